Source: an optimization exercise on an open RTL-to-GDS flow (aim: small area, a short achievable clock period and few clock cycles). Production flows keep margins and buffers that such runs may drop. In this exercise RTL edits were held to simulation tests only and were not proved equivalent to the original. Runs are listed by start time; runs that overlapped did not see each other's results, and the first one shown may already differ from the original design. The series may have gaps, and a smaller design here may also do less where the tests do not look.

### config.mk
export PLATFORM = sky130hd
export DESIGN_NAME = infix_expression_evaluator_unit
export DESIGN_NICKNAME = infix_expression_evaluator_unit
export VERILOG_FILES = /design/flow/design.v
export SDC_FILE = /design/flow/constraint.sdc
export NUM_CORES = 4
export LEC_CHECK = 0
export CAP_MARGIN = 20
export CORE_MARGIN = 2
export CORE_UTILIZATION = 40
export SLEW_MARGIN = 20
### constraint.sdc
create_clock -name core_clock -period 9.0 [get_ports {clock}]
set_input_delay 1.8000 -clock core_clock [delete_from_list [all_inputs] [get_ports {clock}]]
set_output_delay 1.8000 -clock core_clock [all_outputs]
set_load 0.01 [all_outputs]
### design.v
package iee_pkg;
   localparam int unsigned DATA_W   = 32;
   localparam int unsigned DIV_CNT_W = $clog2(DATA_W);
   localparam logic [7:0] CH_NEWLINE = 8'd10;
   localparam logic [7:0] CH_SPACE   = 8'd32;
   localparam logic [7:0] CH_STAR    = 8'd42;
   localparam logic [7:0] CH_PLUS    = 8'd43;
   localparam logic [7:0] CH_MINUS   = 8'd45;
   localparam logic [7:0] CH_SLASH   = 8'd47;
   localparam logic [7:0] CH_ZERO    = 8'd48;
   localparam logic [7:0] CH_NINE    = 8'd57;
   typedef enum logic [1:0] {
      OP_LOAD = 2'd0,
      OP_MUL  = 2'd1,
      OP_DIV  = 2'd2
   } term_op_type;
   typedef enum logic [1:0] {
      ST_OK      = 2'd0,
      ST_INVALID = 2'd1,
      ST_DIVZERO = 2'd2
   } status_type;
   typedef enum logic [2:0] {
      CC_DIGIT,
      CC_SPACE,
      CC_ADDSUB,
      CC_MULDIV,
      CC_NEWLINE,
      CC_INVALID
   } char_class_type;
   typedef enum logic [1:0] {
      CK_SUM,
      CK_TERM,
      CK_END
   } close_kind_type;
   typedef enum logic [2:0] {
      S_IDLE,
      S_DECODE,
      S_CLOSE,
      S_DIVIDE,
      S_APPLY
   } state_type;
   function automatic logic [2:0] classify(input logic [7:0] c);
      logic [2:0] cls;
      if (c >= CH_ZERO && c <= CH_NINE) cls = CC_DIGIT;
      else if (c == CH_SPACE) cls = CC_SPACE;
      else if (c == CH_PLUS || c == CH_MINUS) cls = CC_ADDSUB;
      else if (c == CH_STAR || c == CH_SLASH) cls = CC_MULDIV;
      else if (c == CH_NEWLINE) cls = CC_NEWLINE;
      else cls = CC_INVALID;
      classify = cls;
   endfunction
endpackage
import iee_pkg::*;
module iee_divider (
   input  logic                         clock,
   input  logic                         reset,
   input  logic                         start,
   input  logic [iee_pkg::DATA_W-1:0]   dividend,
   input  logic [iee_pkg::DATA_W-1:0]   divisor,
   output logic                         done,
   output logic [iee_pkg::DATA_W-1:0]   quotient
);
   logic                 busy_ff, busy_in;
   logic                 done_ff, done_in;
   logic [DIV_CNT_W-1:0] cnt_ff, cnt_in;
   logic                 neg_ff, neg_in;
   logic [DATA_W-1:0]    rem_ff, rem_in;
   logic [DATA_W-1:0]    quo_ff, quo_in;
   logic [DATA_W-1:0]    div_ff, div_in;
   logic [DATA_W:0]      diff;
   assign diff = {rem_ff, quo_ff[DATA_W-1]} - {1'b0, div_ff};
   always_comb begin
      busy_in = busy_ff;
      done_in = 1'b0;
      cnt_in  = cnt_ff;
      neg_in  = neg_ff;
      rem_in  = rem_ff;
      quo_in  = quo_ff;
      div_in  = div_ff;
      if (start) begin
         busy_in = 1'b1;
         cnt_in  = '0;
         neg_in  = dividend[DATA_W-1] ^ divisor[DATA_W-1];
         rem_in  = '0;
         quo_in  = dividend[DATA_W-1] ? (~dividend + 1'b1) : dividend;
         div_in  = divisor[DATA_W-1] ? (~divisor + 1'b1) : divisor;
      end else if (busy_ff) begin
         rem_in = diff[DATA_W] ? {rem_ff[DATA_W-2:0], quo_ff[DATA_W-1]} : diff[DATA_W-1:0];
         quo_in = {quo_ff[DATA_W-2:0], ~diff[DATA_W]};
         cnt_in = cnt_ff + 1'b1;
         if (cnt_ff == '1) begin
            busy_in = 1'b0;
            done_in = 1'b1;
         end
      end
   end
   always_ff @(posedge clock) begin
      if (reset) begin
         busy_ff <= 1'b0;
         done_ff <= 1'b0;
      end else begin
         busy_ff <= busy_in;
         done_ff <= done_in;
      end
      cnt_ff <= cnt_in;
      neg_ff <= neg_in;
      rem_ff <= rem_in;
      quo_ff <= quo_in;
      div_ff <= div_in;
   end
   assign done     = done_ff;
   assign quotient = neg_ff ? (~quo_ff + 1'b1) : quo_ff;
endmodule
import iee_pkg::*;
module infix_expression_evaluator_unit (
   input  logic                        clock,
   input  logic                        reset,
   input  logic                        req_tvalid,
   output logic                        req_tready,
   input  logic [7:0]                  req_tdata,   
   input  logic                        req_tlast,   
   output logic                        rsp_tvalid,
   input  logic                        rsp_tready,
   output logic signed [31:0]          rsp_tdata,   
   output logic [1:0]                  rsp_tuser    
);
   iee_pkg::state_type         state_ff, state_in;
   iee_pkg::close_kind_type    kind_ff, kind_in;
   logic [7:0]        char_ff, char_in;
   logic              end_ff, end_in;
   logic [DATA_W-1:0] sum_ff, sum_in;
   logic [DATA_W-1:0] term_ff, term_in;
   logic [DATA_W-1:0] num_ff, num_in;
   iee_pkg::term_op_type       op_ff, op_in;
   logic              sign_ff, sign_in;
   iee_pkg::status_type        err_ff, err_in;
   logic [DATA_W-1:0] factor_ff, factor_in;
   logic              rsp_valid_ff, rsp_valid_in;
   logic [DATA_W-1:0] rsp_value_ff, rsp_value_in;
   iee_pkg::status_type        rsp_status_ff, rsp_status_in;
   logic [2:0]        cls;
   logic              out_free;
   logic              div_start;
   logic              div_done;
   logic [DATA_W-1:0] div_quotient;
   logic [DATA_W-1:0] product;
   logic [DATA_W-1:0] total;
   logic [7:0]        digit;
   assign cls      = iee_pkg::classify(char_ff);
   assign out_free = !rsp_valid_ff || rsp_tready;
   assign product  = term_ff * num_ff;
   assign total    = sign_ff ? (sum_ff - factor_ff) : (sum_ff + factor_ff);
   assign digit    = char_ff - CH_ZERO;
   iee_divider u_div (
      .clock    (clock),
      .reset    (reset),
      .start    (div_start),
      .dividend (term_ff),
      .divisor  (num_ff),
      .done     (div_done),
      .quotient (div_quotient)
   );
   always_comb begin
      state_in = state_ff;
      unique case (state_ff)
         S_IDLE: begin
            if (req_tvalid) state_in = S_DECODE;
         end
         S_DECODE: begin
            if (cls == CC_ADDSUB || cls == CC_MULDIV || end_ff) state_in = S_CLOSE;
            else state_in = S_IDLE;
         end
         S_CLOSE: begin
            if (op_ff == OP_DIV && num_ff != '0) state_in = S_DIVIDE;
            else state_in = S_APPLY;
         end
         S_DIVIDE: begin
            if (div_done) state_in = S_APPLY;
         end
         S_APPLY: begin
            if (kind_ff == CK_END) begin
               if (out_free) state_in = S_IDLE;
            end else begin
               state_in = end_ff ? S_CLOSE : S_IDLE;
            end
         end
         default: state_in = S_IDLE;
      endcase
   end
   always_comb begin
      req_tready = 1'b0;
      div_start  = 1'b0;
      unique case (state_ff)
         S_IDLE:  req_tready = 1'b1;
         S_CLOSE: div_start  = (op_ff == OP_DIV) && (num_ff != '0);
         default: ;
      endcase
   end
   always_comb begin
      kind_in       = kind_ff;
      char_in       = char_ff;
      end_in        = end_ff;
      sum_in        = sum_ff;
      term_in       = term_ff;
      num_in        = num_ff;
      op_in         = op_ff;
      sign_in       = sign_ff;
      err_in        = err_ff;
      factor_in     = factor_ff;
      rsp_valid_in  = rsp_valid_ff && !rsp_tready;
      rsp_value_in  = rsp_value_ff;
      rsp_status_in = rsp_status_ff;
      unique case (state_ff)
         S_IDLE: begin
            char_in = req_tdata;
            end_in  = req_tlast || (req_tdata == CH_NEWLINE);
         end
         S_DECODE: begin
            unique case (cls)
               CC_DIGIT:   num_in = (num_ff << 3) + (num_ff << 1) + {24'd0, digit};
               CC_INVALID: err_in = ST_INVALID;
               default: ;
            endcase
            unique case (cls)
               CC_ADDSUB: kind_in = CK_SUM;
               CC_MULDIV: kind_in = CK_TERM;
               default:   kind_in = CK_END;
            endcase
         end
         S_CLOSE: begin
            unique case (op_ff)
               OP_MUL: factor_in = product;
               OP_DIV: begin
                  factor_in = '0;
                  if (num_ff == '0 && err_ff == ST_OK) err_in = ST_DIVZERO;
               end
               default: factor_in = num_ff;
            endcase
         end
         S_DIVIDE: begin
            if (div_done) factor_in = div_quotient;
         end
         S_APPLY: begin
            unique case (kind_ff)
               CK_SUM: begin
                  sum_in  = total;
                  term_in = '0;
                  op_in   = OP_LOAD;
                  sign_in = (char_ff == CH_MINUS);
                  num_in  = '0;
                  kind_in = CK_END;
               end
               CK_TERM: begin
                  term_in = factor_ff;
                  op_in   = (char_ff == CH_STAR) ? OP_MUL : OP_DIV;
                  num_in  = '0;
                  kind_in = CK_END;
               end
               default: begin
                  if (out_free) begin
                     rsp_valid_in  = 1'b1;
                     rsp_value_in  = (err_ff == ST_OK) ? total : '0;
                     rsp_status_in = err_ff;
                     sum_in        = '0;
                     term_in       = '0;
                     num_in        = '0;
                     op_in         = OP_LOAD;
                     sign_in       = 1'b0;
                     err_in        = ST_OK;
                  end
               end
            endcase
         end
         default: ;
      endcase
   end
   always_ff @(posedge clock) begin
      if (reset) begin
         state_ff     <= S_IDLE;
         kind_ff      <= CK_END;
         end_ff       <= 1'b0;
         sum_ff       <= '0;
         term_ff      <= '0;
         num_ff       <= '0;
         op_ff        <= OP_LOAD;
         sign_ff      <= 1'b0;
         err_ff       <= ST_OK;
         rsp_valid_ff <= 1'b0;
      end else begin
         state_ff     <= state_in;
         kind_ff      <= kind_in;
         end_ff       <= end_in;
         sum_ff       <= sum_in;
         term_ff      <= term_in;
         num_ff       <= num_in;
         op_ff        <= op_in;
         sign_ff      <= sign_in;
         err_ff       <= err_in;
         rsp_valid_ff <= rsp_valid_in;
      end
      char_ff       <= char_in;
      factor_ff     <= factor_in;
      rsp_value_ff  <= rsp_value_in;
      rsp_status_ff <= rsp_status_in;
   end
   assign rsp_tvalid = rsp_valid_ff;
   assign rsp_tdata  = rsp_value_ff;
   assign rsp_tuser  = rsp_status_ff;
endmodule
### run.sh
#!/bin/bash
# synth_recipe.tcl (not shown) runs the flow's synth.tcl, then flattens the netlist and writes it again
# the make line also repeats each setting of config.mk as NAME=value (left out here)
make -C /OpenROAD-flow-scripts/flow DESIGN_CONFIG=/design/flow/config.mk WORK_HOME=/design/flow/orfs CLKGATE_MAP_FILE= SYNTH_SCRIPT=/design/flow/synth_recipe.tcl finish
==> out/metrics.cfg, run 1 <==
[run]
cap_violations = 0

[cts]
ctsHoldBuffers = 0
cts_buffer_depth = 3
path_clk_slew_ns = 0.06
cts_buffers = 36
cts_setup_buffers = 0
clk_latency_ns = 0.57
cts_tree = done
cts.sinks = 286
cts.htree.levels = 2
cts_root_buf = clkbuf_16
cts_resized = 0

[placement]
io_buffers = 48
post-dp-hpwl_microns = 79790
placed_cell_area_sq_um = 36270
routabilityCongestion = 0.9666

[setup_path]
end_kind = register
crit_start = num_ff[5]$_SDFFE_PP0P_
crit_path_end = factor_ff[28]$_DFFE_PP_
arrival_ns = 8.57
required_ns = 9.28
cp_num_buf_inv = 5
cp.depth = 23
reg2reg_slack_ns = 0.72
crit_top_cell = fa_1
cp_slowest_cell = dfxtp_1
rr_endpoint = factor_ff[28]$_DFFE_PP_
crit_chain = buf_4 -> and2_1 -> fa_1 -> fa_1 -> fa_1 -> inv_1 -> fa_1 -> inv_1 -> fa_1 -> fa_1 -> fa_1 -> inv_1 -> fa_1 -> inv_1 -> ha_1 -> nand4_1 -> nand2b_1 -> a31oi_1 -> nor3b_1 -> o41a_1 -> xnor2_1 -> a221oi_1 -> a21oi_1
slowest_delay_ns = 0.77
crit_fanout = 13
worst-setup-path-type = register to register
timing.rr.start = num_ff[5]$_SDFFE_PP0P_
critical_path.startpoint_type = register
worst_r2r_path_depth = 23
crit_family = adder cells

[layout]
drive_gt1_share_pct = 4.590
final_cell_mix = inv_1 (522), fa_1 (416), nand2_1 (391)
synthToLayoutAreaGrowth_pct = 8.876
final_nets = 4530
final_common_cell = inv_1
num_antenna_cells = 0
fin_area_sq_um = 37490

[timing]
timing.slew.headroom_pct = 29.40
rsz0062_at_grt = false
setup_tns_ns = 0
tightest_slew_ns = 1.058
hold_viol = 0
post-route-min-period_ns = 8.285
clock-skew-final_ns = 0.02410
max_freq_mhz = 120.7
setup-violations-final = 0
finalCritPeriodShare_pct = 92.06
hold_ws_ns = 0.4816
slew_viol_final = 0

[global_route]
grt.overflow.total = 0
grt_start_max_net_pins = 80
grt_pass1_wl_microns = 161600
grt_pass1_vias = 27860
grt_usage_pct = 23.36
antenna_found_initial = 5

[logic_synthesis]
netlist_instances = 3888
synthTopCellsByArea = fa_1 (24%), edfxtp_1 (12%), ha_1 (9.1%)
ys.flop_type = dfxtp_1
avgSynthCellArea_sq_um = 8.857
ys_warn_count = 2
synth_edf_count = 139
ys_types = 74
synth-seq-area-share_pct = 20.67
syn-cell-area_sq_um = 34440
syn-num-nets = 4568
synth_top_cell_by_area = fa_1
ys_seq_elements = 286
async_flop_share_pct = 0
yosysTopAreaCellShare_pct = 24.18

[routing]
vias = 27180
viasPerCell = 5.413
wl_per_cell_microns = 20.34
first_pass_iters = 7
drc = 0
drtIter0Drc = 1995
wirelength_microns = 102100
detail-route-antenna-nets = 0

[outcome]
status = complete, no violations

[floorplan]
die-area_sq_um = 88460
start_util_pct = 40.38
core_region_area_sq_um = 85280
pin_count = 49
die_width_microns = 297.4
rows = 107
die_y_microns = 297.4

[min_path]
min_path_type = register to register

[registers in the layout (all words and copies together) (netlist names), 8 cells and up]
signal,count
factor_ff,32
num_ff,32
rsp_value_ff,32
sum_ff,32
term_ff,32
u_div.div_ff,32
u_div.quo_ff,32
u_div.rem_ff,32
char_ff,8
[metal layers]
layer | GRT usage (%) | share of wire (%)
met1 | 31.87 | 45
met4 | 7.047 | 3.0
met3 | 3.601 | 6.8
met5 | 0 | 0.053
met2 | 38.23 | 46
[synth_stat cells (5+ instances only)]
master,number
a41oi_1,6
nand3_1,61
nor4_1,10
dfxtp_1,147
inv_1,522
a211oi_1,36
or4_1,17
a22oi_1,57
or3_1,22
and2_1,335
o211ai_1,19
a221oi_1,20
mux2i_1,25
ha_1,251
and3_1,14
o31ai_1,32
nor2b_1,26
fa_1,416
or2_2,5
o41ai_1,12
clkbuf_1,200
nor3b_1,10
nor3_1,45
o2111ai_1,6
a32oi_1,5
xor2_1,95
o21ai_0,149
nand4_1,19
nand2b_1,29
nor2_1,215
edfxtp_1,139
nand2_1,393
o21bai_1,11
a31oi_1,18
xnor2_1,180
buf_2,7
o21a_1,18
a21oi_1,191
a21boi_0,5
and4_1,6
a21o_1,49
buf_1,10
[through the flow]
step	utilization, %	worst slack (ns)	std cells
2_1_floorplan	-	1.594	3888
3_3_place_gp	42.53	0.7999	4956
3_5_place_dp	42.53	0.8146	4956
5_1_grt	43.96	0.4913	5022
4_1_cts	43.96	0.8053	5022
6_report	43.96	0.7150	5022
[worst reg2reg max path: cells and delay by family, from the launching register on]
family / cells / cell delay, ns
adders and majority gates: 9 / 4.29
AOI/OAI and AO/OA: 4 / 1.44
and+or+nand+nor: 4 / 0.81
DFF: 1 / 0.77
buffers and inverters: 5 / 0.55
xor gates and xnor gates: 1 / 0.13
[worst min-delay path by stage]
| stage | slack [ns] | start | endpoint | cells after the start |
|---|---|---|---|---|
| finish | 0.48 | sum_ff[24]$_SDFFE_PP0P_ | sum_ff[24]$_SDFFE_PP0P_ | 2 |
| global route | 0.49 | err_ff[0]$_SDFFE_PP0P_ | rsp_status_ff[0]$_DFFE_PP_ | 0 |
| CTS | 0.48 | sum_ff[24]$_SDFFE_PP0P_ | sum_ff[24]$_SDFFE_PP0P_ | 2 |
| detailed placement | 0.47 | err_ff[0]$_SDFFE_PP0P_ | rsp_status_ff[0]$_DFFE_PP_ | 0 |
| global placement | 0.46 | sum_ff[24]$_SDFFE_PP0P_ | sum_ff[24]$_SDFFE_PP0P_ | 2 |
| floorplan | 0.44 | err_ff[1]$_SDFFE_PP0P_ | rsp_status_ff[1]$_DFFE_PP_ | 0 |
[final cells by class]
cell class	instances	area, sq um
inverter	524	1967
multi-input combinational	2860	24550
timing repair buffer	142	1196
clock inverter	20	257.7
clock buffer	46	968.4
fill	8375	47790
tap	1144	1431
sequential	286	7118
[cell families (layout without fill, tap and decap cells)]
family	count (synthesis)	after routing	share of synthesized area (%)
buffers and inverters	742	732	8.135
AOI/OAI and AO/OA	668	668	12.34
xor gates and xnor gates	276	276	7.060
DFF	286	286	20.67
and+or+nand+nor	1223	1223	17.74
muxes	26	26	0.7594
adders and majority gates	667	667	33.30
Testbench counts, summed over its fixed seeds: cycles 110,079.
Power of run 1 is not shown: the default activity estimate is doubtful for this run.
==> run 2: changes to the inputs <==
==> design.v (replaced) <==
package iee_pkg;
   localparam int unsigned DATA_W = 32;
   localparam logic [7:0] CH_NEWLINE = 8'd10;
   localparam logic [7:0] CH_SPACE   = 8'd32;
   localparam logic [7:0] CH_STAR    = 8'd42;
   localparam logic [7:0] CH_PLUS    = 8'd43;
   localparam logic [7:0] CH_MINUS   = 8'd45;
   localparam logic [7:0] CH_SLASH   = 8'd47;
   localparam logic [7:0] CH_ZERO    = 8'd48;
   localparam logic [7:0] CH_NINE    = 8'd57;
   localparam logic [1:0] OP_LOAD = 2'd0;
   localparam logic [1:0] OP_MUL  = 2'd1;
   localparam logic [1:0] OP_DIV  = 2'd2;
   localparam logic [1:0] ST_OK      = 2'd0;
   localparam logic [1:0] ST_INVALID = 2'd1;
   localparam logic [1:0] ST_DIVZERO = 2'd2;
   localparam logic [1:0] PK_ADDSUB = 2'd0;
   localparam logic [1:0] PK_MULDIV = 2'd1;
   localparam logic [1:0] PK_END    = 2'd2;
   localparam logic [1:0] S_RUN   = 2'd0;   
   localparam logic [1:0] S_PEND  = 2'd1;   
   localparam logic [1:0] S_DIV   = 2'd2;   
   localparam logic [1:0] S_APPLY = 2'd3;   
endpackage
module iee_divider (
   input  logic [31:0] x,
   input  logic [31:0] rem,
   input  logic [31:0] divisor,
   input  logic [4:0]  pos,
   output logic [31:0] x_next,
   output logic [31:0] rem_next
);
   logic        bit_in;
   logic [32:0] diff;
   logic        qbit;
   logic [31:0] keep;
   assign bit_in = x[pos];
   assign diff   = {rem, bit_in} - {1'b0, divisor};
   assign qbit   = ~diff[32];
   always_comb begin
      for (int i = 0; i < 32; i++) keep[i] = (i[4:0] <= pos);
   end
   assign rem_next = qbit ? diff[31:0] : {rem[30:0], bit_in};
   assign x_next   = {x[30:0], qbit} & keep;
endmodule
import iee_pkg::*;
module infix_expression_evaluator_unit (
   input  logic                        clock,
   input  logic                        reset,
   input  logic                        req_tvalid,
   output logic                        req_tready,
   input  logic [7:0]                  req_tdata,
   input  logic                        req_tlast,
   output logic                        rsp_tvalid,
   input  logic                        rsp_tready,
   output logic signed [31:0]          rsp_tdata,
   output logic [1:0]                  rsp_tuser
);
   logic [1:0]  state_q, state_d;
   logic [31:0] sum_q, sum_d;
   logic [31:0] term_q, term_d;
   logic [31:0] acc_q, acc_d;
   logic [31:0] rem_q, rem_d;
   logic [1:0]  op_q, op_d;
   logic        sign_q, sign_d;
   logic [1:0]  st_q, st_d;
   logic        fresh_q, fresh_d;
   logic        rv_q, rv_d;
   logic [1:0]  rst_q, rst_d;
   logic [1:0]  pk_q, pk_d;
   logic        pa_q, pa_d;
   logic        pl_q, pl_d;
   logic [4:0]  pos_q, pos_d;
   logic [4:0]  cnt_q, cnt_d;
   logic        qn_q, qn_d;
   logic [7:0] c;
   logic       is_digit, is_space, is_addsub, is_muldiv, is_nl, is_inv;
   assign c         = req_tdata;
   assign is_digit  = (c >= CH_ZERO) && (c <= CH_NINE);
   assign is_space  = (c == CH_SPACE);
   assign is_addsub = (c == CH_PLUS) || (c == CH_MINUS);
   assign is_muldiv = (c == CH_STAR) || (c == CH_SLASH);
   assign is_nl     = (c == CH_NEWLINE);
   assign is_inv    = !(is_digit || is_space || is_addsub || is_muldiv || is_nl);
   logic [3:0]  d;
   logic [31:0] m;
   logic [31:0] acc_digit;
   assign d = c[3:0];
   assign m = (op_q == OP_MUL) ? term_q : 32'd1;
   assign acc_digit = (acc_q << 3) + (acc_q << 1)
                    + (d[3] ? (m << 3) : (d[2] ? (m << 2) : 32'd0))
                    + (d[1] ? (m << 1) : 32'd0)
                    + (d[0] ? m : 32'd0);
   logic [31:0] x_next, rem_next;
   iee_divider u_div (
      .x        (term_q),
      .rem      (rem_q),
      .divisor  (acc_q),
      .pos      (pos_q),
      .x_next   (x_next),
      .rem_next (rem_next)
   );
   logic [31:0] dvd_mag, dvs_mag;
   logic [4:0]  dvd_msb;
   logic        dvd_zero;
   assign dvd_mag  = term_q[31] ? (~term_q + 32'd1) : term_q;
   assign dvs_mag  = acc_q[31] ? (~acc_q + 32'd1) : acc_q;
   assign dvd_zero = (term_q == 32'd0);
   always_comb begin
      dvd_msb = 5'd0;
      for (int i = 0; i < 32; i++) if (dvd_mag[i]) dvd_msb = i[4:0];
   end
   logic       run, a_addsub, a_muldiv, a_end, a_attr, a_last, a_close;
   assign run      = (state_q == S_RUN);
   assign a_addsub = run ? is_addsub : (pk_q == PK_ADDSUB);
   assign a_muldiv = run ? is_muldiv : (pk_q == PK_MULDIV);
   assign a_end    = run ? is_nl     : (pk_q == PK_END);
   assign a_attr   = run ? (c == CH_MINUS || c == CH_SLASH) : pa_q;
   assign a_last   = run ? req_tlast : pl_q;
   assign a_close  = a_addsub || a_muldiv || a_end;
   logic        apply, needs_div, dz;
   logic [31:0] f, sumv, total;
   logic        fsub;
   logic [1:0]  st_close;
   logic        out_free;
   assign apply     = (state_q == S_APPLY);
   assign needs_div = !apply && (op_q == OP_DIV) && (acc_q != 32'd0);
   assign dz        = !apply && (op_q == OP_DIV) && (acc_q == 32'd0);
   assign f         = apply ? (qn_q ? (~term_q + 32'd1) : term_q)
                            : ((op_q == OP_DIV) ? 32'd0 : acc_q);
   assign sumv      = fresh_q ? 32'd0 : sum_q;
   assign fsub      = sign_q;
   assign total     = fsub ? (sumv - f) : (sumv + f);
   assign st_close  = (dz && st_q == ST_OK) ? ST_DIVZERO : st_q;
   assign out_free  = !rv_q || rsp_tready;
   logic take;
   assign take       = run && req_tvalid;
   assign req_tready = run;
   always_comb begin
      state_d = state_q;
      sum_d   = sum_q;
      term_d  = term_q;
      acc_d   = acc_q;
      rem_d   = rem_q;
      op_d    = op_q;
      sign_d  = sign_q;
      st_d    = st_q;
      fresh_d = fresh_q;
      rv_d    = rv_q && !rsp_tready;
      rst_d   = rst_q;
      pk_d    = pk_q;
      pa_d    = pa_q;
      pl_d    = pl_q;
      pos_d   = pos_q;
      cnt_d   = cnt_q;
      qn_d    = qn_q;
      if (state_q == S_DIV) begin
         term_d = x_next;
         rem_d  = rem_next;
         cnt_d  = cnt_q - 5'd1;
         if (cnt_q == 5'd0) state_d = S_APPLY;
      end else if (take && !a_close) begin
         if (is_digit) acc_d = acc_digit;
         if (is_inv) st_d = ST_INVALID;
         if (req_tlast) begin
            state_d = S_PEND;
            pk_d    = PK_END;
         end
      end else if (take || !run) begin
         pk_d = a_addsub ? PK_ADDSUB : (a_muldiv ? PK_MULDIV : PK_END);
         pa_d = a_attr;
         pl_d = a_last && !a_end;
         if (needs_div) begin
            term_d  = dvd_mag;
            acc_d   = dvs_mag;
            rem_d   = 32'd0;
            qn_d    = term_q[31] ^ acc_q[31];
            pos_d   = dvd_msb;
            cnt_d   = dvd_msb;
            state_d = dvd_zero ? S_APPLY : S_DIV;
         end else if (a_muldiv) begin
            st_d   = st_close;
            term_d = f;
            acc_d  = 32'd0;
            op_d   = a_attr ? OP_DIV : OP_MUL;
            if (a_last) begin
               state_d = S_PEND;
               pk_d    = PK_END;
            end else begin
               state_d = S_RUN;
            end
         end else if (!out_free) begin
            state_d = S_PEND;
            if (apply) state_d = S_APPLY;
         end else if (a_addsub) begin
            st_d    = st_close;
            sum_d   = total;
            fresh_d = 1'b0;
            sign_d  = a_attr;
            op_d    = OP_LOAD;
            acc_d   = 32'd0;
            if (a_last) begin
               state_d = S_PEND;
               pk_d    = PK_END;
            end else begin
               state_d = S_RUN;
            end
         end else begin
            rv_d    = 1'b1;
            rst_d   = st_close;
            sum_d   = (st_close == ST_OK) ? total : 32'd0;
            fresh_d = 1'b1;
            sign_d  = 1'b0;
            op_d    = OP_LOAD;
            acc_d   = 32'd0;
            st_d    = ST_OK;
            state_d = S_RUN;
         end
      end
   end
   always_ff @(posedge clock) begin
      if (reset) begin
         state_q <= S_RUN;
         acc_q   <= 32'd0;
         op_q    <= OP_LOAD;
         sign_q  <= 1'b0;
         st_q    <= ST_OK;
         fresh_q <= 1'b1;
         rv_q    <= 1'b0;
      end else begin
         state_q <= state_d;
         acc_q   <= acc_d;
         op_q    <= op_d;
         sign_q  <= sign_d;
         st_q    <= st_d;
         fresh_q <= fresh_d;
         rv_q    <= rv_d;
      end
      sum_q  <= sum_d;
      term_q <= term_d;
      rem_q  <= rem_d;
      rst_q  <= rst_d;
      pk_q   <= pk_d;
      pa_q   <= pa_d;
      pl_q   <= pl_d;
      pos_q  <= pos_d;
      cnt_q  <= cnt_d;
      qn_q   <= qn_d;
   end
   assign rsp_tvalid = rv_q;
   assign rsp_tdata  = sum_q;
   assign rsp_tuser  = rst_q;
endmodule
==> run 2 against run 1 <==
Wire length decreased by 45%. Synthesized area decreased by 47%. Worst hold slack got worse by 0.0033 ns. Global-route usage increased by 0.47 points. Cell count decreased by 43%. Maximum frequency increased by 11%. Cell area decreased by 47%. Register-to-register slack improved by 0.80 ns. Flip-flop and latch count decreased by 132. Core utilization increased by 0.074 points. Clock-buffer cell count decreased by 27.
==> out/metrics.cfg, run 2 <==
[layout]
final_nets = 2440  ; -46%
final_cell_mix = nor2_1 (252), nand2_1 (196), a21oi_1 (167)
final_common_cell = nor2_1
synthToLayoutAreaGrowth_pct = 8.556
layoutNonFillerInstCount = 2856  ; -43%
drive_gt1_share_pct = 5.280  ; +0.69 points

[min_path]
hold_start = fresh_q$_SDFFE_PP1P_
min_path_type = register to register

[logic_synthesis]
avgSynthCellArea_sq_um = 8.032  ; -9.3%
synthTopCellsByArea = edfxtp_1 (18%), fa_1 (9.8%), ha_1 (6.5%)
synth_edf_count = 113  ; -19%
ys_types = 77  ; +4.1%
synth_most_common_cell = nor2_1
syn-num-nets = 2491  ; -45%
synth_top_cell_by_area = edfxtp_1
yosysTopAreaCellShare_pct = 18.43  ; -5.8 points
netlist_top_cells_count = nor2_1 (255), nand2_1 (196), a21oi_1 (169)
ys.flop_type = edfxtp_1
ys_warn_count = 2  ; unchanged
syn-cell-area_sq_um = 18410  ; -47%
netlist_instances = 2292  ; -41%
synth-seq-area-share_pct = 22.89  ; +2.2 points
async_flop_share_pct = 0  ; unchanged
ys_seq_elements = 154  ; -46%

[global_route]
antenna_found_initial = 0  ; -5
grt.overflow.total = 0  ; unchanged
grt_pass1_vias = 16690  ; -40%
grt_usage_pct = 23.83  ; +0.47 points
grt_start_max_net_pins = 53  ; -34%
grt_pass1_wl_microns = 90670  ; -44%

[setup_path]
arrival_ns = 7.71  ; -0.86 ns
end_kind = register
crit_chain = or4_1 -> or3_1 -> buf_4 -> o41ai_1 -> xor2_1 -> o21ai_0 -> nor2_1 -> o21ai_0 -> a21oi_1 -> xor2_1 -> ha_1 -> and3_1 -> a221oi_1 -> a21oi_1 -> a211o_1 -> a211o_1 -> a31o_2 -> a2111oi_0 -> o41ai_1 -> xnor2_1 -> nor2_1
reg2reg_slack_ns = 1.51  ; +0.80 ns
timing.rr.start = term_q[2]$_DFFE_PP_
required_ns = 9.22  ; -0.06 ns
cp_slowest_cell = or4_1
cp_num_buf_inv = 1  ; -4
crit_fanout = 18  ; +5
slowest_delay_ns = 0.85  ; +0.08 ns
critical_path.startpoint_type = register
worst-setup-path-type = register to register
crit_family = compound AO/OA/AOI/OAI gates
crit_start = term_q[2]$_DFFE_PP_

[timing]
rsz0062_at_grt = false
slew_viol_final = 0  ; unchanged
timing.slew.headroom_pct = 27.09  ; -2.3 points
hold_viol = 0  ; unchanged
tightest_slew_ns = 1.091  ; +0.03341 ns
finalCritPeriodShare_pct = 83.22  ; -8.8 points
clock-skew-final_ns = 0.02000  ; -0.004101 ns
max_freq_mhz = 133.5  ; +11%
setup-violations-final = 0  ; unchanged
post-route-min-period_ns = 7.490  ; -0.7950 ns
setup_tns_ns = 0  ; unchanged

[cts]
cts_buffer_depth = 2  ; -1
cts.htree.levels = 4  ; +2
cts_root_buf = clkbuf_16
cts_buffers = 17  ; -53%
path_clk_slew_ns = 0.08  ; +0.02 ns
ctsHoldBuffers = 0  ; unchanged
cts_tree = done
cts.sinks = 154  ; -46%
clk_latency_ns = 0.49  ; -0.08 ns
cts_resized = 0  ; unchanged
cts_setup_buffers = 0  ; unchanged

[routing]
viasPerCell = 6.069  ; +12%
wl_per_cell_microns = 19.69  ; -3.2%
vias = 17330  ; -36%
wirelength_microns = 56230  ; -45%
first_pass_iters = 6  ; -1
detail-route-antenna-nets = 0  ; unchanged
drc = 0  ; unchanged
drtIter0Drc = 1490  ; -25%

[floorplan]
rows = 78  ; -27%
pin_count = 49  ; unchanged
die_y_microns = 218.5  ; -27%
start_util_pct = 40.57  ; +0.19 points
die_width_microns = 218.5  ; -27%
core_region_area_sq_um = 45380  ; -47%
die-area_sq_um = 47760  ; -46%

[placement]
io_buffers = 48  ; unchanged
routabilityCongestion = 0.9213  ; -4.7%
post-dp-hpwl_microns = 41720  ; -48%
dp.cells = 2822  ; -43%

[run]
cap_violations = 0  ; unchanged

[outcome]
status = complete, no violations

run 2: final timing paths:
check                               to  cells past startpoint
setup reg to reg   sum_q[30]$_DFFE_PP_                     21
setup / recovery   sum_q[30]$_DFFE_PP_                     21
hold / removal    fresh_q$_SDFFE_PP1P_                      1
hold reg to reg   fresh_q$_SDFFE_PP1P_                      1
run 2: through the flow:
step	setup slack, ns	hold WS (ns)	area, sq um	utilization [%]
3_3_place_gp	1.445	0.4471	19370	42.69
3_5_place_dp	1.282	0.4684	19380	42.70
2_1_floorplan	1.961	0.4617	18410	-
4_1_cts	1.619	0.4842	19980	44.03
5_1_grt	1.203	0.5094	19980	44.03
6_report	1.510	0.4783	19990	44.04
run 2: cells by family (layout without fill, tap and decap cells):
logic type | count (synthesis) | after routing | synth area share (%)
and+or+nand+nor | 860 | 860 | 22.70
AOI/OAI and AO/OA | 643 | 643 | 22.39
buffers and inverters | 248 | 210 | 5.152
adders and majority gates | 186 | 186 | 16.31
xor gates and xnor gates | 159 | 159 | 7.564
DFF | 154 | 154 | 22.89
muxes | 42 | 42 | 2.990
other | 0 | 2 | 0
run 2: layout make-up:
type / instances / area, sq um
Tap cell: 600 / 750.7
Timing Repair Buffer: 86 / 755.7
Inverter: 92 / 345.3
Fill cell: 4497 / 25400
Clock buffer: 19 / 432.9
Sequential cell: 154 / 4214
Antenna cell: 2 / 5.005
Clock inverter: 13 / 168.9
Multi-Input combinational cell: 1890 / 13310
run 2: layer usage:
metal | vias up | share of wire (%) | track usage (%)
li1 | 8200 | - | -
met1 | 8404 | 45 | 32.61
met2 | 642 | 47 | 38.51
met3 | 86 | 6.2 | 3.132
met4 | 0 | 2.5 | 8.367
met5 | - | 0 | 0
run 2: worst register-to-register path, cell delays in order (launching register included):
cell and delay [ns]:
edfxtp_1 0.66, or4_1 0.86, or3_1 0.45, buf_4 0.21
o41ai_1 0.32, xor2_1 0.10, o21ai_0 0.52, nor2_1 0.14
o21ai_0 0.57, a21oi_1 0.12, xor2_1 0.18, ha_1 0.38
and3_1 0.23, a221oi_1 0.32, a21oi_1 0.12, a211o_1 0.30
a211o_1 0.26, a31o_2 0.25, a2111oi_0 0.79, o41ai_1 0.23
xnor2_1 0.17, nor2_1 0.06
Testbench counts for the RTL of run 2, summed over its fixed seeds: cycles 41,417.
Power of run 2 is not shown: the default activity estimate is doubtful for this run.
==> run 3: changes to the inputs <==
--- a/design.v
+++ b/design.v
@@ -31,11 +31,15 @@
    output logic [31:0] rem_next
 );
    logic        bit_in;
+   logic        dneg;
+   logic [32:0] addend;
    logic [32:0] diff;
    logic        qbit;
    logic [31:0] keep;
    assign bit_in = x[pos];
-   assign diff   = {rem, bit_in} - {1'b0, divisor};
+   assign dneg   = divisor[31];
+   assign addend = dneg ? {1'b1, divisor} : {1'b1, ~divisor};
+   assign diff   = {rem, bit_in} + addend + {32'd0, ~dneg};
    assign qbit   = ~diff[32];
    always_comb begin
       for (int i = 0; i < 32; i++) keep[i] = (i[4:0] <= pos);
@@ -59,6 +63,7 @@
    logic [1:0]  state_q, state_d;
    logic [31:0] sum_q, sum_d;
    logic [31:0] term_q, term_d;
+   logic        ts_q, ts_d;        
    logic [31:0] acc_q, acc_d;
    logic [31:0] rem_q, rem_d;
    logic [1:0]  op_q, op_d;
@@ -100,12 +105,13 @@
       .x_next   (x_next),
       .rem_next (rem_next)
    );
-   logic [31:0] dvd_mag, dvs_mag;
+   logic [31:0] dvd_mag;
    logic [4:0]  dvd_msb;
-   logic        dvd_zero;
+   logic        dvd_zero, dvd_min, dvd_neg;
    assign dvd_mag  = term_q[31] ? (~term_q + 32'd1) : term_q;
-   assign dvs_mag  = acc_q[31] ? (~acc_q + 32'd1) : acc_q;
    assign dvd_zero = (term_q == 32'd0);
+   assign dvd_min  = (term_q == 32'h8000_0000);
+   assign dvd_neg  = dvd_min || (ts_q ^ term_q[31]);
    always_comb begin
       dvd_msb = 5'd0;
       for (int i = 0; i < 32; i++) if (dvd_mag[i]) dvd_msb = i[4:0];
@@ -120,16 +126,16 @@
    assign a_close  = a_addsub || a_muldiv || a_end;
    logic        apply, needs_div, dz;
    logic [31:0] f, sumv, total;
-   logic        fsub;
+   logic        fs, fsub;
    logic [1:0]  st_close;
    logic        out_free;
    assign apply     = (state_q == S_APPLY);
    assign needs_div = !apply && (op_q == OP_DIV) && (acc_q != 32'd0);
    assign dz        = !apply && (op_q == OP_DIV) && (acc_q == 32'd0);
-   assign f         = apply ? (qn_q ? (~term_q + 32'd1) : term_q)
-                            : ((op_q == OP_DIV) ? 32'd0 : acc_q);
+   assign f         = apply ? term_q : ((op_q == OP_DIV) ? 32'd0 : acc_q);
+   assign fs        = apply ? qn_q : ((op_q == OP_MUL) && ts_q);
    assign sumv      = fresh_q ? 32'd0 : sum_q;
-   assign fsub      = sign_q;
+   assign fsub      = sign_q ^ fs;
    assign total     = fsub ? (sumv - f) : (sumv + f);
    assign st_close  = (dz && st_q == ST_OK) ? ST_DIVZERO : st_q;
    assign out_free  = !rv_q || rsp_tready;
@@ -140,6 +146,7 @@
       state_d = state_q;
       sum_d   = sum_q;
       term_d  = term_q;
+      ts_d    = ts_q;
       acc_d   = acc_q;
       rem_d   = rem_q;
       op_d    = op_q;
@@ -172,15 +179,15 @@
          pl_d = a_last && !a_end;
          if (needs_div) begin
             term_d  = dvd_mag;
-            acc_d   = dvs_mag;
             rem_d   = 32'd0;
-            qn_d    = term_q[31] ^ acc_q[31];
+            qn_d    = dvd_neg ^ acc_q[31];
             pos_d   = dvd_msb;
             cnt_d   = dvd_msb;
             state_d = dvd_zero ? S_APPLY : S_DIV;
          end else if (a_muldiv) begin
             st_d   = st_close;
             term_d = f;
+            ts_d   = fs;
             acc_d  = 32'd0;
             op_d   = a_attr ? OP_DIV : OP_MUL;
             if (a_last) begin
@@ -238,6 +245,7 @@
       end
       sum_q  <= sum_d;
       term_q <= term_d;
+      ts_q   <= ts_d;
       rem_q  <= rem_d;
       rst_q  <= rst_d;
       pk_q   <= pk_d;
--- a/config.mk
+++ b/config.mk
@@ -5,7 +5,9 @@
 export SDC_FILE = /design/flow/constraint.sdc
 export NUM_CORES = 4
 export LEC_CHECK = 0
+export ABC_CLOCK_PERIOD_IN_PS = 4000
 export CAP_MARGIN = 20
 export CORE_MARGIN = 2
 export CORE_UTILIZATION = 40
+export SETUP_SLACK_MARGIN = 4
 export SLEW_MARGIN = 20
==> run 3 against run 2 <==
Register-to-register slack improved by 2.4 ns. Maximum frequency rose by 33%. First-iteration DRC count rose by 8.8%. Wire length fell by 2.1%. Via count fell by 8.1%. Worst hold slack got worse by 0.031 ns. Clock-buffer cell count fell by 1. Critical path depth did not move. Flip-flop and latch count rose by 1. Highest routed layer unchanged.
==> out/metrics.cfg, run 3 <==
[cts]
cts_buffer_depth = 2  ; unchanged
path_clk_slew_ns = 0.07  ; about the same
cts_tree = done
cts.htree.levels = 4  ; unchanged
cts_buffers = 17  ; unchanged
cts_root_buf = clkbuf_16
ctsHoldBuffers = 0  ; unchanged
clk_latency_ns = 0.48  ; about the same
cts.sinks = 155  ; +0.65%

[setup_path]
crit_fanout = 6  ; -12
required_ns = 9.33  ; +0.11 ns
rr_endpoint = acc_q[30]$_SDFFE_PP0P_
timing.rr.start = op_q[0]$_SDFFE_PP0P_
worst_r2r_path_depth = 21  ; unchanged
worst-setup-path-type = input port to register
arrival_ns = 5.97  ; -1.74 ns
end_kind = register
critical_path.startpoint_type = input port
reg2reg_slack_ns = 3.88  ; +2.37 ns

[routing]
detail-route-antenna-nets = 0  ; unchanged
viasPerCell = 5.903  ; -2.7%
wl_per_cell_microns = 20.40  ; +3.6%
drc = 0  ; unchanged
wirelength_microns = 55030  ; -2.1%
first_pass_iters = 5  ; -1
vias = 15920  ; -8.1%
drtIter0Drc = 1621  ; +8.8%

[min_path]
min_to = fresh_q$_SDFFE_PP1P_
min_path_cells = 2  ; +1
hold_start = fresh_q$_SDFFE_PP1P_
min_path_type = register to register

[global_route]
grt_pass1_wl_microns = 85090  ; -6.2%
antenna_found_initial = 1  ; +1
grt_start_max_net_pins = 64  ; +21%
grt.overflow.total = 0  ; unchanged
grt_pass1_vias = 15410  ; -7.7%
grt_usage_pct = 24.24  ; +0.41 points

[layout]
multi_input_area_sq_um = 13130  ; -1.4%
drive_gt1_share_pct = 14.63  ; +9.4 points
final_common_cell = nor2_1
nFillCells = 4070  ; -9.5%
final_cell_mix = nor2_1 (225), nand2_1 (179), a21oi_1 (145)
fin_util_pct = 47.61  ; +3.6 points
final_nets = 2296  ; -5.9%
num_antenna_cells = 0  ; -2
synthToLayoutAreaGrowth_pct = 18.04
seqCellArea_sq_um = 4255  ; +0.98%

[outcome]
status = complete, no violations

[floorplan]
die_y_microns = 212.0  ; -3.0%
rows = 76  ; -2.6%
pin_count = 49  ; unchanged
core_region_area_sq_um = 42890  ; -5.5%
start_util_pct = 40.34  ; -0.23 points
die-area_sq_um = 44930  ; -5.9%
die_width_microns = 212.0  ; -3.0%

[timing]
post-route-min-period_ns = 5.642  ; -1.848 ns
hold_viol = 0  ; unchanged
rsz0062_at_grt = true
tightest_slew_ns = 1.111  ; +0.01982 ns
hold_ws_ns = 0.4478  ; -0.03051 ns
finalCritPeriodShare_pct = 62.69  ; -21 points
slew_viol_final = 0  ; unchanged
max_freq_mhz = 177.2  ; +33%
timing.slew.headroom_pct = 25.77  ; -1.3 points
setup-violations-final = 0  ; unchanged
setup_tns_ns = 0  ; unchanged
clock-skew-final_ns = 0.01539  ; -0.004615 ns

[placement]
io_buffers = 48  ; unchanged
post-dp-hpwl_microns = 37830  ; -9.3%
routabilityCongestion = 0.9311  ; +1.1%

[logic_synthesis]
syn-cell-area_sq_um = 17300  ; -6.0%
ys_warn_count = 2  ; unchanged
netlist_top_cells_count = nor2_1 (241), nand2_1 (185), a21oi_1 (162)
syn-num-nets = 2260  ; -9.3%
ys.flop_type = edfxtp_1
synthTopCellsByArea = edfxtp_1 (20%), fa_1 (10%), ha_1 (6.7%)
synth-seq-area-share_pct = 24.53  ; +1.6 points
synth_most_common_cell = nor2_1
ys_types = 89  ; +16%
async_flop_share_pct = 0  ; unchanged
yosysTopAreaCellShare_pct = 19.79  ; +1.4 points
avgSynthCellArea_sq_um = 8.381  ; +4.3%
synth_top_cell_by_area = edfxtp_1
synth_edf_count = 114  ; +0.88%
ys_seq_elements = 155  ; +0.65%
netlist_instances = 2064  ; -9.9%

[run]
cap_violations = 0  ; unchanged

-- run 3: changes by cell type in the layout (fill, tap and decap cells not counted), sizes merged, moves of 18 or more --
cell	delta
a22oi	+18
buf	+67
inv	-36
nand3	-18
o21ai	-41
o31ai	-22
or3	-19
-- run 3: final cells by class --
cell class              count  share of cell area (%)
multi-input cells        1715                   64.30
flip-flops and latches    155                   20.84
repair buffers            154                   7.396
well taps                 585                   3.585
clock buffers              18                   2.102
inverters                  57                   1.048
clock inverters            13                  0.7353
-- run 3: logic make-up after synthesis --
group | share of synthesized area (%)
compound gates | 20.24
xor+xnor | 9.113
fa+ha+maj | 17.14
buf+inv | 4.665
flops | 24.53
mux | 2.915
simple gates | 21.39
-- run 3: metal layers --
layer	global-route usage (%)	vias up	wire [microns]
li1	-	7453	-
met1	31.87	7736	23630
met2	39.47	604	25650
met3	4.525	128	3956
met4	9.276	0	1792
met5	0	-	0
-- run 3: what timing repair did --
item / CTS / global route
setup buffers: 37 / 38
cloned: 3 / 3
pin swaps: 46 / 75
resized for setup: 91 / 115
setup endpoints to repair: 151 / 72
-- run 3: worst max-delay path by stage --
| stage | startpoint | to | slack (ns) | cells past startpoint |
|---|---|---|---|---|
| floorplan | req_tdata[3] | acc_q[30]$_SDFFE_PP0P_ | 3.04 | 21 |
| global placement | req_tdata[2] | acc_q[30]$_SDFFE_PP0P_ | 1.61 | 21 |
| global route | req_tdata[2] | acc_q[28]$_SDFFE_PP0P_ | 3.19 | 20 |
| detailed placement | req_tdata[2] | acc_q[31]$_SDFFE_PP0P_ | 1.55 | 20 |
| finish | req_tdata[2] | acc_q[30]$_SDFFE_PP0P_ | 3.36 | 21 |
| CTS | req_tdata[2] | acc_q[30]$_SDFFE_PP0P_ | 3.47 | 21 |
-- run 3: worst max-delay path: stages --
cell,delay [ns]
buf_16,0.13
nand2_4,0.07
nor2_2,0.03
a21oi_2,0.11
nor2_2,0.05
fa_1,0.52
fa_1,0.44
fa_1,0.52
ha_4,0.19
fa_2,0.34
a21o_1,0.19
a21o_1,0.23
a21oi_4,0.25
nor3_4,0.08
nor2_4,0.17
a2111oi_4,0.10
o21ai_2,0.23
a21oi_1,0.09
a21oi_1,0.16
xor2_1,0.16
o32ai_1,0.08
-- run 3: stage by stage --
step                cell area [sq um]  instances  setup WS [ns]
floorplan                       17470       2064          3.037
detailed placement              18240       2585          1.554
global placement                18240       2585          1.608
finish                          20420       2697          3.358
global route                    20420       2697          3.189
CTS                             19530       2656          3.472
Testbench counts for the RTL of run 3, summed over its fixed seeds: cycles 41,417.
Power of run 3 is not shown: the default activity estimate is doubtful for this run.
==> run 4: changes to the inputs <==
--- a/config.mk
+++ b/config.mk
@@ -5,9 +5,7 @@
 export SDC_FILE = /design/flow/constraint.sdc
 export NUM_CORES = 4
 export LEC_CHECK = 0
-export ABC_CLOCK_PERIOD_IN_PS = 4000
 export CAP_MARGIN = 20
 export CORE_MARGIN = 2
 export CORE_UTILIZATION = 40
-export SETUP_SLACK_MARGIN = 4
 export SLEW_MARGIN = 20
==> run 4 against run 3 <==
Flip-flop and latch count unchanged. Still clean on timing, DRC and antenna. Global-route usage shrank 0.84 points. Clock skew about the same. Synthesized area stayed put. Cell count is 2.9% lower. Non-clock buffer count decreased by 79. Clock-buffer cell count grew 3. Worst setup slack got worse by 1.6 ns. Die area unchanged.
==> out/metrics.cfg, run 4 <==
[outcome]
status = complete, no violations

[timing]
setup_tns_ns = 0  ; unchanged
rsz0062_at_grt = false
hold_viol = 0  ; unchanged
slew_viol_final = 0  ; unchanged
max_freq_mhz = 138.1  ; -22%
clock-skew-final_ns = 0.01573  ; +0.0003411 ns
setup-violations-final = 0  ; unchanged
timing.slew.headroom_pct = 26.06  ; +0.29 points
tightest_slew_ns = 1.106  ; -0.004287 ns
finalCritPeriodShare_pct = 80.43  ; +18 points
post-route-min-period_ns = 7.239  ; +1.596 ns

[logic_synthesis]
netlist_instances = 2064  ; unchanged
synth_edf_count = 114  ; unchanged
async_flop_share_pct = 0  ; unchanged
avgSynthCellArea_sq_um = 8.381  ; unchanged
ys_types = 89  ; unchanged
syn-cell-area_sq_um = 17300  ; unchanged
ys.flop_type = edfxtp_1
ys_warn_count = 2  ; unchanged
synth_most_common_cell = nor2_1
synth-seq-area-share_pct = 24.53  ; unchanged
netlist_top_cells_count = nor2_1 (241), nand2_1 (185), a21oi_1 (162)
synthTopCellsByArea = edfxtp_1 (20%), fa_1 (10%), ha_1 (6.7%)
synth_top_cell_by_area = edfxtp_1
syn-num-nets = 2260  ; unchanged
yosysTopAreaCellShare_pct = 19.79  ; unchanged
ys_seq_elements = 155  ; unchanged

[routing]
drtIter0Drc = 1179  ; -27%
wirelength_microns = 50220  ; -8.7%
wl_per_cell_microns = 19.17  ; -6.0%
vias = 15110  ; -5.1%
drc = 0  ; unchanged
viasPerCell = 5.770  ; -2.3%
first_pass_iters = 8  ; +3
detail-route-antenna-nets = 0  ; unchanged

[setup_path]
arrival_ns = 7.58  ; +1.61 ns
rr_endpoint = sum_q[28]$_DFFE_PP_
crit_fanout = 25  ; +19
critical_path.startpoint_type = input port
slowest_delay_ns = 0.93  ; +0.41 ns
required_ns = 9.34  ; about the same
end_kind = register
crit_top_cell = nor2_1
cp_slowest_cell = clkdlybuf4s50_1
crit_chain = clkdlybuf4s50_1 -> buf_4 -> nand2_1 -> nor2_1 -> a21oi_1 -> nor2_1 -> fa_1 -> fa_1 -> fa_1 -> ha_1 -> nand3_1 -> nor2_1 -> nand3_1 -> nor3_1 -> nor2_1 -> a2111oi_0 -> o21ai_0 -> a21boi_0 -> xor2_1 -> a22oi_1 -> nor2_1
reg2reg_slack_ns = 2.82  ; -1.06 ns
timing.rr.start = state_q[0]$_SDFFE_PP0P_
worst-setup-path-type = input port to register
crit_path_end = acc_q[28]$_SDFFE_PP0P_
worst_r2r_path_depth = 18  ; -14%
crit_start = req_tdata[2]

[cts]
cts_setup_buffers = 0  ; -100%
cts_tree = done
cts_resized = 0  ; -100%
ctsHoldBuffers = 0  ; unchanged
path_clk_slew_ns = 0.07  ; about the same
cts_buffer_depth = 2  ; unchanged
cts.sinks = 155  ; unchanged
cts_buffers = 17  ; unchanged
clk_latency_ns = 0.47  ; about the same
cts_root_buf = clkbuf_16
cts.htree.levels = 4  ; unchanged

[layout]
final_cell_mix = nor2_1 (238), nand2_1 (185), a21oi_1 (162)
synthToLayoutAreaGrowth_pct = 8.513
final_nets = 2216  ; -3.5%
final_common_cell = nor2_1
drive_gt1_share_pct = 5.558  ; -9.1 points

[floorplan]
die-area_sq_um = 44930  ; unchanged
pin_count = 49  ; unchanged
die_y_microns = 212.0  ; unchanged
rows = 76  ; unchanged
start_util_pct = 40.34  ; unchanged
die_width_microns = 212.0  ; unchanged
core_region_area_sq_um = 42890  ; unchanged

[run]
cap_violations = 0  ; unchanged

[placement]
post-dp-hpwl_microns = 37740  ; -0.22%
io_buffers = 48  ; unchanged
routabilityCongestion = 0.9182  ; -1.4%

[global_route]
antenna_found_initial = 0  ; -1
grt_usage_pct = 23.40  ; -0.84 points
grt.overflow.total = 0  ; unchanged
grt_pass1_vias = 14870  ; -3.5%
grt_start_max_net_pins = 64  ; unchanged
grt_pass1_wl_microns = 82260  ; -3.3%

[min_path]
min_path_type = register to register
min_path_cells = 2  ; unchanged

==> run 4: per-stage QoR <==
step / worst slack, ns / util [%] / hold slack (ns) / cells / cell area, sq um
floorplan: 2.257 / - / 0.4462 / 2064 / 17300
global placement: 1.497 / 42.30 / 0.4360 / 2586 / 18140
detailed placement: 1.375 / 42.30 / 0.4530 / 2586 / 18140
CTS: 1.861 / 43.76 / 0.4642 / 2618 / 18770
global route: 1.224 / 43.77 / 0.5116 / 2618 / 18770
finish: 1.761 / 43.77 / 0.4523 / 2619 / 18770
==> run 4: how the worst min path moves through the flow <==
stage / from / to / slack [ns]
global route: fresh_q$_SDFFE_PP1P_ / fresh_q$_SDFFE_PP1P_ / 0.51
CTS: fresh_q$_SDFFE_PP1P_ / fresh_q$_SDFFE_PP1P_ / 0.46
detailed placement: fresh_q$_SDFFE_PP1P_ / fresh_q$_SDFFE_PP1P_ / 0.45
global placement: fresh_q$_SDFFE_PP1P_ / fresh_q$_SDFFE_PP1P_ / 0.44
finish: fresh_q$_SDFFE_PP1P_ / fresh_q$_SDFFE_PP1P_ / 0.45
floorplan: st_q[1]$_SDFFE_PP0P_ / st_q[1]$_SDFFE_PP0P_ / 0.45
==> run 4: worst max-delay path, delay by kind of cell <==
| family | cells | cell delay, ns |
|---|---|---|
| fa+ha+maj | 4 | 1.90 |
| simple gates | 9 | 1.07 |
| xor+xnor | 1 | 0.11 |
| compound gates | 5 | 1.35 |
| buf+inv | 2 | 1.34 |
==> run 4: logic make-up after synthesis <==
group | Yosys count | share of synthesized area [%]
compound gates | 543 | 20.24
xor+xnor | 180 | 9.113
fa+ha+maj | 183 | 17.14
buf+inv | 195 | 4.665
flops | 155 | 24.53
mux | 45 | 2.915
simple gates | 763 | 21.39
==> run 4: per-layer routing <==
metal,wire (microns),GRT usage (%),part of all wire (%)
met2,22850,37.24,45
met1,23220,32.08,46
met3,2959,4.050,5.9
met5,0,0,0
met4,1192,7.916,2.4
==> run 4: final cells by class <==
type	count	area (sq um)
Antenna cell	1	2.502
Clock buffer	21	471.7
Clock inverter	11	153.9
Fill cell	4349	24110
Inverter	57	214.0
Multi-Input combinational cell	1714	12270
Sequential cell	155	4245
Tap cell	585	732.0
Timing Repair Buffer	75	678.2
Power of run 4 is not shown: the default activity estimate is doubtful for this run.
==> run 5: changes to the inputs <==
==> design.v (replaced) <==
package iee_pkg;
   localparam int unsigned DATA_W = 32;
   localparam logic [7:0] CH_NEWLINE = 8'd10;
   localparam logic [7:0] CH_SPACE   = 8'd32;
   localparam logic [7:0] CH_STAR    = 8'd42;
   localparam logic [7:0] CH_PLUS    = 8'd43;
   localparam logic [7:0] CH_MINUS   = 8'd45;
   localparam logic [7:0] CH_SLASH   = 8'd47;
   localparam logic [7:0] CH_ZERO    = 8'd48;
   localparam logic [7:0] CH_NINE    = 8'd57;
   localparam logic [1:0] OP_LOAD = 2'd0;
   localparam logic [1:0] OP_MUL  = 2'd1;
   localparam logic [1:0] OP_DIV  = 2'd2;
   localparam logic [1:0] ST_OK      = 2'd0;
   localparam logic [1:0] ST_INVALID = 2'd1;
   localparam logic [1:0] ST_DIVZERO = 2'd2;
   localparam logic [1:0] PK_ADDSUB = 2'd0;
   localparam logic [1:0] PK_MULDIV = 2'd1;
   localparam logic [1:0] PK_END    = 2'd2;
   localparam logic [1:0] S_RUN   = 2'd0;   
   localparam logic [1:0] S_PEND  = 2'd1;   
   localparam logic [1:0] S_DIV   = 2'd2;   
   localparam logic [1:0] S_APPLY = 2'd3;   
endpackage
module iee_divider (
   input  logic [31:0] x,
   input  logic [31:0] rem,
   input  logic [31:0] divisor,
   input  logic [4:0]  pos,
   input  logic        bit_in,
   output logic [31:0] x_next,
   output logic [31:0] rem_next,
   output logic        next_bit
);
   logic        dneg;
   logic [32:0] addend;
   logic [32:0] diff;
   logic        qbit;
   logic [31:0] keep;
   logic [4:0]  pos_m1;
   assign dneg   = divisor[31];
   assign addend = dneg ? {1'b1, divisor} : {1'b1, ~divisor};
   iee_add #(.W(33)) u_add (
      .a   ({rem, bit_in}),
      .b   (addend),
      .cin (~dneg),
      .s   (diff)
   );
   assign qbit   = ~diff[32];
   always_comb begin
      for (int i = 0; i < 32; i++) keep[i] = (i[4:0] <= pos);
   end
   assign pos_m1   = pos - 5'd1;
   assign next_bit = x[pos_m1];
   assign rem_next = qbit ? diff[31:0] : {rem[30:0], bit_in};
   assign x_next   = {x[30:0], qbit} & keep;
endmodule
module iee_add #(
   parameter int W = 32
) (
   input  logic [W-1:0] a,
   input  logic [W-1:0] b,
   input  logic         cin,
   output logic [W-1:0] s
);
   logic [W-1:0] p, g;
   logic [W-1:0] gg [0:$clog2(W)];
   logic [W-1:0] pp [0:$clog2(W)];
   always_comb begin
      p = a ^ b;
      g = a & b;
      gg[0] = g;
      pp[0] = p;
      gg[0][0] = g[0] | (p[0] & cin);
      for (int l = 0; l < $clog2(W); l++) begin
         for (int i = 0; i < W; i++) begin
            if (i >= (1 << l)) begin
               gg[l+1][i] = gg[l][i] | (pp[l][i] & gg[l][i - (1 << l)]);
               pp[l+1][i] = pp[l][i] & pp[l][i - (1 << l)];
            end else begin
               gg[l+1][i] = gg[l][i];
               pp[l+1][i] = pp[l][i];
            end
         end
      end
      s[0] = p[0] ^ cin;
      for (int i = 1; i < W; i++) s[i] = p[i] ^ gg[$clog2(W)][i-1];
   end
endmodule
import iee_pkg::*;
module infix_expression_evaluator_unit (
   input  logic                        clock,
   input  logic                        reset,
   input  logic                        req_tvalid,
   output logic                        req_tready,
   input  logic [7:0]                  req_tdata,
   input  logic                        req_tlast,
   output logic                        rsp_tvalid,
   input  logic                        rsp_tready,
   output logic signed [31:0]          rsp_tdata,
   output logic [1:0]                  rsp_tuser
);
   logic        iv_q;
   logic        ic_dig_q, ic_as_q, ic_md_q, ic_nl_q, ic_inv_q, ia_q, il_q;
   logic [3:0]  id_q;
   logic        ip1_1_q, ip1_2_q, ip1_4_q, ip1_8_q, ip2_1_q, ip2_2_q, ineg_q;
   logic [1:0]  state_q, state_d;
   logic [31:0] sum_q, sum_d;
   logic [31:0] term_q, term_d;
   logic        ts_q, ts_d;
   logic [31:0] acc_q, acc_d;
   logic [31:0] rem_q, rem_d;
   logic [1:0]  op_q, op_d;
   logic        sign_q, sign_d;
   logic [1:0]  st_q, st_d;
   logic        fresh_q, fresh_d;
   logic        rv_q, rv_d;
   logic [1:0]  rst_q, rst_d;
   logic [1:0]  pk_q, pk_d;
   logic        pa_q, pa_d;
   logic        pl_q, pl_d;
   logic [4:0]  pos_q, pos_d;
   logic [4:0]  cnt_q, cnt_d;
   logic        qn_q, qn_d;
   logic        nb_q, nb_d;
   logic [7:0] c;
   logic       run, take, extra;
   assign c          = req_tdata;
   assign run        = (state_q == S_RUN);
   assign take       = run && iv_q;
   assign req_tready = !iv_q || run || extra;
   always_ff @(posedge clock) begin
      if (reset) begin
         iv_q <= 1'b0;
      end else if (req_tready) begin
         iv_q <= req_tvalid;
      end
      if (req_tready) begin
         ic_dig_q <= (c >= CH_ZERO) && (c <= CH_NINE);
         ic_as_q  <= (c == CH_PLUS) || (c == CH_MINUS);
         ic_md_q  <= (c == CH_STAR) || (c == CH_SLASH);
         ic_nl_q  <= (c == CH_NEWLINE);
         ic_inv_q <= !(((c >= CH_ZERO) && (c <= CH_NINE)) || (c == CH_SPACE) ||
                       (c == CH_PLUS) || (c == CH_MINUS) || (c == CH_STAR) ||
                       (c == CH_SLASH) || (c == CH_NEWLINE));
         ia_q     <= (c == CH_MINUS) || (c == CH_SLASH);
         il_q     <= req_tlast;
         id_q     <= c[3:0];
         ip1_1_q  <= (c[3:0] == 4'd1);
         ip1_2_q  <= (c[3:0] == 4'd2);
         ip1_4_q  <= (c[3:0] == 4'd3) || (c[3:0] == 4'd4) || (c[3:0] == 4'd5);
         ip1_8_q  <= (c[3:0] == 4'd6) || (c[3:0] == 4'd7) || (c[3:0] == 4'd8) ||
                     (c[3:0] == 4'd9);
         ip2_1_q  <= (c[3:0] == 4'd3) || (c[3:0] == 4'd5) || (c[3:0] == 4'd7) ||
                     (c[3:0] == 4'd9);
         ip2_2_q  <= (c[3:0] == 4'd6);
         ineg_q   <= (c[3:0] == 4'd3) || (c[3:0] == 4'd6) || (c[3:0] == 4'd7);
      end
   end
   logic [31:0] m, p1, p2;
   logic        p2neg;
   logic [31:0] acc_digit;
   assign m = term_q;
   assign p1 = ({32{ip1_1_q}} & m) | ({32{ip1_2_q}} & (m << 1)) |
               ({32{ip1_4_q}} & (m << 2)) | ({32{ip1_8_q}} & (m << 3));
   assign p2 = ({32{ip2_1_q}} & m) | ({32{ip2_2_q}} & (m << 1));
   assign p2neg = ineg_q;
   logic [31:0] o1, o2, o3, o4, s1, c1, s2, c2;
   assign o1 = acc_q << 3;
   assign o2 = {acc_q[30:0], p2neg};
   assign o3 = p1;
   assign o4 = p2neg ? ~p2 : p2;
   assign s1 = o1 ^ o2 ^ o3;
   assign c1 = {(o1[30:0] & o2[30:0]) | (o1[30:0] & o3[30:0]) | (o2[30:0] & o3[30:0]), 1'b0};
   assign s2 = s1 ^ c1 ^ o4;
   assign c2 = {(s1[30:0] & c1[30:0]) | (s1[30:0] & o4[30:0]) | (c1[30:0] & o4[30:0]), 1'b0};
   iee_add #(.W(32)) u_acc_add (
      .a   (s2),
      .b   (c2),
      .cin (1'b0),
      .s   (acc_digit)
   );
   logic [31:0] x_next, rem_next;
   logic        next_bit;
   iee_divider u_div (
      .x        (term_q),
      .rem      (rem_q),
      .divisor  (acc_q),
      .pos      (pos_q),
      .bit_in   (nb_q),
      .x_next   (x_next),
      .rem_next (rem_next),
      .next_bit (next_bit)
   );
   logic [31:0] dvd_mag;
   logic [4:0]  dvd_msb;
   logic        dvd_zero, dvd_min, dvd_neg;
   assign dvd_mag  = rem_q[31] ? (~rem_q + 32'd1) : rem_q;
   assign dvd_zero = (rem_q == 32'd0);
   assign dvd_min  = (rem_q == 32'h8000_0000);
   assign dvd_neg  = dvd_min || (ts_q ^ rem_q[31]);
   always_comb begin
      dvd_msb = 5'd0;
      for (int i = 0; i < 32; i++) if (dvd_mag[i]) dvd_msb = i[4:0];
   end
   logic a_addsub, a_muldiv, a_end, a_attr, a_last, a_close;
   assign a_addsub = run ? ic_as_q : (pk_q == PK_ADDSUB);
   assign a_muldiv = run ? ic_md_q : (pk_q == PK_MULDIV);
   assign a_end    = run ? ic_nl_q : (pk_q == PK_END);
   assign a_attr   = run ? ia_q    : pa_q;
   assign a_last   = run ? il_q    : pl_q;
   assign a_close  = a_addsub || a_muldiv || a_end;
   logic        apply, needs_div, dz;
   logic [31:0] f, sumv, total;
   logic        fs, fsub;
   logic [1:0]  st_close;
   logic        out_free;
   assign apply     = (state_q == S_APPLY);
   assign needs_div = !apply && (op_q == OP_DIV) && (acc_q != 32'd0);
   assign dz        = !apply && (op_q == OP_DIV) && (acc_q == 32'd0);
   assign f         = apply ? term_q : ((op_q == OP_DIV) ? 32'd0 : acc_q);
   assign fs        = apply ? qn_q : ts_q;
   assign sumv      = fresh_q ? 32'd0 : sum_q;
   assign fsub      = sign_q ^ fs;
   iee_add #(.W(32)) u_total_add (
      .a   (sumv),
      .b   (fsub ? ~f : f),
      .cin (fsub),
      .s   (total)
   );
   assign st_close  = (dz && st_q == ST_OK) ? ST_DIVZERO : st_q;
   assign out_free  = !rv_q || rsp_tready;
   logic ic_plain;
   assign ic_plain = iv_q && !il_q && !(ic_as_q || ic_md_q || ic_nl_q);
   always_comb begin
      extra = 1'b0;
      if (ic_plain) begin
         if (state_q == S_APPLY) begin
            unique case (pk_q)
               PK_ADDSUB: extra = !rv_q && !pl_q;
               PK_MULDIV: extra = pa_q && !pl_q;
               default:   extra = !rv_q;
            endcase
         end else if (state_q == S_PEND) begin
            extra = (pk_q == PK_END) && !rv_q && (op_q != OP_DIV);
         end
      end
   end
   always_comb begin
      state_d = state_q;
      sum_d   = sum_q;
      term_d  = term_q;
      ts_d    = ts_q;
      acc_d   = acc_q;
      rem_d   = rem_q;
      op_d    = op_q;
      sign_d  = sign_q;
      st_d    = st_q;
      fresh_d = fresh_q;
      rv_d    = rv_q && !rsp_tready;
      rst_d   = rst_q;
      pk_d    = pk_q;
      pa_d    = pa_q;
      pl_d    = pl_q;
      pos_d   = pos_q;
      cnt_d   = cnt_q;
      qn_d    = qn_q;
      nb_d    = nb_q;
      if (state_q == S_DIV) begin
         term_d = x_next;
         rem_d  = rem_next;
         nb_d   = next_bit;
         cnt_d  = cnt_q - 5'd1;
         if (cnt_q == 5'd0) state_d = S_APPLY;
      end else if (run && !(iv_q && a_close)) begin
         if (iv_q) begin
            if (ic_dig_q) acc_d = acc_digit;
            if (ic_inv_q) st_d = ST_INVALID;
            if (il_q) begin
               state_d = S_PEND;
               pk_d    = PK_END;
            end
         end
      end else begin
         pk_d = a_addsub ? PK_ADDSUB : (a_muldiv ? PK_MULDIV : PK_END);
         pa_d = a_attr;
         pl_d = a_last && !a_end;
         if (needs_div) begin
            term_d  = dvd_mag;
            rem_d   = 32'd0;
            qn_d    = dvd_neg ^ acc_q[31];
            pos_d   = dvd_msb;
            cnt_d   = dvd_msb;
            nb_d    = 1'b1;
            state_d = dvd_zero ? S_APPLY : S_DIV;
         end else if (a_muldiv) begin
            st_d   = st_close;
            term_d = a_attr ? 32'd1 : f;
            if (a_attr) rem_d = f;
            ts_d   = fs;
            acc_d  = 32'd0;
            op_d   = a_attr ? OP_DIV : OP_MUL;
            if (a_last) begin
               state_d = S_PEND;
               pk_d    = PK_END;
            end else begin
               state_d = S_RUN;
            end
         end else if (!out_free) begin
            state_d = apply ? S_APPLY : S_PEND;
         end else if (a_addsub) begin
            st_d    = st_close;
            sum_d   = total;
            fresh_d = 1'b0;
            sign_d  = a_attr;
            op_d    = OP_LOAD;
            term_d  = 32'd1;
            ts_d    = 1'b0;
            acc_d   = 32'd0;
            if (a_last) begin
               state_d = S_PEND;
               pk_d    = PK_END;
            end else begin
               state_d = S_RUN;
            end
         end else begin
            rv_d    = 1'b1;
            rst_d   = st_close;
            sum_d   = (st_close == ST_OK) ? total : 32'd0;
            fresh_d = 1'b1;
            sign_d  = 1'b0;
            op_d    = OP_LOAD;
            term_d  = 32'd1;
            ts_d    = 1'b0;
            acc_d   = 32'd0;
            st_d    = ST_OK;
            state_d = S_RUN;
         end
         if (extra) begin
            if (ic_dig_q) acc_d = {28'd0, id_q};
            if (ic_inv_q) st_d = ST_INVALID;
         end
      end
   end
   always_ff @(posedge clock) begin
      if (reset) begin
         state_q <= S_RUN;
         acc_q   <= 32'd0;
         term_q  <= 32'd1;
         ts_q    <= 1'b0;
         op_q    <= OP_LOAD;
         sign_q  <= 1'b0;
         st_q    <= ST_OK;
         fresh_q <= 1'b1;
         rv_q    <= 1'b0;
      end else begin
         state_q <= state_d;
         acc_q   <= acc_d;
         term_q  <= term_d;
         ts_q    <= ts_d;
         op_q    <= op_d;
         sign_q  <= sign_d;
         st_q    <= st_d;
         fresh_q <= fresh_d;
         rv_q    <= rv_d;
      end
      sum_q  <= sum_d;
      rem_q  <= rem_d;
      rst_q  <= rst_d;
      pk_q   <= pk_d;
      pa_q   <= pa_d;
      pl_q   <= pl_d;
      pos_q  <= pos_d;
      cnt_q  <= cnt_d;
      qn_q   <= qn_d;
      nb_q   <= nb_d;
   end
   assign rsp_tvalid = rv_q;
   assign rsp_tdata  = sum_q;
   assign rsp_tuser  = rst_q;
endmodule
--- a/config.mk
+++ b/config.mk
@@ -8,4 +8,5 @@
 export CAP_MARGIN = 20
 export CORE_MARGIN = 2
 export CORE_UTILIZATION = 40
+export SETUP_SLACK_MARGIN = 5
 export SLEW_MARGIN = 20
==> run 5 against run 4 <==
Still clean on timing, DRC and antenna. Core utilization up 4.0 points. Flip-flop and latch count up 20. Clock-buffer cell count down 3. Largest cell class unchanged. Highest routed layer unchanged.
==> out/metrics.cfg, run 5 <==
[timing]
max_freq_mhz = 220.5  ; +60%
slew_viol_final = 0  ; unchanged
setup_tns_ns = 0  ; unchanged
finalCritPeriodShare_pct = 50.39  ; -30 points
clock-skew-final_ns = 0.01586  ; +0.0001292 ns
post-route-min-period_ns = 4.535  ; -2.704 ns
timing.slew.headroom_pct = 28.21  ; +2.2 points
rsz0062_at_grt = true
setup-violations-final = 0  ; unchanged
hold_ws_ns = 0.5311  ; +0.07887 ns
tightest_slew_ns = 1.077  ; -0.02959 ns
hold_viol = 0  ; unchanged

[routing]
viasPerCell = 6.204  ; +7.5%
detail-route-antenna-nets = 0  ; unchanged
wl_per_cell_microns = 22.55  ; +18%
vias = 17130  ; +13%
drc = 0  ; unchanged
drtIter0Drc = 2081  ; +77%
first_pass_iters = 6  ; -2
wirelength_microns = 62270  ; +24%

[outcome]
status = complete, no violations

[logic_synthesis]
netlist_instances = 2138  ; +3.6%
ys_types = 78  ; -12%
avgSynthCellArea_sq_um = 8.382  ; about the same
synth_top_cell_by_area = edfxtp_1
netlist_top_cells_count = nor2_1 (191), xnor2_1 (158), inv_1 (133)
ys_warn_count = 8  ; +6
synthTopCellsByArea = edfxtp_1 (17%), dfxtp_1 (8.4%), xnor2_1 (7.7%)
ys.flop_type = edfxtp_1
synth_edf_count = 100  ; -12%
synth_most_common_cell = nor2_1
ys_seq_elements = 175  ; +13%
async_flop_share_pct = 0  ; unchanged
syn-num-nets = 2315  ; +2.4%
syn-cell-area_sq_um = 17920  ; +3.6%
yosysTopAreaCellShare_pct = 16.76  ; -3.0 points
synth-seq-area-share_pct = 25.14  ; +0.60 points

[cts]
cts_buffers = 17  ; unchanged
cts.sinks = 175  ; +13%
cts_root_buf = clkbuf_16
cts.htree.levels = 4  ; unchanged
path_clk_slew_ns = 0.07  ; about the same
ctsHoldBuffers = 0  ; unchanged
clk_latency_ns = 0.51  ; +0.04 ns
cts_tree = done
cts_buffer_depth = 2  ; unchanged

[placement]
io_buffers = 48  ; unchanged
routabilityCongestion = 0.9431  ; +2.7%
post-dp-hpwl_microns = 44120  ; +17%

[floorplan]
pin_count = 49  ; unchanged
start_util_pct = 40.52  ; +0.19 points
die_width_microns = 215.7  ; +1.7%
core_region_area_sq_um = 44220  ; +3.1%
rows = 77  ; +1.3%
die-area_sq_um = 46510  ; +3.5%
die_y_microns = 215.7  ; +1.7%

[layout]
nFillCells = 4180  ; -3.9%
synthToLayoutAreaGrowth_pct = 17.83
final_cell_mix = nor2_1 (186), xnor2_1 (156), inv_1 (127)
final_nets = 2333  ; +5.3%
drive_gt1_share_pct = 15.35  ; +9.8 points
multi_input_area_sq_um = 13250  ; +8.0%
num_antenna_cells = 0  ; -1
final_common_cell = nor2_1
seqCellArea_sq_um = 4518  ; +6.4%

[global_route]
grt_usage_pct = 26.29  ; +2.9 points
grt_pass1_vias = 16100  ; +8.3%
antenna_found_initial = 1  ; +1
grt_pass1_wl_microns = 94990  ; +15%
grt_start_max_net_pins = 85  ; +33%
grt.overflow.total = 0  ; unchanged

[min_path]
min_path_type = register to register
hold_start = st_q[1]$_SDFFE_PP0P_
min_path_cells = 2  ; unchanged
min_to = st_q[1]$_SDFFE_PP0P_

[setup_path]
rr_endpoint = acc_q[30]$_SDFFE_PP0P_
critical_path.startpoint_type = register
crit_family = compound AO/OA/AOI/OAI gates
cp_slowest_cell = dfxtp_1
crit_chain = a22o_1 -> a221oi_2 -> fa_1 -> inv_2 -> fa_1 -> ha_4 -> a21o_1 -> a21o_1 -> buf_6 -> nor3_4 -> a211oi_2 -> a221oi_4 -> a31oi_4 -> a21oi_4 -> a2111oi_4 -> or3_1 -> a32o_1
arrival_ns = 4.93  ; -2.65 ns
cp_num_buf_inv = 2  ; unchanged
worst-setup-path-type = register to register
timing.rr.start = term_q[6]$_SDFFE_PP0P_
end_kind = register
worst_r2r_path_depth = 17  ; -1
slowest_delay_ns = 0.63  ; -0.30 ns
required_ns = 9.39  ; +0.05 ns
reg2reg_slack_ns = 4.47  ; +1.65 ns
crit_fanout = 10  ; -60%

[run]
cap_violations = 0  ; unchanged

[run 5: cell count changes after synthesis, sizes merged, moves of 38 or more]
cell,change
inv,+76
a22o,+38
a22oi,+38
and3,-59
a221oi,+43
nor2,-49
xnor2,+48
nand2,-67
a21oi,-45
[run 5: logic make-up (layout without fill, tap and decap cells)]
logic type	after synthesis	after routing	share of synthesized area, %
compound gates	655	656	25.68
simple gates	622	623	16.91
buf+inv	292	321	6.179
xor+xnor	212	212	10.36
flops	175	175	25.14
fa+ha+maj	164	164	14.01
mux	18	18	1.725
[run 5: layout make-up]
type	count	share of cell area (%)
repair buffers	156	7.051
clock buffers	18	2.080
inverters	133	2.364
clock inverters	14	0.8296
flip-flops and latches	175	21.40
well taps	592	3.508
multi-input cells	1673	62.77
[run 5: worst reg2reg max path, cell delays in order, from the launching register on]
cell,delay (ns)
dfxtp_1,0.63
a22o_1,0.22
a221oi_2,0.05
fa_1,0.57
inv_2,0.05
fa_1,0.46
ha_4,0.26
a21o_1,0.17
a21o_1,0.22
buf_6,0.14
nor3_4,0.12
a211oi_2,0.11
a221oi_4,0.35
a31oi_4,0.18
a21oi_4,0.22
a2111oi_4,0.10
or3_1,0.32
a32o_1,0.25
[run 5: per-stage QoR]
step | cell area (sq um) | setup slack [ns] | utilization, % | instances
floorplan | 18080 | 4.648 | - | 2138
global placement | 18880 | 3.828 | 42.70 | 2643
detailed placement | 18890 | 3.782 | 42.71 | 2643
CTS | 20430 | 4.501 | 46.20 | 2730
global route | 21120 | 4.321 | 47.75 | 2761
finish | 21120 | 4.465 | 47.75 | 2761
[run 5: worst max-delay path by stage]
stage,startpoint,end,cells past startpoint
after global placement,ip1_1_q$_DFFE_PP_,acc_q[30]$_SDFFE_PP0P_,16
after detailed placement,ip1_1_q$_DFFE_PP_,acc_q[30]$_SDFFE_PP0P_,16
after CTS,ip1_1_q$_DFFE_PP_,acc_q[30]$_SDFFE_PP0P_,17
after global routing,ip1_1_q$_DFFE_PP_,acc_q[30]$_SDFFE_PP0P_,18
after floorplan,ip1_1_q$_DFFE_PP_,acc_q[30]$_SDFFE_PP0P_,17
final,term_q[6]$_SDFFE_PP0P_,acc_q[30]$_SDFFE_PP0P_,17
[run 5: layer usage]
metal / track usage, % / share of wire (%) / vias up
met2: 40.87 / 45 / 786
met3: 4.722 / 7.8 / 147
met1: 36.21 / 43 / 8336
li1: - / - / 7860
met5: 0 / 0 / -
met4: 10.32 / 3.9 / 0
[run 5: timing repair]
action	in CTS	in global routing
setup buffers	52	28
cloned	3	3
resized for setup	104	98
endpoints found under the setup margin	201	82
pin swaps	37	40
Testbench counts for the RTL of run 5, summed over its fixed seeds: cycles 40,032.
Power of run 5 is not shown: the default activity estimate is doubtful for this run.
==> run 6: changes to the inputs <==
--- a/design.v
+++ b/design.v
@@ -122,6 +122,7 @@
    logic [4:0]  pos_q, pos_d;
    logic [4:0]  cnt_q, cnt_d;
    logic        qn_q, qn_d;
+   logic        dz_q, dz_d;        
    logic        nb_q, nb_d;
    logic [7:0] c;
    logic       run, take, extra;
@@ -199,6 +200,8 @@
    assign dvd_zero = (rem_q == 32'd0);
    assign dvd_min  = (rem_q == 32'h8000_0000);
    assign dvd_neg  = dvd_min || (ts_q ^ rem_q[31]);
+   logic dvs_zero;
+   assign dvs_zero = (acc_q == 32'd0);
    always_comb begin
       dvd_msb = 5'd0;
       for (int i = 0; i < 32; i++) if (dvd_mag[i]) dvd_msb = i[4:0];
@@ -216,9 +219,9 @@
    logic [1:0]  st_close;
    logic        out_free;
    assign apply     = (state_q == S_APPLY);
-   assign needs_div = !apply && (op_q == OP_DIV) && (acc_q != 32'd0);
-   assign dz        = !apply && (op_q == OP_DIV) && (acc_q == 32'd0);
-   assign f         = apply ? term_q : ((op_q == OP_DIV) ? 32'd0 : acc_q);
+   assign needs_div = !apply && (op_q == OP_DIV);
+   assign dz        = apply && dz_q;
+   assign f         = apply ? term_q : acc_q;
    assign fs        = apply ? qn_q : ts_q;
    assign sumv      = fresh_q ? 32'd0 : sum_q;
    assign fsub      = sign_q ^ fs;
@@ -265,6 +268,7 @@
       pos_d   = pos_q;
       cnt_d   = cnt_q;
       qn_d    = qn_q;
+      dz_d    = dz_q;
       nb_d    = nb_q;
       if (state_q == S_DIV) begin
          term_d = x_next;
@@ -286,13 +290,14 @@
          pa_d = a_attr;
          pl_d = a_last && !a_end;
          if (needs_div) begin
-            term_d  = dvd_mag;
+            term_d  = dvs_zero ? 32'd0 : dvd_mag;
+            dz_d    = dvs_zero;
             rem_d   = 32'd0;
             qn_d    = dvd_neg ^ acc_q[31];
             pos_d   = dvd_msb;
             cnt_d   = dvd_msb;
             nb_d    = 1'b1;
-            state_d = dvd_zero ? S_APPLY : S_DIV;
+            state_d = (dvd_zero || dvs_zero) ? S_APPLY : S_DIV;
          end else if (a_muldiv) begin
             st_d   = st_close;
             term_d = a_attr ? 32'd1 : f;
@@ -373,6 +378,7 @@
       pos_q  <= pos_d;
       cnt_q  <= cnt_d;
       qn_q   <= qn_d;
+      dz_q   <= dz_d;
       nb_q   <= nb_d;
    end
    assign rsp_tvalid = rv_q;
==> run 6 against run 5 <==
First-iteration DRC count decreased by 29%. Synthesized cell count decreased by 2.2%. Clock skew decreased by 0.0036 ns. Flip-flop and latch count increased by 1. Cell area increased by 0.27%. Largest cell class unchanged.
==> out/metrics.cfg, run 6 <==
[global_route]
grt_start_max_net_pins = 67  ; -21%
grt_pass1_vias = 15610  ; -3.1%
grt_usage_pct = 24.04  ; -2.2 points
grt.overflow.total = 0  ; unchanged
antenna_found_initial = 0  ; -1
grt_pass1_wl_microns = 88490  ; -6.9%

[setup_path]
arrival_ns = 4.66  ; -0.27 ns
worst-setup-path-type = register to register
cp_slowest_cell = edfxtp_1
reg2reg_slack_ns = 4.70  ; +0.24 ns
worst_r2r_path_depth = 18  ; +1
crit_path_end = acc_q[29]$_SDFFE_PP0P_
required_ns = 9.36  ; -0.03 ns
end_kind = register
crit_start = ip1_2_q$_DFFE_PP_
slowest_delay_ns = 0.52  ; -0.11 ns
timing.rr.start = ip1_2_q$_DFFE_PP_
crit_fanout = 6  ; -4
crit_chain = buf_4 -> a22o_1 -> a221oi_2 -> fa_1 -> inv_2 -> fa_1 -> ha_4 -> o21ai_4 -> buf_4 -> a21o_1 -> a31oi_4 -> a21boi_4 -> a21oi_4 -> a221oi_2 -> o211a_1 -> nor2b_4 -> xnor2_1 -> a22o_1
crit_family = compound AO/OA/AOI/OAI gates
rr_endpoint = acc_q[29]$_SDFFE_PP0P_
critical_path.startpoint_type = register
cp.depth = 18  ; +1
cp_num_buf_inv = 3  ; +1

[logic_synthesis]
netlist_top_cells_count = nor2_1 (188), xnor2_1 (163), inv_1 (131)
ys.flop_type = edfxtp_1
synth_most_common_cell = nor2_1
syn-num-nets = 2269  ; -2.0%
ys_seq_elements = 176  ; +0.57%
synth_top_cell_by_area = edfxtp_1
synth-seq-area-share_pct = 25.26  ; +0.12 points
netlist_instances = 2092  ; -2.2%
synth_edf_count = 101  ; +1.0%
yosysTopAreaCellShare_pct = 16.89  ; +0.14 points
avgSynthCellArea_sq_um = 8.581  ; +2.4%
ys_types = 82  ; +5.1%
synthTopCellsByArea = edfxtp_1 (17%), dfxtp_1 (8.4%), xnor2_1 (8.0%)
ys_warn_count = 8  ; unchanged
syn-cell-area_sq_um = 17950  ; +0.18%
async_flop_share_pct = 0  ; unchanged

[min_path]
min_path_type = register to register

[floorplan]
rows = 77  ; unchanged
die-area_sq_um = 46590  ; +0.18%
start_util_pct = 40.60  ; +0.074 points
pin_count = 49  ; unchanged
die_width_microns = 215.9  ; about the same
core_region_area_sq_um = 44220  ; unchanged
die_y_microns = 215.9  ; about the same

[outcome]
status = complete, no violations

[layout]
fin_area_sq_um = 21170  ; +0.27%
synthToLayoutAreaGrowth_pct = 17.94  ; about the same
num_antenna_cells = 0  ; unchanged
layoutNonFillerInstCount = 2715  ; -1.7%
final_nets = 2287  ; -2.0%
final_common_cell = nor2_1
fin_util_pct = 47.88  ; +0.13 points
drive_gt1_share_pct = 15.31  ; -0.044 points
final_cell_mix = nor2_1 (179), xnor2_1 (157), inv_1 (125)

[placement]
dp.cells = 2606  ; -1.4%
placed_cell_area_sq_um = 18970  ; +0.44%
post-dp-hpwl_microns = 41850  ; -5.2%
routabilityCongestion = 0.9108  ; -3.4%
io_buffers = 48  ; unchanged

[timing]
setup-violations-final = 0  ; unchanged
finalCritPeriodShare_pct = 47.77  ; -2.6 points
setup_tns_ns = 0  ; unchanged
max_freq_mhz = 232.6  ; +5.5%
clock-skew-final_ns = 0.01229  ; -0.003568 ns
slew_viol_final = 0  ; unchanged
rsz0062_at_grt = true
hold_viol = 0  ; unchanged
post-route-min-period_ns = 4.299  ; -0.2358 ns
tightest_slew_ns = 1.089  ; +0.01229 ns
timing.slew.headroom_pct = 26.83  ; -1.4 points

[routing]
first_pass_iters = 6  ; unchanged
drtIter0Drc = 1468  ; -29%
wirelength_microns = 57590  ; -7.5%
drc = 0  ; unchanged
vias = 16280  ; -5.0%
viasPerCell = 5.995  ; -3.4%
wl_per_cell_microns = 21.21  ; -6.0%
detail-route-antenna-nets = 0  ; unchanged

[cts]
cts_tree = done
ctsHoldBuffers = 0  ; unchanged
cts.htree.levels = 4  ; unchanged
clk_latency_ns = 0.47  ; -0.04 ns
cts_buffer_depth = 2  ; unchanged
cts_buffers = 17  ; unchanged
cts.sinks = 176  ; +0.57%
cts_root_buf = clkbuf_16
path_clk_slew_ns = 0.07  ; about the same

[run]
cap_violations = 0  ; unchanged

==> run 6: cell types whose count changed after synthesis, sizes merged, moves of 7 or more <==
cell,delta
a21o,-17
a221oi,-9
a22oi,-22
a32oi,+11
clkbuf,-9
mux2i,+49
nand3,-11
nor3,-35
o21ai,-8
o221ai,-12
o22ai,+38
or2,-7
==> run 6: area by class of cell <==
cell class                 count  area [sq um]
fill                        4135         23050
clock buffer                  20         469.2
clock inverter                12         127.6
inverter                     131         491.7
tap                          592         740.7
multi-input combinational   1638         13350
timing repair buffer         146          1448
sequential                   176          4544
==> run 6: timing repair <==
action / in CTS / in global routing
resized for setup: 80 / 107
setup buffers: 34 / 36
cloned: 2 / 4
setup endpoints to repair: 80 / 63
pin swaps: 26 / 82
==> run 6: through the flow <==
stage,hold WS [ns],setup slack [ns]
finish,0.4753,4.701
floorplan,0.4630,5.002
global placement,0.4508,4.060
CTS,0.4735,4.705
global route,0.4860,4.508
detailed placement,0.4566,3.869
==> run 6: routing by layer <==
layer / share of wire (%) / GRT usage, %
met1: 44 / 32.02
met2: 48 / 39.73
met3: 5.4 / 2.847
met4: 3.3 / 9.540
met5: 0 / 0
==> run 6: logic make-up after synthesis <==
family / synth area share, %
AOI/OAI and AO/OA: 24.24
xor gates and xnor gates: 10.76
adders and majority gates: 13.98
buffers and inverters: 5.931
DFF: 25.26
muxes: 4.600
and+or+nand+nor: 15.23
==> run 6: worst min-delay path by stage <==
stage | cells after the start | endpoint | startpoint | slack, ns
6_report | 1 | fresh_q$_SDFFE_PP1P_ | fresh_q$_SDFFE_PP1P_ | 0.48
5_1_grt | 1 | fresh_q$_SDFFE_PP1P_ | fresh_q$_SDFFE_PP1P_ | 0.49
4_1_cts | 1 | fresh_q$_SDFFE_PP1P_ | fresh_q$_SDFFE_PP1P_ | 0.47
3_5_place_dp | 1 | fresh_q$_SDFFE_PP1P_ | fresh_q$_SDFFE_PP1P_ | 0.46
3_3_place_gp | 1 | fresh_q$_SDFFE_PP1P_ | fresh_q$_SDFFE_PP1P_ | 0.45
2_1_floorplan | 2 | op_q[1]$_SDFFE_PP0P_ | op_q[1]$_SDFFE_PP0P_ | 0.46
Testbench counts for the RTL of run 6, summed over its fixed seeds: cycles 40,047.
Power of run 6 is not shown: the default activity estimate is doubtful for this run.
==> run 7: changes to the inputs <==
--- a/config.mk
+++ b/config.mk
@@ -7,6 +7,6 @@
 export LEC_CHECK = 0
 export CAP_MARGIN = 20
 export CORE_MARGIN = 2
-export CORE_UTILIZATION = 40
+export CORE_UTILIZATION = 60
 export SETUP_SLACK_MARGIN = 5
 export SLEW_MARGIN = 20
==> run 7 against run 6 <==
Still clean. Via count increased by 2.7%. Worst hold slack improved by 0.024 ns. Core utilization increased by 23 points. Register-to-register slack got worse by 0.12 ns. Die area decreased by 33%. Maximum frequency decreased by 2.7%. Worst setup slack got worse by 0.12 ns. Flip-flop and latch count unchanged.
==> out/metrics.cfg, run 7 <==
[logic_synthesis]
synthAdderAreaFrac_pct = 13.98  ; unchanged
syn-cell-area_sq_um = 17950  ; unchanged
synth_comb_area_leader = compound AO/OA/AOI/OAI gates
ys_types = 82  ; unchanged
avgSynthCellArea_sq_um = 8.581  ; unchanged
synthMuxAreaShare_pct = 4.600  ; unchanged
synthSimpleGateAreaFrac_pct = 15.23  ; unchanged
synthXorXnorAreaFrac_pct = 10.76  ; unchanged
synth_compound_area_share_pct = 24.24  ; unchanged
synth-seq-area-share_pct = 25.26  ; unchanged
synth_edf_count = 101  ; unchanged
async_flop_share_pct = 0  ; unchanged
yosysTopAreaCellShare_pct = 16.89  ; unchanged
ys.flop_type = edfxtp_1
netlist_instances = 2092  ; unchanged
synth_most_common_cell = nor2_1
ys_warn_count = 8  ; unchanged
synthTopCellsByArea = edfxtp_1 (17%), dfxtp_1 (8.4%), xnor2_1 (8.0%)
netlist_top_cells_count = nor2_1 (188), xnor2_1 (163), inv_1 (131)
syn-num-nets = 2269  ; unchanged
synth_top_cell_by_area = edfxtp_1
ys_seq_elements = 176  ; unchanged

[setup_path]
end_kind = register
slowest_delay_ns = 0.46  ; -0.06 ns
timing.rr.start = ip1_1_q$_DFFE_PP_
worst-setup-path-type = register to register
crit_fanout = 7  ; +1
arrival_ns = 4.78  ; +0.12 ns
rr_endpoint = acc_q[30]$_SDFFE_PP0P_
required_ns = 9.36  ; about the same
cp_slowest_cell = fa_1
critical_path.startpoint_type = register
crit_chain = buf_6 -> buf_12 -> a22o_1 -> a221oi_2 -> fa_1 -> inv_1 -> fa_1 -> ha_4 -> a21oi_2 -> o21ai_2 -> a211oi_2 -> o21bai_1 -> a41oi_2 -> a21oi_2 -> a311o_1 -> a211oi_2 -> xnor2_1 -> a22o_1
reg2reg_slack_ns = 4.58  ; -0.12 ns
worst_r2r_path_depth = 18  ; unchanged

[cts]
ctsHoldBuffers = 0  ; unchanged
cts.sinks = 176  ; unchanged
cts.htree.levels = 4  ; unchanged
clk_latency_ns = 0.47  ; about the same
cts_buffer_depth = 2  ; unchanged
path_clk_slew_ns = 0.08  ; about the same
cts_tree = done
cts_root_buf = clkbuf_16
cts_buffers = 17  ; unchanged

[layout]
fin_util_pct = 70.95  ; +23 points
fin_area_sq_um = 20970  ; -0.94%
final_common_cell = nor2_1
final_nets = 2291  ; +0.17%
seqCellArea_sq_um = 4546  ; about the same
synthToLayoutAreaGrowth_pct = 16.83
drive_gt1_share_pct = 15.75  ; +0.44 points
multi_input_area_sq_um = 13380  ; +0.19%
final_cell_mix = nor2_1 (179), xnor2_1 (157), inv_1 (125)
num_antenna_cells = 0  ; unchanged
nFillCells = 2380  ; -42%

[floorplan]
die_y_microns = 177.0  ; -18%
pin_count = 49  ; unchanged
die_width_microns = 177.0  ; -18%
start_util_pct = 60.73  ; +20 points
die-area_sq_um = 31320  ; -33%
core_region_area_sq_um = 29560  ; -33%
rows = 63  ; -18%

[placement]
routabilityCongestion = 0.9533  ; +4.7%
io_buffers = 48  ; unchanged
placed_cell_area_sq_um = 18710  ; -1.4%
post-dp-hpwl_microns = 40300  ; -3.7%

[routing]
drtIter0Drc = 1811  ; +23%
drc = 0  ; unchanged
wl_per_cell_microns = 22.71  ; +7.1%
first_pass_iters = 8  ; +2
wirelength_microns = 57160  ; -0.74%
viasPerCell = 6.639  ; +11%
vias = 16710  ; +2.7%
detail-route-antenna-nets = 0  ; unchanged

[timing]
hold_viol = 0  ; unchanged
setup_tns_ns = 0  ; unchanged
post-route-min-period_ns = 4.421  ; +0.1214 ns
max_freq_mhz = 226.2  ; -2.7%
timing.slew.headroom_pct = 27.89  ; +1.1 points
finalCritPeriodShare_pct = 49.12  ; +1.3 points
rsz0062_at_grt = true
slew_viol_final = 0  ; unchanged
setup-violations-final = 0  ; unchanged
clock-skew-final_ns = 0.01369  ; +0.001396 ns
tightest_slew_ns = 1.079  ; -0.01016 ns

[global_route]
grt_pass1_vias = 15510  ; -0.62%
grt_start_max_net_pins = 67  ; unchanged
antenna_found_initial = 0  ; unchanged
grt_usage_pct = 35.22  ; +11 points
grt_pass1_wl_microns = 85910  ; -2.9%
grt.overflow.total = 0  ; unchanged

[min_path]
hold_start = op_q[1]$_SDFFE_PP0P_
min_to = op_q[1]$_SDFFE_PP0P_
min_path_cells = 2  ; +1
min_path_type = register to register

[run]
cap_violations = 0  ; unchanged

[outcome]
status = complete, no violations

==> run 7: kinds of logic (layout without fill, tap and decap cells) <==
| group | count (synthesis) | in the layout |
|---|---|---|
| AND/OR/NAND/NOR | 565 | 565 |
| buffers and inverters | 278 | 313 |
| multiplexers | 69 | 69 |
| flip-flops | 176 | 176 |
| AO/OA/AOI/OAI | 622 | 622 |
| adder cells (fa/ha/maj) | 164 | 164 |
| XOR/XNOR | 218 | 218 |
==> run 7: cell type report <==
cell class | instances | area share [%]
multi-input combinational | 1638 | 63.78
sequential | 176 | 21.67
timing repair buffer | 150 | 7.057
inverter | 131 | 2.344
tap | 390 | 2.327
clock buffer | 19 | 2.160
clock inverter | 13 | 0.6622
==> run 7: timing repair <==
| item | 4_1_cts | 5_1_grt |
|---|---|---|
| gates cloned | 0 | 6 |
| setup endpoints to repair | 80 | 64 |
| pin swaps | 9 | 68 |
| resized for setup | 68 | 109 |
| setup buffers | 22 | 54 |
==> run 7: worst max-delay path by stage <==
stage          depth (start not counted)                    start                     end  slack (ns)
2_1_floorplan                         17        ip1_2_q$_DFFE_PP_  acc_q[29]$_SDFFE_PP0P_        5.00
3_3_place_gp                          17  state_q[1]$_SDFFE_PP0P_     sum_q[30]$_DFFE_PP_        4.08
3_5_place_dp                          17  state_q[1]$_SDFFE_PP0P_     sum_q[30]$_DFFE_PP_        3.96
4_1_cts                               17        ip1_1_q$_DFFE_PP_  acc_q[30]$_SDFFE_PP0P_        4.72
5_1_grt                               18        ip1_1_q$_DFFE_PP_  acc_q[30]$_SDFFE_PP0P_        4.42
6_report                              18        ip1_1_q$_DFFE_PP_  acc_q[30]$_SDFFE_PP0P_        4.58
==> run 7: through the flow <==
step                cells  worst slack [ns]  hold slack, ns
finish               2517             4.579          0.4997
global route         2517             4.422          0.5271
CTS                  2457             4.723          0.4981
detailed placement   2403             3.959          0.4859
global placement     2403             4.077          0.4785
floorplan            2092             5.002          0.4630
==> run 7: worst max-delay path, delay by kind of cell (launching register included) <==
kind                       cells  cell delay (ns)
DFF                            1             0.40
buffers and inverters          3             0.37
xor gates and xnor gates       1             0.10
AOI/OAI and AO/OA             11             2.27
adders and majority gates      3             1.14
==> run 7: per-layer routing <==
metal	part of all wire, %	track usage (%)
met1	42	46.98
met3	7.8	6.551
met2	47	56.45
met5	0	0
met4	3.6	14.19
Power of run 7 is not shown: the default activity estimate is doubtful for this run.
==> run 8: changes to the inputs <==
--- a/config.mk
+++ b/config.mk
@@ -7,6 +7,6 @@
 export LEC_CHECK = 0
 export CAP_MARGIN = 20
 export CORE_MARGIN = 2
-export CORE_UTILIZATION = 60
-export SETUP_SLACK_MARGIN = 5
+export CORE_UTILIZATION = 40
+export SETUP_SLACK_MARGIN = 4
 export SLEW_MARGIN = 20
==> run 8 against run 7 <==
Highest routed layer unchanged. Global-route usage fell by 12 points. Still clean on timing, DRC and antenna. Register-to-register slack worse by 0.33 ns. Largest cell class unchanged. Maximum frequency down 6.9%. First-iteration DRC count decreased by 17%. Worst hold slack worse by 0.030 ns. Flip-flop and latch count unchanged. Core utilization is 27 points lower.
==> out/metrics.cfg, run 8 <==
[outcome]
status = complete, no violations

[placement]
routabilityCongestion = 0.9090  ; -4.6%
post-dp-hpwl_microns = 41420  ; +2.8%
io_buffers = 48  ; unchanged

[cts]
cts.htree.levels = 4  ; unchanged
path_clk_slew_ns = 0.07  ; about the same
cts.sinks = 176  ; unchanged
cts_buffers = 17  ; unchanged
cts_root_buf = clkbuf_16
clk_latency_ns = 0.47  ; about the same
cts_buffer_depth = 2  ; unchanged
cts_tree = done

[timing]
rsz0062_at_grt = true
clock-skew-final_ns = 0.01339  ; -0.0002953 ns
setup_tns_ns = 0  ; unchanged
finalCritPeriodShare_pct = 52.74  ; +3.6 points
slew_viol_final = 0  ; unchanged
max_freq_mhz = 210.7  ; -6.9%
setup-violations-final = 0  ; unchanged
tightest_slew_ns = 1.044  ; -0.03463 ns
post-route-min-period_ns = 4.747  ; +0.3264 ns
hold_viol = 0  ; unchanged
timing.slew.headroom_pct = 30.21  ; +2.3 points

[logic_synthesis]
avgSynthCellArea_sq_um = 8.581  ; unchanged
synth_compound_area_share_pct = 24.24  ; unchanged
synthSimpleGateAreaFrac_pct = 15.23  ; unchanged
synth_most_common_cell = nor2_1
synthXorXnorAreaFrac_pct = 10.76  ; unchanged
synthTopCellsByArea = edfxtp_1 (17%), dfxtp_1 (8.4%), xnor2_1 (8.0%)
async_flop_share_pct = 0  ; unchanged
synth-seq-area-share_pct = 25.26  ; unchanged
synth_edf_count = 101  ; unchanged
ys.flop_type = edfxtp_1
ys_seq_elements = 176  ; unchanged
yosysTopAreaCellShare_pct = 16.89  ; unchanged
synth_comb_area_leader = compound AO/OA/AOI/OAI gates
synthMuxAreaShare_pct = 4.600  ; unchanged
ys_types = 82  ; unchanged
netlist_instances = 2092  ; unchanged
syn-num-nets = 2269  ; unchanged
syn-cell-area_sq_um = 17950  ; unchanged
synth_top_cell_by_area = edfxtp_1
synthAdderAreaFrac_pct = 13.98  ; unchanged
ys_warn_count = 8  ; unchanged
netlist_top_cells_count = nor2_1 (188), xnor2_1 (163), inv_1 (131)

[setup_path]
end_kind = register
worst_r2r_path_depth = 18  ; unchanged
crit_start = ip1_2_q$_DFFE_PP_
slowest_delay_ns = 0.48  ; +0.02 ns
rr_endpoint = acc_q[29]$_SDFFE_PP0P_
arrival_ns = 5.11  ; +0.33 ns
cp_slowest_cell = edfxtp_1
critical_path.startpoint_type = register
crit_chain = buf_4 -> buf_4 -> a22o_1 -> a221oi_1 -> fa_1 -> inv_1 -> fa_1 -> ha_1 -> and2_1 -> a22oi_1 -> nor2b_1 -> a21boi_2 -> a21oi_1 -> a221oi_1 -> o211a_1 -> nor2b_1 -> xnor2_1 -> a22o_1
reg2reg_slack_ns = 4.25  ; -0.33 ns
timing.rr.start = ip1_2_q$_DFFE_PP_
worst-setup-path-type = register to register
required_ns = 9.36  ; about the same
crit_fanout = 7  ; unchanged

[floorplan]
pin_count = 49  ; unchanged
die_width_microns = 215.9  ; +22%
die_y_microns = 215.9  ; +22%
core_region_area_sq_um = 44220  ; +50%
start_util_pct = 40.60  ; -20 points
rows = 77  ; +22%
die-area_sq_um = 46590  ; +49%

[layout]
nFillCells = 4379  ; +84%
final_cell_mix = nor2_1 (184), xnor2_1 (162), inv_1 (131)
seqCellArea_sq_um = 4536  ; -0.22%
num_antenna_cells = 0  ; unchanged
drive_gt1_share_pct = 6.518  ; -9.2 points
synthToLayoutAreaGrowth_pct = 8.872
final_common_cell = nor2_1
final_nets = 2220  ; -3.1%
multi_input_area_sq_um = 12450  ; -6.9%

[global_route]
grt_start_max_net_pins = 67  ; unchanged
grt.overflow.total = 0  ; unchanged
grt_pass1_wl_microns = 85080  ; -0.97%
antenna_found_initial = 0  ; unchanged
grt_usage_pct = 23.01  ; -12 points
grt_pass1_vias = 15210  ; -1.9%

[min_path]
min_path_type = register to register
min_to = fresh_q$_SDFFE_PP1P_
hold_start = fresh_q$_SDFFE_PP1P_
min_path_cells = 1  ; -1

[routing]
wl_per_cell_microns = 20.31  ; -11%
viasPerCell = 6.036  ; -9.1%
detail-route-antenna-nets = 0  ; unchanged
first_pass_iters = 8  ; unchanged
drtIter0Drc = 1499  ; -17%
wirelength_microns = 53790  ; -5.9%
drc = 0  ; unchanged
vias = 15980  ; -4.3%

[run]
cap_violations = 0  ; unchanged

[run 8: cell count changes in the layout (fill, tap and decap cells not counted), moves of 10 or more]
| cell | before | now |
|---|---|---|
| a21oi_1 | 98 | 114 |
| ha_1 | 80 | 103 |
| a21oi_2 | 14 | 1 |
| a221oi_2 | 22 | 2 |
| a221oi_1 | 13 | 33 |
| o21ai_0 | 72 | 82 |
| buf_6 | 14 | 2 |
| ha_4 | 19 | 0 |
| buf_4 | 75 | 27 |
[run 8: final cells by class]
cell class | count | share of cell area [%]
clock buffers | 22 | 2.548
clock inverters | 10 | 0.5185
inverters | 131 | 2.516
multi-input cells | 1638 | 63.69
flip-flops and latches | 176 | 23.21
well taps | 592 | 3.790
repair buffers | 79 | 3.732
[run 8: per-layer routing]
metal / GRT usage [%] / part of all wire [%]
met5: 0 / 0
met4: 10.51 / 4.3
met3: 3.214 / 5.8
met2: 37.64 / 46
met1: 30.12 / 43
[run 8: logic make-up (layout without fill, tap and decap cells)]
logic type	after synthesis	after routing
muxes	69	69
xor gates and xnor gates	218	218
adders and majority gates	164	164
and+or+nand+nor	565	565
buffers and inverters	278	242
AOI/OAI and AO/OA	622	622
DFF	176	176
[run 8: critical path: cells and delay by family (launching register included)]
kind            cells  cell delay, ns
compound gates      8            1.90
xor+xnor            1            0.08
fa+ha+maj           3            1.20
buf+inv             3            0.45
flops               1            0.48
simple gates        3            0.52
[run 8: worst max-delay path by stage]
stage,cells past startpoint,end
after CTS,16,acc_q[30]$_SDFFE_PP0P_
after floorplan,17,acc_q[30]$_SDFFE_PP0P_
after global routing,15,acc_q[29]$_SDFFE_PP0P_
final,18,acc_q[29]$_SDFFE_PP0P_
after detailed placement,16,acc_q[30]$_SDFFE_PP0P_
after global placement,16,acc_q[30]$_SDFFE_PP0P_
[run 8: through the flow]
stage	utilization [%]	hold WS [ns]	cell area [sq um]	instances	setup slack, ns
CTS	43.94	0.4743	19430	2643	3.902
global route	44.20	0.5142	19550	2648	3.958
floorplan	-	0.4630	17950	2092	4.500
global placement	42.47	0.4525	18780	2605	3.782
finish	44.20	0.4694	19550	2648	4.253
detailed placement	42.47	0.4581	18780	2605	3.642
[run 8: repair_timing]
item,in CTS,in global routing
hold buffers,0,0
setup endpoints to repair,10,16
gates resized for setup,2,16
pin swaps,0,0
setup buffers,6,4
Power of run 8 is not shown: the default activity estimate is doubtful for this run.
==> run 9: changes to the inputs <==
--- a/design.v
+++ b/design.v
@@ -25,35 +25,20 @@
 module iee_divider (
    input  logic [31:0] x,
    input  logic [31:0] rem,
-   input  logic [31:0] divisor,
-   input  logic [4:0]  pos,
+   input  logic [32:0] diff,
+   input  logic [4:0]  cnt,
    input  logic        bit_in,
    output logic [31:0] x_next,
    output logic [31:0] rem_next,
    output logic        next_bit
 );
-   logic        dneg;
-   logic [32:0] addend;
-   logic [32:0] diff;
-   logic        qbit;
-   logic [31:0] keep;
-   logic [4:0]  pos_m1;
-   assign dneg   = divisor[31];
-   assign addend = dneg ? {1'b1, divisor} : {1'b1, ~divisor};
-   iee_add #(.W(33)) u_add (
-      .a   ({rem, bit_in}),
-      .b   (addend),
-      .cin (~dneg),
-      .s   (diff)
-   );
-   assign qbit   = ~diff[32];
+   logic qbit;
+   assign qbit = ~diff[32];
    always_comb begin
-      for (int i = 0; i < 32; i++) keep[i] = (i[4:0] <= pos);
+      for (int i = 0; i < 32; i++) x_next[i] = (i[4:0] == cnt) ? qbit : x[i];
    end
-   assign pos_m1   = pos - 5'd1;
-   assign next_bit = x[pos_m1];
+   assign next_bit = x[cnt - 5'd1];
    assign rem_next = qbit ? diff[31:0] : {rem[30:0], bit_in};
-   assign x_next   = {x[30:0], qbit} & keep;
 endmodule
 module iee_add #(
    parameter int W = 32
@@ -119,7 +104,6 @@
    logic [1:0]  pk_q, pk_d;
    logic        pa_q, pa_d;
    logic        pl_q, pl_d;
-   logic [4:0]  pos_q, pos_d;
    logic [4:0]  cnt_q, cnt_d;
    logic        qn_q, qn_d;
    logic        dz_q, dz_d;        
@@ -182,12 +166,13 @@
       .s   (acc_digit)
    );
    logic [31:0] x_next, rem_next;
+   logic [32:0] sum33;
    logic        next_bit;
    iee_divider u_div (
       .x        (term_q),
       .rem      (rem_q),
-      .divisor  (acc_q),
-      .pos      (pos_q),
+      .diff     (sum33),
+      .cnt      (cnt_q),
       .bit_in   (nb_q),
       .x_next   (x_next),
       .rem_next (rem_next),
@@ -223,14 +208,20 @@
    assign dz        = apply && dz_q;
    assign f         = apply ? term_q : acc_q;
    assign fs        = apply ? qn_q : ts_q;
+   logic        dividing;
+   logic [32:0] add_a, add_b;
+   assign dividing  = (state_q == S_DIV);
    assign sumv      = fresh_q ? 32'd0 : sum_q;
-   assign fsub      = sign_q ^ fs;
-   iee_add #(.W(32)) u_total_add (
-      .a   (sumv),
-      .b   (fsub ? ~f : f),
+   assign fsub      = dividing ? !acc_q[31] : (sign_q ^ fs);
+   assign add_a     = dividing ? {rem_q, nb_q} : {1'b0, sumv};
+   assign add_b     = fsub ? ~{f[31], f} : {f[31], f};
+   iee_add #(.W(33)) u_total_add (
+      .a   (add_a),
+      .b   (add_b),
       .cin (fsub),
-      .s   (total)
+      .s   (sum33)
    );
+   assign total = sum33[31:0];
    assign st_close  = (dz && st_q == ST_OK) ? ST_DIVZERO : st_q;
    assign out_free  = !rv_q || rsp_tready;
    logic ic_plain;
@@ -265,7 +256,6 @@
       pk_d    = pk_q;
       pa_d    = pa_q;
       pl_d    = pl_q;
-      pos_d   = pos_q;
       cnt_d   = cnt_q;
       qn_d    = qn_q;
       dz_d    = dz_q;
@@ -294,7 +284,6 @@
             dz_d    = dvs_zero;
             rem_d   = 32'd0;
             qn_d    = dvd_neg ^ acc_q[31];
-            pos_d   = dvd_msb;
             cnt_d   = dvd_msb;
             nb_d    = 1'b1;
             state_d = (dvd_zero || dvs_zero) ? S_APPLY : S_DIV;
@@ -375,7 +364,6 @@
       pk_q   <= pk_d;
       pa_q   <= pa_d;
       pl_q   <= pl_d;
-      pos_q  <= pos_d;
       cnt_q  <= cnt_d;
       qn_q   <= qn_d;
       dz_q   <= dz_d;
--- a/config.mk
+++ b/config.mk
@@ -8,5 +8,5 @@
 export CAP_MARGIN = 20
 export CORE_MARGIN = 2
 export CORE_UTILIZATION = 40
-export SETUP_SLACK_MARGIN = 4
+export SETUP_SLACK_MARGIN = 5
 export SLEW_MARGIN = 20
==> run 9 against run 8 <==
Still clean on timing, DRC and antenna. Cell area up 1.0%. Maximum frequency up 2.2%. Clock-buffer cell count down 2. Cell count down 5.5%. Flip-flop and latch count down 5. Worst setup slack better by 0.10 ns. Die area down 8.3%. Largest cell class unchanged.
==> out/metrics.cfg, run 9 <==
[cts]
cts.sinks = 171  ; -2.8%
path_clk_slew_ns = 0.07  ; about the same
cts.htree.levels = 4  ; unchanged
cts_tree = done
ctsHoldBuffers = 0  ; unchanged
cts_root_buf = clkbuf_16
cts_buffers = 17  ; unchanged
cts_buffer_depth = 2  ; unchanged
clk_latency_ns = 0.47  ; about the same

[min_path]
min_path_type = register to register

[logic_synthesis]
ys_seq_elements = 171  ; -2.8%
synthTopCellsByArea = edfxtp_1 (18%), dfxtp_1 (9.1%), fa_1 (7.3%)
synthAdderAreaFrac_pct = 12.71  ; -1.3 points
netlist_top_cells_count = nand2_1 (130), inv_1 (120), a21oi_1 (118)
synthXorXnorAreaFrac_pct = 8.135  ; -2.6 points
synth_edf_count = 96  ; -5.0%
synth_top_cell_by_area = edfxtp_1
synth_comb_area_leader = compound AO/OA/AOI/OAI gates
ys_warn_count = 8  ; unchanged
ys.flop_type = edfxtp_1
ys_types = 84  ; +2.4%
avgSynthCellArea_sq_um = 8.576  ; about the same
synthSimpleGateAreaFrac_pct = 17.82  ; +2.6 points
syn-num-nets = 2061  ; -9.2%
syn-cell-area_sq_um = 16440  ; -8.4%
yosysTopAreaCellShare_pct = 17.53  ; +0.64 points
synth_compound_area_share_pct = 23.10  ; -1.1 points
synthMuxAreaShare_pct = 5.221  ; +0.62 points
synth_most_common_cell = nand2_1
netlist_instances = 1917  ; -8.4%
synth-seq-area-share_pct = 26.67  ; +1.4 points
async_flop_share_pct = 0  ; unchanged

[setup_path]
cp_slowest_cell = mux2i_1
worst-setup-path-type = register to register
crit_chain = nand2_1 -> clkbuf_8 -> mux2i_1 -> xor2_1 -> ha_1 -> nand2_1 -> a21o_1 -> a21oi_2 -> o211ai_1 -> buf_4 -> a2111o_1 -> and4_4 -> a211oi_4 -> buf_12 -> buf_12 -> buf_12 -> buf_16 -> mux2i_1 -> o22ai_1
critical_path.startpoint_type = register
cp_num_buf_inv = 6  ; +3
crit_fanout = 24  ; +17
required_ns = 9.18  ; -0.18 ns
slowest_delay_ns = 0.45  ; -0.03 ns
arrival_ns = 4.83  ; -0.28 ns
crit_top_cell = buf_12
crit_family = compound AO/OA/AOI/OAI gates
end_kind = register

[layout]
final_nets = 2102  ; -5.3%
fin_area_sq_um = 19750  ; +1.0%
num_antenna_cells = 0  ; unchanged
synthToLayoutAreaGrowth_pct = 20.11
drive_gt1_share_pct = 16.84  ; +10 points
final_cell_mix = nand2_1 (128), inv_1 (115), nor2_1 (105)
final_common_cell = nand2_1

[timing]
hold_viol = 0  ; unchanged
finalCritPeriodShare_pct = 51.61  ; -1.1 points
setup-violations-final = 0  ; unchanged
setup_tns_ns = 0  ; unchanged
max_freq_mhz = 215.3  ; +2.2%
rsz0062_at_grt = true
tightest_slew_ns = 1.088  ; +0.04364 ns
slew_viol_final = 0  ; unchanged
timing.slew.headroom_pct = 27.29  ; -2.9 points
clock-skew-final_ns = 0.02201  ; +0.008617 ns
post-route-min-period_ns = 4.645  ; -0.1016 ns

[routing]
viasPerCell = 6.195  ; +2.6%
detail-route-antenna-nets = 0  ; unchanged
wirelength_microns = 54960  ; +2.2%
drtIter0Drc = 1669  ; +11%
drc = 0  ; unchanged
wl_per_cell_microns = 21.96  ; +8.1%
vias = 15510  ; -3.0%
first_pass_iters = 7  ; -1

[floorplan]
die_width_microns = 206.7  ; -4.2%
rows = 74  ; -3.9%
start_util_pct = 40.36  ; -0.24 points
pin_count = 49  ; unchanged
die-area_sq_um = 42740  ; -8.3%
core_region_area_sq_um = 40740  ; -7.9%
die_y_microns = 206.7  ; -4.2%

[placement]
placed_cell_area_sq_um = 17360  ; -7.6%
io_buffers = 48  ; unchanged
routabilityCongestion = 0.8850  ; -2.6%
post-dp-hpwl_microns = 36640  ; -12%

[global_route]
grt.overflow.total = 0  ; unchanged
grt_pass1_wl_microns = 85420  ; +0.41%
grt_start_max_net_pins = 78  ; +16%
antenna_found_initial = 0  ; unchanged
grt_pass1_vias = 14840  ; -2.4%
grt_usage_pct = 25.84  ; +2.8 points

[outcome]
status = complete, no violations

[run]
cap_violations = 0  ; unchanged

==> run 9: changes by cell type after synthesis, sizes merged, moves of 16 or more <==
cell / before / now
o22ai: 51 / 29
buf: 33 / 53
clkbuf: 114 / 96
xor2: 55 / 75
nand3: 33 / 103
nor2: 188 / 113
nand2b: 27 / 43
ha: 103 / 71
xnor2: 163 / 76
nor3: 45 / 22
o221ai: 5 / 36
==> run 9: worst register-to-register path, stage by stage, from the launching register on <==
cell,delay (ns)
dfxtp_4,0.40
nand2_1,0.09
clkbuf_8,0.31
mux2i_1,0.47
xor2_1,0.14
ha_1,0.41
nand2_1,0.15
a21o_1,0.22
a21oi_2,0.19
o211ai_1,0.11
buf_4,0.17
a2111o_1,0.41
and4_4,0.20
a211oi_4,0.25
buf_12,0.16
buf_12,0.10
buf_12,0.13
buf_16,0.14
mux2i_1,0.21
o22ai_1,0.10
==> run 9: worst paths after layout <==
| path | from | to | slack [ns] | depth (start not counted) |
|---|---|---|---|---|
| max | state_q[0]$_SDFFE_PP0P_ | rem_q[27]$_DFFE_PP_ | 4.35 | 19 |
| min | fresh_q$_SDFFE_PP1P_ | fresh_q$_SDFFE_PP1P_ | 0.47 | 1 |
| max reg2reg | state_q[0]$_SDFFE_PP0P_ | rem_q[27]$_DFFE_PP_ | 4.35 | 19 |
| min reg2reg | fresh_q$_SDFFE_PP1P_ | fresh_q$_SDFFE_PP1P_ | 0.47 | 1 |
==> run 9: kinds of logic after synthesis <==
family	Yosys count
buffers and inverters	269
AND/OR/NAND/NOR	574
XOR/XNOR	151
adder cells (fa/ha/maj)	131
multiplexers	73
flip-flops	171
AO/OA/AOI/OAI	548
==> run 9: what timing repair did <==
item                                    CTS  global route
gates resized for setup                 117            73
setup buffers                            63            23
endpoints found under the setup margin  111           103
gates cloned                             12             1
pin swaps                                77            33
==> run 9: cell type report <==
cell class | instances | area (sq um)
Clock buffer | 20 | 489.2
Inverter | 120 | 454.2
Sequential cell | 171 | 4400
Multi-Input combinational cell | 1478 | 11780
Tap cell | 532 | 665.6
Clock inverter | 12 | 98.84
Timing Repair Buffer | 170 | 1859
Fill cell | 3807 | 20990
==> run 9: per-stage QoR <==
stage	util [%]	setup WS [ns]	instances	hold slack (ns)
finish	48.47	4.355	2503	0.4665
global route	48.47	4.215	2503	0.4982
CTS	47.26	4.385	2479	0.4736
detailed placement	42.61	3.521	2372	0.4576
global placement	42.61	3.637	2372	0.4475
floorplan	-	4.625	1917	0.4359
==> run 9: per-layer routing <==
layer	vias to the layer above	GRT usage, %	wire length [microns]
met5	-	0	0
met4	0	8.257	1661
met3	100	4.694	4274
met2	709	40.56	25410
met1	7615	36.05	23620
li1	7081	-	-
Testbench counts for the RTL of run 9, summed over its fixed seeds: cycles 40,047.
Power of run 9 is not shown: the default activity estimate is doubtful for this run.
==> run 10: changes to the inputs <==
--- a/design.v
+++ b/design.v
@@ -187,9 +187,31 @@
    assign dvd_neg  = dvd_min || (ts_q ^ rem_q[31]);
    logic dvs_zero;
    assign dvs_zero = (acc_q == 32'd0);
+   logic [7:0] dvd_nib, dvs_nib, dvs_nib_above;
+   logic       q_zero;
    always_comb begin
-      dvd_msb = 5'd0;
-      for (int i = 0; i < 32; i++) if (dvd_mag[i]) dvd_msb = i[4:0];
+      for (int k = 0; k < 8; k++) begin
+         dvd_nib[k] = |dvd_mag[4*k +: 4];
+         dvs_nib[k] = acc_q[31] ? !(&acc_q[4*k +: 4]) : (|acc_q[4*k +: 4]);
+      end
+      dvs_nib_above[7] = 1'b0;
+      for (int k = 6; k >= 0; k--) dvs_nib_above[k] = dvs_nib_above[k+1] | dvs_nib[k+1];
+   end
+   assign q_zero = dvs_zero || ((dvd_nib & ~dvs_nib_above) == 8'd0);
+   logic [15:0] lz16;
+   logic [7:0]  lz8;
+   logic [3:0]  lz4;
+   logic [1:0]  lz2;
+   always_comb begin
+      dvd_msb[4] = |dvd_mag[31:16];
+      lz16       = dvd_msb[4] ? dvd_mag[31:16] : dvd_mag[15:0];
+      dvd_msb[3] = |lz16[15:8];
+      lz8        = dvd_msb[3] ? lz16[15:8] : lz16[7:0];
+      dvd_msb[2] = |lz8[7:4];
+      lz4        = dvd_msb[2] ? lz8[7:4] : lz8[3:0];
+      dvd_msb[1] = |lz4[3:2];
+      lz2        = dvd_msb[1] ? lz4[3:2] : lz4[1:0];
+      dvd_msb[0] = lz2[1];
    end
    logic a_addsub, a_muldiv, a_end, a_attr, a_last, a_close;
    assign a_addsub = run ? ic_as_q : (pk_q == PK_ADDSUB);
@@ -280,13 +302,13 @@
          pa_d = a_attr;
          pl_d = a_last && !a_end;
          if (needs_div) begin
-            term_d  = dvs_zero ? 32'd0 : dvd_mag;
+            term_d  = q_zero ? 32'd0 : dvd_mag;
             dz_d    = dvs_zero;
             rem_d   = 32'd0;
             qn_d    = dvd_neg ^ acc_q[31];
             cnt_d   = dvd_msb;
             nb_d    = 1'b1;
-            state_d = (dvd_zero || dvs_zero) ? S_APPLY : S_DIV;
+            state_d = (dvd_zero || q_zero) ? S_APPLY : S_DIV;
          end else if (a_muldiv) begin
             st_d   = st_close;
             term_d = a_attr ? 32'd1 : f;
==> run 10 against run 9 <==
Core utilization rose by 1.7 points. First-iteration DRC count fell by 9.8%. Critical path type unchanged. Register-to-register slack improved by 0.10 ns. Clock-buffer cell count fell by 1. Maximum frequency rose by 2.2%.
==> out/metrics.cfg, run 10 <==
[routing]
detail-route-antenna-nets = 0  ; unchanged
wl_per_cell_microns = 22.32  ; +1.7%
first_pass_iters = 7  ; unchanged
drc = 0  ; unchanged
drtIter0Drc = 1505  ; -9.8%
wirelength_microns = 57480  ; +4.6%
viasPerCell = 6.264  ; +1.1%
vias = 16130  ; +4.0%

[floorplan]
core_region_area_sq_um = 41760  ; +2.5%
pin_count = 49  ; unchanged
die_y_microns = 209.2  ; +1.2%
start_util_pct = 40.34  ; about the same
rows = 75  ; +1.4%
die_width_microns = 209.2  ; +1.2%
die-area_sq_um = 43770  ; +2.4%

[min_path]
hold_start = op_q[0]$_SDFFE_PP0P_
min_path_cells = 2  ; +1
min_to = op_q[0]$_SDFFE_PP0P_
min_path_type = register to register

[cts]
cts.sinks = 171  ; unchanged
cts.htree.levels = 4  ; unchanged
cts_buffer_depth = 2  ; unchanged
cts_root_buf = clkbuf_16
clk_latency_ns = 0.48  ; about the same
path_clk_slew_ns = 0.07  ; about the same
cts_buffers = 17  ; unchanged
cts_tree = done

[setup_path]
timing.rr.start = acc_q[31]$_SDFFE_PP0P_
reg2reg_slack_ns = 4.46  ; +0.10 ns
crit_fanout = 7  ; -71%
critical_path.startpoint_type = register
end_kind = register
worst_r2r_path_depth = 22  ; +3
arrival_ns = 4.88  ; +0.05 ns
worst-setup-path-type = register to register
required_ns = 9.34  ; +0.16 ns
rr_endpoint = term_q[28]$_SDFFE_PP0P_

[timing]
max_freq_mhz = 220.1  ; +2.2%
timing.slew.headroom_pct = 19.55  ; -7.7 points
layout_setup_ws_ns = 4.456  ; +0.1017 ns
post-route-min-period_ns = 4.544  ; -0.1017 ns
rsz0062_at_grt = true
setup_tns_ns = 0  ; unchanged
clock-skew-final_ns = 0.01498  ; -0.007028 ns
hold_viol = 0  ; unchanged
hold_ws_ns = 0.5028  ; +0.03630 ns
tightest_slew_ns = 1.202  ; +0.1142 ns
slew_viol_final = 0  ; unchanged
setup-violations-final = 0  ; unchanged
finalCritPeriodShare_pct = 50.48  ; -1.1 points

[logic_synthesis]
avgSynthCellArea_sq_um = 8.612  ; +0.42%
syn-num-nets = 2101  ; +1.9%
ys.flop_type = edfxtp_1
synthXorXnorAreaFrac_pct = 7.903  ; -0.23 points
synth_top_cell_by_area = edfxtp_1
synth_comb_area_leader = compound AO/OA/AOI/OAI gates
synth_compound_area_share_pct = 24.76  ; +1.7 points
netlist_instances = 1956  ; +2.0%
yosysTopAreaCellShare_pct = 17.11  ; -0.42 points
ys_warn_count = 8  ; unchanged
synthMuxAreaShare_pct = 5.459  ; +0.24 points
synth_most_common_cell = nand2_1
netlist_top_cells_count = nand2_1 (141), inv_1 (127), nor2_1 (122)
ys_seq_elements = 171  ; unchanged
async_flop_share_pct = 0  ; unchanged
synth_edf_count = 96  ; unchanged
synth-seq-area-share_pct = 26.03  ; -0.64 points
synthSimpleGateAreaFrac_pct = 16.99  ; -0.84 points
ys_types = 91  ; +8.3%
synthAdderAreaFrac_pct = 12.48  ; -0.23 points
synthTopCellsByArea = edfxtp_1 (17%), dfxtp_1 (8.9%), fa_1 (7.1%)
syn-cell-area_sq_um = 16840  ; +2.5%

[placement]
post-dp-hpwl_microns = 39450  ; +7.7%
pre_cts_ws_ns = 3.454  ; -0.06695 ns
routabilityCongestion = 0.9229  ; +4.3%
io_buffers = 48  ; unchanged

[global_route]
grt_usage_pct = 25.92  ; +0.076 points
grt_start_max_net_pins = 51  ; -35%
grt_pass1_vias = 15680  ; +5.7%
grt.overflow.total = 0  ; unchanged
grt_pass1_wl_microns = 89090  ; +4.3%
antenna_found_initial = 1  ; +1

[layout]
synthToLayoutAreaGrowth_pct = 24.26
drive_gt1_share_pct = 22.10  ; +5.3 points
final_common_cell = nand2_1
num_antenna_cells = 0  ; unchanged
final_nets = 2168  ; +3.1%
final_cell_mix = nand2_1 (134), inv_1 (122), nor2_1 (119)
fin_util_pct = 50.12  ; +1.7 points

[run]
cap_violations = 0  ; unchanged

[outcome]
status = complete, no violations

[run 10: cell types whose count changed in the layout (fill, tap and decap cells not counted), moves of 10 or more]
cell      change
xor2_1       +10
o21ai_0      +18
a21o_1       -18
nor2_1       +14
o221a_2      +24
o221ai_1     -28
buf_4        +30
ha_4         +15
nor2b_1      -10
nand3b_1     +32
nand2b_1     -17
a211oi_2     +19
xnor2_1      -14
nand3_1      -70
[run 10: worst max-delay path, cell delays in order, from the launching register on]
cell and delay [ns]:
dfxtp_2 0.33, buf_12 0.13, nor2b_4 0.12, a211oi_2 0.31
nor2_4 0.08, buf_12 0.16, xor2_2 0.17, ha_1 0.33
nor2b_4 0.14, o31a_1 0.31, o31a_1 0.33, o41ai_4 0.36
a21o_1 0.25, a31o_4 0.20, a21o_4 0.15, a211oi_4 0.06
buf_6 0.18, buf_12 0.14, buf_12 0.13, a21boi_4 0.17
buf_6 0.13, buf_12 0.13, a211oi_2 0.07
[run 10: cell families (layout without fill, tap and decap cells)]
| family | after synthesis | count (layout) |
|---|---|---|
| adder cells (fa/ha/maj) | 132 | 132 |
| buffers and inverters | 282 | 360 |
| flip-flops | 171 | 171 |
| multiplexers | 79 | 79 |
| XOR/XNOR | 152 | 152 |
| AO/OA/AOI/OAI | 595 | 596 |
| AND/OR/NAND/NOR | 545 | 546 |
[run 10: layer usage]
metal  share of wire, %  routed length, microns  global-route usage, %  vias to the layer above
li1                   -                       -                      -                     7348
met1                 42                   24390                  34.13                     8014
met3                7.5                    4293                  5.621                      112
met4                2.9                    1668                  9.458                        0
met5                  0                       0                      0                        -
met2                 47                   27130                  41.89                      656
[run 10: metrics by stage]
stage / std cells / area, sq um
after floorplan: 1956 / 17360
after global placement: 2414 / 17990
after detailed placement: 2414 / 17990
after CTS: 2524 / 20000
after global routing: 2575 / 20930
final: 2575 / 20930
[run 10: worst max-delay path by stage]
stage | start | endpoint | cells past startpoint
floorplan | ip1_1_q$_DFFE_PP_ | acc_q[30]$_SDFFE_PP0P_ | 17
global placement | state_q[1]$_SDFFE_PP0P_ | term_q[30]$_SDFFE_PP0P_ | 17
detailed placement | state_q[1]$_SDFFE_PP0P_ | term_q[2]$_SDFFE_PP0P_ | 15
CTS | qn_q$_DFFE_PP_ | term_q[25]$_SDFFE_PP0P_ | 21
global route | qn_q$_DFFE_PP_ | term_q[28]$_SDFFE_PP0P_ | 22
finish | acc_q[31]$_SDFFE_PP0P_ | term_q[28]$_SDFFE_PP0P_ | 22
[run 10: timing repair]
action                     4_1_cts  5_1_grt
hold buffers                     0        0
gates cloned                    10        1
pin swaps                       67       70
gates resized for setup        141      101
setup buffers                   68       50
setup endpoints to repair      108      100
[run 10: layout make-up]
type	count	area [sq um]
Fill cell	3861	20830
Multi-Input combinational cell	1505	12810
Clock buffer	19	454.2
Tap cell	539	674.4
Timing Repair Buffer	200	2001
Inverter	128	480.5
Sequential cell	171	4394
Clock inverter	13	117.6
Testbench counts for the RTL of run 10, summed over its fixed seeds: cycles 38,127.
Power of run 10 is not shown: the default activity estimate is doubtful for this run.
==> run 11: changes to the inputs <==
--- a/design.v
+++ b/design.v
@@ -24,10 +24,8 @@
 endpackage
 module iee_divider (
    input  logic [31:0] x,
-   input  logic [31:0] rem,
    input  logic [32:0] diff,
    input  logic [4:0]  cnt,
-   input  logic        bit_in,
    output logic [31:0] x_next,
    output logic [31:0] rem_next,
    output logic        next_bit
@@ -38,7 +36,7 @@
       for (int i = 0; i < 32; i++) x_next[i] = (i[4:0] == cnt) ? qbit : x[i];
    end
    assign next_bit = x[cnt - 5'd1];
-   assign rem_next = qbit ? diff[31:0] : {rem[30:0], bit_in};
+   assign rem_next = diff[31:0];
 endmodule
 module iee_add #(
    parameter int W = 32
@@ -107,6 +105,7 @@
    logic [4:0]  cnt_q, cnt_d;
    logic        qn_q, qn_d;
    logic        dz_q, dz_d;        
+   logic        apply_q, div_q;    
    logic        nb_q, nb_d;
    logic [7:0] c;
    logic       run, take, extra;
@@ -170,10 +169,8 @@
    logic        next_bit;
    iee_divider u_div (
       .x        (term_q),
-      .rem      (rem_q),
       .diff     (sum33),
       .cnt      (cnt_q),
-      .bit_in   (nb_q),
       .x_next   (x_next),
       .rem_next (rem_next),
       .next_bit (next_bit)
@@ -225,16 +222,16 @@
    logic        fs, fsub;
    logic [1:0]  st_close;
    logic        out_free;
-   assign apply     = (state_q == S_APPLY);
+   assign apply     = apply_q;
    assign needs_div = !apply && (op_q == OP_DIV);
    assign dz        = apply && dz_q;
    assign f         = apply ? term_q : acc_q;
    assign fs        = apply ? qn_q : ts_q;
    logic        dividing;
    logic [32:0] add_a, add_b;
-   assign dividing  = (state_q == S_DIV);
+   assign dividing  = div_q;
    assign sumv      = fresh_q ? 32'd0 : sum_q;
-   assign fsub      = dividing ? !acc_q[31] : (sign_q ^ fs);
+   assign fsub      = dividing ? (rem_q[31] == acc_q[31]) : (sign_q ^ fs);
    assign add_a     = dividing ? {rem_q, nb_q} : {1'b0, sumv};
    assign add_b     = fsub ? ~{f[31], f} : {f[31], f};
    iee_add #(.W(33)) u_total_add (
@@ -361,6 +358,8 @@
    always_ff @(posedge clock) begin
       if (reset) begin
          state_q <= S_RUN;
+         apply_q <= 1'b0;
+         div_q   <= 1'b0;
          acc_q   <= 32'd0;
          term_q  <= 32'd1;
          ts_q    <= 1'b0;
@@ -371,6 +370,8 @@
          rv_q    <= 1'b0;
       end else begin
          state_q <= state_d;
+         apply_q <= (state_d == S_APPLY);
+         div_q   <= (state_d == S_DIV);
          acc_q   <= acc_d;
          term_q  <= term_d;
          ts_q    <= ts_d;
==> run 11 against run 10 <==
Still clean. Worst hold slack worse by 0.0061 ns. Die area down 2.5%. Sequential share of layout area up 0.92 points. Critical path type unchanged. Critical endpoint is now acc_q[31]$_SDFFE_PP0P_.
==> out/metrics.cfg, run 11 <==
[outcome]
status = complete, no violations

[timing]
tightest_slew_ns = 0.9227  ; -0.2796 ns
rsz0062_at_grt = true
timing.slew.headroom_pct = 38.49  ; +19 points
slew_viol_final = 0  ; unchanged
max_freq_mhz = 214.9  ; -2.4%
setup-violations-final = 0  ; unchanged
setup_tns_ns = 0  ; unchanged
finalCritPeriodShare_pct = 51.70  ; +1.2 points
post-route-min-period_ns = 4.653  ; +0.1096 ns
hold_viol = 0  ; unchanged
clock-skew-final_ns = 0.01178  ; -0.003195 ns

[setup_path]
arrival_ns = 5.01  ; +0.13 ns
worst-setup-path-type = register to register
critical_path.startpoint_type = register
crit_start = ip1_4_q$_DFFE_PP_
timing.rr.start = ip1_4_q$_DFFE_PP_
crit_fanout = 30  ; +23
end_kind = register
required_ns = 9.36  ; +0.02 ns

[cts]
cts.sinks = 173  ; +1.2%
cts_tree = done
clk_latency_ns = 0.47  ; about the same
path_clk_slew_ns = 0.07  ; about the same
cts_buffer_depth = 2  ; unchanged
cts_buffers = 17  ; unchanged
cts_root_buf = clkbuf_16
cts.htree.levels = 4  ; unchanged

[logic_synthesis]
syn-num-nets = 2070  ; -1.5%
async_flop_share_pct = 0  ; unchanged
ys_types = 85  ; -6.6%
ys.flop_type = edfxtp_1
ys_seq_elements = 173  ; +1.2%
syn-cell-area_sq_um = 16420  ; -2.5%
ys_warn_count = 8  ; unchanged
avgSynthCellArea_sq_um = 8.526  ; -1.0%
synth_edf_count = 96  ; unchanged
synth_top_cell_by_area = edfxtp_1
netlist_instances = 1926  ; -1.5%
synthTopCellsByArea = edfxtp_1 (18%), dfxtp_1 (9.4%), fa_1 (7.3%)
synth-seq-area-share_pct = 26.94  ; +0.92 points
synth_most_common_cell = a21oi_1
yosysTopAreaCellShare_pct = 17.56  ; +0.44 points
netlist_top_cells_count = a21oi_1 (150), nor2_1 (138), inv_1 (132)

[routing]
detail-route-antenna-nets = 0  ; unchanged
wl_per_cell_microns = 22.87  ; +2.4%
first_pass_iters = 6  ; -1
drtIter0Drc = 1613  ; +7.2%
viasPerCell = 6.236  ; -0.45%
drc = 0  ; unchanged
wirelength_microns = 58230  ; +1.3%
vias = 15880  ; -1.6%

[global_route]
grt_usage_pct = 27.02  ; +1.1 points
grt_start_max_net_pins = 83  ; +63%
grt_pass1_wl_microns = 88090  ; -1.1%
grt.overflow.total = 0  ; unchanged
antenna_found_initial = 0  ; -1
grt_pass1_vias = 14980  ; -4.5%

[layout]
final_nets = 2145  ; -1.1%
final_cell_mix = nor2_1 (129), a21oi_1 (128), buf_4 (128)
final_common_cell = nor2_1
num_antenna_cells = 0  ; unchanged
nFillCells = 3796  ; -1.7%
drive_gt1_share_pct = 20.75  ; -1.3 points
multi_input_area_sq_um = 12110  ; -5.5%
synthToLayoutAreaGrowth_pct = 23.07
seqCellArea_sq_um = 4428  ; +0.77%

[floorplan]
start_util_pct = 40.40  ; +0.060 points
rows = 74  ; -1.3%
die-area_sq_um = 42690  ; -2.5%
die_y_microns = 206.6  ; -1.2%
core_region_area_sq_um = 40650  ; -2.7%
pin_count = 49  ; unchanged
die_width_microns = 206.6  ; -1.2%

[placement]
io_buffers = 48  ; unchanged
post-dp-hpwl_microns = 39720  ; +0.68%
routabilityCongestion = 0.9494  ; +2.9%

[min_path]
min_path_type = register to register
hold_start = op_q[0]$_SDFFE_PP0P_

[run]
cap_violations = 0  ; unchanged

==> run 11: per-layer routing <==
| metal | vias up | global-route usage, % | wire [microns] |
|---|---|---|---|
| li1 | 7202 | - | - |
| met4 | 0 | 12.12 | 2509 |
| met1 | 7796 | 36.52 | 24410 |
| met3 | 131 | 4.035 | 4489 |
| met2 | 748 | 42.82 | 26820 |
| met5 | - | 0 | 0 |
==> run 11: final timing paths <==
path                            end  slack (ns)  depth (start not counted)
min            op_q[0]$_SDFFE_PP0P_        0.50                          2
min reg2reg    op_q[0]$_SDFFE_PP0P_        0.50                          2
max reg2reg  acc_q[31]$_SDFFE_PP0P_        4.35                         17
max          acc_q[31]$_SDFFE_PP0P_        4.35                         17
==> run 11: final cells by class <==
cell class | instances | area share (%)
clock buffers | 23 | 2.476
clock inverters | 9 | 0.3962
inverters | 132 | 2.452
multi-input cells | 1468 | 59.90
flip-flops and latches | 173 | 21.91
well taps | 532 | 3.294
repair buffers | 209 | 9.572
==> run 11: stage by stage <==
step / setup WS, ns / std cells / utilization (%) / cell area [sq um] / hold slack [ns]
floorplan: 4.704 / 1926 / - / 16790 / 0.4506
global placement: 4.125 / 2392 / 43.05 / 17500 / 0.4652
detailed placement: 3.988 / 2393 / 43.07 / 17510 / 0.4715
CTS: 4.366 / 2492 / 47.41 / 19270 / 0.5053
global route: 4.178 / 2546 / 49.72 / 20210 / 0.5299
finish: 4.347 / 2546 / 49.72 / 20210 / 0.4967
==> run 11: cell families after synthesis <==
kind of cell | after synthesis | synth area share [%]
AOI/OAI and AO/OA | 658 | 27.19
xor gates and xnor gates | 158 | 8.427
adders and majority gates | 131 | 12.72
buffers and inverters | 286 | 7.094
DFF | 173 | 26.94
muxes | 37 | 3.048
and+or+nand+nor | 483 | 14.57
==> run 11: timing repair <==
item,CTS,global route
cloned,4,2
gates resized for setup,121,104
pin swaps,76,89
hold buffers,0,0
setup endpoints to repair,90,84
setup buffers,63,52
==> run 11: critical path, stage by stage, from the launching register on <==
cell and delay, ns:
edfxtp_1 0.36, buf_4 0.29, a221oi_2 0.41, fa_1 0.47, fa_1 0.53, inv_2 0.05
ha_4 0.21, and3_4 0.17, a221o_1 0.37, a21oi_2 0.22, o31ai_4 0.12, a21oi_2 0.24
o2111ai_2 0.14, a21o_1 0.22, a221o_1 0.32, a21oi_2 0.15, xnor2_1 0.09, a22o_1 0.18
Testbench counts for the RTL of run 11, summed over its fixed seeds: cycles 38,127.
Power of run 11 is not shown: the default activity estimate is doubtful for this run.
==> run 12: changes to the inputs <==
--- a/config.mk
+++ b/config.mk
@@ -5,8 +5,8 @@
 export SDC_FILE = /design/flow/constraint.sdc
 export NUM_CORES = 4
 export LEC_CHECK = 0
-export CAP_MARGIN = 20
+export CAP_MARGIN = 0
 export CORE_MARGIN = 2
 export CORE_UTILIZATION = 40
 export SETUP_SLACK_MARGIN = 5
-export SLEW_MARGIN = 20
+export SLEW_MARGIN = 0
==> run 12 against run 11 <==
Synthesized cell count unchanged. Worst setup slack worse by 0.020 ns. Synthesized area unchanged. Wire length up 1.3%. Maximum frequency down 0.42%. Die area unchanged. Non-clock buffer count up 21.
==> out/metrics.cfg, run 12 <==
[outcome]
status = complete, no violations

[cts]
cts.sinks = 173  ; unchanged
cts_buffer_depth = 2  ; unchanged
clk_latency_ns = 0.48  ; about the same
path_clk_slew_ns = 0.07  ; about the same
cts_buffers = 17  ; unchanged
cts_root_buf = clkbuf_16
cts_tree = done
ctsHoldBuffers = 0  ; unchanged
cts.htree.levels = 4  ; unchanged

[global_route]
global_route.usage.met3_pct = 3.736  ; -0.30 points
grtUsageMet1_pct = 37.17  ; +0.65 points
grt_pass1_wl_microns = 89300  ; +1.4%
grt.overflow.total = 0  ; unchanged
grt_util_met2_pct = 42.53  ; -0.29 points
grt_start_max_net_pins = 83  ; unchanged
antenna_found_initial = 0  ; unchanged
grt_busiest_layer = met2
grt_usage_pct = 27.38  ; +0.36 points
grt_pass1_vias = 15340  ; +2.4%

[setup_path]
crit_fanout = 15  ; -50%
worst-setup-path-type = register to register
end_kind = register
crit_chain = buf_12 -> a22o_1 -> a221oi_2 -> fa_1 -> fa_1 -> inv_2 -> ha_4 -> and3_4 -> a221o_1 -> a21oi_2 -> o31ai_4 -> a21oi_2 -> o2111ai_2 -> a21o_1 -> a221o_1 -> a21oi_2 -> xnor2_1 -> a22o_1
crit_top_cell = a21oi_2
cp_slowest_cell = fa_1
slowest_delay_ns = 0.53  ; about the same
cp_num_buf_inv = 2  ; unchanged
required_ns = 9.36  ; about the same
crit_start = ip1_1_q$_DFFE_PP_
timing.rr.start = ip1_1_q$_DFFE_PP_
arrival_ns = 5.03  ; +0.02 ns
worst_r2r_path_depth = 18  ; +1
critical_path.startpoint_type = register
crit_family = compound AO/OA/AOI/OAI gates
cp.depth = 18  ; +1

[logic_synthesis]
synth_most_common_cell = a21oi_1
ys_types = 85  ; unchanged
ys.flop_type = edfxtp_1
syn-num-nets = 2070  ; unchanged
synth_edf_count = 96  ; unchanged
synth_compound_area_share_pct = 27.19  ; unchanged
synth_comb_area_leader = compound AO/OA/AOI/OAI gates
synthSimpleGateAreaFrac_pct = 14.57  ; unchanged
syn-cell-area_sq_um = 16420  ; unchanged
netlist_instances = 1926  ; unchanged
synth-seq-area-share_pct = 26.94  ; unchanged
synth_top_cell_by_area = edfxtp_1
synthAdderAreaFrac_pct = 12.72  ; unchanged
async_flop_share_pct = 0  ; unchanged
ys_warn_count = 8  ; unchanged
synthTopCellsByArea = edfxtp_1 (18%), dfxtp_1 (9.4%), fa_1 (7.3%)
yosysTopAreaCellShare_pct = 17.56  ; unchanged
synthMuxAreaShare_pct = 3.048  ; unchanged
ys_seq_elements = 173  ; unchanged
avgSynthCellArea_sq_um = 8.526  ; unchanged
synthXorXnorAreaFrac_pct = 8.427  ; unchanged
netlist_top_cells_count = a21oi_1 (150), nor2_1 (138), inv_1 (132)

[min_path]
hold_start = op_q[0]$_SDFFE_PP0P_
min_path_cells = 2  ; unchanged
min_path_type = register to register

[timing]
finalCritPeriodShare_pct = 51.92  ; +0.22 points
max_freq_mhz = 214.0  ; -0.42%
slew_viol_final = 0  ; unchanged
clock-skew-final_ns = 0.01828  ; +0.006493 ns
tightest_slew_ns = 1.246  ; +0.3236 ns
timing.slew.headroom_pct = 16.61  ; -22 points
hold_viol = 0  ; unchanged
rsz0062_at_grt = true
hold_ws_ns = 0.5081  ; +0.01142 ns
post-route-min-period_ns = 4.673  ; +0.01983 ns
setup-violations-final = 0  ; unchanged
setup_tns_ns = 0  ; unchanged

[placement]
post-dp-hpwl_microns = 39630  ; -0.24%
routabilityCongestion = 0.9494  ; unchanged
io_buffers = 48  ; unchanged

[routing]
first_pass_iters = 6  ; unchanged
drc = 0  ; unchanged
vias = 16040  ; +1.0%
viasPerCell = 6.245  ; +0.14%
wirelength_microns = 58980  ; +1.3%
wl_per_cell_microns = 22.97  ; +0.42%
detail-route-antenna-nets = 0  ; unchanged
drtIter0Drc = 2000  ; +24%

[floorplan]
die-area_sq_um = 42690  ; unchanged
start_util_pct = 40.40  ; unchanged
die_y_microns = 206.6  ; unchanged
rows = 74  ; unchanged
pin_count = 49  ; unchanged
die_width_microns = 206.6  ; unchanged
core_region_area_sq_um = 40650  ; unchanged

[layout]
synthToLayoutAreaGrowth_pct = 25.89
final_nets = 2166  ; +0.98%
final_common_cell = buf_4
drive_gt1_share_pct = 22.41  ; +1.7 points
final_cell_mix = buf_4 (137), nor2_1 (132), inv_1 (126), a21oi_1 (126), nand2_1 (119)

[run]
cap_violations = 0  ; unchanged

run 12: cell count changes in the layout (fill, tap and decap cells not counted), sizes merged:
| cell | before | now |
|---|---|---|
| buf | 159 | 177 |
| inv | 135 | 139 |
| bufbuf | 1 | 3 |
| clkinv | 5 | 1 |
| clkinvlp | 0 | 1 |
| diode | 0 | 1 |
run 12: worst reg2reg max path, stage by stage (launching register included):
cell,delay [ns]
edfxtp_1,0.44
buf_12,0.18
a22o_1,0.23
a221oi_2,0.24
fa_1,0.49
fa_1,0.53
inv_2,0.05
ha_4,0.22
and3_4,0.18
a221o_1,0.38
a21oi_2,0.22
o31ai_4,0.13
a21oi_2,0.22
o2111ai_2,0.13
a21o_1,0.19
a221o_1,0.33
a21oi_2,0.15
xnor2_1,0.08
a22o_1,0.18
run 12: cell type report:
| class | count | area, sq um |
|---|---|---|
| multi-input combinational | 1468 | 12220 |
| timing repair buffer | 230 | 2258 |
| antenna | 1 | 2.502 |
| clock buffer | 22 | 506.7 |
| clock inverter | 10 | 93.84 |
| tap | 532 | 665.6 |
| fill | 3702 | 19970 |
| sequential | 173 | 4428 |
| inverter | 132 | 495.5 |
run 12: kinds of logic after synthesis:
logic type      Yosys count
fa+ha+maj               131
xor+xnor                158
mux                      37
compound gates          658
flops                   173
buf+inv                 286
simple gates            483
run 12: layer usage:
| layer | vias to the layer above | wire (microns) |
|---|---|---|
| met1 | 7954 | 25330 |
| met3 | 139 | 3995 |
| met2 | 695 | 26890 |
| met5 | - | 0 |
| met4 | 0 | 2766 |
| li1 | 7248 | - |
run 12: metrics by stage:
stage                     worst slack (ns)  instances  utilization, %  cell area, sq um
after floorplan                      4.704       1926               -             16790
after global placement               4.125       2392           43.05             17500
after detailed placement             4.017       2392           43.05             17500
after CTS                            4.398       2515           48.08             19540
after global routing                 4.191       2567           50.85             20670
final                                4.327       2568           50.86             20670
run 12: worst paths after layout:
| check | to | slack (ns) |
|---|---|---|
| min | op_q[0]$_SDFFE_PP0P_ | 0.51 |
| max | acc_q[31]$_SDFFE_PP0P_ | 4.33 |
| max reg2reg | acc_q[31]$_SDFFE_PP0P_ | 4.33 |
| min reg2reg | op_q[0]$_SDFFE_PP0P_ | 0.51 |
run 12: repair_timing:
item / CTS / global route
pin swaps: 45 / 80
resized for setup: 132 / 131
gates cloned: 8 / 4
setup buffers: 83 / 48
setup endpoints to repair: 90 / 87
Power of run 12 is not shown: the default activity estimate is doubtful for this run.
==> run 13: changes to the inputs <==
--- a/config.mk
+++ b/config.mk
@@ -5,8 +5,9 @@
 export SDC_FILE = /design/flow/constraint.sdc
 export NUM_CORES = 4
 export LEC_CHECK = 0
-export CAP_MARGIN = 0
+export CAP_MARGIN = 20
 export CORE_MARGIN = 2
-export CORE_UTILIZATION = 40
+export CORE_UTILIZATION = 50
+export PLACE_DENSITY = 0.8
 export SETUP_SLACK_MARGIN = 5
-export SLEW_MARGIN = 0
+export SLEW_MARGIN = 20
==> run 13 against run 12 <==
Synthesized cell count unchanged. Clock skew decreased by 0.0013 ns. Worst setup slack improved by 0.066 ns. Via count increased by 4.4%. Wire length decreased by 0.25%. Clock-buffer cell count decreased by 1. Core utilization increased by 12 points. Cell area decreased by 1.4%. Maximum frequency increased by 1.4%. Critical path type unchanged.
==> out/metrics.cfg, run 13 <==
[outcome]
status = complete, no violations

[timing]
finalCritPeriodShare_pct = 51.19  ; -0.73 points
hold_viol = 0  ; unchanged
rsz0062_at_grt = true
max_freq_mhz = 217.0  ; +1.4%
tightest_slew_ns = 1.031  ; -0.2151 ns
setup_tns_ns = 0  ; unchanged
timing.slew.headroom_pct = 31.25  ; +15 points
setup-violations-final = 0  ; unchanged
clock-skew-final_ns = 0.01698  ; -0.001299 ns
slew_viol_final = 0  ; unchanged
hold_ws_ns = 0.4912  ; -0.01699 ns
post-route-min-period_ns = 4.607  ; -0.06561 ns

[setup_path]
crit_top_cell = a21oi_2
end_kind = register
worst-setup-path-type = register to register
cp.depth = 18  ; unchanged
slowest_delay_ns = 0.55  ; +0.02 ns
crit_family = compound AO/OA/AOI/OAI gates
required_ns = 9.34  ; -0.02 ns
arrival_ns = 4.95  ; -0.08 ns
cp_num_buf_inv = 2  ; unchanged
crit_chain = buf_12 -> a22o_1 -> a221oi_2 -> fa_1 -> fa_1 -> inv_1 -> ha_2 -> a21o_1 -> a221o_1 -> a21oi_2 -> o31ai_4 -> a21oi_2 -> o2111ai_2 -> a21o_1 -> a221o_1 -> a21oi_2 -> xnor2_1 -> a22o_1
cp_slowest_cell = fa_1
reg2reg_slack_ns = 4.39  ; +0.07 ns
critical_path.startpoint_type = register
crit_fanout = 16  ; +1
worst_r2r_path_depth = 18  ; unchanged

[logic_synthesis]
syn-num-nets = 2070  ; unchanged
ys_seq_elements = 173  ; unchanged
synth-seq-area-share_pct = 26.94  ; unchanged
netlist_instances = 1926  ; unchanged
syn-cell-area_sq_um = 16420  ; unchanged
synth_most_common_cell = a21oi_1
ys_types = 85  ; unchanged
synth_edf_count = 96  ; unchanged
synthTopCellsByArea = edfxtp_1 (18%), dfxtp_1 (9.4%), fa_1 (7.3%)
ys_warn_count = 8  ; unchanged
synth_top_cell_by_area = edfxtp_1
avgSynthCellArea_sq_um = 8.526  ; unchanged
netlist_top_cells_count = a21oi_1 (150), nor2_1 (138), inv_1 (132)
ys.flop_type = edfxtp_1
async_flop_share_pct = 0  ; unchanged
yosysTopAreaCellShare_pct = 17.56  ; unchanged

[floorplan]
rows = 66  ; -11%
start_util_pct = 50.60  ; +10 points
core_region_area_sq_um = 32450  ; -20%
die_y_microns = 185.2  ; -10%
die_width_microns = 185.2  ; -10%
die-area_sq_um = 34310  ; -20%
pin_count = 49  ; unchanged

[placement]
post-dp-hpwl_microns = 37110  ; -6.4%
io_buffers = 48  ; unchanged
routabilityCongestion = 0.9625  ; +1.4%

[layout]
synthToLayoutAreaGrowth_pct = 24.11
final_nets = 2161  ; -0.23%
drive_gt1_share_pct = 22.32  ; -0.093 points
final_common_cell = buf_4
final_cell_mix = buf_4 (141), nor2_1 (129), a21oi_1 (128)
num_antenna_cells = 0  ; -1

[cts]
cts.htree.levels = 4  ; unchanged
ctsHoldBuffers = 0  ; unchanged
cts_root_buf = clkbuf_16
clk_latency_ns = 0.46  ; -0.02 ns
path_clk_slew_ns = 0.07  ; about the same
cts.sinks = 173  ; unchanged
cts_tree = done
cts_buffers = 17  ; unchanged
cts_buffer_depth = 2  ; unchanged

[routing]
vias = 16740  ; +4.4%
first_pass_iters = 9  ; +3
viasPerCell = 6.771  ; +8.4%
drtIter0Drc = 2486  ; +24%
wirelength_microns = 58830  ; -0.25%
drc = 0  ; unchanged
wl_per_cell_microns = 23.80  ; +3.6%
detail-route-antenna-nets = 0  ; unchanged

[min_path]
min_path_type = register to register
min_path_cells = 2  ; unchanged

[global_route]
grt_pass1_wl_microns = 87620  ; -1.9%
grt_start_max_net_pins = 83  ; unchanged
grt_pass1_vias = 15830  ; +3.2%
grt.overflow.total = 0  ; unchanged
antenna_found_initial = 0  ; unchanged
grt_usage_pct = 32.86  ; +5.5 points

[run]
cap_violations = 0  ; unchanged

-- run 13: final timing paths --
| path | end | start |
|---|---|---|
| worst max-delay path | acc_q[31]$_SDFFE_PP0P_ | ip1_1_q$_DFFE_PP_ |
| worst min-delay path | ts_q$_SDFFE_PP0P_ | ts_q$_SDFFE_PP0P_ |
| worst max register to register | acc_q[31]$_SDFFE_PP0P_ | ip1_1_q$_DFFE_PP_ |
| worst min register to register | ts_q$_SDFFE_PP0P_ | ts_q$_SDFFE_PP0P_ |
-- run 13: kinds of logic (layout without fill, tap and decap cells) --
logic type | after synthesis | count (layout) | synth area share, %
xor gates and xnor gates | 158 | 158 | 8.427
muxes | 37 | 37 | 3.048
buffers and inverters | 286 | 389 | 7.094
DFF | 173 | 173 | 26.94
adders and majority gates | 131 | 131 | 12.72
and+or+nand+nor | 483 | 484 | 14.57
AOI/OAI and AO/OA | 658 | 658 | 27.19
-- run 13: repair_timing --
item,CTS,global route
gates resized for setup,137,106
setup endpoints to repair,101,88
setup buffers,85,49
pin swaps,59,87
cloned,9,1
-- run 13: per-stage QoR --
stage | util [%] | instance area, sq um | cells | worst slack [ns]
6_report | 62.80 | 20380 | 2472 | 4.393
5_1_grt | 62.80 | 20380 | 2472 | 4.244
4_1_cts | 59.87 | 19430 | 2422 | 4.457
3_5_place_dp | 53.42 | 17340 | 2296 | 3.876
3_3_place_gp | 53.42 | 17340 | 2296 | 3.970
2_1_floorplan | - | 16790 | 1926 | 4.704
-- run 13: cell type report --
| cell class | count | area, sq um |
|---|---|---|
| timing repair buffer | 225 | 2122 |
| fill | 2525 | 12070 |
| sequential | 173 | 4425 |
| tap | 442 | 553.0 |
| clock inverter | 11 | 131.4 |
| multi-input combinational | 1468 | 12180 |
| clock buffer | 21 | 471.7 |
| inverter | 132 | 495.5 |
-- run 13: layer usage --
metal / global-route usage, % / vias to the layer above / routed length [microns]
li1: - / 7232 / -
met1: 42.10 / 7980 / 22210
met2: 51.93 / 1257 / 26810
met3: 6.685 / 270 / 6335
met4: 18.03 / 0 / 3465
met5: 0 / - / 0
-- run 13: tightest hold or removal path, stage by stage (launching register included) --
cell and delay (ns):
dfxtp_1 0.34, nand2_1 0.06, a21oi_1 0.05
Power of run 13 is not shown: the default activity estimate is doubtful for this run.
==> run 14: changes to the inputs <==
--- a/design.v
+++ b/design.v
@@ -26,14 +26,17 @@
    input  logic [31:0] x,
    input  logic [32:0] diff,
    input  logic [4:0]  cnt,
+   input  logic        wq,
    output logic [31:0] x_next,
    output logic [31:0] rem_next,
-   output logic        next_bit
+   output logic        next_bit,
+   output logic        qbit
 );
-   logic qbit;
+   logic [5:0] wpos;
    assign qbit = ~diff[32];
+   assign wpos = {1'b0, cnt} + 6'd1;
    always_comb begin
-      for (int i = 0; i < 32; i++) x_next[i] = (i[4:0] == cnt) ? qbit : x[i];
+      for (int i = 0; i < 32; i++) x_next[i] = (i[5:0] == wpos) ? wq : x[i];
    end
    assign next_bit = x[cnt - 5'd1];
    assign rem_next = diff[31:0];
@@ -87,6 +90,7 @@
    logic        ic_dig_q, ic_as_q, ic_md_q, ic_nl_q, ic_inv_q, ia_q, il_q;
    logic [3:0]  id_q;
    logic        ip1_1_q, ip1_2_q, ip1_4_q, ip1_8_q, ip2_1_q, ip2_2_q, ineg_q;
+   logic        ih1_1_q, ih1_2_q, ih1_4_q, ih1_8_q, ih2_1_q, ih2_2_q, ihneg_q;
    logic [1:0]  state_q, state_d;
    logic [31:0] sum_q, sum_d;
    logic [31:0] term_q, term_d;
@@ -112,6 +116,8 @@
    assign c          = req_tdata;
    assign run        = (state_q == S_RUN);
    assign take       = run && iv_q;
+   logic is_dig;
+   assign is_dig     = (c >= CH_ZERO) && (c <= CH_NINE);
    assign req_tready = !iv_q || run || extra;
    always_ff @(posedge clock) begin
       if (reset) begin
@@ -120,7 +126,7 @@
          iv_q <= req_tvalid;
       end
       if (req_tready) begin
-         ic_dig_q <= (c >= CH_ZERO) && (c <= CH_NINE);
+         ic_dig_q <= is_dig;
          ic_as_q  <= (c == CH_PLUS) || (c == CH_MINUS);
          ic_md_q  <= (c == CH_STAR) || (c == CH_SLASH);
          ic_nl_q  <= (c == CH_NEWLINE);
@@ -139,21 +145,37 @@
                      (c[3:0] == 4'd9);
          ip2_2_q  <= (c[3:0] == 4'd6);
          ineg_q   <= (c[3:0] == 4'd3) || (c[3:0] == 4'd6) || (c[3:0] == 4'd7);
+         ih1_1_q  <= is_dig && (c[3:0] == 4'd1);
+         ih1_2_q  <= is_dig && (c[3:0] == 4'd2);
+         ih1_4_q  <= is_dig && ((c[3:0] == 4'd3) || (c[3:0] == 4'd4) || (c[3:0] == 4'd5));
+         ih1_8_q  <= is_dig && ((c[3:0] == 4'd6) || (c[3:0] == 4'd7) || (c[3:0] == 4'd8) ||
+                                (c[3:0] == 4'd9));
+         ih2_1_q  <= is_dig && ((c[3:0] == 4'd3) || (c[3:0] == 4'd5) || (c[3:0] == 4'd7) ||
+                                (c[3:0] == 4'd9));
+         ih2_2_q  <= is_dig && (c[3:0] == 4'd6);
+         ihneg_q  <= is_dig && ((c[3:0] == 4'd3) || (c[3:0] == 4'd6) || (c[3:0] == 4'd7));
       end
    end
    logic [31:0] m, p1, p2;
    logic        p2neg;
    logic [31:0] acc_digit;
    assign m = term_q;
-   assign p1 = ({32{ip1_1_q}} & m) | ({32{ip1_2_q}} & (m << 1)) |
-               ({32{ip1_4_q}} & (m << 2)) | ({32{ip1_8_q}} & (m << 3));
-   assign p2 = ({32{ip2_1_q}} & m) | ({32{ip2_2_q}} & (m << 1));
+   logic [31:0] s1_1, s1_2, s1_4, s1_8, s2_1, s2_2, sneg;
+   assign s1_1 = {{16{ih1_1_q}}, {16{ip1_1_q}}};
+   assign s1_2 = {{16{ih1_2_q}}, {16{ip1_2_q}}};
+   assign s1_4 = {{16{ih1_4_q}}, {16{ip1_4_q}}};
+   assign s1_8 = {{16{ih1_8_q}}, {16{ip1_8_q}}};
+   assign s2_1 = {{16{ih2_1_q}}, {16{ip2_1_q}}};
+   assign s2_2 = {{16{ih2_2_q}}, {16{ip2_2_q}}};
+   assign sneg = {{16{ihneg_q}}, {16{ineg_q}}};
+   assign p1 = (s1_1 & m) | (s1_2 & (m << 1)) | (s1_4 & (m << 2)) | (s1_8 & (m << 3));
+   assign p2 = (s2_1 & m) | (s2_2 & (m << 1));
    assign p2neg = ineg_q;
    logic [31:0] o1, o2, o3, o4, s1, c1, s2, c2;
    assign o1 = acc_q << 3;
    assign o2 = {acc_q[30:0], p2neg};
    assign o3 = p1;
-   assign o4 = p2neg ? ~p2 : p2;
+   assign o4 = p2 ^ sneg;
    assign s1 = o1 ^ o2 ^ o3;
    assign c1 = {(o1[30:0] & o2[30:0]) | (o1[30:0] & o3[30:0]) | (o2[30:0] & o3[30:0]), 1'b0};
    assign s2 = s1 ^ c1 ^ o4;
@@ -165,12 +187,16 @@
       .s   (acc_digit)
    );
    logic [31:0] x_next, rem_next;
+   logic        qbit;
+   logic        wq_q, wq_d;        
    logic [32:0] sum33;
    logic        next_bit;
    iee_divider u_div (
       .x        (term_q),
       .diff     (sum33),
       .cnt      (cnt_q),
+      .wq       (wq_q),
+      .qbit     (qbit),
       .x_next   (x_next),
       .rem_next (rem_next),
       .next_bit (next_bit)
@@ -225,7 +251,7 @@
    assign apply     = apply_q;
    assign needs_div = !apply && (op_q == OP_DIV);
    assign dz        = apply && dz_q;
-   assign f         = apply ? term_q : acc_q;
+   assign f         = apply ? {term_q[31:1], wq_q} : acc_q;
    assign fs        = apply ? qn_q : ts_q;
    logic        dividing;
    logic [32:0] add_a, add_b;
@@ -263,6 +289,7 @@
       state_d = state_q;
       sum_d   = sum_q;
       term_d  = term_q;
+      wq_d    = wq_q;
       ts_d    = ts_q;
       acc_d   = acc_q;
       rem_d   = rem_q;
@@ -281,6 +308,7 @@
       nb_d    = nb_q;
       if (state_q == S_DIV) begin
          term_d = x_next;
+         wq_d   = qbit;
          rem_d  = rem_next;
          nb_d   = next_bit;
          cnt_d  = cnt_q - 5'd1;
@@ -300,6 +328,7 @@
          pl_d = a_last && !a_end;
          if (needs_div) begin
             term_d  = q_zero ? 32'd0 : dvd_mag;
+            wq_d    = 1'b0;
             dz_d    = dvs_zero;
             rem_d   = 32'd0;
             qn_d    = dvd_neg ^ acc_q[31];
@@ -389,6 +418,7 @@
       pl_q   <= pl_d;
       cnt_q  <= cnt_d;
       qn_q   <= qn_d;
+      wq_q   <= wq_d;
       dz_q   <= dz_d;
       nb_q   <= nb_d;
    end
--- a/config.mk
+++ b/config.mk
@@ -7,7 +7,6 @@
 export LEC_CHECK = 0
 export CAP_MARGIN = 20
 export CORE_MARGIN = 2
-export CORE_UTILIZATION = 50
-export PLACE_DENSITY = 0.8
+export CORE_UTILIZATION = 40
 export SETUP_SLACK_MARGIN = 5
 export SLEW_MARGIN = 20
==> run 14 against run 13 <==
Cell count up 3.9%. Die area up 29%. Synthesized area up 3.3%. Maximum frequency up 7.8%. Worst setup slack better by 0.33 ns. Via count down 3.6%. Wire length up 0.61%. Global-route usage down 6.4 points. Synthesized cell count up 1.3%. First-iteration DRC count down 32%. Critical path depth down 3. Flip-flop and latch count up 8. Critical endpoint is now acc_q[28]$_SDFFE_PP0P_.
==> out/metrics.cfg, run 14 <==
[logic_synthesis]
yosysTopAreaCellShare_pct = 18.40  ; +0.85 points
avgSynthCellArea_sq_um = 8.694  ; +2.0%
ys_warn_count = 8  ; unchanged
ys_seq_elements = 181  ; +4.6%
synth_top_cell_by_area = edfxtp_1
ys_types = 92  ; +8.2%
syn-cell-area_sq_um = 16970  ; +3.3%
ys.flop_type = edfxtp_1
synth-seq-area-share_pct = 27.49  ; +0.54 points
synth_most_common_cell = nor2_1
synthTopCellsByArea = edfxtp_1 (18%), dfxtp_1 (9.1%), fa_1 (7.1%)
netlist_top_cells_count = nor2_1 (168), a21oi_1 (160), clkbuf_1 (129)
async_flop_share_pct = 0  ; unchanged
syn-num-nets = 2098  ; +1.4%
netlist_instances = 1952  ; +1.3%
synth_edf_count = 104  ; +8.3%

[cts]
path_clk_slew_ns = 0.09  ; +0.02 ns
cts_buffers = 17  ; unchanged
cts_tree = done
clk_latency_ns = 0.48  ; +0.02 ns
cts.htree.levels = 4  ; unchanged
cts_root_buf = clkbuf_16
cts.sinks = 181  ; +4.6%
cts_buffer_depth = 2  ; unchanged

[setup_path]
worst-setup-path-type = register to register
cp.depth = 15  ; -3
arrival_ns = 4.63  ; -0.32 ns
cp_slowest_cell = dfxtp_1
crit_path_end = acc_q[28]$_SDFFE_PP0P_
rr_endpoint = acc_q[28]$_SDFFE_PP0P_
crit_chain = a22oi_1 -> nand2_1 -> fa_1 -> fa_1 -> ha_1 -> o21ai_2 -> o211ai_1 -> a41oi_2 -> o21ai_2 -> a41o_1 -> o211a_1 -> nor3_4 -> o21bai_1 -> xor2_1 -> a22o_1
crit_fanout = 10  ; -6
crit_family = compound AO/OA/AOI/OAI gates
slowest_delay_ns = 0.62  ; +0.07 ns
crit_start = term_q[3]$_SDFFE_PP0P_
cp_num_buf_inv = 0  ; -2
end_kind = register
worst_r2r_path_depth = 15  ; -3
timing.rr.start = term_q[3]$_SDFFE_PP0P_
required_ns = 9.36  ; +0.02 ns
critical_path.startpoint_type = register
reg2reg_slack_ns = 4.73  ; +0.33 ns

[global_route]
grt_usage_pct = 26.47  ; -6.4 points
antenna_found_initial = 0  ; unchanged
grt_pass1_vias = 15200  ; -4.0%
grt.overflow.total = 0  ; unchanged
grt_pass1_wl_microns = 90290  ; +3.1%
grt_start_max_net_pins = 71  ; -14%

[timing]
finalCritPeriodShare_pct = 47.47  ; -3.7 points
rsz0062_at_grt = true
timing.slew.headroom_pct = 25.59  ; -5.7 points
hold_viol = 0  ; unchanged
layout_setup_ws_ns = 4.727  ; +0.3347 ns
post-route-min-period_ns = 4.273  ; -0.3347 ns
clock-skew-final_ns = 0.01711  ; +0.0001333 ns
tightest_slew_ns = 1.114  ; +0.08234 ns
setup-violations-final = 0  ; unchanged
setup_tns_ns = 0  ; unchanged
slew_viol_final = 0  ; unchanged
max_freq_mhz = 234.0  ; +7.8%

[layout]
num_antenna_cells = 0  ; unchanged
multi_input_area_sq_um = 12400  ; +1.8%
nFillCells = 3777  ; +50%
fin_util_pct = 49.40  ; -13 points
final_common_cell = nor2_1
synthToLayoutAreaGrowth_pct = 22.12
final_cell_mix = nor2_1 (163), a21oi_1 (144), buf_4 (133)
drive_gt1_share_pct = 20.01  ; -2.3 points
final_nets = 2162  ; +0.046%
seqCellArea_sq_um = 4674  ; +5.6%

[placement]
post-dp-hpwl_microns = 42050  ; +13%
pre_cts_ws_ns = 4.004  ; +0.1275 ns
io_buffers = 48  ; unchanged
routabilityCongestion = 0.9557  ; -0.71%

[floorplan]
die-area_sq_um = 44090  ; +29%
pin_count = 49  ; unchanged
core_region_area_sq_um = 41950  ; +29%
rows = 75  ; +14%
die_width_microns = 210.0  ; +13%
die_y_microns = 210.0  ; +13%
start_util_pct = 40.46  ; -10 points

[routing]
viasPerCell = 6.285  ; -7.2%
first_pass_iters = 6  ; -3
vias = 16140  ; -3.6%
drtIter0Drc = 1698  ; -32%
wirelength_microns = 59190  ; +0.61%
drc = 0  ; unchanged
detail-route-antenna-nets = 0  ; unchanged
wl_per_cell_microns = 23.05  ; -3.1%

[run]
cap_violations = 0  ; unchanged

[min_path]
hold_start = sign_q$_SDFFE_PP0P_
min_path_type = register to register
min_path_cells = 2  ; unchanged

[outcome]
status = complete, no violations

==> run 14: tightest hold or removal path, delay by kind of cell, from the launching register on <==
| kind | cells | cell delay (ns) |
|---|---|---|
| flip-flops | 1 | 0.35 |
| AND/OR/NAND/NOR | 1 | 0.07 |
| AO/OA/AOI/OAI | 1 | 0.05 |
==> run 14: worst min-delay path by stage <==
stage,slack (ns),end
floorplan,0.44,sign_q$_SDFFE_PP0P_
global placement,0.47,sign_q$_SDFFE_PP0P_
detailed placement,0.48,sign_q$_SDFFE_PP0P_
CTS,0.49,sign_q$_SDFFE_PP0P_
global route,0.51,sign_q$_SDFFE_PP0P_
finish,0.51,sign_q$_SDFFE_PP0P_
==> run 14: final cells by class <==
type	instances	share of cell area [%]
Tap cell	539	3.254
Inverter	125	2.264
Clock buffer	17	2.053
Multi-Input combinational cell	1487	59.83
Clock inverter	15	0.7607
Sequential cell	181	22.56
Timing Repair Buffer	204	9.280
==> run 14: routing by layer <==
| metal | vias up | share of wire, % | GRT usage, % |
|---|---|---|---|
| met4 | 0 | 3.4 | 10.39 |
| met1 | 7912 | 44 | 37.59 |
| li1 | 7346 | - | - |
| met5 | - | 0 | 0 |
| met2 | 785 | 45 | 40.85 |
| met3 | 98 | 7.9 | 3.605 |
==> run 14: kinds of logic after synthesis <==
kind of cell / count (synthesis) / synth area share [%]
mux: 59 / 4.247
simple gates: 503 / 14.75
fa+ha+maj: 133 / 12.46
compound gates: 629 / 26.13
buf+inv: 284 / 6.473
flops: 181 / 27.49
xor+xnor: 163 / 8.457
==> run 14: stage by stage <==
step | hold WS [ns] | area (sq um) | std cells
after CTS | 0.4914 | 19940 | 2525
after global placement | 0.4687 | 17920 | 2401
final | 0.5071 | 20720 | 2568
after detailed placement | 0.4769 | 17920 | 2401
after floorplan | 0.4407 | 17250 | 1952
after global routing | 0.5101 | 20720 | 2568
==> run 14: repair_timing <==
action / in CTS / in global routing
pin swaps: 89 / 75
resized for setup: 117 / 98
endpoints found under the hold margin: 0 / 0
gates cloned: 6 / 0
hold buffers: 0 / 0
endpoints found under the setup margin: 98 / 83
setup buffers: 86 / 42
Testbench counts for the RTL of run 14, summed over its fixed seeds: cycles 38,127.
Power of run 14 is not shown: the default activity estimate is doubtful for this run.
==> run 15: changes to the inputs <==
--- a/design.v
+++ b/design.v
@@ -192,7 +192,7 @@
    logic [32:0] sum33;
    logic        next_bit;
    iee_divider u_div (
-      .x        (term_q),
+      .x        (rem_q),
       .diff     (sum33),
       .cnt      (cnt_q),
       .wq       (wq_q),
@@ -251,14 +251,14 @@
    assign apply     = apply_q;
    assign needs_div = !apply && (op_q == OP_DIV);
    assign dz        = apply && dz_q;
-   assign f         = apply ? {term_q[31:1], wq_q} : acc_q;
+   assign f         = apply ? {rem_q[31:1], wq_q} : acc_q;
    assign fs        = apply ? qn_q : ts_q;
    logic        dividing;
    logic [32:0] add_a, add_b;
    assign dividing  = div_q;
    assign sumv      = fresh_q ? 32'd0 : sum_q;
-   assign fsub      = dividing ? (rem_q[31] == acc_q[31]) : (sign_q ^ fs);
-   assign add_a     = dividing ? {rem_q, nb_q} : {1'b0, sumv};
+   assign fsub      = dividing ? (term_q[31] == acc_q[31]) : (sign_q ^ fs);
+   assign add_a     = dividing ? {term_q, nb_q} : {1'b0, sumv};
    assign add_b     = fsub ? ~{f[31], f} : {f[31], f};
    iee_add #(.W(33)) u_total_add (
       .a   (add_a),
@@ -307,9 +307,9 @@
       dz_d    = dz_q;
       nb_d    = nb_q;
       if (state_q == S_DIV) begin
-         term_d = x_next;
+         rem_d  = x_next;
          wq_d   = qbit;
-         rem_d  = rem_next;
+         term_d = rem_next;
          nb_d   = next_bit;
          cnt_d  = cnt_q - 5'd1;
          if (cnt_q == 5'd0) state_d = S_APPLY;
@@ -327,10 +327,10 @@
          pa_d = a_attr;
          pl_d = a_last && !a_end;
          if (needs_div) begin
-            term_d  = q_zero ? 32'd0 : dvd_mag;
+            rem_d   = q_zero ? 32'd0 : dvd_mag;
             wq_d    = 1'b0;
             dz_d    = dvs_zero;
-            rem_d   = 32'd0;
+            term_d  = 32'd0;
             qn_d    = dvd_neg ^ acc_q[31];
             cnt_d   = dvd_msb;
             nb_d    = 1'b1;
==> run 15 against run 14 <==
Critical endpoint is now acc_q[31]$_SDFFE_PP0P_. Synthesized cell count up 0.92%. Global-route usage down 0.078 points. Largest cell class unchanged. Critical path depth up 2. Critical path type unchanged.
==> out/metrics.cfg, run 15 <==
[outcome]
status = complete, no violations

[setup_path]
timing.rr.start = ip1_1_q$_DFFE_PP_
end_kind = register
required_ns = 9.35  ; about the same
worst_r2r_path_depth = 17  ; +2
rr_endpoint = acc_q[31]$_SDFFE_PP0P_
worst-setup-path-type = register to register
reg2reg_slack_ns = 4.51  ; -0.22 ns
crit_fanout = 7  ; -3
arrival_ns = 4.84  ; +0.21 ns
critical_path.startpoint_type = register

[logic_synthesis]
synth_edf_count = 104  ; unchanged
ys_seq_elements = 181  ; unchanged
synth_compound_area_share_pct = 25.43  ; -0.70 points
synthAdderAreaFrac_pct = 12.43  ; -0.034 points
synth-seq-area-share_pct = 27.57  ; +0.087 points
netlist_top_cells_count = nor2_1 (198), clkbuf_1 (131), a21oi_1 (127), inv_1 (127), edfxtp_1 (104)
avgSynthCellArea_sq_um = 8.587  ; -1.2%
ys.flop_type = edfxtp_1
synth_comb_area_leader = compound AO/OA/AOI/OAI gates
synthSimpleGateAreaFrac_pct = 15.71  ; +0.96 points
ys_warn_count = 8  ; unchanged
synth_top_cell_by_area = edfxtp_1
netlist_instances = 1970  ; +0.92%
ys_types = 86  ; -6.5%
syn-num-nets = 2115  ; +0.81%
synthXorXnorAreaFrac_pct = 8.129  ; -0.33 points
syn-cell-area_sq_um = 16920  ; -0.32%
synthMuxAreaShare_pct = 3.898  ; -0.35 points
async_flop_share_pct = 0  ; unchanged
synthTopCellsByArea = edfxtp_1 (18%), dfxtp_1 (9.1%), fa_1 (7.1%)
yosysTopAreaCellShare_pct = 18.46  ; +0.059 points
synth_most_common_cell = nor2_1

[timing]
hold_viol = 0  ; unchanged
clock-skew-final_ns = 0.01737  ; +0.0002573 ns
setup-violations-final = 0  ; unchanged
finalCritPeriodShare_pct = 49.87  ; +2.4 points
rsz0062_at_grt = true
tightest_slew_ns = 1.122  ; +0.008654 ns
slew_viol_final = 0  ; unchanged
setup_tns_ns = 0  ; unchanged
post-route-min-period_ns = 4.488  ; +0.2156 ns
max_freq_mhz = 222.8  ; -4.8%
timing.slew.headroom_pct = 25.01  ; -0.58 points

[cts]
cts_tree = done
cts_buffers = 17  ; unchanged
cts_root_buf = clkbuf_16
ctsHoldBuffers = 0  ; unchanged
cts_buffer_depth = 2  ; unchanged
clk_latency_ns = 0.47  ; about the same
cts.sinks = 181  ; unchanged
path_clk_slew_ns = 0.08  ; about the same
cts.htree.levels = 4  ; unchanged

[placement]
post-dp-hpwl_microns = 42680  ; +1.5%
routabilityCongestion = 0.9408  ; -1.6%
io_buffers = 48  ; unchanged

[layout]
drive_gt1_share_pct = 17.53  ; -2.5 points
final_cell_mix = nor2_1 (192), inv_1 (125), buf_4 (117)
final_common_cell = nor2_1
final_nets = 2157  ; -0.23%
num_antenna_cells = 0  ; unchanged
synthToLayoutAreaGrowth_pct = 19.67

[min_path]
min_path_type = register to register
hold_start = sign_q$_SDFFE_PP0P_
min_to = sign_q$_SDFFE_PP0P_
min_path_cells = 2  ; unchanged

[floorplan]
die_y_microns = 209.6  ; -0.16%
pin_count = 49  ; unchanged
start_util_pct = 40.42  ; about the same
die-area_sq_um = 43950  ; -0.31%
core_region_area_sq_um = 41850  ; -0.22%
die_width_microns = 209.6  ; -0.16%
rows = 75  ; unchanged

[global_route]
grt_pass1_vias = 15430  ; +1.5%
grt_start_max_net_pins = 69  ; -2.8%
grt.overflow.total = 0  ; unchanged
grt_usage_pct = 26.40  ; -0.078 points
grt_pass1_wl_microns = 90130  ; -0.18%
antenna_found_initial = 0  ; unchanged

[run]
cap_violations = 0  ; unchanged

[routing]
wl_per_cell_microns = 23.04  ; about the same
first_pass_iters = 6  ; unchanged
viasPerCell = 6.293  ; +0.11%
drtIter0Drc = 2058  ; +21%
vias = 16130  ; -0.043%
wirelength_microns = 59080  ; -0.19%
drc = 0  ; unchanged
detail-route-antenna-nets = 0  ; unchanged

-- run 15: final cells by class --
cell class,instances,area (sq um)
inverter,128,480.5
clock inverter,14,157.7
sequential,181,4669
timing repair buffer,188,1734
clock buffer,18,450.4
fill,4023,21610
multi-input combinational,1496,12080
tap,539,674.4
-- run 15: kinds of logic after synthesis --
family / after synthesis
AOI/OAI and AO/OA: 613
and+or+nand+nor: 541
buffers and inverters: 293
DFF: 181
xor gates and xnor gates: 157
adders and majority gates: 132
muxes: 53
-- run 15: how the worst max path moves through the flow --
stage / from / endpoint / slack [ns] / cells after the start
6_report: ip1_1_q$_DFFE_PP_ / acc_q[31]$_SDFFE_PP0P_ / 4.51 / 17
5_1_grt: ip1_1_q$_DFFE_PP_ / acc_q[31]$_SDFFE_PP0P_ / 4.29 / 17
4_1_cts: ip1_1_q$_DFFE_PP_ / acc_q[31]$_SDFFE_PP0P_ / 4.53 / 17
3_5_place_dp: ip1_1_q$_DFFE_PP_ / acc_q[30]$_SDFFE_PP0P_ / 4.10 / 17
3_3_place_gp: ip1_1_q$_DFFE_PP_ / acc_q[30]$_SDFFE_PP0P_ / 4.09 / 17
2_1_floorplan: ip1_1_q$_DFFE_PP_ / acc_q[30]$_SDFFE_PP0P_ / 4.58 / 19
-- run 15: metal layers --
metal | wire (microns) | GRT usage, % | share of wire, % | up-vias
met2 | 26760 | 41.18 | 45 | 783
met5 | 0 | 0 | 0 | -
li1 | - | - | - | 7363
met3 | 4573 | 3.666 | 7.7 | 112
met1 | 25710 | 37.29 | 44 | 7876
met4 | 2031 | 9.685 | 3.4 | 0
-- run 15: stage by stage --
| step | util [%] | hold slack (ns) | setup WS, ns | instance area (sq um) | std cells |
|---|---|---|---|---|---|
| after detailed placement | 42.20 | 0.4766 | 4.101 | 17660 | 2411 |
| after CTS | 45.98 | 0.4869 | 4.528 | 19240 | 2497 |
| after floorplan | - | 0.4437 | 4.577 | 17030 | 1970 |
| final | 48.37 | 0.4889 | 4.512 | 20240 | 2564 |
| after global placement | 42.20 | 0.4706 | 4.091 | 17660 | 2411 |
| after global routing | 48.37 | 0.5268 | 4.295 | 20240 | 2564 |
-- run 15: what timing repair did --
action	in CTS	in global routing
pin swaps	57	77
endpoints found under the setup margin	105	84
gates resized for setup	93	103
cloned	5	1
setup buffers	49	66
-- run 15: critical path: stages, from the launching register on --
cell and delay (ns):
edfxtp_1 0.52, buf_6 0.18, a22o_1 0.23, a221oi_2 0.24
fa_1 0.50, fa_1 0.54, inv_2 0.05, ha_4 0.22
o21ai_2 0.06, a21oi_2 0.05, or4_4 0.42, a32o_2 0.29
a31oi_4 0.22, o31ai_4 0.12, a211oi_2 0.29, o31ai_2 0.11
xnor2_1 0.14, a22o_1 0.18
Testbench counts for the RTL of run 15, summed over its fixed seeds: cycles 38,127.
Power of run 15 is not shown: the default activity estimate is doubtful for this run.
==> run 16: changes to the inputs <==
--- a/design.v
+++ b/design.v
@@ -192,7 +192,7 @@
    logic [32:0] sum33;
    logic        next_bit;
    iee_divider u_div (
-      .x        (rem_q),
+      .x        (term_q),
       .diff     (sum33),
       .cnt      (cnt_q),
       .wq       (wq_q),
@@ -251,14 +251,14 @@
    assign apply     = apply_q;
    assign needs_div = !apply && (op_q == OP_DIV);
    assign dz        = apply && dz_q;
-   assign f         = apply ? {rem_q[31:1], wq_q} : acc_q;
+   assign f         = apply ? {term_q[31:1], wq_q} : acc_q;
    assign fs        = apply ? qn_q : ts_q;
    logic        dividing;
    logic [32:0] add_a, add_b;
    assign dividing  = div_q;
    assign sumv      = fresh_q ? 32'd0 : sum_q;
-   assign fsub      = dividing ? (term_q[31] == acc_q[31]) : (sign_q ^ fs);
-   assign add_a     = dividing ? {term_q, nb_q} : {1'b0, sumv};
+   assign fsub      = dividing ? (rem_q[31] == acc_q[31]) : (sign_q ^ fs);
+   assign add_a     = dividing ? {rem_q, nb_q} : {1'b0, sumv};
    assign add_b     = fsub ? ~{f[31], f} : {f[31], f};
    iee_add #(.W(33)) u_total_add (
       .a   (add_a),
@@ -307,9 +307,9 @@
       dz_d    = dz_q;
       nb_d    = nb_q;
       if (state_q == S_DIV) begin
-         rem_d  = x_next;
+         term_d = x_next;
          wq_d   = qbit;
-         term_d = rem_next;
+         rem_d  = rem_next;
          nb_d   = next_bit;
          cnt_d  = cnt_q - 5'd1;
          if (cnt_q == 5'd0) state_d = S_APPLY;
@@ -327,10 +327,10 @@
          pa_d = a_attr;
          pl_d = a_last && !a_end;
          if (needs_div) begin
-            rem_d   = q_zero ? 32'd0 : dvd_mag;
+            term_d  = q_zero ? 32'd0 : dvd_mag;
             wq_d    = 1'b0;
             dz_d    = dvs_zero;
-            term_d  = 32'd0;
+            rem_d   = 32'd0;
             qn_d    = dvd_neg ^ acc_q[31];
             cnt_d   = dvd_msb;
             nb_d    = 1'b1;
--- a/config.mk
+++ b/config.mk
@@ -5,6 +5,7 @@
 export SDC_FILE = /design/flow/constraint.sdc
 export NUM_CORES = 4
 export LEC_CHECK = 0
+export ABC_AREA = 1
 export CAP_MARGIN = 20
 export CORE_MARGIN = 2
 export CORE_UTILIZATION = 40
==> run 16 against run 15 <==
Still clean. Via count up 6.8%. First-iteration DRC count down 16%. Core utilization down 0.11 points. Worst setup slack better by 0.34 ns. Global-route usage up 1.2 points. Critical endpoint is now acc_q[30]$_SDFFE_PP0P_. Largest cell class unchanged.
==> out/metrics.cfg, run 16 <==
[outcome]
status = complete, no violations

[floorplan]
die-area_sq_um = 44260  ; +0.70%
die_y_microns = 210.4  ; +0.35%
pin_count = 49  ; unchanged
core_region_area_sq_um = 41950  ; +0.22%
rows = 75  ; unchanged
start_util_pct = 40.61  ; +0.20 points
die_width_microns = 210.4  ; +0.35%

[cts]
cts.sinks = 181  ; unchanged
cts.htree.levels = 4  ; unchanged
cts_buffers = 17  ; unchanged
cts_buffer_depth = 2  ; unchanged
cts_root_buf = clkbuf_16
cts_tree = done
path_clk_slew_ns = 0.08  ; about the same
clk_latency_ns = 0.48  ; about the same

[layout]
num_antenna_cells = 0  ; unchanged
final_common_cell = nand2_1
final_cell_mix = nand2_1 (451), inv_1 (304), nor2_1 (197)
drive_gt1_share_pct = 14.88  ; -2.6 points
final_nets = 2619  ; +21%
synthToLayoutAreaGrowth_pct = 18.84

[timing]
hold_ws_ns = 0.4722  ; -0.01672 ns
tightest_slew_ns = 0.9524  ; -0.1698 ns
post-route-min-period_ns = 4.144  ; -0.3443 ns
setup-violations-final = 0  ; unchanged
hold_viol = 0  ; unchanged
clock-skew-final_ns = 0.01307  ; -0.004296 ns
slew_viol_final = 0  ; unchanged
rsz0062_at_grt = true
max_freq_mhz = 241.3  ; +8.3%
timing.slew.headroom_pct = 36.44  ; +11 points
finalCritPeriodShare_pct = 46.04  ; -3.8 points
setup_tns_ns = 0  ; unchanged

[global_route]
antenna_found_initial = 0  ; unchanged
grt.overflow.total = 0  ; unchanged
grt_pass1_vias = 16490  ; +6.9%
grt_pass1_wl_microns = 94620  ; +5.0%
grt_usage_pct = 27.56  ; +1.2 points
grt_start_max_net_pins = 65  ; -5.8%

[logic_synthesis]
ys.flop_type = edfxtp_1
yosysTopAreaCellShare_pct = 18.33  ; -0.13 points
ys_warn_count = 8  ; unchanged
syn-num-nets = 2538  ; +20%
synth-seq-area-share_pct = 27.38  ; -0.19 points
avgSynthCellArea_sq_um = 7.122  ; -17%
netlist_instances = 2392  ; +21%
netlist_top_cells_count = nand2_1 (471), inv_1 (320), nor2_1 (202)
synth_edf_count = 104  ; unchanged
synth_most_common_cell = nand2_1
async_flop_share_pct = 0  ; unchanged
syn-cell-area_sq_um = 17040  ; +0.71%
synthTopCellsByArea = edfxtp_1 (18%), nand2_1 (10%), dfxtp_1 (9.0%)
ys_seq_elements = 181  ; unchanged
ys_types = 57  ; -34%
synth_top_cell_by_area = edfxtp_1

[min_path]
min_path_type = register to register

[setup_path]
worst-setup-path-type = register to register
end_kind = register
required_ns = 9.35  ; about the same
crit_fanout = 5  ; -2
reg2reg_slack_ns = 4.86  ; +0.34 ns
arrival_ns = 4.49  ; -0.35 ns
critical_path.startpoint_type = register

[placement]
post-dp-hpwl_microns = 46600  ; +9.2%
routabilityCongestion = 0.9664  ; +2.7%
io_buffers = 48  ; unchanged

[routing]
vias = 17230  ; +6.8%
detail-route-antenna-nets = 0  ; unchanged
wirelength_microns = 61750  ; +4.5%
wl_per_cell_microns = 20.41  ; -11%
first_pass_iters = 6  ; unchanged
drtIter0Drc = 1731  ; -16%
drc = 0  ; unchanged
viasPerCell = 5.697  ; -9.5%

[run]
cap_violations = 0  ; unchanged

run 16: cell count changes after synthesis, moves of 56 or more:
cell / before / now
a22o_1: 67 / 0
a22oi_1: 57 / 1
clkbuf_1: 131 / 70
inv_1: 127 / 320
nand2_1: 100 / 471
nand3_1: 31 / 114
o21ai_0: 102 / 178
o22ai_1: 4 / 85
xnor2_1: 91 / 29
run 16: cell type report:
class / instances / area (sq um)
repair buffers: 152 / 1518
flip-flops and latches: 181 / 4674
clock inverters: 14 / 156.4
well taps: 539 / 674.4
inverters: 330 / 1276
fillers: 4091 / 21700
multi-input cells: 1788 / 11470
repair inverters: 3 / 22.52
clock buffers: 18 / 450.4
run 16: per-layer routing:
| layer | track usage [%] | up-vias | wire length, microns |
|---|---|---|---|
| met5 | 0 | - | 0 |
| met4 | 8.621 | 0 | 1633 |
| met3 | 3.799 | 98 | 3943 |
| met1 | 37.87 | 8192 | 27900 |
| li1 | - | 8255 | - |
| met2 | 44.95 | 689 | 28270 |
run 16: per-stage QoR:
stage          instance area, sq um  utilization (%)  std cells  worst slack [ns]
2_1_floorplan                 17070                -       2392             5.013
3_3_place_gp                  18140            43.26       2922             4.117
3_5_place_dp                  18150            43.26       2922             3.973
4_1_cts                       19440            46.34       2986             4.961
5_1_grt                       20250            48.27       3025             4.676
6_report                      20250            48.27       3025             4.856
run 16: cell families after synthesis:
logic type | share of synthesized area [%]
and+or+nand+nor | 24.59
AOI/OAI and AO/OA | 19.67
buffers and inverters | 9.459
DFF | 27.38
adders and majority gates | 12.41
xor gates and xnor gates | 6.375
muxes | 0.1175
run 16: what timing repair did:
action	in CTS	in global routing
endpoints found under the hold margin	0	0
hold buffers	0	0
gates cloned	4	4
setup buffers	28	33
pin swaps	21	74
endpoints found under the setup margin	90	66
resized for setup	87	123
run 16: worst paths after layout:
path,start,to,cells after the start
max,ip1_2_q$_DFFE_PP_,acc_q[30]$_SDFFE_PP0P_,25
min,st_q[1]$_SDFFE_PP0P_,st_q[1]$_SDFFE_PP0P_,2
max reg2reg,ip1_2_q$_DFFE_PP_,acc_q[30]$_SDFFE_PP0P_,25
min reg2reg,st_q[1]$_SDFFE_PP0P_,st_q[1]$_SDFFE_PP0P_,2
run 16: critical path: stages (launching register included):
cell,delay [ns]
edfxtp_1,0.49
clkinvlp_4,0.18
o22ai_1,0.09
a221o_1,0.31
fa_1,0.50
fa_1,0.54
ha_4,0.32
nand3_1,0.07
nand2_1,0.10
nand2_2,0.07
nand2_2,0.08
a21oi_4,0.06
o21ai_2,0.18
nand2_1,0.09
nand2_2,0.09
nand2_2,0.07
nand2_4,0.08
nand2_4,0.06
o21ai_2,0.14
nand2_1,0.08
nand2_2,0.08
nand2_2,0.06
nand2_2,0.06
a21boi_1,0.06
o21ai_1,0.07
a21oi_1,0.08
Testbench counts for the RTL of run 16, summed over its fixed seeds: cycles 38,127.
Power of run 16 is not shown: the default activity estimate is doubtful for this run.
==> run 17: changes to the inputs <==
--- a/design.v
+++ b/design.v
@@ -192,7 +192,7 @@
    logic [32:0] sum33;
    logic        next_bit;
    iee_divider u_div (
-      .x        (term_q),
+      .x        (rem_q),
       .diff     (sum33),
       .cnt      (cnt_q),
       .wq       (wq_q),
@@ -251,14 +251,14 @@
    assign apply     = apply_q;
    assign needs_div = !apply && (op_q == OP_DIV);
    assign dz        = apply && dz_q;
-   assign f         = apply ? {term_q[31:1], wq_q} : acc_q;
+   assign f         = apply ? {rem_q[31:1], wq_q} : acc_q;
    assign fs        = apply ? qn_q : ts_q;
    logic        dividing;
    logic [32:0] add_a, add_b;
    assign dividing  = div_q;
    assign sumv      = fresh_q ? 32'd0 : sum_q;
-   assign fsub      = dividing ? (rem_q[31] == acc_q[31]) : (sign_q ^ fs);
-   assign add_a     = dividing ? {rem_q, nb_q} : {1'b0, sumv};
+   assign fsub      = dividing ? (term_q[31] == acc_q[31]) : (sign_q ^ fs);
+   assign add_a     = dividing ? {term_q, nb_q} : {1'b0, sumv};
    assign add_b     = fsub ? ~{f[31], f} : {f[31], f};
    iee_add #(.W(33)) u_total_add (
       .a   (add_a),
@@ -307,9 +307,9 @@
       dz_d    = dz_q;
       nb_d    = nb_q;
       if (state_q == S_DIV) begin
-         term_d = x_next;
+         rem_d  = x_next;
          wq_d   = qbit;
-         rem_d  = rem_next;
+         term_d = rem_next;
          nb_d   = next_bit;
          cnt_d  = cnt_q - 5'd1;
          if (cnt_q == 5'd0) state_d = S_APPLY;
@@ -327,10 +327,10 @@
          pa_d = a_attr;
          pl_d = a_last && !a_end;
          if (needs_div) begin
-            term_d  = q_zero ? 32'd0 : dvd_mag;
+            rem_d   = q_zero ? 32'd0 : dvd_mag;
             wq_d    = 1'b0;
             dz_d    = dvs_zero;
-            rem_d   = 32'd0;
+            term_d  = 32'd0;
             qn_d    = dvd_neg ^ acc_q[31];
             cnt_d   = dvd_msb;
             nb_d    = 1'b1;
==> run 17 against run 16 <==
Still clean. Register-to-register slack lost 0.06 ns. Worst hold slack lost 0.0075 ns. Non-clock buffer count shrank 12. Flip-flop and latch count is the same. Cell count shrank 1.9%. Synthesized cell count shrank 1.8%. Clock-buffer cell count shrank 1. Worst setup slack lost 0.059 ns. Clock skew is essentially flat. Highest routed layer unchanged.
==> out/metrics.cfg, run 17 <==
[floorplan]
die_y_microns = 210.0  ; -0.18%
die-area_sq_um = 44100  ; -0.35%
core_region_area_sq_um = 41950  ; unchanged
pin_count = 49  ; unchanged
die_width_microns = 210.0  ; -0.18%
rows = 75  ; unchanged
start_util_pct = 40.47  ; -0.15 points

[layout]
final_nets = 2559  ; -2.3%
final_cell_mix = nand2_1 (390), inv_1 (330), nor2_1 (192)
final_common_cell = nand2_1
drive_gt1_share_pct = 15.00  ; +0.11 points
nFillCells = 4158  ; +1.6%
synthToLayoutAreaGrowth_pct = 17.85

[timing]
rsz0062_at_grt = true
max_freq_mhz = 238.0  ; -1.4%
post-route-min-period_ns = 4.202  ; +0.05855 ns
finalCritPeriodShare_pct = 46.69  ; +0.65 points
clock-skew-final_ns = 0.01332  ; +0.0002445 ns
setup-violations-final = 0  ; unchanged
timing.slew.headroom_pct = 29.51  ; -6.9 points
hold_viol = 0  ; unchanged
tightest_slew_ns = 1.053  ; +0.1010 ns
slew_viol_final = 0  ; unchanged
setup_tns_ns = 0  ; unchanged

[logic_synthesis]
synth_edf_count = 104  ; unchanged
ys_types = 62  ; +8.8%
ys.flop_type = edfxtp_1
ys_warn_count = 8  ; unchanged
syn-num-nets = 2493  ; -1.8%
synth_top_cell_by_area = edfxtp_1
syn-cell-area_sq_um = 16980  ; -0.36%
netlist_top_cells_count = nand2_1 (417), inv_1 (347), nor2_1 (199)
yosysTopAreaCellShare_pct = 18.40  ; +0.066 points
netlist_instances = 2348  ; -1.8%
synthTopCellsByArea = edfxtp_1 (18%), nand2_1 (9.2%), dfxtp_1 (9.1%)
synth_most_common_cell = nand2_1
avgSynthCellArea_sq_um = 7.230  ; +1.5%
synth-seq-area-share_pct = 27.48  ; +0.099 points
ys_seq_elements = 181  ; unchanged
async_flop_share_pct = 0  ; unchanged

[routing]
drtIter0Drc = 2144  ; +24%
vias = 17770  ; +3.1%
first_pass_iters = 6  ; unchanged
detail-route-antenna-nets = 0  ; unchanged
wl_per_cell_microns = 23.23  ; +14%
viasPerCell = 5.988  ; +5.1%
wirelength_microns = 68920  ; +12%
drc = 0  ; unchanged

[global_route]
grt_pass1_wl_microns = 102200  ; +8.1%
grt_start_max_net_pins = 59  ; -9.2%
antenna_found_initial = 0  ; unchanged
grt_pass1_vias = 17110  ; +3.7%
grt.overflow.total = 0  ; unchanged
grt_usage_pct = 30.78  ; +3.2 points

[setup_path]
cp_slowest_cell = fa_1
crit_path_end = acc_q[31]$_SDFFE_PP0P_
worst-setup-path-type = register to register
crit_chain = clkinvlp_4 -> o22ai_2 -> a221o_1 -> fa_1 -> fa_1 -> ha_4 -> nand3_2 -> nand2_2 -> a21oi_4 -> o21ai_2 -> a21boi_2 -> o21ai_2 -> buf_4 -> nand4_1 -> nand2_2 -> nand3_2 -> nand2_2 -> a21oi_2 -> o211ai_1 -> a21oi_1
arrival_ns = 4.53  ; +0.04 ns
worst_r2r_path_depth = 20  ; -20%
rr_endpoint = acc_q[31]$_SDFFE_PP0P_
crit_top_cell = nand2_2
required_ns = 9.33  ; -0.02 ns
reg2reg_slack_ns = 4.80  ; -0.06 ns
end_kind = register
crit_start = ip1_2_q$_DFFE_PP_
crit_fanout = 5  ; unchanged
timing.rr.start = ip1_2_q$_DFFE_PP_
slowest_delay_ns = 0.54  ; about the same
critical_path.startpoint_type = register

[placement]
routabilityCongestion = 0.9973  ; +3.2%
io_buffers = 48  ; unchanged
post-dp-hpwl_microns = 52350  ; +12%

[cts]
cts_buffers = 17  ; unchanged
ctsHoldBuffers = 0  ; unchanged
cts_root_buf = clkbuf_16
cts_buffer_depth = 2  ; unchanged
cts_tree = done
path_clk_slew_ns = 0.08  ; about the same
cts.htree.levels = 4  ; unchanged
cts.sinks = 181  ; unchanged
clk_latency_ns = 0.49  ; about the same

[run]
cap_violations = 0  ; unchanged

[min_path]
min_path_type = register to register

[outcome]
status = complete, no violations

run 17: cell types whose count changed after synthesis, moves of 17 or more:
cell      change
nand2_1      -54
inv_1        +27
o22ai_1      -24
nor4_1       -23
nor3_1       -22
a31oi_1      +21
o221ai_1     +17
run 17: timing repair:
item,CTS,global route
gates resized for setup,111,83
endpoints found under the hold margin,0,0
setup buffers,38,32
setup endpoints to repair,79,57
pin swaps,42,68
gates cloned,5,2
run 17: kinds of logic (layout without fill, tap and decap cells):
kind of cell / Yosys count / in the layout / synth area share, %
other cells: 0 / 1 / 0
xor+xnor: 126 / 126 / 6.501
simple gates: 852 / 852 / 21.99
flops: 181 / 181 / 27.48
mux: 1 / 1 / 0.05897
compound gates: 599 / 600 / 21.31
fa+ha+maj: 132 / 132 / 12.38
buf+inv: 457 / 535 / 10.27
run 17: worst max-delay path, delay by kind of cell (launching register included):
family | cells | cell delay (ns)
AOI/OAI and AO/OA | 9 | 1.21
DFF | 1 | 0.45
adders and majority gates | 3 | 1.39
and+or+nand+nor | 6 | 0.61
buffers and inverters | 2 | 0.37
run 17: layer usage:
metal / wire (microns) / track usage [%]
met1: 27370 / 38.60
met2: 32620 / 51.80
met3: 5215 / 4.380
met4: 3713 / 15.73
met5: 0 / 0
run 17: worst min path at each step:
stage                           end  slack (ns)                 start  depth (start not counted)
4_1_cts        st_q[1]$_SDFFE_PP0P_        0.46  st_q[1]$_SDFFE_PP0P_                          2
3_5_place_dp   st_q[1]$_SDFFE_PP0P_        0.45  st_q[1]$_SDFFE_PP0P_                          2
3_3_place_gp   op_q[1]$_SDFFE_PP0P_        0.45  op_q[1]$_SDFFE_PP0P_                          2
2_1_floorplan  st_q[1]$_SDFFE_PP0P_        0.43  st_q[1]$_SDFFE_PP0P_                          2
6_report       st_q[1]$_SDFFE_PP0P_        0.46  st_q[1]$_SDFFE_PP0P_                          2
5_1_grt        st_q[1]$_SDFFE_PP0P_        0.49  st_q[1]$_SDFFE_PP0P_                          2
run 17: area by class of cell:
class	instances	area (sq um)	share of cell area, %
clock inverters	15	135.1	0.6755
flip-flops and latches	181	4669	23.34
diodes	1	2.502	0.01251
clock buffers	17	425.4	2.126
repair inverters	2	15.01	0.07505
multi-input cells	1711	11330	56.63
inverters	361	1389	6.942
repair buffers	140	1366	6.830
well taps	539	674.4	3.371
run 17: per-stage QoR:
step	cell area (sq um)	cells	util, %	setup slack [ns]	hold WS (ns)
3_5_place_dp	17930	2857	42.74	3.961	0.4499
5_1_grt	20000	2966	47.69	4.576	0.4862
2_1_floorplan	17010	2348	-	5.008	0.4297
6_report	20010	2967	47.69	4.798	0.4646
4_1_cts	19410	2932	46.27	4.855	0.4644
3_3_place_gp	17910	2856	42.71	4.064	0.4458
Testbench counts for the RTL of run 17, summed over its fixed seeds: cycles 38,127.
Power of run 17 is not shown: the default activity estimate is doubtful for this run.
==> run 18: changes to the inputs <==
--- a/design.v
+++ b/design.v
@@ -192,7 +192,7 @@
    logic [32:0] sum33;
    logic        next_bit;
    iee_divider u_div (
-      .x        (rem_q),
+      .x        (term_q),
       .diff     (sum33),
       .cnt      (cnt_q),
       .wq       (wq_q),
@@ -251,14 +251,14 @@
    assign apply     = apply_q;
    assign needs_div = !apply && (op_q == OP_DIV);
    assign dz        = apply && dz_q;
-   assign f         = apply ? {rem_q[31:1], wq_q} : acc_q;
+   assign f         = apply ? {term_q[31:1], wq_q} : acc_q;
    assign fs        = apply ? qn_q : ts_q;
    logic        dividing;
    logic [32:0] add_a, add_b;
    assign dividing  = div_q;
    assign sumv      = fresh_q ? 32'd0 : sum_q;
-   assign fsub      = dividing ? (term_q[31] == acc_q[31]) : (sign_q ^ fs);
-   assign add_a     = dividing ? {term_q, nb_q} : {1'b0, sumv};
+   assign fsub      = dividing ? (rem_q[31] == acc_q[31]) : (sign_q ^ fs);
+   assign add_a     = dividing ? {rem_q, nb_q} : {1'b0, sumv};
    assign add_b     = fsub ? ~{f[31], f} : {f[31], f};
    iee_add #(.W(33)) u_total_add (
       .a   (add_a),
@@ -307,9 +307,9 @@
       dz_d    = dz_q;
       nb_d    = nb_q;
       if (state_q == S_DIV) begin
-         rem_d  = x_next;
+         term_d = x_next;
          wq_d   = qbit;
-         term_d = rem_next;
+         rem_d  = rem_next;
          nb_d   = next_bit;
          cnt_d  = cnt_q - 5'd1;
          if (cnt_q == 5'd0) state_d = S_APPLY;
@@ -327,10 +327,10 @@
          pa_d = a_attr;
          pl_d = a_last && !a_end;
          if (needs_div) begin
-            rem_d   = q_zero ? 32'd0 : dvd_mag;
+            term_d  = q_zero ? 32'd0 : dvd_mag;
             wq_d    = 1'b0;
             dz_d    = dvs_zero;
-            term_d  = 32'd0;
+            rem_d   = 32'd0;
             qn_d    = dvd_neg ^ acc_q[31];
             cnt_d   = dvd_msb;
             nb_d    = 1'b1;
--- a/config.mk
+++ b/config.mk
@@ -8,6 +8,6 @@
 export ABC_AREA = 1
 export CAP_MARGIN = 20
 export CORE_MARGIN = 2
-export CORE_UTILIZATION = 40
+export CORE_UTILIZATION = 50
 export SETUP_SLACK_MARGIN = 5
 export SLEW_MARGIN = 20
==> run 18 against run 17 <==
Worst hold slack worse by 0.0018 ns. Critical path depth up 2. Clock skew down 0.0035 ns. Maximum frequency up 2.0%. Synthesized cell count up 1.9%. First-iteration DRC count down 18%. Global-route usage up 3.6 points. Core utilization up 12 points. Critical endpoint is now acc_q[22]$_SDFFE_PP0P_. Largest cell class unchanged.
==> out/metrics.cfg, run 18 <==
[routing]
viasPerCell = 5.964  ; -0.40%
vias = 17490  ; -1.6%
detail-route-antenna-nets = 0  ; unchanged
drc = 0  ; unchanged
drtIter0Drc = 1763  ; -18%
first_pass_iters = 6  ; unchanged
wirelength_microns = 62070  ; -9.9%
wl_per_cell_microns = 21.17  ; -8.9%

[timing]
finalCritPeriodShare_pct = 45.80  ; -0.89 points
hold_viol = 0  ; unchanged
rsz0062_at_grt = true
setup-violations-final = 0  ; unchanged
post-route-min-period_ns = 4.122  ; -0.08054 ns
slew_viol_final = 0  ; unchanged
max_freq_mhz = 242.6  ; +2.0%
setup_tns_ns = 0  ; unchanged
tightest_slew_ns = 1.064  ; +0.01104 ns
timing.slew.headroom_pct = 28.96  ; -0.55 points
clock-skew-final_ns = 0.009865  ; -0.003452 ns

[global_route]
antenna_found_initial = 0  ; unchanged
grt_pass1_wl_microns = 94430  ; -7.6%
grt_start_max_net_pins = 66  ; +12%
grt.overflow.total = 0  ; unchanged
grt_pass1_vias = 16540  ; -3.3%
grt_usage_pct = 34.36  ; +3.6 points

[logic_synthesis]
synth_top_cell_by_area = edfxtp_1
synthXorXnorAreaFrac_pct = 6.375  ; -0.13 points
synth-seq-area-share_pct = 27.38  ; -0.099 points
yosysTopAreaCellShare_pct = 18.33  ; -0.066 points
ys_types = 57  ; -8.1%
synthSimpleGateAreaFrac_pct = 24.59  ; +2.6 points
synthAdderAreaFrac_pct = 12.41  ; +0.029 points
syn-cell-area_sq_um = 17040  ; +0.36%
synthMuxAreaShare_pct = 0.1175  ; +0.059 points
synthTopCellsByArea = edfxtp_1 (18%), nand2_1 (10%), dfxtp_1 (9.0%)
synth_most_common_cell = nand2_1
syn-num-nets = 2538  ; +1.8%
synth_compound_area_share_pct = 19.67  ; -1.6 points
ys_warn_count = 8  ; unchanged
async_flop_share_pct = 0  ; unchanged
ys_seq_elements = 181  ; unchanged
avgSynthCellArea_sq_um = 7.122  ; -1.5%
ys.flop_type = edfxtp_1
synth_comb_area_leader = simple AND/OR/NAND/NOR gates
netlist_top_cells_count = nand2_1 (471), inv_1 (320), nor2_1 (202)
synth_edf_count = 104  ; unchanged
netlist_instances = 2392  ; +1.9%

[min_path]
min_path_type = register to register

[placement]
post-dp-hpwl_microns = 46930  ; -10%
io_buffers = 48  ; unchanged
routabilityCongestion = 0.9811  ; -1.6%
dp.cells = 2835  ; -0.77%

[setup_path]
crit_fanout = 8  ; +3
end_kind = register
critical_path.startpoint_type = register
arrival_ns = 4.45  ; -0.08 ns
worst-setup-path-type = register to register
required_ns = 9.33  ; about the same

[cts]
cts_root_buf = clkbuf_16
cts_buffers = 17  ; unchanged
path_clk_slew_ns = 0.08  ; about the same
cts_tree = done
cts_buffer_depth = 2  ; unchanged
cts.sinks = 181  ; unchanged
ctsHoldBuffers = 0  ; unchanged
clk_latency_ns = 0.46  ; -0.03 ns
cts.htree.levels = 4  ; unchanged

[run]
cap_violations = 0  ; unchanged

[floorplan]
core_region_area_sq_um = 33530  ; -20%
die-area_sq_um = 35560  ; -19%
start_util_pct = 50.81  ; +10 points
die_width_microns = 188.6  ; -10%
die_y_microns = 188.6  ; -10%
pin_count = 49  ; unchanged
rows = 67  ; -11%

[layout]
layoutNonFillerInstCount = 2932  ; -1.2%
final_nets = 2617  ; +2.3%
num_antenna_cells = 0  ; -1
nFillCells = 3184  ; -23%
final_common_cell = nand2_1
final_cell_mix = nand2_1 (452), inv_1 (304), nor2_1 (199)
multi_input_area_sq_um = 11490  ; +1.4%
synthToLayoutAreaGrowth_pct = 17.81  ; about the same
drive_gt1_share_pct = 14.13  ; -0.87 points
seqCellArea_sq_um = 4672  ; about the same

[outcome]
status = complete, no violations

-- run 18: cell types whose count changed in the layout (fill, tap and decap cells not counted), sizes merged, moves of 16 or more --
cell    before  now
o22ai       61   85
o221ai      19    2
nor4         7   30
nor3        14   36
o21ai      180  196
nand2      438  501
inv        360  322
a221oi      46   30
a31oi       37   16
-- run 18: layer usage --
layer	share of wire (%)	GRT usage, %	vias to the layer above
met3	7.2	4.619	110
li1	-	-	8252
met4	3.1	11.96	0
met1	44	47.97	8354
met5	0	0	-
met2	46	54.75	770
-- run 18: area by class of cell --
type	count	area share, %
Clock inverter	15	0.8852
Timing Repair Buffer	151	7.256
Multi-Input combinational cell	1788	57.25
Clock buffer	17	2.120
Inverter	330	6.359
Sequential cell	181	23.28
Timing Repair inverter	2	0.06234
Tap cell	448	2.793
-- run 18: final timing paths --
kind         slack [ns]                     end  cells after the start            startpoint
max reg2reg        4.88  acc_q[22]$_SDFFE_PP0P_                     22     ip1_1_q$_DFFE_PP_
max                4.88  acc_q[22]$_SDFFE_PP0P_                     22     ip1_1_q$_DFFE_PP_
min                0.46    st_q[1]$_SDFFE_PP0P_                      2  st_q[1]$_SDFFE_PP0P_
min reg2reg        0.46    st_q[1]$_SDFFE_PP0P_                      2  st_q[1]$_SDFFE_PP0P_
-- run 18: metrics by stage --
| stage | hold slack [ns] | setup slack, ns | util, % | instance area (sq um) |
|---|---|---|---|---|
| floorplan | 0.4297 | 5.013 | - | 17070 |
| global placement | 0.4408 | 4.070 | 53.86 | 18060 |
| detailed placement | 0.4519 | 3.954 | 53.86 | 18060 |
| CTS | 0.4621 | 4.944 | 57.72 | 19360 |
| global route | 0.5106 | 4.638 | 59.85 | 20070 |
| finish | 0.4629 | 4.878 | 59.85 | 20070 |
-- run 18: what timing repair did --
item                                    4_1_cts  5_1_grt
pin swaps                                    28       45
cloned                                        3        2
endpoints found under the setup margin       90       61
setup buffers                                31       28
resized for setup                            91      107
-- run 18: cell families (layout without fill, tap and decap cells) --
group                      count (synthesis)  in the layout
xor gates and xnor gates                 124            124
muxes                                      2              2
adders and majority gates                133            133
DFF                                      181            181
and+or+nand+nor                          951            951
AOI/OAI and AO/OA                        578            578
buffers and inverters                    423            515
-- run 18: critical path, stage by stage, from the launching register on --
cell and delay, ns:
edfxtp_1 0.43, clkinvlp_4 0.19, o22ai_2 0.10, a221o_1 0.31
fa_1 0.50, fa_1 0.60, ha_4 0.24, a21oi_4 0.14
nand2_2 0.07, nand2_2 0.08, nand2_2 0.07, a21oi_4 0.14
o21ai_2 0.09, buf_6 0.13, a21oi_4 0.17, o31ai_4 0.10
nand2_1 0.10, nand2_2 0.07, nand2_2 0.08, nand2_2 0.06
or2_4 0.22, nand3_2 0.06, a21oi_2 0.05
Testbench counts for the RTL of run 18, summed over its fixed seeds: cycles 38,127.
Power of run 18 is not shown: the default activity estimate is doubtful for this run.
==> run 19: changes to the inputs <==
--- a/config.mk
+++ b/config.mk
@@ -8,6 +8,7 @@
 export ABC_AREA = 1
 export CAP_MARGIN = 20
 export CORE_MARGIN = 2
-export CORE_UTILIZATION = 50
+export CORE_UTILIZATION = 40
+export GPL_ROUTABILITY_DRIVEN = 0
 export SETUP_SLACK_MARGIN = 5
 export SLEW_MARGIN = 20
==> run 19 against run 18 <==
Clock skew increased by 0.0021 ns. Worst setup slack improved by 0.054 ns. Critical path type unchanged. Critical path depth increased by 3. Non-clock buffer count increased by 6. Still clean on timing, DRC and antenna. Sequential share of layout area decreased by 0.11 points. Synthesized area unchanged. Via count decreased by 0.10%. Core utilization decreased by 12 points. Clock-buffer cell count increased by 1. Cell count increased by 3.4%. Register-to-register slack improved by 0.05 ns.
==> out/metrics.cfg, run 19 <==
[outcome]
status = complete, no violations

[layout]
final_common_cell = nand2_1
multi_input_area_sq_um = 11410  ; -0.70%
drive_gt1_share_pct = 14.04  ; -0.085 points
synthToLayoutAreaGrowth_pct = 18.41
final_nets = 2625  ; +0.31%
seqCellArea_sq_um = 4673  ; about the same
nFillCells = 4163  ; +31%
final_cell_mix = nand2_1 (459), inv_1 (307), nor2_1 (199)

[global_route]
grt_pass1_vias = 16600  ; +0.34%
antenna_found_initial = 1  ; +1
grt_usage_pct = 26.63  ; -7.7 points
grt_start_max_net_pins = 65  ; -1.5%
grt.overflow.total = 0  ; unchanged
grt_pass1_wl_microns = 92550  ; -2.0%

[floorplan]
pin_count = 49  ; unchanged
die-area_sq_um = 44260  ; +24%
die_y_microns = 210.4  ; +12%
die_width_microns = 210.4  ; +12%
rows = 75  ; +12%
core_region_area_sq_um = 41950  ; +25%
start_util_pct = 40.61  ; -10 points

[routing]
detail-route-antenna-nets = 0  ; unchanged
first_pass_iters = 6  ; unchanged
wirelength_microns = 59670  ; -3.9%
wl_per_cell_microns = 19.67  ; -7.1%
drc = 0  ; unchanged
drtIter0Drc = 1997  ; +13%
viasPerCell = 5.759  ; -3.4%
vias = 17470  ; -0.10%

[timing]
slew_viol_final = 0  ; unchanged
post-route-min-period_ns = 4.068  ; -0.05419 ns
clock-skew-final_ns = 0.01199  ; +0.002124 ns
timing.slew.headroom_pct = 32.79  ; +3.8 points
finalCritPeriodShare_pct = 45.20  ; -0.60 points
setup-violations-final = 0  ; unchanged
setup_tns_ns = 0  ; unchanged
max_freq_mhz = 245.8  ; +1.3%
tightest_slew_ns = 1.007  ; -0.05738 ns
hold_viol = 0  ; unchanged
rsz0062_at_grt = true

[min_path]
min_path_type = register to register

[logic_synthesis]
ys_warn_count = 8  ; unchanged
syn-num-nets = 2538  ; unchanged
synth_edf_count = 104  ; unchanged
ys.flop_type = edfxtp_1
synth_most_common_cell = nand2_1
netlist_instances = 2392  ; unchanged
yosysTopAreaCellShare_pct = 18.33  ; unchanged
async_flop_share_pct = 0  ; unchanged
syn-cell-area_sq_um = 17040  ; unchanged
ys_types = 57  ; unchanged
synth-seq-area-share_pct = 27.38  ; unchanged
avgSynthCellArea_sq_um = 7.122  ; unchanged
synthTopCellsByArea = edfxtp_1 (18%), nand2_1 (10%), dfxtp_1 (9.0%)
synth_top_cell_by_area = edfxtp_1
ys_seq_elements = 181  ; unchanged
netlist_top_cells_count = nand2_1 (471), inv_1 (320), nor2_1 (202)

[cts]
cts_buffer_depth = 2  ; unchanged
ctsHoldBuffers = 0  ; unchanged
cts_tree = done
cts.sinks = 181  ; unchanged
cts_root_buf = clkbuf_16
cts.htree.levels = 4  ; unchanged
clk_latency_ns = 0.47  ; about the same
cts_buffers = 17  ; unchanged
path_clk_slew_ns = 0.07  ; about the same

[setup_path]
required_ns = 9.33  ; about the same
critical_path.startpoint_type = register
worst-setup-path-type = register to register
crit_fanout = 4  ; -4
end_kind = register
arrival_ns = 4.40  ; -0.05 ns

[run]
cap_violations = 0  ; unchanged

[placement]
io_buffers = 48  ; unchanged
post-dp-hpwl_microns = 45190  ; -3.7%

## run 19: cell types whose count changed in the layout (fill, tap and decap cells not counted), moves of 3 or more
cell      change
buf_4         +9
buf_6         -7
nand2_1       +7
a21oi_2       +6
a21oi_4       -4
nand2_2       -4
a21boi_0      +3
a221oi_1      +3
ha_4          +3
inv_1         +3
inv_2         -3
nand2_4       -3
## run 19: cell families after synthesis
family	Yosys count	share of synthesized area [%]
fa+ha+maj	133	12.41
simple gates	951	24.59
xor+xnor	124	6.375
mux	2	0.1175
flops	181	27.38
compound gates	578	19.67
buf+inv	423	9.459
## run 19: per-stage QoR
step                      utilization, %  std cells  area (sq um)  setup WS [ns]  hold WS (ns)
after CTS                          45.99       2983         19290          4.942        0.4637
after global routing               48.09       3032         20170          4.695        0.4856
after detailed placement           43.29       2924         18160          4.078        0.4525
after floorplan                        -       2392         17070          5.013        0.4297
final                              48.09       3033         20170          4.932        0.4660
after global placement             43.28       2923         18150          4.170        0.4423
## run 19: what timing repair did
action                                  in CTS  in global routing
resized for setup                           76                 96
pin swaps                                   25                 56
setup buffers                               22                 44
cloned                                       5                  3
endpoints found under the setup margin      71                 45
## run 19: critical path: stages (launching register included)
cell	delay, ns
edfxtp_1	0.46
clkinvlp_4	0.15
o22ai_1	0.09
a221o_1	0.30
fa_1	0.48
fa_1	0.55
ha_4	0.31
nand3_1	0.07
nand2_1	0.07
nand2_1	0.07
nand2_1	0.07
a21oi_2	0.08
o21ai_4	0.19
nand2_1	0.09
nand2_2	0.10
nand2_2	0.07
nand2_2	0.09
nand2_2	0.07
o21ai_2	0.15
nand2_1	0.08
nand2_2	0.08
nand2_1	0.05
nand2_1	0.07
a21boi_1	0.06
o21ai_1	0.07
a21oi_1	0.07
## run 19: path summary, 6_finish.rpt
path	startpoint	end	slack, ns	depth (start not counted)
setup / recovery	ip1_1_q$_DFFE_PP_	acc_q[30]$_SDFFE_PP0P_	4.93	25
hold / removal	st_q[1]$_SDFFE_PP0P_	st_q[1]$_SDFFE_PP0P_	0.47	2
setup reg to reg	ip1_1_q$_DFFE_PP_	acc_q[30]$_SDFFE_PP0P_	4.93	25
hold reg to reg	st_q[1]$_SDFFE_PP0P_	st_q[1]$_SDFFE_PP0P_	0.47	2
## run 19: metal layers
| layer | share of wire (%) | GRT usage (%) |
|---|---|---|
| met1 | 43 | 35.59 |
| met2 | 45 | 42.93 |
| met3 | 7.6 | 3.531 |
| met4 | 4.4 | 12.29 |
| met5 | 0 | 0 |
## run 19: final cells by class
cell class,instances,area share (%)
multi-input combinational,1788,56.56
sequential,181,23.17
timing repair buffer,157,7.567
inverter,330,6.357
tap,539,3.343
clock buffer,18,2.233
clock inverter,14,0.6140
timing repair inverter,4,0.1365
antenna,2,0.02481
Power of run 19 is not shown: the default activity estimate is doubtful for this run.
==> run 20: changes to the inputs <==
--- a/config.mk
+++ b/config.mk
@@ -9,6 +9,5 @@
 export CAP_MARGIN = 20
 export CORE_MARGIN = 2
 export CORE_UTILIZATION = 40
-export GPL_ROUTABILITY_DRIVEN = 0
-export SETUP_SLACK_MARGIN = 5
+export SETUP_SLACK_MARGIN = 4
 export SLEW_MARGIN = 20
==> run 20 against run 19 <==
Critical path depth is 3 lower. Synthesized area unchanged. Flip-flop and latch count is the same. Still clean on timing, DRC and antenna. Via count down 3.6%. Synthesized cell count is the same.
==> out/metrics.cfg, run 20 <==
[setup_path]
critical_path.startpoint_type = register
reg2reg_slack_ns = 4.41  ; -0.53 ns
worst-setup-path-type = register to register
arrival_ns = 4.81  ; +0.41 ns
end_kind = register
worst_r2r_path_depth = 22  ; -12%
timing.rr.start = rem_q[31]$_DFFE_PP_
crit_fanout = 38  ; +34
required_ns = 9.21  ; -0.12 ns
rr_endpoint = rem_q[30]$_DFFE_PP_

[global_route]
grt_start_max_net_pins = 67  ; +3.1%
grt_pass1_vias = 16000  ; -3.6%
grt.overflow.total = 0  ; unchanged
grt_usage_pct = 26.97  ; +0.33 points
antenna_found_initial = 0  ; -1
grt_pass1_wl_microns = 92140  ; -0.45%

[cts]
path_clk_slew_ns = 0.08  ; about the same
cts_tree = done
clk_latency_ns = 0.49  ; +0.02 ns
cts_buffer_depth = 2  ; unchanged
cts_buffers = 17  ; unchanged
cts.sinks = 181  ; unchanged
cts.htree.levels = 4  ; unchanged
ctsHoldBuffers = 0  ; unchanged
cts_root_buf = clkbuf_16

[timing]
max_freq_mhz = 217.7  ; -11%
timing.slew.headroom_pct = 36.16  ; +3.4 points
finalCritPeriodShare_pct = 51.04  ; +5.8 points
tightest_slew_ns = 0.9565  ; -0.05057 ns
setup_tns_ns = 0  ; unchanged
clock-skew-final_ns = 0.01151  ; -0.0004758 ns
setup-violations-final = 0  ; unchanged
post-route-min-period_ns = 4.594  ; +0.5263 ns
rsz0062_at_grt = false
hold_viol = 0  ; unchanged
slew_viol_final = 0  ; unchanged

[routing]
vias = 16840  ; -3.6%
drtIter0Drc = 1764  ; -12%
viasPerCell = 5.684  ; -1.3%
detail-route-antenna-nets = 0  ; unchanged
drc = 0  ; unchanged
wirelength_microns = 58960  ; -1.2%
wl_per_cell_microns = 19.91  ; +1.2%
first_pass_iters = 7  ; +1

[logic_synthesis]
synth_top_cell_by_area = edfxtp_1
ys.flop_type = edfxtp_1
netlist_instances = 2392  ; unchanged
synth_edf_count = 104  ; unchanged
ys_warn_count = 8  ; unchanged
ys_seq_elements = 181  ; unchanged
synth-seq-area-share_pct = 27.38  ; unchanged
avgSynthCellArea_sq_um = 7.122  ; unchanged
ys_types = 57  ; unchanged
synth_most_common_cell = nand2_1
syn-num-nets = 2538  ; unchanged
yosysTopAreaCellShare_pct = 18.33  ; unchanged
async_flop_share_pct = 0  ; unchanged
syn-cell-area_sq_um = 17040  ; unchanged
synthTopCellsByArea = edfxtp_1 (18%), nand2_1 (10%), dfxtp_1 (9.0%)
netlist_top_cells_count = nand2_1 (471), inv_1 (320), nor2_1 (202)

[floorplan]
die_y_microns = 210.4  ; unchanged
die_width_microns = 210.4  ; unchanged
start_util_pct = 40.61  ; unchanged
core_region_area_sq_um = 41950  ; unchanged
die-area_sq_um = 44260  ; unchanged
rows = 75  ; unchanged
pin_count = 49  ; unchanged

[layout]
nFillCells = 4327  ; +3.9%
synthToLayoutAreaGrowth_pct = 10.65
final_common_cell = nand2_1
final_cell_mix = nand2_1 (470), inv_1 (317), nor2_1 (200)
drive_gt1_share_pct = 6.975  ; -7.1 points
num_antenna_cells = 0  ; -2
layoutNonFillerInstCount = 2962  ; -2.3%
fin_area_sq_um = 18850  ; -6.6%
final_nets = 2556  ; -2.6%

[placement]
routabilityCongestion = 0.9974
io_buffers = 48  ; unchanged
dp.cells = 2927  ; +0.10%
post-dp-hpwl_microns = 46840  ; +3.6%
placed_cell_area_sq_um = 18170  ; about the same

[run]
cap_violations = 0  ; unchanged

[min_path]
min_path_type = register to register
min_path_cells = 2  ; unchanged
hold_start = st_q[1]$_SDFFE_PP0P_
min_to = st_q[1]$_SDFFE_PP0P_

[outcome]
status = complete, no violations

## run 20: cell counts after synthesis
Identical to the previous run, type by type.
## run 20: layout make-up
cell class / count / area [sq um] / area share [%]
Multi-Input combinational cell: 1788 / 10830 / 57.44
Sequential cell: 181 / 4666 / 24.75
Inverter: 330 / 1251 / 6.637
Timing Repair Buffer: 91 / 828.3 / 4.394
Tap cell: 539 / 674.4 / 3.578
Clock buffer: 18 / 439.2 / 2.330
Clock inverter: 14 / 158.9 / 0.8430
Timing Repair inverter: 1 / 5.005 / 0.02655
## run 20: worst max-delay path, stage by stage (launching register included)
cell,delay [ns]
edfxtp_1,0.37
buf_6,0.30
inv_1,0.22
nand2_1,0.11
nand3_1,0.07
nand2_1,0.11
clkbuf_8,0.34
nand2_1,0.09
nand2_1,0.10
inv_1,0.05
fa_1,0.40
nand3_1,0.09
nand2_1,0.08
a21oi_1,0.22
o21ai_0,0.21
a21boi_2,0.26
o21ai_1,0.14
a21boi_1,0.27
o21ai_1,0.18
a21oi_1,0.30
o21ai_1,0.11
xor2_1,0.18
o21ai_1,0.09
## run 20: worst max-delay path by stage
stage | cells after the start | startpoint | slack (ns) | end
4_1_cts | 20 | rem_q[31]$_DFFE_PP_ | 4.00 | rem_q[30]$_DFFE_PP_
3_3_place_gp | 19 | ip1_1_q$_DFFE_PP_ | 4.09 | acc_q[23]$_SDFFE_PP0P_
2_1_floorplan | 20 | ip1_1_q$_DFFE_PP_ | 4.54 | acc_q[23]$_SDFFE_PP0P_
3_5_place_dp | 10 | rsp_tready | 3.97 | term_q[28]$_SDFFE_PP0P_
5_1_grt | 19 | ip1_1_q$_DFFE_PP_ | 4.01 | acc_q[23]$_SDFFE_PP0P_
6_report | 22 | rem_q[31]$_DFFE_PP_ | 4.41 | rem_q[30]$_DFFE_PP_
## run 20: layer usage
layer	wire, microns	global-route usage, %	vias to the layer above
li1	-	-	8117
met1	27300	37.49	8002
met2	26060	42.48	611
met3	3577	3.471	105
met4	2030	11.00	0
met5	0	0	-
## run 20: cell families after synthesis
group | Yosys count | synth area share, %
multiplexers | 2 | 0.1175
flip-flops | 181 | 27.38
XOR/XNOR | 124 | 6.375
adder cells (fa/ha/maj) | 133 | 12.41
AO/OA/AOI/OAI | 578 | 19.67
AND/OR/NAND/NOR | 951 | 24.59
buffers and inverters | 423 | 9.459
## run 20: repair_timing
action | in CTS | in global routing
gates resized for setup | 3 | 15
setup buffers | 0 | 1
setup endpoints to repair | 3 | 21
cloned | 0 | 1
## run 20: through the flow
step | worst slack (ns) | hold WS [ns] | util, %
after global routing | 4.006 | 0.4953 | 44.94
final | 4.406 | 0.4550 | 44.94
after detailed placement | 3.969 | 0.4479 | 43.32
after floorplan | 4.537 | 0.4297 | -
after global placement | 4.088 | 0.4438 | 43.30
after CTS | 4.001 | 0.4594 | 44.75
Power of run 20 is not shown: the default activity estimate is doubtful for this run.
==> run 21: changes to the inputs <==
--- a/config.mk
+++ b/config.mk
@@ -9,5 +9,6 @@
 export CAP_MARGIN = 20
 export CORE_MARGIN = 2
 export CORE_UTILIZATION = 40
-export SETUP_SLACK_MARGIN = 4
+export GPL_ROUTABILITY_DRIVEN = 0
+export SETUP_SLACK_MARGIN = 4.5
 export SLEW_MARGIN = 20
==> run 21 against run 20 <==
Die area is the same. Still clean. Critical path depth is 14 lower. Flip-flop and latch count unchanged. Worst setup slack gained 0.37 ns. Core utilization grew 0.58 points. Via count is 1.4% higher. Non-clock buffer count up 7. Cell area rose by 1.3%. Wire length is 1.6% lower. First-iteration DRC count grew 5.0%.
==> out/metrics.cfg, run 21 <==
[outcome]
status = complete, no violations

[timing]
setup-violations-final = 0  ; unchanged
timing.slew.headroom_pct = 33.39  ; -2.8 points
max_freq_mhz = 237.0  ; +8.9%
hold_viol = 0  ; unchanged
setup_tns_ns = 0  ; unchanged
post-route-min-period_ns = 4.220  ; -0.3740 ns
clock-skew-final_ns = 0.01362  ; +0.002102 ns
tightest_slew_ns = 0.9981  ; +0.04162 ns
rsz0062_at_grt = true
finalCritPeriodShare_pct = 46.89  ; -4.2 points
slew_viol_final = 0  ; unchanged

[run]
cap_violations = 0  ; unchanged

[routing]
viasPerCell = 5.751  ; +1.2%
drc = 0  ; unchanged
wl_per_cell_microns = 19.54  ; -1.9%
vias = 17080  ; +1.4%
wirelength_microns = 58010  ; -1.6%
detail-route-antenna-nets = 0  ; unchanged
drtIter0Drc = 1853  ; +5.0%
first_pass_iters = 10  ; +3

[setup_path]
arrival_ns = 2.42  ; -2.39 ns
crit_fanout = 27  ; -29%
end_kind = output port
worst-setup-path-type = register to output port
critical_path.startpoint_type = register
required_ns = 7.20  ; -2.01 ns

[floorplan]
core_region_area_sq_um = 41950  ; unchanged
die_width_microns = 210.4  ; unchanged
die-area_sq_um = 44260  ; unchanged
pin_count = 49  ; unchanged
die_y_microns = 210.4  ; unchanged
start_util_pct = 40.61  ; unchanged
rows = 75  ; unchanged

[layout]
final_cell_mix = nand2_1 (470), inv_1 (312), nor2_1 (200)
num_antenna_cells = 0  ; unchanged
final_nets = 2563  ; +0.27%
synthToLayoutAreaGrowth_pct = 12.07
drive_gt1_share_pct = 8.230  ; +1.3 points
final_common_cell = nand2_1
nFillCells = 4264  ; -1.5%

[cts]
path_clk_slew_ns = 0.07  ; about the same
cts.sinks = 181  ; unchanged
clk_latency_ns = 0.48  ; about the same
cts_root_buf = clkbuf_16
cts_buffer_depth = 2  ; unchanged
cts_tree = done
cts.htree.levels = 4  ; unchanged
cts_buffers = 17  ; unchanged

[logic_synthesis]
synth_most_common_cell = nand2_1
syn-num-nets = 2538  ; unchanged
synthTopCellsByArea = edfxtp_1 (18%), nand2_1 (10%), dfxtp_1 (9.0%)
syn-cell-area_sq_um = 17040  ; unchanged
ys_seq_elements = 181  ; unchanged
netlist_instances = 2392  ; unchanged
netlist_top_cells_count = nand2_1 (471), inv_1 (320), nor2_1 (202)
yosysTopAreaCellShare_pct = 18.33  ; unchanged
synth_top_cell_by_area = edfxtp_1
ys_warn_count = 8  ; unchanged
avgSynthCellArea_sq_um = 7.122  ; unchanged
ys_types = 57  ; unchanged
ys.flop_type = edfxtp_1
synth-seq-area-share_pct = 27.38  ; unchanged
synth_edf_count = 104  ; unchanged
async_flop_share_pct = 0  ; unchanged

[min_path]
min_path_type = register to register

[global_route]
grt_pass1_vias = 16230  ; +1.4%
antenna_found_initial = 0  ; unchanged
grt_usage_pct = 26.37  ; -0.60 points
grt_start_max_net_pins = 57  ; -15%
grt.overflow.total = 0  ; unchanged
grt_pass1_wl_microns = 91080  ; -1.1%

[placement]
post-dp-hpwl_microns = 45100  ; -3.7%
io_buffers = 48  ; unchanged

run 21: cell counts after synthesis:
Identical to the previous run, type by type.
run 21: kinds of logic after synthesis:
family | synth area share [%]
flops | 27.38
simple gates | 24.59
mux | 0.1175
fa+ha+maj | 12.41
xor+xnor | 6.375
buf+inv | 9.459
compound gates | 19.67
run 21: routing by layer:
layer,share of wire [%],GRT usage [%],up-vias,wire length [microns]
li1,-,-,8131,-
met1,43,35.50,8070,25090
met2,46,43.27,742,26560
met3,7.4,3.561,132,4310
met4,3.5,9.762,0,2041
met5,0,0,-,0
run 21: cell type report:
type | count | area, sq um | share of cell area, %
clock buffer | 23 | 520.5 | 2.726
sequential | 181 | 4669 | 24.46
inverter | 330 | 1260 | 6.599
clock inverter | 9 | 111.4 | 0.5833
timing repair inverter | 1 | 5.005 | 0.02621
multi-input combinational | 1788 | 10930 | 57.26
timing repair buffer | 98 | 919.6 | 4.817
tap | 539 | 674.4 | 3.532
run 21: worst max-delay path, stage by stage (launching register included):
cell             delay, ns
edfxtp_1              0.40
inv_1                 0.08
nand2_1               0.07
nand3_1               0.06
nor4_1                0.17
nand3_1               0.14
nand3_1               0.09
buf_4                 0.32
clkdlybuf4s50_1       0.60
run 21: worst paths after layout:
kind	from	end	slack, ns	depth (start not counted)
max	pk_q[1]$_SDFFCE_PP1P_	req_tready	4.78	8
max reg2reg	ih1_1_q$_DFFE_PP_	acc_q[29]$_SDFFE_PP0P_	4.79	16
min reg2reg	st_q[1]$_SDFFE_PP0P_	st_q[1]$_SDFFE_PP0P_	0.46	2
min	st_q[1]$_SDFFE_PP0P_	st_q[1]$_SDFFE_PP0P_	0.46	2
run 21: through the flow:
| stage | instances | area (sq um) | util, % | hold WS, ns | setup WS [ns] |
|---|---|---|---|---|---|
| final | 2969 | 19090 | 45.52 | 0.4559 | 4.780 |
| after CTS | 2966 | 18900 | 45.06 | 0.4534 | 4.504 |
| after detailed placement | 2925 | 18150 | 43.28 | 0.4433 | 3.843 |
| after global placement | 2924 | 18150 | 43.26 | 0.4558 | 3.882 |
| after floorplan | 2392 | 17040 | - | 0.4297 | 4.537 |
| after global routing | 2969 | 19090 | 45.52 | 0.4741 | 4.484 |
run 21: timing repair:
action / in CTS / in global routing
endpoints found under the setup margin: 34 / 26
pin swaps: 0 / 3
gates resized for setup: 14 / 37
endpoints found under the hold margin: 0 / 0
hold buffers: 0 / 0
gates cloned: 1 / 0
setup buffers: 8 / 2
Power of run 21 is not shown: the default activity estimate is doubtful for this run.
==> run 22: changes to the inputs <==
--- a/config.mk
+++ b/config.mk
@@ -9,6 +9,5 @@
 export CAP_MARGIN = 20
 export CORE_MARGIN = 2
 export CORE_UTILIZATION = 40
-export GPL_ROUTABILITY_DRIVEN = 0
-export SETUP_SLACK_MARGIN = 4.5
+export SETUP_SLACK_MARGIN = 4.75
 export SLEW_MARGIN = 20
==> run 22 against run 21 <==
Largest cell class unchanged. Core utilization increased by 1.9 points. Critical endpoint is now acc_q[23]$_SDFFE_PP0P_. Flip-flop and latch count unchanged. Die area is the same. Cell area up 4.2%. Via count grew 0.82%.
==> out/metrics.cfg, run 22 <==
[routing]
drtIter0Drc = 1702  ; -8.1%
first_pass_iters = 6  ; -4
vias = 17220  ; +0.82%
wl_per_cell_microns = 20.44  ; +4.6%
drc = 0  ; unchanged
wirelength_microns = 61450  ; +5.9%
viasPerCell = 5.727  ; -0.42%
detail-route-antenna-nets = 0  ; unchanged

[setup_path]
reg2reg_slack_ns = 4.86  ; +0.07 ns
crit_fanout = 5  ; -81%
required_ns = 9.34  ; +2.14 ns
rr_endpoint = acc_q[23]$_SDFFE_PP0P_
slowest_delay_ns = 0.55  ; -0.05 ns
timing.rr.start = ip1_1_q$_DFFE_PP_
end_kind = register
critical_path.startpoint_type = register
crit_start = ip1_1_q$_DFFE_PP_
crit_chain = clkinvlp_4 -> buf_4 -> o22ai_2 -> ha_1 -> fa_1 -> ha_2 -> inv_1 -> fa_2 -> inv_1 -> nand3_2 -> nand2_2 -> a21oi_2 -> o21ai_2 -> a21boi_2 -> o21ai_4 -> a31oi_4 -> o21ai_2 -> a21oi_2 -> or2_2 -> nand3_1 -> a21oi_1
arrival_ns = 4.48  ; +2.06 ns
worst_r2r_path_depth = 21  ; +5
worst-setup-path-type = register to register
cp_slowest_cell = fa_1
crit_path_end = acc_q[23]$_SDFFE_PP0P_

[logic_synthesis]
synthMuxAreaShare_pct = 0.1175  ; unchanged
synthAdderAreaFrac_pct = 12.41  ; unchanged
synthTopCellsByArea = edfxtp_1 (18%), nand2_1 (10%), dfxtp_1 (9.0%)
synth_top_cell_by_area = edfxtp_1
synthSimpleGateAreaFrac_pct = 24.59  ; unchanged
yosysTopAreaCellShare_pct = 18.33  ; unchanged
ys_types = 57  ; unchanged
synth_compound_area_share_pct = 19.67  ; unchanged
ys_seq_elements = 181  ; unchanged
synth_comb_area_leader = simple AND/OR/NAND/NOR gates
ys.flop_type = edfxtp_1
netlist_top_cells_count = nand2_1 (471), inv_1 (320), nor2_1 (202)
syn-num-nets = 2538  ; unchanged
ys_warn_count = 8  ; unchanged
syn-cell-area_sq_um = 17040  ; unchanged
synth_most_common_cell = nand2_1
synth-seq-area-share_pct = 27.38  ; unchanged
async_flop_share_pct = 0  ; unchanged
avgSynthCellArea_sq_um = 7.122  ; unchanged
synthXorXnorAreaFrac_pct = 6.375  ; unchanged
synth_edf_count = 104  ; unchanged
netlist_instances = 2392  ; unchanged

[global_route]
grt_util_met2_pct = 44.51  ; +1.2 points
grt.overflow.total = 0  ; unchanged
antenna_found_initial = 0  ; unchanged
grtUsageMet1_pct = 37.89  ; +2.4 points
global_route.usage.met3_pct = 3.620  ; +0.060 points
grt_pass1_wl_microns = 94310  ; +3.5%
grt_usage_pct = 27.56  ; +1.2 points
grt_busiest_layer = met2
grt_pass1_vias = 16470  ; +1.5%
grt_start_max_net_pins = 65  ; +14%

[floorplan]
die-area_sq_um = 44260  ; unchanged
die_width_microns = 210.4  ; unchanged
pin_count = 49  ; unchanged
core_region_area_sq_um = 41950  ; unchanged
rows = 75  ; unchanged
die_y_microns = 210.4  ; unchanged
start_util_pct = 40.61  ; unchanged

[cts]
cts_root_buf = clkbuf_16
ctsHoldBuffers = 0  ; unchanged
cts_buffer_depth = 2  ; unchanged
cts_buffers = 17  ; unchanged
clk_latency_ns = 0.48  ; about the same
cts.sinks = 181  ; unchanged
cts.htree.levels = 4  ; unchanged
cts_tree = done
path_clk_slew_ns = 0.08  ; about the same

[placement]
dp.cells = 2923  ; -0.068%
routabilityCongestion = 0.9835
io_buffers = 48  ; unchanged
placed_cell_area_sq_um = 18140  ; about the same
pre_cts_ws_ns = 3.968  ; +0.1247 ns
post-dp-hpwl_microns = 46780  ; +3.7%

[timing]
setup-violations-final = 0  ; unchanged
rsz0062_at_grt = true
layout_setup_ws_ns = 4.861  ; +0.08136 ns
post-route-min-period_ns = 4.139  ; -0.08136 ns
max_freq_mhz = 241.6  ; +2.0%
setup_tns_ns = 0  ; unchanged
tightest_slew_ns = 0.9030  ; -0.09509 ns
timing.slew.headroom_pct = 39.73  ; +6.3 points
slew_viol_final = 0  ; unchanged
hold_viol = 0  ; unchanged
finalCritPeriodShare_pct = 45.98  ; -0.90 points
clock-skew-final_ns = 0.01163  ; -0.001982 ns

[min_path]
min_path_type = register to register

[layout]
final_cell_mix = nand2_1 (460), inv_1 (307), nor2_1 (198)
final_common_cell = nand2_1
nFillCells = 4223  ; -0.96%
final_nets = 2599  ; +1.4%
drive_gt1_share_pct = 12.29  ; +4.1 points
layoutNonFillerInstCount = 3006  ; +1.2%
synthToLayoutAreaGrowth_pct = 16.80
fin_area_sq_um = 19900  ; +4.2%

[outcome]
status = complete, no violations

[run]
cap_violations = 0  ; unchanged

==> run 22: cell count changes in the layout (fill, tap and decap cells not counted), moves of 5 or more <==
cell	change
nand2_1	-10
inv_1	-5
clkinvlp_4	+5
a221oi_1	-14
nand2_2	+8
ha_1	-10
buf_4	+26
buf_12	+6
a21oi_1	-7
a21oi_2	+7
ha_2	+6
a221oi_2	+13
==> run 22: cells by family after synthesis <==
logic type      after synthesis
compound gates              578
xor+xnor                    124
fa+ha+maj                   133
buf+inv                     423
flops                       181
mux                           2
simple gates                951
==> run 22: through the flow <==
stage	util, %	hold slack (ns)
floorplan	-	0.4297
finish	47.44	0.4627
global placement	43.25	0.4419
detailed placement	43.25	0.4547
global route	47.43	0.4825
CTS	45.59	0.4652
==> run 22: worst min path at each step <==
stage / startpoint / to / slack, ns / depth (start not counted)
6_report: st_q[1]$_SDFFE_PP0P_ / st_q[1]$_SDFFE_PP0P_ / 0.46 / 2
5_1_grt: st_q[1]$_SDFFE_PP0P_ / st_q[1]$_SDFFE_PP0P_ / 0.48 / 2
4_1_cts: st_q[1]$_SDFFE_PP0P_ / st_q[1]$_SDFFE_PP0P_ / 0.47 / 2
3_5_place_dp: st_q[1]$_SDFFE_PP0P_ / st_q[1]$_SDFFE_PP0P_ / 0.45 / 2
3_3_place_gp: st_q[1]$_SDFFE_PP0P_ / st_q[1]$_SDFFE_PP0P_ / 0.44 / 2
2_1_floorplan: st_q[1]$_SDFFE_PP0P_ / st_q[1]$_SDFFE_PP0P_ / 0.43 / 2
==> run 22: layout make-up <==
| class | count | area [sq um] | share of cell area, % |
|---|---|---|---|
| timing repair inverter | 1 | 5.005 | 0.02515 |
| tap | 539 | 674.4 | 3.389 |
| clock inverter | 12 | 185.2 | 0.9306 |
| antenna | 1 | 2.502 | 0.01258 |
| multi-input combinational | 1788 | 11280 | 56.71 |
| inverter | 330 | 1275 | 6.407 |
| timing repair buffer | 134 | 1324 | 6.652 |
| sequential | 181 | 4669 | 23.47 |
| clock buffer | 20 | 479.2 | 2.408 |
==> run 22: layer usage <==
layer | routed length, microns | up-vias
met1 | 27680 | 8266
met5 | 0 | -
li1 | - | 8215
met2 | 28190 | 630
met3 | 3611 | 104
met4 | 1958 | 0
==> run 22: timing repair <==
action,in CTS,in global routing
pin swaps,4,33
gates cloned,3,1
setup endpoints to repair,58,31
resized for setup,38,94
setup buffers,18,26
==> run 22: worst max-delay path: cells and delay by family (launching register included) <==
kind	cells	cell delay [ns]
adder cells (fa/ha/maj)	4	1.37
AO/OA/AOI/OAI	9	1.21
buffers and inverters	4	0.53
AND/OR/NAND/NOR	4	0.49
flip-flops	1	0.41
Power of run 22 is not shown: the default activity estimate is doubtful for this run.
==> run 23: changes to the inputs <==
--- a/config.mk
+++ b/config.mk
@@ -9,5 +9,5 @@
 export CAP_MARGIN = 20
 export CORE_MARGIN = 2
 export CORE_UTILIZATION = 40
-export SETUP_SLACK_MARGIN = 4.75
+export SETUP_SLACK_MARGIN = 4.5
 export SLEW_MARGIN = 20
==> run 23 against run 22 <==
Still clean on timing, DRC and antenna. Cell count down 1.1%. Flip-flop and latch count did not move. Cell area fell by 3.9%. First-iteration DRC count increased by 7.0%. Clock skew about the same. Via count shrank 1.7%. Sequential share of layout area increased by 0.93 points. Global-route usage decreased by 0.49 points. Worst hold slack got worse by 0.0076 ns. Synthesized area did not move. Highest routed layer unchanged.
==> out/metrics.cfg, run 23 <==
[cts]
cts.htree.levels = 4  ; unchanged
cts_root_buf = clkbuf_16
ctsHoldBuffers = 0  ; unchanged
cts.sinks = 181  ; unchanged
cts_tree = done
path_clk_slew_ns = 0.08  ; about the same
cts_buffer_depth = 2  ; unchanged
cts_buffers = 17  ; unchanged
clk_latency_ns = 0.49  ; about the same

[timing]
max_freq_mhz = 235.7  ; -2.5%
hold_viol = 0  ; unchanged
rsz0062_at_grt = true
layout_setup_ws_ns = 4.757  ; -0.1042 ns
post-route-min-period_ns = 4.243  ; +0.1042 ns
finalCritPeriodShare_pct = 47.14  ; +1.2 points
slew_viol_final = 0  ; unchanged
timing.slew.headroom_pct = 36.01  ; -3.7 points
setup-violations-final = 0  ; unchanged
setup_tns_ns = 0  ; unchanged
clock-skew-final_ns = 0.01142  ; -0.0002133 ns
tightest_slew_ns = 0.9588  ; +0.05583 ns
hold_ws_ns = 0.4550  ; -0.007631 ns

[logic_synthesis]
ys_seq_elements = 181  ; unchanged
avgSynthCellArea_sq_um = 7.122  ; unchanged
ys_types = 57  ; unchanged
netlist_instances = 2392  ; unchanged
synth-seq-area-share_pct = 27.38  ; unchanged
syn-num-nets = 2538  ; unchanged
yosysTopAreaCellShare_pct = 18.33  ; unchanged
ys_warn_count = 8  ; unchanged
synthTopCellsByArea = edfxtp_1 (18%), nand2_1 (10%), dfxtp_1 (9.0%)
syn-cell-area_sq_um = 17040  ; unchanged
netlist_top_cells_count = nand2_1 (471), inv_1 (320), nor2_1 (202)
ys.flop_type = edfxtp_1
synth_top_cell_by_area = edfxtp_1
async_flop_share_pct = 0  ; unchanged
synth_most_common_cell = nand2_1
synth_edf_count = 104  ; unchanged

[routing]
detail-route-antenna-nets = 0  ; unchanged
drtIter0Drc = 1821  ; +7.0%
drc = 0  ; unchanged
viasPerCell = 5.691  ; -0.62%
vias = 16920  ; -1.7%
wirelength_microns = 59710  ; -2.8%
first_pass_iters = 6  ; unchanged
wl_per_cell_microns = 20.09  ; -1.7%

[layout]
final_common_cell = nand2_1
final_nets = 2566  ; -1.3%
fin_area_sq_um = 19130  ; -3.9%
num_antenna_cells = 0  ; -1
synthToLayoutAreaGrowth_pct = 12.27
nFillCells = 4301  ; +1.8%
drive_gt1_share_pct = 8.796  ; -3.5 points
final_cell_mix = nand2_1 (467), inv_1 (312), nor2_1 (200)

[setup_path]
arrival_ns = 2.44  ; -2.04 ns
worst_r2r_path_depth = 19  ; -9.5%
crit_family = buffers and inverters
crit_top_cell = nand3_1
cp_num_buf_inv = 3  ; -1
crit_chain = inv_1 -> nor2_1 -> o21ai_0 -> nand3_1 -> nand3_1 -> buf_4 -> clkdlybuf4s50_1
timing.rr.start = ip1_1_q$_DFFE_PP_
end_kind = output port
worst-setup-path-type = register to output port
slowest_delay_ns = 0.61  ; +0.06 ns
crit_fanout = 27  ; +22
cp.depth = 7  ; -67%
crit_start = pk_q[0]$_SDFFCE_PP0P_
critical_path.startpoint_type = register
cp_slowest_cell = clkdlybuf4s50_1
required_ns = 7.20  ; -2.14 ns

[placement]
io_buffers = 48  ; unchanged
post-dp-hpwl_microns = 46840  ; +0.13%
placed_cell_area_sq_um = 18170  ; +0.15%
routabilityCongestion = 0.9974  ; +1.4%
pre_cts_ws_ns = 3.969  ; +0.001190 ns

[global_route]
grt_pass1_vias = 16040  ; -2.6%
grt_usage_pct = 27.07  ; -0.49 points
antenna_found_initial = 0  ; unchanged
grt_start_max_net_pins = 67  ; +3.1%
grt_pass1_wl_microns = 92400  ; -2.0%
grt.overflow.total = 0  ; unchanged

[min_path]
hold_start = st_q[1]$_SDFFE_PP0P_
min_path_type = register to register
min_path_cells = 2  ; unchanged

[floorplan]
start_util_pct = 40.61  ; unchanged
rows = 75  ; unchanged
die_y_microns = 210.4  ; unchanged
die_width_microns = 210.4  ; unchanged
pin_count = 49  ; unchanged
die-area_sq_um = 44260  ; unchanged
core_region_area_sq_um = 41950  ; unchanged

[run]
cap_violations = 0  ; unchanged

[outcome]
status = complete, no violations

[run 23: path summary, 6_finish.rpt]
path | to | slack, ns
max | req_tready | 4.76
min | st_q[1]$_SDFFE_PP0P_ | 0.46
max reg2reg | acc_q[23]$_SDFFE_PP0P_ | 4.77
min reg2reg | st_q[1]$_SDFFE_PP0P_ | 0.46
[run 23: cells by family after synthesis]
logic type                 after synthesis  share of synthesized area (%)
muxes                                    2                         0.1175
adders and majority gates              133                          12.41
and+or+nand+nor                        951                          24.59
xor gates and xnor gates               124                          6.375
AOI/OAI and AO/OA                      578                          19.67
buffers and inverters                  423                          9.459
DFF                                    181                          27.38
[run 23: per-layer routing]
layer	part of all wire [%]	vias up	routed length, microns	GRT usage (%)
met5	0	-	0	0
met4	3.5	0	2084	10.78
met3	6.6	117	3963	3.486
met2	44	675	26490	42.68
met1	46	7989	27170	37.70
li1	-	8134	-	-
[run 23: final cells by class]
| type | count | area (sq um) | share of cell area [%] |
|---|---|---|---|
| Multi-Input combinational cell | 1788 | 10980 | 57.40 |
| Sequential cell | 181 | 4667 | 24.40 |
| Inverter | 330 | 1265 | 6.613 |
| Timing Repair Buffer | 100 | 932.1 | 4.873 |
| Tap cell | 539 | 674.4 | 3.526 |
| Clock buffer | 18 | 439.2 | 2.296 |
| Clock inverter | 14 | 158.9 | 0.8308 |
| Timing Repair inverter | 2 | 12.51 | 0.06542 |
[run 23: timing repair]
| action | 4_1_cts | 5_1_grt |
|---|---|---|
| resized for setup | 20 | 45 |
| pin swaps | 0 | 8 |
| endpoints found under the setup margin | 30 | 30 |
| setup buffers | 1 | 8 |
| cloned | 1 | 2 |
[run 23: metrics by stage]
step / instances / utilization, %
after floorplan: 2392 / -
after global placement: 2926 / 43.30
after detailed placement: 2927 / 43.32
after CTS: 2961 / 44.86
after global routing: 2972 / 45.60
final: 2972 / 45.60
[run 23: worst reg2reg max path: cells and delay by family (launching register included)]
family,cells,cell delay (ns)
buf+inv,2,0.24
compound gates,10,1.51
flops,1,0.50
fa+ha+maj,3,1.32
simple gates,4,0.52
Power of run 23 is not shown: the default activity estimate is doubtful for this run.
==> run 24: changes to the inputs <==
--- a/config.mk
+++ b/config.mk
@@ -8,6 +8,6 @@
 export ABC_AREA = 1
 export CAP_MARGIN = 20
 export CORE_MARGIN = 2
-export CORE_UTILIZATION = 40
+export CORE_UTILIZATION = 50
 export SETUP_SLACK_MARGIN = 4.5
 export SLEW_MARGIN = 20
==> run 24 against run 23 <==
Cell area decreased by 0.42%. Synthesized cell count unchanged. Core utilization increased by 11 points. Flip-flop and latch count unchanged. Global-route usage increased by 6.2 points. Register-to-register slack got worse by 0.06 ns. Maximum frequency decreased by 2.7%.
==> out/metrics.cfg, run 24 <==
[outcome]
status = complete, no violations

[logic_synthesis]
synthAdderAreaFrac_pct = 12.41  ; unchanged
ys_warn_count = 8  ; unchanged
synth_compound_area_share_pct = 19.67  ; unchanged
synth_edf_count = 104  ; unchanged
synthSimpleGateAreaFrac_pct = 24.59  ; unchanged
avgSynthCellArea_sq_um = 7.122  ; unchanged
synthTopCellsByArea = edfxtp_1 (18%), nand2_1 (10%), dfxtp_1 (9.0%)
netlist_top_cells_count = nand2_1 (471), inv_1 (320), nor2_1 (202)
synth_comb_area_leader = simple AND/OR/NAND/NOR gates
syn-cell-area_sq_um = 17040  ; unchanged
yosysTopAreaCellShare_pct = 18.33  ; unchanged
ys_types = 57  ; unchanged
syn-num-nets = 2538  ; unchanged
ys_seq_elements = 181  ; unchanged
synthMuxAreaShare_pct = 0.1175  ; unchanged
ys.flop_type = edfxtp_1
netlist_instances = 2392  ; unchanged
synth_top_cell_by_area = edfxtp_1
async_flop_share_pct = 0  ; unchanged
synth_most_common_cell = nand2_1
synthXorXnorAreaFrac_pct = 6.375  ; unchanged
synth-seq-area-share_pct = 27.38  ; unchanged

[layout]
num_antenna_cells = 0  ; unchanged
final_nets = 2571  ; +0.19%
final_common_cell = nand2_1
synthToLayoutAreaGrowth_pct = 11.80
drive_gt1_share_pct = 8.655  ; -0.14 points
final_cell_mix = nand2_1 (469), inv_1 (313), nor2_1 (200)

[timing]
rsz0062_at_grt = true
timing.slew.headroom_pct = 29.90  ; -6.1 points
clock-skew-final_ns = 0.01086  ; -0.0005618 ns
finalCritPeriodShare_pct = 48.43  ; +1.3 points
setup-violations-final = 0  ; unchanged
setup_tns_ns = 0  ; unchanged
hold_viol = 0  ; unchanged
post-route-min-period_ns = 4.359  ; +0.1163 ns
tightest_slew_ns = 1.050  ; +0.09145 ns
slew_viol_final = 0  ; unchanged
max_freq_mhz = 229.4  ; -2.7%

[routing]
vias = 17110  ; +1.1%
viasPerCell = 5.927  ; +4.1%
wirelength_microns = 59220  ; -0.83%
wl_per_cell_microns = 20.52  ; +2.1%
detail-route-antenna-nets = 0  ; unchanged
drtIter0Drc = 1907  ; +4.7%
drc = 0  ; unchanged
first_pass_iters = 8  ; +2

[floorplan]
pin_count = 49  ; unchanged
core_region_area_sq_um = 33530  ; -20%
die_y_microns = 188.6  ; -10%
die_width_microns = 188.6  ; -10%
rows = 67  ; -11%
die-area_sq_um = 35560  ; -20%
start_util_pct = 50.81  ; +10 points

[placement]
routabilityCongestion = 1.020  ; +2.2%
io_buffers = 48  ; unchanged
post-dp-hpwl_microns = 46110  ; -1.6%

[setup_path]
worst-setup-path-type = register to output port
rr_endpoint = rem_q[31]$_DFFE_PP_
crit_top_cell = nand3_1
timing.rr.start = rem_q[31]$_DFFE_PP_
end_kind = output port
crit_family = buffers and inverters
slowest_delay_ns = 0.61  ; about the same
critical_path.startpoint_type = register
reg2reg_slack_ns = 4.71  ; -0.06 ns
cp_num_buf_inv = 3  ; unchanged
cp_slowest_cell = clkdlybuf4s50_1
worst_r2r_path_depth = 20  ; +1
arrival_ns = 2.56  ; +0.12 ns
crit_fanout = 27  ; unchanged
crit_chain = inv_1 -> nand2_1 -> nand3_1 -> nor4_1 -> nand3_1 -> nand3_1 -> buf_4 -> clkdlybuf4s50_1
required_ns = 7.20  ; about the same

[cts]
cts.htree.levels = 4  ; unchanged
cts.sinks = 181  ; unchanged
clk_latency_ns = 0.46  ; -0.03 ns
path_clk_slew_ns = 0.08  ; about the same
cts_root_buf = clkbuf_16
cts_tree = done
cts_buffer_depth = 2  ; unchanged
cts_buffers = 17  ; unchanged

[min_path]
min_path_type = register to register
hold_start = st_q[1]$_SDFFE_PP0P_
min_path_cells = 2  ; unchanged
min_to = st_q[1]$_SDFFE_PP0P_

[run]
cap_violations = 0  ; unchanged

[global_route]
antenna_found_initial = 0  ; unchanged
grt_start_max_net_pins = 67  ; unchanged
grt_usage_pct = 33.25  ; +6.2 points
grt_pass1_wl_microns = 91270  ; -1.2%
grt_pass1_vias = 16000  ; -0.27%
grt.overflow.total = 0  ; unchanged

run 24: cell types whose count changed in the layout (fill, tap and decap cells not counted), moves of 2 or more:
cell,before,now
nand2_2,29,27
inv_6,5,2
buf_4,47,51
nand2_1,467,469
clkinvlp_4,7,5
clkbuf_8,1,3
o21ai_2,6,4
clkinv_2,1,3
buf_12,2,5
inv_8,4,0
run 24: tightest hold or removal path: cells and delay by family, from the launching register on:
family          cells  cell delay [ns]
compound gates      1             0.06
flops               1             0.30
buf+inv             1             0.06
run 24: logic make-up after synthesis:
logic type                 after synthesis
adders and majority gates              133
muxes                                    2
and+or+nand+nor                        951
DFF                                    181
AOI/OAI and AO/OA                      578
xor gates and xnor gates               124
buffers and inverters                  423
run 24: cell type report:
class | instances | area, sq um
Fill cell | 3336 | 14490
Multi-Input combinational cell | 1788 | 10940
Sequential cell | 181 | 4667
Inverter | 330 | 1262
Timing Repair Buffer | 106 | 997.2
Tap cell | 448 | 560.5
Clock buffer | 24 | 528.0
Clock inverter | 8 | 82.58
Timing Repair inverter | 1 | 5.005
run 24: metrics by stage:
| stage | setup WS [ns] | utilization [%] | area (sq um) | hold WS (ns) | std cells |
|---|---|---|---|---|---|
| final | 4.641 | 56.80 | 19050 | 0.4626 | 2886 |
| after global routing | 4.465 | 56.80 | 19050 | 0.5088 | 2886 |
| after CTS | 4.416 | 55.75 | 18690 | 0.4650 | 2867 |
| after detailed placement | 3.921 | 53.78 | 18030 | 0.4569 | 2833 |
| after global placement | 4.086 | 53.78 | 18030 | 0.4414 | 2833 |
| after floorplan | 4.537 | - | 17040 | 0.4297 | 2392 |
run 24: what timing repair did:
action                     4_1_cts  5_1_grt
hold buffers                     0        0
setup endpoints to repair       34       27
setup buffers                    1       18
gates resized for setup         18       36
pin swaps                        0        3
gates cloned                     1        0
run 24: how the worst max path moves through the flow:
stage	startpoint	end	slack, ns	cells past startpoint
global placement	rsp_tready	term_q[28]$_SDFFE_PP0P_	4.09	10
floorplan	ip1_1_q$_DFFE_PP_	acc_q[23]$_SDFFE_PP0P_	4.54	20
detailed placement	ip1_1_q$_DFFE_PP_	acc_q[23]$_SDFFE_PP0P_	3.92	19
finish	pk_q[1]$_SDFFCE_PP1P_	req_tready	4.64	8
global route	rem_q[31]$_DFFE_PP_	rem_q[30]$_DFFE_PP_	4.46	20
CTS	ip1_1_q$_DFFE_PP_	acc_q[23]$_SDFFE_PP0P_	4.42	19
run 24: per-layer routing:
layer | wire length (microns) | share of wire (%) | track usage (%)
met2 | 26610 | 45 | 52.98
met1 | 26050 | 44 | 45.67
met3 | 4666 | 7.9 | 5.644
met5 | 0 | 0 | 0
met4 | 1887 | 3.2 | 11.54
Power of run 24 is not shown: the default activity estimate is doubtful for this run.
==> run 25: changes to the inputs <==
--- a/config.mk
+++ b/config.mk
@@ -8,6 +8,7 @@
 export ABC_AREA = 1
 export CAP_MARGIN = 20
 export CORE_MARGIN = 2
-export CORE_UTILIZATION = 50
+export CORE_UTILIZATION = 40
+export PLACE_DENSITY_LB_ADDON = 0.1
 export SETUP_SLACK_MARGIN = 4.5
 export SLEW_MARGIN = 20
==> run 25 against run 24 <==
Sequential share of layout area decreased by 0.095 points. Synthesized cell count unchanged. Cell area increased by 0.39%. Highest routed layer unchanged. Non-clock buffer count decreased by 9. First-iteration DRC count decreased by 21%. Wire length increased by 5.0%. Global-route usage decreased by 4.6 points. Worst hold slack got worse by 0.0052 ns. Clock skew increased by 0.0050 ns. Critical path depth increased by 15.
==> out/metrics.cfg, run 25 <==
[outcome]
status = complete, no violations

[logic_synthesis]
netlist_top_cells_count = nand2_1 (471), inv_1 (320), nor2_1 (202)
netlist_instances = 2392  ; unchanged
synth_comb_area_leader = simple AND/OR/NAND/NOR gates
async_flop_share_pct = 0  ; unchanged
ys_types = 57  ; unchanged
synthTopCellsByArea = edfxtp_1 (18%), nand2_1 (10%), dfxtp_1 (9.0%)
synth-seq-area-share_pct = 27.38  ; unchanged
ys.flop_type = edfxtp_1
synthSimpleGateAreaFrac_pct = 24.59  ; unchanged
synth_most_common_cell = nand2_1
synthXorXnorAreaFrac_pct = 6.375  ; unchanged
synth_edf_count = 104  ; unchanged
ys_seq_elements = 181  ; unchanged
ys_warn_count = 8  ; unchanged
synth_top_cell_by_area = edfxtp_1
synthMuxAreaShare_pct = 0.1175  ; unchanged
synth_compound_area_share_pct = 19.67  ; unchanged
synthAdderAreaFrac_pct = 12.41  ; unchanged
yosysTopAreaCellShare_pct = 18.33  ; unchanged
syn-num-nets = 2538  ; unchanged
avgSynthCellArea_sq_um = 7.122  ; unchanged
syn-cell-area_sq_um = 17040  ; unchanged

[setup_path]
slowest_delay_ns = 0.40  ; -0.21 ns
crit_chain = buf_4 -> clkinv_2 -> nand2_1 -> nand3_1 -> nand2_1 -> buf_12 -> nand2_1 -> nand2_1 -> inv_1 -> fa_1 -> nand3_1 -> nand2_1 -> a21oi_1 -> o21ai_1 -> a21boi_2 -> o21ai_2 -> nand4_1 -> nand2_1 -> nand2_1 -> nand2_1 -> a21oi_1 -> xor2_1 -> o21ai_0
reg2reg_slack_ns = 4.69  ; -0.02 ns
required_ns = 9.22  ; +2.02 ns
crit_top_cell = nand2_1
crit_path_end = rem_q[24]$_DFFE_PP_
cp_slowest_cell = fa_1
cp.depth = 23  ; +15
worst-setup-path-type = register to register
crit_family = compound AO/OA/AOI/OAI gates
crit_fanout = 32  ; +19%
critical_path.startpoint_type = register
cp_num_buf_inv = 4  ; +1
crit_start = acc_q[31]$_SDFFE_PP0P_
arrival_ns = 4.53  ; +1.97 ns
timing.rr.start = acc_q[31]$_SDFFE_PP0P_
rr_endpoint = rem_q[24]$_DFFE_PP_
worst_r2r_path_depth = 23  ; +15%
end_kind = register

[cts]
cts_buffer_depth = 2  ; unchanged
ctsHoldBuffers = 0  ; unchanged
cts.sinks = 181  ; unchanged
cts_root_buf = clkbuf_16
cts_tree = done
path_clk_slew_ns = 0.08  ; about the same
cts_buffers = 17  ; unchanged
cts.htree.levels = 4  ; unchanged
clk_latency_ns = 0.51  ; +0.05 ns

[routing]
wirelength_microns = 62170  ; +5.0%
vias = 16870  ; -1.4%
drtIter0Drc = 1510  ; -21%
first_pass_iters = 6  ; -2
drc = 0  ; unchanged
detail-route-antenna-nets = 0  ; unchanged
wl_met2_microns = 27790  ; +4.4%
met3_length_microns = 3095  ; -34%
met1_length_microns = 29310  ; +13%
wl_per_cell_microns = 20.95  ; +2.1%
viasPerCell = 5.684  ; -4.1%
highest_layer = met4

[floorplan]
die_width_microns = 210.4  ; +12%
die_y_microns = 210.4  ; +12%
die-area_sq_um = 44260  ; +24%
start_util_pct = 40.61  ; -10 points
rows = 75  ; +12%
pin_count = 49  ; unchanged
core_region_area_sq_um = 41950  ; +25%

[layout]
num_antenna_cells = 0  ; unchanged
synthToLayoutAreaGrowth_pct = 12.24
final_common_cell = nand2_1
final_nets = 2562  ; -0.35%
drive_gt1_share_pct = 8.440  ; -0.21 points
final_cell_mix = nand2_1 (469), inv_1 (312), nor2_1 (200)

[min_path]
min_path_type = register to register
min_path_cells = 2  ; unchanged

[placement]
io_buffers = 48  ; unchanged
post-dp-hpwl_microns = 49250  ; +6.8%
routabilityCongestion = 0.9634  ; -5.5%

[timing]
max_freq_mhz = 231.9  ; +1.1%
rsz0062_at_grt = true
finalCritPeriodShare_pct = 47.91  ; -0.53 points
clock-skew-final_ns = 0.01585  ; +0.004993 ns
tightest_slew_ns = 1.028  ; -0.02205 ns
slew_viol_final = 0  ; unchanged
timing.slew.headroom_pct = 31.37  ; +1.5 points
setup-violations-final = 0  ; unchanged
hold_viol = 0  ; unchanged
setup_tns_ns = 0  ; unchanged
post-route-min-period_ns = 4.312  ; -0.04753 ns

[global_route]
grt.overflow.total = 0  ; unchanged
grt_pass1_vias = 16250  ; +1.5%
grt_pass1_wl_microns = 96160  ; +5.4%
grt_usage_pct = 28.61  ; -4.6 points
grt_start_max_net_pins = 67  ; unchanged
antenna_found_initial = 0  ; unchanged

[run]
cap_violations = 0  ; unchanged

[run 25: final cells by class]
type | instances | area, sq um
Tap cell | 539 | 674.4
Clock inverter | 8 | 120.1
Sequential cell | 181 | 4667
Timing Repair inverter | 1 | 5.005
Multi-Input combinational cell | 1788 | 10970
Timing Repair Buffer | 97 | 917.1
Clock buffer | 24 | 505.5
Inverter | 330 | 1262
Fill cell | 4381 | 22830
[run 25: cells by family after synthesis]
kind of cell | after synthesis
AO/OA/AOI/OAI | 578
buffers and inverters | 423
multiplexers | 2
adder cells (fa/ha/maj) | 133
XOR/XNOR | 124
AND/OR/NAND/NOR | 951
flip-flops | 181
[run 25: routing by layer]
layer / global-route usage (%) / up-vias
li1: - / 8140
met1: 40.29 / 8082
met2: 45.11 / 546
met3: 3.024 / 101
met4: 11.24 / 0
met5: 0 / -
[run 25: worst min-delay path by stage]
stage,from,to
after detailed placement,st_q[1]$_SDFFE_PP0P_,st_q[1]$_SDFFE_PP0P_
after CTS,st_q[1]$_SDFFE_PP0P_,st_q[1]$_SDFFE_PP0P_
after global placement,st_q[1]$_SDFFE_PP0P_,st_q[1]$_SDFFE_PP0P_
final,st_q[1]$_SDFFE_PP0P_,st_q[1]$_SDFFE_PP0P_
after floorplan,st_q[1]$_SDFFE_PP0P_,st_q[1]$_SDFFE_PP0P_
after global routing,st_q[0]$_SDFFE_PP0P_,rst_q[0]$_DFFE_PP_
[run 25: metrics by stage]
stage	setup WS, ns	hold slack (ns)	instances	utilization (%)	cell area [sq um]
after floorplan	4.537	0.4297	2392	-	17040
after global placement	3.990	0.4400	2923	43.25	18140
after detailed placement	3.820	0.4476	2923	43.25	18140
after CTS	4.461	0.4609	2957	44.86	18820
after global routing	4.481	0.5000	2968	45.58	19120
final	4.688	0.4573	2968	45.58	19120
[run 25: repair_timing]
action / in CTS / in global routing
setup endpoints to repair: 33 / 29
gates resized for setup: 22 / 39
setup buffers: 1 / 10
cloned: 1 / 0
pin swaps: 0 / 6
[run 25: worst register-to-register path, stage by stage, from the launching register on]
cell and delay, ns:
dfxtp_1 0.31, buf_4 0.22, clkinv_2 0.26, nand2_1 0.13, nand3_1 0.07, nand2_1 0.14, buf_12 0.24, nand2_1 0.10
nand2_1 0.09, inv_1 0.05, fa_1 0.40, nand3_1 0.09, nand2_1 0.09, a21oi_1 0.23, o21ai_1 0.16, a21boi_2 0.26
o21ai_2 0.15, nand4_1 0.10, nand2_1 0.10, nand2_1 0.08, nand2_1 0.11, a21oi_1 0.21, xor2_1 0.32, o21ai_0 0.12
Power of run 25 is not shown: the default activity estimate is doubtful for this run.
==> run 26: changes to the inputs <==
--- a/config.mk
+++ b/config.mk
@@ -9,6 +9,5 @@
 export CAP_MARGIN = 20
 export CORE_MARGIN = 2
 export CORE_UTILIZATION = 40
-export PLACE_DENSITY_LB_ADDON = 0.1
-export SETUP_SLACK_MARGIN = 4.5
+export SETUP_SLACK_MARGIN = 4.25
 export SLEW_MARGIN = 20
==> run 26 against run 25 <==
Clock skew down 0.0044 ns. Cell count hardly changed. Wire length down 5.1%. Critical endpoint unchanged. Still clean. Sequential share of layout area grew 0.24 points. Maximum frequency is 0.80% lower. First-iteration DRC count up 8.6%. Flip-flop and latch count stayed put. Core utilization shrank 0.45 points. Cell area decreased by 0.99%.
==> out/metrics.cfg, run 26 <==
[outcome]
status = complete, no violations

[logic_synthesis]
netlist_instances = 2392  ; unchanged
synthTopCellsByArea = edfxtp_1 (18%), nand2_1 (10%), dfxtp_1 (9.0%)
ys_warn_count = 8  ; unchanged
netlist_top_cells_count = nand2_1 (471), inv_1 (320), nor2_1 (202)
synth-seq-area-share_pct = 27.38  ; unchanged
yosysTopAreaCellShare_pct = 18.33  ; unchanged
ys.flop_type = edfxtp_1
synth_edf_count = 104  ; unchanged
syn-num-nets = 2538  ; unchanged
synth_most_common_cell = nand2_1
async_flop_share_pct = 0  ; unchanged
syn-cell-area_sq_um = 17040  ; unchanged
avgSynthCellArea_sq_um = 7.122  ; unchanged
synth_top_cell_by_area = edfxtp_1
ys_types = 57  ; unchanged
ys_seq_elements = 181  ; unchanged

[floorplan]
start_util_pct = 40.61  ; unchanged
rows = 75  ; unchanged
die_width_microns = 210.4  ; unchanged
core_region_area_sq_um = 41950  ; unchanged
die-area_sq_um = 44260  ; unchanged
pin_count = 49  ; unchanged
die_y_microns = 210.4  ; unchanged

[cts]
cts_root_buf = clkbuf_16
cts_buffers = 17  ; unchanged
path_clk_slew_ns = 0.08  ; about the same
cts_buffer_depth = 2  ; unchanged
cts.sinks = 181  ; unchanged
cts_tree = done
clk_latency_ns = 0.49  ; -0.02 ns
cts.htree.levels = 4  ; unchanged

[global_route]
antenna_found_initial = 0  ; unchanged
grt_busiest_layer = met2
grt.overflow.total = 0  ; unchanged
grt_util_met2_pct = 42.72  ; -2.4 points
grt_pass1_vias = 16040  ; -1.3%
global_route.usage.met3_pct = 3.456  ; +0.43 points
grtUsageMet1_pct = 37.71  ; -2.6 points
grt_start_max_net_pins = 67  ; unchanged
grt_pass1_wl_microns = 92430  ; -3.9%
grt_usage_pct = 27.08  ; -1.5 points

[timing]
timing.slew.headroom_pct = 36.51  ; +5.1 points
max_freq_mhz = 230.1  ; -0.80%
rsz0062_at_grt = false
hold_viol = 0  ; unchanged
post-route-min-period_ns = 4.347  ; +0.03500 ns
tightest_slew_ns = 0.9513  ; -0.07699 ns
setup_tns_ns = 0  ; unchanged
finalCritPeriodShare_pct = 48.30  ; +0.39 points
clock-skew-final_ns = 0.01146  ; -0.004396 ns
slew_viol_final = 0  ; unchanged
setup-violations-final = 0  ; unchanged

[setup_path]
worst-setup-path-type = register to register
timing.rr.start = rem_q[31]$_DFFE_PP_
crit_top_cell = nand2_1
crit_fanout = 38  ; +19%
end_kind = register
crit_chain = buf_12 -> inv_1 -> nand2_1 -> nand3_1 -> nand2_1 -> buf_12 -> xor2_1 -> fa_1 -> nand3_1 -> nand2_1 -> a21oi_1 -> o21ai_0 -> a21boi_2 -> o21ai_1 -> nand4_1 -> nand2_1 -> nand2_1 -> nand2_1 -> a21oi_1 -> xor2_1 -> o21ai_0
critical_path.startpoint_type = register
worst_r2r_path_depth = 21  ; -8.7%
reg2reg_slack_ns = 4.65  ; -0.04 ns
rr_endpoint = rem_q[24]$_DFFE_PP_
cp_num_buf_inv = 3  ; -1
required_ns = 9.21  ; about the same
crit_family = compound AO/OA/AOI/OAI gates
arrival_ns = 4.56  ; +0.03 ns
slowest_delay_ns = 0.40  ; about the same
cp_slowest_cell = edfxtp_1

[min_path]
hold_start = st_q[1]$_SDFFE_PP0P_
min_path_cells = 2  ; unchanged
min_path_type = register to register
min_to = st_q[1]$_SDFFE_PP0P_

[routing]
drc = 0  ; unchanged
wl_per_cell_microns = 19.90  ; -5.0%
viasPerCell = 5.687  ; about the same
vias = 16870  ; -0.012%
detail-route-antenna-nets = 0  ; unchanged
first_pass_iters = 6  ; unchanged
drtIter0Drc = 1640  ; +8.6%
wirelength_microns = 59010  ; -5.1%

[placement]
post-dp-hpwl_microns = 46840  ; -4.9%
routabilityCongestion = 0.9974  ; +3.5%
io_buffers = 48  ; unchanged

[run]
cap_violations = 0  ; unchanged

[layout]
synthToLayoutAreaGrowth_pct = 11.13
final_common_cell = nand2_1
drive_gt1_share_pct = 7.458  ; -0.98 points
num_antenna_cells = 0  ; unchanged
final_cell_mix = nand2_1 (470), inv_1 (315), nor2_1 (200)
final_nets = 2560  ; -0.078%

## run 26: cell counts after synthesis
Identical to the previous run, type by type.
## run 26: worst max-delay path by stage
stage	cells after the start	slack (ns)	start	to
5_1_grt	19	4.26	apply_q$_SDFF_PP0_	rem_q[24]$_DFFE_PP_
2_1_floorplan	20	4.54	ip1_1_q$_DFFE_PP_	acc_q[23]$_SDFFE_PP0P_
3_3_place_gp	19	4.09	ip1_1_q$_DFFE_PP_	acc_q[23]$_SDFFE_PP0P_
4_1_cts	20	4.23	rem_q[31]$_DFFE_PP_	rem_q[30]$_DFFE_PP_
6_report	21	4.65	rem_q[31]$_DFFE_PP_	rem_q[24]$_DFFE_PP_
3_5_place_dp	10	3.97	rsp_tready	term_q[28]$_SDFFE_PP0P_
## run 26: cell type report
cell class | instances | area [sq um]
multi-input combinational | 1788 | 10850
sequential | 181 | 4667
timing repair buffer | 95 | 877.1
inverter | 330 | 1259
tap | 539 | 674.4
fill | 4309 | 23010
clock inverter | 14 | 158.9
timing repair inverter | 1 | 5.005
clock buffer | 18 | 439.2
## run 26: through the flow
step | std cells | hold slack [ns] | worst slack, ns | util (%) | area (sq um)
floorplan | 2392 | 0.4297 | 4.537 | - | 17040
global placement | 2926 | 0.4438 | 4.088 | 43.30 | 18160
detailed placement | 2927 | 0.4479 | 3.969 | 43.32 | 18170
CTS | 2961 | 0.4594 | 4.231 | 44.82 | 18800
global route | 2966 | 0.4953 | 4.257 | 45.13 | 18930
finish | 2966 | 0.4551 | 4.653 | 45.13 | 18930
## run 26: what timing repair did
| item | in CTS | in global routing |
|---|---|---|
| hold buffers | 0 | 0 |
| gates cloned | 1 | 0 |
| resized for setup | 7 | 26 |
| setup buffers | 1 | 4 |
| pin swaps | 0 | 0 |
| hold endpoints to repair | 0 | 0 |
| endpoints found under the setup margin | 13 | 24 |
## run 26: logic make-up (layout without fill, tap and decap cells)
kind of cell / Yosys count / after routing / share of synthesized area [%]
flops: 181 / 181 / 27.38
fa+ha+maj: 133 / 133 / 12.41
xor+xnor: 124 / 124 / 6.375
mux: 2 / 2 / 0.1175
compound gates: 578 / 578 / 19.67
buf+inv: 423 / 458 / 9.459
simple gates: 951 / 951 / 24.59
## run 26: layer usage
layer,up-vias,wire (microns)
met5,-,0
met4,0,2060
met3,112,3521
met2,602,26200
met1,8035,27230
li1,8118,-
## run 26: worst reg2reg max path, cell delays in order (launching register included)
cell and delay (ns):
edfxtp_1 0.40, buf_12 0.23, inv_1 0.20, nand2_1 0.10, nand3_1 0.07, nand2_1 0.13, buf_12 0.24, xor2_1 0.30
fa_1 0.27, nand3_1 0.08, nand2_1 0.11, a21oi_1 0.10, o21ai_0 0.37, a21boi_2 0.15, o21ai_1 0.35, nand4_1 0.14
nand2_1 0.13, nand2_1 0.06, nand2_1 0.14, a21oi_1 0.10, xor2_1 0.27, o21ai_0 0.13
Power of run 26 is not shown: the default activity estimate is doubtful for this run.
==> run 27: changes to the inputs <==
--- a/config.mk
+++ b/config.mk
@@ -9,5 +9,6 @@
 export CAP_MARGIN = 20
 export CORE_MARGIN = 2
 export CORE_UTILIZATION = 40
-export SETUP_SLACK_MARGIN = 4.25
+export SETUP_SLACK_MARGIN = 4.5
 export SLEW_MARGIN = 20
+export TNS_END_PERCENT = 20
==> run 27 against run 26 <==
Worst setup slack better by 0.10 ns. Flip-flop and latch count unchanged. Register-to-register slack better by 0.13 ns. Sequential share of layout area is 0.24 points lower. Core utilization rose by 0.44 points. Wire length increased by 1.3%.
==> out/metrics.cfg, run 27 <==
[outcome]
status = complete, no violations

[routing]
viasPerCell = 5.698  ; +0.20%
wirelength_microns = 59790  ; +1.3%
drc = 0  ; unchanged
first_pass_iters = 7  ; +1
detail-route-antenna-nets = 0  ; unchanged
wl_per_cell_microns = 20.12  ; +1.1%
drtIter0Drc = 1755  ; +7.0%
vias = 16940  ; +0.40%

[setup_path]
cp_slowest_cell = clkdlybuf4s50_1
crit_chain = inv_1 -> nor2_1 -> o21ai_0 -> nand3_1 -> nand3_1 -> buf_4 -> clkdlybuf4s50_1
rr_endpoint = acc_q[23]$_SDFFE_PP0P_
crit_family = buffers and inverters
timing.rr.start = ip1_1_q$_DFFE_PP_
critical_path.startpoint_type = register
required_ns = 7.20  ; -2.01 ns
crit_top_cell = nand3_1
slowest_delay_ns = 0.61  ; +0.21 ns
end_kind = output port
crit_fanout = 27  ; -29%
arrival_ns = 2.45  ; -2.11 ns
cp_num_buf_inv = 3  ; unchanged
reg2reg_slack_ns = 4.78  ; +0.13 ns
crit_start = pk_q[0]$_SDFFCE_PP0P_
worst_r2r_path_depth = 19  ; -9.5%
cp.depth = 7  ; -67%
crit_path_end = req_tready
worst-setup-path-type = register to output port

[logic_synthesis]
synthTopCellsByArea = edfxtp_1 (18%), nand2_1 (10%), dfxtp_1 (9.0%)
synth_most_common_cell = nand2_1
ys.flop_type = edfxtp_1
synth_edf_count = 104  ; unchanged
ys_seq_elements = 181  ; unchanged
syn-num-nets = 2538  ; unchanged
yosysTopAreaCellShare_pct = 18.33  ; unchanged
netlist_top_cells_count = nand2_1 (471), inv_1 (320), nor2_1 (202)
ys_types = 57  ; unchanged
synth-seq-area-share_pct = 27.38  ; unchanged
synth_top_cell_by_area = edfxtp_1
async_flop_share_pct = 0  ; unchanged
netlist_instances = 2392  ; unchanged
ys_warn_count = 8  ; unchanged
syn-cell-area_sq_um = 17040  ; unchanged
avgSynthCellArea_sq_um = 7.122  ; unchanged

[timing]
setup_tns_ns = 0  ; unchanged
slew_viol_final = 0  ; unchanged
setup-violations-final = 0  ; unchanged
rsz0062_at_grt = true
max_freq_mhz = 235.5  ; +2.4%
timing.slew.headroom_pct = 36.29  ; -0.23 points
finalCritPeriodShare_pct = 47.17  ; -1.1 points
post-route-min-period_ns = 4.246  ; -0.1009 ns
tightest_slew_ns = 0.9547  ; +0.003415 ns
clock-skew-final_ns = 0.01179  ; +0.0003344 ns
hold_viol = 0  ; unchanged

[global_route]
grt_start_max_net_pins = 67  ; unchanged
antenna_found_initial = 0  ; unchanged
grt.overflow.total = 0  ; unchanged
grt_pass1_wl_microns = 92400  ; about the same
grt_usage_pct = 27.07  ; about the same
grt_pass1_vias = 16040  ; +0.044%

[layout]
drive_gt1_share_pct = 8.672  ; +1.2 points
num_antenna_cells = 0  ; unchanged
final_common_cell = nand2_1
synthToLayoutAreaGrowth_pct = 12.21
nFillCells = 4301  ; -0.19%
seqCellArea_sq_um = 4667  ; unchanged
final_nets = 2566  ; +0.23%
final_cell_mix = nand2_1 (468), inv_1 (312), nor2_1 (200)
multi_input_area_sq_um = 10970  ; +1.1%

[placement]
io_buffers = 48  ; unchanged
routabilityCongestion = 0.9974  ; unchanged
post-dp-hpwl_microns = 46840  ; unchanged

[cts]
ctsHoldBuffers = 0  ; unchanged
path_clk_slew_ns = 0.08  ; about the same
cts_buffer_depth = 2  ; unchanged
cts.sinks = 181  ; unchanged
cts.htree.levels = 4  ; unchanged
cts_buffers = 17  ; unchanged
cts_root_buf = clkbuf_16
clk_latency_ns = 0.49  ; about the same
cts_tree = done

[floorplan]
die_width_microns = 210.4  ; unchanged
core_region_area_sq_um = 41950  ; unchanged
die-area_sq_um = 44260  ; unchanged
die_y_microns = 210.4  ; unchanged
rows = 75  ; unchanged
start_util_pct = 40.61  ; unchanged
pin_count = 49  ; unchanged

[run]
cap_violations = 0  ; unchanged

[min_path]
min_path_type = register to register

run 27: cell types whose count changed in the layout (fill, tap and decap cells not counted), sizes merged:
cell	before	now
buf	47	51
clkinvlp	6	8
clkinv	9	8
clkbuf	19	20
run 27: routing by layer:
metal	GRT usage, %	routed length (microns)	vias up
li1	-	-	8131
met1	37.70	27410	8039
met2	42.68	26560	647
met3	3.486	3726	118
met4	10.78	2089	0
met5	0	0	-
run 27: through the flow:
step / hold slack (ns) / utilization [%] / instance area, sq um / instances / worst slack (ns)
final: 0.4550 / 45.57 / 19120 / 2972 / 4.754
after global routing: 0.4953 / 45.57 / 19120 / 2972 / 4.417
after CTS: 0.4594 / 44.86 / 18820 / 2961 / 4.442
after detailed placement: 0.4479 / 43.32 / 18170 / 2927 / 3.969
after global placement: 0.4438 / 43.30 / 18160 / 2926 / 4.088
after floorplan: 0.4297 / - / 17040 / 2392 / 4.537
run 27: cells by family after synthesis:
family,after synthesis,share of synthesized area [%]
buffers and inverters,423,9.459
XOR/XNOR,124,6.375
multiplexers,2,0.1175
flip-flops,181,27.38
AO/OA/AOI/OAI,578,19.67
adder cells (fa/ha/maj),133,12.41
AND/OR/NAND/NOR,951,24.59
run 27: final cells by class:
type,instances,area share [%]
clock buffers,18,2.297
clock inverters,14,0.8312
inverters,330,6.610
multi-input cells,1788,57.38
flip-flops and latches,181,24.41
well taps,539,3.528
repair buffers,100,4.876
repair inverters,2,0.06545
run 27: worst min path at each step:
stage	cells past startpoint	start	slack, ns	endpoint
2_1_floorplan	2	st_q[1]$_SDFFE_PP0P_	0.43	st_q[1]$_SDFFE_PP0P_
5_1_grt	2	st_q[1]$_SDFFE_PP0P_	0.50	st_q[1]$_SDFFE_PP0P_
6_report	2	st_q[1]$_SDFFE_PP0P_	0.46	st_q[1]$_SDFFE_PP0P_
3_5_place_dp	2	st_q[1]$_SDFFE_PP0P_	0.45	st_q[1]$_SDFFE_PP0P_
4_1_cts	2	st_q[1]$_SDFFE_PP0P_	0.46	st_q[1]$_SDFFE_PP0P_
3_3_place_gp	2	st_q[1]$_SDFFE_PP0P_	0.44	st_q[1]$_SDFFE_PP0P_
run 27: timing repair:
| action | in CTS | in global routing |
|---|---|---|
| gates resized for setup | 18 | 44 |
| gates cloned | 1 | 2 |
| setup endpoints to repair | 30 | 30 |
| setup buffers | 1 | 8 |
| pin swaps | 0 | 8 |
run 27: worst min-delay path, cell delays in order, from the launching register on:
cell	delay, ns
dfxtp_1	0.30
inv_1	0.06
a21oi_1	0.05
Power of run 27 is not shown: the default activity estimate is doubtful for this run.
==> run 28: changes to the inputs <==
--- a/config.mk
+++ b/config.mk
@@ -9,6 +9,6 @@
 export CAP_MARGIN = 20
 export CORE_MARGIN = 2
 export CORE_UTILIZATION = 40
+export GPL_TIMING_DRIVEN = 0
 export SETUP_SLACK_MARGIN = 4.5
 export SLEW_MARGIN = 20
-export TNS_END_PERCENT = 20
==> run 28 against run 27 <==
Largest cell class unchanged. Die area unchanged. Critical endpoint is now nb_q$_SDFFCE_PN1P_. Synthesized cell count did not move. Via count increased by 4.7%. Flip-flop and latch count unchanged. Still clean on timing, DRC and antenna.
==> out/metrics.cfg, run 28 <==
[placement]
io_buffers = 47  ; -2.1%
post-dp-hpwl_microns = 58810  ; +26%
routabilityCongestion = 1.007  ; +0.94%

[timing]
post-route-min-period_ns = 4.426  ; +0.1805 ns
tightest_slew_ns = 1.078  ; +0.1236 ns
rsz0062_at_grt = true
max_freq_mhz = 225.9  ; -4.1%
finalCritPeriodShare_pct = 49.18  ; +2.0 points
setup-violations-final = 0  ; unchanged
timing.slew.headroom_pct = 27.60  ; -8.7 points
clock-skew-final_ns = 0.01055  ; -0.001243 ns
setup_tns_ns = 0  ; unchanged
slew_viol_final = 0  ; unchanged
hold_viol = 0  ; unchanged

[logic_synthesis]
synth_edf_count = 104  ; unchanged
synth-seq-area-share_pct = 27.38  ; unchanged
ys_types = 57  ; unchanged
syn-cell-area_sq_um = 17040  ; unchanged
syn-num-nets = 2538  ; unchanged
avgSynthCellArea_sq_um = 7.122  ; unchanged
netlist_top_cells_count = nand2_1 (471), inv_1 (320), nor2_1 (202)
ys.flop_type = edfxtp_1
ys_seq_elements = 181  ; unchanged
netlist_instances = 2392  ; unchanged
async_flop_share_pct = 0  ; unchanged
yosysTopAreaCellShare_pct = 18.33  ; unchanged
synth_most_common_cell = nand2_1
ys_warn_count = 8  ; unchanged
synth_top_cell_by_area = edfxtp_1
synthTopCellsByArea = edfxtp_1 (18%), nand2_1 (10%), dfxtp_1 (9.0%)

[cts]
cts_buffers = 17  ; unchanged
cts_root_buf = clkbuf_16
path_clk_slew_ns = 0.08  ; about the same
cts.sinks = 181  ; unchanged
cts_buffer_depth = 2  ; unchanged
clk_latency_ns = 0.52  ; +0.03 ns
cts_tree = done
cts.htree.levels = 4  ; unchanged

[setup_path]
end_kind = register
crit_fanout = 12  ; -56%
slowest_delay_ns = 0.84  ; +0.23 ns
cp_num_buf_inv = 5  ; +2
crit_chain = clkbuf_2 -> clkinv_2 -> clkbuf_1 -> ha_1 -> xnor2_1 -> inv_1 -> nand3_1 -> nand3_1 -> nand4_1 -> o21ai_0 -> inv_1
required_ns = 9.39  ; +2.19 ns
worst-setup-path-type = register to register
crit_family = buffers and inverters
critical_path.startpoint_type = register
arrival_ns = 4.82  ; +2.37 ns
cp_slowest_cell = xnor2_1

[layout]
multi_input_area_sq_um = 11120  ; +1.3%
drive_gt1_share_pct = 9.365  ; +0.69 points
num_antenna_cells = 0  ; unchanged
seqCellArea_sq_um = 4664  ; about the same
synthToLayoutAreaGrowth_pct = 13.57
final_cell_mix = nand2_1 (469), inv_1 (314), nor2_1 (200)
final_nets = 2621  ; +2.1%
nFillCells = 4373  ; +1.7%
final_common_cell = nand2_1

[global_route]
grt.overflow.total = 0  ; unchanged
grt_usage_pct = 32.44  ; +5.4 points
grt_pass1_wl_microns = 104800  ; +13%
grt_start_max_net_pins = 28  ; -58%
grt_pass1_vias = 16600  ; +3.5%
antenna_found_initial = 0  ; unchanged

[run]
cap_violations = 0  ; unchanged

[floorplan]
start_util_pct = 40.61  ; unchanged
core_region_area_sq_um = 41950  ; unchanged
die-area_sq_um = 44260  ; unchanged
rows = 75  ; unchanged
die_width_microns = 210.4  ; unchanged
pin_count = 49  ; unchanged
die_y_microns = 210.4  ; unchanged

[routing]
wirelength_microns = 71540  ; +20%
drc = 0  ; unchanged
first_pass_iters = 6  ; -1
wl_per_cell_microns = 23.63  ; +17%
viasPerCell = 5.857  ; +2.8%
drtIter0Drc = 2160  ; +23%
detail-route-antenna-nets = 0  ; unchanged
vias = 17730  ; +4.7%

[min_path]
min_path_type = register to register

[outcome]
status = complete, no violations

## run 28: what timing repair did
| action | in CTS | in global routing |
|---|---|---|
| setup buffers | 2 | 11 |
| gates cloned | 0 | 0 |
| resized for setup | 60 | 86 |
| endpoints found under the setup margin | 61 | 32 |
| hold buffers | 0 | 0 |
| pin swaps | 5 | 8 |
## run 28: cell families after synthesis
| logic type | synth area share [%] |
|---|---|
| adders and majority gates | 12.41 |
| AOI/OAI and AO/OA | 19.67 |
| buffers and inverters | 9.459 |
| and+or+nand+nor | 24.59 |
| DFF | 27.38 |
| muxes | 0.1175 |
| xor gates and xnor gates | 6.375 |
## run 28: final timing paths
| check | endpoint | cells after the start | slack [ns] | startpoint |
|---|---|---|---|---|
| worst min register to register | st_q[1]$_SDFFE_PP0P_ | 2 | 0.46 | st_q[1]$_SDFFE_PP0P_ |
| worst max register to register | nb_q$_SDFFCE_PN1P_ | 11 | 4.57 | cnt_q[0]$_DFFE_PP_ |
| worst max-delay path | nb_q$_SDFFCE_PN1P_ | 11 | 4.57 | cnt_q[0]$_DFFE_PP_ |
| worst min-delay path | st_q[1]$_SDFFE_PP0P_ | 2 | 0.46 | st_q[1]$_SDFFE_PP0P_ |
## run 28: worst reg2reg max path: stages (launching register included)
cell and delay [ns]:
edfxtp_1 0.45, clkbuf_2 0.37, clkinv_2 0.34, clkbuf_1 0.53, ha_1 0.43, xnor2_1 0.84
inv_1 0.52, nand3_1 0.23, nand3_1 0.21, nand4_1 0.14, o21ai_0 0.16, inv_1 0.09
## run 28: cell type report
cell class	count	share of cell area [%]
Multi-Input combinational cell	1788	57.45
Sequential cell	181	24.11
Inverter	330	6.421
Tap cell	539	3.486
Timing Repair Buffer	64	3.233
Clock buffer	18	2.270
Buffer	93	2.225
Clock inverter	14	0.8083
## run 28: metrics by stage
stage	util (%)	setup WS (ns)	hold slack [ns]	instances	area [sq um]
after detailed placement	43.56	3.143	0.4550	2982	18270
final	46.13	4.574	0.4606	3027	19350
after floorplan	-	4.537	0.4297	2392	17040
after CTS	45.26	4.501	0.4671	3016	18990
after global placement	43.36	2.958	0.4454	2978	18190
after global routing	46.13	4.334	0.5172	3027	19350
## run 28: layer usage
| metal | global-route usage [%] | wire length (microns) | vias up |
|---|---|---|---|
| li1 | - | - | 8283 |
| met1 | 46.42 | 32760 | 8582 |
| met2 | 47.70 | 30190 | 778 |
| met3 | 8.939 | 6778 | 86 |
| met4 | 9.228 | 1810 | 0 |
| met5 | 0 | 0 | - |
Power of run 28 is not shown: the default activity estimate is doubtful for this run.
==> run 29: changes to the inputs <==
--- a/config.mk
+++ b/config.mk
@@ -8,7 +8,6 @@
 export ABC_AREA = 1
 export CAP_MARGIN = 20
 export CORE_MARGIN = 2
-export CORE_UTILIZATION = 40
-export GPL_TIMING_DRIVEN = 0
+export CORE_UTILIZATION = 35
 export SETUP_SLACK_MARGIN = 4.5
 export SLEW_MARGIN = 20
==> run 29 against run 28 <==
Worst setup slack better by 0.14 ns. Critical path depth up 10. Via count down 3.6%. Critical path type unchanged. Critical endpoint is now rem_q[24]$_DFFE_PP_.
==> out/metrics.cfg, run 29 <==
[outcome]
status = complete, no violations

[timing]
slew_viol_final = 0  ; unchanged
max_freq_mhz = 233.1  ; +3.2%
rsz0062_at_grt = false
layout_setup_ws_ns = 4.709  ; +0.1355 ns
setup_tns_ns = 0  ; unchanged
tightest_slew_ns = 0.9465  ; -0.1318 ns
finalCritPeriodShare_pct = 47.67  ; -1.5 points
setup-violations-final = 0  ; unchanged
post-route-min-period_ns = 4.291  ; -0.1355 ns
timing.slew.headroom_pct = 36.83  ; +9.2 points
hold_viol = 0  ; unchanged
clock-skew-final_ns = 0.01475  ; +0.004200 ns

[layout]
layoutNonFillerInstCount = 3052  ; +0.83%
final_common_cell = nand2_1
fin_area_sq_um = 19180  ; -0.88%
drive_gt1_share_pct = 8.658  ; -0.71 points
final_nets = 2570  ; -1.9%
final_cell_mix = nand2_1 (470), inv_1 (311), nor2_1 (199)
synthToLayoutAreaGrowth_pct = 12.57
multi_input_area_sq_um = 10960  ; -1.4%
nFillCells = 5072  ; +16%
num_antenna_cells = 0  ; unchanged
seqCellArea_sq_um = 4668  ; about the same

[global_route]
grt_pass1_wl_microns = 94070  ; -10%
antenna_found_initial = 1  ; +1
grt_start_max_net_pins = 58  ; +110%
grt_pass1_vias = 16270  ; -2.0%
grt_usage_pct = 24.29  ; -8.2 points
grt.overflow.total = 0  ; unchanged

[cts]
cts.sinks = 181  ; unchanged
ctsHoldBuffers = 0  ; unchanged
cts_tree = done
cts_buffer_depth = 2  ; unchanged
cts_root_buf = clkbuf_16
path_clk_slew_ns = 0.08  ; about the same
cts_buffers = 17  ; unchanged
clk_latency_ns = 0.48  ; -0.04 ns
cts.htree.levels = 4  ; unchanged

[logic_synthesis]
avgSynthCellArea_sq_um = 7.122  ; unchanged
synth_top_cell_by_area = edfxtp_1
syn-num-nets = 2538  ; unchanged
async_flop_share_pct = 0  ; unchanged
netlist_instances = 2392  ; unchanged
ys_warn_count = 8  ; unchanged
syn-cell-area_sq_um = 17040  ; unchanged
synth_edf_count = 104  ; unchanged
ys_types = 57  ; unchanged
ys.flop_type = edfxtp_1
synth_most_common_cell = nand2_1
synth-seq-area-share_pct = 27.38  ; unchanged
synthTopCellsByArea = edfxtp_1 (18%), nand2_1 (10%), dfxtp_1 (9.0%)
ys_seq_elements = 181  ; unchanged
yosysTopAreaCellShare_pct = 18.33  ; unchanged
netlist_top_cells_count = nand2_1 (471), inv_1 (320), nor2_1 (202)

[floorplan]
start_util_pct = 35.61  ; -5.0 points
die_width_microns = 224.6  ; +6.8%
pin_count = 49  ; unchanged
die_y_microns = 224.6  ; +6.8%
rows = 80  ; +6.7%
die-area_sq_um = 50460  ; +14%
core_region_area_sq_um = 47850  ; +14%

[routing]
viasPerCell = 5.602  ; -4.4%
first_pass_iters = 5  ; -1
drc = 0  ; unchanged
drtIter0Drc = 1535  ; -29%
wirelength_microns = 61420  ; -14%
wl_per_cell_microns = 20.13  ; -15%
vias = 17100  ; -3.6%
detail-route-antenna-nets = 0  ; unchanged

[setup_path]
required_ns = 9.20  ; -0.19 ns
critical_path.startpoint_type = register
crit_chain = buf_12 -> inv_1 -> nand2_1 -> nand3_1 -> nand2_1 -> buf_12 -> xor2_1 -> fa_1 -> nand3_1 -> nand2_1 -> a21oi_2 -> o21ai_0 -> a21boi_2 -> o21ai_1 -> nand4_1 -> nand2_1 -> nand2_1 -> nand2_1 -> a21oi_1 -> xor2_1 -> o21ai_0
crit_fanout = 38  ; +26
worst-setup-path-type = register to register
cp_slowest_cell = edfxtp_1
slowest_delay_ns = 0.39  ; -0.45 ns
crit_top_cell = nand2_1
end_kind = register
arrival_ns = 4.49  ; -0.33 ns

[placement]
placed_cell_area_sq_um = 18250  ; about the same
routabilityCongestion = 0.9717  ; -3.5%
io_buffers = 48  ; +2.1%
pre_cts_ws_ns = 3.645  ; +0.5025 ns
dp.cells = 3000  ; +0.60%
post-dp-hpwl_microns = 48190  ; -18%

[min_path]
min_path_type = register to register

[run]
cap_violations = 0  ; unchanged

==> run 29: cell count changes in the layout (fill, tap and decap cells not counted), moves of 7 or more <==
cell and change:
o21ai_2 -7, a221oi_2 -7, o21ai_1 -10, clkbuf_2 -15, clkbuf_1 -51, buf_2 -10, buf_4 +33, o21ai_0 +19
a221oi_1 +8
==> run 29: metal layers <==
| metal | share of wire, % | vias up | GRT usage, % |
|---|---|---|---|
| li1 | - | 8151 | - |
| met1 | 44 | 8203 | 31.94 |
| met2 | 46 | 615 | 39.42 |
| met3 | 6.2 | 125 | 3.801 |
| met4 | 4.1 | 2 | 10.81 |
| met5 | 0.021 | - | 0 |
==> run 29: worst paths after layout <==
kind	from	endpoint	slack [ns]	depth (start not counted)
setup / recovery	rem_q[31]$_DFFE_PP_	rem_q[24]$_DFFE_PP_	4.71	21
hold / removal	st_q[1]$_SDFFE_PP0P_	st_q[1]$_SDFFE_PP0P_	0.46	2
setup reg to reg	rem_q[31]$_DFFE_PP_	rem_q[24]$_DFFE_PP_	4.71	21
hold reg to reg	st_q[1]$_SDFFE_PP0P_	st_q[1]$_SDFFE_PP0P_	0.46	2
==> run 29: metrics by stage <==
| stage | hold slack (ns) | util (%) |
|---|---|---|
| final | 0.4595 | 40.08 |
| after global routing | 0.5023 | 40.08 |
| after CTS | 0.4626 | 39.44 |
| after detailed placement | 0.4513 | 38.15 |
| after global placement | 0.4518 | 38.11 |
| after floorplan | 0.4297 | - |
==> run 29: what timing repair did <==
item | 4_1_cts | 5_1_grt
gates cloned | 1 | 0
pin swaps | 1 | 3
setup buffers | 3 | 15
gates resized for setup | 18 | 35
endpoints found under the setup margin | 45 | 27
==> run 29: cell type report <==
class                   count  area share [%]
repair inverters            1         0.02610
clock buffers              19           2.257
repair buffers            105           5.069
multi-input cells        1788           57.12
well taps                 615           4.012
clock inverters            13          0.6002
inverters                 330           6.570
flip-flops and latches    181           24.34
==> run 29: kinds of logic after synthesis <==
logic type	share of synthesized area, %
adders and majority gates	12.41
muxes	0.1175
buffers and inverters	9.459
and+or+nand+nor	24.59
DFF	27.38
AOI/OAI and AO/OA	19.67
xor gates and xnor gates	6.375
==> run 29: worst max-delay path, delay by kind of cell, from the launching register on <==
kind	cells	cell delay, ns
and+or+nand+nor	9	1.06
buffers and inverters	3	0.65
xor gates and xnor gates	2	0.50
AOI/OAI and AO/OA	6	1.14
adders and majority gates	1	0.26
DFF	1	0.39
Power of run 29 is not shown: the default activity estimate is doubtful for this run.

-- re-timing with driven ports --
No port has a modelled driver above. Below, the same layouts with a new extraction and two added sets of constraints. Step 1 assumes that a clkbuf_16 drives the clock port and a buf_2 every other input. Step 2, shift: input delay + t, output delay - t, t = (earliest + latest rising clock arrival at the registers) / 2. This alone moves slack from input paths to output paths. a / b / c = no drivers / after step 1 / after step 2; a / b = the first two.
run	shift t [ns]	setup WS [ns]	hold slack, ns	worst setup path at the end
run 1	0.625	0.715 / 0.715 / 0.715	0.482 / 0.482 / 0.482	register to register
run 2	0.533	1.510 / 1.510 / 1.142	0.478 / 0.478 / 0.478	input to register
run 3	0.525	3.358 / 3.116 / 2.591	0.448 / 0.448 / 0.448	input to register
run 4	0.518	1.761 / 1.792 / 1.274	0.452 / 0.452 / 0.452	input to register
run 5	0.554	4.465 / 4.465 / 4.465	0.531 / 0.531 / 0.531	register to register
run 6	0.518	4.701 / 4.701 / 4.701	0.475 / 0.475 / 0.475	register to register
run 7	0.523	4.579 / 4.579 / 4.579	0.500 / 0.500 / 0.500	register to register
run 8	0.522	4.253 / 4.253 / 4.253	0.469 / 0.469 / 0.469	register to register
run 9	0.508	4.355 / 4.355 / 4.355	0.467 / 0.467 / 0.467	register to register
run 10	0.526	4.456 / 4.456 / 4.456	0.503 / 0.503 / 0.503	register to register
run 11	0.520	4.347 / 4.347 / 4.347	0.497 / 0.497 / 0.497	register to register
run 12	0.526	4.327 / 4.327 / 4.327	0.508 / 0.508 / 0.508	register to register
run 13	0.500	4.393 / 4.393 / 4.393	0.491 / 0.491 / 0.491	register to register
run 14	0.522	4.727 / 4.727 / 4.727	0.507 / 0.507 / 0.507	register to register
run 15	0.520	4.512 / 4.512 / 4.512	0.489 / 0.489 / 0.489	register to register
run 16	0.528	4.856 / 4.856 / 4.681	0.472 / 0.472 / 0.472	input to register
run 17	0.530	4.798 / 4.798 / 4.652	0.465 / 0.465 / 0.465	input to register
run 18	0.509	4.878 / 4.878 / 4.587	0.463 / 0.463 / 0.463	input to register
run 19	0.514	4.932 / 4.932 / 4.670	0.466 / 0.466 / 0.466	input to register
run 20	0.536	4.406 / 4.406 / 4.258	0.455 / 0.455 / 0.455	input to register
run 21	0.522	4.780 / 4.728 / 4.358	0.456 / 0.456 / 0.456	input to register
run 22	0.526	4.861 / 4.849 / 4.610	0.463 / 0.463 / 0.463	input to register
run 23	0.534	4.757 / 4.703 / 4.588	0.455 / 0.455 / 0.455	input to register
run 24	0.514	4.641 / 4.586 / 4.614	0.463 / 0.463 / 0.463	input to register
run 25	0.556	4.688 / 4.688 / 4.463	0.457 / 0.457 / 0.457	input to register
run 26	0.536	4.653 / 4.653 / 4.247	0.455 / 0.455 / 0.455	input to register
run 27	0.534	4.754 / 4.700 / 4.269	0.455 / 0.455 / 0.455	input to register
run 28	0.571	4.574 / 4.574 / 4.574	0.461 / 0.461 / 0.461	register to register
run 29	0.522	4.709 / 4.709 / 4.673	0.460 / 0.460 / 0.460	input to register
After both steps every run listed still meets setup and hold. For run 3, which loses most, drivers alone change the setup slack by -0.242 ns; drivers and shift together by -0.767 ns.
